Source: an optimization exercise on an open RTL-to-GDS flow (aim: a short achievable clock period and few clock cycles). Production flows keep margins and buffers that such runs may drop.
At most, simulation tests tie the RTL to the original design; equivalence was not proved.
Order is by start time. A run may have started before the one above it ended, and the first run may already hold edits.
Some runs may be left out. An edit can pass the tests and still lose a function that they never use.
The RTL of runs 2, 7 to 17, 20, 25, 26, 28 to 30 and 36 to 38 was laid out without a check of its function.
No activity file was given, so power comes from the tool's default toggle rates.

**run.sh**
```bash
#!/bin/bash
# synth_recipe.tcl (not shown) runs the flow's synth.tcl, then flattens the netlist and writes it again
# the make line also repeats each setting of config.mk as NAME=value (left out here)
make -C /OpenROAD-flow-scripts/flow DESIGN_CONFIG=/design/flow/config.mk WORK_HOME=/design/flow/orfs CLKGATE_MAP_FILE= SYNTH_SCRIPT=/design/flow/synth_recipe.tcl finish
```
**config.mk**
```make
export PLATFORM = sky130hd
export DESIGN_NAME = icache_nway_lru
export DESIGN_NICKNAME = icache_nway_lru
export VERILOG_FILES = /design/flow/design.v
export SDC_FILE = /design/flow/constraint.sdc
export NUM_CORES = 8
export LEC_CHECK = 0
export ABC_CLOCK_PERIOD_IN_PS = 6000
export CAP_MARGIN = 20
export CORE_MARGIN = 2
export CORE_UTILIZATION = 40
export SETUP_SLACK_MARGIN = 0.8
export SLEW_MARGIN = 20
```
**constraint.sdc**
```tcl
create_clock -name core_clock -period 8.5 [get_ports {clk}]
set_input_delay 1.7000 -clock core_clock [delete_from_list [all_inputs] [get_ports {clk}]]
set_output_delay 1.7000 -clock core_clock [all_outputs]
set_load 0.01 [all_outputs]
```
**design.v**
```verilog
module icache_lru_way #(
   parameter int TAG_W = 27,
   parameter int AGE_W = 2
) (
   input  logic             valid,
   input  logic [TAG_W-1:0] tag,
   input  logic [TAG_W-1:0] req_tag,
   input  logic [AGE_W-1:0] age,
   input  logic [AGE_W-1:0] acc_age,
   input  logic             acc_sel,
   output logic             hit,
   output logic [AGE_W-1:0] age_nxt
);
   assign hit = valid && (tag == req_tag);
   always_comb begin
      age_nxt = age;
      if (acc_sel)
         age_nxt = '0;
      else if (age < acc_age)
         age_nxt = age + AGE_W'(1);
   end
endmodule
module icache_nway_lru #(
   parameter int ADDR_W = 32,
   parameter int WAYS   = 4,
   parameter int SETS   = 4,
   parameter int WPL    = 2
) (
   input  logic                clk,
   input  logic                reset,
   input  logic                proc_req,
   input  logic [ADDR_W-1:0]   address_from_proc,
   input  logic                flush,
   output logic [31:0]         data_to_proc,
   output logic                proc_resp_valid,
   output logic                hit_miss,
   output logic                busy,
   output logic                ram_req,
   output logic [ADDR_W-1:0]   address_to_ram,
   input  logic [32*WPL-1:0]   data_from_ram,
   input  logic                ram_access_done
);
   localparam int WSEL_W = $clog2(WPL);
   localparam int OFF    = WSEL_W + 2;
   localparam int IDX_W  = $clog2(SETS);
   localparam int TAG_W  = ADDR_W - OFF - IDX_W;
   localparam int AGE_W  = $clog2(WAYS);
   localparam int WAY_W  = AGE_W;
   typedef enum logic [1:0] {IDLE, LOOKUP, REFILL} state_t;
   typedef struct packed {
      logic [TAG_W-1:0]  tag;
      logic [IDX_W-1:0]  idx;
      logic [WSEL_W-1:0] word;
   } req_t;
   logic [SETS-1:0][WAYS-1:0][AGE_W-1:0] age_init;
   for (genvar gs = 0; gs < SETS; gs++) begin : g_age_init_s
      for (genvar gw = 0; gw < WAYS; gw++) begin : g_age_init_w
         assign age_init[gs][gw] = AGE_W'(gw);
      end
   end
   state_t state_q, state_d;
   req_t   req_q;
   logic [SETS-1:0][WAYS-1:0]                  valid_q;
   logic [SETS-1:0][WAYS-1:0][TAG_W-1:0]       tag_q;
   logic [SETS-1:0][WAYS-1:0][WPL-1:0][31:0]   line_q;
   logic [SETS-1:0][WAYS-1:0][AGE_W-1:0]       age_q;
   logic [WAY_W-1:0] victim_q;
   logic             flush_pend_q;
   logic [31:0]      data_q;
   logic             resp_q;
   logic             hit_miss_q;
   logic             ram_req_q;
   logic [ADDR_W-1:0] ram_addr_q;
   logic [WAYS-1:0]             way_hit;
   logic [WAYS-1:0][AGE_W-1:0]  age_nxt;
   logic                        any_hit;
   logic [WAY_W-1:0]            hit_way;
   logic [WAY_W-1:0]            victim;
   logic [WAY_W-1:0]            acc_way;
   logic [AGE_W-1:0]            acc_age;
   logic [WPL-1:0][31:0]        ram_words;
   logic                        flush_now;
   logic                        unused_byte_bits;
   assign ram_words        = data_from_ram;
   assign flush_now        = flush_pend_q || flush;
   assign unused_byte_bits = ^address_from_proc[1:0];
   assign acc_way = (state_q == LOOKUP) ? hit_way : victim_q;
   assign acc_age = age_q[req_q.idx][acc_way];
   for (genvar w = 0; w < WAYS; w++) begin : g_way
      icache_lru_way #(.TAG_W(TAG_W), .AGE_W(AGE_W)) u_way (
         .valid   (valid_q[req_q.idx][w]),
         .tag     (tag_q[req_q.idx][w]),
         .req_tag (req_q.tag),
         .age     (age_q[req_q.idx][w]),
         .acc_age (acc_age),
         .acc_sel (acc_way == WAY_W'(w)),
         .hit     (way_hit[w]),
         .age_nxt (age_nxt[w])
      );
   end
   assign any_hit = |way_hit;
   always_comb begin
      hit_way = '0;
      for (int w = WAYS - 1; w >= 0; w--)
         if (way_hit[w]) hit_way = WAY_W'(w);
   end
   always_comb begin
      victim = '0;
      for (int w = 0; w < WAYS; w++)
         if (age_q[req_q.idx][w] == AGE_W'(WAYS - 1)) victim = WAY_W'(w);
      for (int w = WAYS - 1; w >= 0; w--)
         if (!valid_q[req_q.idx][w]) victim = WAY_W'(w);
   end
   always_comb begin
      state_d = state_q;
      case (state_q)
         IDLE:    if (!flush_now && proc_req) state_d = LOOKUP;
         LOOKUP:  state_d = any_hit ? IDLE : REFILL;
         REFILL:  if (ram_access_done) state_d = IDLE;
         default: state_d = IDLE;
      endcase
   end
   always_ff @(posedge clk) begin
      if (!reset) state_q <= IDLE;
      else        state_q <= state_d;
   end
   always_ff @(posedge clk) begin
      if (!reset) begin
         req_q        <= '0;
         valid_q      <= '0;
         age_q        <= age_init;
         victim_q     <= '0;
         flush_pend_q <= 1'b0;
         data_q       <= '0;
         resp_q       <= 1'b0;
         hit_miss_q   <= 1'b1;
         ram_req_q    <= 1'b0;
         ram_addr_q   <= '0;
      end else begin
         resp_q <= 1'b0;
         case (state_q)
            IDLE: begin
               if (flush_now) begin
                  valid_q      <= '0;
                  age_q        <= age_init;
                  flush_pend_q <= 1'b0;
               end else if (proc_req) begin
                  req_q.tag  <= address_from_proc[ADDR_W-1:OFF+IDX_W];
                  req_q.idx  <= address_from_proc[OFF+IDX_W-1:OFF];
                  req_q.word <= address_from_proc[OFF-1:2];
               end
            end
            LOOKUP: begin
               if (flush) flush_pend_q <= 1'b1;
               if (any_hit) begin
                  data_q            <= line_q[req_q.idx][hit_way][req_q.word];
                  hit_miss_q        <= 1'b0;
                  resp_q            <= 1'b1;
                  age_q[req_q.idx]  <= age_nxt;
               end else begin
                  victim_q   <= victim;
                  ram_req_q  <= 1'b1;
                  ram_addr_q <= {req_q.tag, req_q.idx, OFF'(0)};
               end
            end
            REFILL: begin
               if (flush) flush_pend_q <= 1'b1;
               if (ram_access_done) begin
                  valid_q[req_q.idx][victim_q] <= 1'b1;
                  age_q[req_q.idx]             <= age_nxt;
                  ram_req_q                    <= 1'b0;
                  data_q                       <= ram_words[req_q.word];
                  hit_miss_q                   <= 1'b1;
                  resp_q                       <= 1'b1;
               end
            end
            default: ;
         endcase
      end
   end
   always_ff @(posedge clk) begin
      if (reset && state_q == REFILL && ram_access_done) begin
         tag_q[req_q.idx][victim_q]  <= req_q.tag;
         line_q[req_q.idx][victim_q] <= ram_words;
      end
   end
   assign data_to_proc    = data_q;
   assign proc_resp_valid = resp_q;
   assign hit_miss        = hit_miss_q;
   assign busy            = (state_q != IDLE);
   assign ram_req         = ram_req_q;
   assign address_to_ram  = ram_addr_q;
endmodule
```
==> impl_metrics.sql, run 1 <==
INSERT INTO impl_metrics (metric_group, metric, value, unit) VALUES
('run_status', 'run_status', 'finished clean', ''),
('min_path', 'whs_path_depth', '2', ''),
('synth', 'synthesized_area_fraction_occupied_by_adder_cells', '0.00459', ''),
('placed_design', 'dp_cells', '13400', ''),
('placed_design', 'buffer_ports.inserted', '163', ''),
('clocking', 'cts_root_buffer', 'clkbuf_16', ''),
('sta', 'finalCriticalPeriod', '7.86', 'ns'),
('worst_setup_path', 'worst_ep_required_time', '9.27', 'ns'),
('clocking', 'clock_insertion_delay_worst_skew', '0.93', 'ns'),
('grt', 'grt_overflow_total', '0', ''),
('worst_setup_path', 'path_class', 'flop to flop', ''),
('synth', 'synth_comb_area_leader', 'multiplexers', ''),
('synth', 'yosys_most_used_dff', 'edfxtp_1', ''),
('clocking', 'cts_hold_buf', '0', ''),
('die', 'placeableCoreArea', '279000', 'µm²'),
('routing', 'route.detailed.wl_per_inst', '50.0', 'µm'),
('synth', 'synth.ff_latch_count', '1603', ''),
('routing', 'vias', '103000', ''),
('finish', 'fin_cells', '13900', ''),
('sta', 'slew_headroom', '0.0760', ''),
('synth', 'synth_mux_area_frac', '0.309', ''),
('die', 'rows', '194', ''),
('sta', 'timing.final.hold_violations', '0', ''),
('die', 'initial_util', '0.402', ''),
('synth', 'synth.top_cells.by_count', 'edfxtp_1 (1456), mux2_2 (1123), o21ai_0 (854)', ''),
('sta', 'report.final.setup_viol', '0', ''),
('sta', 'fin_worst_skew', '0.116', 'ns'),
('synth', 'synth_xor_xnor_area_share', '0.00820', ''),
('grt', 'number_of_antenna_violations_at_the_first_check_in_global_routing', '123', ''),
('worst_setup_path', 'critical_path_arrival', '8.63', 'ns'),
('sta', 'max_freq', '0.127', 'GHz'),
('synth', 'ys_async_sr_fraction', '0', ''),
('synth', 'synth-simple-area-share', '0.0781', ''),
('min_path', 'hold_end', 'age_q[21]', ''),
('finish', 'final.fill_count', '25400', ''),
('sta', 'tightest_slew', '1.37', 'ns'),
('synth', 'synth_cell_types', '112', ''),
('sta', 'rsz0062_at_grt', 'yes', ''),
('synth', 'ys_top_cells_by_area', 'edfxtp_1 (39%), mux4_2 (14%), mux2_2 (11%)', ''),
('finish', 'area_growth', '15.3', '%'),
('die', 'floorplan.io_pins', '169', ''),
('min_path', 'worstHoldPathType', 'flop to flop', ''),
('sta', 'final_max_slew_viol_count', '0', ''),
('power_and_ir_drop', 'p_per_area', '179', 'nW/µm²'),
('synth', 'post_synthesis_cell_area', '112000', 'µm²'),
('worst_setup_path', 'crit_path_max_fanout', '17', ''),
('die', 'floorplan.die_area', '285000', 'µm²'),
('routing', 'drc', '0', ''),
('finish', 'multi_input_area', '61700', 'µm²'),
('routing', 'routed_wl', '695', 'mm'),
('clocking', 'cts.path.max_buffers', '4', ''),
('placed_design', 'place_ws', '0.165', 'ns'),
('finish', 'seqCellArea', '46700', 'µm²'),
('synth', 'average_cell_area_after_synthesis', '11.7', 'µm²'),
('clocking', 'h-tree-depth', '4', ''),
('clocking', 'cts_tree', 'done', ''),
('worst_setup_path', 'endpoint_class_of_the_critical_path', 'flop', ''),
('grt', 'gr-usage-all-layers', '0.474', ''),
('synth', 'synthDominantAreaCellType', 'edfxtp_1', ''),
('worst_setup_path', 'reg2reg_depth', '32', ''),
('worst_setup_path', 'worst_path_max_delay_cell', 'nor3_2', ''),
('power_and_ir_drop', 'total_leakage_power', '41.3', 'nW'),
('placed_design', 'hpwl', '509', 'mm'),
('worst_setup_path', 'crit_path_max_incr_delay', '0.47', 'ns'),
('routing', 'detail-route-antenna-nets', '0', ''),
('grt', 'first_global_vias', '95400', ''),
('synth', 'sequential_element_share_of_the_synthesized_area', '0.416', ''),
('placed_design', 'gpl.final_weighted_congestion', '1.14', ''),
('flow_run', 'cap_viol_max_count', '0', ''),
('grt', 'grt_first_pass_wirelength', '912', 'mm'),
('synth', 'synthesized_area_fraction_occupied_by_ao_oa_aoi_and_oai_cells', '0.142', '');
area by class of cell:
| cell class | count | share of cell area |
|---|---|---|
| diodes | 127 | 0.00246 |
| clock buffers | 233 | 0.0386 |
| clock inverters | 104 | 0.00861 |
| inverters | 54 | 0.00164 |
| multi-input cells | 7014 | 0.477 |
| flip-flops and latches | 1603 | 0.361 |
| well taps | 3724 | 0.0360 |
| repair buffers | 1050 | 0.0745 |
placed cells by master, fill, tap and decap left out, drive strengths merged, types with 105 or more instances in the layout:
cell	instances
edfxtp	1456
buf	887
clkdlybuf4s50	162
mux2i	621
a22oi	263
mux4	695
nand2	800
nand3	140
mux2	1138
clkbuf	234
nor2	420
a21oi	417
a22o	105
o22ai	143
dfxtp	147
diode	127
nor3	133
o21ai	875
worst max-delay path, delay by kind of cell (launching register included):
family          cells  cell delay [ns]
buf+inv             9             1.82
mux                 2             0.63
flops               1             0.39
fa+ha+maj           3             0.90
simple gates       10             2.13
compound gates      8             1.75
registers in the layout (all words and copies together), names as in the netlist, 2 cells and up:
name and cells:
line_q 1024, tag_q 432, age_q 32, data_q 32, req_q 30, ram_addr_q 29
valid_q 16, state_q 2, victim_q 2
cells by family (layout without fill, tap and decap cells):
family                     after synthesis  count (layout)
adders and majority gates               40              40
buffers and inverters                  995            1441
other                                    1             130
muxes                                 2454            2454
xor gates and xnor gates               105             105
DFF                                   1603            1603
AOI/OAI and AO/OA                     2498            2498
and+or+nand+nor                       1914            1914
what timing repair did:
item                                   in CTS  in global routing
gates resized for setup                    27                 43
gates cloned                                0                  1
setup buffers                              21                 16
endpoints found under the hold margin       0                  0
setup endpoints to repair                  70                114
pin swaps                                   4                  8
per-stage QoR:
step	util	hold slack, ns	total power, W
after floorplan	-	0.422	0.0115
after detailed placement	0.437	0.447	0.0144
final	0.463	0.457	0.0232
after global routing	0.462	0.486	0.0233
after global placement	0.437	0.441	0.0144
after CTS	0.460	0.456	0.0227
routing by layer:
metal  wire length (µm)  global-route usage  vias to the layer above
li1                   -                   -                    38900
met1             237000               0.534                    53100
met2             300000               0.702                     8471
met3              80100               0.177                     2806
met4              76700               0.418                       50
met5               1070              0.0127                        -
power by group:
part	switching [W]	internal, W	total (W)
Clock	0.00357	0.00480	0.00837
Sequential	0.000114	0.00861	0.00872
Combinational	0.00435	0.00172	0.00606
Total	0.00802	0.0151	0.0232
worst max path at each step:
stage / start / to / slack [ns] / depth (start not counted)
2_1_floorplan: reset / line_q[0] / -4.09 / 3
3_3_place_gp: req_q[1] / age_q[17] / 0.06 / 29
3_5_place_dp: req_q[1] / age_q[9] / 0.17 / 30
4_1_cts: req_q[1] / age_q[9] / 0.84 / 28
5_1_grt: req_q[1] / age_q[15] / 0.67 / 31
6_report: req_q[1] / age_q[15] / 0.64 / 32
Testbench counts, summed over its fixed seeds: cycles 68,721.
==> inputs of run 2 (changes only) <==
==> design.v (replaced) <==
module icache_nway_lru #(
   parameter int ADDR_W = 32,
   parameter int WAYS   = 4,
   parameter int SETS   = 4,
   parameter int WPL    = 2
) (
   input  logic                clk,
   input  logic                reset,
   input  logic                proc_req,
   input  logic [ADDR_W-1:0]   address_from_proc,
   input  logic                flush,
   output logic [31:0]         data_to_proc,
   output logic                proc_resp_valid,
   output logic                hit_miss,
   output logic                busy,
   output logic                ram_req,
   output logic [ADDR_W-1:0]   address_to_ram,
   input  logic [32*WPL-1:0]   data_from_ram,
   input  logic                ram_access_done
);
   localparam int WSEL_W = $clog2(WPL);
   localparam int OFF    = WSEL_W + 2;
   localparam int IDX_W  = $clog2(SETS);
   localparam int TAG_W  = ADDR_W - OFF - IDX_W;
   localparam int AGE_W  = $clog2(WAYS);
   localparam int WAY_W  = AGE_W;
   logic [SETS-1:0][WAYS-1:0][AGE_W-1:0] age_init;
   for (genvar gs = 0; gs < SETS; gs++) begin : g_age_init_s
      for (genvar gw = 0; gw < WAYS; gw++) begin : g_age_init_w
         assign age_init[gs][gw] = AGE_W'(gw);
      end
   end
   logic [SETS-1:0][WAYS-1:0]                  valid_q;
   logic [SETS-1:0][WAYS-1:0][TAG_W-1:0]       tag_q;
   logic [SETS-1:0][WAYS-1:0][WPL-1:0][31:0]   line_q;
   logic [SETS-1:0][WAYS-1:0][AGE_W-1:0]       age_q;
   logic [ADDR_W-1:0] addr_q;        
   logic [WAY_W-1:0]  hit_way_q;     
   logic              ram_req_q;     
   logic              resp_q;
   logic              hit_miss_q;
   logic              flush_pend_q;  
   logic [31:0]       data_q;
   logic [TAG_W-1:0]  in_tag;
   logic [IDX_W-1:0]  in_idx;
   logic [WSEL_W-1:0] in_word;
   logic              accept;    
   logic              lookup;    
   logic [WAYS-1:0]   way_hit;
   logic              any_hit;
   logic [WAY_W-1:0]  hit_way;
   logic [31:0]       hit_data;
   assign in_tag  = address_from_proc[ADDR_W-1:OFF+IDX_W];
   assign in_idx  = address_from_proc[OFF+IDX_W-1:OFF];
   assign in_word = address_from_proc[OFF-1:2];
   assign accept  = proc_req && !ram_req_q;
   assign lookup  = accept && !flush;
   always_comb begin
      for (int w = 0; w < WAYS; w++)
         way_hit[w] = lookup && valid_q[in_idx][w] && (tag_q[in_idx][w] == in_tag);
   end
   assign any_hit = |way_hit;
   always_comb begin
      hit_way  = '0;
      hit_data = '0;
      for (int w = 0; w < WAYS; w++) begin
         if (way_hit[w]) hit_way = WAY_W'(w);
         hit_data = hit_data | ({32{way_hit[w]}} & line_q[in_idx][w][in_word]);
      end
   end
   logic [IDX_W-1:0]            req_idx;
   logic [WSEL_W-1:0]           req_word;
   logic                        done;
   logic                        hit_upd;
   logic [WAY_W-1:0]            victim;
   logic [WAY_W-1:0]            acc_way;
   logic [AGE_W-1:0]            acc_age;
   logic [WAYS-1:0][AGE_W-1:0]  age_nxt;
   logic [WPL-1:0][31:0]        ram_words;
   assign req_idx   = addr_q[OFF+IDX_W-1:OFF];
   assign req_word  = addr_q[OFF-1:2];
   assign done      = ram_req_q && ram_access_done;
   assign hit_upd   = resp_q && !hit_miss_q;    
   assign ram_words = data_from_ram;
   always_comb begin
      victim = '0;
      for (int w = 0; w < WAYS; w++)
         if (age_q[req_idx][w] == AGE_W'(WAYS - 1)) victim = WAY_W'(w);
      for (int w = WAYS - 1; w >= 0; w--)
         if (!valid_q[req_idx][w]) victim = WAY_W'(w);
   end
   assign acc_way = ram_req_q ? victim : hit_way_q;
   assign acc_age = age_q[req_idx][acc_way];
   always_comb begin
      for (int w = 0; w < WAYS; w++) begin
         age_nxt[w] = age_q[req_idx][w];
         if (acc_way == WAY_W'(w))
            age_nxt[w] = '0;
         else if (age_q[req_idx][w] < acc_age)
            age_nxt[w] = age_q[req_idx][w] + AGE_W'(1);
      end
   end
   always_ff @(posedge clk) begin
      if (accept) addr_q <= address_from_proc;
      hit_way_q <= hit_way;
      data_q    <= ram_req_q ? ram_words[req_word] : hit_data;
   end
   always_ff @(posedge clk) begin
      if (!reset) begin
         valid_q      <= '0;
         age_q        <= age_init;
         ram_req_q    <= 1'b0;
         resp_q       <= 1'b0;
         hit_miss_q   <= 1'b1;
         flush_pend_q <= 1'b0;
      end else begin
         resp_q     <= any_hit || done;
         hit_miss_q <= ram_req_q;
         if (ram_req_q) begin
            if (ram_access_done) ram_req_q <= 1'b0;
         end else begin
            ram_req_q <= proc_req && !any_hit;
         end
         if (flush && !ram_req_q) begin
            valid_q <= '0;
            age_q   <= age_init;
         end else if (done) begin
            flush_pend_q <= 1'b0;
            if (flush || flush_pend_q) begin
               valid_q <= '0;
               age_q   <= age_init;
            end else begin
               valid_q[req_idx][victim] <= 1'b1;
               age_q[req_idx]           <= age_nxt;
            end
         end else begin
            if (ram_req_q && flush) flush_pend_q <= 1'b1;
            if (hit_upd) age_q[req_idx] <= age_nxt;
         end
      end
   end
   always_ff @(posedge clk) begin
      if (reset && done) begin
         tag_q[req_idx][victim]  <= addr_q[ADDR_W-1:OFF+IDX_W];
         line_q[req_idx][victim] <= ram_words;
      end
   end
   assign data_to_proc    = data_q;
   assign proc_resp_valid = resp_q;
   assign hit_miss        = hit_miss_q;
   assign busy            = ram_req_q;
   assign ram_req         = ram_req_q;
   assign address_to_ram  = {addr_q[ADDR_W-1:OFF], OFF'(0)};
endmodule
==> impl_metrics.sql, run 2 <==
INSERT INTO impl_metrics (metric_group, metric, value, unit) VALUES
('synth', 'synth.ff_latch_count', '1572', ''),
('run_status', 'run_status', 'finished clean', ''),
('synth', 'ys_top_cells_by_area', 'edfxtp_1 (40%), mux4_2 (16%), mux2_2 (11%)', ''),
('synth', 'sequential_element_share_of_the_synthesized_area', '0.411', ''),
('min_path', 'worstHoldPathType', 'flop to flop', ''),
('routing', 'routed_wl', '590', 'mm'),
('synth', 'synth.top_cells.by_count', 'edfxtp_1 (1486), mux2_2 (1135), o21ai_0 (864)', ''),
('sta', 'finalCriticalPeriod', '7.77', 'ns'),
('worst_setup_path', 'crit_path_max_fanout', '47', ''),
('finish', 'fin_cells', '13300', ''),
('clocking', 'h-tree-depth', '4', ''),
('worst_setup_path', 'path_class', 'flop to flop', ''),
('grt', 'gr-usage-all-layers', '0.401', ''),
('grt', 'first_global_vias', '90600', ''),
('power_and_ir_drop', 'total_leakage_power', '39.9', 'nW'),
('clocking', 'clock_insertion_delay_worst_skew', '0.90', 'ns'),
('flow_run', 'cap_viol_max_count', '0', ''),
('clocking', 'cts.path.max_buffers', '4', ''),
('sta', 'rsz0062_at_grt', 'yes', ''),
('clocking', 'cts_tree', 'done', ''),
('finish', 'most_common_cell_after_layout_fill_and_taps_aside', 'edfxtp_1', ''),
('sta', 'fin_worst_skew', '0.0651', 'ns'),
('placed_design', 'hpwl', '419', 'mm'),
('finish', 'final.fill_count', '25400', ''),
('synth', 'post_synthesis_cell_area', '113000', 'µm²'),
('placed_design', 'gpl.final_weighted_congestion', '1.12', ''),
('synth', 'ys_async_sr_fraction', '0', ''),
('sta', 'tightest_slew', '1.35', 'ns'),
('placed_design', 'dp_cells', '12900', ''),
('finish', 'mostFrequentLayoutCells', 'edfxtp_1 (1486), mux2_2 (1135), o21ai_0 (858)', ''),
('die', 'initial_util', '0.403', ''),
('synth', 'average_cell_area_after_synthesis', '12.1', 'µm²'),
('finish', 'seqCellArea', '46300', 'µm²'),
('clocking', 'cts_root_buffer', 'clkbuf_16', ''),
('die', 'rows', '194', ''),
('routing', 'vias', '96800', ''),
('worst_setup_path', 'worst_path_max_delay_cell', 'nor2_1', ''),
('finish', 'area_growth', '12.1', '%'),
('grt', 'grt_overflow_total', '0', ''),
('placed_design', 'buffer_ports.inserted', '163', ''),
('synth', 'synthDominantAreaCellType', 'edfxtp_1', ''),
('grt', 'grt_first_pass_wirelength', '797', 'mm'),
('finish', 'regMostFlops', 'line_q', ''),
('power_and_ir_drop', 'fin_total_pwr', '0.0232', 'W'),
('die', 'floorplan.die_area', '286000', 'µm²'),
('routing', 'detail-route-antenna-nets', '0', ''),
('worst_setup_path', 'critical_path_arrival', '8.45', 'ns'),
('placed_design', 'place_ws', '0.359', 'ns'),
('sta', 'slew_headroom', '0.0977', '');
==> run 2: through the flow <==
step	TNS, ns	hold slack, ns
after floorplan	-5639.54	0.436
after global placement	0	0.455
after detailed placement	0	0.464
after CTS	0	0.487
after global routing	0	0.503
final	0	0.487
==> run 2: per-layer routing <==
layer | global-route usage | part of all wire | up-vias
met5 | 0 | 0.0014 | -
met4 | 0.303 | 0.096 | 56
met3 | 0.134 | 0.12 | 2019
met2 | 0.581 | 0.42 | 7489
met1 | 0.495 | 0.36 | 49500
li1 | - | - | 37700
==> run 2: path summary, 6_finish.rpt <==
check	endpoint	from	cells past startpoint	slack [ns]
setup / recovery	tag_q[261]	addr_q[3]	23	0.73
setup reg to reg	tag_q[261]	addr_q[3]	23	0.73
hold / removal	age_q[0]	age_q[0]	2	0.49
hold reg to reg	age_q[0]	age_q[0]	2	0.49
==> run 2: layout make-up <==
cell class	instances	share of cell area
Antenna cell	49	0.000970
Clock buffer	254	0.0414
Clock inverter	86	0.00656
Inverter	62	0.00193
Multi-Input combinational cell	6767	0.491
Sequential cell	1572	0.367
Tap cell	3724	0.0369
Timing Repair Buffer	748	0.0549
==> run 2: power breakdown <==
part           switching (W)  internal [W]  leakage, nW  total, W
registers           0.000242       0.00861         13.3   0.00886
logic                0.00432       0.00188         23.6   0.00620
clock network        0.00347       0.00469         2.97   0.00817
==> run 2: timing repair <==
item | 4_1_cts | 5_1_grt
resized for setup | 10 | 20
gates cloned | 0 | 1
pin swaps | 2 | 0
setup buffers | 9 | 7
endpoints found under the hold margin | 0 | 0
hold buffers | 0 | 0
endpoints found under the setup margin | 181 | 342
==> run 2: cells by family (layout without fill, tap and decap cells) <==
family                     count (synthesis)  count (layout)  synth area share
adders and majority gates                 45              45           0.00506
and+or+nand+nor                         1907            1907            0.0826
xor gates and xnor gates                  88              88           0.00684
buffers and inverters                    990            1150            0.0432
muxes                                   2434            2434             0.318
DFF                                     1572            1572             0.411
other                                      1              52         0.0000333
AOI/OAI and AO/OA                       2290            2290             0.133
==> run 2: worst max-delay path, delay by kind of cell, from the launching register on <==
family          cells  cell delay [ns]
mux                 1             0.57
simple gates        7             2.51
fa+ha+maj           4             1.61
buf+inv             5             1.00
flops               1             0.34
compound gates      6             1.47
==> inputs of run 3 (changes only) <==
==> design.v (replaced) <==
module icache_nway_lru #(
   parameter int ADDR_W = 32,
   parameter int WAYS   = 4,
   parameter int SETS   = 4,
   parameter int WPL    = 2
) (
   input  logic                clk,
   input  logic                reset,
   input  logic                proc_req,
   input  logic [ADDR_W-1:0]   address_from_proc,
   input  logic                flush,
   output logic [31:0]         data_to_proc,
   output logic                proc_resp_valid,
   output logic                hit_miss,
   output logic                busy,
   output logic                ram_req,
   output logic [ADDR_W-1:0]   address_to_ram,
   input  logic [32*WPL-1:0]   data_from_ram,
   input  logic                ram_access_done
);
   localparam int WSEL_W = $clog2(WPL);
   localparam int OFF    = WSEL_W + 2;
   localparam int IDX_W  = $clog2(SETS);
   localparam int TAG_W  = ADDR_W - OFF - IDX_W;
   localparam int NPAIR  = WAYS * (WAYS - 1) / 2;
   logic [SETS-1:0][WAYS-1:0]                  valid_q;
   logic [SETS-1:0][WAYS-1:0][TAG_W-1:0]       tag_q;
   logic [SETS-1:0][WAYS-1:0][WPL-1:0][31:0]   line_q;
   logic [SETS-1:0][NPAIR-1:0]                 ord_q;
   logic [SETS-1:0][WAYS-1:0]                  vic_q;
   logic [ADDR_W-1:OFF] addr_q;      
   logic [TAG_W-1:0]    req_tag_q;   
   logic [SETS-1:0]     req_set_q;   
   logic [WSEL_W-1:0]   req_word_q;
   logic [WAYS-1:0]     hit_oh_q;    
   logic                hit_q;       
   logic                ram_req_q;   
   logic                resp_q;
   logic                hit_miss_q;
   logic                flush_pend_q;  
   logic [31:0]         data_q;
   logic [TAG_W-1:0]    in_tag;
   logic [IDX_W-1:0]    in_idx;
   logic [WSEL_W-1:0]   in_word;
   logic [SETS-1:0]     in_set;
   logic                accept;    
   logic                lookup;    
   logic [WAYS-1:0]     way_hit;
   logic                any_hit;
   logic [31:0]         hit_data;
   assign in_tag  = address_from_proc[ADDR_W-1:OFF+IDX_W];
   assign in_idx  = address_from_proc[OFF+IDX_W-1:OFF];
   assign in_word = address_from_proc[OFF-1:2];
   assign accept  = proc_req && !ram_req_q;
   assign lookup  = accept && !flush;
   always_comb begin
      for (int s = 0; s < SETS; s++)
         in_set[s] = (in_idx == IDX_W'(s));
   end
   always_comb begin
      for (int w = 0; w < WAYS; w++) begin
         way_hit[w] = 1'b0;
         for (int s = 0; s < SETS; s++)
            way_hit[w] = way_hit[w] ||
                         (in_set[s] && valid_q[s][w] && (tag_q[s][w] == in_tag));
         way_hit[w] = way_hit[w] && lookup;
      end
   end
   assign any_hit = |way_hit;
   always_comb begin
      hit_data = '0;
      for (int w = 0; w < WAYS; w++)
         for (int s = 0; s < SETS; s++)
            hit_data = hit_data |
                       ({32{way_hit[w] && in_set[s]}} & line_q[s][w][in_word]);
   end
   logic              done;
   logic              upd;        
   logic [WAYS-1:0]   cur_valid;
   logic [NPAIR-1:0]  cur_ord;
   logic [WAYS-1:0]   cur_vic;
   logic [WAYS-1:0]   acc;        
   logic [WAYS-1:0]   nxt_valid;
   logic [NPAIR-1:0]  nxt_ord;
   logic [WAYS-1:0]   lru;
   logic [WAYS-1:0]   nxt_vic;
   assign done = ram_req_q && ram_access_done;
   assign upd  = done || hit_q;
   always_comb begin
      cur_valid = '0;
      cur_ord   = '0;
      cur_vic   = '0;
      for (int s = 0; s < SETS; s++)
         if (req_set_q[s]) begin
            cur_valid = cur_valid | valid_q[s];
            cur_ord   = cur_ord   | ord_q[s];
            cur_vic   = cur_vic   | vic_q[s];
         end
   end
   assign acc       = ram_req_q ? cur_vic : hit_oh_q;
   assign nxt_valid = cur_valid | acc;
   always_comb begin
      int p;
      nxt_ord = cur_ord;
      p = 0;
      for (int i = 0; i < WAYS; i++)
         for (int j = i + 1; j < WAYS; j++) begin
            if (acc[i])      nxt_ord[p] = 1'b0;
            else if (acc[j]) nxt_ord[p] = 1'b1;
            p++;
         end
   end
   always_comb begin
      int p;
      lru = '1;
      p = 0;
      for (int i = 0; i < WAYS; i++)
         for (int j = i + 1; j < WAYS; j++) begin
            if (nxt_ord[p]) lru[j] = 1'b0;
            else            lru[i] = 1'b0;
            p++;
         end
   end
   always_comb begin
      logic found;
      nxt_vic = '0;
      found   = 1'b0;
      for (int w = 0; w < WAYS; w++)
         if (!nxt_valid[w] && !found) begin
            nxt_vic[w] = 1'b1;
            found      = 1'b1;
         end
      if (!found) nxt_vic = lru;
   end
   always_ff @(posedge clk) begin
      addr_q   <= address_from_proc[ADDR_W-1:OFF];
      hit_oh_q <= way_hit;
      data_q   <= ram_req_q ? data_from_ram[32*req_word_q +: 32] : hit_data;
      if (accept) begin
         req_tag_q  <= in_tag;
         req_set_q  <= in_set;
         req_word_q <= in_word;
      end
   end
   always_ff @(posedge clk) begin
      if (!reset) begin
         ram_req_q    <= 1'b0;
         resp_q       <= 1'b0;
         hit_q        <= 1'b0;
         hit_miss_q   <= 1'b1;
         flush_pend_q <= 1'b0;
      end else begin
         resp_q     <= any_hit || done;
         hit_q      <= any_hit;
         hit_miss_q <= ram_req_q;
         if (ram_req_q) begin
            if (ram_access_done) ram_req_q <= 1'b0;
         end else begin
            ram_req_q <= proc_req && !any_hit;
         end
         if (done)                 flush_pend_q <= 1'b0;
         else if (ram_req_q && flush) flush_pend_q <= 1'b1;
      end
   end
   logic clear;
   assign clear = !reset || (flush && !ram_req_q) || (done && (flush || flush_pend_q));
   always_ff @(posedge clk) begin
      for (int s = 0; s < SETS; s++) begin
         if (clear) begin
            valid_q[s] <= '0;
            ord_q[s]   <= '0;
            vic_q[s]   <= WAYS'(1);
         end else if (upd && req_set_q[s]) begin
            valid_q[s] <= nxt_valid;
            ord_q[s]   <= nxt_ord;
            vic_q[s]   <= nxt_vic;
         end
      end
   end
   always_ff @(posedge clk) begin
      for (int s = 0; s < SETS; s++)
         for (int w = 0; w < WAYS; w++)
            if (reset && done && req_set_q[s] && vic_q[s][w]) begin
               tag_q[s][w]  <= req_tag_q;
               line_q[s][w] <= data_from_ram;
            end
   end
   assign data_to_proc    = data_q;
   assign proc_resp_valid = resp_q;
   assign hit_miss        = hit_miss_q;
   assign busy            = ram_req_q;
   assign ram_req         = ram_req_q;
   assign address_to_ram  = {addr_q, OFF'(0)};
endmodule
==> config.mk (replaced) <==
export PLATFORM = sky130hd
export DESIGN_NAME = icache_nway_lru
export DESIGN_NICKNAME = icache_nway_lru
export VERILOG_FILES = /design/flow/design.v
export SDC_FILE = /design/flow/constraint.sdc
export NUM_CORES = 8
export LEC_CHECK = 0
export ABC_CLOCK_PERIOD_IN_PS = 2000
export CAP_MARGIN = 20
export CORE_MARGIN = 2
export CORE_UTILIZATION = 60
export SETUP_SLACK_MARGIN = 5
export SLEW_MARGIN = 20
==> impl_metrics.sql, run 3 <==
INSERT INTO impl_metrics (metric_group, metric, value, unit) VALUES
('grt', 'first_global_vias', '36200', ''),
('finish', 'most_common_cell_after_layout_fill_and_taps_aside', 'edfxtp_1', ''),
('routing', 'routed_wl', '181', 'mm'),
('power_and_ir_drop', 'p_switching', '0.00347', 'W'),
('sta', 'fin_worst_skew', '0.0267', 'ns'),
('power_and_ir_drop', 'fin_total_pwr', '0.0166', 'W'),
('clocking', 'clock_insertion_delay_worst_skew', '0.77', 'ns'),
('min_path', 'whs_path_depth', '2', ''),
('power_and_ir_drop', 'seq_power_share', '0.532', ''),
('clocking', 'cts.path.max_buffers', '3', ''),
('power_and_ir_drop', 'power.clock.fraction', '0.415', ''),
('placed_design', 'buffer_ports.inserted', '163', ''),
('run_status', 'run_status', 'finished clean', ''),
('grt', 'gr-usage-all-layers', '0.332', ''),
('synth', 'ys_top_cells_by_area', 'edfxtp_1 (70%), mux2i_1 (7.2%), xor2_1 (4.9%)', ''),
('synth', 'ys_async_sr_fraction', '0', ''),
('worst_setup_path', 'reg2reg_depth', '8', ''),
('synth', 'post_synthesis_cell_area', '63500', 'µm²'),
('power_and_ir_drop', 'internal_power', '0.0131', 'W'),
('finish', 'mostFrequentLayoutCells', 'edfxtp_1 (1488), mux2i_1 (458), xor2_1 (342)', ''),
('grt', 'met3_usage', '0.0614', ''),
('worst_setup_path', 'critical_path_arrival', '4.41', 'ns'),
('finish', 'regMostFlops', 'line_q', ''),
('power_and_ir_drop', 'total_leakage_power', '25.9', 'nW'),
('grt', 'grt.met2_usage', '0.542', ''),
('worst_setup_path', 'crit_path_max_fanout', '5', ''),
('placed_design', 'gpl.final_weighted_congestion', '0.850', ''),
('synth', 'synthDominantAreaCellType', 'edfxtp_1', ''),
('placed_design', 'hpwl', '82.5', 'mm'),
('sta', 'timing.setup.tns', '0', 'ns'),
('finish', 'final.fill_count', '6590', ''),
('routing', 'vias', '36600', ''),
('sta', 'rsz0062_at_grt', 'yes', ''),
('synth', 'synth.top_cells.by_count', 'edfxtp_1 (1488), mux2i_1 (458), xor2_1 (354)', ''),
('grt', 'grt.busiest_layer', 'met2', ''),
('sta', 'tightest_slew', '1.30', 'ns'),
('min_path', 'worstHoldPathType', 'flop to flop', ''),
('synth', 'average_cell_area_after_synthesis', '16.9', 'µm²'),
('power_and_ir_drop', 'power.share.switching', '0.209', ''),
('die', 'rows', '119', ''),
('grt', 'grtUsageMet1', '0.457', ''),
('clocking', 'cts_hold_buf', '0', ''),
('sta', 'slew_headroom', '0.131', ''),
('grt', 'grt_first_pass_wirelength', '253', 'mm'),
('routing', 'detail-route-antenna-nets', '0', ''),
('grt', 'grt_overflow_total', '0', ''),
('clocking', 'cts_tree', 'done', ''),
('die', 'initial_util', '0.604', ''),
('flow_run', 'cap_viol_max_count', '0', '');
## run 3: cells by family after synthesis
| logic type | share of synthesized area |
|---|---|
| flops | 0.743 |
| mux | 0.0874 |
| compound gates | 0.0565 |
| xor+xnor | 0.0596 |
| simple gates | 0.0330 |
| buf+inv | 0.0203 |
| other cells | 0.0000590 |
## run 3: layer usage
metal / vias up / wire (µm)
met5: - / 85
met4: 14 / 4720
met3: 310 / 16600
met2: 1831 / 88300
met1: 19000 / 70900
li1: 15500 / -
## run 3: worst paths after layout
kind | startpoint | endpoint | slack [ns]
setup / recovery | address_from_proc[27] | data_q[30] | 4.75
hold / removal | ord_q[23] | ord_q[23] | 0.46
setup reg to reg | req_set_q[0] | vic_q[5] | 5.14
hold reg to reg | ord_q[23] | ord_q[23] | 0.46
## run 3: area by class of cell
class	instances	area, µm²	share of cell area
sequential	1614	47200	0.621
multi-input combinational	1949	16400	0.215
antenna	11	27.5	0.000362
tap	1391	1740	0.0229
timing repair buffer	440	5540	0.0729
inverter	2	7.51	0.0000988
clock inverter	50	393	0.00517
clock buffer	245	4730	0.0622
## run 3: metrics by stage
stage | instances | util | setup WS (ns) | hold WS, ns
6_report | 5702 | 0.723 | 4.75 | 0.460
5_1_grt | 5693 | 0.723 | 4.75 | 0.481
4_1_cts | 5666 | 0.717 | 4.79 | 0.458
3_5_place_dp | 5155 | 0.631 | 2.78 | 0.448
3_3_place_gp | 5155 | 0.631 | 2.88 | 0.442
2_1_floorplan | 3755 | - | 4.65 | 0.436
## run 3: timing repair
item | in CTS | in global routing
gates cloned | 46 | 3
setup buffers | 170 | 20
hold endpoints to repair | 0 | 0
pin swaps | 96 | 42
gates resized for setup | 402 | 67
endpoints found under the setup margin | 1496 | 528
## run 3: power groups by stage
stage / logic [W] / registers, W / clock network [W]
final: 0.000883 / 0.00882 / 0.00687
after global routing: 0.000926 / 0.00881 / 0.00725
after CTS: 0.000852 / 0.00882 / 0.00694
after detailed placement: 0.000684 / 0.00898 / 0
after floorplan: 0.000409 / 0.00893 / 0
after global placement: 0.000666 / 0.00898 / 0
## run 3: critical path, stage by stage
cell             delay (ns)
clkdlybuf4s15_2        0.20
buf_12                 0.13
xor2_1                 0.17
nor4_2                 0.18
nand4_1                0.38
or4_4                  0.56
o311ai_4               0.14
buf_4                  0.19
buf_12                 0.12
buf_12                 0.14
and3_1                 0.16
a311oi_1               0.06
a32oi_1                0.26
Testbench counts for the RTL of run 3, summed over its fixed seeds: cycles 44,675.
==> inputs of run 4 (changes only) <==
--- a/config.mk
+++ b/config.mk
@@ -8,6 +8,6 @@
 export ABC_CLOCK_PERIOD_IN_PS = 2000
 export CAP_MARGIN = 20
 export CORE_MARGIN = 2
-export CORE_UTILIZATION = 60
+export CORE_UTILIZATION = 40
 export SETUP_SLACK_MARGIN = 5
 export SLEW_MARGIN = 20
==> impl_metrics.sql, run 4 <==
INSERT INTO impl_metrics (metric_group, metric, value, unit) VALUES
('run_status', 'run_status', 'finished clean', ''),
('routing', 'detail-route-antenna-nets', '0', ''),
('placed_design', 'buffer_ports.inserted', '163', ''),
('placed_design', 'hpwl', '84.7', 'mm'),
('sta', 'rsz0062_at_grt', 'yes', ''),
('routing', 'vias', '35900', ''),
('synth', 'synth.top_cells.by_count', 'edfxtp_1 (1488), mux2i_1 (458), xor2_1 (354)', ''),
('power_and_ir_drop', 'internal_power', '0.0132', 'W'),
('worst_setup_path', 'crit_path_max_fanout', '24', ''),
('grt', 'grt_overflow_total', '0', ''),
('synth', 'average_cell_area_after_synthesis', '16.9', 'µm²'),
('clocking', 'cts_hold_buf', '0', ''),
('min_path', 'worstHoldPathType', 'flop to flop', ''),
('clocking', 'clock_insertion_delay_worst_skew', '0.80', 'ns'),
('worst_setup_path', 'critical_path_buf_inv_count', '3', ''),
('flow_run', 'cap_viol_max_count', '0', ''),
('power_and_ir_drop', 'seq_power_share', '0.524', ''),
('worst_setup_path', 'worst_path_max_delay_cell', 'and3_2', ''),
('grt', 'first_global_vias', '34400', ''),
('sta', 'fin_worst_skew', '0.0345', 'ns'),
('power_and_ir_drop', 'power.clock.fraction', '0.427', ''),
('power_and_ir_drop', 'total_leakage_power', '25.9', 'nW'),
('grt', 'grt_first_pass_wirelength', '251', 'mm'),
('clocking', 'cts_tree', 'done', ''),
('sta', 'tightest_slew', '1.12', 'ns'),
('worst_setup_path', 'critical_path_arrival', '4.02', 'ns'),
('synth', 'post_synthesis_cell_area', '63500', 'µm²'),
('worst_setup_path', 'path_delay_family', 'simple AND/OR/NAND/NOR gates', ''),
('synth', 'synthDominantAreaCellType', 'edfxtp_1', ''),
('power_and_ir_drop', 'p_switching', '0.00367', 'W'),
('power_and_ir_drop', 'fin_total_pwr', '0.0168', 'W'),
('die', 'initial_util', '0.402', ''),
('finish', 'regMostFlops', 'line_q', ''),
('worst_setup_path', 'cell_by_cell_trace_of_the_critical_path', 'clkdlybuf4s50_1, nand2_1, nor2_4, buf_12, buf_4, and3_2', '');
-- run 4: area by class of cell --
cell class / count / area [µm²]
inverters: 2 / 7.51
flip-flops and latches: 1614 / 47200
clock inverters: 67 / 621
multi-input cells: 1947 / 16300
well taps: 2072 / 2590
clock buffers: 248 / 4800
repair buffers: 419 / 5140
diodes: 6 / 15.0
fillers: 13100 / 81300
-- run 4: power groups by stage --
| stage | Combinational, W | Sequential (W) | Clock [W] |
|---|---|---|---|
| after floorplan | 0.000409 | 0.00893 | 0 |
| after global placement | 0.000693 | 0.00899 | 0 |
| after detailed placement | 0.000699 | 0.00899 | 0 |
| after CTS | 0.000787 | 0.00882 | 0.00728 |
| after global routing | 0.000887 | 0.00882 | 0.00760 |
| final | 0.000840 | 0.00882 | 0.00718 |
-- run 4: logic make-up after synthesis --
logic type | share of synthesized area
other | 0.0000590
AO/OA/AOI/OAI | 0.0565
XOR/XNOR | 0.0596
AND/OR/NAND/NOR | 0.0330
buffers and inverters | 0.0203
flip-flops | 0.743
multiplexers | 0.0874
-- run 4: metal layers --
| metal | global-route usage | up-vias | part of all wire |
|---|---|---|---|
| met2 | 0.351 | 1620 | 0.48 |
| met1 | 0.297 | 18500 | 0.41 |
| li1 | - | 15500 | - |
| met4 | 0.0640 | 16 | 0.031 |
| met3 | 0.0417 | 285 | 0.085 |
| met5 | 0 | - | 0.00054 |
-- run 4: worst register-to-register path, delay by kind of cell, from the launching register on --
family / cells / cell delay (ns)
AOI/OAI and AO/OA: 4 / 1.26
DFF: 1 / 0.82
and+or+nand+nor: 4 / 1.12
-- run 4: through the flow --
stage | hold WS [ns] | instances | instance area (µm²) | setup WS (ns) | utilization
floorplan | 0.436 | 3755 | 63600 | 4.65 | -
global placement | 0.442 | 5837 | 67200 | 2.50 | 0.425
detailed placement | 0.446 | 5839 | 67300 | 2.49 | 0.426
CTS | 0.454 | 6280 | 75100 | 4.81 | 0.475
global route | 0.476 | 6369 | 76700 | 4.83 | 0.485
finish | 0.455 | 6375 | 76700 | 4.89 | 0.485
-- run 4: worst paths after layout --
kind	cells past startpoint	slack [ns]	end	from
hold / removal	2	0.46	ord_q[5]	ord_q[5]
setup / recovery	6	4.89	line_q[907]	ram_access_done
setup reg to reg	8	5.20	vic_q[9]	req_set_q[1]
hold reg to reg	2	0.46	ord_q[5]	ord_q[5]
-- run 4: repair_timing --
item                                    CTS  global route
endpoints found under the hold margin     0             0
gates resized for setup                 323           165
cloned                                   37             9
setup buffers                            89            79
pin swaps                                63            79
setup endpoints to repair              1274           754
==> inputs of run 5 (changes only) <==
--- a/config.mk
+++ b/config.mk
@@ -5,7 +5,7 @@
 export SDC_FILE = /design/flow/constraint.sdc
 export NUM_CORES = 8
 export LEC_CHECK = 0
-export ABC_CLOCK_PERIOD_IN_PS = 2000
+export ABC_CLOCK_PERIOD_IN_PS = 100
 export CAP_MARGIN = 20
 export CORE_MARGIN = 2
 export CORE_UTILIZATION = 40
==> impl_metrics.sql, run 5 <==
INSERT INTO impl_metrics (metric_group, metric, value, unit) VALUES
('worst_setup_path', 'worst_path_max_delay_cell', 'and3_2', ''),
('finish', 'regMostFlops', 'line_q', ''),
('routing', 'maxUsedRoutingLayer', 'met5', ''),
('placed_design', 'buffer_ports.inserted', '163', ''),
('worst_setup_path', 'rr_endpoint', 'vic_q[9]', ''),
('flow_run', 'cap_viol_max_count', '0', ''),
('worst_setup_path', 'cell_by_cell_trace_of_the_critical_path', 'clkdlybuf4s50_1, nand2_1, nor2_4, buf_12, buf_4, and3_2', ''),
('worst_setup_path', 'reg2reg_depth', '8', ''),
('synth', 'synth_comb_area_leader', 'multiplexers', ''),
('synth', 'synth.top_cells.by_count', 'edfxtp_1 (1488), mux2i_1 (458), xor2_1 (354)', ''),
('synth', 'post_synthesis_cell_area', '63500', 'µm²'),
('synth', 'synth_xor_xnor_area_share', '0.0596', ''),
('synth', 'synthesized_area_fraction_occupied_by_adder_cells', '0', ''),
('clocking', 'clock_insertion_delay_worst_skew', '0.80', 'ns'),
('synth', 'synthesized_area_fraction_occupied_by_ao_oa_aoi_and_oai_cells', '0.0565', ''),
('sta', 'final_critical_path_setup_slack', '4.89', 'ns'),
('worst_setup_path', 'r2r_setup_slack', '5.20', 'ns'),
('routing', 'routed_length_on_met1', '74.8', 'mm'),
('placed_design', 'postPlaceCellArea', '67300', 'µm²'),
('finish', 'most_common_cell_after_layout_fill_and_taps_aside', 'edfxtp_1', ''),
('power_and_ir_drop', 'total_leakage_power', '25.9', 'nW'),
('worst_setup_path', 'crit_path_max_fanout', '24', ''),
('min_path', 'whs_path_depth', '2', ''),
('worst_setup_path', 'reg2reg_from', 'req_set_q[1]', ''),
('grt', 'first_global_vias', '34400', ''),
('power_and_ir_drop', 'fin_total_pwr', '0.0168', 'W'),
('sta', 'rsz0062_at_grt', 'yes', ''),
('grt', 'grt_first_pass_wirelength', '251', 'mm'),
('synth', 'synthDominantAreaCellType', 'edfxtp_1', ''),
('sta', 'tightest_slew', '1.12', 'ns'),
('min_path', 'launch_point_of_the_worst_hold_path', 'ord_q[5]', ''),
('routing', 'detail-route-antenna-nets', '0', ''),
('die', 'initial_util', '0.402', ''),
('placed_design', 'hpwl', '84.7', 'mm'),
('routing', 'met2WireLength', '87.2', 'mm'),
('synth', 'synth-simple-area-share', '0.0330', ''),
('sta', 'fin_worst_skew', '0.0345', 'ns'),
('finish', 'finish.instance_area', '76700', 'µm²'),
('min_path', 'worstHoldPathType', 'flop to flop', ''),
('run_status', 'run_status', 'finished clean', ''),
('routing', 'met3WireLength', '15.6', 'mm'),
('placed_design', 'place_ws', '2.49', 'ns'),
('finish', 'final.fill_count', '13100', ''),
('placed_design', 'dp_cells', '5839', ''),
('finish', 'seqCellArea', '47200', 'µm²'),
('finish', 'fin_cells', '6375', ''),
('finish', 'multi_input_area', '16300', 'µm²'),
('synth', 'average_cell_area_after_synthesis', '16.9', 'µm²'),
('synth', 'synth_mux_area_frac', '0.0874', '');
[run 5: cell counts in the layout (fill, tap and decap cells not counted)]
Identical to the previous run, type by type.
[run 5: power by group]
group | switching (W) | leakage, nW | internal (W)
Clock | 0.00307 | 2.63 | 0.00411
Sequential | 0.0000896 | 14.4 | 0.00873
Combinational | 0.000508 | 8.82 | 0.000332
[run 5: layer usage]
layer	up-vias	GRT usage
met1	18500	0.297
met4	16	0.0640
met5	-	0
li1	15500	-
met2	1620	0.351
met3	285	0.0417
[run 5: worst max-delay path by stage]
stage                               start           to  slack [ns]  depth (start not counted)
finish                    ram_access_done  line_q[907]        4.89                          6
CTS                  address_from_proc[8]   data_q[30]        4.81                         13
global route        address_from_proc[17]   data_q[30]        4.83                         15
floorplan                 ram_access_done    line_q[0]        4.65                          4
detailed placement   address_from_proc[7]   data_q[30]        2.49                         11
global placement     address_from_proc[7]   data_q[30]        2.50                         11
[run 5: cells by family after synthesis]
family / Yosys count
DFF: 1614
and+or+nand+nor: 400
AOI/OAI and AO/OA: 538
xor gates and xnor gates: 432
muxes: 544
buffers and inverters: 224
other: 1
[run 5: timing repair]
action / in CTS / in global routing
endpoints found under the setup margin: 1274 / 754
gates resized for setup: 323 / 165
cloned: 37 / 9
pin swaps: 63 / 79
setup buffers: 89 / 79
hold buffers: 0 / 0
[run 5: critical path, delay by kind of cell]
kind                   cells  cell delay [ns]
and+or+nand+nor            3             1.33
buffers and inverters      3             0.95
[run 5: stage by stage]
| stage | hold slack (ns) | utilization |
|---|---|---|
| finish | 0.455 | 0.485 |
| global route | 0.476 | 0.485 |
| CTS | 0.454 | 0.475 |
| detailed placement | 0.446 | 0.426 |
| global placement | 0.442 | 0.425 |
| floorplan | 0.436 | - |
[run 5: layout make-up]
| type | instances | area share |
|---|---|---|
| flip-flops and latches | 1614 | 0.616 |
| clock buffers | 248 | 0.0626 |
| well taps | 2072 | 0.0338 |
| clock inverters | 67 | 0.00809 |
| inverters | 2 | 0.0000979 |
| diodes | 6 | 0.000196 |
| multi-input cells | 1947 | 0.213 |
| repair buffers | 419 | 0.0671 |
==> inputs of run 6 (changes only) <==
==> flow/run.sh (new file) <==
#!/bin/bash
# Standard layout, with timing repair aiming further below the clock period.
set -euo pipefail
bash standard.sh SETUP_SLACK_MARGIN=6 finish > orfs_make.log 2>&1
==> standard.sh (new file) <==
#!/bin/bash
# synth_recipe.tcl (not shown) runs the flow's synth.tcl, then flattens the netlist and writes it again
# the make line also repeats each setting of config.mk as NAME=value (left out here)
make -C /OpenROAD-flow-scripts/flow DESIGN_CONFIG=/design/flow/config.mk WORK_HOME=/design/flow/orfs CLKGATE_MAP_FILE= SYNTH_SCRIPT=/design/flow/synth_recipe.tcl "${@:-finish}"
removed: run.sh
==> impl_metrics.sql, run 6 <==
INSERT INTO impl_metrics (metric_group, metric, value, unit) VALUES
('grt', 'first_global_vias', '36000', ''),
('worst_setup_path', 'reg2reg_depth', '12', ''),
('power_and_ir_drop', 'seq_power_share', '0.515', ''),
('synth', 'synth.top_cells.by_count', 'edfxtp_1 (1488), mux2i_1 (458), xor2_1 (354)', ''),
('placed_design', 'dp_cells', '5833', ''),
('grt', 'grt_first_pass_wirelength', '279', 'mm'),
('sta', 'tightest_slew', '1.14', 'ns'),
('sta', 'fin_hold_ws', '0.457', 'ns'),
('min_path', 'worstHoldPathType', 'flop to flop', ''),
('worst_setup_path', 'worstSetupStartpoint', 'address_from_proc[7]', ''),
('synth', 'synthDominantAreaCellType', 'edfxtp_1', ''),
('worst_setup_path', 'rr_endpoint', 'data_q[4]', ''),
('power_and_ir_drop', 'total_leakage_power', '28.0', 'nW'),
('routing', 'detail-route-antenna-nets', '0', ''),
('die', 'initial_util', '0.402', ''),
('clocking', 'cts_hold_buf', '0', ''),
('finish', 'final.fill_count', '12500', ''),
('power_and_ir_drop', 'p_switching', '0.00384', 'W'),
('worst_setup_path', 'r2r_setup_slack', '5.59', 'ns'),
('power_and_ir_drop', 'internal_power', '0.0133', 'W'),
('placed_design', 'buffer_ports.inserted', '163', ''),
('finish', 'finish.instance_area', '81700', 'µm²'),
('worst_setup_path', 'reg2reg_from', 'tag_q[177]', ''),
('clocking', 'clock_insertion_delay_worst_skew', '0.83', 'ns'),
('placed_design', 'hpwl', '83.9', 'mm'),
('power_and_ir_drop', 'fin_total_pwr', '0.0171', 'W'),
('flow_run', 'cap_viol_max_count', '0', ''),
('run_status', 'run_status', 'finished clean', ''),
('placed_design', 'postPlaceCellArea', '67300', 'µm²'),
('synth', 'average_cell_area_after_synthesis', '16.9', 'µm²'),
('finish', 'regMostFlops', 'line_q', ''),
('sta', 'fin_worst_skew', '0.0495', 'ns'),
('sta', 'rsz0062_at_grt', 'yes', ''),
('power_and_ir_drop', 'power.clock.fraction', '0.428', '');
## run 6: cell counts after synthesis
Identical to the previous run, type by type.
## run 6: worst min path at each step
stage	end	slack [ns]	depth (start not counted)	startpoint
6_report	ord_q[19]	0.46	2	ord_q[19]
5_1_grt	ord_q[5]	0.47	2	ord_q[5]
4_1_cts	ord_q[18]	0.45	2	ord_q[18]
3_5_place_dp	ord_q[18]	0.45	2	ord_q[18]
3_3_place_gp	ord_q[19]	0.44	2	ord_q[19]
2_1_floorplan	ord_q[12]	0.44	2	ord_q[12]
## run 6: worst max-delay path: stages
cell and delay (ns):
buf_6 0.10, buf_12 0.13, buf_4 0.17, xor2_1 0.16, nor4_1 0.33, nand4_1 0.22, o22a_1 0.30, o311ai_4 0.12
buf_12 0.20, buf_12 0.16, buf_12 0.12, buf_16 0.15, o21ai_2 0.07, o211a_1 0.14, a32oi_1 0.19
## run 6: layer usage
| layer | part of all wire | vias to the layer above | GRT usage |
|---|---|---|---|
| met3 | 0.10 | 383 | 0.0571 |
| met2 | 0.47 | 2154 | 0.386 |
| li1 | - | 16000 | - |
| met1 | 0.39 | 19700 | 0.329 |
| met5 | 0.00061 | - | 0 |
| met4 | 0.039 | 20 | 0.0932 |
## run 6: cells by family after synthesis
group	after synthesis	synth area share
AOI/OAI and AO/OA	538	0.0565
xor gates and xnor gates	432	0.0596
buffers and inverters	224	0.0203
DFF	1614	0.743
muxes	544	0.0874
other	1	0.0000590
and+or+nand+nor	400	0.0330
## run 6: timing repair
| item | in CTS | in global routing |
|---|---|---|
| gates cloned | 92 | 45 |
| gates resized for setup | 905 | 215 |
| endpoints found under the setup margin | 1616 | 736 |
| setup buffers | 236 | 78 |
| pin swaps | 111 | 90 |
## run 6: area by class of cell
cell class | count | area, µm² | area share
Inverter | 2 | 20.0 | 0.000245
Tap cell | 2072 | 2590 | 0.0317
Multi-Input combinational cell | 1964 | 17100 | 0.210
Clock buffer | 234 | 4660 | 0.0570
Antenna cell | 3 | 7.51 | 0.0000919
Sequential cell | 1614 | 47300 | 0.579
Clock inverter | 87 | 843 | 0.0103
Timing Repair Buffer | 632 | 9110 | 0.112
## run 6: power groups by stage
stage          combinational (W)  sequential (W)  clock, W
6_report                0.000977         0.00882   0.00733
5_1_grt                  0.00102         0.00882   0.00770
4_1_cts                 0.000910         0.00882   0.00740
3_5_place_dp            0.000709         0.00899         0
3_3_place_gp            0.000704         0.00899         0
2_1_floorplan           0.000424         0.00893         0
## run 6: metrics by stage
step	setup WS, ns	util
3_5_place_dp	2.49	0.426
2_1_floorplan	4.89	-
6_report	4.94	0.517
5_1_grt	4.95	0.517
4_1_cts	5.00	0.500
3_3_place_gp	2.52	0.426
==> inputs of run 7 (changes only) <==
--- a/design.v
+++ b/design.v
@@ -2,7 +2,8 @@
    parameter int ADDR_W = 32,
    parameter int WAYS   = 4,
    parameter int SETS   = 4,
-   parameter int WPL    = 2
+   parameter int WPL    = 2,
+   parameter int NPART  = 2
 ) (
    input  logic                clk,
    input  logic                reset,
@@ -38,7 +39,7 @@
    logic                resp_q;
    logic                hit_miss_q;
    logic                flush_pend_q;  
-   logic [31:0]         data_q;
+   logic [NPART-1:0][31:0] part_q;
    logic [TAG_W-1:0]    in_tag;
    logic [IDX_W-1:0]    in_idx;
    logic [WSEL_W-1:0]   in_word;
@@ -67,12 +68,27 @@
       end
    end
    assign any_hit = |way_hit;
+   logic [WAYS-1:0][31:0] cand;
+   always_comb begin
+      for (int w = 0; w < WAYS; w++) begin
+         cand[w] = '0;
+         for (int s = 0; s < SETS; s++)
+            cand[w] = cand[w] | ({32{in_set[s]}} & line_q[s][w][in_word]);
+      end
+   end
+   logic [NPART-1:0][31:0] part_d;
+   always_comb begin
+      for (int g = 0; g < NPART; g++) begin
+         part_d[g] = '0;
+         for (int w = g * WAYS / NPART; w < (g + 1) * WAYS / NPART; w++)
+            part_d[g] = part_d[g] | ({32{way_hit[w]}} & cand[w]);
+      end
+      if (ram_req_q) part_d[0] = data_from_ram[32*req_word_q +: 32];
+   end
    always_comb begin
       hit_data = '0;
-      for (int w = 0; w < WAYS; w++)
-         for (int s = 0; s < SETS; s++)
-            hit_data = hit_data |
-                       ({32{way_hit[w] && in_set[s]}} & line_q[s][w][in_word]);
+      for (int g = 0; g < NPART; g++)
+         hit_data = hit_data | part_q[g];
    end
    logic              done;
    logic              upd;        
@@ -135,7 +151,7 @@
    always_ff @(posedge clk) begin
       addr_q   <= address_from_proc[ADDR_W-1:OFF];
       hit_oh_q <= way_hit;
-      data_q   <= ram_req_q ? data_from_ram[32*req_word_q +: 32] : hit_data;
+      part_q   <= part_d;
       if (accept) begin
          req_tag_q  <= in_tag;
          req_set_q  <= in_set;
@@ -185,7 +201,7 @@
                line_q[s][w] <= data_from_ram;
             end
    end
-   assign data_to_proc    = data_q;
+   assign data_to_proc    = hit_data;
    assign proc_resp_valid = resp_q;
    assign hit_miss        = hit_miss_q;
    assign busy            = ram_req_q;
--- a/config.mk
+++ b/config.mk
@@ -5,7 +5,7 @@
 export SDC_FILE = /design/flow/constraint.sdc
 export NUM_CORES = 8
 export LEC_CHECK = 0
-export ABC_CLOCK_PERIOD_IN_PS = 100
+export ABC_CLOCK_PERIOD_IN_PS = 2000
 export CAP_MARGIN = 20
 export CORE_MARGIN = 2
 export CORE_UTILIZATION = 40
==> impl_metrics.sql, run 7 <==
INSERT INTO impl_metrics (metric_group, metric, value, unit) VALUES
('run_status', 'run_status', 'finished clean', ''),
('sta', 'rsz0062_at_grt', 'yes', ''),
('grt', 'gr-usage-all-layers', '0.234', ''),
('clocking', 'clock_insertion_delay_worst_skew', '0.83', 'ns'),
('finish', 'fraction_of_layout_instances_using_a_drive_strength_above_1', '0.347', ''),
('synth', 'dominant_cell_by_count_in_the_synthesized_netlist', 'edfxtp_1', ''),
('routing', 'route.detailed.wl_per_inst', '31.8', 'µm'),
('worst_setup_path', 'worst_ep_required_time', '6.80', 'ns'),
('die', 'die_y', '402', 'µm'),
('synth', 'average_cell_area_after_synthesis', '19.6', 'µm²'),
('sta', 'tightest_slew', '1.29', 'ns'),
('synth', 'synth_cell_types', '54', ''),
('grt', 'grt_first_pass_wirelength', '263', 'mm'),
('sta', 'report.final.setup_viol', '0', ''),
('placed_design', 'place_ws', '2.80', 'ns'),
('finish', 'regMostFlops', 'line_q', ''),
('finish', 'design.final.nets', '3844', ''),
('die', 'floorplan.io_pins', '169', ''),
('placed_design', 'buffer_ports.inserted', '163', ''),
('grt', 'number_of_antenna_violations_at_the_first_check_in_global_routing', '25', ''),
('grt', 'first_global_vias', '33300', ''),
('synth', 'synth.top_cells.by_count', 'edfxtp_1 (1488), xor2_1 (344), mux4_2 (256)', ''),
('worst_setup_path', 'reg2reg_from', 'ram_req_q', ''),
('sta', 'layout_worst_path_cycle_share', '0.382', ''),
('min_path', 'launch_point_of_the_worst_hold_path', 'ord_q[0]', ''),
('worst_setup_path', 'path_class', 'flop to output pin', ''),
('worst_setup_path', 'worstSetupStartpoint', 'part_q[63]', ''),
('clocking', 'clk_pin_slew_worst_paths', '0.06', 'ns'),
('grt', 'grt_max_degree', '137', ''),
('power_and_ir_drop', 'total_leakage_power', '26.3', 'nW'),
('synth', 'post_synthesis_cell_area', '63300', 'µm²'),
('min_path', 'worstHoldPathType', 'flop to flop', ''),
('synth', 'synth_enable_flop_cells', '1488', ''),
('sta', 'fin_worst_skew', '0.0442', 'ns'),
('die', 'initial_util', '0.401', ''),
('sta', 'finalCriticalPeriod', '3.25', 'ns'),
('routing', 'detail-route-antenna-nets', '0', ''),
('sta', 'timing.final.hold_violations', '0', ''),
('sta', 'max_freq', '0.308', 'GHz'),
('sta', 'final_critical_path_setup_slack', '5.25', 'ns'),
('finish', 'layout_top_registers', 'line_q x1024, tag_q x432, part_q x64', ''),
('routing', 'drt_first_iter_violations', '4196', ''),
('finish', 'largest_reg_flops', '1024', ''),
('power_and_ir_drop', 'fin_total_pwr', '0.0175', 'W'),
('finish', 'final_cell_utilization_of_the_core', '0.503', ''),
('placed_design', 'hpwl', '78.5', 'mm'),
('flow_run', 'cap_viol_max_count', '0', ''),
('synth', 'synthDominantAreaCellType', 'edfxtp_1', ''),
('placed_design', 'dp_cells', '5355', '');
==> run 7: critical path, cell delays in order, from the launching register on <==
cell	delay [ns]
dfxtp_1	0.30
or2_4	0.29
buf_6	0.14
==> run 7: report_power, final <==
part	leakage, nW	switching (W)	internal, W	total, W
clock network	2.74	0.00323	0.00427	0.00750
registers	14.7	0.0000842	0.00888	0.00897
logic	8.81	0.000585	0.000483	0.00107
==> run 7: cells by family after synthesis <==
family | share of synthesized area
xor+xnor | 0.0599
mux | 0.118
flops | 0.756
simple gates | 0.0284
other cells | 0.0000592
compound gates | 0.0222
buf+inv | 0.0163
==> run 7: per-layer routing <==
layer  up-vias  GRT usage  part of all wire
li1      14000          -                 -
met1     18300      0.328              0.41
met2      1709      0.370              0.47
met3       315     0.0499             0.092
met4        24     0.0642             0.031
met5         -          0           0.00079
==> run 7: cell type report <==
class,count,area (µm²)
fill,12700,78400
sequential,1646,47900
multi-input combinational,1439,16600
timing repair buffer,474,6580
clock buffer,223,4570
tap,2072,2590
clock inverter,91,1090
inverter,13,53.8
antenna,3,7.51
==> run 7: metrics by stage <==
stage	instance area (µm²)	hold slack, ns
after floorplan	64300	0.436
after global placement	67600	0.441
after detailed placement	67600	0.446
after CTS	78500	0.454
after global routing	79400	0.475
final	79400	0.453
==> run 7: final timing paths <==
kind	end	slack, ns	cells after the start
setup / recovery	data_to_proc[31]	5.25	2
hold / removal	ord_q[0]	0.45	2
setup reg to reg	ram_req_q	5.96	10
hold reg to reg	ord_q[0]	0.45	2
==> run 7: repair_timing <==
item | in CTS | in global routing
setup endpoints to repair | 1608 | 405
hold buffers | 0 | 0
resized for setup | 896 | 139
cloned | 93 | 5
setup buffers | 175 | 15
pin swaps | 156 | 54
==> inputs of run 8 (changes only) <==
--- a/config.mk
+++ b/config.mk
@@ -8,6 +8,6 @@
 export ABC_CLOCK_PERIOD_IN_PS = 2000
 export CAP_MARGIN = 20
 export CORE_MARGIN = 2
-export CORE_UTILIZATION = 40
+export CORE_UTILIZATION = 65
 export SETUP_SLACK_MARGIN = 5
 export SLEW_MARGIN = 20
==> impl_metrics.sql, run 8 <==
INSERT INTO impl_metrics (metric_group, metric, value, unit) VALUES
('synth', 'synthDominantAreaCellType', 'edfxtp_1', ''),
('worst_setup_path', 'worst_ep_required_time', '9.15', 'ns'),
('min_path', 'whs_path_depth', '2', ''),
('sta', 'layout_worst_path_cycle_share', '0.383', ''),
('synth', 'dominant_cell_by_count_in_the_synthesized_netlist', 'edfxtp_1', ''),
('grt', 'grt_first_pass_wirelength', '249', 'mm'),
('worst_setup_path', 'cell_by_cell_trace_of_the_critical_path', 'buf_12, buf_12, buf_16, xor2_1, nor4_4, nand4_1, o22ai_4, o21ai_4, buf_12, nand4b_1, o22ai_2', ''),
('flow_run', 'cap_viol_max_count', '0', ''),
('sta', 'tightest_slew', '1.24', 'ns'),
('placed_design', 'hpwl', '77.1', 'mm'),
('worst_setup_path', 'r2r_setup_slack', '5.89', 'ns'),
('power_and_ir_drop', 'total_leakage_power', '25.6', 'nW'),
('sta', 'fin_worst_skew', '0.0337', 'ns'),
('finish', 'regMostFlops', 'line_q', ''),
('sta', 'finalCriticalPeriod', '3.26', 'ns'),
('synth', 'synth.top_cells.by_count', 'edfxtp_1 (1488), xor2_1 (344), mux4_2 (256)', ''),
('sta', 'timing.final.hold_violations', '0', ''),
('finish', 'design.final.nets', '3811', ''),
('clocking', 'clk_pin_slew_worst_paths', '0.06', 'ns'),
('grt', 'grt_max_degree', '66', ''),
('worst_setup_path', 'path_class', 'input pin to flop', ''),
('finish', 'largest_reg_flops', '1024', ''),
('sta', 'max_freq', '0.307', 'GHz'),
('finish', 'layout_top_registers', 'line_q x1024, tag_q x432, part_q x64', ''),
('clocking', 'clock_insertion_delay_worst_skew', '0.78', 'ns'),
('run_status', 'run_status', 'finished clean', ''),
('routing', 'route.detailed.wl_per_inst', '35.2', 'µm'),
('min_path', 'launch_point_of_the_worst_hold_path', 'ord_q[0]', ''),
('die', 'die_y', '316', 'µm'),
('worst_setup_path', 'rr_endpoint', 'part_q[16]', ''),
('worst_setup_path', 'reg2reg_from', 'req_word_q', ''),
('worst_setup_path', 'worst_path_max_delay_cell', 'nand4_1', ''),
('finish', 'final.fill_count', '4845', ''),
('min_path', 'hold_end', 'ord_q[0]', '');
-- run 8: how the worst max path moves through the flow --
stage                          startpoint          endpoint  cells past startpoint
floorplan                           reset         line_q[0]                      5
global placement    address_from_proc[13]             hit_q                     10
detailed placement  address_from_proc[13]             hit_q                     10
CTS                            part_q[63]  data_to_proc[31]                      2
global route        address_from_proc[19]        part_q[54]                     13
finish              address_from_proc[22]         ram_req_q                     11
-- run 8: cell families after synthesis --
family | share of synthesized area
flops | 0.756
xor+xnor | 0.0599
mux | 0.118
simple gates | 0.0284
compound gates | 0.0222
buf+inv | 0.0163
other cells | 0.0000592
-- run 8: routing by layer --
| metal | up-vias | global-route usage | wire [µm] |
|---|---|---|---|
| met3 | 510 | 0.0795 | 21600 |
| met5 | - | 0 | 133 |
| met1 | 18100 | 0.500 | 64400 |
| met4 | 20 | 0.162 | 9180 |
| li1 | 13900 | - | - |
| met2 | 2502 | 0.561 | 85100 |
-- run 8: tightest hold or removal path: stages (launching register included) --
cell	delay, ns
dfxtp_1	0.31
nand2_1	0.05
a21oi_1	0.05
-- run 8: cell type report --
cell class              count  area, µm²  share of cell area
clock buffers             228       4570              0.0594
multi-input cells        1437      16400               0.213
diodes                      5       12.5            0.000163
clock inverters            69        437             0.00567
repair buffers            450       6050              0.0786
well taps                1276       1600              0.0207
flip-flops and latches   1646      47900               0.622
inverters                  13       58.8            0.000764
-- run 8: repair_timing --
action / CTS / global route
gates cloned: 70 / 12
pin swaps: 147 / 47
gates resized for setup: 803 / 146
setup buffers: 178 / 21
hold buffers: 0 / 0
endpoints found under the setup margin: 1680 / 713
-- run 8: metrics by stage --
| step | instance area [µm²] | setup WS, ns | utilization | cells |
|---|---|---|---|---|
| final | 77000 | 5.24 | 0.797 | 5124 |
| after global routing | 77000 | 5.26 | 0.797 | 5121 |
| after CTS | 75800 | 5.29 | 0.785 | 5086 |
| after detailed placement | 66400 | 2.68 | 0.687 | 4541 |
| after global placement | 66400 | 2.77 | 0.687 | 4541 |
| after floorplan | 64300 | 5.08 | - | 3231 |
-- run 8: power by group --
group / leakage [nW] / total, W / internal [W] / switching (W)
Combinational: 8.45 / 0.00101 / 0.000456 / 0.000558
Clock: 2.45 / 0.00678 / 0.00386 / 0.00292
Sequential: 14.7 / 0.00898 / 0.00888 / 0.0000956
==> inputs of run 9 (changes only) <==
--- a/design.v
+++ b/design.v
@@ -3,7 +3,7 @@
    parameter int WAYS   = 4,
    parameter int SETS   = 4,
    parameter int WPL    = 2,
-   parameter int NPART  = 2
+   parameter int NPART  = 4
 ) (
    input  logic                clk,
    input  logic                reset,
--- a/config.mk
+++ b/config.mk
@@ -8,6 +8,6 @@
 export ABC_CLOCK_PERIOD_IN_PS = 2000
 export CAP_MARGIN = 20
 export CORE_MARGIN = 2
-export CORE_UTILIZATION = 65
+export CORE_UTILIZATION = 40
 export SETUP_SLACK_MARGIN = 5
 export SLEW_MARGIN = 20
==> impl_metrics.sql, run 9 <==
INSERT INTO impl_metrics (metric_group, metric, value, unit) VALUES
('worst_setup_path', 'worst_ep_required_time', '6.80', 'ns'),
('clocking', 'clk_pin_slew_worst_paths', '0.06', 'ns'),
('power_and_ir_drop', 'pwr-share-comb', '0.061', ''),
('sta', 'max_freq', '0.277', 'GHz'),
('flow_run', 'cap_viol_max_count', '0', ''),
('run_status', 'run_status', 'finished clean', ''),
('finish', 'finish.instance_area', '81600', 'µm²'),
('sta', 'layout_worst_path_cycle_share', '0.424', ''),
('die', 'die_y', '406', 'µm'),
('worst_setup_path', 'cell_by_cell_trace_of_the_critical_path', 'or4_4, buf_6', ''),
('finish', 'final_cell_utilization_of_the_core', '0.508', ''),
('worst_setup_path', 'worstSetupEndpoint', 'data_to_proc[2]', ''),
('grt', 'grt_first_pass_wirelength', '267', 'mm'),
('synth', 'synth.top_cells.by_count', 'edfxtp_1 (1488), xor2_1 (344), mux4_2 (256)', ''),
('placed_design', 'place_ws', '2.91', 'ns'),
('finish', 'regMostFlops', 'line_q', ''),
('worst_setup_path', 'worstSetupStartpoint', 'part_q[2]', ''),
('worst_setup_path', 'worst_path_max_delay_cell', 'or4_4', ''),
('finish', 'design.final.nets', '3990', ''),
('power_and_ir_drop', 'seq_power_share', '0.520', ''),
('power_and_ir_drop', 'internal_power', '0.0138', 'W'),
('sta', 'final_critical_path_setup_slack', '4.89', 'ns'),
('grt', 'grt_max_degree', '85', ''),
('placed_design', 'hpwl', '79.8', 'mm'),
('power_and_ir_drop', 'total_leakage_power', '27.2', 'nW'),
('finish', 'largest_reg_flops', '1024', ''),
('placed_design', 'postPlaceCellArea', '69200', 'µm²'),
('worst_setup_path', 'r2r_setup_slack', '6.03', 'ns'),
('worst_setup_path', 'path_class', 'flop to output pin', ''),
('placed_design', 'dp_cells', '5566', ''),
('power_and_ir_drop', 'p_switching', '0.00398', 'W'),
('worst_setup_path', 'rr_endpoint', 'line_q[192]', ''),
('sta', 'finalCriticalPeriod', '3.61', 'ns'),
('clocking', 'clock_insertion_delay_worst_skew', '0.83', 'ns');
-- run 9: cell types whose count changed in the layout (fill, tap and decap cells not counted), moves of 16 or more --
cell / change
mux2i_1: +32
buf_12: +17
clkinv_1: -17
mux2_2: -32
nand2_1: +24
nor2_2: +16
or4_4: +31
nor2_4: +65
or2_4: -31
a22oi_2: -23
o22ai_2: -28
dfxtp_1: +74
nor4_1: -18
-- run 9: final cells by class --
type                            instances  share of cell area
Antenna cell                            2           0.0000613
Clock buffer                          255              0.0602
Clock inverter                         69             0.00870
Inverter                               14            0.000644
Multi-Input combinational cell       1499               0.211
Sequential cell                      1710               0.602
Tap cell                             2160              0.0331
Timing Repair Buffer                  490              0.0845
-- run 9: timing repair --
| item | CTS | global route |
|---|---|---|
| setup buffers | 200 | 10 |
| pin swaps | 192 | 64 |
| cloned | 87 | 10 |
| endpoints found under the setup margin | 1712 | 452 |
| resized for setup | 929 | 162 |
| hold buffers | 0 | 0 |
-- run 9: logic make-up (layout without fill, tap and decap cells) --
family                 count (synthesis)  in the layout  share of synthesized area
AO/OA/AOI/OAI                        153            153                     0.0154
XOR/XNOR                             432            432                     0.0585
buffers and inverters                191            828                     0.0162
flip-flops                          1710           1710                      0.759
multiplexers                         416            416                      0.114
other                                  1              5                  0.0000579
AND/OR/NAND/NOR                      451            495                     0.0368
-- run 9: layer usage --
layer	part of all wire	vias to the layer above	routed length [µm]	GRT usage
met5	0.00056	-	110	0
li1	-	14300	-	-
met4	0.031	16	6150	0.0757
met1	0.41	18700	79300	0.328
met3	0.090	317	17500	0.0431
met2	0.47	1826	92400	0.369
-- run 9: worst min-delay path, cell delays in order (launching register included) --
cell,delay (ns)
dfxtp_1,0.31
nand2_1,0.05
a21oi_1,0.05
-- run 9: worst min path at each step --
| stage | to | startpoint | cells past startpoint |
|---|---|---|---|
| 5_1_grt | ord_q[2] | ord_q[2] | 2 |
| 6_report | ord_q[4] | ord_q[4] | 2 |
| 4_1_cts | ord_q[4] | ord_q[4] | 2 |
| 3_5_place_dp | ord_q[4] | ord_q[4] | 2 |
| 3_3_place_gp | ord_q[3] | ord_q[3] | 2 |
| 2_1_floorplan | ord_q[0] | ord_q[0] | 2 |
-- run 9: power groups by stage --
stage          clock network [W]  registers, W  logic [W]
3_3_place_gp                   0       0.00944   0.000788
6_report                 0.00747       0.00927    0.00109
5_1_grt                  0.00789       0.00926    0.00114
2_1_floorplan                  0       0.00939   0.000493
3_5_place_dp                   0       0.00944   0.000791
4_1_cts                  0.00757       0.00926    0.00107
==> inputs of run 10 (changes only) <==
--- a/design.v
+++ b/design.v
@@ -39,7 +39,7 @@
    logic                resp_q;
    logic                hit_miss_q;
    logic                flush_pend_q;  
-   logic [NPART-1:0][31:0] part_q;
+   logic [NPART-1:0][31:0] part_n_q;  
    logic [TAG_W-1:0]    in_tag;
    logic [IDX_W-1:0]    in_idx;
    logic [WSEL_W-1:0]   in_word;
@@ -86,9 +86,10 @@
       if (ram_req_q) part_d[0] = data_from_ram[32*req_word_q +: 32];
    end
    always_comb begin
-      hit_data = '0;
+      hit_data = '1;
       for (int g = 0; g < NPART; g++)
-         hit_data = hit_data | part_q[g];
+         hit_data = hit_data & part_n_q[g];
+      hit_data = ~hit_data;
    end
    logic              done;
    logic              upd;        
@@ -151,7 +152,7 @@
    always_ff @(posedge clk) begin
       addr_q   <= address_from_proc[ADDR_W-1:OFF];
       hit_oh_q <= way_hit;
-      part_q   <= part_d;
+      part_n_q <= ~part_d;
       if (accept) begin
          req_tag_q  <= in_tag;
          req_set_q  <= in_set;
==> impl_metrics.sql, run 10 <==
INSERT INTO impl_metrics (metric_group, metric, value, unit) VALUES
('placed_design', 'gpl.final_weighted_congestion', '0.775', ''),
('placed_design', 'hpwl', '81.3', 'mm'),
('finish', 'regMostFlops', 'line_q', ''),
('grt', 'grt.met2_usage', '0.370', ''),
('placed_design', 'dp_cells', '5532', ''),
('finish', 'largest_reg_flops', '1024', ''),
('clocking', 'clk_pin_slew_worst_paths', '0.06', 'ns'),
('sta', 'finalCriticalPeriod', '3.41', 'ns'),
('worst_setup_path', 'r2r_setup_slack', '5.85', 'ns'),
('power_and_ir_drop', 'total_leakage_power', '26.7', 'nW'),
('grt', 'grtUsageMet1', '0.320', ''),
('run_status', 'run_status', 'finished clean', ''),
('grt', 'grt.busiest_layer', 'met2', ''),
('worst_setup_path', 'worst_path_max_delay_cell', 'dfxtp_2', ''),
('clocking', 'clock_insertion_delay_worst_skew', '0.83', 'ns'),
('finish', 'design.final.nets', '3950', ''),
('grt', 'grt_first_pass_wirelength', '264', 'mm'),
('routing', 'route.detailed.wl_per_inst', '31.2', 'µm'),
('worst_setup_path', 'worst_ep_required_time', '6.80', 'ns'),
('worst_setup_path', 'timing.critical_path.from_type', 'flop', ''),
('grt', 'grt_max_degree', '73', ''),
('die', 'die_y', '406', 'µm'),
('finish', 'final_cell_utilization_of_the_core', '0.502', ''),
('worst_setup_path', 'worstSetupStartpoint', 'part_n_q[5]', ''),
('synth', 'synth_enable_flop_cells', '1488', ''),
('grt', 'met3_usage', '0.0444', ''),
('worst_setup_path', 'cell_by_cell_trace_of_the_critical_path', 'nand4_1, buf_2', ''),
('worst_setup_path', 'worstSetupEndpoint', 'data_to_proc[5]', ''),
('worst_setup_path', 'rr_endpoint', 'part_n_q[94]', ''),
('sta', 'layout_worst_path_cycle_share', '0.401', ''),
('routing', 'detail-route-antenna-nets', '0', ''),
('synth', 'synth.top_cells.by_count', 'edfxtp_1 (1488), xor2_1 (388), mux4_2 (256)', ''),
('worst_setup_path', 'path_class', 'flop to output pin', ''),
('clocking', 'cts_hold_buf', '0', '');
-- run 10: worst min-delay path: stages, from the launching register on --
cell and delay (ns):
dfxtp_1 0.31, nand2_1 0.05, a21oi_1 0.05
-- run 10: routing by layer --
metal	part of all wire	up-vias
li1	-	14300
met2	0.48	1808
met1	0.40	18400
met3	0.091	293
met5	0.00013	-
met4	0.030	4
-- run 10: area by class of cell --
type	count	area, µm²	area share
repair buffers	482	6330	0.0786
clock buffers	262	4910	0.0609
inverters	11	85.1	0.00106
clock inverters	69	769	0.00955
flip-flops and latches	1710	49200	0.611
well taps	2160	2700	0.0335
diodes	10	25.0	0.000310
multi-input cells	1469	16600	0.205
-- run 10: worst min path at each step --
| stage | from | end | slack, ns | cells after the start |
|---|---|---|---|---|
| floorplan | ord_q[0] | ord_q[0] | 0.44 | 2 |
| global placement | ord_q[15] | ord_q[15] | 0.44 | 2 |
| detailed placement | ord_q[13] | ord_q[13] | 0.45 | 2 |
| CTS | ord_q[13] | ord_q[13] | 0.45 | 2 |
| global route | ord_q[13] | ord_q[13] | 0.47 | 2 |
| finish | ord_q[13] | ord_q[13] | 0.45 | 2 |
-- run 10: cells by family (layout without fill, tap and decap cells) --
| logic type | after synthesis | after routing | synth area share |
|---|---|---|---|
| AO/OA/AOI/OAI | 153 | 153 | 0.0164 |
| XOR/XNOR | 432 | 432 | 0.0585 |
| buffers and inverters | 189 | 824 | 0.0151 |
| flip-flops | 1710 | 1710 | 0.760 |
| multiplexers | 416 | 416 | 0.117 |
| other | 1 | 13 | 0.0000580 |
| AND/OR/NAND/NOR | 419 | 465 | 0.0329 |
-- run 10: power breakdown --
part           switching (W)  internal (W)  leakage [nW]
sequential         0.0000909       0.00918          15.2
combinational       0.000571      0.000457          8.75
clock                0.00329       0.00428          2.75
total                0.00395        0.0139          26.7
-- run 10: per-stage QoR --
step / hold slack [ns] / area, µm² / worst slack, ns
floorplan: 0.436 / 65700 / 5.08
global placement: 0.441 / 68900 / 2.66
detailed placement: 0.446 / 68900 / 2.63
CTS: 0.454 / 79600 / 5.02
global route: 0.468 / 80600 / 5.06
finish: 0.453 / 80600 / 5.09
-- run 10: repair_timing --
| action | 4_1_cts | 5_1_grt |
|---|---|---|
| gates resized for setup | 916 | 166 |
| cloned | 86 | 6 |
| setup buffers | 186 | 22 |
| setup endpoints to repair | 1690 | 341 |
| pin swaps | 123 | 69 |
==> inputs of run 11 (changes only) <==
--- a/design.v
+++ b/design.v
@@ -3,7 +3,7 @@
    parameter int WAYS   = 4,
    parameter int SETS   = 4,
    parameter int WPL    = 2,
-   parameter int NPART  = 4
+   parameter int NPART  = 2
 ) (
    input  logic                clk,
    input  logic                reset,
==> impl_metrics.sql, run 11 <==
INSERT INTO impl_metrics (metric_group, metric, value, unit) VALUES
('run_status', 'run_status', 'finished clean', ''),
('die', 'die_y', '402', 'µm'),
('clocking', 'clock_insertion_delay_worst_skew', '0.83', 'ns'),
('synth', 'ys_top_cells_by_area', 'edfxtp_1 (70%), mux4_2 (9.1%), dfxtp_1 (5.0%)', ''),
('finish', 'largest_reg_flops', '1024', ''),
('sta', 'finalCriticalPeriod', '3.31', 'ns'),
('placed_design', 'hpwl', '82.4', 'mm'),
('worst_setup_path', 'rr_endpoint', 'part_n_q[11]', ''),
('synth', 'dominant_cell_by_count_in_the_synthesized_netlist', 'edfxtp_1', ''),
('synth', 'synth.ff_latch_count', '1646', ''),
('clocking', 'clk_pin_slew_worst_paths', '0.06', 'ns'),
('clocking', 'cts_hold_buf', '0', ''),
('routing', 'route.detailed.wl_per_inst', '31.5', 'µm'),
('flow_run', 'cap_viol_max_count', '0', ''),
('synth', 'synth.top_cells.by_count', 'edfxtp_1 (1488), xor2_1 (344), mux4_2 (256)', ''),
('min_path', 'launch_point_of_the_worst_hold_path', 'req_tag_q[9]', ''),
('finish', 'seqCellArea', '47900', 'µm²'),
('sta', 'layout_worst_path_cycle_share', '0.389', ''),
('finish', 'final_cell_utilization_of_the_core', '0.499', ''),
('min_path', 'worstHoldPathType', 'flop to flop', ''),
('synth', 'synth_enable_flop_cells', '1488', ''),
('die', 'fp.dieW', '402', 'µm'),
('worst_setup_path', 'worstSetupStartpoint', 'address_from_proc[15]', ''),
('grt', 'grt_max_degree', '106', ''),
('finish', 'design.final.nets', '3842', ''),
('min_path', 'hold_end', 'tag_q[360]', ''),
('worst_setup_path', 'timing.critical_path.from_type', 'input pin', ''),
('die', 'floorplan.io_pins', '169', ''),
('routing', 'vias_per_cell', '5.73', ''),
('sta', 'fin_worst_skew', '0.0696', 'ns'),
('sta', 'tightest_slew', '1.23', 'ns'),
('synth', 'ys.warnings.count', '1', ''),
('min_path', 'whs_path_depth', '0', ''),
('finish', 'multi_input_area', '16400', 'µm²'),
('worst_setup_path', 'reg2reg_depth', '9', ''),
('worst_setup_path', 'r2r_setup_slack', '5.97', 'ns'),
('placed_design', 'gpl.final_weighted_congestion', '0.787', ''),
('finish', 'regMostFlops', 'line_q', ''),
('synth', 'synthCells', '3267', ''),
('finish', 'area_growth', '24.2', '%'),
('power_and_ir_drop', 'total_leakage_power', '26.1', 'nW'),
('worst_setup_path', 'worst_ep_required_time', '9.20', 'ns'),
('synth', 'synthDominantAreaCellType', 'edfxtp_1', ''),
('routing', 'drc', '0', ''),
('clocking', 'cts.path.max_buffers', '3', ''),
('routing', 'dr.pass1.iters', '5', ''),
('routing', 'detail-route-antenna-nets', '0', ''),
('worst_setup_path', 'path_class', 'input pin to flop', ''),
('grt', 'grt_first_pass_wirelength', '260', 'mm');
-- run 11: report_power, final --
part	internal, W	total, W	switching [W]	leakage, nW
clock network	0.00431	0.00754	0.00323	2.76
logic	0.000450	0.00103	0.000583	8.63
registers	0.00889	0.00898	0.0000934	14.7
total	0.0136	0.0176	0.00391	26.1
-- run 11: per-layer routing --
metal,routed length [µm],vias up,GRT usage
met5,166,-,0
met4,4650,28,0.0620
met3,18400,275,0.0521
met2,85900,1722,0.349
met1,78300,18100,0.333
li1,-,14000,-
-- run 11: cell families after synthesis --
| kind of cell | count (synthesis) | share of synthesized area |
|---|---|---|
| multiplexers | 416 | 0.116 |
| XOR/XNOR | 432 | 0.0597 |
| flip-flops | 1646 | 0.755 |
| AO/OA/AOI/OAI | 217 | 0.0229 |
| other | 1 | 0.0000591 |
| AND/OR/NAND/NOR | 358 | 0.0291 |
| buffers and inverters | 197 | 0.0174 |
-- run 11: cell type report --
type / instances / area share
Clock buffer: 223 / 0.0583
Tap cell: 2072 / 0.0329
Clock inverter: 91 / 0.0141
Timing Repair Buffer: 446 / 0.0771
Sequential cell: 1646 / 0.609
Multi-Input combinational cell: 1463 / 0.208
Inverter: 14 / 0.000667
Antenna cell: 4 / 0.000127
-- run 11: stage by stage --
step	worst slack (ns)	cell area, µm²	hold slack (ns)	instances
after floorplan	5.14	64500	0.436	3269
after global placement	2.55	67800	0.431	5391
after detailed placement	2.53	67800	0.434	5392
after CTS	5.32	77900	0.448	5933
after global routing	5.22	78700	0.466	5957
final	5.19	78700	0.448	5959
-- run 11: worst max path at each step --
| stage | depth (start not counted) | slack (ns) | end |
|---|---|---|---|
| floorplan | 4 | 5.14 | line_q[0] |
| global placement | 10 | 2.55 | resp_q |
| detailed placement | 10 | 2.53 | resp_q |
| CTS | 12 | 5.32 | part_n_q[11] |
| global route | 11 | 5.22 | part_n_q[1] |
| finish | 12 | 5.19 | part_n_q[61] |
-- run 11: worst max-delay path: stages --
cell and delay, ns:
buf_6 0.10, buf_12 0.13, buf_8 0.16, buf_4 0.16
xor2_1 0.15, nor4_1 0.31, nand4_1 0.31, o22ai_2 0.30
o21ai_4 0.10, buf_12 0.16, buf_16 0.18, o22a_1 0.18
-- run 11: what timing repair did --
action                                  in CTS  in global routing
endpoints found under the setup margin    1650                565
setup buffers                              155                 20
resized for setup                          874                129
pin swaps                                   93                 53
gates cloned                                72                  1
==> inputs of run 12 (changes only) <==
--- a/design.v
+++ b/design.v
@@ -3,7 +3,8 @@
    parameter int WAYS   = 4,
    parameter int SETS   = 4,
    parameter int WPL    = 2,
-   parameter int NPART  = 2
+   parameter int NPART  = 2,
+   parameter int TDUP   = 2
 ) (
    input  logic                clk,
    input  logic                reset,
@@ -24,8 +25,15 @@
    localparam int IDX_W  = $clog2(SETS);
    localparam int TAG_W  = ADDR_W - OFF - IDX_W;
    localparam int NPAIR  = WAYS * (WAYS - 1) / 2;
+   logic [TDUP-1:0][TAG_W-1:0] tag_mask;
+   for (genvar gk = 0; gk < TDUP; gk++) begin : g_tag_mask_k
+      for (genvar gb = 0; gb < TAG_W; gb++) begin : g_tag_mask_b
+         assign tag_mask[gk][gb] = (gk == 1) || (gk == 2 && gb % 2 == 0) ||
+                                   (gk == 3 && gb % 2 == 1);
+      end
+   end
    logic [SETS-1:0][WAYS-1:0]                  valid_q;
-   logic [SETS-1:0][WAYS-1:0][TAG_W-1:0]       tag_q;
+   logic [TDUP-1:0][SETS-1:0][WAYS-1:0][TAG_W-1:0] tag_q;
    logic [SETS-1:0][WAYS-1:0][WPL-1:0][31:0]   line_q;
    logic [SETS-1:0][NPAIR-1:0]                 ord_q;
    logic [SETS-1:0][WAYS-1:0]                  vic_q;
@@ -58,15 +66,18 @@
       for (int s = 0; s < SETS; s++)
          in_set[s] = (in_idx == IDX_W'(s));
    end
-   always_comb begin
-      for (int w = 0; w < WAYS; w++) begin
-         way_hit[w] = 1'b0;
-         for (int s = 0; s < SETS; s++)
-            way_hit[w] = way_hit[w] ||
-                         (in_set[s] && valid_q[s][w] && (tag_q[s][w] == in_tag));
-         way_hit[w] = way_hit[w] && lookup;
-      end
-   end
+   logic [TDUP-1:0][WAYS-1:0] way_hit_k;
+   always_comb begin
+      for (int k = 0; k < TDUP; k++)
+         for (int w = 0; w < WAYS; w++) begin
+            way_hit_k[k][w] = 1'b0;
+            for (int s = 0; s < SETS; s++)
+               way_hit_k[k][w] = way_hit_k[k][w] ||
+                  (in_set[s] && valid_q[s][w] && ((tag_q[k][s][w] ^ tag_mask[k]) == in_tag));
+            way_hit_k[k][w] = way_hit_k[k][w] && lookup;
+         end
+   end
+   assign way_hit = way_hit_k[0];
    assign any_hit = |way_hit;
    logic [WAYS-1:0][31:0] cand;
    always_comb begin
@@ -81,7 +92,8 @@
       for (int g = 0; g < NPART; g++) begin
          part_d[g] = '0;
          for (int w = g * WAYS / NPART; w < (g + 1) * WAYS / NPART; w++)
-            part_d[g] = part_d[g] | ({32{way_hit[w]}} & cand[w]);
+            for (int b = 0; b < 32; b++)
+               part_d[g][b] = part_d[g][b] | (way_hit_k[b * TDUP / 32][w] & cand[w][b]);
       end
       if (ram_req_q) part_d[0] = data_from_ram[32*req_word_q +: 32];
    end
@@ -198,7 +210,8 @@
       for (int s = 0; s < SETS; s++)
          for (int w = 0; w < WAYS; w++)
             if (reset && done && req_set_q[s] && vic_q[s][w]) begin
-               tag_q[s][w]  <= req_tag_q;
+               for (int k = 0; k < TDUP; k++)
+                  tag_q[k][s][w] <= req_tag_q ^ tag_mask[k];
                line_q[s][w] <= data_from_ram;
             end
    end
==> impl_metrics.sql, run 12 <==
INSERT INTO impl_metrics (metric_group, metric, value, unit) VALUES
('finish', 'area_growth', '22.0', '%'),
('clocking', 'cts.path.max_buffers', '3', ''),
('synth', 'synth_xor_xnor_area_share', '0.0923', ''),
('routing', 'dr.pass1.iters', '5', ''),
('routing', 'met3WireLength', '24.5', 'mm'),
('worst_setup_path', 'path_delay_family', 'simple AND/OR/NAND/NOR gates', ''),
('synth', 'ys_top_cells_by_area', 'edfxtp_1 (70%), mux4_2 (7.0%), xor2_1 (6.6%)', ''),
('worst_setup_path', 'timing.critical_path.from_type', 'input pin', ''),
('synth', 'synth_enable_flop_cells', '1920', ''),
('power_and_ir_drop', 'p_switching', '0.00494', 'W'),
('clocking', 'clock_insertion_delay_worst_skew', '0.88', 'ns'),
('worst_setup_path', 'cell_by_cell_trace_of_the_critical_path', 'buf_16, buf_16, buf_12, buf_12, xnor2_1, nor4_1, nand4_1, nor4_4, o41ai_4, buf_12, o22a_1', ''),
('finish', 'regMostFlops', 'line_q', ''),
('power_and_ir_drop', 'total_leakage_power', '33.0', 'nW'),
('power_and_ir_drop', 'pwr-share-comb', '0.068', ''),
('routing', 'route.detailed.wl_per_inst', '31.6', 'µm'),
('routing', 'vias_per_cell', '5.66', ''),
('power_and_ir_drop', 'internal_power', '0.0169', 'W'),
('run_status', 'run_status', 'finished clean', ''),
('clocking', 'clk_pin_slew_worst_paths', '0.06', 'ns'),
('finish', 'design.final.nets', '5018', ''),
('grt', 'grt_first_pass_wirelength', '331', 'mm'),
('sta', 'fin_hold_ws', '0.451', 'ns'),
('synth', 'ys.warnings.count', '1', ''),
('worst_setup_path', 'worst_path_max_delay_cell', 'nor4_4', ''),
('synth', 'synth-simple-area-share', '0.0347', ''),
('finish', 'largest_reg_flops', '1024', ''),
('routing', 'maxUsedRoutingLayer', 'met5', ''),
('min_path', 'worstHoldPathType', 'flop to flop', ''),
('synth', 'dominant_cell_by_count_in_the_synthesized_netlist', 'edfxtp_1', ''),
('worst_setup_path', 'worst_ep_required_time', '9.23', 'ns'),
('worst_setup_path', 'critical_path_buf_inv_count', '5', ''),
('synth', 'synth_mux_area_frac', '0.0899', ''),
('power_and_ir_drop', 'seq_power_share', '0.516', '');
==> run 12: changes by cell type in the layout (fill, tap and decap cells not counted), moves of 23 or more <==
cell and change:
buf_4 +97, clkbuf_1 +24, clkbuf_16 +60, clkinv_1 +23
edfxtp_1 +432, nand4_1 +32, nor2_1 +24, nor4_1 +70
xnor2_1 +172, xor2_1 +276
==> run 12: area by class of cell <==
class	count	area, µm²
inverters	33	124
repair buffers	552	7510
multi-input cells	2042	21400
flip-flops and latches	2078	60900
clock inverters	104	1050
clock buffers	286	5680
well taps	2688	3360
fillers	16700	104000
diodes	8	20.0
==> run 12: metrics by stage <==
stage / area (µm²) / std cells / power [W] / setup WS, ns / utilization
2_1_floorplan: 82900 / 4360 / 0.0122 / 5.01 / -
3_3_place_gp: 86500 / 7092 / 0.0126 / 3.07 / 0.424
3_5_place_dp: 86500 / 7092 / 0.0126 / 3.04 / 0.424
4_1_cts: 97200 / 7635 / 0.0218 / 5.20 / 0.476
5_1_grt: 100000 / 7785 / 0.0224 / 5.28 / 0.490
6_report: 100000 / 7791 / 0.0219 / 5.28 / 0.490
==> run 12: power groups by stage <==
stage	Clock (W)	Combinational [W]	Sequential [W]
finish	0.00909	0.00148	0.0113
global route	0.00961	0.00154	0.0113
global placement	0	0.00113	0.0115
CTS	0.00920	0.00134	0.0113
detailed placement	0	0.00113	0.0115
floorplan	0	0.000678	0.0115
==> run 12: what timing repair did <==
action | 4_1_cts | 5_1_grt
cloned | 55 | 21
pin swaps | 96 | 81
endpoints found under the setup margin | 2080 | 330
setup buffers | 98 | 124
resized for setup | 796 | 231
==> run 12: worst paths after layout <==
check,startpoint,to,slack [ns],depth (start not counted)
worst max-delay path,address_from_proc[17],part_n_q[48],5.28,11
worst min-delay path,req_tag_q[25],tag_q[133],0.45,0
worst max register to register,valid_q[10],part_n_q[43],5.76,8
worst min register to register,req_tag_q[25],tag_q[133],0.45,0
==> run 12: worst register-to-register path, cell delays in order, from the launching register on <==
cell and delay (ns):
dfxtp_1 0.61, nand3b_1 0.27, buf_4 0.21, nor4_1 0.32, nand3_1 0.35, o22ai_2 0.27
o21ai_4 0.16, clkbuf_16 0.25, o22a_1 0.17
==> run 12: cell families after synthesis <==
logic type / Yosys count
other: 1
XOR/XNOR: 864
multiplexers: 416
flip-flops: 2078
buffers and inverters: 268
AND/OR/NAND/NOR: 515
AO/OA/AOI/OAI: 216
==> run 12: routing by layer <==
layer	vias up	track usage
li1	18100	-
met1	23300	0.317
met2	2169	0.358
met3	395	0.0471
met4	30	0.0575
met5	-	0
==> inputs of run 13 (changes only) <==
==> design.v (replaced) <==
module icache_nway_lru #(
   parameter int ADDR_W = 32,
   parameter int WAYS   = 4,
   parameter int SETS   = 4,
   parameter int WPL    = 2
) (
   input  logic                clk,
   input  logic                reset,
   input  logic                proc_req,
   input  logic [ADDR_W-1:0]   address_from_proc,
   input  logic                flush,
   output logic [31:0]         data_to_proc,
   output logic                proc_resp_valid,
   output logic                hit_miss,
   output logic                busy,
   output logic                ram_req,
   output logic [ADDR_W-1:0]   address_to_ram,
   input  logic [32*WPL-1:0]   data_from_ram,
   input  logic                ram_access_done
);
   localparam int WSEL_W = $clog2(WPL);
   localparam int OFF    = WSEL_W + 2;
   localparam int IDX_W  = $clog2(SETS);
   localparam int TAG_W  = ADDR_W - OFF - IDX_W;
   localparam int NPAIR  = WAYS * (WAYS - 1) / 2;
   localparam int HALF   = WAYS / 2;    
   logic [SETS-1:0][WAYS-1:0]                  valid_q;
   logic [SETS-1:0][WAYS-1:0][TAG_W-1:0]       tag_q;
   logic [SETS-1:0][WAYS-1:0][WPL-1:0][31:0]   line_q;
   logic [SETS-1:0][NPAIR-1:0]                 ord_q;
   logic [SETS-1:0][WAYS-1:0]                  vic_q;
   logic [ADDR_W-1:OFF]     addr_q;       
   logic [TAG_W-1:0]        req_tag_q;    
   logic [SETS-1:0]         req_set_q;    
   logic [WSEL_W-1:0]       req_word_q;
   logic [SETS-1:0][WAYS-1:0] hit_line_q;  
   logic                    req_a_q;      
   logic                    req_b_q;      
   logic                    resp_a_n_q;   
   logic                    resp_b_n_q;   
   logic                    hit_miss_q;
   logic                    flush_pend_q;  
   logic [31:0]             word_a_n_q;   
   logic [31:0]             word_b_n_q;
   logic refill;    
   logic resp;      
   assign refill = req_a_q && req_b_q;
   assign resp   = !(resp_a_n_q && resp_b_n_q);
   logic [TAG_W-1:0]          in_tag;
   logic [IDX_W-1:0]          in_idx;
   logic [WSEL_W-1:0]         in_word;
   logic [SETS-1:0]           in_set;
   logic                      accept;    
   logic                      lookup;    
   logic [SETS-1:0][WAYS-1:0] line_hit;
   logic                      hit_a;     
   logic                      hit_b;
   logic [31:0]               word_a;
   logic [31:0]               word_b;
   assign in_tag  = address_from_proc[ADDR_W-1:OFF+IDX_W];
   assign in_idx  = address_from_proc[OFF+IDX_W-1:OFF];
   assign in_word = address_from_proc[OFF-1:2];
   assign accept  = proc_req && !refill;
   assign lookup  = accept && !flush;
   always_comb begin
      for (int s = 0; s < SETS; s++)
         in_set[s] = (in_idx == IDX_W'(s));
   end
   always_comb begin
      for (int s = 0; s < SETS; s++)
         for (int w = 0; w < WAYS; w++)
            line_hit[s][w] = lookup && in_set[s] && valid_q[s][w] &&
                             (tag_q[s][w] == in_tag);
   end
   always_comb begin
      hit_a  = 1'b0;
      hit_b  = 1'b0;
      word_a = '0;
      word_b = '0;
      for (int s = 0; s < SETS; s++)
         for (int w = 0; w < WAYS; w++)
            if (w < HALF) begin
               hit_a  = hit_a || line_hit[s][w];
               word_a = word_a | ({32{line_hit[s][w]}} & line_q[s][w][in_word]);
            end else begin
               hit_b  = hit_b || line_hit[s][w];
               word_b = word_b | ({32{line_hit[s][w]}} & line_q[s][w][in_word]);
            end
   end
   logic              done;
   logic              upd;        
   logic [WAYS-1:0]   hit_way;    
   logic [WAYS-1:0]   cur_valid;
   logic [NPAIR-1:0]  cur_ord;
   logic [WAYS-1:0]   cur_vic;
   logic [WAYS-1:0]   acc;        
   logic [WAYS-1:0]   nxt_valid;
   logic [NPAIR-1:0]  nxt_ord;
   logic [WAYS-1:0]   lru;
   logic [WAYS-1:0]   nxt_vic;
   assign done = refill && ram_access_done;
   assign upd  = done || (resp && !hit_miss_q);
   always_comb begin
      hit_way = '0;
      for (int s = 0; s < SETS; s++)
         hit_way = hit_way | hit_line_q[s];
   end
   always_comb begin
      cur_valid = '0;
      cur_ord   = '0;
      cur_vic   = '0;
      for (int s = 0; s < SETS; s++)
         if (req_set_q[s]) begin
            cur_valid = cur_valid | valid_q[s];
            cur_ord   = cur_ord   | ord_q[s];
            cur_vic   = cur_vic   | vic_q[s];
         end
   end
   assign acc       = refill ? cur_vic : hit_way;
   assign nxt_valid = cur_valid | acc;
   always_comb begin
      int p;
      nxt_ord = cur_ord;
      p = 0;
      for (int i = 0; i < WAYS; i++)
         for (int j = i + 1; j < WAYS; j++) begin
            if (acc[i])      nxt_ord[p] = 1'b0;
            else if (acc[j]) nxt_ord[p] = 1'b1;
            p++;
         end
   end
   always_comb begin
      int p;
      lru = '1;
      p = 0;
      for (int i = 0; i < WAYS; i++)
         for (int j = i + 1; j < WAYS; j++) begin
            if (nxt_ord[p]) lru[j] = 1'b0;
            else            lru[i] = 1'b0;
            p++;
         end
   end
   always_comb begin
      logic found;
      nxt_vic = '0;
      found   = 1'b0;
      for (int w = 0; w < WAYS; w++)
         if (!nxt_valid[w] && !found) begin
            nxt_vic[w] = 1'b1;
            found      = 1'b1;
         end
      if (!found) nxt_vic = lru;
   end
   always_ff @(posedge clk) begin
      addr_q     <= address_from_proc[ADDR_W-1:OFF];
      hit_line_q <= line_hit;
      word_a_n_q <= refill ? ~data_from_ram[32*req_word_q +: 32] : ~word_a;
      word_b_n_q <= ~word_b;
      if (accept) begin
         req_tag_q  <= in_tag;
         req_set_q  <= in_set;
         req_word_q <= in_word;
      end
   end
   always_ff @(posedge clk) begin
      if (!reset) begin
         req_a_q      <= 1'b0;
         req_b_q      <= 1'b0;
         resp_a_n_q   <= 1'b1;
         resp_b_n_q   <= 1'b1;
         hit_miss_q   <= 1'b1;
         flush_pend_q <= 1'b0;
      end else begin
         resp_a_n_q <= !(hit_a || done);
         resp_b_n_q <= !hit_b;
         hit_miss_q <= refill;
         if (refill) begin
            req_a_q <= !ram_access_done;
            req_b_q <= !ram_access_done;
         end else begin
            req_a_q <= proc_req && !hit_a;
            req_b_q <= !hit_b;
         end
         if (done)                 flush_pend_q <= 1'b0;
         else if (refill && flush) flush_pend_q <= 1'b1;
      end
   end
   logic clear;
   assign clear = !reset || (flush && !refill) || (done && (flush || flush_pend_q));
   always_ff @(posedge clk) begin
      for (int s = 0; s < SETS; s++) begin
         if (clear) begin
            valid_q[s] <= '0;
            ord_q[s]   <= '0;
            vic_q[s]   <= WAYS'(1);
         end else if (upd && req_set_q[s]) begin
            valid_q[s] <= nxt_valid;
            ord_q[s]   <= nxt_ord;
            vic_q[s]   <= nxt_vic;
         end
      end
   end
   always_ff @(posedge clk) begin
      for (int s = 0; s < SETS; s++)
         for (int w = 0; w < WAYS; w++)
            if (reset && done && req_set_q[s] && vic_q[s][w]) begin
               tag_q[s][w]  <= req_tag_q;
               line_q[s][w] <= data_from_ram;
            end
   end
   assign data_to_proc    = ~(word_a_n_q & word_b_n_q);
   assign proc_resp_valid = resp;
   assign hit_miss        = hit_miss_q;
   assign busy            = refill;
   assign ram_req         = refill;
   assign address_to_ram  = {addr_q, OFF'(0)};
endmodule
==> impl_metrics.sql, run 13 <==
INSERT INTO impl_metrics (metric_group, metric, value, unit) VALUES
('worst_setup_path', 'path_delay_family', 'flip-flops', ''),
('finish', 'regMostFlops', 'line_q', ''),
('worst_setup_path', 'crit_path_max_fanout', '2', ''),
('sta', 'final_critical_path_setup_slack', '5.23', 'ns'),
('finish', 'largest_reg_flops', '1024', ''),
('power_and_ir_drop', 'p_switching', '0.00401', 'W'),
('worst_setup_path', 'worstSetupEndpoint', 'busy', ''),
('worst_setup_path', 'rr_endpoint', 'vic_q[0]', ''),
('power_and_ir_drop', 'total_leakage_power', '31.7', 'nW'),
('power_and_ir_drop', 'internal_power', '0.0137', 'W'),
('min_path', 'launch_point_of_the_worst_hold_path', 'ord_q[12]', ''),
('synth', 'ys.warnings.count', '1', ''),
('power_and_ir_drop', 'pwr-share-comb', '0.059', ''),
('worst_setup_path', 'worst_ep_required_time', '6.80', 'ns'),
('worst_setup_path', 'cell_by_cell_trace_of_the_critical_path', 'nand2_8, inv_12, buf_8, buf_6', ''),
('worst_setup_path', 'critical_path_buf_inv_count', '3', ''),
('grt', 'grt_first_pass_wirelength', '331', 'mm'),
('grt', 'grt_max_degree', '73', ''),
('placed_design', 'place_ws', '2.32', 'ns'),
('worst_setup_path', 'endpoint_class_of_the_critical_path', 'output pin', ''),
('power_and_ir_drop', 'vdd_drop_max', '0.000253', 'V'),
('worst_setup_path', 'worstSetupStartpoint', 'req_b_q', ''),
('placed_design', 'postPlaceCellArea', '69700', 'µm²'),
('worst_setup_path', 'timing.critical_path.from_type', 'flop', ''),
('synth', 'synth_enable_flop_cells', '1488', ''),
('clocking', 'clk_pin_slew_worst_paths', '0.06', 'ns'),
('finish', 'area_growth', '42.4', '%'),
('worst_setup_path', 'critical_path_cell_count', '4', ''),
('synth', 'ys_top_cells_by_area', 'edfxtp_1 (69%), mux2i_1 (5.4%), dfxtp_1 (5.3%)', ''),
('finish', 'design.final.nets', '4939', ''),
('worst_setup_path', 'r2r_setup_slack', '5.84', 'ns'),
('die', 'die_y', '407', 'µm'),
('worst_setup_path', 'reg2reg_depth', '6', ''),
('routing', 'dr.pass1.iters', '6', ''),
('routing', 'route.detailed.wl_per_inst', '37.4', 'µm'),
('worst_setup_path', 'worst_path_max_delay_cell', 'dfxtp_4', ''),
('run_status', 'run_status', 'finished clean', ''),
('finish', 'layout_top_registers', 'line_q x1024, tag_q x432', ''),
('min_path', 'worstHoldPathType', 'flop to flop', ''),
('finish', 'final_cell_utilization_of_the_core', '0.575', ''),
('routing', 'vias_per_cell', '6.17', ''),
('clocking', 'cts.path.max_buffers', '3', ''),
('synth', 'dominant_cell_by_count_in_the_synthesized_netlist', 'edfxtp_1', ''),
('power_and_ir_drop', 'fin_total_pwr', '0.0177', 'W'),
('grt', 'number_of_antenna_violations_at_the_first_check_in_global_routing', '11', ''),
('clocking', 'clock_insertion_delay_worst_skew', '0.88', 'ns'),
('finish', 'finish.instance_area', '92600', 'µm²'),
('min_path', 'whs_path_depth', '2', ''),
('power_and_ir_drop', 'seq_power_share', '0.507', '');
run 13: changes by cell type after synthesis, moves of 87 or more:
cell,change
xor2_1,-556
edfxtp_1,-432
mux2i_1,+192
mux2_2,+192
nand3_1,+181
mux4_2,-256
xnor2_1,+127
o22ai_1,+87
nor4_1,-150
run 13: worst min-delay path by stage:
stage	slack, ns	end
after floorplan	0.44	ord_q[12]
after global placement	0.44	ord_q[16]
after detailed placement	0.45	ord_q[5]
after CTS	0.45	ord_q[5]
after global routing	0.47	ord_q[21]
final	0.46	ord_q[12]
run 13: stage by stage:
step                hold slack [ns]  cells
finish                        0.455   7159
CTS                           0.455   6937
global route                  0.474   7150
floorplan                     0.436   3902
global placement              0.442   6099
detailed placement            0.447   6101
run 13: cell families after synthesis:
logic type      count (synthesis)  synth area share
compound gates                339            0.0369
xor+xnor                      435            0.0586
buf+inv                       225            0.0171
flops                        1659             0.740
mux                           544            0.0875
other cells                     1         0.0000577
simple gates                  697            0.0598
run 13: worst reg2reg max path, delay by kind of cell, from the launching register on:
kind | cells | cell delay (ns)
simple gates | 3 | 1.15
compound gates | 3 | 0.57
flops | 1 | 0.88
run 13: metal layers:
layer,wire [µm],global-route usage,vias up
met5,233,0,-
met4,22000,0.153,12
met3,38100,0.0773,885
met2,114000,0.434,3521
met1,93300,0.381,22500
li1,-,-,17300
run 13: power by group through the flow:
stage          registers [W]  logic, W  clock network, W
6_report             0.00899   0.00105           0.00768
3_3_place_gp         0.00917  0.000694                 0
2_1_floorplan        0.00913  0.000391                 0
3_5_place_dp         0.00917  0.000700                 0
5_1_grt              0.00899   0.00107           0.00799
4_1_cts              0.00899  0.000952           0.00764
run 13: timing repair:
action,in CTS,in global routing
endpoints found under the setup margin,1696,1281
pin swaps,239,139
resized for setup,1494,442
cloned,130,87
setup buffers,379,126
hold endpoints to repair,0,0
run 13: layout make-up:
type,instances,area [µm²]
Inverter,14,65.1
Clock buffer,245,4800
Timing Repair Buffer,924,14500
Sequential cell,1659,48200
Antenna cell,9,22.5
Tap cell,2160,2700
Timing Repair inverter,1,8.76
Clock inverter,82,900
Fill cell,11400,68400
Multi-Input combinational cell,2065,21400
==> inputs of run 14 (changes only) <==
--- a/config.mk
+++ b/config.mk
@@ -9,5 +9,6 @@
 export CAP_MARGIN = 20
 export CORE_MARGIN = 2
 export CORE_UTILIZATION = 40
+export GPL_TIMING_DRIVEN = 1
 export SETUP_SLACK_MARGIN = 5
 export SLEW_MARGIN = 20
==> impl_metrics.sql, run 14 <==
INSERT INTO impl_metrics (metric_group, metric, value, unit) VALUES
('finish', 'largest_reg_flops', '1024', ''),
('finish', 'layout_top_registers', 'line_q x1024, tag_q x432', ''),
('clocking', 'clock_insertion_delay_worst_skew', '0.88', 'ns'),
('worst_setup_path', 'crit_path_max_fanout', '2', ''),
('worst_setup_path', 'critical_path_buf_inv_count', '3', ''),
('finish', 'regMostFlops', 'line_q', ''),
('grt', 'number_of_antenna_violations_at_the_first_check_in_global_routing', '11', ''),
('finish', 'area_growth', '42.4', '%'),
('worst_setup_path', 'endpoint_class_of_the_critical_path', 'output pin', ''),
('run_status', 'run_status', 'finished clean', ''),
('clocking', 'h-tree-depth', '4', ''),
('worst_setup_path', 'path_class', 'flop to output pin', ''),
('worst_setup_path', 'timing.critical_path.from_type', 'flop', ''),
('worst_setup_path', 'critical_path_cell_count', '4', ''),
('routing', 'detail-route-antenna-nets', '0', ''),
('routing', 'routed_wl', '268', 'mm'),
('placed_design', 'postPlaceCellArea', '69700', 'µm²'),
('finish', 'final.fill_count', '11400', ''),
('synth', 'post_synthesis_cell_area', '65000', 'µm²'),
('power_and_ir_drop', 'total_leakage_power', '31.7', 'nW'),
('finish', 'design.final.nets', '4939', ''),
('synth', 'ys.warnings.count', '1', ''),
('routing', 'vias_per_cell', '6.17', ''),
('die', 'die_y', '407', 'µm'),
('worst_setup_path', 'path_delay_family', 'flip-flops', ''),
('synth', 'dominant_cell_by_count_in_the_synthesized_netlist', 'edfxtp_1', ''),
('placed_design', 'gpl.final_weighted_congestion', '0.825', ''),
('finish', 'finish.instance_area', '92600', 'µm²'),
('worst_setup_path', 'reg2reg_depth', '6', ''),
('placed_design', 'dp_cells', '6101', ''),
('clocking', 'cts.path.max_buffers', '3', ''),
('grt', 'grt_first_pass_wirelength', '331', 'mm'),
('grt', 'grt_max_degree', '73', ''),
('min_path', 'whs_path_depth', '2', ''),
('synth', 'synth_enable_flop_cells', '1488', ''),
('worst_setup_path', 'worst_ep_required_time', '6.80', 'ns'),
('power_and_ir_drop', 'vdd_drop_max', '0.000253', 'V'),
('synth', 'synth.ff_latch_count', '1659', ''),
('worst_setup_path', 'cell_by_cell_trace_of_the_critical_path', 'nand2_8, inv_12, buf_8, buf_6', ''),
('synth', 'synth_cell_types', '54', ''),
('finish', 'final_cell_utilization_of_the_core', '0.575', ''),
('sta', 'report.final.setup_viol', '0', ''),
('power_and_ir_drop', 'fin_total_pwr', '0.0177', 'W'),
('finish', 'fin_cells', '7159', ''),
('synth', 'ys_top_cells_by_area', 'edfxtp_1 (69%), mux2i_1 (5.4%), dfxtp_1 (5.3%)', ''),
('clocking', 'clk_pin_slew_worst_paths', '0.06', 'ns'),
('min_path', 'worstHoldPathType', 'flop to flop', ''),
('routing', 'route.detailed.wl_per_inst', '37.4', 'µm'),
('routing', 'dr.pass1.iters', '6', '');
run 14: routing by layer:
metal / part of all wire / GRT usage / vias to the layer above
li1: - / - / 17300
met1: 0.35 / 0.381 / 22500
met2: 0.43 / 0.434 / 3521
met3: 0.14 / 0.0773 / 885
met4: 0.082 / 0.153 / 12
met5: 0.00087 / 0 / -
run 14: path summary, 6_finish.rpt:
check / slack [ns] / start / endpoint
worst max-delay path: 5.23 / req_b_q / busy
worst max register to register: 5.84 / vic_q[9] / vic_q[0]
worst min register to register: 0.46 / ord_q[12] / ord_q[12]
worst min-delay path: 0.46 / ord_q[12] / ord_q[12]
run 14: area by class of cell:
class	instances	area [µm²]	share of cell area
flip-flops and latches	1659	48200	0.521
multi-input cells	2065	21400	0.231
repair buffers	924	14500	0.156
clock buffers	245	4800	0.0519
well taps	2160	2700	0.0292
clock inverters	82	900	0.00972
inverters	14	65.1	0.000703
diodes	9	22.5	0.000243
repair inverters	1	8.76	0.0000946
run 14: report_power, final:
part | internal, W | leakage [nW] | total [W] | switching, W
Combinational | 0.000448 | 14.2 | 0.00105 | 0.000599
Sequential | 0.00892 | 14.8 | 0.00899 | 0.0000733
Clock | 0.00434 | 2.77 | 0.00768 | 0.00334
run 14: repair_timing:
item	CTS	global route
setup buffers	379	126
gates resized for setup	1494	442
setup endpoints to repair	1696	1281
gates cloned	130	87
pin swaps	239	139
endpoints found under the hold margin	0	0
run 14: logic make-up after synthesis:
| logic type | after synthesis | synth area share |
|---|---|---|
| AO/OA/AOI/OAI | 339 | 0.0369 |
| XOR/XNOR | 435 | 0.0586 |
| buffers and inverters | 225 | 0.0171 |
| flip-flops | 1659 | 0.740 |
| multiplexers | 544 | 0.0875 |
| other | 1 | 0.0000577 |
| AND/OR/NAND/NOR | 697 | 0.0598 |
run 14: worst min-delay path: cells and delay by family (launching register included):
family | cells | cell delay, ns
AOI/OAI and AO/OA | 1 | 0.05
DFF | 1 | 0.31
and+or+nand+nor | 1 | 0.05
run 14: stage by stage:
stage / hold WS, ns / setup WS, ns
global route: 0.474 / 5.20
finish: 0.455 / 5.23
global placement: 0.442 / 2.35
detailed placement: 0.447 / 2.32
CTS: 0.455 / 5.19
floorplan: 0.436 / 4.60
==> inputs of run 15 (changes only) <==
--- a/config.mk
+++ b/config.mk
@@ -8,7 +8,6 @@
 export ABC_CLOCK_PERIOD_IN_PS = 2000
 export CAP_MARGIN = 20
 export CORE_MARGIN = 2
-export CORE_UTILIZATION = 40
-export GPL_TIMING_DRIVEN = 1
+export CORE_UTILIZATION = 65
 export SETUP_SLACK_MARGIN = 5
 export SLEW_MARGIN = 20
==> impl_metrics.sql, run 15 <==
INSERT INTO impl_metrics (metric_group, metric, value, unit) VALUES
('finish', 'regMostFlops', 'line_q', ''),
('synth', 'ys.warnings.count', '1', ''),
('placed_design', 'place_ws', '2.38', 'ns'),
('finish', 'seqCellArea', '48200', 'µm²'),
('power_and_ir_drop', 'vdd_drop_max', '0.000252', 'V'),
('worst_setup_path', 'reg2reg_depth', '8', ''),
('run_status', 'run_status', 'finished with violations', ''),
('worst_setup_path', 'crit_path_max_fanout', '33', ''),
('sta', 'fin_hold_ws', '0.462', 'ns'),
('sta', 'report.final.setup_viol', '0', ''),
('synth', 'ys_top_cells_by_area', 'edfxtp_1 (69%), mux2i_1 (5.4%), dfxtp_1 (5.3%)', ''),
('worst_setup_path', 'endpoint_class_of_the_critical_path', 'flop', ''),
('finish', 'design.final.nets', '4822', ''),
('sta', 'final_critical_path_setup_slack', '5.10', 'ns'),
('clocking', 'h-tree-depth', '4', ''),
('sta', 'final_max_slew_viol_count', '34', ''),
('finish', 'multi_input_area', '20900', 'µm²'),
('run_status', 'so.violations', 'max-capacitance violations, max-slew violations', ''),
('power_and_ir_drop', 'seq_power_share', '0.524', ''),
('finish', 'area_growth', '36.2', '%'),
('finish', 'largest_reg_flops', '1024', ''),
('synth', 'synth_enable_flop_cells', '1488', ''),
('routing', 'dr.pass1.iters', '7', ''),
('die', 'die_y', '320', 'µm'),
('worst_setup_path', 'r2r_setup_slack', '5.84', 'ns'),
('flow_run', 'cap_viol_max_count', '2', ''),
('grt', 'number_of_antenna_violations_at_the_first_check_in_global_routing', '22', ''),
('placed_design', 'gpl.final_weighted_congestion', '0.882', ''),
('worst_setup_path', 'rr_endpoint', 'word_a_n_q[24]', ''),
('routing', 'detail-route-antenna-nets', '0', ''),
('worst_setup_path', 'worst_ep_required_time', '9.14', 'ns'),
('worst_setup_path', 'timing.critical_path.from_type', 'input pin', ''),
('grt', 'grt_max_degree', '77', ''),
('power_and_ir_drop', 'internal_power', '0.0133', 'W');
-- run 15: cell counts after synthesis --
Identical to the previous run, type by type.
-- run 15: worst max-delay path: stages --
cell and delay (ns):
buf_6 0.10, buf_12 0.14, buf_12 0.17, buf_4 0.15, xnor2_1 0.32, nand4_1 0.18
nor4_2 0.25, nand2_2 0.11, buf_12 0.20, o22ai_2 0.37, o41ai_1 0.13
-- run 15: worst min path at each step --
stage / startpoint / slack [ns] / cells past startpoint / to
floorplan: ord_q[12] / 0.44 / 2 / ord_q[12]
global placement: ord_q[4] / 0.44 / 2 / ord_q[4]
detailed placement: ord_q[15] / 0.45 / 2 / ord_q[15]
CTS: ord_q[15] / 0.46 / 2 / ord_q[15]
global route: ord_q[3] / 0.48 / 2 / ord_q[3]
finish: ord_q[6] / 0.46 / 2 / ord_q[6]
-- run 15: cells by family (layout without fill, tap and decap cells) --
family / Yosys count / after routing / synth area share
AOI/OAI and AO/OA: 339 / 339 / 0.0369
xor gates and xnor gates: 435 / 435 / 0.0586
buffers and inverters: 225 / 1104 / 0.0171
DFF: 1659 / 1659 / 0.740
muxes: 544 / 544 / 0.0875
other: 1 / 29 / 0.0000577
and+or+nand+nor: 697 / 767 / 0.0598
-- run 15: area by class of cell --
type	instances	area share
flip-flops and latches	1659	0.545
multi-input cells	2088	0.236
repair buffers	794	0.142
clock buffers	234	0.0527
well taps	1298	0.0183
clock inverters	61	0.00455
inverters	14	0.000876
diodes	26	0.000735
repair inverters	1	0.0000989
-- run 15: power by group through the flow --
| stage | Combinational (W) | Sequential (W) | Clock, W |
|---|---|---|---|
| after CTS | 0.000909 | 0.00900 | 0.00692 |
| after detailed placement | 0.000668 | 0.00918 | 0 |
| after floorplan | 0.000391 | 0.00913 | 0 |
| final | 0.00106 | 0.00902 | 0.00713 |
| after global routing | 0.00106 | 0.00900 | 0.00735 |
| after global placement | 0.000639 | 0.00919 | 0 |
-- run 15: repair_timing --
| item | CTS | global route |
|---|---|---|
| setup endpoints to repair | 1690 | 1242 |
| pin swaps | 236 | 118 |
| cloned | 146 | 57 |
| resized for setup | 1440 | 369 |
| setup buffers | 326 | 73 |
-- run 15: per-layer routing --
metal / vias up / part of all wire / wire length [µm] / track usage
met1: 22800 / 0.30 / 80600 / 0.603
met2: 5386 / 0.42 / 114000 / 0.685
li1: 17100 / - / - / -
met5: - / 0.00089 / 242 / 0
met3: 1740 / 0.18 / 49900 / 0.161
met4: 12 / 0.10 / 28000 / 0.318
-- run 15: through the flow --
step            util  area, µm²
6_report       0.889      88500
3_3_place_gp   0.689      68600
5_1_grt        0.889      88500
2_1_floorplan      -      65900
4_1_cts        0.850      84600
3_5_place_dp   0.690      68700
==> inputs of run 16 (changes only) <==
--- a/config.mk
+++ b/config.mk
@@ -8,6 +8,7 @@
 export ABC_CLOCK_PERIOD_IN_PS = 2000
 export CAP_MARGIN = 20
 export CORE_MARGIN = 2
-export CORE_UTILIZATION = 65
+export CORE_UTILIZATION = 50
+export PLACE_DENSITY = 0.7
 export SETUP_SLACK_MARGIN = 5
 export SLEW_MARGIN = 20
==> impl_metrics.sql, run 16 <==
INSERT INTO impl_metrics (metric_group, metric, value, unit) VALUES
('worst_setup_path', 'timing.critical_path.from_type', 'input pin', ''),
('worst_setup_path', 'cell_by_cell_trace_of_the_critical_path', 'buf_2, buf_12, buf_12, xnor2_1, nand4_1, nor4_4, nand2_4, clkbuf_16, o22ai_1, o41ai_1', ''),
('finish', 'area_growth', '36.4', '%'),
('worst_setup_path', 'crit_path_max_incr_delay', '0.39', 'ns'),
('worst_setup_path', 'critPathMostFrequentCell', 'buf_12', ''),
('worst_setup_path', 'crit_path_max_fanout', '8', ''),
('die', 'die_y', '365', 'µm'),
('run_status', 'run_status', 'finished clean', ''),
('worst_setup_path', 'r2r_setup_slack', '5.71', 'ns'),
('grt', 'grt_max_degree', '91', ''),
('synth', 'synth_enable_flop_cells', '1488', ''),
('routing', 'dr.pass1.iters', '6', ''),
('clocking', 'h-tree-depth', '4', ''),
('worst_setup_path', 'reg2reg_depth', '9', ''),
('grt', 'number_of_antenna_violations_at_the_first_check_in_global_routing', '18', ''),
('min_path', 'whs_path_depth', '2', ''),
('synth', 'ys_top_cells_by_area', 'edfxtp_1 (69%), mux2i_1 (5.4%), dfxtp_1 (5.3%)', ''),
('finish', 'multi_input_area', '21500', 'µm²'),
('finish', 'largest_reg_flops', '1024', ''),
('synth', 'ys.warnings.count', '1', ''),
('placed_design', 'gpl.final_weighted_congestion', '0.857', ''),
('finish', 'regMostFlops', 'line_q', ''),
('placed_design', 'place_ws', '2.24', 'ns'),
('worst_setup_path', 'worst_ep_required_time', '9.20', 'ns'),
('routing', 'detail-route-antenna-nets', '0', ''),
('min_path', 'launch_point_of_the_worst_hold_path', 'ord_q[18]', ''),
('finish', 'mostFrequentLayoutCells', 'edfxtp_1 (1488), mux2i_1 (352), xnor2_1 (275)', ''),
('finish', 'design.final.nets', '4776', ''),
('sta', 'final_critical_path_setup_slack', '5.08', 'ns'),
('power_and_ir_drop', 'power.clock.fraction', '0.426', ''),
('min_path', 'hold_end', 'ord_q[18]', ''),
('finish', 'seqCellArea', '48200', 'µm²'),
('power_and_ir_drop', 'vdd_drop_max', '0.000229', 'V'),
('sta', 'final_max_slew_viol_count', '0', '');
-- run 16: cell counts after synthesis --
Identical to the previous run, type by type.
-- run 16: worst max path at each step --
stage,endpoint,startpoint,cells past startpoint
6_report,word_a_n_q[16],address_from_proc[21],10
2_1_floorplan,word_b_n_q[10],proc_req,7
5_1_grt,word_a_n_q[16],address_from_proc[6],11
3_3_place_gp,resp_b_n_q,proc_req,8
3_5_place_dp,resp_b_n_q,proc_req,8
4_1_cts,ram_req,req_b_q,3
-- run 16: cell type report --
cell class	count	area share
Tap cell	1742	0.0246
Sequential cell	1659	0.544
Timing Repair inverter	1	0.0000988
Inverter	14	0.000832
Multi-Input combinational cell	2070	0.243
Clock inverter	75	0.00955
Clock buffer	231	0.0510
Timing Repair Buffer	766	0.127
Antenna cell	10	0.000282
-- run 16: through the flow --
| stage | hold WS [ns] | power, W | area, µm² |
|---|---|---|---|
| 6_report | 0.456 | 0.0175 | 88700 |
| 5_1_grt | 0.480 | 0.0178 | 88700 |
| 4_1_cts | 0.461 | 0.0172 | 84300 |
| 3_5_place_dp | 0.452 | 0.00985 | 69100 |
| 3_3_place_gp | 0.442 | 0.00984 | 69100 |
| 2_1_floorplan | 0.436 | 0.00952 | 65900 |
-- run 16: timing repair --
item | in CTS | in global routing
pin swaps | 206 | 131
setup buffers | 322 | 83
hold endpoints to repair | 0 | 0
gates resized for setup | 1384 | 431
hold buffers | 0 | 0
cloned | 108 | 54
setup endpoints to repair | 1692 | 869
-- run 16: cells by family after synthesis --
kind of cell              share of synthesized area
and+or+nand+nor                              0.0598
xor gates and xnor gates                     0.0586
other                                     0.0000577
buffers and inverters                        0.0171
DFF                                           0.740
AOI/OAI and AO/OA                            0.0369
muxes                                        0.0875
-- run 16: worst max-delay path: cells and delay by family --
family / cells / cell delay (ns)
simple gates: 3 / 0.92
buf+inv: 4 / 0.82
compound gates: 2 / 0.40
xor+xnor: 1 / 0.24
-- run 16: metal layers --
layer / vias up / share of wire / track usage / wire length [µm]
li1: 16900 / - / - / -
met1: 22400 / 0.31 / 0.448 / 83100
met2: 4755 / 0.42 / 0.512 / 112000
met3: 1345 / 0.18 / 0.122 / 48100
met4: 15 / 0.092 / 0.225 / 24600
met5: - / 0.00084 / 0 / 226
-- run 16: power by group through the flow --
stage,clock network [W],logic (W),registers [W]
floorplan,0,0.000391,0.00913
global placement,0,0.000661,0.00918
detailed placement,0,0.000670,0.00918
CTS,0.00729,0.000908,0.00900
global route,0.00772,0.00105,0.00900
finish,0.00745,0.00104,0.00901
==> inputs of run 17 (changes only) <==
--- a/design.v
+++ b/design.v
@@ -2,7 +2,8 @@
    parameter int ADDR_W = 32,
    parameter int WAYS   = 4,
    parameter int SETS   = 4,
-   parameter int WPL    = 2
+   parameter int WPL    = 2,
+   parameter int TDUP   = 2
 ) (
    input  logic                clk,
    input  logic                reset,
@@ -25,10 +26,17 @@
    localparam int NPAIR  = WAYS * (WAYS - 1) / 2;
    localparam int HALF   = WAYS / 2;    
    logic [SETS-1:0][WAYS-1:0]                  valid_q;
-   logic [SETS-1:0][WAYS-1:0][TAG_W-1:0]       tag_q;
+   logic [TDUP-1:0][SETS-1:0][WAYS-1:0][TAG_W-1:0] tag_q;
    logic [SETS-1:0][WAYS-1:0][WPL-1:0][31:0]   line_q;
    logic [SETS-1:0][NPAIR-1:0]                 ord_q;
    logic [SETS-1:0][WAYS-1:0]                  vic_q;
+   logic [TDUP-1:0][TAG_W-1:0] tag_mask;
+   for (genvar gk = 0; gk < TDUP; gk++) begin : g_tag_mask_k
+      for (genvar gb = 0; gb < TAG_W; gb++) begin : g_tag_mask_b
+         assign tag_mask[gk][gb] = (gk == 1) || (gk == 2 && gb % 2 == 0) ||
+                                   (gk == 3 && gb % 2 == 1);
+      end
+   end
    logic [ADDR_W-1:OFF]     addr_q;       
    logic [TAG_W-1:0]        req_tag_q;    
    logic [SETS-1:0]         req_set_q;    
@@ -66,12 +74,15 @@
       for (int s = 0; s < SETS; s++)
          in_set[s] = (in_idx == IDX_W'(s));
    end
-   always_comb begin
-      for (int s = 0; s < SETS; s++)
-         for (int w = 0; w < WAYS; w++)
-            line_hit[s][w] = lookup && in_set[s] && valid_q[s][w] &&
-                             (tag_q[s][w] == in_tag);
-   end
+   logic [TDUP-1:0][SETS-1:0][WAYS-1:0] line_hit_k;
+   always_comb begin
+      for (int k = 0; k < TDUP; k++)
+         for (int s = 0; s < SETS; s++)
+            for (int w = 0; w < WAYS; w++)
+               line_hit_k[k][s][w] = lookup && in_set[s] && valid_q[s][w] &&
+                                     ((tag_q[k][s][w] ^ tag_mask[k]) == in_tag);
+   end
+   assign line_hit = line_hit_k[0];
    always_comb begin
       hit_a  = 1'b0;
       hit_b  = 1'b0;
@@ -79,13 +90,16 @@
       word_b = '0;
       for (int s = 0; s < SETS; s++)
          for (int w = 0; w < WAYS; w++)
-            if (w < HALF) begin
-               hit_a  = hit_a || line_hit[s][w];
-               word_a = word_a | ({32{line_hit[s][w]}} & line_q[s][w][in_word]);
-            end else begin
-               hit_b  = hit_b || line_hit[s][w];
-               word_b = word_b | ({32{line_hit[s][w]}} & line_q[s][w][in_word]);
-            end
+            for (int b = 0; b < 32; b++)
+               if (w < HALF) begin
+                  if (b == 0) hit_a = hit_a || line_hit_k[0][s][w];
+                  word_a[b] = word_a[b] ||
+                              (line_hit_k[b * TDUP / 32][s][w] && line_q[s][w][in_word][b]);
+               end else begin
+                  if (b == 0) hit_b = hit_b || line_hit_k[TDUP-1][s][w];
+                  word_b[b] = word_b[b] ||
+                              (line_hit_k[b * TDUP / 32][s][w] && line_q[s][w][in_word][b]);
+               end
    end
    logic              done;
    logic              upd;        
@@ -204,7 +218,8 @@
       for (int s = 0; s < SETS; s++)
          for (int w = 0; w < WAYS; w++)
             if (reset && done && req_set_q[s] && vic_q[s][w]) begin
-               tag_q[s][w]  <= req_tag_q;
+               for (int k = 0; k < TDUP; k++)
+                  tag_q[k][s][w] <= req_tag_q ^ tag_mask[k];
                line_q[s][w] <= data_from_ram;
             end
    end
--- a/config.mk
+++ b/config.mk
@@ -8,7 +8,6 @@
 export ABC_CLOCK_PERIOD_IN_PS = 2000
 export CAP_MARGIN = 20
 export CORE_MARGIN = 2
-export CORE_UTILIZATION = 50
-export PLACE_DENSITY = 0.7
+export CORE_UTILIZATION = 40
 export SETUP_SLACK_MARGIN = 5
 export SLEW_MARGIN = 20
==> impl_metrics.sql, run 17 <==
INSERT INTO impl_metrics (metric_group, metric, value, unit) VALUES
('run_status', 'run_status', 'finished clean', ''),
('synth', 'ys_top_cells_by_area', 'edfxtp_1 (67%), xnor2_1 (4.7%), mux2_2 (4.2%)', ''),
('clocking', 'clkSinkCount', '2091', ''),
('routing', 'routed_wl', '342', 'mm'),
('synth', 'dominant_cell_by_count_in_the_synthesized_netlist', 'edfxtp_1', ''),
('worst_setup_path', 'cell_by_cell_trace_of_the_critical_path', 'nand2_4, clkinv_8, buf_6', ''),
('finish', 'final.fill_count', '16900', ''),
('grt', 'number_of_antenna_violations_at_the_first_check_in_global_routing', '18', ''),
('routing', 'dr.pass1.iters', '5', ''),
('sta', 'final_max_slew_viol_count', '0', ''),
('routing', 'detail-route-antenna-nets', '0', ''),
('synth', 'synth_enable_flop_cells', '1920', ''),
('sta', 'timing.setup.tns', '0', 'ns'),
('grt', 'grt_overflow_total', '0', ''),
('clocking', 'cts_hold_buf', '0', ''),
('synth', 'synthesized_area_fraction_occupied_by_adder_cells', '0', ''),
('synth', 'synthCells', '5476', ''),
('worst_setup_path', 'path_delay_family', 'flip-flops', ''),
('synth', 'average_cell_area_after_synthesis', '15.7', 'µm²'),
('finish', 'largest_reg_flops', '1024', ''),
('finish', 'mostFrequentLayoutCells', 'edfxtp_1 (1920), xnor2_1 (421), xor2_1 (389)', ''),
('synth', 'sequential_element_share_of_the_synthesized_area', '0.712', ''),
('worst_setup_path', 'timing.critical_path.from_type', 'flop', ''),
('clocking', 'h-tree-depth', '4', ''),
('grt', 'grt_first_pass_wirelength', '451', 'mm'),
('sta', 'slew_headroom', '0.0635', ''),
('worst_setup_path', 'worst_ep_required_time', '6.80', 'ns'),
('synth', 'synth_mux_area_frac', '0.0644', ''),
('die', 'die_y', '467', 'µm'),
('worst_setup_path', 'critical_path_buf_inv_count', '2', ''),
('worst_setup_path', 'worst_path_max_delay_cell', 'dfxtp_4', ''),
('synth', 'synth_comb_area_leader', 'simple AND/OR/NAND/NOR gates', ''),
('finish', 'regMostFlops', 'line_q', ''),
('placed_design', 'gpl.final_weighted_congestion', '0.854', ''),
('die', 'fp.dieW', '467', 'µm'),
('synth', 'synthesized_area_fraction_occupied_by_ao_oa_aoi_and_oai_cells', '0.0243', ''),
('power_and_ir_drop', 'vdd_drop_max', '0.000217', 'V'),
('finish', 'area_growth', '32.9', '%'),
('worst_setup_path', 'crit_path_max_incr_delay', '0.36', 'ns'),
('finish', 'design.final.nets', '6463', ''),
('routing', 'vias_per_cell', '6.22', ''),
('synth', 'synth_xor_xnor_area_share', '0.0882', ''),
('worst_setup_path', 'crit_path_max_fanout', '3', ''),
('synth', 'synth.top_cell.area_share', '0.672', ''),
('routing', 'drc', '0', ''),
('synth', 'ys.warnings.count', '1', ''),
('synth', 'synth-simple-area-share', '0.0893', ''),
('grt', 'grt_max_degree', '70', ''),
('clocking', 'clk_pin_slew_worst_paths', '0.06', 'ns');
run 17: power breakdown:
part	leakage (nW)	switching, W	internal, W
clock network	3.59	0.00415	0.00565
registers	18.7	0.0000339	0.0113
logic	15.8	0.000986	0.000610
run 17: kinds of logic (layout without fill, tap and decap cells):
| kind of cell | Yosys count | after routing |
|---|---|---|
| muxes | 512 | 512 |
| DFF | 2091 | 2091 |
| xor gates and xnor gates | 864 | 864 |
| and+or+nand+nor | 1378 | 1406 |
| other | 1 | 10 |
| AOI/OAI and AO/OA | 279 | 280 |
| buffers and inverters | 351 | 1392 |
run 17: stage by stage:
stage                     worst slack (ns)  instances  hold slack, ns  cell area [µm²]  total power, W
final                                 5.28       9393           0.452           114000          0.0227
after floorplan                       4.85       5478           0.436            88000          0.0121
after global placement                2.88       8375           0.441            92000          0.0126
after detailed placement              2.86       8378           0.446            92100          0.0126
after global routing                  5.23       9387           0.474           114000          0.0232
after CTS                             5.25       9282           0.454           111000          0.0226
run 17: layer usage:
| metal | routed length, µm | up-vias | track usage |
|---|---|---|---|
| met3 | 47500 | 923 | 0.0913 |
| met2 | 148000 | 4482 | 0.440 |
| met4 | 20000 | 12 | 0.154 |
| met5 | 97 | - | 0 |
| li1 | - | 23000 | - |
| met1 | 127000 | 30000 | 0.407 |
run 17: final timing paths:
path	startpoint	end	slack [ns]	cells past startpoint
max	req_a_q	ram_req	5.28	3
min	ord_q[5]	ord_q[5]	0.45	2
max reg2reg	req_a_q	vic_q[14]	5.82	7
min reg2reg	ord_q[5]	ord_q[5]	0.45	2
run 17: final cells by class:
class                      count  area (µm²)  area share
clock buffer                 293        6040      0.0529
inverter                      44         188     0.00165
timing repair buffer         943       13700       0.120
clock inverter               111        1300      0.0114
antenna                        7        17.5    0.000154
multi-input combinational   3065       28100       0.246
sequential                  2091       61200       0.536
tap                         2838        3550      0.0311
timing repair inverter         1        7.51   0.0000658
run 17: worst reg2reg max path: cells and delay by family (launching register included):
kind	cells	cell delay, ns
compound gates	3	1.08
buf+inv	1	0.56
flops	1	0.36
simple gates	3	0.48
run 17: repair_timing:
item | CTS | global route
gates resized for setup | 1445 | 390
gates cloned | 103 | 18
setup buffers | 397 | 85
endpoints found under the setup margin | 2141 | 945
hold endpoints to repair | 0 | 0
pin swaps | 317 | 197
==> inputs of run 18 (changes only) <==
--- a/design.v
+++ b/design.v
@@ -3,7 +3,7 @@
    parameter int WAYS   = 4,
    parameter int SETS   = 4,
    parameter int WPL    = 2,
-   parameter int TDUP   = 2
+   parameter int TDUP   = 4
 ) (
    input  logic                clk,
    input  logic                reset,
==> impl_metrics.sql, run 18 <==
INSERT INTO impl_metrics (metric_group, metric, value, unit) VALUES
('run_status', 'run_status', 'finished clean', ''),
('sta', 'final_critical_path_setup_slack', '5.27', 'ns'),
('routing', 'routed_wl', '247', 'mm'),
('synth', 'synth_enable_flop_cells', '1920', ''),
('grt', 'grt_max_degree', '86', ''),
('worst_setup_path', 'crit_path_max_fanout', '3', ''),
('synth', 'synth_xor_xnor_area_share', '0.0920', ''),
('worst_setup_path', 'critical_path_arrival', '1.53', 'ns'),
('synth', 'synthCells', '4815', ''),
('power_and_ir_drop', 'fin_total_pwr', '0.0217', 'W'),
('synth', 'dominant_cell_by_count_in_the_synthesized_netlist', 'edfxtp_1', ''),
('synth', 'synthesized_area_fraction_occupied_by_adder_cells', '0', ''),
('synth', 'average_cell_area_after_synthesis', '17.1', 'µm²'),
('routing', 'vias_per_cell', '5.59', ''),
('synth', 'synth-simple-area-share', '0.0432', ''),
('power_and_ir_drop', 'seq_power_share', '0.522', ''),
('clocking', 'cts_hold_buf', '0', ''),
('synth', 'sequential_element_share_of_the_synthesized_area', '0.743', ''),
('grt', 'number_of_antenna_violations_at_the_first_check_in_global_routing', '16', ''),
('finish', 'regMostFlops', 'line_q', ''),
('clocking', 'clock_insertion_delay_worst_skew', '0.88', 'ns'),
('synth', 'synthesized_area_fraction_occupied_by_ao_oa_aoi_and_oai_cells', '0.0357', ''),
('synth', 'synth_comb_area_leader', 'XOR/XNOR gates', ''),
('finish', 'final.fill_count', '16100', ''),
('finish', 'largest_reg_flops', '1024', ''),
('clocking', 'clk_pin_slew_worst_paths', '0.06', 'ns'),
('clocking', 'clkSinkCount', '2091', ''),
('synth', 'synth_mux_area_frac', '0.0673', ''),
('die', 'fp.dieW', '457', 'µm'),
('die', 'die_y', '457', 'µm'),
('placed_design', 'gpl.final_weighted_congestion', '0.813', ''),
('finish', 'design.final.nets', '5684', ''),
('clocking', 'h-tree-depth', '4', ''),
('power_and_ir_drop', 'pwr-share-comb', '0.057', ''),
('routing', 'detail-route-antenna-nets', '0', ''),
('synth', 'ys.warnings.count', '1', ''),
('power_and_ir_drop', 'vdd_drop_max', '0.000214', 'V'),
('power_and_ir_drop', 'internal_power', '0.0169', 'W'),
('routing', 'drc', '0', ''),
('sta', 'slew_headroom', '0.252', ''),
('routing', 'dr.pass1.iters', '6', ''),
('grt', 'grt_overflow_total', '0', ''),
('worst_setup_path', 'timing.critical_path.from_type', 'flop', ''),
('finish', 'mostFrequentLayoutCells', 'edfxtp_1 (1920), mux2i_1 (474), xor2_1 (429)', ''),
('sta', 'final_max_slew_viol_count', '0', ''),
('worst_setup_path', 'worst_ep_required_time', '6.80', 'ns'),
('placed_design', 'place_ws', '2.59', 'ns'),
('synth', 'synth.top_cell.area_share', '0.701', ''),
('sta', 'timing.setup.tns', '0', 'ns');
[run 18: final cells by class]
| class | instances | area [µm²] | area share |
|---|---|---|---|
| repair inverters | 2 | 13.8 | 0.000131 |
| inverters | 42 | 188 | 0.00179 |
| clock buffers | 311 | 5990 | 0.0571 |
| clock inverters | 85 | 863 | 0.00823 |
| diodes | 10 | 25.0 | 0.000238 |
| flip-flops and latches | 2091 | 61200 | 0.583 |
| well taps | 2688 | 3360 | 0.0321 |
| multi-input cells | 2503 | 23500 | 0.224 |
| repair buffers | 731 | 9780 | 0.0932 |
[run 18: power by group through the flow]
stage	logic [W]	clock network (W)	registers, W
finish	0.00123	0.00914	0.0113
global placement	0.000893	0	0.0115
CTS	0.00116	0.00925	0.0113
floorplan	0.000564	0	0.0115
global route	0.00129	0.00963	0.0113
detailed placement	0.000900	0	0.0115
[run 18: worst paths after layout]
kind,from,to,slack (ns),cells past startpoint
max,req_b_q,ram_req,5.27,3
max reg2reg,req_b_q,word_a_n_q[6],5.96,11
min reg2reg,ord_q[8],ord_q[8],0.46,2
min,ord_q[8],ord_q[8],0.46,2
[run 18: logic make-up after synthesis]
group | Yosys count
flops | 2091
xor+xnor | 864
simple gates | 672
mux | 544
compound gates | 391
buf+inv | 252
other cells | 1
[run 18: repair_timing]
action / 4_1_cts / 5_1_grt
setup endpoints to repair: 2082 / 399
setup buffers: 314 / 101
endpoints found under the hold margin: 0 / 0
gates cloned: 59 / 6
gates resized for setup: 1157 / 256
pin swaps: 274 / 177
[run 18: worst max-delay path: stages (launching register included)]
cell	delay, ns
dfxtp_2	0.35
nand2_4	0.08
inv_8	0.10
buf_6	0.11
[run 18: metrics by stage]
| stage | instance area [µm²] | util | instances | hold WS (ns) |
|---|---|---|---|---|
| floorplan | 83700 | - | 4817 | 0.436 |
| global placement | 87500 | 0.428 | 7572 | 0.442 |
| detailed placement | 87500 | 0.428 | 7577 | 0.449 |
| CTS | 103000 | 0.501 | 8346 | 0.458 |
| global route | 105000 | 0.513 | 8459 | 0.478 |
| finish | 105000 | 0.513 | 8463 | 0.459 |
[run 18: per-layer routing]
metal	global-route usage	wire, µm	vias to the layer above
met5	0	19	-
met2	0.361	116000	2165
li1	-	-	20100
met1	0.319	103000	24600
met3	0.0379	19800	424
met4	0.0846	9100	2
Testbench counts for the RTL of run 18, summed over its fixed seeds: cycles 44,675.
==> inputs of run 19 (changes only) <==
==> flow/run.sh (replaced) <==
#!/bin/bash
# Standard layout, with timing repair aiming further below the clock period.
set -euo pipefail
bash standard.sh SETUP_SLACK_MARGIN=6 MATCH_CELL_FOOTPRINT=0 finish > orfs_make.log 2>&1
==> impl_metrics.sql, run 19 <==
INSERT INTO impl_metrics (metric_group, metric, value, unit) VALUES
('run_status', 'run_status', 'finished clean', ''),
('sta', 'max_freq', '0.301', 'GHz'),
('routing', 'vias_per_cell', '5.59', ''),
('finish', 'largest_reg_flops', '1024', ''),
('power_and_ir_drop', 'vdd_drop_max', '0.000217', 'V'),
('routing', 'routed_wl', '251', 'mm'),
('sta', 'final_max_slew_viol_count', '0', ''),
('power_and_ir_drop', 'fin_total_pwr', '0.0219', 'W'),
('worst_setup_path', 'worstSetupStartpoint', 'req_b_q', ''),
('synth', 'sequential_element_share_of_the_synthesized_area', '0.743', ''),
('sta', 'finalCriticalPeriod', '3.32', 'ns'),
('grt', 'grt_overflow_total', '0', ''),
('synth', 'dominant_cell_by_count_in_the_synthesized_netlist', 'edfxtp_1', ''),
('min_path', 'hold_end', 'ord_q[9]', ''),
('routing', 'dr.pass1.iters', '8', ''),
('finish', 'regMostFlops', 'line_q', ''),
('worst_setup_path', 'crit_path_max_fanout', '3', ''),
('worst_setup_path', 'rr_endpoint', 'vic_q[2]', ''),
('synth', 'synthCells', '4815', ''),
('routing', 'drc', '0', ''),
('synth', 'synthDominantAreaCellType', 'edfxtp_1', ''),
('grt', 'grt_max_degree', '91', ''),
('clocking', 'cts_hold_buf', '0', ''),
('sta', 'slew_headroom', '0.330', ''),
('worst_setup_path', 'reg2reg_from', 'req_set_q[2]', ''),
('finish', 'design.final.nets', '5734', ''),
('placed_design', 'gpl.final_weighted_congestion', '0.805', ''),
('clocking', 'h-tree-depth', '4', ''),
('synth', 'ys.warnings.count', '1', ''),
('finish', 'final.fill_count', '16200', ''),
('worst_setup_path', 'r2r_setup_slack', '5.99', 'ns'),
('min_path', 'whs_path_depth', '2', ''),
('routing', 'routed_length_on_met1', '105', 'mm'),
('routing', 'detail-route-antenna-nets', '0', ''),
('sta', 'timing.setup.tns', '0', 'ns'),
('die', 'die_y', '457', 'µm'),
('routing', 'met2WireLength', '116', 'mm'),
('min_path', 'launch_point_of_the_worst_hold_path', 'ord_q[9]', ''),
('synth', 'yosys_most_used_dff', 'edfxtp_1', ''),
('die', 'fp.dieW', '457', 'µm'),
('synth', 'synth.top_cells.by_count', 'edfxtp_1 (1920), mux2i_1 (474), xor2_1 (442)', ''),
('routing', 'maxUsedRoutingLayer', 'met5', ''),
('worst_setup_path', 'worst_ep_required_time', '6.80', 'ns'),
('clocking', 'clock_insertion_delay_worst_skew', '0.88', 'ns'),
('synth', 'average_cell_area_after_synthesis', '17.1', 'µm²'),
('grt', 'number_of_antenna_violations_at_the_first_check_in_global_routing', '16', ''),
('clocking', 'clkSinkCount', '2091', ''),
('worst_setup_path', 'critical_path_arrival', '1.62', 'ns'),
('synth', 'synth.top_cell.area_share', '0.701', '');
[run 19: cell counts after synthesis]
Identical to the previous run, type by type.
[run 19: power by group]
group          total (W)  switching, W  internal [W]  leakage, nW
Clock            0.00935       0.00405       0.00529         3.43
Combinational    0.00123      0.000714      0.000520         14.5
Sequential        0.0113     0.0000447        0.0113         18.7
Total             0.0219       0.00481        0.0171         36.6
[run 19: worst max-delay path by stage]
stage	to	slack, ns	cells past startpoint
CTS	ram_req	5.12	4
global placement	req_a_q	2.38	9
floorplan	word_b_n_q[0]	5.04	9
detailed placement	resp_b_n_q	2.53	9
finish	ram_req	5.18	4
global route	ram_req	5.13	4
[run 19: timing repair]
action / 4_1_cts / 5_1_grt
gates resized for setup: 1194 / 276
cloned: 58 / 7
setup buffers: 345 / 125
setup endpoints to repair: 2125 / 579
pin swaps: 308 / 171
hold endpoints to repair: 0 / 0
[run 19: critical path: stages, from the launching register on]
cell and delay (ns):
dfxtp_2 0.33, nand2_4 0.08, clkinv_4 0.06, buf_12 0.14, buf_6 0.12
[run 19: layout make-up]
type,count,area (µm²),area share
Sequential cell,2091,61200,0.577
Inverter,42,184,0.00174
Multi-Input combinational cell,2502,23900,0.225
Timing Repair Buffer,786,10300,0.0972
Clock inverter,99,1170,0.0110
Tap cell,2688,3360,0.0317
Clock buffer,298,5890,0.0556
Antenna cell,7,17.5,0.000165
[run 19: metal layers]
metal | GRT usage | up-vias
met5 | 0 | -
met4 | 0.0769 | 8
met3 | 0.0411 | 431
met2 | 0.369 | 2083
met1 | 0.327 | 24900
li1 | - | 20200
[run 19: cell families after synthesis]
group / count (synthesis) / synth area share
XOR/XNOR: 864 / 0.0920
AND/OR/NAND/NOR: 672 / 0.0432
AO/OA/AOI/OAI: 391 / 0.0357
flip-flops: 2091 / 0.743
multiplexers: 544 / 0.0673
other: 1 / 0.0000456
buffers and inverters: 252 / 0.0191
[run 19: metrics by stage]
| stage | hold slack (ns) | utilization | cell area [µm²] | worst slack (ns) | std cells |
|---|---|---|---|---|---|
| after detailed placement | 0.446 | 0.427 | 87400 | 2.53 | 7574 |
| after CTS | 0.456 | 0.505 | 103000 | 5.12 | 8374 |
| after global routing | 0.468 | 0.518 | 106000 | 5.13 | 8509 |
| after floorplan | 0.436 | - | 83500 | 5.04 | 4817 |
| final | 0.461 | 0.518 | 106000 | 5.18 | 8513 |
| after global placement | 0.441 | 0.427 | 87400 | 2.38 | 7573 |
==> inputs of run 20 (changes only) <==
--- a/design.v
+++ b/design.v
@@ -3,7 +3,7 @@
    parameter int WAYS   = 4,
    parameter int SETS   = 4,
    parameter int WPL    = 2,
-   parameter int TDUP   = 4
+   parameter int PAGE   = 12
 ) (
    input  logic                clk,
    input  logic                reset,
@@ -23,25 +23,23 @@
    localparam int OFF    = WSEL_W + 2;
    localparam int IDX_W  = $clog2(SETS);
    localparam int TAG_W  = ADDR_W - OFF - IDX_W;
+   localparam int LO_W   = PAGE - OFF - IDX_W;    
+   localparam int HI_W   = TAG_W - LO_W;          
    localparam int NPAIR  = WAYS * (WAYS - 1) / 2;
    localparam int HALF   = WAYS / 2;    
    logic [SETS-1:0][WAYS-1:0]                  valid_q;
-   logic [TDUP-1:0][SETS-1:0][WAYS-1:0][TAG_W-1:0] tag_q;
+   logic [SETS-1:0][WAYS-1:0]                  use_q;    
+   logic [SETS-1:0][WAYS-1:0][TAG_W-1:0]       tag_q;
    logic [SETS-1:0][WAYS-1:0][WPL-1:0][31:0]   line_q;
    logic [SETS-1:0][NPAIR-1:0]                 ord_q;
    logic [SETS-1:0][WAYS-1:0]                  vic_q;
-   logic [TDUP-1:0][TAG_W-1:0] tag_mask;
-   for (genvar gk = 0; gk < TDUP; gk++) begin : g_tag_mask_k
-      for (genvar gb = 0; gb < TAG_W; gb++) begin : g_tag_mask_b
-         assign tag_mask[gk][gb] = (gk == 1) || (gk == 2 && gb % 2 == 0) ||
-                                   (gk == 3 && gb % 2 == 1);
-      end
-   end
+   logic [HI_W-1:0]                            page_q;   
    logic [ADDR_W-1:OFF]     addr_q;       
    logic [TAG_W-1:0]        req_tag_q;    
    logic [SETS-1:0]         req_set_q;    
    logic [WSEL_W-1:0]       req_word_q;
    logic [SETS-1:0][WAYS-1:0] hit_line_q;  
+   logic                    again_q;      
    logic                    req_a_q;      
    logic                    req_b_q;      
    logic                    resp_a_n_q;   
@@ -55,34 +53,39 @@
    assign refill = req_a_q && req_b_q;
    assign resp   = !(resp_a_n_q && resp_b_n_q);
    logic [TAG_W-1:0]          in_tag;
+   logic [HI_W-1:0]           in_page;
+   logic [LO_W-1:0]           in_lo;
    logic [IDX_W-1:0]          in_idx;
    logic [WSEL_W-1:0]         in_word;
    logic [SETS-1:0]           in_set;
-   logic                      accept;    
-   logic                      lookup;    
+   logic                      first;      
+   logic                      flush_now;  
+   logic                      page_ok;    
+   logic                      look;       
    logic [SETS-1:0][WAYS-1:0] line_hit;
-   logic                      hit_a;     
+   logic                      hit_a;      
    logic                      hit_b;
    logic [31:0]               word_a;
    logic [31:0]               word_b;
-   assign in_tag  = address_from_proc[ADDR_W-1:OFF+IDX_W];
-   assign in_idx  = address_from_proc[OFF+IDX_W-1:OFF];
-   assign in_word = address_from_proc[OFF-1:2];
-   assign accept  = proc_req && !refill;
-   assign lookup  = accept && !flush;
+   assign in_tag    = address_from_proc[ADDR_W-1:OFF+IDX_W];
+   assign in_page   = in_tag[TAG_W-1:LO_W];
+   assign in_lo     = in_tag[LO_W-1:0];
+   assign in_idx    = address_from_proc[OFF+IDX_W-1:OFF];
+   assign in_word   = address_from_proc[OFF-1:2];
+   assign first     = proc_req && !refill && !again_q;
+   assign flush_now = (flush || flush_pend_q) && !refill && !again_q;
+   assign page_ok   = (in_page == page_q);
+   assign look      = (first && !flush_now && page_ok) || again_q;
    always_comb begin
       for (int s = 0; s < SETS; s++)
          in_set[s] = (in_idx == IDX_W'(s));
    end
-   logic [TDUP-1:0][SETS-1:0][WAYS-1:0] line_hit_k;
-   always_comb begin
-      for (int k = 0; k < TDUP; k++)
-         for (int s = 0; s < SETS; s++)
-            for (int w = 0; w < WAYS; w++)
-               line_hit_k[k][s][w] = lookup && in_set[s] && valid_q[s][w] &&
-                                     ((tag_q[k][s][w] ^ tag_mask[k]) == in_tag);
-   end
-   assign line_hit = line_hit_k[0];
+   always_comb begin
+      for (int s = 0; s < SETS; s++)
+         for (int w = 0; w < WAYS; w++)
+            line_hit[s][w] = in_set[s] && use_q[s][w] &&
+                             (tag_q[s][w][LO_W-1:0] == in_lo);
+   end
    always_comb begin
       hit_a  = 1'b0;
       hit_b  = 1'b0;
@@ -90,16 +93,13 @@
       word_b = '0;
       for (int s = 0; s < SETS; s++)
          for (int w = 0; w < WAYS; w++)
-            for (int b = 0; b < 32; b++)
-               if (w < HALF) begin
-                  if (b == 0) hit_a = hit_a || line_hit_k[0][s][w];
-                  word_a[b] = word_a[b] ||
-                              (line_hit_k[b * TDUP / 32][s][w] && line_q[s][w][in_word][b]);
-               end else begin
-                  if (b == 0) hit_b = hit_b || line_hit_k[TDUP-1][s][w];
-                  word_b[b] = word_b[b] ||
-                              (line_hit_k[b * TDUP / 32][s][w] && line_q[s][w][in_word][b]);
-               end
+            if (w < HALF) begin
+               hit_a  = hit_a || line_hit[s][w];
+               word_a = word_a | ({32{line_hit[s][w]}} & line_q[s][w][in_word]);
+            end else begin
+               hit_b  = hit_b || line_hit[s][w];
+               word_b = word_b | ({32{line_hit[s][w]}} & line_q[s][w][in_word]);
+            end
    end
    logic              done;
    logic              upd;        
@@ -165,12 +165,14 @@
          end
       if (!found) nxt_vic = lru;
    end
+   logic new_page;    
+   assign new_page = first && !page_ok;
    always_ff @(posedge clk) begin
       addr_q     <= address_from_proc[ADDR_W-1:OFF];
       hit_line_q <= line_hit;
       word_a_n_q <= refill ? ~data_from_ram[32*req_word_q +: 32] : ~word_a;
-      word_b_n_q <= ~word_b;
-      if (accept) begin
+      word_b_n_q <= refill ? '1 : ~word_b;
+      if (first) begin
          req_tag_q  <= in_tag;
          req_set_q  <= in_set;
          req_word_q <= in_word;
@@ -182,35 +184,47 @@
          req_b_q      <= 1'b0;
          resp_a_n_q   <= 1'b1;
          resp_b_n_q   <= 1'b1;
+         again_q      <= 1'b0;
          hit_miss_q   <= 1'b1;
          flush_pend_q <= 1'b0;
+         page_q       <= '0;
       end else begin
-         resp_a_n_q <= !(hit_a || done);
-         resp_b_n_q <= !hit_b;
+         resp_a_n_q <= !((look && hit_a) || done);
+         resp_b_n_q <= !(look && hit_b);
          hit_miss_q <= refill;
+         again_q    <= new_page && !flush_now;
          if (refill) begin
             req_a_q <= !ram_access_done;
             req_b_q <= !ram_access_done;
          end else begin
-            req_a_q <= proc_req && !hit_a;
-            req_b_q <= !hit_b;
-         end
-         if (done)                 flush_pend_q <= 1'b0;
-         else if (refill && flush) flush_pend_q <= 1'b1;
+            req_a_q <= (first && flush_now) || (look && !hit_a);
+            req_b_q <= (first && flush_now) || (look && !hit_b);
+         end
+         if (refill || again_q) flush_pend_q <= flush_pend_q || flush;
+         else                   flush_pend_q <= 1'b0;
+         if (new_page) page_q <= in_page;
       end
    end
    logic clear;
-   assign clear = !reset || (flush && !refill) || (done && (flush || flush_pend_q));
+   assign clear = !reset || flush_now;
    always_ff @(posedge clk) begin
       for (int s = 0; s < SETS; s++) begin
          if (clear) begin
             valid_q[s] <= '0;
+            use_q[s]   <= '0;
             ord_q[s]   <= '0;
             vic_q[s]   <= WAYS'(1);
-         end else if (upd && req_set_q[s]) begin
-            valid_q[s] <= nxt_valid;
-            ord_q[s]   <= nxt_ord;
-            vic_q[s]   <= nxt_vic;
+         end else begin
+            if (new_page) begin
+               for (int w = 0; w < WAYS; w++)
+                  use_q[s][w] <= valid_q[s][w] && (tag_q[s][w][TAG_W-1:LO_W] == in_page);
+            end
+            if (upd && req_set_q[s]) begin
+               valid_q[s] <= nxt_valid;
+               ord_q[s]   <= nxt_ord;
+               vic_q[s]   <= nxt_vic;
+               if (refill) use_q[s] <= use_q[s] | acc;
+            end
          end
       end
    end
@@ -218,8 +232,7 @@
       for (int s = 0; s < SETS; s++)
          for (int w = 0; w < WAYS; w++)
             if (reset && done && req_set_q[s] && vic_q[s][w]) begin
-               for (int k = 0; k < TDUP; k++)
-                  tag_q[k][s][w] <= req_tag_q ^ tag_mask[k];
+               tag_q[s][w]  <= req_tag_q;
                line_q[s][w] <= data_from_ram;
             end
    end
==> flow/run.sh (replaced) <==
#!/bin/bash
# Standard layout, with timing repair aiming further below the clock period.
set -euo pipefail
bash standard.sh SETUP_SLACK_MARGIN=6 finish > orfs_make.log 2>&1
==> impl_metrics.sql, run 20 <==
INSERT INTO impl_metrics (metric_group, metric, value, unit) VALUES
('run_status', 'run_status', 'finished clean', ''),
('clocking', 'cts_hold_buf', '0', ''),
('worst_setup_path', 'worst_ep_required_time', '6.80', 'ns'),
('grt', 'gr-usage-all-layers', '0.268', ''),
('routing', 'vias_per_cell', '5.92', ''),
('synth', 'yosys_most_used_dff', 'edfxtp_1', ''),
('grt', 'grt_max_degree', '74', ''),
('finish', 'most_common_cell_after_layout_fill_and_taps_aside', 'edfxtp_1', ''),
('synth', 'average_cell_area_after_synthesis', '16.7', 'µm²'),
('die', 'die_y', '409', 'µm'),
('placed_design', 'gpl.final_weighted_congestion', '0.782', ''),
('finish', 'largest_reg_flops', '1024', ''),
('synth', 'synthCells', '3916', ''),
('synth', 'sequential_element_share_of_the_synthesized_area', '0.746', ''),
('clocking', 'h-tree-depth', '4', ''),
('sta', 'finalCriticalPeriod', '3.30', 'ns'),
('worst_setup_path', 'cell_by_cell_trace_of_the_critical_path', 'nand2_4, clkinv_8, buf_16, buf_6', ''),
('synth', 'synth_cell_types', '57', ''),
('synth', 'synth.top_cell.area_share', '0.682', ''),
('worst_setup_path', 'crit_path_max_incr_delay', '0.34', 'ns'),
('worst_setup_path', 'path_class', 'flop to output pin', ''),
('finish', 'design.final.nets', '4651', ''),
('finish', 'regMostFlops', 'line_q', ''),
('worst_setup_path', 'worst_path_max_delay_cell', 'dfxtp_2', ''),
('synth', 'dominant_cell_by_count_in_the_synthesized_netlist', 'edfxtp_1', ''),
('grt', 'number_of_antenna_violations_at_the_first_check_in_global_routing', '13', ''),
('clocking', 'clkSinkCount', '1696', ''),
('die', 'fp.dieW', '409', 'µm'),
('sta', 'final_max_slew_viol_count', '0', ''),
('routing', 'vias', '40700', ''),
('grt', 'grt_overflow_total', '0', ''),
('grt', 'grt_first_pass_wirelength', '312', 'mm'),
('synth', 'synth.top_cells.by_count', 'edfxtp_1 (1488), mux2i_1 (372), xnor2_1 (361)', ''),
('worst_setup_path', 'endpoint_class_of_the_critical_path', 'output pin', ''),
('finish', 'final.fill_count', '12600', ''),
('sta', 'slew_headroom', '0.233', ''),
('routing', 'drc', '0', ''),
('routing', 'routed_wl', '232', 'mm'),
('finish', 'final_cell_utilization_of_the_core', '0.529', ''),
('worst_setup_path', 'crit_path_max_fanout', '5', ''),
('routing', 'dr.pass1.iters', '5', ''),
('clocking', 'clock_insertion_delay_worst_skew', '0.84', 'ns'),
('power_and_ir_drop', 'vdd_drop_max', '0.000162', 'V'),
('finish', 'fraction_of_layout_instances_using_a_drive_strength_above_1', '0.330', ''),
('synth', 'synthDominantAreaCellType', 'edfxtp_1', ''),
('worst_setup_path', 'critical_path_arrival', '1.60', 'ns'),
('sta', 'timing.setup.tns', '0', 'ns'),
('worst_setup_path', 'critical_path_buf_inv_count', '3', ''),
('routing', 'detail-route-antenna-nets', '0', '');
-- run 20: power by group --
group          internal (W)  switching [W]  total, W
clock               0.00420        0.00330   0.00750
sequential          0.00911       0.000102   0.00921
combinational      0.000482       0.000576   0.00106
-- run 20: repair_timing --
action / in CTS / in global routing
setup endpoints to repair: 1699 / 867
pin swaps: 250 / 153
gates cloned: 134 / 13
resized for setup: 1224 / 223
setup buffers: 251 / 48
-- run 20: through the flow --
stage	power, W	std cells	cell area, µm²	worst slack, ns	hold WS [ns]
3_5_place_dp	0.0101	6101	70400	2.67	0.448
5_1_grt	0.0182	6882	86100	5.14	0.482
3_3_place_gp	0.0101	6101	70400	2.70	0.441
2_1_floorplan	0.00976	3918	67300	5.09	0.436
6_report	0.0178	6883	86100	5.20	0.455
4_1_cts	0.0178	6817	84100	5.15	0.456
-- run 20: metal layers --
layer	global-route usage	wire length (µm)	up-vias	share of wire
li1	-	-	16700	-
met1	0.361	89600	21100	0.39
met2	0.419	107000	2414	0.46
met3	0.0588	24100	538	0.10
met4	0.117	11400	14	0.049
met5	0	83	-	0.00036
-- run 20: area by class of cell --
class	count	area [µm²]	share of cell area
antenna	5	12.5	0.000145
clock buffer	257	4890	0.0568
clock inverter	74	669	0.00778
inverter	17	86.3	0.00100
multi-input combinational	2023	19400	0.225
sequential	1696	49000	0.569
tap	2175	2720	0.0316
timing repair buffer	636	9320	0.108
-- run 20: worst register-to-register path: stages (launching register included) --
cell       delay (ns)
dfxtp_2          0.34
nand2_4          0.11
buf_4            0.68
nand2_1          0.36
a21oi_1          0.62
nor3_4           0.19
nand4bb_1        0.31
a31oi_1          0.15
-- run 20: worst paths after layout --
path | from | endpoint | slack (ns) | cells after the start
setup / recovery | req_b_q | busy | 5.20 | 4
hold / removal | ord_q[17] | ord_q[17] | 0.46 | 2
hold reg to reg | ord_q[17] | ord_q[17] | 0.46 | 2
setup reg to reg | req_b_q | vic_q[5] | 5.60 | 7
-- run 20: kinds of logic (layout without fill, tap and decap cells) --
kind of cell           count (synthesis)  in the layout  synth area share
AND/OR/NAND/NOR                      483            531            0.0390
other                                  1              8         0.0000573
flip-flops                          1696           1696             0.746
buffers and inverters                247            984            0.0183
XOR/XNOR                             452            452            0.0604
multiplexers                         500            500            0.0789
AO/OA/AOI/OAI                        537            537            0.0575
==> inputs of run 21 (changes only) <==
--- a/design.v
+++ b/design.v
@@ -40,8 +40,7 @@
    logic [WSEL_W-1:0]       req_word_q;
    logic [SETS-1:0][WAYS-1:0] hit_line_q;  
    logic                    again_q;      
-   logic                    req_a_q;      
-   logic                    req_b_q;      
+   logic                    ram_req_q;    
    logic                    resp_a_n_q;   
    logic                    resp_b_n_q;   
    logic                    hit_miss_q;
@@ -50,7 +49,7 @@
    logic [31:0]             word_b_n_q;
    logic refill;    
    logic resp;      
-   assign refill = req_a_q && req_b_q;
+   assign refill = ram_req_q;
    assign resp   = !(resp_a_n_q && resp_b_n_q);
    logic [TAG_W-1:0]          in_tag;
    logic [HI_W-1:0]           in_page;
@@ -180,8 +179,7 @@
    end
    always_ff @(posedge clk) begin
       if (!reset) begin
-         req_a_q      <= 1'b0;
-         req_b_q      <= 1'b0;
+         ram_req_q    <= 1'b0;
          resp_a_n_q   <= 1'b1;
          resp_b_n_q   <= 1'b1;
          again_q      <= 1'b0;
@@ -193,13 +191,8 @@
          resp_b_n_q <= !(look && hit_b);
          hit_miss_q <= refill;
          again_q    <= new_page && !flush_now;
-         if (refill) begin
-            req_a_q <= !ram_access_done;
-            req_b_q <= !ram_access_done;
-         end else begin
-            req_a_q <= (first && flush_now) || (look && !hit_a);
-            req_b_q <= (first && flush_now) || (look && !hit_b);
-         end
+         if (refill) ram_req_q <= !ram_access_done;
+         else        ram_req_q <= (first && flush_now) || (look && !(hit_a || hit_b));
          if (refill || again_q) flush_pend_q <= flush_pend_q || flush;
          else                   flush_pend_q <= 1'b0;
          if (new_page) page_q <= in_page;
==> impl_metrics.sql, run 21 <==
INSERT INTO impl_metrics (metric_group, metric, value, unit) VALUES
('run_status', 'run_status', 'finished clean', ''),
('placed_design', 'gpl.final_weighted_congestion', '0.777', ''),
('min_path', 'worstHoldPathType', 'flop to flop', ''),
('finish', 'final.fill_count', '12600', ''),
('finish', 'regMostFlops', 'line_q', ''),
('placed_design', 'postPlaceCellArea', '70400', 'µm²'),
('finish', 'design.final.nets', '4684', ''),
('finish', 'layout_top_registers', 'line_q x1024, tag_q x432', ''),
('finish', 'finish.instance_area', '86500', 'µm²'),
('synth', 'synth.top_cells.by_count', 'edfxtp_1 (1488), mux2i_1 (308), xnor2_1 (284)', ''),
('worst_setup_path', 'crit_path_max_fanout', '2', ''),
('finish', 'multi_input_area', '19400', 'µm²'),
('synth', 'synth.top_cell.area_share', '0.678', ''),
('synth', 'dominant_cell_by_count_in_the_synthesized_netlist', 'edfxtp_1', ''),
('worst_setup_path', 'endpoint_class_of_the_critical_path', 'output pin', ''),
('finish', 'seqCellArea', '48900', 'µm²'),
('grt', 'number_of_antenna_violations_at_the_first_check_in_global_routing', '17', ''),
('worst_setup_path', 'crit_path_max_incr_delay', '0.36', 'ns'),
('synth', 'average_cell_area_after_synthesis', '16.7', 'µm²'),
('finish', 'fin_cells', '6914', ''),
('finish', 'fraction_of_layout_instances_using_a_drive_strength_above_1', '0.345', ''),
('finish', 'most_common_cell_after_layout_fill_and_taps_aside', 'edfxtp_1', ''),
('worst_setup_path', 'worst_ep_required_time', '6.80', 'ns'),
('routing', 'routed_wl', '241', 'mm'),
('finish', 'largest_reg_flops', '1024', ''),
('grt', 'gr-usage-all-layers', '0.273', ''),
('power_and_ir_drop', 'fin_total_pwr', '0.0184', 'W'),
('synth', 'synthCells', '3938', ''),
('routing', 'vias', '41500', ''),
('synth', 'yosys_most_used_dff', 'edfxtp_1', ''),
('synth', 'sequential_element_share_of_the_synthesized_area', '0.741', ''),
('grt', 'grt_first_pass_wirelength', '317', 'mm'),
('grt', 'grt_max_degree', '64', ''),
('clocking', 'clkSinkCount', '1695', ''),
('worst_setup_path', 'critical_path_arrival', '1.43', 'ns'),
('sta', 'finalCriticalPeriod', '3.13', 'ns'),
('clocking', 'clock_insertion_delay_worst_skew', '0.84', 'ns'),
('synth', 'synth_cell_types', '65', ''),
('worst_setup_path', 'worst_path_max_delay_cell', 'dfxtp_2', ''),
('routing', 'detail-route-antenna-nets', '0', ''),
('placed_design', 'dp_cells', '6116', ''),
('sta', 'slew_headroom', '0.193', ''),
('synth', 'synthDominantAreaCellType', 'edfxtp_1', ''),
('grt', 'grt_overflow_total', '0', ''),
('clocking', 'h-tree-depth', '4', ''),
('power_and_ir_drop', 'vdd_drop_max', '0.000240', 'V'),
('routing', 'vias_per_cell', '6.00', ''),
('die', 'die_y', '410', 'µm'),
('die', 'fp.dieW', '410', 'µm');
run 21: changes by cell type after synthesis, sizes merged, moves of 32 or more:
cell	before	now
mux2i	372	308
o22ai	83	128
xor2	91	166
o221ai	46	0
a222oi	0	32
xnor2	361	286
mux2	128	192
o32ai	32	0
run 21: final cells by class:
class | instances | share of cell area
antenna | 6 | 0.000174
sequential | 1695 | 0.565
multi-input combinational | 2054 | 0.225
tap | 2175 | 0.0315
clock inverter | 74 | 0.00831
clock buffer | 254 | 0.0575
timing repair buffer | 647 | 0.112
inverter | 9 | 0.000477
run 21: what timing repair did:
item,4_1_cts,5_1_grt
resized for setup,1141,215
hold buffers,0,0
setup buffers,274,36
gates cloned,131,23
endpoints found under the setup margin,1729,688
pin swaps,232,188
run 21: cell families (layout without fill, tap and decap cells):
family                    count (synthesis)  in the layout  share of synthesized area
DFF                                    1695           1695                      0.741
other                                     1              9                  0.0000569
muxes                                   500            500                     0.0796
and+or+nand+nor                         510            559                     0.0400
xor gates and xnor gates                452            452                     0.0603
buffers and inverters                   243            984                     0.0208
AOI/OAI and AO/OA                       537            540                     0.0578
run 21: worst max-delay path: cells and delay by family, from the launching register on:
kind | cells | cell delay [ns]
flip-flops | 1 | 0.36
buffers and inverters | 1 | 0.14
AND/OR/NAND/NOR | 1 | 0.09
run 21: worst paths after layout:
kind	from	to	slack (ns)	depth (start not counted)
worst min register to register	ord_q[19]	ord_q[19]	0.46	2
worst max-delay path	resp_b_n_q	proc_resp_valid	5.37	2
worst min-delay path	ord_q[19]	ord_q[19]	0.46	2
worst max register to register	ram_req_q	line_q[139]	5.96	7
run 21: where the power goes:
part	leakage [nW]	internal, W	switching, W
registers	15.1	0.00919	0.000159
clock network	2.77	0.00438	0.00328
logic	11.6	0.000584	0.000784
total	29.5	0.0142	0.00423
run 21: layer usage:
metal  vias up  GRT usage  part of all wire
li1      16700          -                 -
met1     21500      0.375              0.38
met2      2729      0.410              0.44
met3       569     0.0710              0.12
met4        12      0.117             0.054
met5         -          0           0.00057
run 21: through the flow:
stage,worst slack [ns],hold slack [ns],utilization
after CTS,5.35,0.459,0.518
after floorplan,5.00,0.434,-
after detailed placement,2.99,0.451,0.432
final,5.37,0.464,0.530
after global routing,5.35,0.488,0.530
after global placement,3.04,0.443,0.432
Testbench counts for the RTL of run 21, summed over its fixed seeds: cycles 44,685.
==> inputs of run 22 (changes only) <==
==> flow/run.sh (replaced) <==
#!/bin/bash
# Standard layout, with timing repair aiming further below the clock period and
# a few slow multi-input OR/NOR cells kept out of synthesis and repair.
set -euo pipefail
base=$(make -s -C "$FLOW_HOME" DESIGN_CONFIG="$PWD/config.mk" print-DONT_USE_CELLS | sed -n 's/^DONT_USE_CELLS: //p')
extra="sky130_fd_sc_hd__or3_1 sky130_fd_sc_hd__or3_2 sky130_fd_sc_hd__or3_4 sky130_fd_sc_hd__or3b_1 sky130_fd_sc_hd__or3b_2 sky130_fd_sc_hd__or3b_4 sky130_fd_sc_hd__or4_1 sky130_fd_sc_hd__or4_2 sky130_fd_sc_hd__or4_4 sky130_fd_sc_hd__or4b_1 sky130_fd_sc_hd__or4b_2 sky130_fd_sc_hd__or4b_4 sky130_fd_sc_hd__or4bb_1 sky130_fd_sc_hd__or4bb_2 sky130_fd_sc_hd__or4bb_4 sky130_fd_sc_hd__nor4_1 sky130_fd_sc_hd__nor4_2 sky130_fd_sc_hd__nor4_4 sky130_fd_sc_hd__nor4b_1 sky130_fd_sc_hd__nor4b_2 sky130_fd_sc_hd__nor4b_4 sky130_fd_sc_hd__nor4bb_1 sky130_fd_sc_hd__nor4bb_2 sky130_fd_sc_hd__nor4bb_4"
bash standard.sh SETUP_SLACK_MARGIN=6 "DONT_USE_CELLS=$base $extra"  finish > orfs_make.log 2>&1
==> impl_metrics.sql, run 22 <==
INSERT INTO impl_metrics (metric_group, metric, value, unit) VALUES
('run_status', 'run_status', 'finished clean', ''),
('synth', 'synth.top_cell.area_share', '0.681', ''),
('worst_setup_path', 'reg2reg_from', 'ram_req_q', ''),
('synth', 'yosys_most_used_dff', 'edfxtp_1', ''),
('synth', 'synthDominantAreaCellType', 'edfxtp_1', ''),
('synth', 'dominant_cell_by_count_in_the_synthesized_netlist', 'edfxtp_1', ''),
('routing', 'vias_per_cell', '6.00', ''),
('power_and_ir_drop', 'fin_total_pwr', '0.0182', 'W'),
('worst_setup_path', 'path_delay_family', 'flip-flops', ''),
('worst_setup_path', 'r2r_setup_slack', '6.05', 'ns'),
('power_and_ir_drop', 'power.share.switching', '0.234', ''),
('grt', 'grt_first_pass_wirelength', '316', 'mm'),
('worst_setup_path', 'worstSetupStartpoint', 'word_a_n_q[1]', ''),
('grt', 'grt_overflow_total', '0', ''),
('routing', 'vias', '40900', ''),
('placed_design', 'place_ws', '3.04', 'ns'),
('clocking', 'clkSinkCount', '1695', ''),
('worst_setup_path', 'endpoint_class_of_the_critical_path', 'output pin', ''),
('worst_setup_path', 'rr_endpoint', 'vic_q[11]', ''),
('sta', 'final_critical_path_setup_slack', '5.37', 'ns'),
('power_and_ir_drop', 'vdd_drop_max', '0.000220', 'V'),
('power_and_ir_drop', 'seq_power_share', '0.512', ''),
('placed_design', 'dp_cells', '6054', ''),
('sta', 'slew_headroom', '0.203', ''),
('worst_setup_path', 'reg2reg_depth', '8', ''),
('power_and_ir_drop', 'pwr-share-comb', '0.073', ''),
('worst_setup_path', 'worst_path_max_delay_cell', 'dfxtp_2', ''),
('power_and_ir_drop', 'p_switching', '0.00427', 'W'),
('worst_setup_path', 'crit_path_max_fanout', '1', ''),
('routing', 'detail-route-antenna-nets', '0', ''),
('power_and_ir_drop', 'power.clock.fraction', '0.415', ''),
('synth', 'synth_cell_types', '62', ''),
('die', 'die_y', '409', 'µm'),
('grt', 'number_of_antenna_violations_at_the_first_check_in_global_routing', '19', '');
[run 22: cell count changes after synthesis, sizes merged, moves of 16 or more]
cell,delta
o22a,+31
a21oi,-21
o2111ai,+24
o31ai,+32
nand3,-16
xor2,-164
xnor2,+164
nand2,-19
nor4,-63
o22ai,-32
o21ai,-30
o221ai,+32
a21o,-31
[run 22: stage by stage]
step           hold WS [ns]  area, µm²
2_1_floorplan         0.436      67300
3_3_place_gp          0.441      70400
3_5_place_dp          0.447      70400
4_1_cts               0.458      84000
5_1_grt               0.472      85100
6_report              0.458      85100
[run 22: tightest hold or removal path: cells and delay by family, from the launching register on]
kind,cells,cell delay (ns)
AO/OA/AOI/OAI,1,0.05
flip-flops,1,0.31
AND/OR/NAND/NOR,1,0.05
[run 22: routing by layer]
metal  share of wire  track usage  up-vias
met2            0.44        0.401     2737
met3            0.12       0.0672      564
met5         0.00021            0        -
met4           0.051        0.118        8
li1                -            -    16500
met1            0.39        0.383    21000
[run 22: final cells by class]
class | instances | share of cell area
repair inverters | 1 | 0.000132
inverters | 11 | 0.00118
repair buffers | 620 | 0.111
clock inverters | 82 | 0.00861
clock buffers | 248 | 0.0580
multi-input cells | 1982 | 0.215
well taps | 2175 | 0.0320
flip-flops and latches | 1695 | 0.574
diodes | 6 | 0.000176
[run 22: power groups by stage]
stage / clock [W] / sequential, W / combinational (W)
after global placement: 0 / 0.00950 / 0.000925
after floorplan: 0 / 0.00941 / 0.000593
after CTS: 0.00762 / 0.00933 / 0.00126
after global routing: 0.00796 / 0.00934 / 0.00137
after detailed placement: 0 / 0.00951 / 0.000930
final: 0.00757 / 0.00934 / 0.00133
[run 22: what timing repair did]
action | in CTS | in global routing
setup buffers | 250 | 31
endpoints found under the setup margin | 1724 | 396
pin swaps | 208 | 65
resized for setup | 1093 | 126
hold buffers | 0 | 0
cloned | 140 | 9
[run 22: cell families after synthesis]
kind of cell    after synthesis  share of synthesized area
compound gates              541                     0.0615
xor+xnor                    452                     0.0604
buf+inv                     238                     0.0186
flops                      1695                      0.744
mux                         500                     0.0802
other cells                   1                  0.0000572
simple gates                436                     0.0349
[run 22: how the worst min path moves through the flow]
stage / start / to
CTS: ord_q[5] / ord_q[5]
floorplan: ord_q[13] / ord_q[13]
global route: ord_q[16] / ord_q[16]
global placement: ord_q[12] / ord_q[12]
finish: ord_q[7] / ord_q[7]
detailed placement: ord_q[14] / ord_q[14]
==> inputs of run 23 (changes only) <==
==> flow/run.sh (replaced) <==
#!/bin/bash
# Standard layout, with timing repair aiming further below the clock period and
# a few slow multi-input OR/NOR cells kept out of synthesis and repair.
set -euo pipefail
base=$(make -s -C "$FLOW_HOME" DESIGN_CONFIG="$PWD/config.mk" print-DONT_USE_CELLS | sed -n 's/^DONT_USE_CELLS: //p')
extra="sky130_fd_sc_hd__or3_1 sky130_fd_sc_hd__or3_2 sky130_fd_sc_hd__or3_4 sky130_fd_sc_hd__or3b_1 sky130_fd_sc_hd__or3b_2 sky130_fd_sc_hd__or3b_4 sky130_fd_sc_hd__or4_1 sky130_fd_sc_hd__or4_2 sky130_fd_sc_hd__or4_4 sky130_fd_sc_hd__or4b_1 sky130_fd_sc_hd__or4b_2 sky130_fd_sc_hd__or4b_4 sky130_fd_sc_hd__or4bb_1 sky130_fd_sc_hd__or4bb_2 sky130_fd_sc_hd__or4bb_4"
bash standard.sh SETUP_SLACK_MARGIN=6 "DONT_USE_CELLS=$base $extra"  finish > orfs_make.log 2>&1
--- a/config.mk
+++ b/config.mk
@@ -8,6 +8,7 @@
 export ABC_CLOCK_PERIOD_IN_PS = 2000
 export CAP_MARGIN = 20
 export CORE_MARGIN = 2
-export CORE_UTILIZATION = 40
+export CORE_UTILIZATION = 55
+export PLACE_DENSITY = 0.68
 export SETUP_SLACK_MARGIN = 5
 export SLEW_MARGIN = 20
==> impl_metrics.sql, run 23 <==
INSERT INTO impl_metrics (metric_group, metric, value, unit) VALUES
('grt', 'grt_first_pass_wirelength', '311', 'mm'),
('worst_setup_path', 'reg2reg_from', 'ram_req_q', ''),
('synth', 'dominant_cell_by_count_in_the_synthesized_netlist', 'edfxtp_1', ''),
('placed_design', 'dp_cells', '5472', ''),
('sta', 'fin_hold_ws', '0.470', 'ns'),
('routing', 'routed_wl', '241', 'mm'),
('worst_setup_path', 'worst_path_max_delay_cell', 'nor4_4', ''),
('min_path', 'worstHoldPathType', 'flop to flop', ''),
('synth', 'synthDominantAreaCellType', 'edfxtp_1', ''),
('power_and_ir_drop', 'vdd_drop_max', '0.000196', 'V'),
('worst_setup_path', 'path_class', 'input pin to flop', ''),
('worst_setup_path', 'critical_path_arrival', '3.87', 'ns'),
('synth', 'ys_top_cells_by_area', 'edfxtp_1 (68%), dfxtp_1 (6.3%), mux2i_1 (4.7%)', ''),
('synth', 'synthCells', '3927', ''),
('sta', 'report.final.setup_viol', '0', ''),
('placed_design', 'postPlaceCellArea', '69500', 'µm²'),
('synth', 'yosys_most_used_dff', 'edfxtp_1', ''),
('placed_design', 'gpl.final_weighted_congestion', '0.798', ''),
('die', 'rows', '126', ''),
('synth', 'synth_cell_types', '63', ''),
('synth', 'ys.warnings.count', '1', ''),
('clocking', 'cts.path.max_buffers', '3', ''),
('min_path', 'launch_point_of_the_worst_hold_path', 'ord_q[11]', ''),
('clocking', 'clkSinkCount', '1695', ''),
('sta', 'slew_headroom', '0.225', ''),
('routing', 'vias', '43100', ''),
('grt', 'grt_overflow_total', '0', ''),
('run_status', 'run_status', 'finished clean', ''),
('worst_setup_path', 'worstSetupStartpoint', 'address_from_proc[8]', ''),
('finish', 'largest_reg_flops', '1024', ''),
('finish', 'finish.instance_area', '86200', 'µm²'),
('sta', 'fin_worst_skew', '0.0325', 'ns'),
('worst_setup_path', 'worst_ep_required_time', '9.17', 'ns'),
('flow_run', 'cap_viol_max_count', '0', ''),
('worst_setup_path', 'endpoint_class_of_the_critical_path', 'flop', ''),
('synth', 'synth.top_cell.area_share', '0.680', ''),
('routing', 'vias_per_cell', '6.84', ''),
('routing', 'detail-route-antenna-nets', '0', ''),
('grt', 'grt_max_degree', '81', ''),
('die', 'die_y', '350', 'µm'),
('routing', 'route.detailed.wl_per_inst', '38.2', 'µm'),
('finish', 'most_common_cell_after_layout_fill_and_taps_aside', 'edfxtp_1', ''),
('worst_setup_path', 'crit_path_max_fanout', '8', ''),
('grt', 'number_of_antenna_violations_at_the_first_check_in_global_routing', '32', ''),
('worst_setup_path', 'path_delay_family', 'buffers and inverters', ''),
('sta', 'layout_worst_path_cycle_share', '0.376', ''),
('sta', 'rsz0062_at_grt', 'yes', ''),
('clocking', 'clock_insertion_delay_worst_skew', '0.79', 'ns'),
('die', 'placeableCoreArea', '118000', 'µm²');
## run 23: cell type report
| cell class | count | share of cell area |
|---|---|---|
| inverters | 9 | 0.000392 |
| clock inverters | 69 | 0.00788 |
| repair buffers | 689 | 0.122 |
| clock buffers | 242 | 0.0554 |
| multi-input cells | 2049 | 0.224 |
| well taps | 1536 | 0.0223 |
| diodes | 17 | 0.000493 |
| flip-flops and latches | 1695 | 0.567 |
## run 23: routing by layer
metal / global-route usage / part of all wire / wire length, µm
met1: 0.497 / 0.34 / 82000
met2: 0.541 / 0.43 / 103000
met5: 0 / 0.00082 / 197
met4: 0.195 / 0.068 / 16400
met3: 0.125 / 0.16 / 39600
## run 23: timing repair
action	CTS	global route
gates cloned	140	22
hold buffers	0	0
setup buffers	267	77
endpoints found under the setup margin	1719	659
pin swaps	255	185
resized for setup	1102	259
## run 23: through the flow
step / setup WS [ns] / total power, W / utilization
5_1_grt: 5.33 / 0.0186 / 0.729
2_1_floorplan: 5.00 / 0.00999 / -
3_3_place_gp: 3.11 / 0.0104 / 0.588
3_5_place_dp: 3.06 / 0.0104 / 0.588
6_report: 5.30 / 0.0182 / 0.729
4_1_cts: 5.43 / 0.0180 / 0.705
## run 23: cell families after synthesis
kind of cell              after synthesis  synth area share
muxes                                 500            0.0798
xor gates and xnor gates              452            0.0602
AOI/OAI and AO/OA                     537            0.0560
DFF                                  1695             0.743
and+or+nand+nor                       506            0.0413
buffers and inverters                 236            0.0197
other                                   1         0.0000571
## run 23: tightest hold or removal path: stages, from the launching register on
cell and delay (ns):
dfxtp_1 0.31, nand2_1 0.07, a21oi_2 0.05
## run 23: worst paths after layout
path | cells past startpoint | slack (ns) | endpoint
worst max-delay path | 14 | 5.30 | word_b_n_q[5]
worst min-delay path | 2 | 0.47 | ord_q[11]
worst max register to register | 6 | 5.73 | word_a_n_q[11]
worst min register to register | 2 | 0.47 | ord_q[11]
## run 23: power breakdown
group	total, W	switching, W	internal (W)
Combinational	0.00140	0.000793	0.000604
Clock	0.00749	0.00324	0.00425
Sequential	0.00934	0.000161	0.00918
==> inputs of run 24 (changes only) <==
--- a/config.mk
+++ b/config.mk
@@ -8,7 +8,6 @@
 export ABC_CLOCK_PERIOD_IN_PS = 2000
 export CAP_MARGIN = 20
 export CORE_MARGIN = 2
-export CORE_UTILIZATION = 55
-export PLACE_DENSITY = 0.68
+export CORE_UTILIZATION = 30
 export SETUP_SLACK_MARGIN = 5
 export SLEW_MARGIN = 20
==> impl_metrics.sql, run 24 <==
INSERT INTO impl_metrics (metric_group, metric, value, unit) VALUES
('worst_setup_path', 'critical_path_arrival', '1.43', 'ns'),
('power_and_ir_drop', 'pwr-share-comb', '0.078', ''),
('worst_setup_path', 'path_class', 'flop to output pin', ''),
('worst_setup_path', 'endpoint_class_of_the_critical_path', 'output pin', ''),
('synth', 'ys.warnings.count', '1', ''),
('power_and_ir_drop', 'fin_total_pwr', '0.0184', 'W'),
('worst_setup_path', 'worst_path_max_delay_cell', 'dfxtp_2', ''),
('sta', 'slew_headroom', '0.191', ''),
('synth', 'ys_top_cells_by_area', 'edfxtp_1 (68%), dfxtp_1 (6.3%), mux2i_1 (4.7%)', ''),
('clocking', 'cts_hold_buf', '0', ''),
('power_and_ir_drop', 'vdd_drop_max', '0.000251', 'V'),
('min_path', 'worstHoldPathType', 'flop to flop', ''),
('synth', 'synthCells', '3927', ''),
('die', 'rows', '171', ''),
('power_and_ir_drop', 'p_switching', '0.00435', 'W'),
('synth', 'synth_cell_types', '63', ''),
('worst_setup_path', 'crit_path_max_fanout', '1', ''),
('synth', 'synth_comb_area_leader', 'multiplexers', ''),
('die', 'die_y', '472', 'µm'),
('clocking', 'clock_insertion_delay_worst_skew', '0.85', 'ns'),
('routing', 'vias', '41200', ''),
('power_and_ir_drop', 'internal_power', '0.0141', 'W'),
('power_and_ir_drop', 'seq_power_share', '0.507', ''),
('synth', 'dominant_cell_by_count_in_the_synthesized_netlist', 'edfxtp_1', ''),
('run_status', 'run_status', 'finished clean', ''),
('sta', 'report.final.setup_viol', '0', ''),
('routing', 'routed_wl', '241', 'mm'),
('synth', 'synth_mux_area_frac', '0.0798', ''),
('finish', 'largest_reg_flops', '1024', ''),
('sta', 'fin_worst_skew', '0.0847', 'ns'),
('routing', 'vias_per_cell', '5.44', ''),
('synth', 'synth_xor_xnor_area_share', '0.0602', ''),
('sta', 'rsz0062_at_grt', 'yes', ''),
('sta', 'layout_worst_path_cycle_share', '0.368', ''),
('routing', 'route.detailed.wl_per_inst', '31.8', 'µm'),
('routing', 'detail-route-antenna-nets', '0', ''),
('sta', 'final_critical_path_setup_slack', '5.37', 'ns'),
('synth', 'synthesized_area_fraction_occupied_by_ao_oa_aoi_and_oai_cells', '0.0560', ''),
('power_and_ir_drop', 'power.share.switching', '0.236', ''),
('grt', 'number_of_antenna_violations_at_the_first_check_in_global_routing', '26', ''),
('clocking', 'cts.path.max_buffers', '3', ''),
('clocking', 'clkSinkCount', '1695', ''),
('synth', 'synth.top_cell.area_share', '0.680', ''),
('finish', 'area_growth', '33.2', '%'),
('die', 'placeableCoreArea', '217000', 'µm²'),
('synth', 'post_synthesis_cell_area', '65700', 'µm²'),
('flow_run', 'cap_viol_max_count', '0', ''),
('synth', 'yosys_most_used_dff', 'edfxtp_1', ''),
('finish', 'final_cell_utilization_of_the_core', '0.403', '');
## run 24: cell counts after synthesis
No cell type changed its count.
## run 24: metrics by stage
| step | std cells | instance area [µm²] |
|---|---|---|
| floorplan | 3929 | 67100 |
| global placement | 6791 | 71200 |
| detailed placement | 6791 | 71200 |
| CTS | 7512 | 85700 |
| global route | 7582 | 87500 |
| finish | 7589 | 87600 |
## run 24: final cells by class
type	count	area [µm²]	share of cell area
sequential	1695	48900	0.559
multi-input combinational	2047	19200	0.220
timing repair buffer	643	10000	0.115
clock buffer	249	4890	0.0559
tap	2854	3570	0.0408
clock inverter	77	835	0.00953
antenna	15	37.5	0.000429
inverter	9	36.3	0.000414
## run 24: per-layer routing
layer  global-route usage  up-vias  share of wire  wire, µm
li1                     -    16700              -         -
met1                0.271    21400           0.38     91800
met2                0.326     2524           0.46    110000
met3               0.0466      597           0.10     24600
met4                0.105       16          0.059     14200
met5                    0        -        0.00048       115
## run 24: repair_timing
action	in CTS	in global routing
setup buffers	245	55
endpoints found under the setup margin	1722	312
pin swaps	234	136
gates cloned	150	7
gates resized for setup	1127	240
## run 24: cell families after synthesis
kind of cell | count (synthesis)
xor+xnor | 452
compound gates | 537
mux | 500
simple gates | 506
flops | 1695
buf+inv | 236
other cells | 1
## run 24: critical path, delay by kind of cell, from the launching register on
family / cells / cell delay, ns
buffers and inverters: 1 / 0.14
flip-flops: 1 / 0.34
AND/OR/NAND/NOR: 1 / 0.10
## run 24: final timing paths
kind / startpoint / endpoint / depth (start not counted) / slack [ns]
max: word_a_n_q[30] / data_to_proc[30] / 2 / 5.37
min: ord_q[2] / ord_q[2] / 2 / 0.47
max reg2reg: ram_req_q / use_q[12] / 10 / 5.94
min reg2reg: ord_q[2] / ord_q[2] / 2 / 0.47
## run 24: power by group through the flow
stage               Combinational, W  Sequential (W)  Clock (W)
floorplan                   0.000581         0.00941          0
global placement            0.000915         0.00950          0
detailed placement          0.000925         0.00950          0
CTS                          0.00135         0.00933    0.00769
global route                 0.00149         0.00934    0.00802
finish                       0.00144         0.00935    0.00765
==> inputs of run 25 (changes only) <==
--- a/design.v
+++ b/design.v
@@ -3,7 +3,8 @@
    parameter int WAYS   = 4,
    parameter int SETS   = 4,
    parameter int WPL    = 2,
-   parameter int PAGE   = 12
+   parameter int PAGE   = 12,
+   parameter int LDUP   = 4
 ) (
    input  logic                clk,
    input  logic                reset,
@@ -34,6 +35,14 @@
    logic [SETS-1:0][NPAIR-1:0]                 ord_q;
    logic [SETS-1:0][WAYS-1:0]                  vic_q;
    logic [HI_W-1:0]                            page_q;   
+   logic [LDUP-1:0][SETS-1:0][WAYS-1:0][LO_W-1:0] lo_q;  
+   logic [LDUP-1:0][LO_W-1:0] lo_mask;
+   for (genvar gk = 0; gk < LDUP; gk++) begin : g_lo_mask_k
+      for (genvar gb = 0; gb < LO_W; gb++) begin : g_lo_mask_b
+         assign lo_mask[gk][gb] = (gk == 1) || (gk == 2 && gb % 2 == 0) ||
+                                  (gk == 3 && gb % 2 == 1);
+      end
+   end
    logic [ADDR_W-1:OFF]     addr_q;       
    logic [TAG_W-1:0]        req_tag_q;    
    logic [SETS-1:0]         req_set_q;    
@@ -79,12 +88,16 @@
       for (int s = 0; s < SETS; s++)
          in_set[s] = (in_idx == IDX_W'(s));
    end
-   always_comb begin
-      for (int s = 0; s < SETS; s++)
-         for (int w = 0; w < WAYS; w++)
-            line_hit[s][w] = in_set[s] && use_q[s][w] &&
-                             (tag_q[s][w][LO_W-1:0] == in_lo);
-   end
+   logic [LDUP-1:0][SETS-1:0][WAYS-1:0] line_hit_k;
+   always_comb begin
+      for (int k = 0; k < LDUP; k++)
+         for (int s = 0; s < SETS; s++)
+            for (int w = 0; w < WAYS; w++)
+               line_hit_k[k][s][w] = in_set[s] && use_q[s][w] &&
+                                     ((lo_q[k][s][w] ^ lo_mask[k]) == in_lo);
+   end
+   assign line_hit = line_hit_k[0];
+   localparam int SLICE = 32 / LDUP;
    always_comb begin
       hit_a  = 1'b0;
       hit_b  = 1'b0;
@@ -93,11 +106,15 @@
       for (int s = 0; s < SETS; s++)
          for (int w = 0; w < WAYS; w++)
             if (w < HALF) begin
-               hit_a  = hit_a || line_hit[s][w];
-               word_a = word_a | ({32{line_hit[s][w]}} & line_q[s][w][in_word]);
+               hit_a = hit_a || line_hit_k[0][s][w];
+               for (int k = 0; k < LDUP; k++)
+                  word_a[k*SLICE +: SLICE] = word_a[k*SLICE +: SLICE] |
+                     ({SLICE{line_hit_k[k][s][w]}} & line_q[s][w][in_word][k*SLICE +: SLICE]);
             end else begin
-               hit_b  = hit_b || line_hit[s][w];
-               word_b = word_b | ({32{line_hit[s][w]}} & line_q[s][w][in_word]);
+               hit_b = hit_b || line_hit_k[LDUP-1][s][w];
+               for (int k = 0; k < LDUP; k++)
+                  word_b[k*SLICE +: SLICE] = word_b[k*SLICE +: SLICE] |
+                     ({SLICE{line_hit_k[k][s][w]}} & line_q[s][w][in_word][k*SLICE +: SLICE]);
             end
    end
    logic              done;
@@ -226,6 +243,8 @@
          for (int w = 0; w < WAYS; w++)
             if (reset && done && req_set_q[s] && vic_q[s][w]) begin
                tag_q[s][w]  <= req_tag_q;
+               for (int k = 0; k < LDUP; k++)
+                  lo_q[k][s][w] <= req_tag_q[LO_W-1:0] ^ lo_mask[k];
                line_q[s][w] <= data_from_ram;
             end
    end
--- a/config.mk
+++ b/config.mk
@@ -8,6 +8,6 @@
 export ABC_CLOCK_PERIOD_IN_PS = 2000
 export CAP_MARGIN = 20
 export CORE_MARGIN = 2
-export CORE_UTILIZATION = 30
+export CORE_UTILIZATION = 40
 export SETUP_SLACK_MARGIN = 5
 export SLEW_MARGIN = 20
==> impl_metrics.sql, run 25 <==
INSERT INTO impl_metrics (metric_group, metric, value, unit) VALUES
('run_status', 'run_status', 'finished clean', ''),
('sta', 'slew_headroom', '0.214', ''),
('placed_design', 'dp_cells', '6553', ''),
('finish', 'seqCellArea', '52300', 'µm²'),
('power_and_ir_drop', 'internal_power', '0.0154', 'W'),
('synth', 'synthCells', '4185', ''),
('clocking', 'cts_hold_buf', '0', ''),
('worst_setup_path', 'endpoint_class_of_the_critical_path', 'output pin', ''),
('sta', 'rsz0062_at_grt', 'yes', ''),
('routing', 'route.detailed.wl_per_inst', '31.4', 'µm'),
('sta', 'report.final.setup_viol', '0', ''),
('power_and_ir_drop', 'pwr-share-comb', '0.077', ''),
('finish', 'design.final.nets', '4998', ''),
('finish', 'fin_cells', '7389', ''),
('clocking', 'cts.path.max_buffers', '3', ''),
('power_and_ir_drop', 'seq_power_share', '0.499', ''),
('clocking', 'clock_insertion_delay_worst_skew', '0.85', 'ns'),
('synth', 'sequential_element_share_of_the_synthesized_area', '0.746', ''),
('routing', 'vias', '42400', ''),
('min_path', 'worstHoldPathType', 'flop to flop', ''),
('synth', 'ys_top_cells_by_area', 'edfxtp_1 (69%), mux2i_1 (7.4%), dfxtp_1 (5.9%)', ''),
('power_and_ir_drop', 'vdd_drop_max', '0.000229', 'V'),
('die', 'die_y', '422', 'µm'),
('routing', 'detail-route-antenna-nets', '0', ''),
('sta', 'fin_worst_skew', '0.0514', 'ns'),
('synth', 'post_synthesis_cell_area', '70000', 'µm²'),
('routing', 'drc', '0', ''),
('worst_setup_path', 'critical_path_arrival', '1.44', 'ns'),
('finish', 'area_growth', '33.3', '%'),
('routing', 'vias_per_cell', '5.74', ''),
('sta', 'layout_worst_path_cycle_share', '0.369', ''),
('worst_setup_path', 'crit_path_max_fanout', '1', ''),
('synth', 'synth_cell_types', '63', ''),
('flow_run', 'cap_viol_max_count', '0', ''),
('worst_setup_path', 'path_class', 'flop to output pin', ''),
('finish', 'largest_reg_flops', '1024', ''),
('synth', 'ys.warnings.count', '1', ''),
('synth', 'synth.top_cell.area_share', '0.686', ''),
('clocking', 'clkSinkCount', '1807', ''),
('finish', 'finish.instance_area', '93300', 'µm²'),
('die', 'initial_util', '0.403', ''),
('finish', 'multi_input_area', '22400', 'µm²'),
('grt', 'number_of_antenna_violations_at_the_first_check_in_global_routing', '18', ''),
('die', 'placeableCoreArea', '174000', 'µm²'),
('power_and_ir_drop', 'p_switching', '0.00457', 'W'),
('placed_design', 'postPlaceCellArea', '74700', 'µm²'),
('routing', 'routed_wl', '232', 'mm'),
('synth', 'dominant_cell_by_count_in_the_synthesized_netlist', 'edfxtp_1', ''),
('power_and_ir_drop', 'power.share.switching', '0.229', '');
run 25: metal layers:
| layer | track usage | vias to the layer above | wire length, µm |
|---|---|---|---|
| li1 | - | 17700 | - |
| met1 | 0.335 | 22000 | 89700 |
| met2 | 0.398 | 2195 | 109000 |
| met3 | 0.0478 | 530 | 21500 |
| met4 | 0.101 | 16 | 11200 |
| met5 | 0 | - | 143 |
run 25: worst paths after layout:
| path | cells past startpoint | startpoint | slack, ns | endpoint |
|---|---|---|---|---|
| worst max register to register | 8 | req_set_q[3] | 5.98 | vic_q[3] |
| worst max-delay path | 2 | word_a_n_q[30] | 5.36 | data_to_proc[30] |
| worst min register to register | 2 | ord_q[18] | 0.46 | ord_q[18] |
| worst min-delay path | 2 | ord_q[18] | 0.46 | ord_q[18] |
run 25: repair_timing:
item | 4_1_cts | 5_1_grt
resized for setup | 1356 | 361
setup buffers | 279 | 103
gates cloned | 97 | 5
pin swaps | 246 | 203
endpoints found under the setup margin | 1842 | 831
run 25: power groups by stage:
stage	combinational [W]	sequential (W)	clock (W)
global placement	0.000949	0.0101	0
detailed placement	0.000956	0.0101	0
finish	0.00154	0.00995	0.00844
CTS	0.00141	0.00994	0.00851
global route	0.00159	0.00995	0.00888
floorplan	0.000600	0.0100	0
run 25: area by class of cell:
cell class / count / area share
flip-flops and latches: 1807 / 0.560
multi-input cells: 2200 / 0.240
repair buffers: 679 / 0.0988
clock buffers: 256 / 0.0554
well taps: 2325 / 0.0312
clock inverters: 88 / 0.0132
inverters: 26 / 0.00118
diodes: 8 / 0.000215
run 25: worst max-delay path, cell delays in order (launching register included):
cell and delay (ns):
dfxtp_2 0.36, nand2_4 0.09, buf_6 0.13
run 25: kinds of logic after synthesis:
kind of cell / Yosys count / synth area share
xor gates and xnor gates: 564 / 0.0706
buffers and inverters: 218 / 0.0140
DFF: 1807 / 0.746
other: 1 / 0.0000536
and+or+nand+nor: 563 / 0.0400
AOI/OAI and AO/OA: 466 / 0.0479
muxes: 566 / 0.0819
run 25: through the flow:
step / power, W / util / setup slack, ns
after global placement: 0.0111 / 0.430 / 3.03
after CTS: 0.0199 / 0.519 / 5.31
after detailed placement: 0.0111 / 0.430 / 2.98
after global routing: 0.0204 / 0.537 / 5.33
final: 0.0199 / 0.537 / 5.36
after floorplan: 0.0106 / - / 4.99
==> inputs of run 26 (changes only) <==
--- a/design.v
+++ b/design.v
@@ -4,7 +4,7 @@
    parameter int SETS   = 4,
    parameter int WPL    = 2,
    parameter int PAGE   = 12,
-   parameter int LDUP   = 4
+   parameter int LDUP   = 2
 ) (
    input  logic                clk,
    input  logic                reset,
==> impl_metrics.sql, run 26 <==
INSERT INTO impl_metrics (metric_group, metric, value, unit) VALUES
('die', 'initial_util', '0.403', ''),
('worst_setup_path', 'critical_path_buf_inv_count', '3', ''),
('routing', 'vias_per_cell', '5.84', ''),
('finish', 'fraction_of_layout_instances_using_a_drive_strength_above_1', '0.355', ''),
('worst_setup_path', 'crit_path_max_fanout', '3', ''),
('power_and_ir_drop', 'vdd_drop_max', '0.000177', 'V'),
('routing', 'drc', '0', ''),
('worst_setup_path', 'critical_path_arrival', '1.54', 'ns'),
('worst_setup_path', 'endpoint_class_of_the_critical_path', 'output pin', ''),
('sta', 'slew_headroom', '0.223', ''),
('synth', 'ys.warnings.count', '1', ''),
('sta', 'finalCriticalPeriod', '3.24', 'ns'),
('sta', 'report.final.setup_viol', '0', ''),
('worst_setup_path', 'cell_by_cell_trace_of_the_critical_path', 'buf_12, buf_8, buf_6', ''),
('routing', 'route.detailed.wl_per_inst', '32.3', 'µm'),
('grt', 'grt_overflow_total', '0', ''),
('min_path', 'worstHoldPathType', 'flop to flop', ''),
('finish', 'area_growth', '32.1', '%'),
('worst_setup_path', 'path_delay_family', 'buffers and inverters', ''),
('clocking', 'cts_hold_buf', '0', ''),
('flow_run', 'cap_viol_max_count', '0', ''),
('routing', 'drt_first_iter_violations', '5721', ''),
('synth', 'synth_cell_types', '67', ''),
('clocking', 'clock_insertion_delay_worst_skew', '0.85', 'ns'),
('synth', 'synth.top_cell.area_share', '0.683', ''),
('routing', 'vias', '43200', ''),
('sta', 'fin_worst_skew', '0.0753', 'ns'),
('die', 'die_y', '423', 'µm'),
('routing', 'routed_wl', '239', 'mm'),
('worst_setup_path', 'path_class', 'flop to output pin', ''),
('worst_setup_path', 'worst_ep_required_time', '6.80', 'ns'),
('clocking', 'clkSinkCount', '1807', ''),
('grt', 'first_global_vias', '41400', ''),
('synth', 'synthCells', '4151', ''),
('synth', 'dominant_cell_by_count_in_the_synthesized_netlist', 'edfxtp_1', ''),
('worst_setup_path', 'crit_path_max_incr_delay', '0.36', 'ns'),
('finish', 'largest_reg_flops', '1024', ''),
('synth', 'post_synthesis_cell_area', '70400', 'µm²'),
('run_status', 'run_status', 'finished clean', ''),
('grt', 'grt_max_degree', '71', ''),
('clocking', 'cts.path.max_buffers', '3', ''),
('finish', 'design.final.nets', '5002', ''),
('synth', 'ys_top_cells_by_area', 'edfxtp_1 (68%), dfxtp_1 (5.9%), xor2_1 (4.0%)', ''),
('worst_setup_path', 'r2r_setup_slack', '5.88', 'ns'),
('synth', 'synth_enable_flop_cells', '1600', ''),
('sta', 'rsz0062_at_grt', 'yes', ''),
('grt', 'number_of_antenna_violations_at_the_first_check_in_global_routing', '10', ''),
('power_and_ir_drop', 'fin_total_pwr', '0.0198', 'W'),
('worst_setup_path', 'worst_path_max_delay_cell', 'dfxtp_4', '');
## run 26: final cells by class
type | instances | area (µm²) | share of cell area
antenna | 7 | 17.5 | 0.000188
clock inverter | 87 | 1040 | 0.0112
sequential | 1807 | 52300 | 0.562
tap | 2325 | 2910 | 0.0313
inverter | 15 | 65.1 | 0.000700
multi-input combinational | 2154 | 20500 | 0.221
timing repair buffer | 736 | 10800 | 0.117
clock buffer | 263 | 5280 | 0.0568
## run 26: cell families after synthesis
group / Yosys count / synth area share
DFF: 1807 / 0.742
AOI/OAI and AO/OA: 538 / 0.0552
and+or+nand+nor: 504 / 0.0397
other: 1 / 0.0000533
buffers and inverters: 237 / 0.0175
muxes: 500 / 0.0754
xor gates and xnor gates: 564 / 0.0704
## run 26: worst paths after layout
path	startpoint	end	depth (start not counted)
max	ram_req_q	ram_req	3
min	ord_q[21]	ord_q[21]	2
max reg2reg	ram_req_q	word_a_n_q[29]	9
min reg2reg	ord_q[21]	ord_q[21]	2
## run 26: metrics by stage
step	utilization	worst slack, ns	instance area [µm²]	cells
after floorplan	-	5.00	72100	4153
after global placement	0.434	3.05	75600	6513
after detailed placement	0.434	3.03	75600	6513
after CTS	0.518	5.21	90400	7275
after global routing	0.533	5.23	93000	7389
final	0.533	5.26	93000	7394
## run 26: what timing repair did
item | in CTS | in global routing
cloned | 126 | 11
pin swaps | 236 | 171
setup buffers | 286 | 101
gates resized for setup | 1148 | 257
endpoints found under the setup margin | 1838 | 518
## run 26: where the power goes
group	internal, W	switching (W)	total, W
clock network	0.00477	0.00354	0.00831
registers	0.00980	0.000158	0.00996
logic	0.000675	0.000860	0.00154
## run 26: worst register-to-register path: stages (launching register included)
cell      delay, ns
dfxtp_4        0.36
buf_4          0.16
buf_8          0.21
inv_6          0.30
buf_12         0.36
buf_6          0.49
o31ai_1        0.15
a221oi_1       0.28
nand2_1        0.12
o22ai_2        0.16
## run 26: layer usage
layer  vias to the layer above  track usage  share of wire
met5                         -            0        0.00025
met4                        10        0.111          0.049
met3                       513       0.0521          0.096
met2                      2470        0.404           0.47
met1                     22300        0.342           0.39
li1                      17800            -              -
==> inputs of run 27 (changes only) <==
==> design.v: back to that of run 21 <==
==> impl_metrics.sql, run 27 <==
INSERT INTO impl_metrics (metric_group, metric, value, unit) VALUES
('routing', 'maxUsedRoutingLayer', 'met5', ''),
('finish', 'design.final.nets', '4699', ''),
('worst_setup_path', 'worst_path_max_delay_cell', 'dfxtp_2', ''),
('sta', 'slew_headroom', '0.172', ''),
('die', 'die_y', '409', 'µm'),
('routing', 'vias_per_cell', '5.96', ''),
('synth', 'ys.warnings.count', '1', ''),
('clocking', 'cts.path.max_buffers', '3', ''),
('routing', 'drc', '0', ''),
('routing', 'met2WireLength', '106', 'mm'),
('grt', 'grt_overflow_total', '0', ''),
('die', 'initial_util', '0.403', ''),
('grt', 'grt_max_degree', '70', ''),
('placed_design', 'buffer_ports.inserted', '163', ''),
('clocking', 'clock_insertion_delay_worst_skew', '0.85', 'ns'),
('routing', 'vias', '41300', ''),
('worst_setup_path', 'cell_by_cell_trace_of_the_critical_path', 'nand2_4, buf_6', ''),
('run_status', 'run_status', 'finished clean', ''),
('worst_setup_path', 'critical_path_buf_inv_count', '1', ''),
('grt', 'gr-usage-all-layers', '0.270', ''),
('routing', 'detail-route-antenna-nets', '0', ''),
('worst_setup_path', 'reg2reg_depth', '7', ''),
('worst_setup_path', 'path_delay_family', 'flip-flops', ''),
('worst_setup_path', 'path_class', 'flop to output pin', ''),
('worst_setup_path', 'worst_ep_required_time', '6.80', 'ns'),
('sta', 'fin_worst_skew', '0.0530', 'ns'),
('synth', 'synth.top_cell.area_share', '0.680', ''),
('finish', 'largest_reg_flops', '1024', ''),
('routing', 'met3WireLength', '28.6', 'mm'),
('clocking', 'clkSinkCount', '1695', ''),
('power_and_ir_drop', 'vdd_drop_max', '0.000249', 'V'),
('synth', 'post_synthesis_cell_area', '65700', 'µm²'),
('die', 'floorplan.io_pins', '169', ''),
('worst_setup_path', 'crit_path_max_fanout', '1', ''),
('worst_setup_path', 'critical_path_cell_count', '2', ''),
('grt', 'first_global_vias', '38600', ''),
('synth', 'ys_top_cells_by_area', 'edfxtp_1 (68%), dfxtp_1 (6.3%), mux2i_1 (4.7%)', ''),
('routing', 'route.detailed.wl_per_inst', '34.3', 'µm'),
('synth', 'average_cell_area_after_synthesis', '16.7', 'µm²'),
('routing', 'routed_length_on_met1', '91.9', 'mm'),
('min_path', 'whs_path_depth', '2', ''),
('synth', 'dominant_cell_by_count_in_the_synthesized_netlist', 'edfxtp_1', ''),
('synth', 'synth_cell_types', '63', ''),
('worst_setup_path', 'endpoint_class_of_the_critical_path', 'output pin', ''),
('routing', 'drt_first_iter_violations', '6267', ''),
('sta', 'rsz0062_at_grt', 'yes', ''),
('finish', 'area_growth', '32.5', '%'),
('grt', 'number_of_antenna_violations_at_the_first_check_in_global_routing', '18', ''),
('min_path', 'worstHoldPathType', 'flop to flop', '');
## run 27: area by class of cell
class,count,area [µm²]
multi-input cells,2045,19300
clock inverters,58,566
inverters,9,33.8
diodes,11,27.5
clock buffers,266,5060
well taps,2175,2720
flip-flops and latches,1695,48900
repair buffers,673,10500
fillers,12600,75900
## run 27: where the power goes
| part | switching, W | internal [W] |
|---|---|---|
| clock network | 0.00329 | 0.00422 |
| registers | 0.000155 | 0.00919 |
| logic | 0.000778 | 0.000607 |
| total | 0.00422 | 0.0140 |
## run 27: repair_timing
action / CTS / global route
hold endpoints to repair: 0 / 0
setup buffers: 228 / 84
gates cloned: 156 / 13
endpoints found under the setup margin: 1729 / 399
resized for setup: 1158 / 247
pin swaps: 228 / 180
hold buffers: 0 / 0
## run 27: tightest hold or removal path: stages (launching register included)
cell and delay (ns):
dfxtp_1 0.31, nand2_1 0.07, a21oi_2 0.05
## run 27: per-stage QoR
step            util  instance area (µm²)  setup slack [ns]  power [W]  instances
2_1_floorplan      -                67100              5.00    0.00999       3929
3_3_place_gp   0.432                70300              3.10     0.0104       6115
3_5_place_dp   0.432                70400              3.13     0.0104       6116
4_1_cts        0.520                84700              5.35     0.0182       6824
5_1_grt        0.534                87000              5.35     0.0187       6923
6_report       0.534                87100              5.37     0.0182       6932
## run 27: worst paths after layout
kind | startpoint | endpoint | slack [ns]
setup / recovery | word_b_n_q[11] | data_to_proc[11] | 5.37
hold / removal | ord_q[12] | ord_q[12] | 0.47
setup reg to reg | ram_req_q | vic_q[5] | 5.96
hold reg to reg | ord_q[12] | ord_q[12] | 0.47
## run 27: routing by layer
| metal | track usage | up-vias |
|---|---|---|
| met5 | 0 | - |
| met4 | 0.101 | 16 |
| met3 | 0.0672 | 549 |
| met2 | 0.411 | 2722 |
| met1 | 0.373 | 21300 |
| li1 | - | 16700 |
## run 27: logic make-up after synthesis
logic type	share of synthesized area
other	0.0000571
XOR/XNOR	0.0602
AO/OA/AOI/OAI	0.0560
buffers and inverters	0.0197
AND/OR/NAND/NOR	0.0413
multiplexers	0.0798
flip-flops	0.743
Testbench counts for the RTL of run 27, summed over its fixed seeds: cycles 44,685.
==> inputs of run 28 (changes only) <==
--- a/design.v
+++ b/design.v
@@ -79,26 +79,34 @@
       for (int s = 0; s < SETS; s++)
          in_set[s] = (in_idx == IDX_W'(s));
    end
-   always_comb begin
+   logic [WAYS-1:0][LO_W-1:0] way_lo;
+   logic [WAYS-1:0]           way_use;
+   logic [WAYS-1:0][31:0]     way_word;
+   logic [WAYS-1:0]           way_hit;
+   always_comb begin
+      for (int w = 0; w < WAYS; w++) begin
+         way_lo[w]   = tag_q[in_idx][w][LO_W-1:0];
+         way_use[w]  = use_q[in_idx][w];
+         way_word[w] = line_q[in_idx][w][in_word];
+         way_hit[w]  = way_use[w] && (way_lo[w] == in_lo);
+      end
       for (int s = 0; s < SETS; s++)
          for (int w = 0; w < WAYS; w++)
-            line_hit[s][w] = in_set[s] && use_q[s][w] &&
-                             (tag_q[s][w][LO_W-1:0] == in_lo);
+            line_hit[s][w] = in_set[s] && way_hit[w];
    end
    always_comb begin
       hit_a  = 1'b0;
       hit_b  = 1'b0;
       word_a = '0;
       word_b = '0;
-      for (int s = 0; s < SETS; s++)
-         for (int w = 0; w < WAYS; w++)
-            if (w < HALF) begin
-               hit_a  = hit_a || line_hit[s][w];
-               word_a = word_a | ({32{line_hit[s][w]}} & line_q[s][w][in_word]);
-            end else begin
-               hit_b  = hit_b || line_hit[s][w];
-               word_b = word_b | ({32{line_hit[s][w]}} & line_q[s][w][in_word]);
-            end
+      for (int w = 0; w < WAYS; w++)
+         if (w < HALF) begin
+            hit_a  = hit_a || way_hit[w];
+            word_a = word_a | ({32{way_hit[w]}} & way_word[w]);
+         end else begin
+            hit_b  = hit_b || way_hit[w];
+            word_b = word_b | ({32{way_hit[w]}} & way_word[w]);
+         end
    end
    logic              done;
    logic              upd;        
==> impl_metrics.sql, run 28 <==
INSERT INTO impl_metrics (metric_group, metric, value, unit) VALUES
('clocking', 'clock_insertion_delay_worst_skew', '0.85', 'ns'),
('synth', 'ys.warnings.count', '1', ''),
('worst_setup_path', 'path_class', 'input pin to flop', ''),
('clocking', 'postCtsSetupBuffers', '259', ''),
('die', 'floorplan.io_pins', '169', ''),
('clocking', 'cts_hold_buf', '0', ''),
('routing', 'detail-route-antenna-nets', '0', ''),
('worst_setup_path', 'endpoint_class_of_the_critical_path', 'flop', ''),
('placed_design', 'buffer_ports.inserted', '163', ''),
('run_status', 'run_status', 'finished clean', ''),
('grt', 'met3_usage', '0.0806', ''),
('finish', 'seqCellArea', '48900', 'µm²'),
('routing', 'vias', '48700', ''),
('routing', 'routed_length_on_met1', '105', 'mm'),
('finish', 'multi_input_area', '24400', 'µm²'),
('clocking', 'postcts_resize_cnt', '1035', ''),
('worst_setup_path', 'crit_path_max_fanout', '22', ''),
('min_path', 'whs_path_depth', '2', ''),
('sta', 'slew_headroom', '0.214', ''),
('finish', 'design.final.nets', '5117', ''),
('synth', 'synth.top_cell.area_share', '0.620', ''),
('grt', 'number_of_antenna_violations_at_the_first_check_in_global_routing', '30', ''),
('synth', 'average_cell_area_after_synthesis', '17.2', 'µm²'),
('routing', 'drt_first_iter_violations', '8328', ''),
('synth', 'post_synthesis_cell_area', '72100', 'µm²'),
('grt', 'grt_max_degree', '133', ''),
('clocking', 'clkSinkCount', '1695', ''),
('grt', 'grt.met2_usage', '0.443', ''),
('grt', 'grtUsageMet1', '0.388', ''),
('worst_setup_path', 'worst_ep_required_time', '9.18', 'ns'),
('sta', 'fin_worst_skew', '0.0613', 'ns'),
('routing', 'met2WireLength', '132', 'mm'),
('routing', 'route.detailed.wl_per_inst', '39.7', 'µm'),
('sta', 'rsz0062_at_grt', 'yes', '');
==> run 28: cell types whose count changed after synthesis, moves of 48 or more <==
| cell | delta |
|---|---|
| xor2_1 | -87 |
| nand2_1 | +148 |
| mux4_2 | +384 |
| o22ai_1 | -63 |
| a22oi_1 | -48 |
| clkbuf_1 | +75 |
| buf_2 | -58 |
| mux2i_1 | -100 |
| mux2_2 | -115 |
==> run 28: critical path, cell delays in order <==
cell and delay (ns):
buf_16 0.15, buf_4 0.16, ha_4 0.23, buf_6 0.35, mux2i_1 0.46, nor4_1 0.08, a211oi_1 0.41, o211ai_1 0.17
o32ai_2 0.16, xor2_1 0.21, nand4_2 0.17, nor4b_4 0.29, buf_12 0.22, buf_16 0.23, a21oi_2 0.07
==> run 28: worst paths after layout <==
check / slack, ns / endpoint / startpoint
worst max-delay path: 4.03 / word_a_n_q[2] / address_from_proc[3]
worst min-delay path: 0.50 / ord_q[2] / ord_q[2]
worst min register to register: 0.50 / ord_q[2] / ord_q[2]
worst max register to register: 5.05 / word_a_n_q[2] / tag_q[84]
==> run 28: final cells by class <==
| cell class | count | area share |
|---|---|---|
| clock buffer | 250 | 0.0534 |
| antenna | 12 | 0.000314 |
| timing repair inverter | 3 | 0.000262 |
| multi-input combinational | 2241 | 0.256 |
| timing repair buffer | 870 | 0.136 |
| inverter | 16 | 0.00123 |
| sequential | 1695 | 0.512 |
| tap | 2355 | 0.0308 |
| clock inverter | 88 | 0.00971 |
==> run 28: power breakdown <==
group | switching (W) | total [W] | internal [W]
sequential | 0.0000743 | 0.00922 | 0.00915
combinational | 0.00125 | 0.00214 | 0.000891
clock | 0.00346 | 0.00802 | 0.00456
==> run 28: metrics by stage <==
| stage | setup WS, ns | utilization | hold slack [ns] | instances | area [µm²] |
|---|---|---|---|---|---|
| 2_1_floorplan | 3.32 | - | 0.449 | 4190 | 73200 |
| 3_3_place_gp | 1.81 | 0.429 | 0.459 | 6551 | 76700 |
| 3_5_place_dp | 1.78 | 0.429 | 0.465 | 6551 | 76700 |
| 4_1_cts | 4.21 | 0.504 | 0.489 | 7252 | 90100 |
| 5_1_grt | 4.07 | 0.534 | 0.510 | 7522 | 95500 |
| 6_report | 4.03 | 0.534 | 0.499 | 7530 | 95500 |
==> run 28: cells by family (layout without fill, tap and decap cells) <==
logic type / after synthesis / count (layout) / synth area share
compound gates: 434 / 434 / 0.0433
xor+xnor: 365 / 365 / 0.0445
fa+ha+maj: 7 / 7 / 0.00122
buf+inv: 301 / 1227 / 0.0216
flops: 1695 / 1695 / 0.678
mux: 684 / 684 / 0.166
other cells: 1 / 15 / 0.0000520
simple gates: 701 / 748 / 0.0462
==> inputs of run 29 (changes only) <==
--- a/design.v
+++ b/design.v
@@ -3,7 +3,7 @@
    parameter int WAYS   = 4,
    parameter int SETS   = 4,
    parameter int WPL    = 2,
-   parameter int PAGE   = 12
+   parameter int PAGE   = 9
 ) (
    input  logic                clk,
    input  logic                reset,
@@ -79,34 +79,26 @@
       for (int s = 0; s < SETS; s++)
          in_set[s] = (in_idx == IDX_W'(s));
    end
-   logic [WAYS-1:0][LO_W-1:0] way_lo;
-   logic [WAYS-1:0]           way_use;
-   logic [WAYS-1:0][31:0]     way_word;
-   logic [WAYS-1:0]           way_hit;
-   always_comb begin
-      for (int w = 0; w < WAYS; w++) begin
-         way_lo[w]   = tag_q[in_idx][w][LO_W-1:0];
-         way_use[w]  = use_q[in_idx][w];
-         way_word[w] = line_q[in_idx][w][in_word];
-         way_hit[w]  = way_use[w] && (way_lo[w] == in_lo);
-      end
+   always_comb begin
       for (int s = 0; s < SETS; s++)
          for (int w = 0; w < WAYS; w++)
-            line_hit[s][w] = in_set[s] && way_hit[w];
+            line_hit[s][w] = in_set[s] && use_q[s][w] &&
+                             (tag_q[s][w][LO_W-1:0] == in_lo);
    end
    always_comb begin
       hit_a  = 1'b0;
       hit_b  = 1'b0;
       word_a = '0;
       word_b = '0;
-      for (int w = 0; w < WAYS; w++)
-         if (w < HALF) begin
-            hit_a  = hit_a || way_hit[w];
-            word_a = word_a | ({32{way_hit[w]}} & way_word[w]);
-         end else begin
-            hit_b  = hit_b || way_hit[w];
-            word_b = word_b | ({32{way_hit[w]}} & way_word[w]);
-         end
+      for (int s = 0; s < SETS; s++)
+         for (int w = 0; w < WAYS; w++)
+            if (w < HALF) begin
+               hit_a  = hit_a || line_hit[s][w];
+               word_a = word_a | ({32{line_hit[s][w]}} & line_q[s][w][in_word]);
+            end else begin
+               hit_b  = hit_b || line_hit[s][w];
+               word_b = word_b | ({32{line_hit[s][w]}} & line_q[s][w][in_word]);
+            end
    end
    logic              done;
    logic              upd;        
==> impl_metrics.sql, run 29 <==
INSERT INTO impl_metrics (metric_group, metric, value, unit) VALUES
('run_status', 'run_status', 'finished clean', ''),
('synth', 'average_cell_area_after_synthesis', '17.0', 'µm²'),
('routing', 'detail-route-antenna-nets', '0', ''),
('power_and_ir_drop', 'power.clock.fraction', '0.418', ''),
('finish', 'design.final.nets', '4640', ''),
('worst_setup_path', 'cell_by_cell_trace_of_the_critical_path', 'nand2_4, buf_6', ''),
('power_and_ir_drop', 'internal_power', '0.0142', 'W'),
('placed_design', 'dp_cells', '6064', ''),
('die', 'floorplan.io_pins', '169', ''),
('clocking', 'clkSinkCount', '1698', ''),
('power_and_ir_drop', 'pwr-share-comb', '0.075', ''),
('worst_setup_path', 'critical_path_buf_inv_count', '1', ''),
('sta', 'fin_worst_skew', '0.0530', 'ns'),
('worst_setup_path', 'worst_ep_required_time', '6.80', 'ns'),
('routing', 'vias', '40900', ''),
('sta', 'rsz0062_at_grt', 'yes', ''),
('worst_setup_path', 'crit_path_max_incr_delay', '0.35', 'ns'),
('sta', 'final_critical_path_setup_slack', '5.40', 'ns'),
('synth', 'synth.top_cell.area_share', '0.683', ''),
('placed_design', 'place_ws', '2.78', 'ns'),
('worst_setup_path', 'worst_path_max_delay_cell', 'dfxtp_2', ''),
('worst_setup_path', 'rr_endpoint', 'word_a_n_q[2]', ''),
('min_path', 'hold_end', 'ord_q[21]', ''),
('finish', 'finish.instance_area', '86800', 'µm²'),
('routing', 'route.detailed.wl_per_inst', '33.5', 'µm'),
('min_path', 'whs_path_depth', '2', ''),
('power_and_ir_drop', 'power.share.switching', '0.232', ''),
('routing', 'drt_first_iter_violations', '5400', ''),
('power_and_ir_drop', 'seq_power_share', '0.507', ''),
('synth', 'ys.warnings.count', '1', ''),
('sta', 'fin_hold_ws', '0.469', 'ns'),
('grt', 'grt_max_degree', '55', ''),
('min_path', 'launch_point_of_the_worst_hold_path', 'ord_q[21]', ''),
('clocking', 'clock_insertion_delay_worst_skew', '0.82', 'ns');
==> run 29: cell count changes in the layout (fill, tap and decap cells not counted), sizes merged, moves of 44 or more <==
cell | before | now
mux2i | 208 | 364
xnor2 | 281 | 181
o22ai | 66 | 129
nor2 | 130 | 59
xor2 | 84 | 274
buf | 732 | 587
mux4 | 395 | 0
mux2 | 81 | 145
clkbuf | 306 | 262
nand2 | 283 | 113
==> run 29: how the worst max path moves through the flow <==
stage	start	endpoint	cells after the start
2_1_floorplan	ram_access_done	line_q[0]	4
3_3_place_gp	address_from_proc[5]	word_a_n_q[9]	9
3_5_place_dp	address_from_proc[5]	word_a_n_q[9]	9
4_1_cts	word_a_n_q[15]	data_to_proc[15]	2
5_1_grt	word_b_n_q[15]	data_to_proc[15]	2
6_report	word_a_n_q[15]	data_to_proc[15]	2
==> run 29: what timing repair did <==
action                                  in CTS  in global routing
cloned                                     128                  6
gates resized for setup                   1229                244
pin swaps                                  265                130
endpoints found under the setup margin    1700                469
setup buffers                              254                 85
hold buffers                                 0                  0
==> run 29: worst reg2reg max path: cells and delay by family, from the launching register on <==
family / cells / cell delay [ns]
buf+inv: 3 / 1.41
compound gates: 3 / 0.73
flops: 1 / 0.36
==> run 29: logic make-up after synthesis <==
kind of cell,Yosys count,share of synthesized area
and+or+nand+nor,433,0.0356
other,1,0.0000573
muxes,509,0.0806
buffers and inverters,237,0.0176
DFF,1698,0.747
AOI/OAI and AO/OA,523,0.0581
xor gates and xnor gates,455,0.0609
==> run 29: final cells by class <==
type                    instances  area [µm²]  share of cell area
multi-input cells            1971       19500               0.224
well taps                    2175        2720              0.0313
inverters                      12        81.3            0.000937
clock buffers                 257        4950              0.0570
repair buffers                679        9800               0.113
diodes                          8        20.0            0.000231
repair inverters                2        25.0            0.000288
flip-flops and latches       1698       49000               0.564
clock inverters                75         788             0.00908
==> run 29: power groups by stage <==
| stage | Sequential (W) | Combinational [W] | Clock (W) |
|---|---|---|---|
| after global placement | 0.00952 | 0.000931 | 0 |
| final | 0.00936 | 0.00138 | 0.00771 |
| after global routing | 0.00936 | 0.00143 | 0.00810 |
| after floorplan | 0.00942 | 0.000579 | 0 |
| after detailed placement | 0.00952 | 0.000938 | 0 |
| after CTS | 0.00935 | 0.00129 | 0.00776 |
==> run 29: layer usage <==
layer / GRT usage / vias up / part of all wire
li1: - / 16600 / -
met1: 0.362 / 21100 / 0.39
met2: 0.404 / 2557 / 0.45
met3: 0.0676 / 563 / 0.11
met4: 0.121 / 6 / 0.051
met5: 0 / - / 0.00017
==> inputs of run 30 (changes only) <==
--- a/design.v
+++ b/design.v
@@ -3,7 +3,7 @@
    parameter int WAYS   = 4,
    parameter int SETS   = 4,
    parameter int WPL    = 2,
-   parameter int PAGE   = 9
+   parameter int PAGE   = 12
 ) (
    input  logic                clk,
    input  logic                reset,
@@ -26,7 +26,8 @@
    localparam int LO_W   = PAGE - OFF - IDX_W;    
    localparam int HI_W   = TAG_W - LO_W;          
    localparam int NPAIR  = WAYS * (WAYS - 1) / 2;
-   localparam int HALF   = WAYS / 2;    
+   localparam int NG     = 4;           
+   localparam int GW     = WAYS / NG;   
    logic [SETS-1:0][WAYS-1:0]                  valid_q;
    logic [SETS-1:0][WAYS-1:0]                  use_q;    
    logic [SETS-1:0][WAYS-1:0][TAG_W-1:0]       tag_q;
@@ -41,16 +42,14 @@
    logic [SETS-1:0][WAYS-1:0] hit_line_q;  
    logic                    again_q;      
    logic                    ram_req_q;    
-   logic                    resp_a_n_q;   
-   logic                    resp_b_n_q;   
+   logic [NG-1:0]           resp_n_q;     
    logic                    hit_miss_q;
    logic                    flush_pend_q;  
-   logic [31:0]             word_a_n_q;   
-   logic [31:0]             word_b_n_q;
+   logic [NG-1:0][31:0]     word_n_q;     
    logic refill;    
    logic resp;      
    assign refill = ram_req_q;
-   assign resp   = !(resp_a_n_q && resp_b_n_q);
+   assign resp   = !(&resp_n_q);
    logic [TAG_W-1:0]          in_tag;
    logic [HI_W-1:0]           in_page;
    logic [LO_W-1:0]           in_lo;
@@ -62,10 +61,8 @@
    logic                      page_ok;    
    logic                      look;       
    logic [SETS-1:0][WAYS-1:0] line_hit;
-   logic                      hit_a;      
-   logic                      hit_b;
-   logic [31:0]               word_a;
-   logic [31:0]               word_b;
+   logic [NG-1:0]             hit_g;      
+   logic [NG-1:0][31:0]       word_g;
    assign in_tag    = address_from_proc[ADDR_W-1:OFF+IDX_W];
    assign in_page   = in_tag[TAG_W-1:LO_W];
    assign in_lo     = in_tag[LO_W-1:0];
@@ -86,19 +83,13 @@
                              (tag_q[s][w][LO_W-1:0] == in_lo);
    end
    always_comb begin
-      hit_a  = 1'b0;
-      hit_b  = 1'b0;
-      word_a = '0;
-      word_b = '0;
-      for (int s = 0; s < SETS; s++)
-         for (int w = 0; w < WAYS; w++)
-            if (w < HALF) begin
-               hit_a  = hit_a || line_hit[s][w];
-               word_a = word_a | ({32{line_hit[s][w]}} & line_q[s][w][in_word]);
-            end else begin
-               hit_b  = hit_b || line_hit[s][w];
-               word_b = word_b | ({32{line_hit[s][w]}} & line_q[s][w][in_word]);
-            end
+      hit_g  = '0;
+      word_g = '0;
+      for (int s = 0; s < SETS; s++)
+         for (int w = 0; w < WAYS; w++) begin
+            hit_g[w / GW]  = hit_g[w / GW] || line_hit[s][w];
+            word_g[w / GW] = word_g[w / GW] | ({32{line_hit[s][w]}} & line_q[s][w][in_word]);
+         end
    end
    logic              done;
    logic              upd;        
@@ -169,8 +160,9 @@
    always_ff @(posedge clk) begin
       addr_q     <= address_from_proc[ADDR_W-1:OFF];
       hit_line_q <= line_hit;
-      word_a_n_q <= refill ? ~data_from_ram[32*req_word_q +: 32] : ~word_a;
-      word_b_n_q <= refill ? '1 : ~word_b;
+      for (int g = 0; g < NG; g++)
+         word_n_q[g] <= refill ? ((g == 0) ? ~data_from_ram[32*req_word_q +: 32] : '1)
+                               : ~word_g[g];
       if (first) begin
          req_tag_q  <= in_tag;
          req_set_q  <= in_set;
@@ -180,19 +172,18 @@
    always_ff @(posedge clk) begin
       if (!reset) begin
          ram_req_q    <= 1'b0;
-         resp_a_n_q   <= 1'b1;
-         resp_b_n_q   <= 1'b1;
+         resp_n_q     <= '1;
          again_q      <= 1'b0;
          hit_miss_q   <= 1'b1;
          flush_pend_q <= 1'b0;
          page_q       <= '0;
       end else begin
-         resp_a_n_q <= !((look && hit_a) || done);
-         resp_b_n_q <= !(look && hit_b);
+         for (int g = 0; g < NG; g++)
+            resp_n_q[g] <= !((look && hit_g[g]) || (g == 0 && done));
          hit_miss_q <= refill;
          again_q    <= new_page && !flush_now;
          if (refill) ram_req_q <= !ram_access_done;
-         else        ram_req_q <= (first && flush_now) || (look && !(hit_a || hit_b));
+         else        ram_req_q <= (first && flush_now) || (look && !(|hit_g));
          if (refill || again_q) flush_pend_q <= flush_pend_q || flush;
          else                   flush_pend_q <= 1'b0;
          if (new_page) page_q <= in_page;
@@ -229,7 +220,12 @@
                line_q[s][w] <= data_from_ram;
             end
    end
-   assign data_to_proc    = ~(word_a_n_q & word_b_n_q);
+   always_comb begin
+      data_to_proc = '1;
+      for (int g = 0; g < NG; g++)
+         data_to_proc = data_to_proc & word_n_q[g];
+      data_to_proc = ~data_to_proc;
+   end
    assign proc_resp_valid = resp;
    assign hit_miss        = hit_miss_q;
    assign busy            = refill;
==> impl_metrics.sql, run 30 <==
INSERT INTO impl_metrics (metric_group, metric, value, unit) VALUES
('die', 'floorplan.io_pins', '169', ''),
('grt', 'grtUsageMet1', '0.369', ''),
('worst_setup_path', 'critical_path_buf_inv_count', '1', ''),
('synth', 'synthesized_area_fraction_occupied_by_adder_cells', '0', ''),
('clocking', 'clkSinkCount', '1761', ''),
('routing', 'route.detailed.wl_per_inst', '34.0', 'µm'),
('synth', 'synth.top_cell.area_share', '0.673', ''),
('worst_setup_path', 'cell_by_cell_trace_of_the_critical_path', 'nand4_1, buf_2', ''),
('synth', 'synth_xor_xnor_area_share', '0.0597', ''),
('grt', 'met3_usage', '0.0546', ''),
('synth', 'ys.warnings.count', '1', ''),
('synth', 'synthesized_area_fraction_occupied_by_ao_oa_aoi_and_oai_cells', '0.0578', ''),
('sta', 'fin_hold_ws', '0.457', 'ns'),
('min_path', 'hold_end', 'ord_q[4]', ''),
('synth', 'synth-simple-area-share', '0.0327', ''),
('min_path', 'whs_path_depth', '2', ''),
('routing', 'vias', '41700', ''),
('worst_setup_path', 'worst_path_max_delay_cell', 'nand4_1', ''),
('grt', 'grt.met2_usage', '0.410', ''),
('worst_setup_path', 'crit_path_max_incr_delay', '0.37', 'ns'),
('sta', 'fin_worst_skew', '0.0613', 'ns'),
('placed_design', 'dp_cells', '6121', ''),
('synth', 'average_cell_area_after_synthesis', '17.0', 'µm²'),
('clocking', 'clock_insertion_delay_worst_skew', '0.85', 'ns'),
('min_path', 'launch_point_of_the_worst_hold_path', 'ord_q[4]', ''),
('sta', 'rsz0062_at_grt', 'yes', ''),
('synth', 'synth_comb_area_leader', 'multiplexers', ''),
('run_status', 'run_status', 'finished clean', ''),
('worst_setup_path', 'critical_path_cell_count', '2', ''),
('worst_setup_path', 'worst_ep_required_time', '6.80', 'ns'),
('grt', 'grt_max_degree', '88', ''),
('routing', 'drt_first_iter_violations', '6046', ''),
('finish', 'design.final.nets', '4732', ''),
('synth', 'synth_mux_area_frac', '0.0771', '');
-- run 30: cell types whose count changed in the layout (fill, tap and decap cells not counted), sizes merged, moves of 31 or more --
cell,previous run,this run
xnor2,181,288
a22oi,77,11
mux2,145,64
a221oi,38,5
o21ai,26,111
o22ai,129,193
a22o,2,39
a222oi,14,67
o41ai,32,1
xor2,274,164
mux2i,364,439
nand2,113,79
dfxtp,210,273
-- run 30: per-layer routing --
layer | wire, µm | vias to the layer above
met2 | 107000 | 2720
met4 | 11500 | 12
met1 | 91500 | 21500
met3 | 27400 | 517
met5 | 85 | -
li1 | - | 16900
-- run 30: kinds of logic (layout without fill, tap and decap cells) --
| logic type | after synthesis | after routing |
|---|---|---|
| XOR/XNOR | 452 | 452 |
| buffers and inverters | 240 | 1063 |
| other | 1 | 10 |
| AO/OA/AOI/OAI | 566 | 567 |
| multiplexers | 503 | 503 |
| AND/OR/NAND/NOR | 390 | 440 |
| flip-flops | 1761 | 1761 |
-- run 30: what timing repair did --
item / in CTS / in global routing
hold buffers: 0 / 0
gates resized for setup: 1111 / 240
setup endpoints to repair: 1785 / 929
gates cloned: 141 / 30
pin swaps: 195 / 128
setup buffers: 276 / 69
-- run 30: worst min-delay path: cells and delay by family, from the launching register on --
kind | cells | cell delay (ns)
DFF | 1 | 0.31
and+or+nand+nor | 1 | 0.05
AOI/OAI and AO/OA | 1 | 0.05
-- run 30: area by class of cell --
cell class,count,area (µm²),share of cell area
clock buffer,261,5100,0.0580
clock inverter,80,847,0.00963
inverter,14,81.3,0.000924
tap,2189,2740,0.0311
sequential,1761,50200,0.571
antenna,7,17.5,0.000199
timing repair buffer,708,10600,0.121
multi-input combinational,1965,18400,0.209
-- run 30: how the worst max path moves through the flow --
stage	startpoint	end	slack [ns]
floorplan	proc_req	use_q[10]	5.02
global placement	address_from_proc[5]	word_n_q[61]	2.85
detailed placement	address_from_proc[5]	word_n_q[27]	3.12
CTS	word_n_q[92]	data_to_proc[28]	4.81
global route	word_n_q[92]	data_to_proc[28]	4.90
finish	word_n_q[67]	data_to_proc[3]	4.95
-- run 30: power by group --
part | total (W) | internal (W) | leakage [nW] | switching [W]
Clock | 0.00794 | 0.00447 | 2.90 | 0.00347
Sequential | 0.00960 | 0.00947 | 15.6 | 0.000132
Combinational | 0.00122 | 0.000510 | 12.0 | 0.000714
Total | 0.0188 | 0.0144 | 30.5 | 0.00432
-- run 30: through the flow --
stage          area [µm²]  utilization  power, W  worst slack [ns]
3_3_place_gp        71200        0.432    0.0106              2.85
3_5_place_dp        71300        0.433    0.0106              3.12
5_1_grt             88000        0.534    0.0192              4.90
6_report            88000        0.534    0.0188              4.95
2_1_floorplan       67900            -    0.0102              5.02
4_1_cts             85500        0.519    0.0187              4.81
==> inputs of run 31 (changes only) <==
--- a/design.v
+++ b/design.v
@@ -26,8 +26,7 @@
    localparam int LO_W   = PAGE - OFF - IDX_W;    
    localparam int HI_W   = TAG_W - LO_W;          
    localparam int NPAIR  = WAYS * (WAYS - 1) / 2;
-   localparam int NG     = 4;           
-   localparam int GW     = WAYS / NG;   
+   localparam int HALF   = WAYS / 2;    
    logic [SETS-1:0][WAYS-1:0]                  valid_q;
    logic [SETS-1:0][WAYS-1:0]                  use_q;    
    logic [SETS-1:0][WAYS-1:0][TAG_W-1:0]       tag_q;
@@ -42,14 +41,16 @@
    logic [SETS-1:0][WAYS-1:0] hit_line_q;  
    logic                    again_q;      
    logic                    ram_req_q;    
-   logic [NG-1:0]           resp_n_q;     
+   logic                    resp_a_n_q;   
+   logic                    resp_b_n_q;   
    logic                    hit_miss_q;
    logic                    flush_pend_q;  
-   logic [NG-1:0][31:0]     word_n_q;     
+   logic [31:0]             word_a_n_q;   
+   logic [31:0]             word_b_n_q;
    logic refill;    
    logic resp;      
    assign refill = ram_req_q;
-   assign resp   = !(&resp_n_q);
+   assign resp   = !(resp_a_n_q && resp_b_n_q);
    logic [TAG_W-1:0]          in_tag;
    logic [HI_W-1:0]           in_page;
    logic [LO_W-1:0]           in_lo;
@@ -61,8 +62,10 @@
    logic                      page_ok;    
    logic                      look;       
    logic [SETS-1:0][WAYS-1:0] line_hit;
-   logic [NG-1:0]             hit_g;      
-   logic [NG-1:0][31:0]       word_g;
+   logic                      hit_a;      
+   logic                      hit_b;
+   logic [31:0]               word_a;
+   logic [31:0]               word_b;
    assign in_tag    = address_from_proc[ADDR_W-1:OFF+IDX_W];
    assign in_page   = in_tag[TAG_W-1:LO_W];
    assign in_lo     = in_tag[LO_W-1:0];
@@ -82,13 +85,28 @@
             line_hit[s][w] = in_set[s] && use_q[s][w] &&
                              (tag_q[s][w][LO_W-1:0] == in_lo);
    end
-   always_comb begin
-      hit_g  = '0;
-      word_g = '0;
-      for (int s = 0; s < SETS; s++)
-         for (int w = 0; w < WAYS; w++) begin
-            hit_g[w / GW]  = hit_g[w / GW] || line_hit[s][w];
-            word_g[w / GW] = word_g[w / GW] | ({32{line_hit[s][w]}} & line_q[s][w][in_word]);
+   logic [WAYS-1:0][31:0] cand;
+   logic [WAYS-1:0]       way_hit;
+   always_comb begin
+      for (int w = 0; w < WAYS; w++) begin
+         cand[w]    = '0;
+         way_hit[w] = 1'b0;
+         for (int s = 0; s < SETS; s++) begin
+            cand[w]    = cand[w] | ({32{in_set[s]}} & line_q[s][w][in_word]);
+            way_hit[w] = way_hit[w] || line_hit[s][w];
+         end
+      end
+      hit_a  = 1'b0;
+      hit_b  = 1'b0;
+      word_a = '0;
+      word_b = '0;
+      for (int w = 0; w < WAYS; w++)
+         if (w < HALF) begin
+            hit_a  = hit_a || way_hit[w];
+            word_a = word_a | ({32{way_hit[w]}} & cand[w]);
+         end else begin
+            hit_b  = hit_b || way_hit[w];
+            word_b = word_b | ({32{way_hit[w]}} & cand[w]);
          end
    end
    logic              done;
@@ -160,9 +178,8 @@
    always_ff @(posedge clk) begin
       addr_q     <= address_from_proc[ADDR_W-1:OFF];
       hit_line_q <= line_hit;
-      for (int g = 0; g < NG; g++)
-         word_n_q[g] <= refill ? ((g == 0) ? ~data_from_ram[32*req_word_q +: 32] : '1)
-                               : ~word_g[g];
+      word_a_n_q <= refill ? ~data_from_ram[32*req_word_q +: 32] : ~word_a;
+      word_b_n_q <= refill ? '1 : ~word_b;
       if (first) begin
          req_tag_q  <= in_tag;
          req_set_q  <= in_set;
@@ -172,18 +189,19 @@
    always_ff @(posedge clk) begin
       if (!reset) begin
          ram_req_q    <= 1'b0;
-         resp_n_q     <= '1;
+         resp_a_n_q   <= 1'b1;
+         resp_b_n_q   <= 1'b1;
          again_q      <= 1'b0;
          hit_miss_q   <= 1'b1;
          flush_pend_q <= 1'b0;
          page_q       <= '0;
       end else begin
-         for (int g = 0; g < NG; g++)
-            resp_n_q[g] <= !((look && hit_g[g]) || (g == 0 && done));
+         resp_a_n_q <= !((look && hit_a) || done);
+         resp_b_n_q <= !(look && hit_b);
          hit_miss_q <= refill;
          again_q    <= new_page && !flush_now;
          if (refill) ram_req_q <= !ram_access_done;
-         else        ram_req_q <= (first && flush_now) || (look && !(|hit_g));
+         else        ram_req_q <= (first && flush_now) || (look && !(hit_a || hit_b));
          if (refill || again_q) flush_pend_q <= flush_pend_q || flush;
          else                   flush_pend_q <= 1'b0;
          if (new_page) page_q <= in_page;
@@ -220,12 +238,7 @@
                line_q[s][w] <= data_from_ram;
             end
    end
-   always_comb begin
-      data_to_proc = '1;
-      for (int g = 0; g < NG; g++)
-         data_to_proc = data_to_proc & word_n_q[g];
-      data_to_proc = ~data_to_proc;
-   end
+   assign data_to_proc    = ~(word_a_n_q & word_b_n_q);
    assign proc_resp_valid = resp;
    assign hit_miss        = hit_miss_q;
    assign busy            = refill;
==> impl_metrics.sql, run 31 <==
INSERT INTO impl_metrics (metric_group, metric, value, unit) VALUES
('run_status', 'run_status', 'finished clean', ''),
('sta', 'timing.setup.tns', '0', 'ns'),
('synth', 'synth.top_cell.area_share', '0.681', ''),
('grt', 'grt_max_degree', '65', ''),
('min_path', 'worstHoldPathType', 'flop to flop', ''),
('routing', 'route.detailed.wl_per_inst', '31.5', 'µm'),
('worst_setup_path', 'crit_path_max_fanout', '1', ''),
('worst_setup_path', 'crit_path_max_incr_delay', '0.34', 'ns'),
('worst_setup_path', 'worst_path_max_delay_cell', 'dfxtp_2', ''),
('synth', 'synth_xor_xnor_area_share', '0.0603', ''),
('synth', 'synth_mux_area_frac', '0.115', ''),
('worst_setup_path', 'cell_by_cell_trace_of_the_critical_path', 'nand2_4, buf_6', ''),
('finish', 'finish.instance_area', '83500', 'µm²'),
('clocking', 'clkSinkCount', '1695', ''),
('synth', 'dominant_cell_by_count_in_the_synthesized_netlist', 'edfxtp_1', ''),
('finish', 'design.final.nets', '4103', ''),
('power_and_ir_drop', 'fin_total_pwr', '0.0182', 'W'),
('sta', 'final_critical_path_setup_slack', '5.41', 'ns'),
('synth', 'synth-simple-area-share', '0.0377', ''),
('die', 'floorplan.io_pins', '169', ''),
('worst_setup_path', 'critical_path_buf_inv_count', '1', ''),
('sta', 'fin_worst_skew', '0.0527', 'ns'),
('finish', 'multi_input_area', '18800', 'µm²'),
('die', 'rows', '148', ''),
('synth', 'synthesized_area_fraction_occupied_by_adder_cells', '0', ''),
('worst_setup_path', 'critical_path_arrival', '1.39', 'ns'),
('grt', 'number_of_antenna_violations_at_the_first_check_in_global_routing', '20', ''),
('synth', 'average_cell_area_after_synthesis', '18.8', 'µm²'),
('sta', 'layout_worst_path_cycle_share', '0.363', ''),
('worst_setup_path', 'worst_ep_required_time', '6.80', 'ns'),
('worst_setup_path', 'endpoint_class_of_the_critical_path', 'output pin', ''),
('placed_design', 'place_ws', '3.03', 'ns'),
('synth', 'ys.warnings.count', '1', ''),
('sta', 'rsz0062_at_grt', 'yes', ''),
('clocking', 'clock_insertion_delay_worst_skew', '0.82', 'ns'),
('finish', 'seqCellArea', '48900', 'µm²'),
('synth', 'synth_comb_area_leader', 'multiplexers', ''),
('power_and_ir_drop', 'p_per_area', '218', 'nW/µm²'),
('sta', 'timing.final.hold_violations', '0', ''),
('grt', 'gr-usage-all-layers', '0.234', ''),
('placed_design', 'postPlaceCellArea', '70500', 'µm²'),
('finish', 'most_common_cell_after_layout_fill_and_taps_aside', 'edfxtp_1', ''),
('routing', 'vias', '36100', ''),
('finish', 'final_cell_utilization_of_the_core', '0.513', ''),
('routing', 'dr.pass1.iters', '5', ''),
('routing', 'drt_first_iter_violations', '4273', ''),
('sta', 'final_max_slew_viol_count', '0', ''),
('routing', 'vias_per_cell', '5.70', ''),
('synth', 'synthesized_area_fraction_occupied_by_ao_oa_aoi_and_oai_cells', '0.0258', '');
run 31: per-stage QoR:
step,instances,hold WS (ns)
after global routing,6326,0.486
after global placement,5688,0.442
after floorplan,3483,0.437
after CTS,6259,0.468
after detailed placement,5688,0.457
final,6329,0.470
run 31: per-layer routing:
layer  track usage  up-vias  part of all wire
li1              -    14900                 -
met1         0.322    19100              0.40
met2         0.375     1683              0.48
met3        0.0531      323             0.091
met4        0.0628       30             0.029
met5             0        -           0.00092
run 31: cell families after synthesis:
family | after synthesis
XOR/XNOR | 452
AND/OR/NAND/NOR | 443
flip-flops | 1695
other | 1
multiplexers | 436
buffers and inverters | 201
AO/OA/AOI/OAI | 253
run 31: timing repair:
item	CTS	global route
setup buffers	146	58
hold buffers	0	0
pin swaps	136	84
cloned	101	8
endpoints found under the hold margin	0	0
endpoints found under the setup margin	1711	383
resized for setup	982	170
run 31: report_power, final:
group | total [W] | internal, W | switching, W
clock | 0.00742 | 0.00420 | 0.00322
combinational | 0.00147 | 0.000667 | 0.000805
sequential | 0.00932 | 0.00918 | 0.000141
total | 0.0182 | 0.0140 | 0.00417
run 31: worst min-delay path, delay by kind of cell, from the launching register on:
family / cells / cell delay, ns
flops: 1 / 0.31
simple gates: 1 / 0.07
compound gates: 1 / 0.05
run 31: final cells by class:
| class | instances | share of cell area |
|---|---|---|
| Timing Repair Buffer | 506 | 0.0895 |
| Multi-Input combinational cell | 1625 | 0.225 |
| Clock buffer | 248 | 0.0589 |
| Tap cell | 2175 | 0.0326 |
| Clock inverter | 76 | 0.00756 |
| Antenna cell | 4 | 0.000120 |
| Sequential cell | 1695 | 0.586 |
run 31: final timing paths:
kind | end | cells after the start | slack (ns) | startpoint
max | data_to_proc[21] | 2 | 5.41 | word_b_n_q[21]
max reg2reg | vic_q[3] | 8 | 6.02 | req_set_q[2]
min | ord_q[0] | 2 | 0.47 | ord_q[0]
min reg2reg | ord_q[0] | 2 | 0.47 | ord_q[0]
Testbench counts for the RTL of run 31, summed over its fixed seeds: cycles 44,685.
==> inputs of run 32 (changes only) <==
--- a/config.mk
+++ b/config.mk
@@ -8,6 +8,7 @@
 export ABC_CLOCK_PERIOD_IN_PS = 2000
 export CAP_MARGIN = 20
 export CORE_MARGIN = 2
-export CORE_UTILIZATION = 40
+export CORE_UTILIZATION = 50
+export PLACE_DENSITY = 0.65
 export SETUP_SLACK_MARGIN = 5
 export SLEW_MARGIN = 20
==> impl_metrics.sql, run 32 <==
INSERT INTO impl_metrics (metric_group, metric, value, unit) VALUES
('run_status', 'run_status', 'finished clean', ''),
('finish', 'fin_cells', '5884', ''),
('grt', 'gr-usage-all-layers', '0.278', ''),
('clocking', 'clock_insertion_delay_worst_skew', '0.81', 'ns'),
('power_and_ir_drop', 'power.share.switching', '0.223', ''),
('worst_setup_path', 'endpoint_class_of_the_critical_path', 'output pin', ''),
('worst_setup_path', 'crit_path_max_incr_delay', '0.36', 'ns'),
('worst_setup_path', 'cell_by_cell_trace_of_the_critical_path', 'buf_16, buf_6', ''),
('synth', 'dominant_cell_by_count_in_the_synthesized_netlist', 'edfxtp_1', ''),
('sta', 'layout_worst_path_cycle_share', '0.364', ''),
('placed_design', 'dp_cells', '5252', ''),
('power_and_ir_drop', 'p_per_area', '219', 'nW/µm²'),
('grt', 'number_of_antenna_violations_at_the_first_check_in_global_routing', '9', ''),
('sta', 'fin_worst_skew', '0.0379', 'ns'),
('synth', 'synthesized_area_fraction_occupied_by_adder_cells', '0', ''),
('synth', 'synth_comb_area_leader', 'multiplexers', ''),
('sta', 'rsz0062_at_grt', 'yes', ''),
('power_and_ir_drop', 'internal_power', '0.0140', 'W'),
('die', 'rows', '132', ''),
('finish', 'most_common_cell_after_layout_fill_and_taps_aside', 'edfxtp_1', ''),
('clocking', 'clkSinkCount', '1695', ''),
('synth', 'synth_xor_xnor_area_share', '0.0603', ''),
('clocking', 'cts_hold_buf', '0', ''),
('synth', 'synth.top_cell.area_share', '0.681', ''),
('power_and_ir_drop', 'seq_power_share', '0.517', ''),
('synth', 'ys.warnings.count', '1', ''),
('routing', 'route.detailed.wl_per_inst', '32.1', 'µm'),
('min_path', 'worstHoldPathType', 'flop to flop', ''),
('routing', 'vias_per_cell', '6.14', ''),
('routing', 'dr.pass1.iters', '6', ''),
('routing', 'drt_first_iter_violations', '4462', ''),
('routing', 'vias', '36100', ''),
('finish', 'design.final.nets', '4101', ''),
('worst_setup_path', 'worst_path_max_delay_cell', 'dfxtp_4', '');
-- run 32: cell counts after synthesis --
Identical to the previous run, type by type.
-- run 32: path summary, 6_finish.rpt --
kind | start | endpoint | slack, ns | cells after the start
worst min register to register | ord_q[4] | ord_q[4] | 0.47 | 2
worst min-delay path | ord_q[4] | ord_q[4] | 0.47 | 2
worst max register to register | req_set_q[0] | vic_q[5] | 5.99 | 7
worst max-delay path | ram_req_q | busy | 5.41 | 2
-- run 32: final cells by class --
type / count / area [µm²]
antenna: 5 / 12.5
sequential: 1695 / 48900
clock inverter: 60 / 505
tap: 1742 / 2180
fill: 8885 / 47600
multi-input combinational: 1632 / 18600
clock buffer: 248 / 4880
timing repair buffer: 502 / 7030
-- run 32: cells by family after synthesis --
family,Yosys count
AOI/OAI and AO/OA,253
and+or+nand+nor,443
muxes,436
buffers and inverters,201
other,1
DFF,1695
xor gates and xnor gates,452
-- run 32: tightest hold or removal path, delay by kind of cell, from the launching register on --
kind / cells / cell delay (ns)
and+or+nand+nor: 1 / 0.07
DFF: 1 / 0.31
AOI/OAI and AO/OA: 1 / 0.05
-- run 32: repair_timing --
item / CTS / global route
gates resized for setup: 970 / 151
setup endpoints to repair: 1696 / 688
pin swaps: 125 / 69
gates cloned: 96 / 12
setup buffers: 165 / 46
endpoints found under the hold margin: 0 / 0
-- run 32: stage by stage --
| step | setup WS [ns] | utilization | instance area [µm²] | hold slack [ns] | power (W) |
|---|---|---|---|---|---|
| 2_1_floorplan | 5.00 | - | 67300 | 0.437 | 0.0101 |
| 3_3_place_gp | 3.06 | 0.539 | 69900 | 0.444 | 0.0105 |
| 3_5_place_dp | 3.08 | 0.539 | 70000 | 0.459 | 0.0105 |
| 4_1_cts | 5.35 | 0.623 | 80800 | 0.467 | 0.0180 |
| 5_1_grt | 5.37 | 0.633 | 82200 | 0.481 | 0.0185 |
| 6_report | 5.41 | 0.633 | 82200 | 0.467 | 0.0180 |
-- run 32: layer usage --
metal	wire [µm]	track usage
met3	17100	0.0594
met1	74800	0.383
met5	18	0
met4	7680	0.0961
met2	89500	0.441
-- run 32: power groups by stage --
stage / registers, W / clock network, W / logic (W)
2_1_floorplan: 0.00941 / 0 / 0.000672
3_3_place_gp: 0.00948 / 0 / 0.000999
3_5_place_dp: 0.00948 / 0 / 0.00101
4_1_cts: 0.00932 / 0.00737 / 0.00133
5_1_grt: 0.00932 / 0.00772 / 0.00147
6_report: 0.00933 / 0.00730 / 0.00141
==> inputs of run 33 (changes only) <==
--- a/config.mk
+++ b/config.mk
@@ -8,7 +8,7 @@
 export ABC_CLOCK_PERIOD_IN_PS = 2000
 export CAP_MARGIN = 20
 export CORE_MARGIN = 2
-export CORE_UTILIZATION = 50
-export PLACE_DENSITY = 0.65
+export CORE_UTILIZATION = 40
+export PLACE_DENSITY = 0.7
 export SETUP_SLACK_MARGIN = 5
 export SLEW_MARGIN = 20
==> impl_metrics.sql, run 33 <==
INSERT INTO impl_metrics (metric_group, metric, value, unit) VALUES
('run_status', 'run_status', 'finished clean', ''),
('synth', 'yosys_most_used_dff', 'edfxtp_1', ''),
('sta', 'layout_worst_path_cycle_share', '0.366', ''),
('worst_setup_path', 'cell_by_cell_trace_of_the_critical_path', 'buf_16, buf_6', ''),
('min_path', 'worstHoldPathType', 'flop to flop', ''),
('sta', 'tightest_slew', '1.21', 'ns'),
('worst_setup_path', 'worstSetupStartpoint', 'ram_req_q', ''),
('finish', 'design.final.nets', '4105', ''),
('synth', 'synth.top_cell.area_share', '0.681', ''),
('synth', 'synth.ff_latch_count', '1695', ''),
('clocking', 'clkSinkCount', '1695', ''),
('grt', 'number_of_antenna_violations_at_the_first_check_in_global_routing', '24', ''),
('clocking', 'cts_buffers', '167', ''),
('grt', 'gr-usage-all-layers', '0.234', ''),
('finish', 'fin_cells', '6328', ''),
('routing', 'vias', '37100', ''),
('synth', 'dominant_cell_by_count_in_the_synthesized_netlist', 'edfxtp_1', ''),
('die', 'initial_util', '0.403', ''),
('worst_setup_path', 'crit_path_max_incr_delay', '0.36', 'ns'),
('power_and_ir_drop', 'fin_total_pwr', '0.0182', 'W'),
('placed_design', 'dp_cells', '5684', ''),
('routing', 'drc', '0', ''),
('die', 'fp.dieW', '409', 'µm'),
('sta', 'fin_worst_skew', '0.0324', 'ns'),
('clocking', 'clock_insertion_delay_worst_skew', '0.81', 'ns'),
('worst_setup_path', 'crit_path_max_fanout', '3', ''),
('finish', 'area_growth', '27.2', '%'),
('synth', 'sequential_element_share_of_the_synthesized_area', '0.744', ''),
('worst_setup_path', 'endpoint_class_of_the_critical_path', 'output pin', ''),
('routing', 'dr.pass1.iters', '6', ''),
('routing', 'drt_first_iter_violations', '5218', ''),
('power_and_ir_drop', 'p_per_area', '218', 'nW/µm²'),
('min_path', 'launch_point_of_the_worst_hold_path', 'ord_q[3]', ''),
('sta', 'slew_headroom', '0.194', ''),
('die', 'rows', '148', ''),
('clocking', 'cts_root_buffer', 'clkbuf_16', ''),
('synth', 'ys.warnings.count', '1', ''),
('routing', 'route.detailed.wl_per_inst', '31.5', 'µm'),
('finish', 'most_common_cell_after_layout_fill_and_taps_aside', 'edfxtp_1', ''),
('synth', 'synthCells', '3481', ''),
('synth', 'average_cell_area_after_synthesis', '18.8', 'µm²'),
('worst_setup_path', 'worst_path_max_delay_cell', 'dfxtp_4', ''),
('sta', 'rsz0062_at_grt', 'yes', ''),
('clocking', 'cts_hold_buf', '0', ''),
('synth', 'synthDominantAreaCellType', 'edfxtp_1', ''),
('worst_setup_path', 'reg2reg_from', 'req_set_q[2]', ''),
('sta', 'timing.setup.tns', '0', 'ns'),
('routing', 'vias_per_cell', '5.86', ''),
('worst_setup_path', 'critical_path_arrival', '1.41', 'ns');
## run 33: final timing paths
kind | endpoint | slack (ns) | cells past startpoint
setup / recovery | ram_req | 5.39 | 2
hold / removal | ord_q[3] | 0.47 | 2
setup reg to reg | vic_q[3] | 6.02 | 7
hold reg to reg | ord_q[3] | 0.47 | 2
## run 33: through the flow
step	util	worst slack, ns	hold WS, ns	instance area (µm²)
2_1_floorplan	-	5.00	0.437	67300
3_3_place_gp	0.433	3.27	0.443	70500
3_5_place_dp	0.433	3.26	0.455	70500
4_1_cts	0.505	5.34	0.464	82300
5_1_grt	0.513	5.35	0.483	83500
6_report	0.513	5.39	0.473	83500
## run 33: where the power goes
part / internal, W / switching [W]
clock: 0.00421 / 0.00318
sequential: 0.00918 / 0.000147
combinational: 0.000667 / 0.000811
## run 33: timing repair
action / 4_1_cts / 5_1_grt
endpoints found under the setup margin: 1696 / 660
setup buffers: 176 / 32
cloned: 113 / 5
pin swaps: 171 / 71
gates resized for setup: 1054 / 142
## run 33: worst register-to-register path, stage by stage, from the launching register on
cell and delay [ns]:
edfxtp_1 0.53, buf_4 0.23, a22o_1 0.22, o21ai_2 0.30, nand4_1 0.18, a221o_1 0.41
a211o_2 0.40, a21oi_2 0.15
## run 33: layer usage
metal  vias to the layer above  share of wire  GRT usage
met5                         -        0.00070          0
met4                        22          0.050      0.105
met3                       519           0.11     0.0635
met2                      2405           0.47      0.372
met1                     19200           0.37      0.300
li1                      14900              -          -
## run 33: final cells by class
cell class,count,area [µm²]
multi-input cells,1637,19000
clock buffers,228,4760
fillers,12400,79300
flip-flops and latches,1695,48900
clock inverters,83,701
repair buffers,503,7350
diodes,7,17.5
well taps,2175,2720
## run 33: cell families after synthesis
family | count (synthesis) | share of synthesized area
multiplexers | 436 | 0.115
AND/OR/NAND/NOR | 443 | 0.0377
buffers and inverters | 201 | 0.0164
other | 1 | 0.0000572
flip-flops | 1695 | 0.744
AO/OA/AOI/OAI | 253 | 0.0258
XOR/XNOR | 452 | 0.0603
==> inputs of run 34 (changes only) <==
--- a/flow/run.sh
+++ b/flow/run.sh
@@ -4,4 +4,4 @@
 set -euo pipefail
 base=$(make -s -C "$FLOW_HOME" DESIGN_CONFIG="$PWD/config.mk" print-DONT_USE_CELLS | sed -n 's/^DONT_USE_CELLS: //p')
 extra="sky130_fd_sc_hd__or3_1 sky130_fd_sc_hd__or3_2 sky130_fd_sc_hd__or3_4 sky130_fd_sc_hd__or3b_1 sky130_fd_sc_hd__or3b_2 sky130_fd_sc_hd__or3b_4 sky130_fd_sc_hd__or4_1 sky130_fd_sc_hd__or4_2 sky130_fd_sc_hd__or4_4 sky130_fd_sc_hd__or4b_1 sky130_fd_sc_hd__or4b_2 sky130_fd_sc_hd__or4b_4 sky130_fd_sc_hd__or4bb_1 sky130_fd_sc_hd__or4bb_2 sky130_fd_sc_hd__or4bb_4"
-bash standard.sh SETUP_SLACK_MARGIN=6 "DONT_USE_CELLS=$base $extra"  finish > orfs_make.log 2>&1
+bash standard.sh SETUP_SLACK_MARGIN=6 "DONT_USE_CELLS=$base $extra" "GLOBAL_PLACEMENT_ARGS=-virtual_cts -timing_driven_net_weight_max 5" finish > orfs_make.log 2>&1
--- a/config.mk
+++ b/config.mk
@@ -9,6 +9,5 @@
 export CAP_MARGIN = 20
 export CORE_MARGIN = 2
 export CORE_UTILIZATION = 40
-export PLACE_DENSITY = 0.7
 export SETUP_SLACK_MARGIN = 5
 export SLEW_MARGIN = 20
==> impl_metrics.sql, run 34 <==
INSERT INTO impl_metrics (metric_group, metric, value, unit) VALUES
('run_status', 'run_status', 'finished clean', ''),
('clocking', 'cts_root_buffer', 'clkbuf_16', ''),
('worst_setup_path', 'crit_path_max_fanout', '1', ''),
('grt', 'gr-usage-all-layers', '0.225', ''),
('clocking', 'clkSinkCount', '1695', ''),
('sta', 'layout_worst_path_cycle_share', '0.365', ''),
('power_and_ir_drop', 'p_per_area', '222', 'nW/µm²'),
('grt', 'number_of_antenna_violations_at_the_first_check_in_global_routing', '25', ''),
('min_path', 'worstHoldPathType', 'flop to flop', ''),
('routing', 'dr.pass1.iters', '6', ''),
('power_and_ir_drop', 'p_switching', '0.00414', 'W'),
('power_and_ir_drop', 'internal_power', '0.0143', 'W'),
('clocking', 'cts_buffers', '173', ''),
('power_and_ir_drop', 'power.share.switching', '0.225', ''),
('clocking', 'clock_insertion_delay_worst_skew', '0.82', 'ns'),
('power_and_ir_drop', 'power.clock.fraction', '0.416', ''),
('synth', 'dominant_cell_by_count_in_the_synthesized_netlist', 'edfxtp_1', ''),
('synth', 'sequential_element_share_of_the_synthesized_area', '0.744', ''),
('placed_design', 'dp_cells', '5703', ''),
('sta', 'timing.setup.tns', '0', 'ns'),
('placed_design', 'postPlaceCellArea', '70600', 'µm²'),
('die', 'fp.dieW', '409', 'µm'),
('finish', 'area_growth', '26.6', '%'),
('synth', 'yosys_most_used_dff', 'edfxtp_1', ''),
('placed_design', 'place_ws', '3.04', 'ns'),
('routing', 'vias_per_cell', '5.63', ''),
('finish', 'fin_cells', '6310', ''),
('worst_setup_path', 'endpoint_class_of_the_critical_path', 'output pin', ''),
('sta', 'fin_worst_skew', '0.0505', 'ns'),
('worst_setup_path', 'critical_path_arrival', '1.40', 'ns'),
('synth', 'average_cell_area_after_synthesis', '18.8', 'µm²'),
('routing', 'drc', '0', ''),
('routing', 'drt_first_iter_violations', '4632', ''),
('sta', 'final_critical_path_setup_slack', '5.40', 'ns'),
('power_and_ir_drop', 'seq_power_share', '0.505', ''),
('clocking', 'cts_hold_buf', '0', ''),
('synth', 'synth.ff_latch_count', '1695', ''),
('sta', 'rsz0062_at_grt', 'yes', ''),
('sta', 'tightest_slew', '1.19', 'ns'),
('synth', 'synthCells', '3481', ''),
('die', 'initial_util', '0.403', ''),
('finish', 'design.final.nets', '4082', ''),
('synth', 'synthDominantAreaCellType', 'edfxtp_1', ''),
('synth', 'ys.warnings.count', '1', ''),
('routing', 'vias', '35500', ''),
('power_and_ir_drop', 'pwr-share-comb', '0.079', ''),
('routing', 'route.detailed.wl_per_inst', '30.4', 'µm'),
('finish', 'most_common_cell_after_layout_fill_and_taps_aside', 'edfxtp_1', ''),
('synth', 'synth.top_cell.area_share', '0.681', '');
run 34: worst paths after layout:
check,startpoint,endpoint,slack [ns],cells past startpoint
worst max-delay path,word_b_n_q[23],data_to_proc[23],5.40,2
worst max register to register,req_set_q[3],vic_q[3],6.02,7
worst min register to register,ord_q[11],ord_q[11],0.47,2
worst min-delay path,ord_q[11],ord_q[11],0.47,2
run 34: critical path, cell delays in order, from the launching register on:
cell,delay (ns)
dfxtp_2,0.34
nand2_4,0.10
buf_6,0.14
run 34: power by group through the flow:
| stage | registers, W | clock network [W] | logic, W |
|---|---|---|---|
| 2_1_floorplan | 0.00941 | 0 | 0.000672 |
| 3_3_place_gp | 0.00947 | 0 | 0.00102 |
| 3_5_place_dp | 0.00948 | 0 | 0.00103 |
| 4_1_cts | 0.00929 | 0.00778 | 0.00139 |
| 5_1_grt | 0.00930 | 0.00810 | 0.00152 |
| 6_report | 0.00930 | 0.00767 | 0.00145 |
run 34: what timing repair did:
action,in CTS,in global routing
pin swaps,157,69
setup endpoints to repair,1724,439
gates cloned,75,8
setup buffers,168,27
resized for setup,1034,119
run 34: logic make-up after synthesis:
kind of cell | synth area share
multiplexers | 0.115
buffers and inverters | 0.0164
XOR/XNOR | 0.0603
other | 0.0000572
AND/OR/NAND/NOR | 0.0377
AO/OA/AOI/OAI | 0.0258
flip-flops | 0.744
run 34: per-stage QoR:
step                      utilization  total power, W
after floorplan                     -          0.0101
after global placement          0.434          0.0105
after detailed placement        0.434          0.0105
after CTS                       0.505          0.0185
after global routing            0.510          0.0189
final                           0.510          0.0184
run 34: area by class of cell:
cell class / count / area, µm²
antenna: 5 / 12.5
clock buffer: 251 / 4920
clock inverter: 73 / 825
fill: 12900 / 79700
multi-input combinational: 1617 / 18700
sequential: 1695 / 48900
tap: 2175 / 2720
timing repair buffer: 494 / 6940
run 34: per-layer routing:
layer / share of wire / track usage / vias to the layer above / routed length [µm]
met5: 0.00084 / 0 / - / 161
met3: 0.085 / 0.0460 / 266 / 16300
met1: 0.41 / 0.315 / 18800 / 79100
met4: 0.021 / 0.0555 / 26 / 4060
met2: 0.48 / 0.362 / 1551 / 92200
li1: - / - / 14800 / -
==> inputs of run 35 (changes only) <==
==> flow/run.sh (replaced) <==
#!/bin/bash
# Standard layout, with timing repair aiming further below the clock period and
# a few slow multi-input OR/NOR cells kept out of synthesis and repair.
set -euo pipefail
base=$(make -s -C "$FLOW_HOME" DESIGN_CONFIG="$PWD/config.mk" print-DONT_USE_CELLS | sed -n 's/^DONT_USE_CELLS: //p')
extra="sky130_fd_sc_hd__or3_1 sky130_fd_sc_hd__or3_2 sky130_fd_sc_hd__or3_4 sky130_fd_sc_hd__or3b_1 sky130_fd_sc_hd__or3b_2 sky130_fd_sc_hd__or3b_4 sky130_fd_sc_hd__or4_1 sky130_fd_sc_hd__or4_2 sky130_fd_sc_hd__or4_4 sky130_fd_sc_hd__or4b_1 sky130_fd_sc_hd__or4b_2 sky130_fd_sc_hd__or4b_4 sky130_fd_sc_hd__or4bb_1 sky130_fd_sc_hd__or4bb_2 sky130_fd_sc_hd__or4bb_4"
bash standard.sh SETUP_SLACK_MARGIN=6 "DONT_USE_CELLS=$base $extra" "GLOBAL_PLACEMENT_ARGS=-timing_driven_net_weight_max 5 -timing_driven_nets_percentage 20" finish > orfs_make.log 2>&1
==> impl_metrics.sql, run 35 <==
INSERT INTO impl_metrics (metric_group, metric, value, unit) VALUES
('sta', 'timing.setup.tns', '0', 'ns'),
('worst_setup_path', 'reg2reg_from', 'req_set_q[0]', ''),
('worst_setup_path', 'crit_path_max_incr_delay', '0.34', 'ns'),
('worst_setup_path', 'worstSetupStartpoint', 'word_b_n_q[23]', ''),
('sta', 'layout_worst_path_cycle_share', '0.366', ''),
('finish', 'multi_input_area', '18700', 'µm²'),
('finish', 'design.final.nets', '4063', ''),
('routing', 'vias_per_cell', '5.66', ''),
('routing', 'route.detailed.wl_per_inst', '31.2', 'µm'),
('finish', 'most_common_cell_after_layout_fill_and_taps_aside', 'edfxtp_1', ''),
('sta', 'tightest_slew', '1.22', 'ns'),
('synth', 'synthDominantAreaCellType', 'edfxtp_1', ''),
('worst_setup_path', 'reg2reg_depth', '7', ''),
('min_path', 'worstHoldPathType', 'flop to flop', ''),
('worst_setup_path', 'rr_endpoint', 'vic_q[15]', ''),
('run_status', 'run_status', 'finished clean', ''),
('worst_setup_path', 'critical_path_arrival', '1.41', 'ns'),
('synth', 'sequential_element_share_of_the_synthesized_area', '0.744', ''),
('routing', 'dr.pass1.iters', '6', ''),
('grt', 'number_of_antenna_violations_at_the_first_check_in_global_routing', '21', ''),
('die', 'initial_util', '0.403', ''),
('finish', 'final.fill_count', '12900', ''),
('synth', 'synth.ff_latch_count', '1695', ''),
('clocking', 'clock_insertion_delay_worst_skew', '0.84', 'ns'),
('grt', 'gr-usage-all-layers', '0.231', ''),
('synth', 'synthCells', '3481', ''),
('synth', 'average_cell_area_after_synthesis', '18.8', 'µm²'),
('clocking', 'cts_root_buffer', 'clkbuf_16', ''),
('synth', 'synth.top_cell.area_share', '0.681', ''),
('clocking', 'cts_buffers', '175', ''),
('synth', 'dominant_cell_by_count_in_the_synthesized_netlist', 'edfxtp_1', ''),
('routing', 'drt_first_iter_violations', '4349', ''),
('routing', 'vias', '35600', ''),
('worst_setup_path', 'worst_path_max_delay_cell', 'dfxtp_2', '');
[run 35: logic make-up (layout without fill, tap and decap cells)]
kind of cell,Yosys count,after routing,share of synthesized area
other cells,1,9,0.0000572
buf+inv,201,782,0.0164
compound gates,253,254,0.0258
flops,1695,1695,0.744
mux,436,436,0.115
xor+xnor,452,452,0.0603
simple gates,443,491,0.0377
[run 35: area by class of cell]
type / instances / share of cell area
clock buffers: 234 / 0.0575
diodes: 6 / 0.000182
multi-input cells: 1636 / 0.227
repair buffers: 454 / 0.0796
clock inverters: 94 / 0.0105
well taps: 2175 / 0.0330
flip-flops and latches: 1695 / 0.593
[run 35: report_power, final]
| part | leakage (nW) | total [W] | internal, W | switching (W) |
|---|---|---|---|---|
| logic | 9.46 | 0.00139 | 0.000618 | 0.000768 |
| clock network | 2.74 | 0.00753 | 0.00430 | 0.00323 |
| registers | 15.1 | 0.00932 | 0.00918 | 0.000143 |
[run 35: per-stage QoR]
| step | std cells | setup WS [ns] | hold slack, ns | total power, W | util |
|---|---|---|---|---|---|
| final | 6294 | 5.39 | 0.469 | 0.0182 | 0.507 |
| after global routing | 6291 | 5.33 | 0.489 | 0.0188 | 0.507 |
| after CTS | 6256 | 5.34 | 0.466 | 0.0183 | 0.502 |
| after detailed placement | 5687 | 2.95 | 0.457 | 0.0105 | 0.433 |
| after global placement | 5687 | 3.02 | 0.446 | 0.0105 | 0.433 |
| after floorplan | 3483 | 5.00 | 0.437 | 0.0101 | - |
[run 35: worst min path at each step]
stage               startpoint         to  slack (ns)  cells after the start
global route          ord_q[6]   ord_q[6]        0.49                      2
finish               ord_q[10]  ord_q[10]        0.47                      2
global placement     ord_q[11]  ord_q[11]        0.45                      2
floorplan            ord_q[11]  ord_q[11]        0.44                      2
CTS                  ord_q[10]  ord_q[10]        0.47                      2
detailed placement   ord_q[15]  ord_q[15]        0.46                      2
[run 35: critical path: cells and delay by family, from the launching register on]
family,cells,cell delay [ns]
flops,1,0.34
buf+inv,1,0.14
simple gates,1,0.10
[run 35: routing by layer]
metal  wire, µm  vias up  GRT usage  part of all wire
met4       5510       20     0.0643             0.028
met1      78600    18900      0.316              0.40
met5        111        -          0           0.00057
li1           -    14900          -                 -
met3      17600      305     0.0532             0.090
met2      94300     1553      0.371              0.48
[run 35: timing repair]
| item | 4_1_cts | 5_1_grt |
|---|---|---|
| pin swaps | 125 | 43 |
| gates resized for setup | 1022 | 88 |
| hold buffers | 0 | 0 |
| setup endpoints to repair | 1688 | 588 |
| gates cloned | 99 | 9 |
| setup buffers | 142 | 23 |
==> inputs of run 36 (changes only) <==
--- a/design.v
+++ b/design.v
@@ -3,7 +3,8 @@
    parameter int WAYS   = 4,
    parameter int SETS   = 4,
    parameter int WPL    = 2,
-   parameter int PAGE   = 12
+   parameter int PAGE   = 12,
+   parameter int LDUP   = 4
 ) (
    input  logic                clk,
    input  logic                reset,
@@ -34,6 +35,14 @@
    logic [SETS-1:0][NPAIR-1:0]                 ord_q;
    logic [SETS-1:0][WAYS-1:0]                  vic_q;
    logic [HI_W-1:0]                            page_q;   
+   logic [LDUP-1:0][SETS-1:0][WAYS-1:0][LO_W-1:0] lo_q;  
+   logic [LDUP-1:0][LO_W-1:0] lo_mask;
+   for (genvar gk = 0; gk < LDUP; gk++) begin : g_lo_mask_k
+      for (genvar gb = 0; gb < LO_W; gb++) begin : g_lo_mask_b
+         assign lo_mask[gk][gb] = (gk == 1) || (gk == 2 && gb % 2 == 0) ||
+                                  (gk == 3 && gb % 2 == 1);
+      end
+   end
    logic [ADDR_W-1:OFF]     addr_q;       
    logic [TAG_W-1:0]        req_tag_q;    
    logic [SETS-1:0]         req_set_q;    
@@ -79,21 +88,27 @@
       for (int s = 0; s < SETS; s++)
          in_set[s] = (in_idx == IDX_W'(s));
    end
-   always_comb begin
-      for (int s = 0; s < SETS; s++)
-         for (int w = 0; w < WAYS; w++)
-            line_hit[s][w] = in_set[s] && use_q[s][w] &&
-                             (tag_q[s][w][LO_W-1:0] == in_lo);
-   end
-   logic [WAYS-1:0][31:0] cand;
-   logic [WAYS-1:0]       way_hit;
+   logic [LDUP-1:0][SETS-1:0][WAYS-1:0] line_hit_k;
+   always_comb begin
+      for (int k = 0; k < LDUP; k++)
+         for (int s = 0; s < SETS; s++)
+            for (int w = 0; w < WAYS; w++)
+               line_hit_k[k][s][w] = in_set[s] && use_q[s][w] &&
+                                     ((lo_q[k][s][w] ^ lo_mask[k]) == in_lo);
+   end
+   assign line_hit = line_hit_k[0];
+   localparam int SLICE = 32 / LDUP;
+   logic [WAYS-1:0][31:0]           cand;
+   logic [LDUP-1:0][WAYS-1:0]       way_hit_k;
    always_comb begin
       for (int w = 0; w < WAYS; w++) begin
-         cand[w]    = '0;
-         way_hit[w] = 1'b0;
-         for (int s = 0; s < SETS; s++) begin
-            cand[w]    = cand[w] | ({32{in_set[s]}} & line_q[s][w][in_word]);
-            way_hit[w] = way_hit[w] || line_hit[s][w];
+         cand[w] = '0;
+         for (int s = 0; s < SETS; s++)
+            cand[w] = cand[w] | ({32{in_set[s]}} & line_q[s][w][in_word]);
+         for (int k = 0; k < LDUP; k++) begin
+            way_hit_k[k][w] = 1'b0;
+            for (int s = 0; s < SETS; s++)
+               way_hit_k[k][w] = way_hit_k[k][w] || line_hit_k[k][s][w];
          end
       end
       hit_a  = 1'b0;
@@ -102,11 +117,15 @@
       word_b = '0;
       for (int w = 0; w < WAYS; w++)
          if (w < HALF) begin
-            hit_a  = hit_a || way_hit[w];
-            word_a = word_a | ({32{way_hit[w]}} & cand[w]);
+            hit_a = hit_a || way_hit_k[0][w];
+            for (int k = 0; k < LDUP; k++)
+               word_a[k*SLICE +: SLICE] = word_a[k*SLICE +: SLICE] |
+                  ({SLICE{way_hit_k[k][w]}} & cand[w][k*SLICE +: SLICE]);
          end else begin
-            hit_b  = hit_b || way_hit[w];
-            word_b = word_b | ({32{way_hit[w]}} & cand[w]);
+            hit_b = hit_b || way_hit_k[LDUP-1][w];
+            for (int k = 0; k < LDUP; k++)
+               word_b[k*SLICE +: SLICE] = word_b[k*SLICE +: SLICE] |
+                  ({SLICE{way_hit_k[k][w]}} & cand[w][k*SLICE +: SLICE]);
          end
    end
    logic              done;
@@ -235,6 +254,8 @@
          for (int w = 0; w < WAYS; w++)
             if (reset && done && req_set_q[s] && vic_q[s][w]) begin
                tag_q[s][w]  <= req_tag_q;
+               for (int k = 0; k < LDUP; k++)
+                  lo_q[k][s][w] <= req_tag_q[LO_W-1:0] ^ lo_mask[k];
                line_q[s][w] <= data_from_ram;
             end
    end
==> flow/run.sh (replaced) <==
#!/bin/bash
# Standard layout, with timing repair aiming further below the clock period and
# a few slow multi-input OR/NOR cells kept out of synthesis and repair.
set -euo pipefail
base=$(make -s -C "$FLOW_HOME" DESIGN_CONFIG="$PWD/config.mk" print-DONT_USE_CELLS | sed -n 's/^DONT_USE_CELLS: //p')
extra="sky130_fd_sc_hd__or3_1 sky130_fd_sc_hd__or3_2 sky130_fd_sc_hd__or3_4 sky130_fd_sc_hd__or3b_1 sky130_fd_sc_hd__or3b_2 sky130_fd_sc_hd__or3b_4 sky130_fd_sc_hd__or4_1 sky130_fd_sc_hd__or4_2 sky130_fd_sc_hd__or4_4 sky130_fd_sc_hd__or4b_1 sky130_fd_sc_hd__or4b_2 sky130_fd_sc_hd__or4b_4 sky130_fd_sc_hd__or4bb_1 sky130_fd_sc_hd__or4bb_2 sky130_fd_sc_hd__or4bb_4"
bash standard.sh SETUP_SLACK_MARGIN=6 "DONT_USE_CELLS=$base $extra"  finish > orfs_make.log 2>&1
==> impl_metrics.sql, run 36 <==
INSERT INTO impl_metrics (metric_group, metric, value, unit) VALUES
('routing', 'route.detailed.wl_per_inst', '30.8', 'µm'),
('routing', 'dr.pass1.iters', '5', ''),
('synth', 'average_cell_area_after_synthesis', '18.3', 'µm²'),
('finish', 'most_common_cell_after_layout_fill_and_taps_aside', 'edfxtp_1', ''),
('power_and_ir_drop', 'fin_total_pwr', '0.0196', 'W'),
('clocking', 'cts_buffers', '184', ''),
('clocking', 'h-tree-depth', '4', ''),
('routing', 'vias_per_cell', '5.67', ''),
('sta', 'fin_hold_ws', '0.456', 'ns'),
('synth', 'synth.ff_latch_count', '1807', ''),
('min_path', 'worstHoldPathType', 'flop to flop', ''),
('worst_setup_path', 'endpoint_class_of_the_critical_path', 'output pin', ''),
('synth', 'synthCells', '3841', ''),
('sta', 'layout_worst_path_cycle_share', '0.369', ''),
('finish', 'design.final.nets', '4539', ''),
('clocking', 'cts_root_buffer', 'clkbuf_16', ''),
('sta', 'slew_headroom', '0.154', ''),
('synth', 'synth.top_cell.area_share', '0.682', ''),
('synth', 'dominant_cell_by_count_in_the_synthesized_netlist', 'edfxtp_1', ''),
('synth', 'synthDominantAreaCellType', 'edfxtp_1', ''),
('grt', 'number_of_antenna_violations_at_the_first_check_in_global_routing', '18', ''),
('synth', 'sequential_element_share_of_the_synthesized_area', '0.741', ''),
('sta', 'final_critical_path_setup_slack', '5.36', 'ns'),
('finish', 'layout_top_registers', 'line_q x1024, tag_q x320, lo_q x224', ''),
('worst_setup_path', 'critical_path_arrival', '1.44', 'ns'),
('routing', 'vias', '39400', ''),
('grt', 'gr-usage-all-layers', '0.235', ''),
('run_status', 'run_status', 'finished clean', ''),
('die', 'initial_util', '0.401', ''),
('sta', 'tightest_slew', '1.27', 'ns'),
('grt', 'grt_overflow_total', '0', ''),
('sta', 'timing.setup.tns', '0', 'ns'),
('routing', 'drt_first_iter_violations', '5140', ''),
('clocking', 'clock_insertion_delay_worst_skew', '0.86', 'ns');
-- run 36: cell count changes in the layout (fill, tap and decap cells not counted), moves of 21 or more --
| cell | before | now |
|---|---|---|
| buf_4 | 102 | 156 |
| xor2_1 | 175 | 217 |
| xnor2_1 | 204 | 280 |
| mux2i_1 | 180 | 104 |
| a21oi_2 | 33 | 8 |
| o21ai_1 | 32 | 11 |
| mux2_2 | 0 | 56 |
| a21oi_1 | 10 | 52 |
| nor2_1 | 9 | 57 |
| buf_12 | 72 | 135 |
| edfxtp_1 | 1488 | 1600 |
-- run 36: layout make-up --
class | count | area, µm²
clock buffers | 265 | 5110
flip-flops and latches | 1807 | 52300
inverters | 9 | 33.8
diodes | 3 | 7.51
clock inverters | 85 | 983
well taps | 2340 | 2930
multi-input cells | 1867 | 20500
fillers | 13700 | 85400
repair buffers | 569 | 8380
-- run 36: final timing paths --
kind	startpoint	end	slack, ns	cells after the start
setup / recovery	word_b_n_q[28]	data_to_proc[28]	5.36	2
hold / removal	ord_q[8]	ord_q[8]	0.46	2
setup reg to reg	req_set_q[1]	vic_q[11]	6.05	8
hold reg to reg	ord_q[8]	ord_q[8]	0.46	2
-- run 36: logic make-up (layout without fill, tap and decap cells) --
| group | Yosys count | count (layout) | share of synthesized area |
|---|---|---|---|
| DFF | 1807 | 1807 | 0.741 |
| xor gates and xnor gates | 564 | 564 | 0.0701 |
| and+or+nand+nor | 556 | 601 | 0.0411 |
| muxes | 416 | 416 | 0.106 |
| AOI/OAI and AO/OA | 283 | 283 | 0.0276 |
| buffers and inverters | 214 | 928 | 0.0148 |
| other | 1 | 6 | 0.0000532 |
-- run 36: timing repair --
action	CTS	global route
setup buffers	222	42
pin swaps	206	105
resized for setup	1128	203
hold buffers	0	0
endpoints found under the setup margin	1827	523
gates cloned	103	7
-- run 36: where the power goes --
| part | switching [W] | internal (W) | total, W |
|---|---|---|---|
| Combinational | 0.000845 | 0.000705 | 0.00155 |
| Clock | 0.00353 | 0.00459 | 0.00812 |
| Sequential | 0.000138 | 0.00979 | 0.00993 |
-- run 36: routing by layer --
layer  global-route usage  wire, µm
met5                    0        94
met3               0.0478     19300
met4               0.0740      7070
met1                0.327     85900
met2                0.371    102000
-- run 36: through the flow --
stage,instances,utilization,cell area [µm²]
2_1_floorplan,3843,-,71500
3_3_place_gp,6217,0.428,75100
3_5_place_dp,6218,0.428,75100
4_1_cts,6893,0.505,88600
5_1_grt,6944,0.514,90200
6_report,6945,0.514,90200
-- run 36: critical path, cell delays in order (launching register included) --
cell     delay [ns]
dfxtp_2        0.35
nand2_4        0.11
buf_6          0.14
==> inputs of run 37 (changes only) <==
--- a/design.v
+++ b/design.v
@@ -4,7 +4,7 @@
    parameter int SETS   = 4,
    parameter int WPL    = 2,
    parameter int PAGE   = 12,
-   parameter int LDUP   = 4
+   parameter int LDUP   = 2
 ) (
    input  logic                clk,
    input  logic                reset,
==> impl_metrics.sql, run 37 <==
INSERT INTO impl_metrics (metric_group, metric, value, unit) VALUES
('run_status', 'run_status', 'finished clean', ''),
('synth', 'synth.ff_latch_count', '1807', ''),
('clocking', 'cts_root_buffer', 'clkbuf_16', ''),
('worst_setup_path', 'crit_path_max_incr_delay', '0.35', 'ns'),
('synth', 'synth.top_cell.area_share', '0.683', ''),
('clocking', 'h-tree-depth', '4', ''),
('finish', 'layout_top_registers', 'line_q x1024, tag_q x320, lo_q x224', ''),
('routing', 'drt_first_iter_violations', '4321', ''),
('routing', 'dr.pass1.iters', '6', ''),
('clocking', 'clock_insertion_delay_worst_skew', '0.84', 'ns'),
('worst_setup_path', 'worst_path_max_delay_cell', 'dfxtp_2', ''),
('finish', 'final_cell_utilization_of_the_core', '0.512', ''),
('synth', 'sequential_element_share_of_the_synthesized_area', '0.742', ''),
('worst_setup_path', 'r2r_setup_slack', '6.03', 'ns'),
('clocking', 'cts_hold_buf', '0', ''),
('synth', 'post_synthesis_cell_area', '70300', 'µm²'),
('synth', 'synth_enable_flop_cells', '1600', ''),
('min_path', 'worstHoldPathType', 'flop to flop', ''),
('sta', 'timing.final.hold_violations', '0', ''),
('grt', 'number_of_antenna_violations_at_the_first_check_in_global_routing', '21', ''),
('synth', 'synthCells', '3777', ''),
('clocking', 'cts.path.max_buffers', '3', ''),
('synth', 'dominant_cell_by_count_in_the_synthesized_netlist', 'edfxtp_1', ''),
('synth', 'ys.warnings.count', '1', ''),
('finish', 'design.final.nets', '4429', ''),
('sta', 'final_critical_path_setup_slack', '5.40', 'ns'),
('synth', 'synthDominantAreaCellType', 'edfxtp_1', ''),
('synth', 'average_cell_area_after_synthesis', '18.6', 'µm²'),
('routing', 'routed_wl', '212', 'mm'),
('routing', 'vias_per_cell', '5.69', ''),
('finish', 'most_common_cell_after_layout_fill_and_taps_aside', 'edfxtp_1', ''),
('worst_setup_path', 'worst_ep_required_time', '6.80', 'ns'),
('routing', 'route.detailed.wl_per_inst', '31.1', 'µm'),
('grt', 'gr-usage-all-layers', '0.232', ''),
('power_and_ir_drop', 'p_per_area', '218', 'nW/µm²'),
('sta', 'slew_headroom', '0.173', ''),
('worst_setup_path', 'critical_path_arrival', '1.40', 'ns'),
('worst_setup_path', 'cell_by_cell_trace_of_the_critical_path', 'nand2_4, buf_6', ''),
('sta', 'timing.setup.tns', '0', 'ns'),
('power_and_ir_drop', 'vdd_drop_max', '0.000219', 'V'),
('placed_design', 'gpl.final_weighted_congestion', '0.766', ''),
('synth', 'ys_async_sr_fraction', '0', ''),
('worst_setup_path', 'endpoint_class_of_the_critical_path', 'output pin', ''),
('sta', 'layout_worst_path_cycle_share', '0.365', ''),
('grt', 'grt_overflow_total', '0', ''),
('die', 'initial_util', '0.404', ''),
('routing', 'vias', '38800', ''),
('clocking', 'cts_buffers', '187', ''),
('sta', 'tightest_slew', '1.24', 'ns');
## run 37: changes by cell type after synthesis, sizes merged, moves of 19 or more
cell	delta
o22ai	+20
xor2	-20
nand4	+19
a21oi	-26
xnor2	+20
mux2	-56
nand3	-20
a21boi	-19
nor3	-19
nor2b	+19
mux2i	+76
nor2	-47
## run 37: kinds of logic after synthesis
family                 Yosys count  share of synthesized area
AO/OA/AOI/OAI                  254                     0.0243
flip-flops                    1807                      0.742
multiplexers                   436                      0.108
AND/OR/NAND/NOR                498                     0.0386
other                            1                  0.0000533
XOR/XNOR                       564                     0.0703
buffers and inverters          217                     0.0167
## run 37: final cells by class
class	count	area, µm²
multi-input combinational	1801	20200
tap	2325	2910
fill	13800	85000
timing repair buffer	524	7790
clock inverter	57	410
antenna	3	7.51
sequential	1807	52300
clock buffer	292	5530
inverter	7	26.3
## run 37: timing repair
item | CTS | global route
setup buffers | 178 | 29
gates resized for setup | 1007 | 151
endpoints found under the setup margin | 1832 | 587
pin swaps | 121 | 75
gates cloned | 117 | 6
## run 37: layer usage
metal,part of all wire,wire (µm),vias up,global-route usage
met4,0.035,7420,24,0.0718
met1,0.41,86900,20400,0.322
met2,0.47,100000,1827,0.373
met3,0.080,17000,428,0.0434
li1,-,-,16100,-
met5,0.00075,159,-,0
## run 37: per-stage QoR
step | cell area [µm²] | cells | power (W) | hold WS [ns]
3_3_place_gp | 75400 | 6134 | 0.0112 | 0.442
2_1_floorplan | 72100 | 3779 | 0.0108 | 0.436
4_1_cts | 88000 | 6778 | 0.0195 | 0.455
5_1_grt | 89200 | 6814 | 0.0200 | 0.478
3_5_place_dp | 75400 | 6134 | 0.0112 | 0.447
6_report | 89200 | 6816 | 0.0195 | 0.456
## run 37: worst max-delay path: cells and delay by family (launching register included)
family	cells	cell delay, ns
DFF	1	0.35
buffers and inverters	1	0.13
and+or+nand+nor	1	0.09
## run 37: power breakdown
part	switching, W	internal [W]
clock network	0.00344	0.00453
registers	0.000139	0.00980
logic	0.000875	0.000691
total	0.00446	0.0150
## run 37: worst paths after layout
check / from / endpoint / depth (start not counted)
setup reg to reg: req_set_q[1] / vic_q[11] / 7
hold / removal: ord_q[0] / ord_q[0] / 2
setup / recovery: resp_b_n_q / proc_resp_valid / 2
hold reg to reg: ord_q[0] / ord_q[0] / 2
==> inputs of run 38 (changes only) <==
--- a/design.v
+++ b/design.v
@@ -3,8 +3,7 @@
    parameter int WAYS   = 4,
    parameter int SETS   = 4,
    parameter int WPL    = 2,
-   parameter int PAGE   = 12,
-   parameter int LDUP   = 2
+   parameter int PAGE   = 12
 ) (
    input  logic                clk,
    input  logic                reset,
@@ -35,14 +34,6 @@
    logic [SETS-1:0][NPAIR-1:0]                 ord_q;
    logic [SETS-1:0][WAYS-1:0]                  vic_q;
    logic [HI_W-1:0]                            page_q;   
-   logic [LDUP-1:0][SETS-1:0][WAYS-1:0][LO_W-1:0] lo_q;  
-   logic [LDUP-1:0][LO_W-1:0] lo_mask;
-   for (genvar gk = 0; gk < LDUP; gk++) begin : g_lo_mask_k
-      for (genvar gb = 0; gb < LO_W; gb++) begin : g_lo_mask_b
-         assign lo_mask[gk][gb] = (gk == 1) || (gk == 2 && gb % 2 == 0) ||
-                                  (gk == 3 && gb % 2 == 1);
-      end
-   end
    logic [ADDR_W-1:OFF]     addr_q;       
    logic [TAG_W-1:0]        req_tag_q;    
    logic [SETS-1:0]         req_set_q;    
@@ -55,7 +46,8 @@
    logic                    hit_miss_q;
    logic                    flush_pend_q;  
    logic [31:0]             word_a_n_q;   
-   logic [31:0]             word_b_n_q;
+   logic [31:0]             word_b_n_q;   
+   logic [31:0]             word_r_n_q;   
    logic refill;    
    logic resp;      
    assign refill = ram_req_q;
@@ -88,27 +80,21 @@
       for (int s = 0; s < SETS; s++)
          in_set[s] = (in_idx == IDX_W'(s));
    end
-   logic [LDUP-1:0][SETS-1:0][WAYS-1:0] line_hit_k;
-   always_comb begin
-      for (int k = 0; k < LDUP; k++)
-         for (int s = 0; s < SETS; s++)
-            for (int w = 0; w < WAYS; w++)
-               line_hit_k[k][s][w] = in_set[s] && use_q[s][w] &&
-                                     ((lo_q[k][s][w] ^ lo_mask[k]) == in_lo);
-   end
-   assign line_hit = line_hit_k[0];
-   localparam int SLICE = 32 / LDUP;
-   logic [WAYS-1:0][31:0]           cand;
-   logic [LDUP-1:0][WAYS-1:0]       way_hit_k;
+   always_comb begin
+      for (int s = 0; s < SETS; s++)
+         for (int w = 0; w < WAYS; w++)
+            line_hit[s][w] = in_set[s] && use_q[s][w] &&
+                             (tag_q[s][w][LO_W-1:0] == in_lo);
+   end
+   logic [WAYS-1:0][31:0] cand;
+   logic [WAYS-1:0]       way_hit;
    always_comb begin
       for (int w = 0; w < WAYS; w++) begin
-         cand[w] = '0;
-         for (int s = 0; s < SETS; s++)
-            cand[w] = cand[w] | ({32{in_set[s]}} & line_q[s][w][in_word]);
-         for (int k = 0; k < LDUP; k++) begin
-            way_hit_k[k][w] = 1'b0;
-            for (int s = 0; s < SETS; s++)
-               way_hit_k[k][w] = way_hit_k[k][w] || line_hit_k[k][s][w];
+         cand[w]    = '0;
+         way_hit[w] = 1'b0;
+         for (int s = 0; s < SETS; s++) begin
+            cand[w]    = cand[w] | ({32{in_set[s]}} & line_q[s][w][in_word]);
+            way_hit[w] = way_hit[w] || line_hit[s][w];
          end
       end
       hit_a  = 1'b0;
@@ -117,15 +103,11 @@
       word_b = '0;
       for (int w = 0; w < WAYS; w++)
          if (w < HALF) begin
-            hit_a = hit_a || way_hit_k[0][w];
-            for (int k = 0; k < LDUP; k++)
-               word_a[k*SLICE +: SLICE] = word_a[k*SLICE +: SLICE] |
-                  ({SLICE{way_hit_k[k][w]}} & cand[w][k*SLICE +: SLICE]);
+            hit_a  = hit_a || way_hit[w];
+            word_a = word_a | ({32{way_hit[w]}} & cand[w]);
          end else begin
-            hit_b = hit_b || way_hit_k[LDUP-1][w];
-            for (int k = 0; k < LDUP; k++)
-               word_b[k*SLICE +: SLICE] = word_b[k*SLICE +: SLICE] |
-                  ({SLICE{way_hit_k[k][w]}} & cand[w][k*SLICE +: SLICE]);
+            hit_b  = hit_b || way_hit[w];
+            word_b = word_b | ({32{way_hit[w]}} & cand[w]);
          end
    end
    logic              done;
@@ -197,8 +179,9 @@
    always_ff @(posedge clk) begin
       addr_q     <= address_from_proc[ADDR_W-1:OFF];
       hit_line_q <= line_hit;
-      word_a_n_q <= refill ? ~data_from_ram[32*req_word_q +: 32] : ~word_a;
-      word_b_n_q <= refill ? '1 : ~word_b;
+      word_a_n_q <= ~word_a;
+      word_b_n_q <= ~word_b;
+      word_r_n_q <= ~({32{refill}} & data_from_ram[32*req_word_q +: 32]);
       if (first) begin
          req_tag_q  <= in_tag;
          req_set_q  <= in_set;
@@ -254,12 +237,10 @@
          for (int w = 0; w < WAYS; w++)
             if (reset && done && req_set_q[s] && vic_q[s][w]) begin
                tag_q[s][w]  <= req_tag_q;
-               for (int k = 0; k < LDUP; k++)
-                  lo_q[k][s][w] <= req_tag_q[LO_W-1:0] ^ lo_mask[k];
                line_q[s][w] <= data_from_ram;
             end
    end
-   assign data_to_proc    = ~(word_a_n_q & word_b_n_q);
+   assign data_to_proc    = ~(word_a_n_q & word_b_n_q & word_r_n_q);
    assign proc_resp_valid = resp;
    assign hit_miss        = hit_miss_q;
    assign busy            = refill;
==> impl_metrics.sql, run 38 <==
INSERT INTO impl_metrics (metric_group, metric, value, unit) VALUES
('run_status', 'run_status', 'finished clean', ''),
('synth', 'ys.warnings.count', '1', ''),
('worst_setup_path', 'crit_path_max_incr_delay', '0.34', 'ns'),
('sta', 'slew_headroom', '0.220', ''),
('min_path', 'worstHoldPathType', 'flop to flop', ''),
('routing', 'vias', '36000', ''),
('synth', 'ys_async_sr_fraction', '0', ''),
('routing', 'dr.pass1.iters', '5', ''),
('die', 'initial_util', '0.401', ''),
('power_and_ir_drop', 'p_per_area', '223', 'nW/µm²'),
('grt', 'grt_overflow_total', '0', ''),
('routing', 'vias_per_cell', '5.68', ''),
('routing', 'routed_wl', '202', 'mm'),
('grt', 'number_of_antenna_violations_at_the_first_check_in_global_routing', '22', ''),
('sta', 'timing.setup.tns', '0', 'ns'),
('routing', 'drt_first_iter_violations', '4489', ''),
('clocking', 'h-tree-depth', '4', ''),
('power_and_ir_drop', 'internal_power', '0.0144', 'W'),
('synth', 'average_cell_area_after_synthesis', '19.2', 'µm²'),
('synth', 'post_synthesis_cell_area', '66000', 'µm²'),
('finish', 'multi_input_area', '18200', 'µm²'),
('synth', 'synth.ff_latch_count', '1727', ''),
('finish', 'design.final.nets', '4091', ''),
('finish', 'layout_top_registers', 'line_q x1024, tag_q x432', ''),
('sta', 'layout_worst_path_cycle_share', '0.374', ''),
('synth', 'dominant_cell_by_count_in_the_synthesized_netlist', 'edfxtp_1', ''),
('routing', 'route.detailed.wl_per_inst', '31.9', 'µm'),
('sta', 'timing.final.hold_violations', '0', ''),
('clocking', 'clock_insertion_delay_worst_skew', '0.84', 'ns'),
('finish', 'final.fill_count', '13100', ''),
('sta', 'tightest_slew', '1.17', 'ns'),
('synth', 'synth.top_cell.area_share', '0.677', ''),
('die', 'die_y', '410', 'µm'),
('worst_setup_path', 'cell_by_cell_trace_of_the_critical_path', 'nand3_4, buf_6', ''),
('clocking', 'cts_root_buffer', 'clkbuf_16', ''),
('power_and_ir_drop', 'power.share.switching', '0.228', ''),
('power_and_ir_drop', 'power.clock.fraction', '0.419', ''),
('clocking', 'cts_buffers', '179', ''),
('power_and_ir_drop', 'seq_power_share', '0.507', ''),
('finish', 'fin_cells', '6332', ''),
('synth', 'synthCells', '3441', ''),
('synth', 'synth_enable_flop_cells', '1488', ''),
('synth', 'synthDominantAreaCellType', 'edfxtp_1', ''),
('worst_setup_path', 'endpoint_class_of_the_critical_path', 'output pin', ''),
('power_and_ir_drop', 'p_switching', '0.00425', 'W'),
('clocking', 'cts.path.max_buffers', '3', ''),
('worst_setup_path', 'worst_path_max_delay_cell', 'dfxtp_2', ''),
('synth', 'sequential_element_share_of_the_synthesized_area', '0.750', ''),
('power_and_ir_drop', 'pwr-share-comb', '0.074', '');
==> run 38: worst max-delay path, delay by kind of cell (launching register included) <==
kind                   cells  cell delay [ns]
DFF                        1             0.34
buffers and inverters      1             0.16
and+or+nand+nor            1             0.14
==> run 38: layout make-up <==
type	instances	share of cell area
antenna	2	0.0000598
clock buffer	257	0.0602
clock inverter	75	0.0104
inverter	2	0.0000897
multi-input combinational	1571	0.217
sequential	1727	0.593
tap	2189	0.0327
timing repair buffer	509	0.0867
==> run 38: stage by stage <==
stage	setup slack [ns]	power (W)	utilization	instance area (µm²)
finish	5.32	0.0187	0.509	83700
CTS	5.26	0.0187	0.502	82600
floorplan	5.00	0.0102	-	67400
global route	5.29	0.0192	0.509	83700
detailed placement	3.44	0.0106	0.430	70700
global placement	3.47	0.0106	0.430	70700
==> run 38: routing by layer <==
metal	global-route usage	routed length (µm)	up-vias	share of wire
met5	0	229	-	0.0011
met4	0.0745	6460	30	0.032
met3	0.0505	17100	371	0.085
met2	0.384	97700	1670	0.48
met1	0.319	80300	19100	0.40
li1	-	-	14900	-
==> run 38: power groups by stage <==
stage / Combinational (W) / Sequential, W / Clock [W]
after global routing: 0.00144 / 0.00946 / 0.00826
after floorplan: 0.000642 / 0.00955 / 0
after CTS: 0.00132 / 0.00945 / 0.00792
after global placement: 0.000951 / 0.00963 / 0
after detailed placement: 0.000959 / 0.00964 / 0
final: 0.00138 / 0.00946 / 0.00782
==> run 38: logic make-up (layout without fill, tap and decap cells) <==
family                 Yosys count  count (layout)  share of synthesized area
AO/OA/AOI/OAI                  218             219                     0.0249
AND/OR/NAND/NOR                414             461                     0.0350
XOR/XNOR                       452             452                     0.0600
multiplexers                   436             436                      0.115
flip-flops                    1727            1727                      0.750
other                            1               5                  0.0000568
buffers and inverters          193             843                     0.0149
==> run 38: what timing repair did <==
item                       4_1_cts  5_1_grt
hold buffers                     0        0
setup endpoints to repair     1709      418
hold endpoints to repair         0        0
pin swaps                      169       85
gates resized for setup        977      148
gates cloned                   108        6
setup buffers                  179       38
==> run 38: worst paths after layout <==
path,from,endpoint,slack (ns),depth (start not counted)
max,word_r_n_q[0],data_to_proc[0],5.32,2
min,ord_q[5],ord_q[5],0.46,2
max reg2reg,vic_q[9],vic_q[3],5.99,7
min reg2reg,ord_q[5],ord_q[5],0.46,2
==> inputs of run 39 (changes only) <==
--- a/design.v
+++ b/design.v
@@ -46,8 +46,7 @@
    logic                    hit_miss_q;
    logic                    flush_pend_q;  
    logic [31:0]             word_a_n_q;   
-   logic [31:0]             word_b_n_q;   
-   logic [31:0]             word_r_n_q;   
+   logic [31:0]             word_b_n_q;
    logic refill;    
    logic resp;      
    assign refill = ram_req_q;
@@ -179,9 +178,8 @@
    always_ff @(posedge clk) begin
       addr_q     <= address_from_proc[ADDR_W-1:OFF];
       hit_line_q <= line_hit;
-      word_a_n_q <= ~word_a;
-      word_b_n_q <= ~word_b;
-      word_r_n_q <= ~({32{refill}} & data_from_ram[32*req_word_q +: 32]);
+      word_a_n_q <= refill ? ~data_from_ram[32*req_word_q +: 32] : ~word_a;
+      word_b_n_q <= refill ? '1 : ~word_b;
       if (first) begin
          req_tag_q  <= in_tag;
          req_set_q  <= in_set;
@@ -240,7 +238,7 @@
                line_q[s][w] <= data_from_ram;
             end
    end
-   assign data_to_proc    = ~(word_a_n_q & word_b_n_q & word_r_n_q);
+   assign data_to_proc    = ~(word_a_n_q & word_b_n_q);
    assign proc_resp_valid = resp;
    assign hit_miss        = hit_miss_q;
    assign busy            = refill;
--- a/config.mk
+++ b/config.mk
@@ -7,6 +7,7 @@
 export LEC_CHECK = 0
 export ABC_CLOCK_PERIOD_IN_PS = 2000
 export CAP_MARGIN = 20
+export CORE_ASPECT_RATIO = 2.0
 export CORE_MARGIN = 2
 export CORE_UTILIZATION = 40
 export SETUP_SLACK_MARGIN = 5
==> impl_metrics.sql, run 39 <==
INSERT INTO impl_metrics (metric_group, metric, value, unit) VALUES
('power_and_ir_drop', 'p_per_area', '212', 'nW/µm²'),
('sta', 'layout_worst_path_cycle_share', '0.384', ''),
('synth', 'sequential_element_share_of_the_synthesized_area', '0.744', ''),
('synth', 'synthCells', '3481', ''),
('synth', 'synth.top_cell.area_share', '0.681', ''),
('clocking', 'cts_buffers', '155', ''),
('synth', 'synth_enable_flop_cells', '1488', ''),
('min_path', 'worstHoldPathType', 'flop to flop', ''),
('synth', 'post_synthesis_cell_area', '65600', 'µm²'),
('synth', 'synth_mux_area_frac', '0.115', ''),
('grt', 'grt_overflow_total', '0', ''),
('die', 'initial_util', '0.402', ''),
('synth', 'dominant_cell_by_count_in_the_synthesized_netlist', 'edfxtp_1', ''),
('worst_setup_path', 'worst_path_max_delay_cell', 'nor4_4', ''),
('finish', 'design.final.nets', '4103', ''),
('min_path', 'launch_point_of_the_worst_hold_path', 'ord_q[10]', ''),
('synth', 'synth_comb_area_leader', 'multiplexers', ''),
('synth', 'synth-simple-area-share', '0.0377', ''),
('sta', 'timing.setup.tns', '0', 'ns'),
('grt', 'grt.busiest_layer', 'met2', ''),
('finish', 'finish.instance_area', '82600', 'µm²'),
('clocking', 'cts_root_buffer', 'clkbuf_16', ''),
('sta', 'timing.final.hold_violations', '0', ''),
('worst_setup_path', 'reg2reg_from', 'ram_req_q', ''),
('worst_setup_path', 'worstSetupStartpoint', 'address_from_proc[28]', ''),
('routing', 'route.detailed.wl_per_inst', '33.2', 'µm'),
('clocking', 'cts.path.max_buffers', '4', ''),
('synth', 'synthesized_area_fraction_occupied_by_adder_cells', '0', ''),
('worst_setup_path', 'cell_by_cell_trace_of_the_critical_path', 'buf_12, buf_12, buf_6, xnor2_2, nand4_1, nor4_4, nand4_1, a211oi_2', ''),
('die', 'die_y', '577', 'µm'),
('synth', 'average_cell_area_after_synthesis', '18.8', 'µm²'),
('routing', 'drt_first_iter_violations', '3516', ''),
('finish', 'layout_top_registers', 'line_q x1024, tag_q x432', ''),
('synth', 'synth_xor_xnor_area_share', '0.0603', ''),
('grt', 'grtUsageMet1', '0.265', ''),
('synth', 'ys_async_sr_fraction', '0', ''),
('worst_setup_path', 'path_delay_family', 'simple AND/OR/NAND/NOR gates', ''),
('clocking', 'clock_insertion_delay_worst_skew', '0.80', 'ns'),
('grt', 'met3_usage', '0.0381', ''),
('finish', 'multi_input_area', '18900', 'µm²'),
('clocking', 'cts_hold_buf', '0', ''),
('worst_setup_path', 'endpoint_class_of_the_critical_path', 'flop', ''),
('routing', 'routed_wl', '208', 'mm'),
('sta', 'tightest_slew', '1.20', 'ns'),
('run_status', 'run_status', 'finished clean', ''),
('finish', 'final.fill_count', '12900', ''),
('grt', 'grt.met2_usage', '0.447', ''),
('placed_design', 'postPlaceCellArea', '70500', 'µm²'),
('clocking', 'h-tree-depth', '4', '');
## run 39: cell type report
class | instances | share of cell area
Clock inverter | 55 | 0.00463
Multi-Input combinational cell | 1630 | 0.229
Timing Repair Buffer | 520 | 0.0896
Tap cell | 2120 | 0.0321
Antenna cell | 9 | 0.000273
Sequential cell | 1695 | 0.592
Clock buffer | 217 | 0.0522
## run 39: worst min-delay path, cell delays in order (launching register included)
cell	delay [ns]
dfxtp_1	0.31
nand2_1	0.05
a21oi_1	0.05
## run 39: repair_timing
item / CTS / global route
cloned: 100 / 10
setup buffers: 178 / 42
setup endpoints to repair: 1729 / 522
resized for setup: 1040 / 135
pin swaps: 187 / 55
## run 39: report_power, final
| group | leakage [nW] | switching (W) | internal (W) | total (W) |
|---|---|---|---|---|
| Sequential | 15.1 | 0.000145 | 0.00917 | 0.00932 |
| Combinational | 10.1 | 0.000818 | 0.000670 | 0.00149 |
| Clock | 2.29 | 0.00303 | 0.00367 | 0.00670 |
## run 39: cell families (layout without fill, tap and decap cells)
| family | count (synthesis) | after routing |
|---|---|---|
| flip-flops | 1695 | 1695 |
| XOR/XNOR | 452 | 452 |
| AND/OR/NAND/NOR | 443 | 486 |
| multiplexers | 436 | 436 |
| AO/OA/AOI/OAI | 253 | 253 |
| buffers and inverters | 201 | 792 |
| other | 1 | 12 |
## run 39: path summary, 6_finish.rpt
| kind | cells past startpoint | slack [ns] | end |
|---|---|---|---|
| setup reg to reg | 8 | 5.95 | use_q[5] |
| hold / removal | 2 | 0.47 | ord_q[10] |
| setup / recovery | 8 | 5.23 | use_q[15] |
| hold reg to reg | 2 | 0.47 | ord_q[10] |
## run 39: layer usage
metal | up-vias | wire, µm
met1 | 18900 | 70300
met4 | 16 | 14300
met5 | - | 103
li1 | 14900 | -
met2 | 1453 | 110000
met3 | 484 | 12500
## run 39: metrics by stage
stage	setup WS (ns)	hold WS [ns]	utilization	total power, W
finish	5.23	0.465	0.506	0.0175
CTS	5.37	0.462	0.499	0.0175
global route	5.25	0.491	0.506	0.0179
global placement	2.99	0.442	0.432	0.0105
detailed placement	2.98	0.454	0.432	0.0105
floorplan	5.00	0.437	-	0.0101
Testbench counts for the RTL of run 39, summed over its fixed seeds: cycles 44,685.
==> inputs of run 40 (changes only) <==
--- a/config.mk
+++ b/config.mk
@@ -7,7 +7,7 @@
 export LEC_CHECK = 0
 export ABC_CLOCK_PERIOD_IN_PS = 2000
 export CAP_MARGIN = 20
-export CORE_ASPECT_RATIO = 2.0
+export CORE_ASPECT_RATIO = 0.5
 export CORE_MARGIN = 2
 export CORE_UTILIZATION = 40
 export SETUP_SLACK_MARGIN = 5
==> impl_metrics.sql, run 40 <==
INSERT INTO impl_metrics (metric_group, metric, value, unit) VALUES
('routing', 'detail-route-antenna-nets', '0', ''),
('run_status', 'run_status', 'finished clean', ''),
('sta', 'layout_worst_path_cycle_share', '0.363', ''),
('clocking', 'cts.path.max_buffers', '3', ''),
('routing', 'drt_first_iter_violations', '4920', ''),
('finish', 'layout_top_registers', 'line_q x1024, tag_q x432', ''),
('synth', 'synthCells', '3481', ''),
('worst_setup_path', 'cell_by_cell_trace_of_the_critical_path', 'buf_12, buf_12, xor2_4, nor4_4, nand3_2, o21a_4, buf_12, buf_16, a311oi_4, a211oi_2', ''),
('clocking', 'h-tree-depth', '4', ''),
('finish', 'finish.instance_area', '82900', 'µm²'),
('grt', 'grt.met2_usage', '0.376', ''),
('clocking', 'cts_tree', 'done', ''),
('synth', 'synth.top_cell.area_share', '0.681', ''),
('placed_design', 'dp_cells', '5703', ''),
('grt', 'grt.busiest_layer', 'met2', ''),
('synth', 'ys_async_sr_fraction', '0', ''),
('synth', 'average_cell_area_after_synthesis', '18.8', 'µm²'),
('min_path', 'worstHoldPathType', 'flop to flop', ''),
('synth', 'post_synthesis_cell_area', '65600', 'µm²'),
('placed_design', 'postPlaceCellArea', '70500', 'µm²'),
('placed_design', 'buffer_ports.inserted', '163', ''),
('power_and_ir_drop', 'total_leakage_power', '27.5', 'nW'),
('finish', 'final_cell_utilization_of_the_core', '0.507', ''),
('routing', 'route.detailed.wl_per_inst', '31.8', 'µm'),
('grt', 'grt_overflow_total', '0', ''),
('die', 'die_y', '290', 'µm'),
('routing', 'routed_wl', '201', 'mm'),
('finish', 'final.fill_count', '12900', ''),
('clocking', 'cts_buffers', '157', ''),
('synth', 'dominant_cell_by_count_in_the_synthesized_netlist', 'edfxtp_1', ''),
('clocking', 'clock_insertion_delay_worst_skew', '0.78', 'ns'),
('worst_setup_path', 'worst_path_max_delay_cell', 'nor4_4', ''),
('grt', 'grtUsageMet1', '0.324', ''),
('worst_setup_path', 'endpoint_class_of_the_critical_path', 'flop', ''),
('synth', 'sequential_element_share_of_the_synthesized_area', '0.744', ''),
('clocking', 'cts_root_buffer', 'clkbuf_16', ''),
('die', 'initial_util', '0.401', ''),
('grt', 'met3_usage', '0.0520', ''),
('flow_run', 'cap_viol_max_count', '0', ''),
('sta', 'timing.final.hold_violations', '0', ''),
('clocking', 'clk_pin_slew_worst_paths', '0.07', 'ns'),
('sta', 'final_max_slew_viol_count', '0', ''),
('finish', 'design.final.nets', '4086', ''),
('synth', 'synth_enable_flop_cells', '1488', ''),
('sta', 'fin_hold_ws', '0.463', 'ns'),
('sta', 'tightest_slew', '1.22', 'ns'),
('sta', 'fin_worst_skew', '0.0284', 'ns'),
('power_and_ir_drop', 'p_per_area', '217', 'nW/µm²'),
('sta', 'timing.setup.tns', '0', 'ns');
-- run 40: cells by family (layout without fill, tap and decap cells) --
group | Yosys count | after routing | synth area share
other | 1 | 6 | 0.0000572
and+or+nand+nor | 443 | 487 | 0.0377
DFF | 1695 | 1695 | 0.744
xor gates and xnor gates | 452 | 452 | 0.0603
buffers and inverters | 201 | 791 | 0.0164
AOI/OAI and AO/OA | 253 | 253 | 0.0258
muxes | 436 | 436 | 0.115
-- run 40: routing by layer --
metal / vias to the layer above / wire [µm]
li1: 14900 / -
met1: 19600 / 80000
met2: 1872 / 95200
met3: 381 / 18400
met4: 14 / 6790
met5: - / 101
-- run 40: critical path: cells and delay by family --
kind	cells	cell delay, ns
AOI/OAI and AO/OA	3	0.60
xor gates and xnor gates	1	0.18
buffers and inverters	4	0.53
and+or+nand+nor	2	0.71
-- run 40: where the power goes --
group / internal, W / total (W) / switching [W] / leakage (nW)
Sequential: 0.00918 / 0.00933 / 0.000149 / 15.1
Clock: 0.00418 / 0.00725 / 0.00307 / 2.58
Combinational: 0.000651 / 0.00144 / 0.000788 / 9.84
Total: 0.0140 / 0.0180 / 0.00401 / 27.5
-- run 40: through the flow --
step | setup WS, ns | total power, W
2_1_floorplan | 5.00 | 0.0101
3_3_place_gp | 3.25 | 0.0105
3_5_place_dp | 3.25 | 0.0105
4_1_cts | 5.38 | 0.0180
5_1_grt | 5.40 | 0.0185
6_report | 5.42 | 0.0180
-- run 40: area by class of cell --
cell class                      count  area [µm²]  area share
Multi-Input combinational cell   1631       18600       0.225
Antenna cell                        3        7.51   0.0000905
Clock buffer                      221        4490      0.0541
Clock inverter                     70         776     0.00935
Timing Repair Buffer              500        7340      0.0886
Tap cell                         2193        2740      0.0331
Sequential cell                  1695       48900       0.590
-- run 40: path summary, 6_finish.rpt --
kind,from,endpoint,slack (ns),cells after the start
min reg2reg,ord_q[10],ord_q[10],0.46,2
max,address_from_proc[13],use_q[5],5.42,10
max reg2reg,req_set_q[2],vic_q[9],5.99,7
min,ord_q[10],ord_q[10],0.46,2
-- run 40: what timing repair did --
action / CTS / global route
setup buffers: 175 / 23
endpoints found under the setup margin: 1730 / 365
pin swaps: 103 / 44
hold buffers: 0 / 0
gates resized for setup: 968 / 127
gates cloned: 115 / 3
==> inputs of run 41 (changes only) <==
--- a/config.mk
+++ b/config.mk
@@ -5,9 +5,9 @@
 export SDC_FILE = /design/flow/constraint.sdc
 export NUM_CORES = 8
 export LEC_CHECK = 0
+export ABC_AREA = 1
 export ABC_CLOCK_PERIOD_IN_PS = 2000
 export CAP_MARGIN = 20
-export CORE_ASPECT_RATIO = 0.5
 export CORE_MARGIN = 2
 export CORE_UTILIZATION = 40
 export SETUP_SLACK_MARGIN = 5
==> impl_metrics.sql, run 41 <==
INSERT INTO impl_metrics (metric_group, metric, value, unit) VALUES
('placed_design', 'dp_cells', '7611', ''),
('placed_design', 'buffer_ports.inserted', '163', ''),
('clocking', 'clk_pin_slew_worst_paths', '0.07', 'ns'),
('run_status', 'run_status', 'finished clean', ''),
('sta', 'timing.final.hold_violations', '0', ''),
('clocking', 'cts_buffers', '177', ''),
('synth', 'synthCells', '5468', ''),
('routing', 'detail-route-antenna-nets', '0', ''),
('grt', 'grtUsageMet1', '0.352', ''),
('sta', 'layout_worst_path_cycle_share', '0.370', ''),
('finish', 'seqCellArea', '48900', 'µm²'),
('routing', 'routed_wl', '234', 'mm'),
('routing', 'met2WireLength', '109', 'mm'),
('die', 'initial_util', '0.401', ''),
('power_and_ir_drop', 'p_switching', '0.00458', 'W'),
('power_and_ir_drop', 'pwr-share-comb', '0.083', ''),
('power_and_ir_drop', 'total_leakage_power', '29.3', 'nW'),
('routing', 'drt_first_iter_violations', '6467', ''),
('routing', 'maxUsedRoutingLayer', 'met5', ''),
('power_and_ir_drop', 'internal_power', '0.0141', 'W'),
('sta', 'tightest_slew', '1.23', 'ns'),
('grt', 'met3_usage', '0.0489', ''),
('finish', 'final.fill_count', '14000', ''),
('synth', 'post_synthesis_cell_area', '66900', 'µm²'),
('power_and_ir_drop', 'p_per_area', '221', 'nW/µm²'),
('clocking', 'cts.path.max_buffers', '3', ''),
('synth', 'dominant_cell_by_count_in_the_synthesized_netlist', 'edfxtp_1', ''),
('sta', 'fin_worst_skew', '0.0672', 'ns'),
('synth', 'synth.top_cell.area_share', '0.668', ''),
('grt', 'grt.busiest_layer', 'met2', ''),
('flow_run', 'cap_viol_max_count', '0', ''),
('worst_setup_path', 'endpoint_class_of_the_critical_path', 'output pin', ''),
('finish', 'layout_top_registers', 'line_q x1024, tag_q x432', ''),
('sta', 'final_max_slew_viol_count', '0', '');
## run 41: cell types whose count changed after synthesis, moves of 82 or more
| cell | delta |
|---|---|
| inv_1 | +210 |
| mux2i_1 | -180 |
| clkbuf_1 | +82 |
| xnor2_1 | -172 |
| o21ai_0 | +576 |
| a21oi_1 | +130 |
| nand2_1 | +697 |
| mux4_2 | -256 |
| xor2_1 | -121 |
| o22ai_1 | +175 |
| nor2_1 | +812 |
## run 41: final timing paths
| path | end | slack (ns) | from | cells after the start |
|---|---|---|---|---|
| max | data_to_proc[21] | 5.36 | word_b_n_q[21] | 2 |
| min | page_q[0] | 0.48 | page_q[0] | 2 |
| max reg2reg | vic_q[15] | 6.04 | req_set_q[1] | 9 |
| min reg2reg | page_q[0] | 0.48 | page_q[0] | 2 |
## run 41: final cells by class
class / instances / area share
sequential: 1695 / 0.579
multi-input combinational: 3266 / 0.210
timing repair buffer: 550 / 0.0934
clock buffer: 264 / 0.0589
tap: 2204 / 0.0327
inverter: 229 / 0.0137
clock inverter: 68 / 0.0105
timing repair inverter: 11 / 0.00154
antenna: 7 / 0.000207
## run 41: per-stage QoR
stage / setup WS, ns / utilization / instance area, µm² / total power (W)
floorplan: 4.54 / - / 68100 / 0.0101
global placement: 2.67 / 0.426 / 71000 / 0.0106
detailed placement: 2.67 / 0.426 / 71000 / 0.0106
CTS: 5.31 / 0.497 / 82900 / 0.0186
global route: 5.33 / 0.507 / 84500 / 0.0191
finish: 5.36 / 0.507 / 84500 / 0.0186
## run 41: cells by family (layout without fill, tap and decap cells)
| family | count (synthesis) | in the layout | share of synthesized area |
|---|---|---|---|
| buffers and inverters | 529 | 1122 | 0.0338 |
| other | 1 | 10 | 0.0000560 |
| and+or+nand+nor | 1869 | 1889 | 0.111 |
| AOI/OAI and AO/OA | 1183 | 1183 | 0.0994 |
| xor gates and xnor gates | 159 | 159 | 0.0208 |
| DFF | 1695 | 1695 | 0.730 |
| muxes | 32 | 32 | 0.00539 |
## run 41: critical path, cell delays in order (launching register included)
cell and delay, ns:
dfxtp_2 0.34, nand2_4 0.10, buf_6 0.14
## run 41: power by group through the flow
stage	sequential, W	clock [W]	combinational, W
after floorplan	0.00942	0	0.000665
after global placement	0.00951	0	0.00108
after detailed placement	0.00951	0	0.00109
after CTS	0.00934	0.00781	0.00141
after global routing	0.00935	0.00814	0.00162
final	0.00935	0.00776	0.00154
## run 41: timing repair
action | CTS | global route
endpoints found under the setup margin | 1734 | 633
gates resized for setup | 1036 | 258
gates cloned | 89 | 21
pin swaps | 133 | 105
setup buffers | 207 | 26
hold buffers | 0 | 0
hold endpoints to repair | 0 | 0
==> inputs of run 42 (changes only) <==
==> flow/run.sh (replaced) <==
#!/bin/bash
# Standard layout, with timing repair aiming further below the clock period,
# a few slow multi-input OR cells kept out of synthesis and repair, and a
# delay-oriented variant of ORFS's ABC mapping script.
set -euo pipefail
base=$(make -s -C "$FLOW_HOME" DESIGN_CONFIG="$PWD/config.mk" print-DONT_USE_CELLS | sed -n 's/^DONT_USE_CELLS: //p')
[ -n "$base" ] || { echo "no DONT_USE_CELLS from the platform" >&2; exit 1; }
extra="sky130_fd_sc_hd__or3_1 sky130_fd_sc_hd__or3_2 sky130_fd_sc_hd__or3_4 sky130_fd_sc_hd__or3b_1 sky130_fd_sc_hd__or3b_2 sky130_fd_sc_hd__or3b_4 sky130_fd_sc_hd__or4_1 sky130_fd_sc_hd__or4_2 sky130_fd_sc_hd__or4_4 sky130_fd_sc_hd__or4b_1 sky130_fd_sc_hd__or4b_2 sky130_fd_sc_hd__or4b_4 sky130_fd_sc_hd__or4bb_1 sky130_fd_sc_hd__or4bb_2 sky130_fd_sc_hd__or4bb_4"
sed -e 's/^&nf$/\&nf -p -C 32/' "$FLOW_HOME/scripts/abc_speed.script" > "$PWD/abc_mod.script"
{ head -n 1 synth_recipe.tcl
  echo "set ::abc_mod_script $PWD/abc_mod.script"
  cat flow/abc_override.tcl
  tail -n +2 synth_recipe.tcl; } > "$PWD/synth_mod.tcl"
bash standard.sh SETUP_SLACK_MARGIN=6 "DONT_USE_CELLS=$base $extra" SYNTH_SCRIPT="$PWD/synth_mod.tcl" finish > orfs_make.log 2>&1
==> flow/abc_override.tcl (new file) <==
# Makes the synthesis's ABC mapping step read abc_mod.script (written by run.sh)
# in place of ORFS's abc_speed.script; everything else is the standard flow's synthesis.
yosys -import
rename abc abc_my
proc abc {args} {
  set i [lsearch -exact $args -script]
  if {$i >= 0} { lset args [expr {$i + 1}] $::abc_mod_script }
  abc_my {*}$args
}
--- a/config.mk
+++ b/config.mk
@@ -5,7 +5,6 @@
 export SDC_FILE = /design/flow/constraint.sdc
 export NUM_CORES = 8
 export LEC_CHECK = 0
-export ABC_AREA = 1
 export ABC_CLOCK_PERIOD_IN_PS = 2000
 export CAP_MARGIN = 20
 export CORE_MARGIN = 2
==> impl_metrics.sql, run 42 <==
INSERT INTO impl_metrics (metric_group, metric, value, unit) VALUES
('run_status', 'run_status', 'finished clean', ''),
('sta', 'fin_worst_skew', '0.0342', 'ns'),
('routing', 'met2WireLength', '95.4', 'mm'),
('routing', 'routed_wl', '198', 'mm'),
('placed_design', 'place_ws', '3.02', 'ns'),
('synth', 'ys_async_sr_fraction', '0', ''),
('worst_setup_path', 'path_delay_family', 'flip-flops', ''),
('clocking', 'clk_pin_slew_worst_paths', '0.06', 'ns'),
('routing', 'maxUsedRoutingLayer', 'met5', ''),
('power_and_ir_drop', 'fin_total_pwr', '0.0184', 'W'),
('sta', 'finalCriticalPeriod', '3.09', 'ns'),
('grt', 'grt_first_pass_wirelength', '274', 'mm'),
('worst_setup_path', 'critical_path_buf_inv_count', '1', ''),
('synth', 'post_synthesis_cell_area', '65600', 'µm²'),
('routing', 'drt_first_iter_violations', '3968', ''),
('clocking', 'cts_buffers', '171', ''),
('sta', 'final_max_slew_viol_count', '0', ''),
('synth', 'synth.ff_latch_count', '1695', ''),
('clocking', 'cts.path.max_buffers', '3', ''),
('sta', 'timing.final.hold_violations', '0', ''),
('routing', 'detail-route-antenna-nets', '0', ''),
('worst_setup_path', 'cell_by_cell_trace_of_the_critical_path', 'nand2_4, buf_6', ''),
('sta', 'layout_worst_path_cycle_share', '0.363', ''),
('placed_design', 'postPlaceCellArea', '70400', 'µm²'),
('worst_setup_path', 'worst_path_max_delay_cell', 'dfxtp_2', ''),
('finish', 'layout_top_registers', 'line_q x1024, tag_q x432', ''),
('sta', 'final_critical_path_setup_slack', '5.41', 'ns'),
('sta', 'tightest_slew', '1.16', 'ns'),
('worst_setup_path', 'endpoint_class_of_the_critical_path', 'output pin', ''),
('power_and_ir_drop', 'total_leakage_power', '27.3', 'nW'),
('power_and_ir_drop', 'p_per_area', '222', 'nW/µm²'),
('finish', 'finish.instance_area', '82800', 'µm²'),
('die', 'initial_util', '0.403', ''),
('synth', 'synthCells', '3479', '');
==> run 42: through the flow <==
step | hold WS, ns | instances | util
finish | 0.461 | 6285 | 0.508
global route | 0.478 | 6283 | 0.508
CTS | 0.455 | 6250 | 0.502
detailed placement | 0.447 | 5683 | 0.432
global placement | 0.446 | 5683 | 0.432
floorplan | 0.434 | 3481 | -
==> run 42: report_power, final <==
group / leakage (nW) / total, W / switching [W] / internal (W)
sequential: 15.1 / 0.00933 / 0.000146 / 0.00918
clock: 2.79 / 0.00762 / 0.00328 / 0.00434
combinational: 9.47 / 0.00145 / 0.000794 / 0.000656
total: 27.3 / 0.0184 / 0.00422 / 0.0142
==> run 42: worst paths after layout <==
kind	startpoint	end	slack (ns)	cells past startpoint
setup reg to reg	vic_q[0]	vic_q[6]	5.91	6
hold / removal	ord_q[20]	ord_q[20]	0.46	2
hold reg to reg	ord_q[20]	ord_q[20]	0.46	2
setup / recovery	word_b_n_q[7]	data_to_proc[7]	5.41	2
==> run 42: cell families after synthesis <==
kind of cell	count (synthesis)	synth area share
DFF	1695	0.745
and+or+nand+nor	435	0.0374
buffers and inverters	208	0.0164
muxes	436	0.115
xor gates and xnor gates	452	0.0604
other	1	0.0000572
AOI/OAI and AO/OA	252	0.0258
==> run 42: layer usage <==
| layer | up-vias | track usage |
|---|---|---|
| li1 | 14800 | - |
| met2 | 1618 | 0.376 |
| met5 | - | 0 |
| met3 | 341 | 0.0511 |
| met4 | 22 | 0.0747 |
| met1 | 19000 | 0.314 |
==> run 42: worst register-to-register path: cells and delay by family, from the launching register on <==
| kind | cells | cell delay (ns) |
|---|---|---|
| and+or+nand+nor | 2 | 0.55 |
| DFF | 1 | 0.75 |
| AOI/OAI and AO/OA | 4 | 1.24 |
==> run 42: repair_timing <==
| action | in CTS | in global routing |
|---|---|---|
| setup buffers | 145 | 25 |
| resized for setup | 1010 | 123 |
| setup endpoints to repair | 1696 | 660 |
| pin swaps | 149 | 51 |
| gates cloned | 99 | 8 |
| hold buffers | 0 | 0 |
==> run 42: layout make-up <==
| type | instances | area, µm² | area share |
|---|---|---|---|
| flip-flops and latches | 1695 | 48900 | 0.591 |
| multi-input cells | 1616 | 18600 | 0.224 |
| repair buffers | 471 | 6810 | 0.0823 |
| clock buffers | 236 | 4780 | 0.0577 |
| well taps | 2175 | 2720 | 0.0329 |
| clock inverters | 87 | 946 | 0.0114 |
| inverters | 3 | 11.3 | 0.000136 |
| diodes | 2 | 5.00 | 0.0000605 |
==> inputs of run 43 (changes only) <==
==> flow/run.sh (replaced) <==
#!/bin/bash
# Standard layout, with timing repair aiming further below the clock period and
# a few slow multi-input OR/NOR cells kept out of synthesis and repair.
set -euo pipefail
base=$(make -s -C "$FLOW_HOME" DESIGN_CONFIG="$PWD/config.mk" print-DONT_USE_CELLS | sed -n 's/^DONT_USE_CELLS: //p')
extra="sky130_fd_sc_hd__or3_1 sky130_fd_sc_hd__or3_2 sky130_fd_sc_hd__or3_4 sky130_fd_sc_hd__or3b_1 sky130_fd_sc_hd__or3b_2 sky130_fd_sc_hd__or3b_4 sky130_fd_sc_hd__or4_1 sky130_fd_sc_hd__or4_2 sky130_fd_sc_hd__or4_4 sky130_fd_sc_hd__or4b_1 sky130_fd_sc_hd__or4b_2 sky130_fd_sc_hd__or4b_4 sky130_fd_sc_hd__or4bb_1 sky130_fd_sc_hd__or4bb_2 sky130_fd_sc_hd__or4bb_4"
bash standard.sh SETUP_SLACK_MARGIN=6 "DONT_USE_CELLS=$base $extra"  finish > orfs_make.log 2>&1
--- a/config.mk
+++ b/config.mk
@@ -9,5 +9,6 @@
 export CAP_MARGIN = 20
 export CORE_MARGIN = 2
 export CORE_UTILIZATION = 40
+export GPL_ROUTABILITY_DRIVEN = 0
 export SETUP_SLACK_MARGIN = 5
 export SLEW_MARGIN = 20
removed: flow/abc_override.tcl
==> impl_metrics.sql, run 43 <==
INSERT INTO impl_metrics (metric_group, metric, value, unit) VALUES
('run_status', 'run_status', 'finished clean', ''),
('worst_setup_path', 'reg2reg_depth', '8', ''),
('synth', 'synth_comb_area_leader', 'multiplexers', ''),
('finish', 'layout_top_registers', 'line_q x1024, tag_q x432', ''),
('sta', 'finalCriticalPeriod', '3.09', 'ns'),
('synth', 'synthesized_area_fraction_occupied_by_adder_cells', '0', ''),
('clocking', 'cts_root_buffer', 'clkbuf_16', ''),
('synth', 'synthesized_area_fraction_occupied_by_ao_oa_aoi_and_oai_cells', '0.0258', ''),
('worst_setup_path', 'worst_path_max_delay_cell', 'dfxtp_2', ''),
('routing', 'routed_wl', '199', 'mm'),
('finish', 'finish.instance_area', '83500', 'µm²'),
('finish', 'seqCellArea', '48900', 'µm²'),
('worst_setup_path', 'cell_by_cell_trace_of_the_critical_path', 'nand2_4, buf_6', ''),
('sta', 'timing.final.hold_violations', '0', ''),
('synth', 'synth_cell_types', '57', ''),
('worst_setup_path', 'reg2reg_from', 'req_set_q[2]', ''),
('grt', 'number_of_antenna_violations_at_the_first_check_in_global_routing', '20', ''),
('routing', 'drt_first_iter_violations', '4273', ''),
('clocking', 'cts_hold_buf', '0', ''),
('worst_setup_path', 'rr_endpoint', 'vic_q[3]', ''),
('synth', 'synth_mux_area_frac', '0.115', ''),
('synth', 'synth_xor_xnor_area_share', '0.0603', ''),
('worst_setup_path', 'path_class', 'flop to output pin', ''),
('worst_setup_path', 'endpoint_class_of_the_critical_path', 'output pin', ''),
('sta', 'layout_worst_path_cycle_share', '0.363', ''),
('clocking', 'clk_pin_slew_worst_paths', '0.06', 'ns'),
('die', 'initial_util', '0.403', ''),
('min_path', 'launch_point_of_the_worst_hold_path', 'ord_q[0]', ''),
('power_and_ir_drop', 'p_per_area', '218', 'nW/µm²'),
('synth', 'synthCells', '3481', ''),
('min_path', 'whs_path_depth', '2', ''),
('sta', 'final_max_slew_viol_count', '0', ''),
('die', 'rows', '148', ''),
('synth', 'synth.ff_latch_count', '1695', ''),
('clocking', 'clkSinkCount', '1695', ''),
('sta', 'fin_hold_ws', '0.470', 'ns'),
('synth', 'ys_async_sr_fraction', '0', ''),
('sta', 'fin_worst_skew', '0.0527', 'ns'),
('routing', 'detail-route-antenna-nets', '0', ''),
('sta', 'rsz0062_at_grt', 'yes', ''),
('finish', 'multi_input_area', '18800', 'µm²'),
('clocking', 'cts.path.max_buffers', '3', ''),
('synth', 'synth-simple-area-share', '0.0377', ''),
('sta', 'tightest_slew', '1.22', 'ns'),
('synth', 'post_synthesis_cell_area', '65600', 'µm²'),
('clocking', 'cts_buffers', '174', ''),
('placed_design', 'postPlaceCellArea', '70500', 'µm²'),
('min_path', 'hold_end', 'ord_q[0]', ''),
('grt', 'grt_first_pass_wirelength', '274', 'mm');
run 43: changes by cell type in the layout (fill, tap and decap cells not counted), moves of 10 or more:
cell	delta
a21oi_2	+21
a21oi_1	-22
a211oi_1	-10
xnor2_1	-35
nand2_2	+10
buf_12	+21
xor2_1	+23
run 43: per-stage QoR:
step / util / instances / setup slack (ns) / total power (W)
final: 0.513 / 6329 / 5.41 / 0.0182
after global routing: 0.513 / 6326 / 5.35 / 0.0187
after CTS: 0.503 / 6259 / 5.37 / 0.0182
after detailed placement: 0.433 / 5688 / 3.03 / 0.0105
after global placement: 0.433 / 5688 / 3.04 / 0.0105
after floorplan: - / 3483 / 5.00 / 0.0101
run 43: critical path: cells and delay by family (launching register included):
kind                   cells  cell delay (ns)
buffers and inverters      1             0.14
flip-flops                 1             0.34
AND/OR/NAND/NOR            1             0.09
run 43: final cells by class:
class | instances | share of cell area
Antenna cell | 4 | 0.000120
Multi-Input combinational cell | 1625 | 0.225
Sequential cell | 1695 | 0.586
Timing Repair Buffer | 506 | 0.0895
Tap cell | 2175 | 0.0326
Clock inverter | 76 | 0.00756
Clock buffer | 248 | 0.0589
run 43: repair_timing:
action,in CTS,in global routing
pin swaps,136,84
setup endpoints to repair,1711,383
hold endpoints to repair,0,0
setup buffers,146,58
gates cloned,101,8
resized for setup,982,170
run 43: worst max-delay path by stage:
stage / from / endpoint / slack [ns]
floorplan: proc_req / page_q[16] / 5.00
global placement: reset / line_q[713] / 3.04
detailed placement: reset / tag_q[399] / 3.03
CTS: word_b_n_q[16] / data_to_proc[16] / 5.37
global route: word_a_n_q[23] / data_to_proc[23] / 5.35
finish: word_b_n_q[21] / data_to_proc[21] / 5.41
run 43: power by group:
group          switching (W)  internal (W)
clock network        0.00322       0.00420
logic               0.000805      0.000667
registers           0.000141       0.00918
run 43: per-layer routing:
metal	share of wire	global-route usage	vias up
met4	0.029	0.0628	30
met2	0.48	0.375	1683
li1	-	-	14900
met1	0.40	0.322	19100
met3	0.091	0.0531	323
met5	0.00092	0	-
run 43: cell families (layout without fill, tap and decap cells):
logic type             after synthesis  in the layout
flip-flops                        1695           1695
XOR/XNOR                           452            452
AND/OR/NAND/NOR                    443            479
multiplexers                       436            436
AO/OA/AOI/OAI                      253            255
buffers and inverters              201            830
other                                1              7
==> inputs of run 44 (changes only) <==
--- a/flow/run.sh
+++ b/flow/run.sh
@@ -4,4 +4,4 @@
 set -euo pipefail
 base=$(make -s -C "$FLOW_HOME" DESIGN_CONFIG="$PWD/config.mk" print-DONT_USE_CELLS | sed -n 's/^DONT_USE_CELLS: //p')
 extra="sky130_fd_sc_hd__or3_1 sky130_fd_sc_hd__or3_2 sky130_fd_sc_hd__or3_4 sky130_fd_sc_hd__or3b_1 sky130_fd_sc_hd__or3b_2 sky130_fd_sc_hd__or3b_4 sky130_fd_sc_hd__or4_1 sky130_fd_sc_hd__or4_2 sky130_fd_sc_hd__or4_4 sky130_fd_sc_hd__or4b_1 sky130_fd_sc_hd__or4b_2 sky130_fd_sc_hd__or4b_4 sky130_fd_sc_hd__or4bb_1 sky130_fd_sc_hd__or4bb_2 sky130_fd_sc_hd__or4bb_4"
-bash standard.sh SETUP_SLACK_MARGIN=6 "DONT_USE_CELLS=$base $extra"  finish > orfs_make.log 2>&1
+bash standard.sh SETUP_SLACK_MARGIN=6 "DONT_USE_CELLS=$base $extra" "GLOBAL_PLACEMENT_ARGS=-timing_driven_net_weight_max 10 -timing_driven_nets_percentage 30" finish > orfs_make.log 2>&1
==> impl_metrics.sql, run 44 <==
INSERT INTO impl_metrics (metric_group, metric, value, unit) VALUES
('clocking', 'cts_tree', 'done', ''),
('clocking', 'cts_hold_buf', '0', ''),
('finish', 'finish.instance_area', '82900', 'µm²'),
('min_path', 'hold_end', 'ord_q[2]', ''),
('clocking', 'cts.path.max_buffers', '3', ''),
('clocking', 'cts_root_buffer', 'clkbuf_16', ''),
('worst_setup_path', 'worst_path_max_delay_cell', 'dfxtp_2', ''),
('finish', 'multi_input_area', '18400', 'µm²'),
('clocking', 'clk_pin_slew_worst_paths', '0.06', 'ns'),
('synth', 'synthesized_area_fraction_occupied_by_adder_cells', '0', ''),
('synth', 'synthCells', '3481', ''),
('grt', 'number_of_antenna_violations_at_the_first_check_in_global_routing', '12', ''),
('sta', 'final_max_slew_viol_count', '0', ''),
('worst_setup_path', 'path_class', 'flop to output pin', ''),
('clocking', 'clkSinkCount', '1695', ''),
('die', 'initial_util', '0.403', ''),
('synth', 'synth_cell_types', '57', ''),
('sta', 'fin_worst_skew', '0.0372', 'ns'),
('routing', 'drt_first_iter_violations', '4673', ''),
('sta', 'finalCriticalPeriod', '3.09', 'ns'),
('sta', 'timing.final.hold_violations', '0', ''),
('sta', 'tightest_slew', '1.16', 'ns'),
('min_path', 'whs_path_depth', '2', ''),
('min_path', 'launch_point_of_the_worst_hold_path', 'ord_q[2]', ''),
('synth', 'synth_xor_xnor_area_share', '0.0603', ''),
('synth', 'synth.ff_latch_count', '1695', ''),
('worst_setup_path', 'critical_path_buf_inv_count', '1', ''),
('finish', 'most_common_cell_after_layout_fill_and_taps_aside', 'edfxtp_1', ''),
('grt', 'grt_max_degree', '69', ''),
('synth', 'synth-simple-area-share', '0.0377', ''),
('placed_design', 'postPlaceCellArea', '70500', 'µm²'),
('sta', 'rsz0062_at_grt', 'yes', ''),
('synth', 'ys_async_sr_fraction', '0', ''),
('power_and_ir_drop', 'fin_total_pwr', '0.0183', 'W'),
('sta', 'layout_worst_path_cycle_share', '0.364', ''),
('grt', 'grt_first_pass_wirelength', '274', 'mm'),
('finish', 'layout_top_registers', 'line_q x1024, tag_q x432', ''),
('worst_setup_path', 'cell_by_cell_trace_of_the_critical_path', 'nand2_4, buf_6', ''),
('die', 'rows', '148', ''),
('routing', 'detail-route-antenna-nets', '0', ''),
('clocking', 'cts_buffers', '173', ''),
('worst_setup_path', 'reg2reg_depth', '6', ''),
('worst_setup_path', 'rr_endpoint', 'vic_q[11]', ''),
('worst_setup_path', 'path_delay_family', 'flip-flops', ''),
('finish', 'seqCellArea', '48900', 'µm²'),
('grt', 'gr-usage-all-layers', '0.233', ''),
('run_status', 'run_status', 'finished clean', ''),
('synth', 'post_synthesis_cell_area', '65600', 'µm²'),
('power_and_ir_drop', 'p_per_area', '220', 'nW/µm²');
-- run 44: cell counts after synthesis --
No cell type changed its count.
-- run 44: what timing repair did --
action / 4_1_cts / 5_1_grt
setup endpoints to repair: 1691 / 816
resized for setup: 961 / 132
setup buffers: 168 / 48
cloned: 97 / 12
pin swaps: 124 / 48
-- run 44: metrics by stage --
| step | utilization | worst slack [ns] | hold slack (ns) | instances |
|---|---|---|---|---|
| floorplan | - | 5.00 | 0.437 | 3483 |
| global placement | 0.433 | 3.08 | 0.446 | 5688 |
| detailed placement | 0.433 | 3.04 | 0.456 | 5688 |
| CTS | 0.501 | 5.35 | 0.465 | 6276 |
| global route | 0.509 | 5.35 | 0.480 | 6336 |
| finish | 0.509 | 5.41 | 0.470 | 6340 |
-- run 44: kinds of logic (layout without fill, tap and decap cells) --
logic type,after synthesis,count (layout)
AO/OA/AOI/OAI,253,253
flip-flops,1695,1695
AND/OR/NAND/NOR,443,491
buffers and inverters,201,831
other,1,7
XOR/XNOR,452,452
multiplexers,436,436
-- run 44: final cells by class --
type | instances | area share
Antenna cell | 4 | 0.000121
Clock buffer | 249 | 0.0600
Clock inverter | 74 | 0.00768
Multi-Input combinational cell | 1635 | 0.222
Sequential cell | 1695 | 0.590
Tap cell | 2175 | 0.0328
Timing Repair Buffer | 508 | 0.0871
-- run 44: worst max path at each step --
stage / from / endpoint / slack, ns / cells past startpoint
floorplan: proc_req / page_q[16] / 5.00 / 6
global placement: reset / line_q[168] / 3.08 / 4
detailed placement: reset / line_q[136] / 3.04 / 4
CTS: word_b_n_q[21] / data_to_proc[21] / 5.35 / 2
global route: word_b_n_q[25] / data_to_proc[25] / 5.35 / 2
finish: word_b_n_q[25] / data_to_proc[25] / 5.41 / 2
-- run 44: worst register-to-register path: cells and delay by family (launching register included) --
family / cells / cell delay [ns]
AO/OA/AOI/OAI: 5 / 1.29
AND/OR/NAND/NOR: 1 / 0.35
flip-flops: 1 / 0.79
-- run 44: metal layers --
layer,wire length [µm],global-route usage
met4,5840,0.0685
met3,18200,0.0511
met2,95500,0.374
met1,80100,0.319
met5,71,0
-- run 44: report_power, final --
part | total (W) | internal [W] | switching [W]
logic | 0.00143 | 0.000648 | 0.000784
registers | 0.00934 | 0.00918 | 0.000157
clock network | 0.00751 | 0.00427 | 0.00324
total | 0.0183 | 0.0141 | 0.00418
==> inputs of run 45 (changes only) <==
==> flow/run.sh (replaced) <==
#!/bin/bash
# Standard layout, with timing repair aiming further below the clock period and
# a few slow multi-input OR/NOR cells kept out of synthesis and repair.
set -euo pipefail
base=$(make -s -C "$FLOW_HOME" DESIGN_CONFIG="$PWD/config.mk" print-DONT_USE_CELLS | sed -n 's/^DONT_USE_CELLS: //p')
extra="sky130_fd_sc_hd__or3_1 sky130_fd_sc_hd__or3_2 sky130_fd_sc_hd__or3_4 sky130_fd_sc_hd__or3b_1 sky130_fd_sc_hd__or3b_2 sky130_fd_sc_hd__or3b_4 sky130_fd_sc_hd__or4_1 sky130_fd_sc_hd__or4_2 sky130_fd_sc_hd__or4_4 sky130_fd_sc_hd__or4b_1 sky130_fd_sc_hd__or4b_2 sky130_fd_sc_hd__or4b_4 sky130_fd_sc_hd__or4bb_1 sky130_fd_sc_hd__or4bb_2 sky130_fd_sc_hd__or4bb_4"
bash standard.sh SETUP_SLACK_MARGIN=5.7 "DONT_USE_CELLS=$base $extra"  finish > orfs_make.log 2>&1
--- a/config.mk
+++ b/config.mk
@@ -9,6 +9,5 @@
 export CAP_MARGIN = 20
 export CORE_MARGIN = 2
 export CORE_UTILIZATION = 40
-export GPL_ROUTABILITY_DRIVEN = 0
 export SETUP_SLACK_MARGIN = 5
 export SLEW_MARGIN = 20
==> impl_metrics.sql, run 45 <==
INSERT INTO impl_metrics (metric_group, metric, value, unit) VALUES
('run_status', 'run_status', 'finished clean', ''),
('placed_design', 'postPlaceCellArea', '69800', 'µm²'),
('worst_setup_path', 'cell_by_cell_trace_of_the_critical_path', 'nand2_4, buf_6', ''),
('sta', 'fin_worst_skew', '0.0286', 'ns'),
('finish', 'most_common_cell_after_layout_fill_and_taps_aside', 'edfxtp_1', ''),
('finish', 'seqCellArea', '48900', 'µm²'),
('synth', 'synthCells', '3481', ''),
('sta', 'tightest_slew', '1.18', 'ns'),
('synth', 'synth.ff_latch_count', '1695', ''),
('synth', 'post_synthesis_cell_area', '65600', 'µm²'),
('clocking', 'cts.path.max_buffers', '3', ''),
('placed_design', 'buffer_ports.inserted', '163', ''),
('clocking', 'clkSinkCount', '1695', ''),
('worst_setup_path', 'reg2reg_depth', '7', ''),
('finish', 'fin_cells', '6241', ''),
('routing', 'detail-route-antenna-nets', '0', ''),
('sta', 'finalCriticalPeriod', '3.08', 'ns'),
('die', 'placeableCoreArea', '163000', 'µm²'),
('finish', 'final_cell_utilization_of_the_core', '0.495', ''),
('sta', 'final_max_slew_viol_count', '0', ''),
('clocking', 'cts_root_buffer', 'clkbuf_16', ''),
('finish', 'finish.instance_area', '80600', 'µm²'),
('worst_setup_path', 'worst_path_max_delay_cell', 'dfxtp_2', ''),
('clocking', 'clock_insertion_delay_worst_skew', '0.81', 'ns'),
('power_and_ir_drop', 'p_per_area', '226', 'nW/µm²'),
('finish', 'layout_top_registers', 'line_q x1024, tag_q x432', ''),
('grt', 'gr-usage-all-layers', '0.220', ''),
('sta', 'timing.final.hold_violations', '0', ''),
('worst_setup_path', 'path_delay_family', 'flip-flops', ''),
('die', 'initial_util', '0.403', ''),
('clocking', 'clk_pin_slew_worst_paths', '0.07', 'ns'),
('finish', 'multi_input_area', '17500', 'µm²'),
('worst_setup_path', 'critical_path_buf_inv_count', '1', ''),
('flow_run', 'cap_viol_max_count', '0', ''),
('placed_design', 'place_ws', '2.88', 'ns'),
('clocking', 'cts_tree', 'done', ''),
('worst_setup_path', 'path_class', 'flop to output pin', ''),
('sta', 'layout_worst_path_cycle_share', '0.362', ''),
('synth', 'synth_cell_types', '57', ''),
('routing', 'routed_wl', '189', 'mm'),
('clocking', 'cts_buffers', '173', ''),
('grt', 'grt_max_degree', '92', ''),
('sta', 'rsz0062_at_grt', 'yes', ''),
('grt', 'number_of_antenna_violations_at_the_first_check_in_global_routing', '17', ''),
('grt', 'grt_first_pass_wirelength', '261', 'mm'),
('routing', 'drt_first_iter_violations', '4237', ''),
('min_path', 'whs_path_depth', '2', ''),
('placed_design', 'dp_cells', '5692', ''),
('sta', 'final_critical_path_setup_slack', '5.42', 'ns');
run 45: cell counts after synthesis:
Identical to the previous run, type by type.
run 45: worst paths after layout:
path                                      from                to  slack [ns]
worst max-delay path            word_b_n_q[14]  data_to_proc[14]        5.42
worst min-delay path                 ord_q[15]         ord_q[15]        0.46
worst max register to register    req_set_q[3]         vic_q[13]        5.77
worst min register to register       ord_q[15]         ord_q[15]        0.46
run 45: cells by family (layout without fill, tap and decap cells):
family | Yosys count | count (layout) | synth area share
simple gates | 443 | 479 | 0.0377
other cells | 1 | 9 | 0.0000572
buf+inv | 201 | 739 | 0.0164
xor+xnor | 452 | 452 | 0.0603
flops | 1695 | 1695 | 0.744
mux | 436 | 436 | 0.115
compound gates | 253 | 256 | 0.0258
run 45: layout make-up:
| class | count | area share |
|---|---|---|
| Multi-Input combinational cell | 1626 | 0.218 |
| Antenna cell | 6 | 0.000186 |
| Clock buffer | 249 | 0.0611 |
| Timing Repair Buffer | 417 | 0.0714 |
| Tap cell | 2175 | 0.0337 |
| Clock inverter | 73 | 0.00953 |
| Sequential cell | 1695 | 0.607 |
run 45: routing by layer:
metal,wire [µm],track usage,vias to the layer above
met5,84,0,-
met3,15600,0.0487,289
met1,77600,0.303,18700
met2,91100,0.352,1495
met4,5070,0.0599,14
li1,-,-,14700
run 45: worst register-to-register path, delay by kind of cell (launching register included):
family | cells | cell delay (ns)
AO/OA/AOI/OAI | 3 | 1.06
buffers and inverters | 1 | 0.30
flip-flops | 1 | 0.39
AND/OR/NAND/NOR | 3 | 0.90
run 45: where the power goes:
part	switching, W	internal (W)	leakage, nW
sequential	0.000133	0.00918	15.1
combinational	0.000737	0.000575	8.70
clock	0.00322	0.00440	2.78
total	0.00409	0.0142	26.6
run 45: timing repair:
| action | 4_1_cts | 5_1_grt |
|---|---|---|
| setup endpoints to repair | 1694 | 286 |
| resized for setup | 822 | 155 |
| gates cloned | 70 | 11 |
| setup buffers | 101 | 39 |
| pin swaps | 79 | 65 |
| hold buffers | 0 | 0 |
run 45: stage by stage:
| stage | hold slack [ns] | total power (W) |
|---|---|---|
| finish | 0.457 | 0.0182 |
| global placement | 0.442 | 0.0105 |
| CTS | 0.455 | 0.0183 |
| floorplan | 0.436 | 0.0100 |
| detailed placement | 0.444 | 0.0105 |
| global route | 0.469 | 0.0188 |
==> inputs of run 46 (changes only) <==
--- a/flow/run.sh
+++ b/flow/run.sh
@@ -4,4 +4,4 @@
 set -euo pipefail
 base=$(make -s -C "$FLOW_HOME" DESIGN_CONFIG="$PWD/config.mk" print-DONT_USE_CELLS | sed -n 's/^DONT_USE_CELLS: //p')
 extra="sky130_fd_sc_hd__or3_1 sky130_fd_sc_hd__or3_2 sky130_fd_sc_hd__or3_4 sky130_fd_sc_hd__or3b_1 sky130_fd_sc_hd__or3b_2 sky130_fd_sc_hd__or3b_4 sky130_fd_sc_hd__or4_1 sky130_fd_sc_hd__or4_2 sky130_fd_sc_hd__or4_4 sky130_fd_sc_hd__or4b_1 sky130_fd_sc_hd__or4b_2 sky130_fd_sc_hd__or4b_4 sky130_fd_sc_hd__or4bb_1 sky130_fd_sc_hd__or4bb_2 sky130_fd_sc_hd__or4bb_4"
-bash standard.sh SETUP_SLACK_MARGIN=5.7 "DONT_USE_CELLS=$base $extra"  finish > orfs_make.log 2>&1
+bash standard.sh SETUP_SLACK_MARGIN=6 "DONT_USE_CELLS=$base $extra"  finish > orfs_make.log 2>&1
--- a/config.mk
+++ b/config.mk
@@ -11,3 +11,4 @@
 export CORE_UTILIZATION = 40
 export SETUP_SLACK_MARGIN = 5
 export SLEW_MARGIN = 20
+export TNS_END_PERCENT = 0
==> impl_metrics.sql, run 46 <==
INSERT INTO impl_metrics (metric_group, metric, value, unit) VALUES
('power_and_ir_drop', 'p_switching', '0.00407', 'W'),
('sta', 'timing.final.hold_violations', '0', ''),
('sta', 'tightest_slew', '1.17', 'ns'),
('grt', 'gr-usage-all-layers', '0.216', ''),
('worst_setup_path', 'path_class', 'input pin to flop', ''),
('placed_design', 'buffer_ports.inserted', '163', ''),
('die', 'initial_util', '0.403', ''),
('flow_run', 'cap_viol_max_count', '0', ''),
('run_status', 'run_status', 'finished clean', ''),
('routing', 'routed_wl', '186', 'mm'),
('clocking', 'cts_tree', 'done', ''),
('power_and_ir_drop', 'pwr-share-comb', '0.064', ''),
('worst_setup_path', 'cell_by_cell_trace_of_the_critical_path', 'clkdlybuf4s50_1, buf_6, and3_4, buf_12, and3_4, buf_4, buf_12', ''),
('synth', 'synth_cell_types', '57', ''),
('sta', 'finalCriticalPeriod', '3.17', 'ns'),
('placed_design', 'dp_cells', '5688', ''),
('grt', 'grt_max_degree', '106', ''),
('grt', 'grt_first_pass_wirelength', '257', 'mm'),
('sta', 'layout_worst_path_cycle_share', '0.373', ''),
('synth', 'synthCells', '3481', ''),
('worst_setup_path', 'worst_path_max_delay_cell', 'clkdlybuf4s50_1', ''),
('clocking', 'clock_insertion_delay_worst_skew', '0.83', 'ns'),
('synth', 'post_synthesis_cell_area', '65600', 'µm²'),
('power_and_ir_drop', 'seq_power_share', '0.521', ''),
('synth', 'synth.ff_latch_count', '1695', ''),
('die', 'placeableCoreArea', '163000', 'µm²'),
('finish', 'layout_top_registers', 'line_q x1024, tag_q x432', ''),
('sta', 'final_max_slew_viol_count', '0', ''),
('grt', 'number_of_antenna_violations_at_the_first_check_in_global_routing', '20', ''),
('power_and_ir_drop', 'power.clock.fraction', '0.416', ''),
('power_and_ir_drop', 'internal_power', '0.0138', 'W'),
('sta', 'rsz0062_at_grt', 'yes', ''),
('power_and_ir_drop', 'power.share.switching', '0.227', ''),
('clocking', 'clkSinkCount', '1695', '');
## run 46: cell counts after synthesis
Identical to the previous run, type by type.
## run 46: per-stage QoR
step	setup slack, ns	utilization	cell area, µm²
2_1_floorplan	5.00	-	65700
4_1_cts	5.34	0.474	77100
5_1_grt	5.31	0.478	77800
6_report	5.33	0.478	77800
3_3_place_gp	3.13	0.427	69500
3_5_place_dp	3.10	0.427	69600
## run 46: cells by family (layout without fill, tap and decap cells)
kind of cell,Yosys count,after routing,share of synthesized area
XOR/XNOR,452,452,0.0603
buffers and inverters,201,644,0.0164
AND/OR/NAND/NOR,443,489,0.0377
other,1,8,0.0000572
flip-flops,1695,1695,0.744
multiplexers,436,436,0.115
AO/OA/AOI/OAI,253,253,0.0258
## run 46: metal layers
| layer | global-route usage | share of wire | up-vias |
|---|---|---|---|
| li1 | - | - | 14600 |
| met1 | 0.293 | 0.41 | 18400 |
| met2 | 0.351 | 0.48 | 1553 |
| met3 | 0.0419 | 0.079 | 315 |
| met4 | 0.0658 | 0.029 | 20 |
| met5 | 0 | 0.00068 | - |
## run 46: what timing repair did
action / in CTS / in global routing
hold buffers: 0 / 0
gates cloned: 61 / 10
pin swaps: 39 / 7
endpoints found under the hold margin: 0 / 0
endpoints found under the setup margin: 1667 / 1702
resized for setup: 418 / 67
setup buffers: 36 / 25
## run 46: area by class of cell
cell class,count,area [µm²]
multi-input combinational,1633,16700
antenna,5,12.5
clock inverter,87,843
fill,13300,84900
tap,2175,2720
timing repair buffer,317,4020
sequential,1695,48800
clock buffer,240,4710
## run 46: critical path: cells and delay by family
family | cells | cell delay, ns
buf+inv | 5 | 1.38
simple gates | 2 | 0.56
## run 46: worst paths after layout
check | cells past startpoint | slack (ns) | endpoint | start
hold / removal | 2 | 0.46 | ord_q[10] | ord_q[10]
hold reg to reg | 2 | 0.46 | ord_q[10] | ord_q[10]
setup / recovery | 7 | 5.33 | line_q[477] | reset
setup reg to reg | 6 | 5.42 | vic_q[3] | req_set_q[2]
## run 46: power by group through the flow
| stage | Clock (W) | Combinational (W) | Sequential (W) |
|---|---|---|---|
| 2_1_floorplan | 0 | 0.000601 | 0.00940 |
| 3_3_place_gp | 0 | 0.000966 | 0.00949 |
| 3_5_place_dp | 0 | 0.000971 | 0.00949 |
| 4_1_cts | 0.00759 | 0.00110 | 0.00932 |
| 5_1_grt | 0.00788 | 0.00121 | 0.00932 |
| 6_report | 0.00744 | 0.00114 | 0.00932 |
==> inputs of run 47 (changes only) <==
--- a/flow/run.sh
+++ b/flow/run.sh
@@ -4,4 +4,4 @@
 set -euo pipefail
 base=$(make -s -C "$FLOW_HOME" DESIGN_CONFIG="$PWD/config.mk" print-DONT_USE_CELLS | sed -n 's/^DONT_USE_CELLS: //p')
 extra="sky130_fd_sc_hd__or3_1 sky130_fd_sc_hd__or3_2 sky130_fd_sc_hd__or3_4 sky130_fd_sc_hd__or3b_1 sky130_fd_sc_hd__or3b_2 sky130_fd_sc_hd__or3b_4 sky130_fd_sc_hd__or4_1 sky130_fd_sc_hd__or4_2 sky130_fd_sc_hd__or4_4 sky130_fd_sc_hd__or4b_1 sky130_fd_sc_hd__or4b_2 sky130_fd_sc_hd__or4b_4 sky130_fd_sc_hd__or4bb_1 sky130_fd_sc_hd__or4bb_2 sky130_fd_sc_hd__or4bb_4"
-bash standard.sh SETUP_SLACK_MARGIN=6 "DONT_USE_CELLS=$base $extra"  finish > orfs_make.log 2>&1
+bash standard.sh SETUP_SLACK_MARGIN=5.7 "DONT_USE_CELLS=$base $extra" SKIP_LAST_GASP=0 MATCH_CELL_FOOTPRINT=0 finish > orfs_make.log 2>&1
--- a/config.mk
+++ b/config.mk
@@ -11,4 +11,3 @@
 export CORE_UTILIZATION = 40
 export SETUP_SLACK_MARGIN = 5
 export SLEW_MARGIN = 20
-export TNS_END_PERCENT = 0
==> impl_metrics.sql, run 47 <==
INSERT INTO impl_metrics (metric_group, metric, value, unit) VALUES
('synth', 'post_synthesis_cell_area', '65600', 'µm²'),
('sta', 'tightest_slew', '1.15', 'ns'),
('routing', 'routed_wl', '195', 'mm'),
('clocking', 'clock_insertion_delay_worst_skew', '0.84', 'ns'),
('power_and_ir_drop', 'internal_power', '0.0141', 'W'),
('grt', 'gr-usage-all-layers', '0.229', ''),
('synth', 'synth_cell_types', '57', ''),
('sta', 'timing.final.hold_violations', '0', ''),
('flow_run', 'cap_viol_max_count', '0', ''),
('sta', 'max_freq', '0.322', 'GHz'),
('grt', 'grt_first_pass_wirelength', '271', 'mm'),
('synth', 'synth.ff_latch_count', '1695', ''),
('sta', 'finalCriticalPeriod', '3.11', 'ns'),
('worst_setup_path', 'rr_endpoint', 'vic_q[4]', ''),
('placed_design', 'buffer_ports.inserted', '163', ''),
('finish', 'final_cell_utilization_of_the_core', '0.498', ''),
('power_and_ir_drop', 'pwr-share-comb', '0.071', ''),
('grt', 'number_of_antenna_violations_at_the_first_check_in_global_routing', '28', ''),
('worst_setup_path', 'r2r_setup_slack', '5.73', 'ns'),
('sta', 'rsz0062_at_grt', 'yes', ''),
('power_and_ir_drop', 'power.share.switching', '0.229', ''),
('clocking', 'cts_tree', 'done', ''),
('worst_setup_path', 'worstSetupStartpoint', 'word_b_n_q[3]', ''),
('placed_design', 'postPlaceCellArea', '69900', 'µm²'),
('sta', 'final_max_slew_viol_count', '0', ''),
('grt', 'grt_max_degree', '73', ''),
('die', 'placeableCoreArea', '163000', 'µm²'),
('min_path', 'hold_end', 'ord_q[1]', ''),
('placed_design', 'hpwl', '81.8', 'mm'),
('min_path', 'launch_point_of_the_worst_hold_path', 'ord_q[1]', ''),
('synth', 'synthCells', '3481', ''),
('power_and_ir_drop', 'p_switching', '0.00420', 'W'),
('finish', 'layout_top_registers', 'line_q x1024, tag_q x432', ''),
('run_status', 'run_status', 'finished clean', '');
## run 47: cell types whose count changed in the layout (fill, tap and decap cells not counted), sizes merged
cell	delta
clkbuf	+42
clkdlybuf4s15	-5
buf	+172
clkinv	+2
clkdlybuf4s50	-3
clkinvlp	-3
dlygate4sd2	-38
and3	-6
dlymetal6s2s	-9
bufbuf	-14
inv	+1
diode	+8
## run 47: worst max-delay path, stage by stage (launching register included)
cell     delay [ns]
dfxtp_2        0.34
nand2_4        0.09
buf_6          0.14
## run 47: worst max-delay path by stage
stage	to	cells past startpoint
2_1_floorplan	page_q[16]	6
3_3_place_gp	line_q[156]	5
3_5_place_dp	line_q[157]	5
4_1_cts	proc_resp_valid	2
5_1_grt	data_to_proc[3]	2
6_report	data_to_proc[3]	2
## run 47: logic make-up (layout without fill, tap and decap cells)
family,Yosys count,in the layout,share of synthesized area
xor+xnor,452,452,0.0603
other cells,1,16,0.0000572
compound gates,253,253,0.0258
mux,436,436,0.115
buf+inv,201,789,0.0164
flops,1695,1695,0.744
simple gates,443,483,0.0377
## run 47: repair_timing
action,in CTS,in global routing
gates resized for setup,776,163
cloned,88,8
setup buffers,116,54
hold buffers,0,0
pin swaps,92,53
setup endpoints to repair,1646,177
## run 47: per-stage QoR
step	instances	setup WS [ns]
after floorplan	3483	5.00
after global placement	5689	3.50
after detailed placement	5690	3.44
after CTS	6224	5.33
after global routing	6288	5.34
final	6299	5.39
## run 47: cell type report
cell class / count / area [µm²] / share of cell area
well taps: 2175 / 2720 / 0.0336
diodes: 13 / 32.5 / 0.000401
multi-input cells: 1627 / 17800 / 0.219
flip-flops and latches: 1695 / 48900 / 0.603
clock buffers: 243 / 4950 / 0.0610
clock inverters: 87 / 825 / 0.0102
repair buffers: 459 / 5880 / 0.0725
## run 47: per-layer routing
layer | track usage | routed length, µm | part of all wire | up-vias
met3 | 0.0505 | 15200 | 0.078 | 373
met5 | 0 | 184 | 0.00094 | -
met4 | 0.0684 | 6120 | 0.031 | 28
met1 | 0.308 | 78900 | 0.40 | 19000
met2 | 0.374 | 95000 | 0.49 | 1505
li1 | - | - | - | 14800
## run 47: power by group through the flow
stage / Sequential [W] / Clock (W) / Combinational, W
after global placement: 0.00949 / 0 / 0.000980
after detailed placement: 0.00949 / 0 / 0.000985
final: 0.00932 / 0.00769 / 0.00129
after floorplan: 0.00940 / 0 / 0.000629
after global routing: 0.00932 / 0.00812 / 0.00136
after CTS: 0.00932 / 0.00779 / 0.00121
==> inputs of run 48 (changes only) <==
==> flow/run.sh (replaced) <==
#!/bin/bash
# Standard layout, with timing repair aiming further below the clock period and
# a few slow multi-input OR/NOR cells kept out of synthesis and repair.
set -euo pipefail
base=$(make -s -C "$FLOW_HOME" DESIGN_CONFIG="$PWD/config.mk" print-DONT_USE_CELLS | sed -n 's/^DONT_USE_CELLS: //p')
extra="sky130_fd_sc_hd__or3_1 sky130_fd_sc_hd__or3_2 sky130_fd_sc_hd__or3_4 sky130_fd_sc_hd__or3b_1 sky130_fd_sc_hd__or3b_2 sky130_fd_sc_hd__or3b_4 sky130_fd_sc_hd__or4_1 sky130_fd_sc_hd__or4_2 sky130_fd_sc_hd__or4_4 sky130_fd_sc_hd__or4b_1 sky130_fd_sc_hd__or4b_2 sky130_fd_sc_hd__or4b_4 sky130_fd_sc_hd__or4bb_1 sky130_fd_sc_hd__or4bb_2 sky130_fd_sc_hd__or4bb_4"
bash standard.sh SETUP_SLACK_MARGIN=5.7 "DONT_USE_CELLS=$base $extra" SETUP_MOVE_SEQUENCE=unbuffer,sizeup,clone,split,buffer,swap finish > orfs_make.log 2>&1
==> impl_metrics.sql, run 48 <==
INSERT INTO impl_metrics (metric_group, metric, value, unit) VALUES
('power_and_ir_drop', 'pwr-share-comb', '0.071', ''),
('finish', 'final_cell_utilization_of_the_core', '0.491', ''),
('power_and_ir_drop', 'power.share.switching', '0.225', ''),
('sta', 'final_max_slew_viol_count', '0', ''),
('synth', 'post_synthesis_cell_area', '65600', 'µm²'),
('routing', 'dr.pass1.iters', '7', ''),
('grt', 'gr-usage-all-layers', '0.229', ''),
('die', 'floorplan.die_area', '167000', 'µm²'),
('sta', 'max_freq', '0.324', 'GHz'),
('worst_setup_path', 'worst_path_max_delay_cell', 'dfxtp_2', ''),
('sta', 'finalCriticalPeriod', '3.08', 'ns'),
('synth', 'synth.ff_latch_count', '1695', ''),
('power_and_ir_drop', 'p_switching', '0.00410', 'W'),
('clocking', 'cts_hold_buf', '0', ''),
('clocking', 'clock_insertion_delay_worst_skew', '0.81', 'ns'),
('finish', 'layout_top_registers', 'line_q x1024, tag_q x432', ''),
('sta', 'rsz0062_at_grt', 'yes', ''),
('placed_design', 'hpwl', '82.6', 'mm'),
('placed_design', 'buffer_ports.inserted', '163', ''),
('worst_setup_path', 'critical_path_buf_inv_count', '1', ''),
('sta', 'tightest_slew', '1.20', 'ns'),
('finish', 'regMostFlops', 'line_q', ''),
('clocking', 'cts_tree', 'done', ''),
('synth', 'synth_cell_types', '57', ''),
('grt', 'grt_max_degree', '65', ''),
('grt', 'number_of_antenna_violations_at_the_first_check_in_global_routing', '26', ''),
('synth', 'synthCells', '3481', ''),
('synth', 'yosys_most_used_dff', 'edfxtp_1', ''),
('power_and_ir_drop', 'internal_power', '0.0141', 'W'),
('flow_run', 'cap_viol_max_count', '0', ''),
('run_status', 'run_status', 'finished clean', ''),
('worst_setup_path', 'crit_path_max_incr_delay', '0.35', 'ns'),
('worst_setup_path', 'cell_by_cell_trace_of_the_critical_path', 'nand2_4, buf_6', ''),
('sta', 'timing.final.hold_violations', '0', '');
## run 48: cell types whose count changed in the layout (fill, tap and decap cells not counted), moves of 10 or more
cell / delta
o22ai_4: -17
o22ai_1: +19
buf_4: -74
clkbuf_1: +11
buf_16: +14
bufbuf_16: +33
clkbuf_16: -32
and3_2: +18
xnor2_2: -17
buf_12: -27
xnor2_1: +21
clkbuf_8: -10
buf_6: -16
## run 48: worst reg2reg max path, delay by kind of cell, from the launching register on
kind               cells  cell delay [ns]
AOI/OAI and AO/OA      3             1.10
DFF                    1             0.71
and+or+nand+nor        3             0.95
## run 48: path summary, 6_finish.rpt
path	cells after the start	endpoint	slack (ns)	startpoint
worst max-delay path	2	data_to_proc[1]	5.42	word_a_n_q[1]
worst max register to register	6	vic_q[13]	5.66	req_set_q[1]
worst min register to register	0	tag_q[425]	0.45	req_tag_q[20]
worst min-delay path	0	tag_q[425]	0.45	req_tag_q[20]
## run 48: layer usage
metal	up-vias	GRT usage	share of wire
met4	20	0.0628	0.027
met3	304	0.0531	0.089
li1	14700	-	-
met2	1701	0.365	0.48
met1	19000	0.316	0.41
met5	-	0	0.00060
## run 48: cell families after synthesis
family	share of synthesized area
other cells	0.0000572
xor+xnor	0.0603
simple gates	0.0377
mux	0.115
flops	0.744
buf+inv	0.0164
compound gates	0.0258
## run 48: layout make-up
class,count,area (µm²)
tap,2175,2720
sequential,1695,48900
clock buffer,249,4920
fill,13200,82800
antenna,12,30.0
multi-input combinational,1651,17500
timing repair buffer,348,5130
clock inverter,73,768
## run 48: metrics by stage
step | total power (W) | hold slack [ns] | setup WS [ns] | std cells | area, µm²
global route | 0.0187 | 0.467 | 5.37 | 6192 | 79900
global placement | 0.0105 | 0.442 | 2.96 | 5692 | 69800
finish | 0.0182 | 0.454 | 5.42 | 6203 | 80000
floorplan | 0.0100 | 0.436 | 5.00 | 3483 | 66300
detailed placement | 0.0105 | 0.444 | 2.88 | 5692 | 69800
CTS | 0.0183 | 0.455 | 5.35 | 6151 | 79000
## run 48: what timing repair did
item,in CTS,in global routing
endpoints found under the setup margin,1694,282
pin swaps,62,41
gates cloned,104,16
resized for setup,816,118
setup buffers,33,24
## run 48: power groups by stage
stage          combinational, W  clock [W]  sequential [W]
4_1_cts                 0.00124    0.00774         0.00931
2_1_floorplan          0.000628          0         0.00940
3_3_place_gp           0.000988          0         0.00948
3_5_place_dp           0.000993          0         0.00948
6_report                0.00129    0.00762         0.00932
5_1_grt                 0.00135    0.00807         0.00932

-- re-timing with driven ports --
Ports are ideal in the flow. The routed layouts listed here were re-timed in OpenROAD. Step 1: set_driving_cell puts a clkbuf_16 on clk and a buf_2 on each other input, an assumption about the parent block. Step 2, shift: input delay + t, output delay - t, t = (earliest + latest rising clock arrival at the registers) / 2. This alone moves slack from input paths to output paths. Slacks: ideal ports / drivers / drivers and shift; pairs: ideal ports / drivers.
run	t, ns	setup slack, ns	slew at the worst register clock pin (ns)	cell pins on the clock port's net
run 1	0.985	0.644 / 0.644 / 0.644	0.07 / 0.07	1
run 2	0.963	0.728 / 0.728 / 0.262	0.07 / 0.07	1
run 3	0.824	4.748 / 4.783 / 3.960	0.07 / 0.07	1
run 4	0.873	4.892 / 4.927 / 4.053	0.06 / 0.06	1
run 5	0.873	4.892 / 4.927 / 4.053	0.06 / 0.06	1
run 6	0.889	4.943 / 4.997 / 4.108	0.07 / 0.07	1
run 7	0.898	5.249 / 5.157 / 4.348	0.06 / 0.06	1
run 8	0.837	5.242 / 5.138 / 4.301	0.07 / 0.07	1
run 9	0.889	4.892 / 4.812 / 4.323	0.08 / 0.08	1
run 10	0.885	5.092 / 5.009 / 4.270	0.06 / 0.06	1
run 11	0.879	5.191 / 5.237 / 4.358	0.07 / 0.07	1
run 12	0.925	5.278 / 4.867 / 3.942	0.07 / 0.07	1
run 13	0.913	5.227 / 5.145 / 4.373	0.07 / 0.07	1
run 14	0.913	5.227 / 5.145 / 4.373	0.07 / 0.07	1
run 15	0.889	5.100 / 5.150 / 4.261	0.08 / 0.08	1
run 16	0.901	5.079 / 5.121 / 4.220	0.07 / 0.07	1
run 17	0.933	5.279 / 5.192 / 4.404	0.07 / 0.07	1
run 18	0.942	5.273 / 5.185 / 4.525	0.07 / 0.07	1
run 19	0.919	5.180 / 5.094 / 4.471	0.07 / 0.07	1
run 20	0.903	5.197 / 5.109 / 4.561	0.07 / 0.07	1
run 21	0.899	5.371 / 5.286 / 4.554	0.07 / 0.07	1
run 22	0.895	5.367 / 5.290 / 4.521	0.07 / 0.07	1
run 23	0.845	5.303 / 5.330 / 4.485	0.07 / 0.07	1
run 24	0.903	5.368 / 5.281 / 4.390	0.07 / 0.07	1
run 25	0.912	5.363 / 5.273 / 4.462	0.07 / 0.07	1
run 26	0.897	5.263 / 5.183 / 4.705	0.07 / 0.07	1
run 27	0.904	5.370 / 5.290 / 4.564	0.07 / 0.07	1
run 28	0.913	4.034 / 3.853 / 2.940	0.07 / 0.07	1
run 29	0.875	5.401 / 5.323 / 4.701	0.07 / 0.07	1
run 30	0.895	4.953 / 4.874 / 4.519	0.07 / 0.07	1
run 31	0.873	5.413 / 5.335 / 4.465	0.07 / 0.07	1
run 32	0.876	5.409 / 5.325 / 4.462	0.07 / 0.07	1
run 33	0.883	5.391 / 5.306 / 4.562	0.07 / 0.07	1
run 34	0.873	5.400 / 5.323 / 4.462	0.07 / 0.07	1
run 35	0.896	5.389 / 5.313 / 4.538	0.06 / 0.06	1
run 36	0.907	5.362 / 5.275 / 4.595	0.07 / 0.07	1
run 37	0.903	5.397 / 5.314 / 4.577	0.07 / 0.07	1
run 38	0.901	5.321 / 5.231 / 4.608	0.07 / 0.07	1
run 39	0.871	5.234 / 5.277 / 4.407	0.07 / 0.07	1
run 40	0.845	5.417 / 5.342 / 4.601	0.07 / 0.07	1
run 41	0.915	5.357 / 5.269 / 4.790	0.07 / 0.07	1
run 42	0.887	5.410 / 5.327 / 4.684	0.07 / 0.07	1
run 43	0.873	5.413 / 5.335 / 4.465	0.07 / 0.07	1
run 44	0.888	5.406 / 5.319 / 4.531	0.07 / 0.07	1
run 45	0.873	5.421 / 5.347 / 4.592	0.07 / 0.07	1
run 46	0.896	5.330 / 5.294 / 4.465	0.07 / 0.07	1
run 47	0.893	5.394 / 5.311 / 4.593	0.08 / 0.08	1
run 48	0.879	5.418 / 5.343 / 4.618	0.07 / 0.07	1
The setup slack of run 12, which loses most, moves by -0.411 ns with the drivers and by -1.336 ns with both steps.
